What follows belongs to an exercise in optimizing a design on an open flow for small area, a short achievable clock period and few clock cycles per item; a production flow would make more cautious choices. At most, simulation tests tie the RTL to the original design; equivalence was not proved. Runs are listed by start time; runs that overlapped did not see each other's results, and the first one shown may already differ from the original design. The series may have gaps, and a smaller design here may also do less where the tests do not look. The RTL of runs 2 to 5, 20, 23 and 24 was laid out without a check of its function.

## run.sh

```bash
#!/bin/bash
# synth_recipe.tcl (not shown) runs the flow's synth.tcl, then flattens the netlist and writes it again
# the make line also repeats each setting of config.mk as NAME=value (left out here)
make -C /OpenROAD-flow-scripts/flow DESIGN_CONFIG=/design/flow/config.mk WORK_HOME=/design/flow/orfs CLKGATE_MAP_FILE= SYNTH_SCRIPT=/design/flow/synth_recipe.tcl finish
```

## config.mk

```make
export PLATFORM = sky130hd
export DESIGN_NAME = fpu_pipe_unit
export DESIGN_NICKNAME = fpu_pipe_unit
export VERILOG_FILES = /design/flow/design.v
export SDC_FILE = /design/flow/constraint.sdc
export NUM_CORES = 4
export LEC_CHECK = 0
export CAP_MARGIN = 20
export CORE_MARGIN = 2
export CORE_UTILIZATION = 40
export SLEW_MARGIN = 20
```

## constraint.sdc

```tcl
create_clock -name core_clock -period 10.0 [get_ports {clk}]
set_input_delay 2.0000 -clock core_clock [delete_from_list [all_inputs] [get_ports {clk}]]
set_output_delay 2.0000 -clock core_clock [all_outputs]
set_load 0.01 [all_outputs]
```

## design.v

```verilog
module fpu_pipe_unit #(
    parameter int EXP_W = 8,
    parameter int MAN_W = 23,
    parameter int TAG_W = 4
) (
    input  logic                 clk,
    input  logic                 rst_n,
    input  logic                 in_valid,
    output logic                 in_ready,
    input  logic [1:0]           in_op,
    input  logic [EXP_W+MAN_W:0] in_a,
    input  logic [EXP_W+MAN_W:0] in_b,
    input  logic [TAG_W-1:0]     in_tag,
    output logic                 out_valid,
    input  logic                 out_ready,
    output logic [EXP_W+MAN_W:0] out_y,
    output logic [TAG_W-1:0]     out_tag,
    output logic [3:0]           out_flags,
    output logic [3:0]           sticky,
    input  logic                 sticky_clr
);
    localparam int FW  = 1 + EXP_W + MAN_W;
    localparam int SW  = MAN_W + 4;
    localparam int PW  = 2 * MAN_W + 2;
    localparam int EW  = EXP_W + 2;
    localparam int LZW = $clog2(SW) + 1;
    localparam logic signed [EW-1:0] BIAS = EW'((1 << (EXP_W - 1)) - 1);
    localparam logic signed [EW-1:0] EMAX = EW'((1 << EXP_W) - 1);
    localparam logic signed [EW-1:0] EMIN = EW'(1);
    localparam logic [FW-2:0] INF_M = {{EXP_W{1'b1}}, {MAN_W{1'b0}}};
    localparam logic [FW-1:0] QNAN  = {FW{1'b1}};
    localparam logic [3:0] F_NV  = 4'b1000;
    localparam logic [3:0] F_OFX = 4'b0101;
    localparam logic [3:0] F_UFX = 4'b0011;
    localparam logic [1:0] OP_SUB = 2'b01;
    localparam logic [1:0] OP_MUL = 2'b10;
    typedef struct packed {
        logic             v;
        logic [TAG_W-1:0] tag;
        logic             mul;
        logic             spec;
        logic [FW-1:0]    spec_y;
        logic [3:0]       spec_f;
        logic             sgn;
        logic [EW-1:0]    exp;
        logic             sub;
        logic [SW-1:0]    big;
        logic [SW-1:0]    sml;
        logic [PW-1:0]    prod;
    } s1_t;
    typedef struct packed {
        logic             v;
        logic [TAG_W-1:0] tag;
        logic             spec;
        logic [FW-1:0]    spec_y;
        logic [3:0]       spec_f;
        logic             sgn;
        logic [EW-1:0]    exp;
        logic [SW-1:0]    nm;
    } s2_t;
    s1_t s1_d, s1_q;
    s2_t s2_d, s2_q;
    logic                 out_v_q;
    logic [FW-1:0]        y_q, y_d;
    logic [TAG_W-1:0]     tag_q;
    logic [3:0]           flg_q, flg_d;
    logic [3:0]           sticky_q;
    logic                 stall;
    assign stall     = out_v_q && !out_ready;
    assign in_ready  = !stall;
    assign out_valid = out_v_q;
    assign out_y     = y_q;
    assign out_tag   = tag_q;
    assign out_flags = flg_q;
    assign sticky    = sticky_q;
    logic             sa, sb, sbe;
    logic             is_mul, is_sub;
    logic [EXP_W-1:0] ea, eb;
    logic [MAN_W-1:0] ma, mb;
    logic             za, zb, ia, ib, na, nb;
    logic             a_ge;
    logic [MAN_W:0]   siga, sigb;
    logic [EXP_W-1:0] e_big, e_sml, e_diff;
    logic [SW-1:0]    ext_big, ext_sml;
    logic [SW-1:0]    lost_mask, sml_al;
    logic             sml_lost;
    logic signed [EW-1:0] m_exp;
    assign is_mul = (in_op == OP_MUL);
    assign is_sub = (in_op == OP_SUB);
    assign sa = in_a[FW-1];
    assign sb = in_b[FW-1];
    assign ea = in_a[FW-2:MAN_W];
    assign eb = in_b[FW-2:MAN_W];
    assign ma = in_a[MAN_W-1:0];
    assign mb = in_b[MAN_W-1:0];
    assign sbe = sb ^ is_sub;
    assign za = (ea == '0);
    assign zb = (eb == '0);
    assign ia = (&ea) && (ma == '0);
    assign ib = (&eb) && (mb == '0);
    assign na = (&ea) && (ma != '0);
    assign nb = (&eb) && (mb != '0);
    assign siga = za ? '0 : {1'b1, ma};
    assign sigb = zb ? '0 : {1'b1, mb};
    assign a_ge  = (in_a[FW-2:0] >= in_b[FW-2:0]);
    assign e_big = a_ge ? ea : eb;
    assign e_sml = a_ge ? eb : ea;
    assign e_diff = e_big - e_sml;
    assign ext_big = {(a_ge ? siga : sigb), 3'b000};
    assign ext_sml = {(a_ge ? sigb : siga), 3'b000};
    assign lost_mask = ~({SW{1'b1}} << e_diff);
    assign sml_lost  = |(ext_sml & lost_mask);
    assign sml_al    = (ext_sml >> e_diff) | {{(SW-1){1'b0}}, sml_lost};
    assign m_exp = $signed({2'b00, ea}) + $signed({2'b00, eb}) - BIAS;
    logic          sp_hit;
    logic [FW-1:0] sp_y;
    logic [3:0]    sp_f;
    always_comb begin
        sp_hit = 1'b0;
        sp_y   = '0;
        sp_f   = '0;
        if (na || nb) begin
            sp_hit = 1'b1;
            sp_y   = QNAN;
        end else if (is_mul) begin
            if ((ia && zb) || (za && ib)) begin
                sp_hit = 1'b1;
                sp_y   = QNAN;
                sp_f   = F_NV;
            end else if (ia || ib) begin
                sp_hit = 1'b1;
                sp_y   = {sa ^ sb, INF_M};
            end else if (za || zb) begin
                sp_hit = 1'b1;
                sp_y   = {sa ^ sb, {(FW-1){1'b0}}};
            end
        end else begin
            if (ia && ib && (sa != sbe)) begin
                sp_hit = 1'b1;
                sp_y   = QNAN;
                sp_f   = F_NV;
            end else if (ia) begin
                sp_hit = 1'b1;
                sp_y   = {sa, INF_M};
            end else if (ib) begin
                sp_hit = 1'b1;
                sp_y   = {sbe, INF_M};
            end
        end
    end
    always_comb begin
        s1_d        = '0;
        s1_d.v      = in_valid;
        s1_d.tag    = in_tag;
        s1_d.mul    = is_mul;
        s1_d.spec   = sp_hit;
        s1_d.spec_y = sp_y;
        s1_d.spec_f = sp_f;
        if (is_mul) begin
            s1_d.sgn  = sa ^ sb;
            s1_d.exp  = m_exp;
            s1_d.prod = PW'(siga) * PW'(sigb);
        end else begin
            s1_d.sgn = a_ge ? sa : sbe;
            s1_d.exp = {2'b00, e_big};
            s1_d.sub = sa ^ sbe;
            s1_d.big = ext_big;
            s1_d.sml = sml_al;
        end
    end
    logic [SW:0]    sum;
    logic [LZW-1:0] lz;
    logic [PW-1:0]  pn;
    logic           top;
    logic [SW-1:0]  nm_mul;
    assign top    = s1_q.prod[PW-1];
    assign pn     = top ? s1_q.prod : (s1_q.prod << 1);
    assign nm_mul = {pn[PW-1 -: SW-1], |pn[PW-SW:0]};
    always_comb begin
        sum = s1_q.sub ? ({1'b0, s1_q.big} - {1'b0, s1_q.sml})
                       : ({1'b0, s1_q.big} + {1'b0, s1_q.sml});
        lz = '0;
        for (int i = 0; i < SW; i++) begin
            if (sum[i]) lz = LZW'(SW - 1 - i);
        end
    end
    always_comb begin
        s2_d        = '0;
        s2_d.v      = s1_q.v;
        s2_d.tag    = s1_q.tag;
        s2_d.spec   = s1_q.spec;
        s2_d.spec_y = s1_q.spec_y;
        s2_d.spec_f = s1_q.spec_f;
        s2_d.sgn    = s1_q.sgn;
        if (s1_q.mul) begin
            s2_d.exp = $signed(s1_q.exp)
                     + $signed({{(EW-1){1'b0}}, top});
            s2_d.nm  = nm_mul;
        end else if (sum[SW]) begin
            s2_d.exp = $signed(s1_q.exp) + EMIN;
            s2_d.nm  = {sum[SW:2], sum[1] | sum[0]};
        end else begin
            s2_d.exp = $signed(s1_q.exp) - $signed(EW'(lz));
            s2_d.nm  = sum[SW-1:0] << lz;
            if (sum == '0) s2_d.sgn = 1'b0;
        end
    end
    logic                 g_bit, rs_bit, up, inx;
    logic [MAN_W:0]       frc;
    logic signed [EW-1:0] e_r;
    assign g_bit  = s2_q.nm[2];
    assign rs_bit = s2_q.nm[1] | s2_q.nm[0];
    assign up     = g_bit && (rs_bit || s2_q.nm[3]);
    assign inx    = g_bit || rs_bit;
    assign frc    = {1'b0, s2_q.nm[SW-2:3]} + {{MAN_W{1'b0}}, up};
    assign e_r    = $signed(s2_q.exp)
                  + $signed({{(EW-1){1'b0}}, frc[MAN_W]});
    always_comb begin
        y_d   = '0;
        flg_d = '0;
        if (s2_q.spec) begin
            y_d   = s2_q.spec_y;
            flg_d = s2_q.spec_f;
        end else if (!s2_q.nm[SW-1]) begin
            y_d   = '0;
        end else if (e_r >= EMAX) begin
            y_d   = {s2_q.sgn, INF_M};
            flg_d = F_OFX;
        end else if (e_r < EMIN) begin
            y_d   = {s2_q.sgn, {(FW-1){1'b0}}};
            flg_d = F_UFX;
        end else begin
            y_d   = {s2_q.sgn, e_r[EXP_W-1:0], frc[MAN_W-1:0]};
            flg_d = {3'b000, inx};
        end
    end
    always_ff @(posedge clk or negedge rst_n) begin
        if (!rst_n) begin
            s1_q    <= '0;
            s2_q    <= '0;
            out_v_q <= 1'b0;
            y_q     <= '0;
            tag_q   <= '0;
            flg_q   <= '0;
        end else if (!stall) begin
            s1_q    <= s1_d;
            s2_q    <= s2_d;
            out_v_q <= s2_q.v;
            if (s2_q.v) begin
                y_q   <= y_d;
                tag_q <= s2_q.tag;
                flg_q <= flg_d;
            end
        end
    end
    always_ff @(posedge clk or negedge rst_n) begin
        if (!rst_n) begin
            sticky_q <= '0;
        end else if (sticky_clr) begin
            sticky_q <= '0;
        end else if (out_v_q && out_ready) begin
            sticky_q <= sticky_q | flg_q;
        end
    end
endmodule
```

==> results of run 1 <==
==> stage by stage <==
step	worst slack [ns]	hold WS (ns)	TNS (ns)	cells
2_1_floorplan	0.02346	0.4386	0	4362
3_3_place_gp	-0.5074	0.4490	-4.188	5729
3_5_place_dp	-0.5676	0.4557	-4.655	5729
4_1_cts	0.02982	0.4661	0	5775
5_1_grt	-0.06097	0.4889	-0.1370	5776
6_report	0.2587	0.4612	0	5777
==> per-layer routing <==
metal / track usage / vias to the layer above / wire (um)
met5: 0 / - / 0
met4: 0.08911 / 0 / 4622
met3: 0.03560 / 177 / 9284
met2: 0.4373 / 1131 / 57760
met1: 0.3861 / 16320 / 56430
li1: - / 14870 / -
==> registers in the layout, indices dropped and copies added, names as in the netlist <==
name      flops
flg_q         4
out_v_q       1
s1_q        122
s2_q         48
sticky_q      4
tag_q         4
y_q          32
==> critical path, delay by kind of cell <==
family / cells / cell delay [ns]
adders and majority gates: 8 / 3.69
buffers and inverters: 12 / 1.73
AOI/OAI and AO/OA: 9 / 1.64
and+or+nand+nor: 5 / 0.96
xor gates and xnor gates: 1 / 0.12
==> placed cells by master (no fill, tap or decap), types with 97 or more instances in the layout <==
cell type          n
nand2_1          651
inv_1            599
fa_1             484
nor2_1           352
buf_4            308
ha_1             261
dfrtp_1          215
o21ai_0          186
a21oi_1          172
clkdlybuf4s50_1  119
nand3_1          107
mux2i_1           97
==> cell usage after synthesis (22+ instances only) <==
cell type and instances:
a31oi_1 25, xor2_1 40, nor3_1 58, dfrtp_1 215, nand3_1 107, mux2i_1 97
and2_1 55, clkbuf_1 222, nor4_1 40, nand2b_1 28, and3_1 60, a211oi_1 30
a21o_1 50, a22o_1 50, fa_1 484, o21ai_0 188, nand4_1 22, o22a_1 23
nand2_1 652, mux2_2 35, xnor2_1 93, nor2_1 353, ha_1 262, o211ai_1 26
inv_1 602, a21oi_1 175, nor2b_1 25
==> area by class of cell <==
type	count	area, um2	share of cell area
tap	1176	1471	0.03540
sequential	215	5380	0.1294
clock inverter	15	192.7	0.004636
inverter	612	2297	0.05527
antenna	1	2.502	0.00006021
timing repair buffer	446	3879	0.09332
clock buffer	31	678.2	0.01632
multi-input combinational	3281	27660	0.6656
==> worst paths after layout <==
path / endpoint / slack (ns) / cells after the start / from
setup / recovery: s1_q[47]$_DFFE_PN0N_ / 0.26 / 35 / in_b[24]
hold / removal: s2_q[76]$_DFFE_PN0N_ / 0.46 / 2 / s1_q[153]$_DFFE_PN0N_
setup reg to reg: s2_q[36]$_DFFE_PN0N_ / 1.58 / 37 / s1_q[51]$_DFFE_PN0N_
hold reg to reg: s2_q[76]$_DFFE_PN0N_ / 0.46 / 2 / s1_q[153]$_DFFE_PN0N_
max in group asynchronous: s1_q[21]$_DFFE_PN0N_ / 7.18 / 2 / rst_n
min in group asynchronous: y_q[7]$_DFFE_PN0P_ / 1.45 / 1 / rst_n
==> cell families after synthesis <==
logic type | count (synthesis) | synth area share
AND/OR/NAND/NOR | 1471 | 0.1823
adder cells (fa/ha/maj) | 746 | 0.3585
buffers and inverters | 866 | 0.09095
multiplexers | 135 | 0.03868
AO/OA/AOI/OAI | 795 | 0.1482
XOR/XNOR | 134 | 0.03266
flip-flops | 215 | 0.1488
==> repair_timing <==
| item | in CTS | in global routing |
|---|---|---|
| gates resized for setup | 0 | 25 |
| setup buffers | 0 | 1 |
| setup endpoints to repair | 0 | 12 |
==> summary.txt, run 1 <==
Route
  • First DRT Iteration DRCs: 2859
  • Vias post-DR: 32500
  • Antenna viol nets, final: 0
  • Routed wire length: 128.1 mm
  • TritonRoute pass-1 iters: 6
  • # DRC: 0
  • Via density: 5.625
  • WL/cell: 22.17 um

Yosys
  • Syn_area_per_cell: 8.292 um2
  • Synth Net Count: 5183
  • Synth cell types: 95
  • FFs w/ async S/R, synth: 1.000
  • Synth top area cells: fa_1 27%, dfrtp_1 15%, ha_1 9.1%
  • Synthesized area: 36170 um2
  • EDFF count, synth: 0
  • Primary FF master, synth: dfrtp_1
  • Seq/Total Area, Yosys: 0.1488
  • Synth Register Bits: 215
  • Cells after synthesis: 4362
  • Yosys Warn Count: 1
  • Post-synth top area cell: fa_1
  • Synth top area share: 0.2679

Critical path
  • Most frequent CP cell: fa_1
  • Data required time at the worst endpoint: 10.43 ns
  • Crit. End Element: flop
  • Setup Crit Path Kind: in -> reg
  • Largest stage delay, worst path: 0.56 ns
  • Critical path fanouts, max: 7
  • Critical-path top delay cell: clkdlybuf4s50_1
  • Critical Path Start Type: input pin
  • CP arrival: 10.17 ns

Global routing
  • Largest net degree at the start of global routing: 95
  • GRT Overall Usage: 0.2743
  • Vias in the first global route: 32390
  • Initial antenna violation count: 3
  • Total gr overflow: 0
  • First-pass GRT wire length: 197.3 mm

Clocking
  • Clk root buf: clkbuf_16
  • Clock Latency Late Sink: 0.57 ns
  • Hold-fix buffers at CTS: 0
  • Clock Path Buffers: 3
  • H-tree lvl count: 1
  • Clock-pin slew on the worst setup and hold paths: 0.06 ns
  • Total CTS buffers: 25
  • CTS tree: done
  • Clk sinks: 215

Timing
  • RSZ-0062 raised after global routing: yes
  • Period utilisation layout: 0.9741
  • Worst rel slew slack: 0.2979
  • Endpoints failing setup: 0
  • Post-layout min period: 9.741 ns
  • F_max: 0.1027 GHz
  • Final hold vios: 0
  • Worst Skew: 0.01923 ns
  • Pins Over Slew Limit: 0
  • Worst-Margin Slew: 1.047 ns

Floorplanning
  • Core area: 89870 um2
  • Full die area: 92840 um2
  • Die W: 304.7 um
  • Initial core utilization: 0.4024
  • Height of the die: 304.7 um
  • Row Count: 110
  • IO Pins: 121

Placed design
  • I/O Buffers: 120
  • Dpl hpwl: 106.0 mm
  • Placed cell areas: 40590 um2
  • Gp weighted congestion: 1.001

Layout
  • Post-layout util: 0.4625
  • Final Instance Area: 41560 um2
  • Fillers: 8867
  • Ratio of cells with drive above 1 in the final layout: 0.1037
  • Area grow syn2layout: 14.92%
  • Nets: 5402

Flow run
  • Max Cap Violations: 0

Outcome
  • Status: finished clean

Worst hold path
  • HP Class: reg -> reg
Testbench counts, summed over its fixed seeds: cycles 12,024, items 12,000.
Power of run 1 is not shown: default switching activity piles up to over one toggle a cycle in this logic, so the estimate is an artifact.
==> run 2: changes to the inputs <==
==> design.v (replaced) <==
module fpu_pipe_unit #(
    parameter int EXP_W = 8,
    parameter int MAN_W = 23,
    parameter int TAG_W = 4
) (
    input  logic                 clk,
    input  logic                 rst_n,
    input  logic                 in_valid,
    output logic                 in_ready,
    input  logic [1:0]           in_op,
    input  logic [EXP_W+MAN_W:0] in_a,
    input  logic [EXP_W+MAN_W:0] in_b,
    input  logic [TAG_W-1:0]     in_tag,
    output logic                 out_valid,
    input  logic                 out_ready,
    output logic [EXP_W+MAN_W:0] out_y,
    output logic [TAG_W-1:0]     out_tag,
    output logic [3:0]           out_flags,
    output logic [3:0]           sticky,
    input  logic                 sticky_clr
);
    localparam logic [1:0] K_ZERO = 2'd0;
    localparam logic [1:0] K_INF  = 2'd1;
    localparam logic [1:0] K_NAN  = 2'd2;
    localparam logic [1:0] K_NV   = 2'd3;
    logic adv;           
    logic sv_q;          
    logic rdy_q;         
    assign adv      = !sv_q;
    assign in_ready = rdy_q;
    logic        v1_q;
    logic [3:0]  tag1_q;
    logic        mul1_q;
    logic [31:0] a1_q, b1_q;     
    always_ff @(posedge clk or negedge rst_n) begin
        if (!rst_n)   v1_q <= 1'b0;
        else if (adv) v1_q <= in_valid;
    end
    always_ff @(posedge clk) begin
        if (adv) begin
            tag1_q <= in_tag;
            mul1_q <= (in_op == 2'd2);
            a1_q   <= in_a;
            b1_q   <= {in_b[31] ^ (in_op == 2'd1), in_b[30:0]};
        end
    end
    logic       sa, sb;
    logic [7:0] ea, eb;
    logic [22:0] ma, mb;
    logic       za, zb, ia, ib, na, nb, fa, fb;
    assign sa = a1_q[31];
    assign sb = b1_q[31];
    assign ea = a1_q[30:23];
    assign eb = b1_q[30:23];
    assign ma = a1_q[22:0];
    assign mb = b1_q[22:0];
    assign za = (ea == 8'd0);
    assign zb = (eb == 8'd0);
    assign fa = (ea == 8'hFF);
    assign fb = (eb == 8'hFF);
    assign ia = fa && (ma == 23'd0);
    assign ib = fb && (mb == 23'd0);
    assign na = fa && (ma != 23'd0);
    assign nb = fb && (mb != 23'd0);
    logic       sp2;
    logic [1:0] spk2;
    logic       sps2;
    always_comb begin
        sp2  = 1'b1;
        spk2 = K_NAN;
        sps2 = sa ^ sb;
        if (na || nb) begin
            spk2 = K_NAN;
        end else if (mul1_q) begin
            if ((ia && zb) || (za && ib)) spk2 = K_NV;
            else if (ia || ib)            spk2 = K_INF;
            else if (za || zb)            spk2 = K_ZERO;
            else                          sp2  = 1'b0;
        end else begin
            if (ia && ib && (sa != sb)) spk2 = K_NV;
            else if (ia) begin spk2 = K_INF; sps2 = sa; end
            else if (ib) begin spk2 = K_INF; sps2 = sb; end
            else sp2 = 1'b0;
        end
    end
    logic [47:0] ps, pc;
    fpu_mul_cs24 u_mul (.x({1'b1, ma}), .y({1'b1, mb}), .s(ps), .c(pc));
    logic [9:0] mexp;
    assign mexp = {2'b00, ea} + {2'b00, eb} - 10'd127;
    logic        a_ge;
    logic [7:0]  dab, dba, ediff, ebig;
    logic [23:0] sig_big, sig_sml;
    logic        sub2, sgn_add;
    assign a_ge    = (a1_q[30:0] >= b1_q[30:0]);
    assign dab     = ea - eb;
    assign dba     = eb - ea;
    assign ediff   = a_ge ? dab : dba;
    assign ebig    = a_ge ? ea : eb;
    assign sig_big = a_ge ? (za ? 24'd0 : {1'b1, ma}) : (zb ? 24'd0 : {1'b1, mb});
    assign sig_sml = a_ge ? (zb ? 24'd0 : {1'b1, mb}) : (za ? 24'd0 : {1'b1, ma});
    assign sub2    = sa ^ sb;
    assign sgn_add = a_ge ? sa : sb;
    logic [26:0] al0, al1, al2, al3, al4, al5, sml_al;
    logic        st1, st2, st3, st4, st5, big_sh;
    assign big_sh = (ediff[7:5] != 3'd0);
    assign al0 = {sig_sml, 3'b000};
    assign st1 = ediff[4] && (al0[15:0] != 16'd0);
    assign al1 = ediff[4] ? {16'd0, al0[26:16]} : al0;
    assign st2 = ediff[3] && (al1[7:0] != 8'd0);
    assign al2 = ediff[3] ? {8'd0, al1[26:8]} : al1;
    assign st3 = ediff[2] && (al2[3:0] != 4'd0);
    assign al3 = ediff[2] ? {4'd0, al2[26:4]} : al2;
    assign st4 = ediff[1] && (al3[1:0] != 2'd0);
    assign al4 = ediff[1] ? {2'd0, al3[26:2]} : al3;
    assign st5 = ediff[0] && al4[0];
    assign al5 = ediff[0] ? {1'd0, al4[26:1]} : al4;
    assign sml_al = big_sh ? {26'd0, (sig_sml != 24'd0)}
                           : {al5[26:1], al5[0] | st1 | st2 | st3 | st4 | st5};
    logic        v2_q;
    logic [3:0]  tag2_q;
    logic        mul2_q, sp2_q, sgn2_q;
    logic [1:0]  spk2_q;
    logic [9:0]  e2_q;
    logic [47:0] r0_q, r1_q;
    always_ff @(posedge clk or negedge rst_n) begin
        if (!rst_n)   v2_q <= 1'b0;
        else if (adv) v2_q <= v1_q;
    end
    always_ff @(posedge clk) begin
        if (adv) begin
            tag2_q <= tag1_q;
            mul2_q <= mul1_q;
            sp2_q  <= sp2;
            spk2_q <= spk2;
            if (mul1_q) begin
                sgn2_q <= sp2 ? sps2 : (sa ^ sb);
                e2_q   <= mexp;
                r0_q   <= ps;
                r1_q   <= pc;
            end else begin
                sgn2_q <= sp2 ? sps2 : sgn_add;
                e2_q   <= {2'b00, ebig};
                r0_q   <= {1'b0, sig_big, 3'b000, {20{sub2}}};
                r1_q   <= {sub2, sml_al ^ {27{sub2}}, 19'd0, sub2};
            end
        end
    end
    logic [47:0] sum;
    logic [27:0] z;
    logic [4:0]  lz;
    logic        zz;
    logic [9:0]  e3;
    assign sum = r0_q + r1_q;
    assign z   = {sum[47:21], mul2_q ? (sum[20:0] != 21'd0) : sum[20]};
    assign zz  = (z[26:0] == 27'd0);
    always_comb begin
        lz = 5'd0;
        for (int i = 0; i < 27; i++) begin
            if (z[i]) lz = 5'(26 - i);
        end
    end
    assign e3 = z[27] ? (e2_q + 10'd1) : (e2_q - {5'd0, lz});
    logic        v3_q;
    logic [3:0]  tag3_q;
    logic        sp3_q, sgn3_q, zz3_q;
    logic [1:0]  spk3_q;
    logic [27:0] z3_q;
    logic [4:0]  lz3_q;
    logic [9:0]  e3_q;
    always_ff @(posedge clk or negedge rst_n) begin
        if (!rst_n)   v3_q <= 1'b0;
        else if (adv) v3_q <= v2_q;
    end
    always_ff @(posedge clk) begin
        if (adv) begin
            tag3_q <= tag2_q;
            sp3_q  <= sp2_q;
            spk3_q <= spk2_q;
            sgn3_q <= sgn2_q;
            zz3_q  <= !z[27] && zz;
            z3_q   <= z;
            lz3_q  <= lz;
            e3_q   <= e3;
        end
    end
    logic [26:0] nm;
    logic        up, inx, cy, ovf, unf;
    logic [30:0] rnd;
    logic [31:0] y4;
    logic [3:0]  f4;
    assign nm  = z3_q[27] ? {z3_q[27:2], z3_q[1] | z3_q[0]} : (z3_q[26:0] << lz3_q);
    assign up  = nm[2] && (nm[1] || nm[0] || nm[3]);
    assign inx = nm[2] || nm[1] || nm[0];
    assign rnd = {e3_q[7:0], nm[25:3]} + {30'd0, up};
    assign cy  = up && (nm[25:3] == 23'h7FFFFF);
    assign ovf = (!e3_q[9] && (e3_q[8] || (e3_q[7:0] == 8'hFF)))
              || (e3_q == 10'd254 && cy);
    assign unf = e3_q[9] || (e3_q == 10'd0 && !cy);
    always_comb begin
        f4 = 4'b0000;
        if (sp3_q) begin
            case (spk3_q)
                K_ZERO:  y4 = {sgn3_q, 31'd0};
                K_INF:   y4 = {sgn3_q, 8'hFF, 23'd0};
                default: y4 = 32'hFFFFFFFF;
            endcase
            if (spk3_q == K_NV) f4 = 4'b1000;
        end else if (zz3_q) begin
            y4 = 32'd0;
        end else if (ovf) begin
            y4 = {sgn3_q, 8'hFF, 23'd0};
            f4 = 4'b0101;
        end else if (unf) begin
            y4 = {sgn3_q, 31'd0};
            f4 = 4'b0011;
        end else begin
            y4 = {sgn3_q, rnd};
            f4 = {3'b000, inx};
        end
    end
    logic        hv_q;
    logic [31:0] hy_q, sy_q;
    logic [3:0]  ht_q, hf_q, st_q, sf_q;
    logic [3:0]  sticky_q;
    logic        enq, deq, hload;
    assign enq   = adv && v3_q;
    assign deq   = hv_q && out_ready;
    assign hload = !hv_q || out_ready;
    always_ff @(posedge clk or negedge rst_n) begin
        if (!rst_n) begin
            hv_q  <= 1'b0;
            sv_q  <= 1'b0;
            rdy_q <= 1'b1;
        end else if (hload) begin
            hv_q  <= sv_q || enq;
            sv_q  <= 1'b0;
            rdy_q <= 1'b1;
        end else if (enq) begin
            sv_q  <= 1'b1;
            rdy_q <= 1'b0;
        end
    end
    always_ff @(posedge clk) begin
        if (hload) begin
            hy_q <= sv_q ? sy_q : y4;
            ht_q <= sv_q ? st_q : tag3_q;
            hf_q <= sv_q ? sf_q : f4;
        end
        if (!sv_q) begin
            sy_q <= y4;
            st_q <= tag3_q;
            sf_q <= f4;
        end
    end
    always_ff @(posedge clk or negedge rst_n) begin
        if (!rst_n)          sticky_q <= 4'd0;
        else if (sticky_clr) sticky_q <= 4'd0;
        else if (deq)        sticky_q <= sticky_q | hf_q;
    end
    assign out_valid = hv_q;
    assign out_y     = hy_q;
    assign out_tag   = ht_q;
    assign out_flags = hf_q;
    assign sticky    = sticky_q;
endmodule
module fpu_mul_cs24 (input wire [23:0] x, input wire [23:0] y,
    output wire [47:0] s, output wire [47:0] c);
    wire one0, two0, neg0;
    assign one0 = y[0] ^ 1'b0;
    assign two0 = (y[1] & ~y[0] & ~1'b0) | (~y[1] & y[0] & 1'b0);
    assign neg0 = y[1];
    wire p0_0 = ((one0 & x[0]) | (two0 & 1'b0)) ^ neg0;
    wire p0_1 = ((one0 & x[1]) | (two0 & x[0])) ^ neg0;
    wire p0_2 = ((one0 & x[2]) | (two0 & x[1])) ^ neg0;
    wire p0_3 = ((one0 & x[3]) | (two0 & x[2])) ^ neg0;
    wire p0_4 = ((one0 & x[4]) | (two0 & x[3])) ^ neg0;
    wire p0_5 = ((one0 & x[5]) | (two0 & x[4])) ^ neg0;
    wire p0_6 = ((one0 & x[6]) | (two0 & x[5])) ^ neg0;
    wire p0_7 = ((one0 & x[7]) | (two0 & x[6])) ^ neg0;
    wire p0_8 = ((one0 & x[8]) | (two0 & x[7])) ^ neg0;
    wire p0_9 = ((one0 & x[9]) | (two0 & x[8])) ^ neg0;
    wire p0_10 = ((one0 & x[10]) | (two0 & x[9])) ^ neg0;
    wire p0_11 = ((one0 & x[11]) | (two0 & x[10])) ^ neg0;
    wire p0_12 = ((one0 & x[12]) | (two0 & x[11])) ^ neg0;
    wire p0_13 = ((one0 & x[13]) | (two0 & x[12])) ^ neg0;
    wire p0_14 = ((one0 & x[14]) | (two0 & x[13])) ^ neg0;
    wire p0_15 = ((one0 & x[15]) | (two0 & x[14])) ^ neg0;
    wire p0_16 = ((one0 & x[16]) | (two0 & x[15])) ^ neg0;
    wire p0_17 = ((one0 & x[17]) | (two0 & x[16])) ^ neg0;
    wire p0_18 = ((one0 & x[18]) | (two0 & x[17])) ^ neg0;
    wire p0_19 = ((one0 & x[19]) | (two0 & x[18])) ^ neg0;
    wire p0_20 = ((one0 & x[20]) | (two0 & x[19])) ^ neg0;
    wire p0_21 = ((one0 & x[21]) | (two0 & x[20])) ^ neg0;
    wire p0_22 = ((one0 & x[22]) | (two0 & x[21])) ^ neg0;
    wire p0_23 = ((one0 & x[23]) | (two0 & x[22])) ^ neg0;
    wire p0_24 = ((one0 & 1'b0) | (two0 & x[23])) ^ neg0;
    wire one1, two1, neg1;
    assign one1 = y[2] ^ y[1];
    assign two1 = (y[3] & ~y[2] & ~y[1]) | (~y[3] & y[2] & y[1]);
    assign neg1 = y[3];
    wire p1_0 = ((one1 & x[0]) | (two1 & 1'b0)) ^ neg1;
    wire p1_1 = ((one1 & x[1]) | (two1 & x[0])) ^ neg1;
    wire p1_2 = ((one1 & x[2]) | (two1 & x[1])) ^ neg1;
    wire p1_3 = ((one1 & x[3]) | (two1 & x[2])) ^ neg1;
    wire p1_4 = ((one1 & x[4]) | (two1 & x[3])) ^ neg1;
    wire p1_5 = ((one1 & x[5]) | (two1 & x[4])) ^ neg1;
    wire p1_6 = ((one1 & x[6]) | (two1 & x[5])) ^ neg1;
    wire p1_7 = ((one1 & x[7]) | (two1 & x[6])) ^ neg1;
    wire p1_8 = ((one1 & x[8]) | (two1 & x[7])) ^ neg1;
    wire p1_9 = ((one1 & x[9]) | (two1 & x[8])) ^ neg1;
    wire p1_10 = ((one1 & x[10]) | (two1 & x[9])) ^ neg1;
    wire p1_11 = ((one1 & x[11]) | (two1 & x[10])) ^ neg1;
    wire p1_12 = ((one1 & x[12]) | (two1 & x[11])) ^ neg1;
    wire p1_13 = ((one1 & x[13]) | (two1 & x[12])) ^ neg1;
    wire p1_14 = ((one1 & x[14]) | (two1 & x[13])) ^ neg1;
    wire p1_15 = ((one1 & x[15]) | (two1 & x[14])) ^ neg1;
    wire p1_16 = ((one1 & x[16]) | (two1 & x[15])) ^ neg1;
    wire p1_17 = ((one1 & x[17]) | (two1 & x[16])) ^ neg1;
    wire p1_18 = ((one1 & x[18]) | (two1 & x[17])) ^ neg1;
    wire p1_19 = ((one1 & x[19]) | (two1 & x[18])) ^ neg1;
    wire p1_20 = ((one1 & x[20]) | (two1 & x[19])) ^ neg1;
    wire p1_21 = ((one1 & x[21]) | (two1 & x[20])) ^ neg1;
    wire p1_22 = ((one1 & x[22]) | (two1 & x[21])) ^ neg1;
    wire p1_23 = ((one1 & x[23]) | (two1 & x[22])) ^ neg1;
    wire p1_24 = ((one1 & 1'b0) | (two1 & x[23])) ^ neg1;
    wire one2, two2, neg2;
    assign one2 = y[4] ^ y[3];
    assign two2 = (y[5] & ~y[4] & ~y[3]) | (~y[5] & y[4] & y[3]);
    assign neg2 = y[5];
    wire p2_0 = ((one2 & x[0]) | (two2 & 1'b0)) ^ neg2;
    wire p2_1 = ((one2 & x[1]) | (two2 & x[0])) ^ neg2;
    wire p2_2 = ((one2 & x[2]) | (two2 & x[1])) ^ neg2;
    wire p2_3 = ((one2 & x[3]) | (two2 & x[2])) ^ neg2;
    wire p2_4 = ((one2 & x[4]) | (two2 & x[3])) ^ neg2;
    wire p2_5 = ((one2 & x[5]) | (two2 & x[4])) ^ neg2;
    wire p2_6 = ((one2 & x[6]) | (two2 & x[5])) ^ neg2;
    wire p2_7 = ((one2 & x[7]) | (two2 & x[6])) ^ neg2;
    wire p2_8 = ((one2 & x[8]) | (two2 & x[7])) ^ neg2;
    wire p2_9 = ((one2 & x[9]) | (two2 & x[8])) ^ neg2;
    wire p2_10 = ((one2 & x[10]) | (two2 & x[9])) ^ neg2;
    wire p2_11 = ((one2 & x[11]) | (two2 & x[10])) ^ neg2;
    wire p2_12 = ((one2 & x[12]) | (two2 & x[11])) ^ neg2;
    wire p2_13 = ((one2 & x[13]) | (two2 & x[12])) ^ neg2;
    wire p2_14 = ((one2 & x[14]) | (two2 & x[13])) ^ neg2;
    wire p2_15 = ((one2 & x[15]) | (two2 & x[14])) ^ neg2;
    wire p2_16 = ((one2 & x[16]) | (two2 & x[15])) ^ neg2;
    wire p2_17 = ((one2 & x[17]) | (two2 & x[16])) ^ neg2;
    wire p2_18 = ((one2 & x[18]) | (two2 & x[17])) ^ neg2;
    wire p2_19 = ((one2 & x[19]) | (two2 & x[18])) ^ neg2;
    wire p2_20 = ((one2 & x[20]) | (two2 & x[19])) ^ neg2;
    wire p2_21 = ((one2 & x[21]) | (two2 & x[20])) ^ neg2;
    wire p2_22 = ((one2 & x[22]) | (two2 & x[21])) ^ neg2;
    wire p2_23 = ((one2 & x[23]) | (two2 & x[22])) ^ neg2;
    wire p2_24 = ((one2 & 1'b0) | (two2 & x[23])) ^ neg2;
    wire one3, two3, neg3;
    assign one3 = y[6] ^ y[5];
    assign two3 = (y[7] & ~y[6] & ~y[5]) | (~y[7] & y[6] & y[5]);
    assign neg3 = y[7];
    wire p3_0 = ((one3 & x[0]) | (two3 & 1'b0)) ^ neg3;
    wire p3_1 = ((one3 & x[1]) | (two3 & x[0])) ^ neg3;
    wire p3_2 = ((one3 & x[2]) | (two3 & x[1])) ^ neg3;
    wire p3_3 = ((one3 & x[3]) | (two3 & x[2])) ^ neg3;
    wire p3_4 = ((one3 & x[4]) | (two3 & x[3])) ^ neg3;
    wire p3_5 = ((one3 & x[5]) | (two3 & x[4])) ^ neg3;
    wire p3_6 = ((one3 & x[6]) | (two3 & x[5])) ^ neg3;
    wire p3_7 = ((one3 & x[7]) | (two3 & x[6])) ^ neg3;
    wire p3_8 = ((one3 & x[8]) | (two3 & x[7])) ^ neg3;
    wire p3_9 = ((one3 & x[9]) | (two3 & x[8])) ^ neg3;
    wire p3_10 = ((one3 & x[10]) | (two3 & x[9])) ^ neg3;
    wire p3_11 = ((one3 & x[11]) | (two3 & x[10])) ^ neg3;
    wire p3_12 = ((one3 & x[12]) | (two3 & x[11])) ^ neg3;
    wire p3_13 = ((one3 & x[13]) | (two3 & x[12])) ^ neg3;
    wire p3_14 = ((one3 & x[14]) | (two3 & x[13])) ^ neg3;
    wire p3_15 = ((one3 & x[15]) | (two3 & x[14])) ^ neg3;
    wire p3_16 = ((one3 & x[16]) | (two3 & x[15])) ^ neg3;
    wire p3_17 = ((one3 & x[17]) | (two3 & x[16])) ^ neg3;
    wire p3_18 = ((one3 & x[18]) | (two3 & x[17])) ^ neg3;
    wire p3_19 = ((one3 & x[19]) | (two3 & x[18])) ^ neg3;
    wire p3_20 = ((one3 & x[20]) | (two3 & x[19])) ^ neg3;
    wire p3_21 = ((one3 & x[21]) | (two3 & x[20])) ^ neg3;
    wire p3_22 = ((one3 & x[22]) | (two3 & x[21])) ^ neg3;
    wire p3_23 = ((one3 & x[23]) | (two3 & x[22])) ^ neg3;
    wire p3_24 = ((one3 & 1'b0) | (two3 & x[23])) ^ neg3;
    wire one4, two4, neg4;
    assign one4 = y[8] ^ y[7];
    assign two4 = (y[9] & ~y[8] & ~y[7]) | (~y[9] & y[8] & y[7]);
    assign neg4 = y[9];
    wire p4_0 = ((one4 & x[0]) | (two4 & 1'b0)) ^ neg4;
    wire p4_1 = ((one4 & x[1]) | (two4 & x[0])) ^ neg4;
    wire p4_2 = ((one4 & x[2]) | (two4 & x[1])) ^ neg4;
    wire p4_3 = ((one4 & x[3]) | (two4 & x[2])) ^ neg4;
    wire p4_4 = ((one4 & x[4]) | (two4 & x[3])) ^ neg4;
    wire p4_5 = ((one4 & x[5]) | (two4 & x[4])) ^ neg4;
    wire p4_6 = ((one4 & x[6]) | (two4 & x[5])) ^ neg4;
    wire p4_7 = ((one4 & x[7]) | (two4 & x[6])) ^ neg4;
    wire p4_8 = ((one4 & x[8]) | (two4 & x[7])) ^ neg4;
    wire p4_9 = ((one4 & x[9]) | (two4 & x[8])) ^ neg4;
    wire p4_10 = ((one4 & x[10]) | (two4 & x[9])) ^ neg4;
    wire p4_11 = ((one4 & x[11]) | (two4 & x[10])) ^ neg4;
    wire p4_12 = ((one4 & x[12]) | (two4 & x[11])) ^ neg4;
    wire p4_13 = ((one4 & x[13]) | (two4 & x[12])) ^ neg4;
    wire p4_14 = ((one4 & x[14]) | (two4 & x[13])) ^ neg4;
    wire p4_15 = ((one4 & x[15]) | (two4 & x[14])) ^ neg4;
    wire p4_16 = ((one4 & x[16]) | (two4 & x[15])) ^ neg4;
    wire p4_17 = ((one4 & x[17]) | (two4 & x[16])) ^ neg4;
    wire p4_18 = ((one4 & x[18]) | (two4 & x[17])) ^ neg4;
    wire p4_19 = ((one4 & x[19]) | (two4 & x[18])) ^ neg4;
    wire p4_20 = ((one4 & x[20]) | (two4 & x[19])) ^ neg4;
    wire p4_21 = ((one4 & x[21]) | (two4 & x[20])) ^ neg4;
    wire p4_22 = ((one4 & x[22]) | (two4 & x[21])) ^ neg4;
    wire p4_23 = ((one4 & x[23]) | (two4 & x[22])) ^ neg4;
    wire p4_24 = ((one4 & 1'b0) | (two4 & x[23])) ^ neg4;
    wire one5, two5, neg5;
    assign one5 = y[10] ^ y[9];
    assign two5 = (y[11] & ~y[10] & ~y[9]) | (~y[11] & y[10] & y[9]);
    assign neg5 = y[11];
    wire p5_0 = ((one5 & x[0]) | (two5 & 1'b0)) ^ neg5;
    wire p5_1 = ((one5 & x[1]) | (two5 & x[0])) ^ neg5;
    wire p5_2 = ((one5 & x[2]) | (two5 & x[1])) ^ neg5;
    wire p5_3 = ((one5 & x[3]) | (two5 & x[2])) ^ neg5;
    wire p5_4 = ((one5 & x[4]) | (two5 & x[3])) ^ neg5;
    wire p5_5 = ((one5 & x[5]) | (two5 & x[4])) ^ neg5;
    wire p5_6 = ((one5 & x[6]) | (two5 & x[5])) ^ neg5;
    wire p5_7 = ((one5 & x[7]) | (two5 & x[6])) ^ neg5;
    wire p5_8 = ((one5 & x[8]) | (two5 & x[7])) ^ neg5;
    wire p5_9 = ((one5 & x[9]) | (two5 & x[8])) ^ neg5;
    wire p5_10 = ((one5 & x[10]) | (two5 & x[9])) ^ neg5;
    wire p5_11 = ((one5 & x[11]) | (two5 & x[10])) ^ neg5;
    wire p5_12 = ((one5 & x[12]) | (two5 & x[11])) ^ neg5;
    wire p5_13 = ((one5 & x[13]) | (two5 & x[12])) ^ neg5;
    wire p5_14 = ((one5 & x[14]) | (two5 & x[13])) ^ neg5;
    wire p5_15 = ((one5 & x[15]) | (two5 & x[14])) ^ neg5;
    wire p5_16 = ((one5 & x[16]) | (two5 & x[15])) ^ neg5;
    wire p5_17 = ((one5 & x[17]) | (two5 & x[16])) ^ neg5;
    wire p5_18 = ((one5 & x[18]) | (two5 & x[17])) ^ neg5;
    wire p5_19 = ((one5 & x[19]) | (two5 & x[18])) ^ neg5;
    wire p5_20 = ((one5 & x[20]) | (two5 & x[19])) ^ neg5;
    wire p5_21 = ((one5 & x[21]) | (two5 & x[20])) ^ neg5;
    wire p5_22 = ((one5 & x[22]) | (two5 & x[21])) ^ neg5;
    wire p5_23 = ((one5 & x[23]) | (two5 & x[22])) ^ neg5;
    wire p5_24 = ((one5 & 1'b0) | (two5 & x[23])) ^ neg5;
    wire one6, two6, neg6;
    assign one6 = y[12] ^ y[11];
    assign two6 = (y[13] & ~y[12] & ~y[11]) | (~y[13] & y[12] & y[11]);
    assign neg6 = y[13];
    wire p6_0 = ((one6 & x[0]) | (two6 & 1'b0)) ^ neg6;
    wire p6_1 = ((one6 & x[1]) | (two6 & x[0])) ^ neg6;
    wire p6_2 = ((one6 & x[2]) | (two6 & x[1])) ^ neg6;
    wire p6_3 = ((one6 & x[3]) | (two6 & x[2])) ^ neg6;
    wire p6_4 = ((one6 & x[4]) | (two6 & x[3])) ^ neg6;
    wire p6_5 = ((one6 & x[5]) | (two6 & x[4])) ^ neg6;
    wire p6_6 = ((one6 & x[6]) | (two6 & x[5])) ^ neg6;
    wire p6_7 = ((one6 & x[7]) | (two6 & x[6])) ^ neg6;
    wire p6_8 = ((one6 & x[8]) | (two6 & x[7])) ^ neg6;
    wire p6_9 = ((one6 & x[9]) | (two6 & x[8])) ^ neg6;
    wire p6_10 = ((one6 & x[10]) | (two6 & x[9])) ^ neg6;
    wire p6_11 = ((one6 & x[11]) | (two6 & x[10])) ^ neg6;
    wire p6_12 = ((one6 & x[12]) | (two6 & x[11])) ^ neg6;
    wire p6_13 = ((one6 & x[13]) | (two6 & x[12])) ^ neg6;
    wire p6_14 = ((one6 & x[14]) | (two6 & x[13])) ^ neg6;
    wire p6_15 = ((one6 & x[15]) | (two6 & x[14])) ^ neg6;
    wire p6_16 = ((one6 & x[16]) | (two6 & x[15])) ^ neg6;
    wire p6_17 = ((one6 & x[17]) | (two6 & x[16])) ^ neg6;
    wire p6_18 = ((one6 & x[18]) | (two6 & x[17])) ^ neg6;
    wire p6_19 = ((one6 & x[19]) | (two6 & x[18])) ^ neg6;
    wire p6_20 = ((one6 & x[20]) | (two6 & x[19])) ^ neg6;
    wire p6_21 = ((one6 & x[21]) | (two6 & x[20])) ^ neg6;
    wire p6_22 = ((one6 & x[22]) | (two6 & x[21])) ^ neg6;
    wire p6_23 = ((one6 & x[23]) | (two6 & x[22])) ^ neg6;
    wire p6_24 = ((one6 & 1'b0) | (two6 & x[23])) ^ neg6;
    wire one7, two7, neg7;
    assign one7 = y[14] ^ y[13];
    assign two7 = (y[15] & ~y[14] & ~y[13]) | (~y[15] & y[14] & y[13]);
    assign neg7 = y[15];
    wire p7_0 = ((one7 & x[0]) | (two7 & 1'b0)) ^ neg7;
    wire p7_1 = ((one7 & x[1]) | (two7 & x[0])) ^ neg7;
    wire p7_2 = ((one7 & x[2]) | (two7 & x[1])) ^ neg7;
    wire p7_3 = ((one7 & x[3]) | (two7 & x[2])) ^ neg7;
    wire p7_4 = ((one7 & x[4]) | (two7 & x[3])) ^ neg7;
    wire p7_5 = ((one7 & x[5]) | (two7 & x[4])) ^ neg7;
    wire p7_6 = ((one7 & x[6]) | (two7 & x[5])) ^ neg7;
    wire p7_7 = ((one7 & x[7]) | (two7 & x[6])) ^ neg7;
    wire p7_8 = ((one7 & x[8]) | (two7 & x[7])) ^ neg7;
    wire p7_9 = ((one7 & x[9]) | (two7 & x[8])) ^ neg7;
    wire p7_10 = ((one7 & x[10]) | (two7 & x[9])) ^ neg7;
    wire p7_11 = ((one7 & x[11]) | (two7 & x[10])) ^ neg7;
    wire p7_12 = ((one7 & x[12]) | (two7 & x[11])) ^ neg7;
    wire p7_13 = ((one7 & x[13]) | (two7 & x[12])) ^ neg7;
    wire p7_14 = ((one7 & x[14]) | (two7 & x[13])) ^ neg7;
    wire p7_15 = ((one7 & x[15]) | (two7 & x[14])) ^ neg7;
    wire p7_16 = ((one7 & x[16]) | (two7 & x[15])) ^ neg7;
    wire p7_17 = ((one7 & x[17]) | (two7 & x[16])) ^ neg7;
    wire p7_18 = ((one7 & x[18]) | (two7 & x[17])) ^ neg7;
    wire p7_19 = ((one7 & x[19]) | (two7 & x[18])) ^ neg7;
    wire p7_20 = ((one7 & x[20]) | (two7 & x[19])) ^ neg7;
    wire p7_21 = ((one7 & x[21]) | (two7 & x[20])) ^ neg7;
    wire p7_22 = ((one7 & x[22]) | (two7 & x[21])) ^ neg7;
    wire p7_23 = ((one7 & x[23]) | (two7 & x[22])) ^ neg7;
    wire p7_24 = ((one7 & 1'b0) | (two7 & x[23])) ^ neg7;
    wire one8, two8, neg8;
    assign one8 = y[16] ^ y[15];
    assign two8 = (y[17] & ~y[16] & ~y[15]) | (~y[17] & y[16] & y[15]);
    assign neg8 = y[17];
    wire p8_0 = ((one8 & x[0]) | (two8 & 1'b0)) ^ neg8;
    wire p8_1 = ((one8 & x[1]) | (two8 & x[0])) ^ neg8;
    wire p8_2 = ((one8 & x[2]) | (two8 & x[1])) ^ neg8;
    wire p8_3 = ((one8 & x[3]) | (two8 & x[2])) ^ neg8;
    wire p8_4 = ((one8 & x[4]) | (two8 & x[3])) ^ neg8;
    wire p8_5 = ((one8 & x[5]) | (two8 & x[4])) ^ neg8;
    wire p8_6 = ((one8 & x[6]) | (two8 & x[5])) ^ neg8;
    wire p8_7 = ((one8 & x[7]) | (two8 & x[6])) ^ neg8;
    wire p8_8 = ((one8 & x[8]) | (two8 & x[7])) ^ neg8;
    wire p8_9 = ((one8 & x[9]) | (two8 & x[8])) ^ neg8;
    wire p8_10 = ((one8 & x[10]) | (two8 & x[9])) ^ neg8;
    wire p8_11 = ((one8 & x[11]) | (two8 & x[10])) ^ neg8;
    wire p8_12 = ((one8 & x[12]) | (two8 & x[11])) ^ neg8;
    wire p8_13 = ((one8 & x[13]) | (two8 & x[12])) ^ neg8;
    wire p8_14 = ((one8 & x[14]) | (two8 & x[13])) ^ neg8;
    wire p8_15 = ((one8 & x[15]) | (two8 & x[14])) ^ neg8;
    wire p8_16 = ((one8 & x[16]) | (two8 & x[15])) ^ neg8;
    wire p8_17 = ((one8 & x[17]) | (two8 & x[16])) ^ neg8;
    wire p8_18 = ((one8 & x[18]) | (two8 & x[17])) ^ neg8;
    wire p8_19 = ((one8 & x[19]) | (two8 & x[18])) ^ neg8;
    wire p8_20 = ((one8 & x[20]) | (two8 & x[19])) ^ neg8;
    wire p8_21 = ((one8 & x[21]) | (two8 & x[20])) ^ neg8;
    wire p8_22 = ((one8 & x[22]) | (two8 & x[21])) ^ neg8;
    wire p8_23 = ((one8 & x[23]) | (two8 & x[22])) ^ neg8;
    wire p8_24 = ((one8 & 1'b0) | (two8 & x[23])) ^ neg8;
    wire one9, two9, neg9;
    assign one9 = y[18] ^ y[17];
    assign two9 = (y[19] & ~y[18] & ~y[17]) | (~y[19] & y[18] & y[17]);
    assign neg9 = y[19];
    wire p9_0 = ((one9 & x[0]) | (two9 & 1'b0)) ^ neg9;
    wire p9_1 = ((one9 & x[1]) | (two9 & x[0])) ^ neg9;
    wire p9_2 = ((one9 & x[2]) | (two9 & x[1])) ^ neg9;
    wire p9_3 = ((one9 & x[3]) | (two9 & x[2])) ^ neg9;
    wire p9_4 = ((one9 & x[4]) | (two9 & x[3])) ^ neg9;
    wire p9_5 = ((one9 & x[5]) | (two9 & x[4])) ^ neg9;
    wire p9_6 = ((one9 & x[6]) | (two9 & x[5])) ^ neg9;
    wire p9_7 = ((one9 & x[7]) | (two9 & x[6])) ^ neg9;
    wire p9_8 = ((one9 & x[8]) | (two9 & x[7])) ^ neg9;
    wire p9_9 = ((one9 & x[9]) | (two9 & x[8])) ^ neg9;
    wire p9_10 = ((one9 & x[10]) | (two9 & x[9])) ^ neg9;
    wire p9_11 = ((one9 & x[11]) | (two9 & x[10])) ^ neg9;
    wire p9_12 = ((one9 & x[12]) | (two9 & x[11])) ^ neg9;
    wire p9_13 = ((one9 & x[13]) | (two9 & x[12])) ^ neg9;
    wire p9_14 = ((one9 & x[14]) | (two9 & x[13])) ^ neg9;
    wire p9_15 = ((one9 & x[15]) | (two9 & x[14])) ^ neg9;
    wire p9_16 = ((one9 & x[16]) | (two9 & x[15])) ^ neg9;
    wire p9_17 = ((one9 & x[17]) | (two9 & x[16])) ^ neg9;
    wire p9_18 = ((one9 & x[18]) | (two9 & x[17])) ^ neg9;
    wire p9_19 = ((one9 & x[19]) | (two9 & x[18])) ^ neg9;
    wire p9_20 = ((one9 & x[20]) | (two9 & x[19])) ^ neg9;
    wire p9_21 = ((one9 & x[21]) | (two9 & x[20])) ^ neg9;
    wire p9_22 = ((one9 & x[22]) | (two9 & x[21])) ^ neg9;
    wire p9_23 = ((one9 & x[23]) | (two9 & x[22])) ^ neg9;
    wire p9_24 = ((one9 & 1'b0) | (two9 & x[23])) ^ neg9;
    wire one10, two10, neg10;
    assign one10 = y[20] ^ y[19];
    assign two10 = (y[21] & ~y[20] & ~y[19]) | (~y[21] & y[20] & y[19]);
    assign neg10 = y[21];
    wire p10_0 = ((one10 & x[0]) | (two10 & 1'b0)) ^ neg10;
    wire p10_1 = ((one10 & x[1]) | (two10 & x[0])) ^ neg10;
    wire p10_2 = ((one10 & x[2]) | (two10 & x[1])) ^ neg10;
    wire p10_3 = ((one10 & x[3]) | (two10 & x[2])) ^ neg10;
    wire p10_4 = ((one10 & x[4]) | (two10 & x[3])) ^ neg10;
    wire p10_5 = ((one10 & x[5]) | (two10 & x[4])) ^ neg10;
    wire p10_6 = ((one10 & x[6]) | (two10 & x[5])) ^ neg10;
    wire p10_7 = ((one10 & x[7]) | (two10 & x[6])) ^ neg10;
    wire p10_8 = ((one10 & x[8]) | (two10 & x[7])) ^ neg10;
    wire p10_9 = ((one10 & x[9]) | (two10 & x[8])) ^ neg10;
    wire p10_10 = ((one10 & x[10]) | (two10 & x[9])) ^ neg10;
    wire p10_11 = ((one10 & x[11]) | (two10 & x[10])) ^ neg10;
    wire p10_12 = ((one10 & x[12]) | (two10 & x[11])) ^ neg10;
    wire p10_13 = ((one10 & x[13]) | (two10 & x[12])) ^ neg10;
    wire p10_14 = ((one10 & x[14]) | (two10 & x[13])) ^ neg10;
    wire p10_15 = ((one10 & x[15]) | (two10 & x[14])) ^ neg10;
    wire p10_16 = ((one10 & x[16]) | (two10 & x[15])) ^ neg10;
    wire p10_17 = ((one10 & x[17]) | (two10 & x[16])) ^ neg10;
    wire p10_18 = ((one10 & x[18]) | (two10 & x[17])) ^ neg10;
    wire p10_19 = ((one10 & x[19]) | (two10 & x[18])) ^ neg10;
    wire p10_20 = ((one10 & x[20]) | (two10 & x[19])) ^ neg10;
    wire p10_21 = ((one10 & x[21]) | (two10 & x[20])) ^ neg10;
    wire p10_22 = ((one10 & x[22]) | (two10 & x[21])) ^ neg10;
    wire p10_23 = ((one10 & x[23]) | (two10 & x[22])) ^ neg10;
    wire p10_24 = ((one10 & 1'b0) | (two10 & x[23])) ^ neg10;
    wire one11, two11, neg11;
    assign one11 = y[22] ^ y[21];
    assign two11 = (y[23] & ~y[22] & ~y[21]) | (~y[23] & y[22] & y[21]);
    assign neg11 = y[23];
    wire p11_0 = ((one11 & x[0]) | (two11 & 1'b0)) ^ neg11;
    wire p11_1 = ((one11 & x[1]) | (two11 & x[0])) ^ neg11;
    wire p11_2 = ((one11 & x[2]) | (two11 & x[1])) ^ neg11;
    wire p11_3 = ((one11 & x[3]) | (two11 & x[2])) ^ neg11;
    wire p11_4 = ((one11 & x[4]) | (two11 & x[3])) ^ neg11;
    wire p11_5 = ((one11 & x[5]) | (two11 & x[4])) ^ neg11;
    wire p11_6 = ((one11 & x[6]) | (two11 & x[5])) ^ neg11;
    wire p11_7 = ((one11 & x[7]) | (two11 & x[6])) ^ neg11;
    wire p11_8 = ((one11 & x[8]) | (two11 & x[7])) ^ neg11;
    wire p11_9 = ((one11 & x[9]) | (two11 & x[8])) ^ neg11;
    wire p11_10 = ((one11 & x[10]) | (two11 & x[9])) ^ neg11;
    wire p11_11 = ((one11 & x[11]) | (two11 & x[10])) ^ neg11;
    wire p11_12 = ((one11 & x[12]) | (two11 & x[11])) ^ neg11;
    wire p11_13 = ((one11 & x[13]) | (two11 & x[12])) ^ neg11;
    wire p11_14 = ((one11 & x[14]) | (two11 & x[13])) ^ neg11;
    wire p11_15 = ((one11 & x[15]) | (two11 & x[14])) ^ neg11;
    wire p11_16 = ((one11 & x[16]) | (two11 & x[15])) ^ neg11;
    wire p11_17 = ((one11 & x[17]) | (two11 & x[16])) ^ neg11;
    wire p11_18 = ((one11 & x[18]) | (two11 & x[17])) ^ neg11;
    wire p11_19 = ((one11 & x[19]) | (two11 & x[18])) ^ neg11;
    wire p11_20 = ((one11 & x[20]) | (two11 & x[19])) ^ neg11;
    wire p11_21 = ((one11 & x[21]) | (two11 & x[20])) ^ neg11;
    wire p11_22 = ((one11 & x[22]) | (two11 & x[21])) ^ neg11;
    wire p11_23 = ((one11 & x[23]) | (two11 & x[22])) ^ neg11;
    wire p11_24 = ((one11 & 1'b0) | (two11 & x[23])) ^ neg11;
    wire p12_0 = x[0] & y[23];
    wire p12_1 = x[1] & y[23];
    wire p12_2 = x[2] & y[23];
    wire p12_3 = x[3] & y[23];
    wire p12_4 = x[4] & y[23];
    wire p12_5 = x[5] & y[23];
    wire p12_6 = x[6] & y[23];
    wire p12_7 = x[7] & y[23];
    wire p12_8 = x[8] & y[23];
    wire p12_9 = x[9] & y[23];
    wire p12_10 = x[10] & y[23];
    wire p12_11 = x[11] & y[23];
    wire p12_12 = x[12] & y[23];
    wire p12_13 = x[13] & y[23];
    wire p12_14 = x[14] & y[23];
    wire p12_15 = x[15] & y[23];
    wire p12_16 = x[16] & y[23];
    wire p12_17 = x[17] & y[23];
    wire p12_18 = x[18] & y[23];
    wire p12_19 = x[19] & y[23];
    wire p12_20 = x[20] & y[23];
    wire p12_21 = x[21] & y[23];
    wire p12_22 = x[22] & y[23];
    wire p12_23 = x[23] & y[23];
    wire hs1, hc1;
    assign hs1 = ~neg0 ^ p1_23;
    assign hc1 = ~neg0 & p1_23;
    wire hs2, hc2;
    assign hs2 = p1_24 ^ p2_22;
    assign hc2 = p1_24 & p2_22;
    wire hs3, hc3;
    assign hs3 = p0_16 ^ p1_14;
    assign hc3 = p0_16 & p1_14;
    wire hs4, hc4;
    assign hs4 = p0_17 ^ p1_15;
    assign hc4 = p0_17 & p1_15;
    wire fs5, fc5;
    assign fs5 = p0_18 ^ p1_16 ^ p2_14;
    assign fc5 = (p0_18 & p1_16) | (p0_18 & p2_14) | (p1_16 & p2_14);
    wire hs6, hc6;
    assign hs6 = p3_12 ^ p4_10;
    assign hc6 = p3_12 & p4_10;
    wire fs7, fc7;
    assign fs7 = p0_19 ^ p1_17 ^ p2_15;
    assign fc7 = (p0_19 & p1_17) | (p0_19 & p2_15) | (p1_17 & p2_15);
    wire hs8, hc8;
    assign hs8 = p3_13 ^ p4_11;
    assign hc8 = p3_13 & p4_11;
    wire fs9, fc9;
    assign fs9 = p0_20 ^ p1_18 ^ p2_16;
    assign fc9 = (p0_20 & p1_18) | (p0_20 & p2_16) | (p1_18 & p2_16);
    wire fs10, fc10;
    assign fs10 = p3_14 ^ p4_12 ^ p5_10;
    assign fc10 = (p3_14 & p4_12) | (p3_14 & p5_10) | (p4_12 & p5_10);
    wire hs11, hc11;
    assign hs11 = p6_8 ^ p7_6;
    assign hc11 = p6_8 & p7_6;
    wire fs12, fc12;
    assign fs12 = p0_21 ^ p1_19 ^ p2_17;
    assign fc12 = (p0_21 & p1_19) | (p0_21 & p2_17) | (p1_19 & p2_17);
    wire fs13, fc13;
    assign fs13 = p3_15 ^ p4_13 ^ p5_11;
    assign fc13 = (p3_15 & p4_13) | (p3_15 & p5_11) | (p4_13 & p5_11);
    wire hs14, hc14;
    assign hs14 = p6_9 ^ p7_7;
    assign hc14 = p6_9 & p7_7;
    wire fs15, fc15;
    assign fs15 = p0_22 ^ p1_20 ^ p2_18;
    assign fc15 = (p0_22 & p1_20) | (p0_22 & p2_18) | (p1_20 & p2_18);
    wire fs16, fc16;
    assign fs16 = p3_16 ^ p4_14 ^ p5_12;
    assign fc16 = (p3_16 & p4_14) | (p3_16 & p5_12) | (p4_14 & p5_12);
    wire fs17, fc17;
    assign fs17 = p6_10 ^ p7_8 ^ p8_6;
    assign fc17 = (p6_10 & p7_8) | (p6_10 & p8_6) | (p7_8 & p8_6);
    wire hs18, hc18;
    assign hs18 = p9_4 ^ p10_2;
    assign hc18 = p9_4 & p10_2;
    wire fs19, fc19;
    assign fs19 = p0_23 ^ p1_21 ^ p2_19;
    assign fc19 = (p0_23 & p1_21) | (p0_23 & p2_19) | (p1_21 & p2_19);
    wire fs20, fc20;
    assign fs20 = p3_17 ^ p4_15 ^ p5_13;
    assign fc20 = (p3_17 & p4_15) | (p3_17 & p5_13) | (p4_15 & p5_13);
    wire fs21, fc21;
    assign fs21 = p6_11 ^ p7_9 ^ p8_7;
    assign fc21 = (p6_11 & p7_9) | (p6_11 & p8_7) | (p7_9 & p8_7);
    wire hs22, hc22;
    assign hs22 = p9_5 ^ p10_3;
    assign hc22 = p9_5 & p10_3;
    wire fs23, fc23;
    assign fs23 = p0_24 ^ p1_22 ^ p2_20;
    assign fc23 = (p0_24 & p1_22) | (p0_24 & p2_20) | (p1_22 & p2_20);
    wire fs24, fc24;
    assign fs24 = p3_18 ^ p4_16 ^ p5_14;
    assign fc24 = (p3_18 & p4_16) | (p3_18 & p5_14) | (p4_16 & p5_14);
    wire fs25, fc25;
    assign fs25 = p6_12 ^ p7_10 ^ p8_8;
    assign fc25 = (p6_12 & p7_10) | (p6_12 & p8_8) | (p7_10 & p8_8);
    wire fs26, fc26;
    assign fs26 = p9_6 ^ p10_4 ^ p11_2;
    assign fc26 = (p9_6 & p10_4) | (p9_6 & p11_2) | (p10_4 & p11_2);
    wire fs27, fc27;
    assign fs27 = hs1 ^ p2_21 ^ p3_19;
    assign fc27 = (hs1 & p2_21) | (hs1 & p3_19) | (p2_21 & p3_19);
    wire fs28, fc28;
    assign fs28 = p4_17 ^ p5_15 ^ p6_13;
    assign fc28 = (p4_17 & p5_15) | (p4_17 & p6_13) | (p5_15 & p6_13);
    wire fs29, fc29;
    assign fs29 = p7_11 ^ p8_9 ^ p9_7;
    assign fc29 = (p7_11 & p8_9) | (p7_11 & p9_7) | (p8_9 & p9_7);
    wire fs30, fc30;
    assign fs30 = p10_5 ^ p11_3 ^ p12_1;
    assign fc30 = (p10_5 & p11_3) | (p10_5 & p12_1) | (p11_3 & p12_1);
    wire fs31, fc31;
    assign fs31 = hs2 ^ p3_20 ^ p4_18;
    assign fc31 = (hs2 & p3_20) | (hs2 & p4_18) | (p3_20 & p4_18);
    wire fs32, fc32;
    assign fs32 = p5_16 ^ p6_14 ^ p7_12;
    assign fc32 = (p5_16 & p6_14) | (p5_16 & p7_12) | (p6_14 & p7_12);
    wire fs33, fc33;
    assign fs33 = p8_10 ^ p9_8 ^ p10_6;
    assign fc33 = (p8_10 & p9_8) | (p8_10 & p10_6) | (p9_8 & p10_6);
    wire fs34, fc34;
    assign fs34 = p11_4 ^ p12_2 ^ 1'b1;
    assign fc34 = (p11_4 & p12_2) | (p11_4 & 1'b1) | (p12_2 & 1'b1);
    wire fs35, fc35;
    assign fs35 = ~neg1 ^ p2_23 ^ p3_21;
    assign fc35 = (~neg1 & p2_23) | (~neg1 & p3_21) | (p2_23 & p3_21);
    wire fs36, fc36;
    assign fs36 = p4_19 ^ p5_17 ^ p6_15;
    assign fc36 = (p4_19 & p5_17) | (p4_19 & p6_15) | (p5_17 & p6_15);
    wire fs37, fc37;
    assign fs37 = p7_13 ^ p8_11 ^ p9_9;
    assign fc37 = (p7_13 & p8_11) | (p7_13 & p9_9) | (p8_11 & p9_9);
    wire fs38, fc38;
    assign fs38 = p10_7 ^ p11_5 ^ p12_3;
    assign fc38 = (p10_7 & p11_5) | (p10_7 & p12_3) | (p11_5 & p12_3);
    wire fs39, fc39;
    assign fs39 = p2_24 ^ p3_22 ^ p4_20;
    assign fc39 = (p2_24 & p3_22) | (p2_24 & p4_20) | (p3_22 & p4_20);
    wire fs40, fc40;
    assign fs40 = p5_18 ^ p6_16 ^ p7_14;
    assign fc40 = (p5_18 & p6_16) | (p5_18 & p7_14) | (p6_16 & p7_14);
    wire fs41, fc41;
    assign fs41 = p8_12 ^ p9_10 ^ p10_8;
    assign fc41 = (p8_12 & p9_10) | (p8_12 & p10_8) | (p9_10 & p10_8);
    wire hs42, hc42;
    assign hs42 = p11_6 ^ p12_4;
    assign hc42 = p11_6 & p12_4;
    wire fs43, fc43;
    assign fs43 = ~neg2 ^ p3_23 ^ p4_21;
    assign fc43 = (~neg2 & p3_23) | (~neg2 & p4_21) | (p3_23 & p4_21);
    wire fs44, fc44;
    assign fs44 = p5_19 ^ p6_17 ^ p7_15;
    assign fc44 = (p5_19 & p6_17) | (p5_19 & p7_15) | (p6_17 & p7_15);
    wire fs45, fc45;
    assign fs45 = p8_13 ^ p9_11 ^ p10_9;
    assign fc45 = (p8_13 & p9_11) | (p8_13 & p10_9) | (p9_11 & p10_9);
    wire fs46, fc46;
    assign fs46 = p3_24 ^ p4_22 ^ p5_20;
    assign fc46 = (p3_24 & p4_22) | (p3_24 & p5_20) | (p4_22 & p5_20);
    wire fs47, fc47;
    assign fs47 = p6_18 ^ p7_16 ^ p8_14;
    assign fc47 = (p6_18 & p7_16) | (p6_18 & p8_14) | (p7_16 & p8_14);
    wire hs48, hc48;
    assign hs48 = p9_12 ^ p10_10;
    assign hc48 = p9_12 & p10_10;
    wire fs49, fc49;
    assign fs49 = ~neg3 ^ p4_23 ^ p5_21;
    assign fc49 = (~neg3 & p4_23) | (~neg3 & p5_21) | (p4_23 & p5_21);
    wire fs50, fc50;
    assign fs50 = p6_19 ^ p7_17 ^ p8_15;
    assign fc50 = (p6_19 & p7_17) | (p6_19 & p8_15) | (p7_17 & p8_15);
    wire fs51, fc51;
    assign fs51 = p4_24 ^ p5_22 ^ p6_20;
    assign fc51 = (p4_24 & p5_22) | (p4_24 & p6_20) | (p5_22 & p6_20);
    wire hs52, hc52;
    assign hs52 = p7_18 ^ p8_16;
    assign hc52 = p7_18 & p8_16;
    wire fs53, fc53;
    assign fs53 = ~neg4 ^ p5_23 ^ p6_21;
    assign fc53 = (~neg4 & p5_23) | (~neg4 & p6_21) | (p5_23 & p6_21);
    wire hs54, hc54;
    assign hs54 = p5_24 ^ p6_22;
    assign hc54 = p5_24 & p6_22;
    wire hs55, hc55;
    assign hs55 = p0_10 ^ p1_8;
    assign hc55 = p0_10 & p1_8;
    wire hs56, hc56;
    assign hs56 = p0_11 ^ p1_9;
    assign hc56 = p0_11 & p1_9;
    wire fs57, fc57;
    assign fs57 = p0_12 ^ p1_10 ^ p2_8;
    assign fc57 = (p0_12 & p1_10) | (p0_12 & p2_8) | (p1_10 & p2_8);
    wire hs58, hc58;
    assign hs58 = p3_6 ^ p4_4;
    assign hc58 = p3_6 & p4_4;
    wire fs59, fc59;
    assign fs59 = p0_13 ^ p1_11 ^ p2_9;
    assign fc59 = (p0_13 & p1_11) | (p0_13 & p2_9) | (p1_11 & p2_9);
    wire hs60, hc60;
    assign hs60 = p3_7 ^ p4_5;
    assign hc60 = p3_7 & p4_5;
    wire fs61, fc61;
    assign fs61 = p0_14 ^ p1_12 ^ p2_10;
    assign fc61 = (p0_14 & p1_12) | (p0_14 & p2_10) | (p1_12 & p2_10);
    wire fs62, fc62;
    assign fs62 = p3_8 ^ p4_6 ^ p5_4;
    assign fc62 = (p3_8 & p4_6) | (p3_8 & p5_4) | (p4_6 & p5_4);
    wire hs63, hc63;
    assign hs63 = p6_2 ^ p7_0;
    assign hc63 = p6_2 & p7_0;
    wire fs64, fc64;
    assign fs64 = p0_15 ^ p1_13 ^ p2_11;
    assign fc64 = (p0_15 & p1_13) | (p0_15 & p2_11) | (p1_13 & p2_11);
    wire fs65, fc65;
    assign fs65 = p3_9 ^ p4_7 ^ p5_5;
    assign fc65 = (p3_9 & p4_7) | (p3_9 & p5_5) | (p4_7 & p5_5);
    wire hs66, hc66;
    assign hs66 = p6_3 ^ p7_1;
    assign hc66 = p6_3 & p7_1;
    wire fs67, fc67;
    assign fs67 = hs3 ^ p2_12 ^ p3_10;
    assign fc67 = (hs3 & p2_12) | (hs3 & p3_10) | (p2_12 & p3_10);
    wire fs68, fc68;
    assign fs68 = p4_8 ^ p5_6 ^ p6_4;
    assign fc68 = (p4_8 & p5_6) | (p4_8 & p6_4) | (p5_6 & p6_4);
    wire fs69, fc69;
    assign fs69 = p7_2 ^ p8_0 ^ neg8;
    assign fc69 = (p7_2 & p8_0) | (p7_2 & neg8) | (p8_0 & neg8);
    wire fs70, fc70;
    assign fs70 = hs4 ^ p2_13 ^ p3_11;
    assign fc70 = (hs4 & p2_13) | (hs4 & p3_11) | (p2_13 & p3_11);
    wire fs71, fc71;
    assign fs71 = p4_9 ^ p5_7 ^ p6_5;
    assign fc71 = (p4_9 & p5_7) | (p4_9 & p6_5) | (p5_7 & p6_5);
    wire fs72, fc72;
    assign fs72 = p7_3 ^ p8_1 ^ hc3;
    assign fc72 = (p7_3 & p8_1) | (p7_3 & hc3) | (p8_1 & hc3);
    wire fs73, fc73;
    assign fs73 = fs5 ^ hs6 ^ p5_8;
    assign fc73 = (fs5 & hs6) | (fs5 & p5_8) | (hs6 & p5_8);
    wire fs74, fc74;
    assign fs74 = p6_6 ^ p7_4 ^ p8_2;
    assign fc74 = (p6_6 & p7_4) | (p6_6 & p8_2) | (p7_4 & p8_2);
    wire fs75, fc75;
    assign fs75 = p9_0 ^ neg9 ^ hc4;
    assign fc75 = (p9_0 & neg9) | (p9_0 & hc4) | (neg9 & hc4);
    wire fs76, fc76;
    assign fs76 = fs7 ^ hs8 ^ p5_9;
    assign fc76 = (fs7 & hs8) | (fs7 & p5_9) | (hs8 & p5_9);
    wire fs77, fc77;
    assign fs77 = p6_7 ^ p7_5 ^ p8_3;
    assign fc77 = (p6_7 & p7_5) | (p6_7 & p8_3) | (p7_5 & p8_3);
    wire fs78, fc78;
    assign fs78 = p9_1 ^ fc5 ^ hc6;
    assign fc78 = (p9_1 & fc5) | (p9_1 & hc6) | (fc5 & hc6);
    wire fs79, fc79;
    assign fs79 = fs9 ^ fs10 ^ hs11;
    assign fc79 = (fs9 & fs10) | (fs9 & hs11) | (fs10 & hs11);
    wire fs80, fc80;
    assign fs80 = p8_4 ^ p9_2 ^ p10_0;
    assign fc80 = (p8_4 & p9_2) | (p8_4 & p10_0) | (p9_2 & p10_0);
    wire fs81, fc81;
    assign fs81 = neg10 ^ fc7 ^ hc8;
    assign fc81 = (neg10 & fc7) | (neg10 & hc8) | (fc7 & hc8);
    wire fs82, fc82;
    assign fs82 = fs12 ^ fs13 ^ hs14;
    assign fc82 = (fs12 & fs13) | (fs12 & hs14) | (fs13 & hs14);
    wire fs83, fc83;
    assign fs83 = p8_5 ^ p9_3 ^ p10_1;
    assign fc83 = (p8_5 & p9_3) | (p8_5 & p10_1) | (p9_3 & p10_1);
    wire fs84, fc84;
    assign fs84 = fc9 ^ fc10 ^ hc11;
    assign fc84 = (fc9 & fc10) | (fc9 & hc11) | (fc10 & hc11);
    wire fs85, fc85;
    assign fs85 = fs15 ^ fs16 ^ fs17;
    assign fc85 = (fs15 & fs16) | (fs15 & fs17) | (fs16 & fs17);
    wire fs86, fc86;
    assign fs86 = hs18 ^ p11_0 ^ neg11;
    assign fc86 = (hs18 & p11_0) | (hs18 & neg11) | (p11_0 & neg11);
    wire fs87, fc87;
    assign fs87 = fc12 ^ fc13 ^ hc14;
    assign fc87 = (fc12 & fc13) | (fc12 & hc14) | (fc13 & hc14);
    wire fs88, fc88;
    assign fs88 = fs19 ^ fs20 ^ fs21;
    assign fc88 = (fs19 & fs20) | (fs19 & fs21) | (fs20 & fs21);
    wire fs89, fc89;
    assign fs89 = hs22 ^ p11_1 ^ fc15;
    assign fc89 = (hs22 & p11_1) | (hs22 & fc15) | (p11_1 & fc15);
    wire fs90, fc90;
    assign fs90 = fc16 ^ fc17 ^ hc18;
    assign fc90 = (fc16 & fc17) | (fc16 & hc18) | (fc17 & hc18);
    wire fs91, fc91;
    assign fs91 = fs23 ^ fs24 ^ fs25;
    assign fc91 = (fs23 & fs24) | (fs23 & fs25) | (fs24 & fs25);
    wire fs92, fc92;
    assign fs92 = fs26 ^ p12_0 ^ fc19;
    assign fc92 = (fs26 & p12_0) | (fs26 & fc19) | (p12_0 & fc19);
    wire fs93, fc93;
    assign fs93 = fc20 ^ fc21 ^ hc22;
    assign fc93 = (fc20 & fc21) | (fc20 & hc22) | (fc21 & hc22);
    wire fs94, fc94;
    assign fs94 = fs27 ^ fs28 ^ fs29;
    assign fc94 = (fs27 & fs28) | (fs27 & fs29) | (fs28 & fs29);
    wire fs95, fc95;
    assign fs95 = fs30 ^ 1'b1 ^ fc23;
    assign fc95 = (fs30 & 1'b1) | (fs30 & fc23) | (1'b1 & fc23);
    wire fs96, fc96;
    assign fs96 = fc24 ^ fc25 ^ fc26;
    assign fc96 = (fc24 & fc25) | (fc24 & fc26) | (fc25 & fc26);
    wire fs97, fc97;
    assign fs97 = fs31 ^ fs32 ^ fs33;
    assign fc97 = (fs31 & fs32) | (fs31 & fs33) | (fs32 & fs33);
    wire fs98, fc98;
    assign fs98 = fs34 ^ hc1 ^ fc27;
    assign fc98 = (fs34 & hc1) | (fs34 & fc27) | (hc1 & fc27);
    wire fs99, fc99;
    assign fs99 = fc28 ^ fc29 ^ fc30;
    assign fc99 = (fc28 & fc29) | (fc28 & fc30) | (fc29 & fc30);
    wire fs100, fc100;
    assign fs100 = fs35 ^ fs36 ^ fs37;
    assign fc100 = (fs35 & fs36) | (fs35 & fs37) | (fs36 & fs37);
    wire fs101, fc101;
    assign fs101 = fs38 ^ hc2 ^ fc31;
    assign fc101 = (fs38 & hc2) | (fs38 & fc31) | (hc2 & fc31);
    wire fs102, fc102;
    assign fs102 = fc32 ^ fc33 ^ fc34;
    assign fc102 = (fc32 & fc33) | (fc32 & fc34) | (fc33 & fc34);
    wire fs103, fc103;
    assign fs103 = fs39 ^ fs40 ^ fs41;
    assign fc103 = (fs39 & fs40) | (fs39 & fs41) | (fs40 & fs41);
    wire fs104, fc104;
    assign fs104 = hs42 ^ 1'b1 ^ fc35;
    assign fc104 = (hs42 & 1'b1) | (hs42 & fc35) | (1'b1 & fc35);
    wire fs105, fc105;
    assign fs105 = fc36 ^ fc37 ^ fc38;
    assign fc105 = (fc36 & fc37) | (fc36 & fc38) | (fc37 & fc38);
    wire fs106, fc106;
    assign fs106 = fs43 ^ fs44 ^ fs45;
    assign fc106 = (fs43 & fs44) | (fs43 & fs45) | (fs44 & fs45);
    wire fs107, fc107;
    assign fs107 = p11_7 ^ p12_5 ^ fc39;
    assign fc107 = (p11_7 & p12_5) | (p11_7 & fc39) | (p12_5 & fc39);
    wire fs108, fc108;
    assign fs108 = fc40 ^ fc41 ^ hc42;
    assign fc108 = (fc40 & fc41) | (fc40 & hc42) | (fc41 & hc42);
    wire fs109, fc109;
    assign fs109 = fs46 ^ fs47 ^ hs48;
    assign fc109 = (fs46 & fs47) | (fs46 & hs48) | (fs47 & hs48);
    wire fs110, fc110;
    assign fs110 = p11_8 ^ p12_6 ^ 1'b1;
    assign fc110 = (p11_8 & p12_6) | (p11_8 & 1'b1) | (p12_6 & 1'b1);
    wire fs111, fc111;
    assign fs111 = fc43 ^ fc44 ^ fc45;
    assign fc111 = (fc43 & fc44) | (fc43 & fc45) | (fc44 & fc45);
    wire fs112, fc112;
    assign fs112 = fs49 ^ fs50 ^ p9_13;
    assign fc112 = (fs49 & fs50) | (fs49 & p9_13) | (fs50 & p9_13);
    wire fs113, fc113;
    assign fs113 = p10_11 ^ p11_9 ^ p12_7;
    assign fc113 = (p10_11 & p11_9) | (p10_11 & p12_7) | (p11_9 & p12_7);
    wire fs114, fc114;
    assign fs114 = fc46 ^ fc47 ^ hc48;
    assign fc114 = (fc46 & fc47) | (fc46 & hc48) | (fc47 & hc48);
    wire fs115, fc115;
    assign fs115 = fs51 ^ hs52 ^ p9_14;
    assign fc115 = (fs51 & hs52) | (fs51 & p9_14) | (hs52 & p9_14);
    wire fs116, fc116;
    assign fs116 = p10_12 ^ p11_10 ^ p12_8;
    assign fc116 = (p10_12 & p11_10) | (p10_12 & p12_8) | (p11_10 & p12_8);
    wire fs117, fc117;
    assign fs117 = 1'b1 ^ fc49 ^ fc50;
    assign fc117 = (1'b1 & fc49) | (1'b1 & fc50) | (fc49 & fc50);
    wire fs118, fc118;
    assign fs118 = fs53 ^ p7_19 ^ p8_17;
    assign fc118 = (fs53 & p7_19) | (fs53 & p8_17) | (p7_19 & p8_17);
    wire fs119, fc119;
    assign fs119 = p9_15 ^ p10_13 ^ p11_11;
    assign fc119 = (p9_15 & p10_13) | (p9_15 & p11_11) | (p10_13 & p11_11);
    wire fs120, fc120;
    assign fs120 = p12_9 ^ fc51 ^ hc52;
    assign fc120 = (p12_9 & fc51) | (p12_9 & hc52) | (fc51 & hc52);
    wire fs121, fc121;
    assign fs121 = hs54 ^ p7_20 ^ p8_18;
    assign fc121 = (hs54 & p7_20) | (hs54 & p8_18) | (p7_20 & p8_18);
    wire fs122, fc122;
    assign fs122 = p9_16 ^ p10_14 ^ p11_12;
    assign fc122 = (p9_16 & p10_14) | (p9_16 & p11_12) | (p10_14 & p11_12);
    wire fs123, fc123;
    assign fs123 = p12_10 ^ 1'b1 ^ fc53;
    assign fc123 = (p12_10 & 1'b1) | (p12_10 & fc53) | (1'b1 & fc53);
    wire fs124, fc124;
    assign fs124 = ~neg5 ^ p6_23 ^ p7_21;
    assign fc124 = (~neg5 & p6_23) | (~neg5 & p7_21) | (p6_23 & p7_21);
    wire fs125, fc125;
    assign fs125 = p8_19 ^ p9_17 ^ p10_15;
    assign fc125 = (p8_19 & p9_17) | (p8_19 & p10_15) | (p9_17 & p10_15);
    wire fs126, fc126;
    assign fs126 = p11_13 ^ p12_11 ^ hc54;
    assign fc126 = (p11_13 & p12_11) | (p11_13 & hc54) | (p12_11 & hc54);
    wire fs127, fc127;
    assign fs127 = p6_24 ^ p7_22 ^ p8_20;
    assign fc127 = (p6_24 & p7_22) | (p6_24 & p8_20) | (p7_22 & p8_20);
    wire fs128, fc128;
    assign fs128 = p9_18 ^ p10_16 ^ p11_14;
    assign fc128 = (p9_18 & p10_16) | (p9_18 & p11_14) | (p10_16 & p11_14);
    wire hs129, hc129;
    assign hs129 = p12_12 ^ 1'b1;
    assign hc129 = p12_12 & 1'b1;
    wire fs130, fc130;
    assign fs130 = ~neg6 ^ p7_23 ^ p8_21;
    assign fc130 = (~neg6 & p7_23) | (~neg6 & p8_21) | (p7_23 & p8_21);
    wire fs131, fc131;
    assign fs131 = p9_19 ^ p10_17 ^ p11_15;
    assign fc131 = (p9_19 & p10_17) | (p9_19 & p11_15) | (p10_17 & p11_15);
    wire fs132, fc132;
    assign fs132 = p7_24 ^ p8_22 ^ p9_20;
    assign fc132 = (p7_24 & p8_22) | (p7_24 & p9_20) | (p8_22 & p9_20);
    wire hs133, hc133;
    assign hs133 = p10_18 ^ p11_16;
    assign hc133 = p10_18 & p11_16;
    wire fs134, fc134;
    assign fs134 = ~neg7 ^ p8_23 ^ p9_21;
    assign fc134 = (~neg7 & p8_23) | (~neg7 & p9_21) | (p8_23 & p9_21);
    wire hs135, hc135;
    assign hs135 = p8_24 ^ p9_22;
    assign hc135 = p8_24 & p9_22;
    wire hs136, hc136;
    assign hs136 = p0_6 ^ p1_4;
    assign hc136 = p0_6 & p1_4;
    wire hs137, hc137;
    assign hs137 = p0_7 ^ p1_5;
    assign hc137 = p0_7 & p1_5;
    wire fs138, fc138;
    assign fs138 = p0_8 ^ p1_6 ^ p2_4;
    assign fc138 = (p0_8 & p1_6) | (p0_8 & p2_4) | (p1_6 & p2_4);
    wire hs139, hc139;
    assign hs139 = p3_2 ^ p4_0;
    assign hc139 = p3_2 & p4_0;
    wire fs140, fc140;
    assign fs140 = p0_9 ^ p1_7 ^ p2_5;
    assign fc140 = (p0_9 & p1_7) | (p0_9 & p2_5) | (p1_7 & p2_5);
    wire hs141, hc141;
    assign hs141 = p3_3 ^ p4_1;
    assign hc141 = p3_3 & p4_1;
    wire fs142, fc142;
    assign fs142 = hs55 ^ p2_6 ^ p3_4;
    assign fc142 = (hs55 & p2_6) | (hs55 & p3_4) | (p2_6 & p3_4);
    wire fs143, fc143;
    assign fs143 = p4_2 ^ p5_0 ^ neg5;
    assign fc143 = (p4_2 & p5_0) | (p4_2 & neg5) | (p5_0 & neg5);
    wire fs144, fc144;
    assign fs144 = hs56 ^ p2_7 ^ p3_5;
    assign fc144 = (hs56 & p2_7) | (hs56 & p3_5) | (p2_7 & p3_5);
    wire fs145, fc145;
    assign fs145 = p4_3 ^ p5_1 ^ hc55;
    assign fc145 = (p4_3 & p5_1) | (p4_3 & hc55) | (p5_1 & hc55);
    wire fs146, fc146;
    assign fs146 = fs57 ^ hs58 ^ p5_2;
    assign fc146 = (fs57 & hs58) | (fs57 & p5_2) | (hs58 & p5_2);
    wire fs147, fc147;
    assign fs147 = p6_0 ^ neg6 ^ hc56;
    assign fc147 = (p6_0 & neg6) | (p6_0 & hc56) | (neg6 & hc56);
    wire fs148, fc148;
    assign fs148 = fs59 ^ hs60 ^ p5_3;
    assign fc148 = (fs59 & hs60) | (fs59 & p5_3) | (hs60 & p5_3);
    wire fs149, fc149;
    assign fs149 = p6_1 ^ fc57 ^ hc58;
    assign fc149 = (p6_1 & fc57) | (p6_1 & hc58) | (fc57 & hc58);
    wire fs150, fc150;
    assign fs150 = fs61 ^ fs62 ^ hs63;
    assign fc150 = (fs61 & fs62) | (fs61 & hs63) | (fs62 & hs63);
    wire fs151, fc151;
    assign fs151 = neg7 ^ fc59 ^ hc60;
    assign fc151 = (neg7 & fc59) | (neg7 & hc60) | (fc59 & hc60);
    wire fs152, fc152;
    assign fs152 = fs64 ^ fs65 ^ hs66;
    assign fc152 = (fs64 & fs65) | (fs64 & hs66) | (fs65 & hs66);
    wire fs153, fc153;
    assign fs153 = fc61 ^ fc62 ^ hc63;
    assign fc153 = (fc61 & fc62) | (fc61 & hc63) | (fc62 & hc63);
    wire fs154, fc154;
    assign fs154 = fs67 ^ fs68 ^ fs69;
    assign fc154 = (fs67 & fs68) | (fs67 & fs69) | (fs68 & fs69);
    wire fs155, fc155;
    assign fs155 = fc64 ^ fc65 ^ hc66;
    assign fc155 = (fc64 & fc65) | (fc64 & hc66) | (fc65 & hc66);
    wire fs156, fc156;
    assign fs156 = fs70 ^ fs71 ^ fs72;
    assign fc156 = (fs70 & fs71) | (fs70 & fs72) | (fs71 & fs72);
    wire fs157, fc157;
    assign fs157 = fc67 ^ fc68 ^ fc69;
    assign fc157 = (fc67 & fc68) | (fc67 & fc69) | (fc68 & fc69);
    wire fs158, fc158;
    assign fs158 = fs73 ^ fs74 ^ fs75;
    assign fc158 = (fs73 & fs74) | (fs73 & fs75) | (fs74 & fs75);
    wire fs159, fc159;
    assign fs159 = fc70 ^ fc71 ^ fc72;
    assign fc159 = (fc70 & fc71) | (fc70 & fc72) | (fc71 & fc72);
    wire fs160, fc160;
    assign fs160 = fs76 ^ fs77 ^ fs78;
    assign fc160 = (fs76 & fs77) | (fs76 & fs78) | (fs77 & fs78);
    wire fs161, fc161;
    assign fs161 = fc73 ^ fc74 ^ fc75;
    assign fc161 = (fc73 & fc74) | (fc73 & fc75) | (fc74 & fc75);
    wire fs162, fc162;
    assign fs162 = fs79 ^ fs80 ^ fs81;
    assign fc162 = (fs79 & fs80) | (fs79 & fs81) | (fs80 & fs81);
    wire fs163, fc163;
    assign fs163 = fc76 ^ fc77 ^ fc78;
    assign fc163 = (fc76 & fc77) | (fc76 & fc78) | (fc77 & fc78);
    wire fs164, fc164;
    assign fs164 = fs82 ^ fs83 ^ fs84;
    assign fc164 = (fs82 & fs83) | (fs82 & fs84) | (fs83 & fs84);
    wire fs165, fc165;
    assign fs165 = fc79 ^ fc80 ^ fc81;
    assign fc165 = (fc79 & fc80) | (fc79 & fc81) | (fc80 & fc81);
    wire fs166, fc166;
    assign fs166 = fs85 ^ fs86 ^ fs87;
    assign fc166 = (fs85 & fs86) | (fs85 & fs87) | (fs86 & fs87);
    wire fs167, fc167;
    assign fs167 = fc82 ^ fc83 ^ fc84;
    assign fc167 = (fc82 & fc83) | (fc82 & fc84) | (fc83 & fc84);
    wire fs168, fc168;
    assign fs168 = fs88 ^ fs89 ^ fs90;
    assign fc168 = (fs88 & fs89) | (fs88 & fs90) | (fs89 & fs90);
    wire fs169, fc169;
    assign fs169 = fc85 ^ fc86 ^ fc87;
    assign fc169 = (fc85 & fc86) | (fc85 & fc87) | (fc86 & fc87);
    wire fs170, fc170;
    assign fs170 = fs91 ^ fs92 ^ fs93;
    assign fc170 = (fs91 & fs92) | (fs91 & fs93) | (fs92 & fs93);
    wire fs171, fc171;
    assign fs171 = fc88 ^ fc89 ^ fc90;
    assign fc171 = (fc88 & fc89) | (fc88 & fc90) | (fc89 & fc90);
    wire fs172, fc172;
    assign fs172 = fs94 ^ fs95 ^ fs96;
    assign fc172 = (fs94 & fs95) | (fs94 & fs96) | (fs95 & fs96);
    wire fs173, fc173;
    assign fs173 = fc91 ^ fc92 ^ fc93;
    assign fc173 = (fc91 & fc92) | (fc91 & fc93) | (fc92 & fc93);
    wire fs174, fc174;
    assign fs174 = fs97 ^ fs98 ^ fs99;
    assign fc174 = (fs97 & fs98) | (fs97 & fs99) | (fs98 & fs99);
    wire fs175, fc175;
    assign fs175 = fc94 ^ fc95 ^ fc96;
    assign fc175 = (fc94 & fc95) | (fc94 & fc96) | (fc95 & fc96);
    wire fs176, fc176;
    assign fs176 = fs100 ^ fs101 ^ fs102;
    assign fc176 = (fs100 & fs101) | (fs100 & fs102) | (fs101 & fs102);
    wire fs177, fc177;
    assign fs177 = fc97 ^ fc98 ^ fc99;
    assign fc177 = (fc97 & fc98) | (fc97 & fc99) | (fc98 & fc99);
    wire fs178, fc178;
    assign fs178 = fs103 ^ fs104 ^ fs105;
    assign fc178 = (fs103 & fs104) | (fs103 & fs105) | (fs104 & fs105);
    wire fs179, fc179;
    assign fs179 = fc100 ^ fc101 ^ fc102;
    assign fc179 = (fc100 & fc101) | (fc100 & fc102) | (fc101 & fc102);
    wire fs180, fc180;
    assign fs180 = fs106 ^ fs107 ^ fs108;
    assign fc180 = (fs106 & fs107) | (fs106 & fs108) | (fs107 & fs108);
    wire fs181, fc181;
    assign fs181 = fc103 ^ fc104 ^ fc105;
    assign fc181 = (fc103 & fc104) | (fc103 & fc105) | (fc104 & fc105);
    wire fs182, fc182;
    assign fs182 = fs109 ^ fs110 ^ fs111;
    assign fc182 = (fs109 & fs110) | (fs109 & fs111) | (fs110 & fs111);
    wire fs183, fc183;
    assign fs183 = fc106 ^ fc107 ^ fc108;
    assign fc183 = (fc106 & fc107) | (fc106 & fc108) | (fc107 & fc108);
    wire fs184, fc184;
    assign fs184 = fs112 ^ fs113 ^ fs114;
    assign fc184 = (fs112 & fs113) | (fs112 & fs114) | (fs113 & fs114);
    wire fs185, fc185;
    assign fs185 = fc109 ^ fc110 ^ fc111;
    assign fc185 = (fc109 & fc110) | (fc109 & fc111) | (fc110 & fc111);
    wire fs186, fc186;
    assign fs186 = fs115 ^ fs116 ^ fs117;
    assign fc186 = (fs115 & fs116) | (fs115 & fs117) | (fs116 & fs117);
    wire fs187, fc187;
    assign fs187 = fc112 ^ fc113 ^ fc114;
    assign fc187 = (fc112 & fc113) | (fc112 & fc114) | (fc113 & fc114);
    wire fs188, fc188;
    assign fs188 = fs118 ^ fs119 ^ fs120;
    assign fc188 = (fs118 & fs119) | (fs118 & fs120) | (fs119 & fs120);
    wire fs189, fc189;
    assign fs189 = fc115 ^ fc116 ^ fc117;
    assign fc189 = (fc115 & fc116) | (fc115 & fc117) | (fc116 & fc117);
    wire fs190, fc190;
    assign fs190 = fs121 ^ fs122 ^ fs123;
    assign fc190 = (fs121 & fs122) | (fs121 & fs123) | (fs122 & fs123);
    wire fs191, fc191;
    assign fs191 = fc118 ^ fc119 ^ fc120;
    assign fc191 = (fc118 & fc119) | (fc118 & fc120) | (fc119 & fc120);
    wire fs192, fc192;
    assign fs192 = fs124 ^ fs125 ^ fs126;
    assign fc192 = (fs124 & fs125) | (fs124 & fs126) | (fs125 & fs126);
    wire fs193, fc193;
    assign fs193 = fc121 ^ fc122 ^ fc123;
    assign fc193 = (fc121 & fc122) | (fc121 & fc123) | (fc122 & fc123);
    wire fs194, fc194;
    assign fs194 = fs127 ^ fs128 ^ hs129;
    assign fc194 = (fs127 & fs128) | (fs127 & hs129) | (fs128 & hs129);
    wire fs195, fc195;
    assign fs195 = fc124 ^ fc125 ^ fc126;
    assign fc195 = (fc124 & fc125) | (fc124 & fc126) | (fc125 & fc126);
    wire fs196, fc196;
    assign fs196 = fs130 ^ fs131 ^ p12_13;
    assign fc196 = (fs130 & fs131) | (fs130 & p12_13) | (fs131 & p12_13);
    wire fs197, fc197;
    assign fs197 = fc127 ^ fc128 ^ hc129;
    assign fc197 = (fc127 & fc128) | (fc127 & hc129) | (fc128 & hc129);
    wire fs198, fc198;
    assign fs198 = fs132 ^ hs133 ^ p12_14;
    assign fc198 = (fs132 & hs133) | (fs132 & p12_14) | (hs133 & p12_14);
    wire fs199, fc199;
    assign fs199 = 1'b1 ^ fc130 ^ fc131;
    assign fc199 = (1'b1 & fc130) | (1'b1 & fc131) | (fc130 & fc131);
    wire fs200, fc200;
    assign fs200 = fs134 ^ p10_19 ^ p11_17;
    assign fc200 = (fs134 & p10_19) | (fs134 & p11_17) | (p10_19 & p11_17);
    wire fs201, fc201;
    assign fs201 = p12_15 ^ fc132 ^ hc133;
    assign fc201 = (p12_15 & fc132) | (p12_15 & hc133) | (fc132 & hc133);
    wire fs202, fc202;
    assign fs202 = hs135 ^ p10_20 ^ p11_18;
    assign fc202 = (hs135 & p10_20) | (hs135 & p11_18) | (p10_20 & p11_18);
    wire fs203, fc203;
    assign fs203 = p12_16 ^ 1'b1 ^ fc134;
    assign fc203 = (p12_16 & 1'b1) | (p12_16 & fc134) | (1'b1 & fc134);
    wire fs204, fc204;
    assign fs204 = ~neg8 ^ p9_23 ^ p10_21;
    assign fc204 = (~neg8 & p9_23) | (~neg8 & p10_21) | (p9_23 & p10_21);
    wire fs205, fc205;
    assign fs205 = p11_19 ^ p12_17 ^ hc135;
    assign fc205 = (p11_19 & p12_17) | (p11_19 & hc135) | (p12_17 & hc135);
    wire fs206, fc206;
    assign fs206 = p9_24 ^ p10_22 ^ p11_20;
    assign fc206 = (p9_24 & p10_22) | (p9_24 & p11_20) | (p10_22 & p11_20);
    wire hs207, hc207;
    assign hs207 = p12_18 ^ 1'b1;
    assign hc207 = p12_18 & 1'b1;
    wire fs208, fc208;
    assign fs208 = ~neg9 ^ p10_23 ^ p11_21;
    assign fc208 = (~neg9 & p10_23) | (~neg9 & p11_21) | (p10_23 & p11_21);
    wire hs209, hc209;
    assign hs209 = p10_24 ^ p11_22;
    assign hc209 = p10_24 & p11_22;
    wire hs210, hc210;
    assign hs210 = p0_4 ^ p1_2;
    assign hc210 = p0_4 & p1_2;
    wire hs211, hc211;
    assign hs211 = p0_5 ^ p1_3;
    assign hc211 = p0_5 & p1_3;
    wire fs212, fc212;
    assign fs212 = hs136 ^ p2_2 ^ p3_0;
    assign fc212 = (hs136 & p2_2) | (hs136 & p3_0) | (p2_2 & p3_0);
    wire fs213, fc213;
    assign fs213 = hs137 ^ p2_3 ^ p3_1;
    assign fc213 = (hs137 & p2_3) | (hs137 & p3_1) | (p2_3 & p3_1);
    wire fs214, fc214;
    assign fs214 = fs138 ^ hs139 ^ neg4;
    assign fc214 = (fs138 & hs139) | (fs138 & neg4) | (hs139 & neg4);
    wire fs215, fc215;
    assign fs215 = fs140 ^ hs141 ^ fc138;
    assign fc215 = (fs140 & hs141) | (fs140 & fc138) | (hs141 & fc138);
    wire fs216, fc216;
    assign fs216 = fs142 ^ fs143 ^ fc140;
    assign fc216 = (fs142 & fs143) | (fs142 & fc140) | (fs143 & fc140);
    wire fs217, fc217;
    assign fs217 = fs144 ^ fs145 ^ fc142;
    assign fc217 = (fs144 & fs145) | (fs144 & fc142) | (fs145 & fc142);
    wire fs218, fc218;
    assign fs218 = fs146 ^ fs147 ^ fc144;
    assign fc218 = (fs146 & fs147) | (fs146 & fc144) | (fs147 & fc144);
    wire fs219, fc219;
    assign fs219 = fs148 ^ fs149 ^ fc146;
    assign fc219 = (fs148 & fs149) | (fs148 & fc146) | (fs149 & fc146);
    wire fs220, fc220;
    assign fs220 = fs150 ^ fs151 ^ fc148;
    assign fc220 = (fs150 & fs151) | (fs150 & fc148) | (fs151 & fc148);
    wire fs221, fc221;
    assign fs221 = fs152 ^ fs153 ^ fc150;
    assign fc221 = (fs152 & fs153) | (fs152 & fc150) | (fs153 & fc150);
    wire fs222, fc222;
    assign fs222 = fs154 ^ fs155 ^ fc152;
    assign fc222 = (fs154 & fs155) | (fs154 & fc152) | (fs155 & fc152);
    wire fs223, fc223;
    assign fs223 = fs156 ^ fs157 ^ fc154;
    assign fc223 = (fs156 & fs157) | (fs156 & fc154) | (fs157 & fc154);
    wire fs224, fc224;
    assign fs224 = fs158 ^ fs159 ^ fc156;
    assign fc224 = (fs158 & fs159) | (fs158 & fc156) | (fs159 & fc156);
    wire fs225, fc225;
    assign fs225 = fs160 ^ fs161 ^ fc158;
    assign fc225 = (fs160 & fs161) | (fs160 & fc158) | (fs161 & fc158);
    wire fs226, fc226;
    assign fs226 = fs162 ^ fs163 ^ fc160;
    assign fc226 = (fs162 & fs163) | (fs162 & fc160) | (fs163 & fc160);
    wire fs227, fc227;
    assign fs227 = fs164 ^ fs165 ^ fc162;
    assign fc227 = (fs164 & fs165) | (fs164 & fc162) | (fs165 & fc162);
    wire fs228, fc228;
    assign fs228 = fs166 ^ fs167 ^ fc164;
    assign fc228 = (fs166 & fs167) | (fs166 & fc164) | (fs167 & fc164);
    wire fs229, fc229;
    assign fs229 = fs168 ^ fs169 ^ fc166;
    assign fc229 = (fs168 & fs169) | (fs168 & fc166) | (fs169 & fc166);
    wire fs230, fc230;
    assign fs230 = fs170 ^ fs171 ^ fc168;
    assign fc230 = (fs170 & fs171) | (fs170 & fc168) | (fs171 & fc168);
    wire fs231, fc231;
    assign fs231 = fs172 ^ fs173 ^ fc170;
    assign fc231 = (fs172 & fs173) | (fs172 & fc170) | (fs173 & fc170);
    wire fs232, fc232;
    assign fs232 = fs174 ^ fs175 ^ fc172;
    assign fc232 = (fs174 & fs175) | (fs174 & fc172) | (fs175 & fc172);
    wire fs233, fc233;
    assign fs233 = fs176 ^ fs177 ^ fc174;
    assign fc233 = (fs176 & fs177) | (fs176 & fc174) | (fs177 & fc174);
    wire fs234, fc234;
    assign fs234 = fs178 ^ fs179 ^ fc176;
    assign fc234 = (fs178 & fs179) | (fs178 & fc176) | (fs179 & fc176);
    wire fs235, fc235;
    assign fs235 = fs180 ^ fs181 ^ fc178;
    assign fc235 = (fs180 & fs181) | (fs180 & fc178) | (fs181 & fc178);
    wire fs236, fc236;
    assign fs236 = fs182 ^ fs183 ^ fc180;
    assign fc236 = (fs182 & fs183) | (fs182 & fc180) | (fs183 & fc180);
    wire fs237, fc237;
    assign fs237 = fs184 ^ fs185 ^ fc182;
    assign fc237 = (fs184 & fs185) | (fs184 & fc182) | (fs185 & fc182);
    wire fs238, fc238;
    assign fs238 = fs186 ^ fs187 ^ fc184;
    assign fc238 = (fs186 & fs187) | (fs186 & fc184) | (fs187 & fc184);
    wire fs239, fc239;
    assign fs239 = fs188 ^ fs189 ^ fc186;
    assign fc239 = (fs188 & fs189) | (fs188 & fc186) | (fs189 & fc186);
    wire fs240, fc240;
    assign fs240 = fs190 ^ fs191 ^ fc188;
    assign fc240 = (fs190 & fs191) | (fs190 & fc188) | (fs191 & fc188);
    wire fs241, fc241;
    assign fs241 = fs192 ^ fs193 ^ fc190;
    assign fc241 = (fs192 & fs193) | (fs192 & fc190) | (fs193 & fc190);
    wire fs242, fc242;
    assign fs242 = fs194 ^ fs195 ^ fc192;
    assign fc242 = (fs194 & fs195) | (fs194 & fc192) | (fs195 & fc192);
    wire fs243, fc243;
    assign fs243 = fs196 ^ fs197 ^ fc194;
    assign fc243 = (fs196 & fs197) | (fs196 & fc194) | (fs197 & fc194);
    wire fs244, fc244;
    assign fs244 = fs198 ^ fs199 ^ fc196;
    assign fc244 = (fs198 & fs199) | (fs198 & fc196) | (fs199 & fc196);
    wire fs245, fc245;
    assign fs245 = fs200 ^ fs201 ^ fc198;
    assign fc245 = (fs200 & fs201) | (fs200 & fc198) | (fs201 & fc198);
    wire fs246, fc246;
    assign fs246 = fs202 ^ fs203 ^ fc200;
    assign fc246 = (fs202 & fs203) | (fs202 & fc200) | (fs203 & fc200);
    wire fs247, fc247;
    assign fs247 = fs204 ^ fs205 ^ fc202;
    assign fc247 = (fs204 & fs205) | (fs204 & fc202) | (fs205 & fc202);
    wire fs248, fc248;
    assign fs248 = fs206 ^ hs207 ^ fc204;
    assign fc248 = (fs206 & hs207) | (fs206 & fc204) | (hs207 & fc204);
    wire fs249, fc249;
    assign fs249 = fs208 ^ p12_19 ^ fc206;
    assign fc249 = (fs208 & p12_19) | (fs208 & fc206) | (p12_19 & fc206);
    wire fs250, fc250;
    assign fs250 = hs209 ^ p12_20 ^ 1'b1;
    assign fc250 = (hs209 & p12_20) | (hs209 & 1'b1) | (p12_20 & 1'b1);
    wire fs251, fc251;
    assign fs251 = ~neg10 ^ p11_23 ^ p12_21;
    assign fc251 = (~neg10 & p11_23) | (~neg10 & p12_21) | (p11_23 & p12_21);
    wire hs252, hc252;
    assign hs252 = p11_24 ^ p12_22;
    assign hc252 = p11_24 & p12_22;
    wire hs253, hc253;
    assign hs253 = p0_2 ^ p1_0;
    assign hc253 = p0_2 & p1_0;
    wire hs254, hc254;
    assign hs254 = p0_3 ^ p1_1;
    assign hc254 = p0_3 & p1_1;
    wire fs255, fc255;
    assign fs255 = hs210 ^ p2_0 ^ neg2;
    assign fc255 = (hs210 & p2_0) | (hs210 & neg2) | (p2_0 & neg2);
    wire fs256, fc256;
    assign fs256 = hs211 ^ p2_1 ^ hc210;
    assign fc256 = (hs211 & p2_1) | (hs211 & hc210) | (p2_1 & hc210);
    wire fs257, fc257;
    assign fs257 = fs212 ^ neg3 ^ hc211;
    assign fc257 = (fs212 & neg3) | (fs212 & hc211) | (neg3 & hc211);
    wire fs258, fc258;
    assign fs258 = fs213 ^ hc136 ^ fc212;
    assign fc258 = (fs213 & hc136) | (fs213 & fc212) | (hc136 & fc212);
    wire fs259, fc259;
    assign fs259 = fs214 ^ hc137 ^ fc213;
    assign fc259 = (fs214 & hc137) | (fs214 & fc213) | (hc137 & fc213);
    wire fs260, fc260;
    assign fs260 = fs215 ^ hc139 ^ fc214;
    assign fc260 = (fs215 & hc139) | (fs215 & fc214) | (hc139 & fc214);
    wire fs261, fc261;
    assign fs261 = fs216 ^ hc141 ^ fc215;
    assign fc261 = (fs216 & hc141) | (fs216 & fc215) | (hc141 & fc215);
    wire fs262, fc262;
    assign fs262 = fs217 ^ fc143 ^ fc216;
    assign fc262 = (fs217 & fc143) | (fs217 & fc216) | (fc143 & fc216);
    wire fs263, fc263;
    assign fs263 = fs218 ^ fc145 ^ fc217;
    assign fc263 = (fs218 & fc145) | (fs218 & fc217) | (fc145 & fc217);
    wire fs264, fc264;
    assign fs264 = fs219 ^ fc147 ^ fc218;
    assign fc264 = (fs219 & fc147) | (fs219 & fc218) | (fc147 & fc218);
    wire fs265, fc265;
    assign fs265 = fs220 ^ fc149 ^ fc219;
    assign fc265 = (fs220 & fc149) | (fs220 & fc219) | (fc149 & fc219);
    wire fs266, fc266;
    assign fs266 = fs221 ^ fc151 ^ fc220;
    assign fc266 = (fs221 & fc151) | (fs221 & fc220) | (fc151 & fc220);
    wire fs267, fc267;
    assign fs267 = fs222 ^ fc153 ^ fc221;
    assign fc267 = (fs222 & fc153) | (fs222 & fc221) | (fc153 & fc221);
    wire fs268, fc268;
    assign fs268 = fs223 ^ fc155 ^ fc222;
    assign fc268 = (fs223 & fc155) | (fs223 & fc222) | (fc155 & fc222);
    wire fs269, fc269;
    assign fs269 = fs224 ^ fc157 ^ fc223;
    assign fc269 = (fs224 & fc157) | (fs224 & fc223) | (fc157 & fc223);
    wire fs270, fc270;
    assign fs270 = fs225 ^ fc159 ^ fc224;
    assign fc270 = (fs225 & fc159) | (fs225 & fc224) | (fc159 & fc224);
    wire fs271, fc271;
    assign fs271 = fs226 ^ fc161 ^ fc225;
    assign fc271 = (fs226 & fc161) | (fs226 & fc225) | (fc161 & fc225);
    wire fs272, fc272;
    assign fs272 = fs227 ^ fc163 ^ fc226;
    assign fc272 = (fs227 & fc163) | (fs227 & fc226) | (fc163 & fc226);
    wire fs273, fc273;
    assign fs273 = fs228 ^ fc165 ^ fc227;
    assign fc273 = (fs228 & fc165) | (fs228 & fc227) | (fc165 & fc227);
    wire fs274, fc274;
    assign fs274 = fs229 ^ fc167 ^ fc228;
    assign fc274 = (fs229 & fc167) | (fs229 & fc228) | (fc167 & fc228);
    wire fs275, fc275;
    assign fs275 = fs230 ^ fc169 ^ fc229;
    assign fc275 = (fs230 & fc169) | (fs230 & fc229) | (fc169 & fc229);
    wire fs276, fc276;
    assign fs276 = fs231 ^ fc171 ^ fc230;
    assign fc276 = (fs231 & fc171) | (fs231 & fc230) | (fc171 & fc230);
    wire fs277, fc277;
    assign fs277 = fs232 ^ fc173 ^ fc231;
    assign fc277 = (fs232 & fc173) | (fs232 & fc231) | (fc173 & fc231);
    wire fs278, fc278;
    assign fs278 = fs233 ^ fc175 ^ fc232;
    assign fc278 = (fs233 & fc175) | (fs233 & fc232) | (fc175 & fc232);
    wire fs279, fc279;
    assign fs279 = fs234 ^ fc177 ^ fc233;
    assign fc279 = (fs234 & fc177) | (fs234 & fc233) | (fc177 & fc233);
    wire fs280, fc280;
    assign fs280 = fs235 ^ fc179 ^ fc234;
    assign fc280 = (fs235 & fc179) | (fs235 & fc234) | (fc179 & fc234);
    wire fs281, fc281;
    assign fs281 = fs236 ^ fc181 ^ fc235;
    assign fc281 = (fs236 & fc181) | (fs236 & fc235) | (fc181 & fc235);
    wire fs282, fc282;
    assign fs282 = fs237 ^ fc183 ^ fc236;
    assign fc282 = (fs237 & fc183) | (fs237 & fc236) | (fc183 & fc236);
    wire fs283, fc283;
    assign fs283 = fs238 ^ fc185 ^ fc237;
    assign fc283 = (fs238 & fc185) | (fs238 & fc237) | (fc185 & fc237);
    wire fs284, fc284;
    assign fs284 = fs239 ^ fc187 ^ fc238;
    assign fc284 = (fs239 & fc187) | (fs239 & fc238) | (fc187 & fc238);
    wire fs285, fc285;
    assign fs285 = fs240 ^ fc189 ^ fc239;
    assign fc285 = (fs240 & fc189) | (fs240 & fc239) | (fc189 & fc239);
    wire fs286, fc286;
    assign fs286 = fs241 ^ fc191 ^ fc240;
    assign fc286 = (fs241 & fc191) | (fs241 & fc240) | (fc191 & fc240);
    wire fs287, fc287;
    assign fs287 = fs242 ^ fc193 ^ fc241;
    assign fc287 = (fs242 & fc193) | (fs242 & fc241) | (fc193 & fc241);
    wire fs288, fc288;
    assign fs288 = fs243 ^ fc195 ^ fc242;
    assign fc288 = (fs243 & fc195) | (fs243 & fc242) | (fc195 & fc242);
    wire fs289, fc289;
    assign fs289 = fs244 ^ fc197 ^ fc243;
    assign fc289 = (fs244 & fc197) | (fs244 & fc243) | (fc197 & fc243);
    wire fs290, fc290;
    assign fs290 = fs245 ^ fc199 ^ fc244;
    assign fc290 = (fs245 & fc199) | (fs245 & fc244) | (fc199 & fc244);
    wire fs291, fc291;
    assign fs291 = fs246 ^ fc201 ^ fc245;
    assign fc291 = (fs246 & fc201) | (fs246 & fc245) | (fc201 & fc245);
    wire fs292, fc292;
    assign fs292 = fs247 ^ fc203 ^ fc246;
    assign fc292 = (fs247 & fc203) | (fs247 & fc246) | (fc203 & fc246);
    wire fs293, fc293;
    assign fs293 = fs248 ^ fc205 ^ fc247;
    assign fc293 = (fs248 & fc205) | (fs248 & fc247) | (fc205 & fc247);
    wire fs294, fc294;
    assign fs294 = fs249 ^ hc207 ^ fc248;
    assign fc294 = (fs249 & hc207) | (fs249 & fc248) | (hc207 & fc248);
    wire fs295, fc295;
    assign fs295 = fs250 ^ fc208 ^ fc249;
    assign fc295 = (fs250 & fc208) | (fs250 & fc249) | (fc208 & fc249);
    wire fs296, fc296;
    assign fs296 = fs251 ^ hc209 ^ fc250;
    assign fc296 = (fs251 & hc209) | (fs251 & fc250) | (hc209 & fc250);
    wire fs297, fc297;
    assign fs297 = hs252 ^ 1'b1 ^ fc251;
    assign fc297 = (hs252 & 1'b1) | (hs252 & fc251) | (1'b1 & fc251);
    wire fs298, fc298;
    assign fs298 = ~neg11 ^ p12_23 ^ hc252;
    assign fc298 = (~neg11 & p12_23) | (~neg11 & hc252) | (p12_23 & hc252);
    assign s[0] = p0_0;
    assign c[0] = neg0;
    assign s[1] = p0_1;
    assign c[1] = 1'b0;
    assign s[2] = hs253;
    assign c[2] = neg1;
    assign s[3] = hs254;
    assign c[3] = hc253;
    assign s[4] = fs255;
    assign c[4] = hc254;
    assign s[5] = fs256;
    assign c[5] = fc255;
    assign s[6] = fs257;
    assign c[6] = fc256;
    assign s[7] = fs258;
    assign c[7] = fc257;
    assign s[8] = fs259;
    assign c[8] = fc258;
    assign s[9] = fs260;
    assign c[9] = fc259;
    assign s[10] = fs261;
    assign c[10] = fc260;
    assign s[11] = fs262;
    assign c[11] = fc261;
    assign s[12] = fs263;
    assign c[12] = fc262;
    assign s[13] = fs264;
    assign c[13] = fc263;
    assign s[14] = fs265;
    assign c[14] = fc264;
    assign s[15] = fs266;
    assign c[15] = fc265;
    assign s[16] = fs267;
    assign c[16] = fc266;
    assign s[17] = fs268;
    assign c[17] = fc267;
    assign s[18] = fs269;
    assign c[18] = fc268;
    assign s[19] = fs270;
    assign c[19] = fc269;
    assign s[20] = fs271;
    assign c[20] = fc270;
    assign s[21] = fs272;
    assign c[21] = fc271;
    assign s[22] = fs273;
    assign c[22] = fc272;
    assign s[23] = fs274;
    assign c[23] = fc273;
    assign s[24] = fs275;
    assign c[24] = fc274;
    assign s[25] = fs276;
    assign c[25] = fc275;
    assign s[26] = fs277;
    assign c[26] = fc276;
    assign s[27] = fs278;
    assign c[27] = fc277;
    assign s[28] = fs279;
    assign c[28] = fc278;
    assign s[29] = fs280;
    assign c[29] = fc279;
    assign s[30] = fs281;
    assign c[30] = fc280;
    assign s[31] = fs282;
    assign c[31] = fc281;
    assign s[32] = fs283;
    assign c[32] = fc282;
    assign s[33] = fs284;
    assign c[33] = fc283;
    assign s[34] = fs285;
    assign c[34] = fc284;
    assign s[35] = fs286;
    assign c[35] = fc285;
    assign s[36] = fs287;
    assign c[36] = fc286;
    assign s[37] = fs288;
    assign c[37] = fc287;
    assign s[38] = fs289;
    assign c[38] = fc288;
    assign s[39] = fs290;
    assign c[39] = fc289;
    assign s[40] = fs291;
    assign c[40] = fc290;
    assign s[41] = fs292;
    assign c[41] = fc291;
    assign s[42] = fs293;
    assign c[42] = fc292;
    assign s[43] = fs294;
    assign c[43] = fc293;
    assign s[44] = fs295;
    assign c[44] = fc294;
    assign s[45] = fs296;
    assign c[45] = fc295;
    assign s[46] = fs297;
    assign c[46] = fc296;
    assign s[47] = fs298;
    assign c[47] = fc297;
endmodule
--- a/config.mk
+++ b/config.mk
@@ -7,2 +7,3 @@
 export LEC_CHECK = 0
+export ABC_AREA = 1
 export CAP_MARGIN = 20
@@ -10,2 +11,3 @@
 export CORE_UTILIZATION = 40
+export SETUP_SLACK_MARGIN = 5
 export SLEW_MARGIN = 20
==> summary.txt, run 2 <==
Worst hold path
  • HP Class: reg -> reg

Route
  • Antenna viol nets, final: 0
  • Via density: 5.637
  • First DRT Iteration DRCs: 3111
  • Vias post-DR: 29430
  • Routed wire length: 112.9 mm
  • WL/cell: 21.62 um
  • # DRC: 0
  • TritonRoute pass-1 iters: 5

Timing
  • Setup_tns: 0 ns
  • Worst rel slew slack: 0.3730
  • RSZ-0062 raised after global routing: yes
  • Worst Skew: 0.06481 ns
  • Endpoints failing setup: 0
  • Crit path setup slack, layout: 4.537 ns
  • Period utilisation layout: 0.5463
  • Worst-Margin Slew: 0.9404 ns
  • Hold WS: 0.4175 ns
  • Post-layout min period: 5.463 ns
  • Final hold vios: 0
  • F_max: 0.1831 GHz
  • Pins Over Slew Limit: 0

Yosys
  • Synth top area cells: edfxtp_1 25%, fa_1 15%, nand2_1 8.4%
  • FFs w/ async S/R, synth: 0.03077
  • Synthesized area: 32820 um2
  • Syn_area_per_cell: 8.284 um2
  • Commonest cells post-synth: 731 x nand2_1, 526 x inv_1, 305 x xor2_1, 280 x o22ai_1, 275 x edfxtp_1
  • Synth cell types: 85
  • EDFF count, synth: 275
  • Most numerous cell in the Yosys netlist: nand2_1
  • Primary FF master, synth: edfxtp_1
  • Cells after synthesis: 3962
  • Synth top area share: 0.2516
  • Post-synth top area cell: edfxtp_1
  • Yosys Warn Count: 1
  • Seq/Total Area, Yosys: 0.2837
  • Synth Register Bits: 325
  • Synth Net Count: 4446

Floorplanning
  • Core area: 81720 um2
  • Die W: 290.5 um
  • Row Count: 105
  • Full die area: 84360 um2
  • IO Pins: 121
  • Initial core utilization: 0.4017
  • Height of the die: 290.5 um

Critical path
  • Critical-path top delay cell: edfxtp_1
  • Critical path fanouts, max: 4
  • Setup Crit Path Kind: reg -> reg
  • Critical Path Start Type: flop
  • Data required time at the worst endpoint: 10.36 ns
  • CP arrival: 5.82 ns
  • Most frequent CP cell: nand2_1
  • Crit. End Element: flop
  • Largest stage delay, worst path: 0.42 ns

Clocking
  • CTS tree: done
  • Total CTS buffers: 41
  • Clk sinks: 325
  • Clock Path Buffers: 3
  • Clk root buf: clkbuf_16
  • Clock Latency Late Sink: 0.64 ns
  • Clock-pin slew on the worst setup and hold paths: 0.06 ns
  • H-tree lvl count: 2

Layout
  • Most common cell after layout, fill and taps aside: nand2_1
  • Max reg flops: 48
  • Largest regs: r0_q (48), r1_q (47)
  • Most frequent cells in the layout: 675 x nand2_1, 512 x inv_1, 299 x xor2_1
  • Largest reg by FF count: r0_q
  • Nets: 4603
  • Area grow syn2layout: 18.77%
  • # diodes: 0
  • Ratio of cells with drive above 1 in the final layout: 0.1370

Outcome
  • Status: finished clean

Global routing
  • Vias in the first global route: 28210
  • Largest net degree at the start of global routing: 133
  • First-pass GRT wire length: 168.8 mm
  • GRT Overall Usage: 0.2567
  • Total gr overflow: 0
  • Initial antenna violation count: 1

Placed design
  • I/O Buffers: 120
  • Gp weighted congestion: 0.9799
  • Placement Setup Slack: 3.431 ns
  • Dpl hpwl: 77.75 mm

Flow run
  • Max Cap Violations: 0
==> run 2: cell count changes in the layout (fill, tap and decap cells not counted), sizes merged, moves of 84 or more <==
cell and delta:
dfrtp -206, fa -234, o22ai +264, edfxtp +275, buf -130, ha -103
mux2i -88, xor2 +267, nand2 +100, nor2 -84
==> run 2: path summary, 6_finish.rpt <==
check | slack, ns | cells after the start | from | to
worst max-delay path | 4.54 | 41 | r0_q[16]$_DFFE_PN_ | e3_q[9]$_DFFE_PN_
worst min-delay path | 0.42 | 0 | sgn2_q$_DFFE_PN_ | sgn3_q$_DFFE_PN_
worst min register to register | 0.42 | 0 | sgn2_q$_DFFE_PN_ | sgn3_q$_DFFE_PN_
min in group asynchronous | 1.71 | 1 | rst_n | sticky_q[2]$_DFFE_PN0P_
worst max register to register | 4.54 | 41 | r0_q[16]$_DFFE_PN_ | e3_q[9]$_DFFE_PN_
max in group asynchronous | 7.94 | 1 | rst_n | rdy_q$_DFFE_PN1P_
==> run 2: logic make-up after synthesis <==
family,after synthesis,synth area share
flip-flops,325,0.2837
XOR/XNOR,324,0.08691
adder cells (fa/ha/maj),409,0.2131
AND/OR/NAND/NOR,1297,0.1683
AO/OA/AOI/OAI,807,0.1509
multiplexers,9,0.002745
buffers and inverters,791,0.09442
==> run 2: worst max-delay path, delay by kind of cell (launching register included) <==
kind                     cells  cell delay, ns
AND/OR/NAND/NOR             18            1.55
AO/OA/AOI/OAI                9            1.18
adder cells (fa/ha/maj)      4            1.08
buffers and inverters        8            0.58
flip-flops                   1            0.42
XOR/XNOR                     2            0.40
==> run 2: repair_timing <==
item | CTS | global route
setup buffers | 65 | 64
resized for setup | 192 | 141
hold buffers | 0 | 0
cloned | 7 | 12
endpoints found under the setup margin | 71 | 73
endpoints found under the hold margin | 0 | 0
pin swaps | 47 | 51
==> run 2: routing by layer <==
metal,GRT usage,share of wire
met4,0.1127,0.053
met1,0.3364,0.40
met5,0,0.00011
met3,0.04887,0.087
met2,0.4138,0.46
==> run 2: area by class of cell <==
cell class              instances  area (um2)
repair inverters                6       40.04
fillers                      7868       42730
multi-input cells            2854       21500
clock inverters                28       389.1
repair buffers                321        3020
clock buffers                  48        1115
inverters                     570        2267
flip-flops and latches        325        9310
well taps                    1070        1339
==> run 2: through the flow <==
| step | instance area (um2) | cells | utilization |
|---|---|---|---|
| floorplan | 32830 | 3962 | - |
| global placement | 34920 | 4998 | 0.4274 |
| detailed placement | 34920 | 4998 | 0.4274 |
| CTS | 37800 | 5146 | 0.4626 |
| global route | 38980 | 5222 | 0.4771 |
| finish | 38980 | 5222 | 0.4771 |
Power of run 2 is left out for the same reason.
==> run 3: changes to the inputs <==
--- a/design.v
+++ b/design.v
@@ -26,6 +26,5 @@
     logic adv;           
-    logic sv_q;          
-    logic rdy_q;         
-    assign adv      = !sv_q;
-    assign in_ready = rdy_q;
+    logic hv_q;          
+    assign adv      = !hv_q || out_ready;
+    assign in_ready = adv;
     logic        v1_q;
@@ -34,2 +33,5 @@
     logic [31:0] a1_q, b1_q;     
+    logic [11:0] one1_q, two1_q, neg1_q;   
+    logic [11:0] one_in, two_in, neg_in;
+    fpu_booth_enc u_enc (.y({1'b1, in_b[22:0]}), .one(one_in), .two(two_in), .neg(neg_in));
     always_ff @(posedge clk or negedge rst_n) begin
@@ -44,2 +46,5 @@
             b1_q   <= {in_b[31] ^ (in_op == 2'd1), in_b[30:0]};
+            one1_q <= one_in;
+            two1_q <= two_in;
+            neg1_q <= neg_in;
         end
@@ -86,3 +91,4 @@
     logic [47:0] ps, pc;
-    fpu_mul_cs24 u_mul (.x({1'b1, ma}), .y({1'b1, mb}), .s(ps), .c(pc));
+    fpu_mul_cs24 u_mul (.x({1'b1, ma}), .one(one1_q), .two(two1_q), .neg(neg1_q),
+                        .y23(1'b1), .s(ps), .c(pc));
     logic [9:0] mexp;
@@ -151,3 +157,2 @@
     logic        zz;
-    logic [9:0]  e3;
     assign sum = r0_q + r1_q;
@@ -161,3 +166,2 @@
     end
-    assign e3 = z[27] ? (e2_q + 10'd1) : (e2_q - {5'd0, lz});
     logic        v3_q;
@@ -182,3 +186,3 @@
             lz3_q  <= lz;
-            e3_q   <= e3;
+            e3_q   <= e2_q;
         end
@@ -186,2 +190,3 @@
     logic [26:0] nm;
+    logic [9:0]  e4;
     logic        up, inx, cy, ovf, unf;
@@ -190,2 +195,3 @@
     logic [3:0]  f4;
+    assign e4  = z3_q[27] ? (e3_q + 10'd1) : (e3_q - {5'd0, lz3_q});
     assign nm  = z3_q[27] ? {z3_q[27:2], z3_q[1] | z3_q[0]} : (z3_q[26:0] << lz3_q);
@@ -193,7 +199,7 @@
     assign inx = nm[2] || nm[1] || nm[0];
-    assign rnd = {e3_q[7:0], nm[25:3]} + {30'd0, up};
+    assign rnd = {e4[7:0], nm[25:3]} + {30'd0, up};
     assign cy  = up && (nm[25:3] == 23'h7FFFFF);
-    assign ovf = (!e3_q[9] && (e3_q[8] || (e3_q[7:0] == 8'hFF)))
-              || (e3_q == 10'd254 && cy);
-    assign unf = e3_q[9] || (e3_q == 10'd0 && !cy);
+    assign ovf = (!e4[9] && (e4[8] || (e4[7:0] == 8'hFF)))
+              || (e4 == 10'd254 && cy);
+    assign unf = e4[9] || (e4 == 10'd0 && !cy);
     always_comb begin
@@ -220,34 +226,14 @@
     end
-    logic        hv_q;
-    logic [31:0] hy_q, sy_q;
-    logic [3:0]  ht_q, hf_q, st_q, sf_q;
+    logic [31:0] hy_q;
+    logic [3:0]  ht_q, hf_q;
     logic [3:0]  sticky_q;
-    logic        enq, deq, hload;
-    assign enq   = adv && v3_q;
-    assign deq   = hv_q && out_ready;
-    assign hload = !hv_q || out_ready;
     always_ff @(posedge clk or negedge rst_n) begin
-        if (!rst_n) begin
-            hv_q  <= 1'b0;
-            sv_q  <= 1'b0;
-            rdy_q <= 1'b1;
-        end else if (hload) begin
-            hv_q  <= sv_q || enq;
-            sv_q  <= 1'b0;
-            rdy_q <= 1'b1;
-        end else if (enq) begin
-            sv_q  <= 1'b1;
-            rdy_q <= 1'b0;
-        end
+        if (!rst_n)   hv_q <= 1'b0;
+        else if (adv) hv_q <= v3_q;
     end
     always_ff @(posedge clk) begin
-        if (hload) begin
-            hy_q <= sv_q ? sy_q : y4;
-            ht_q <= sv_q ? st_q : tag3_q;
-            hf_q <= sv_q ? sf_q : f4;
-        end
-        if (!sv_q) begin
-            sy_q <= y4;
-            st_q <= tag3_q;
-            sf_q <= f4;
+        if (adv) begin
+            hy_q <= y4;
+            ht_q <= tag3_q;
+            hf_q <= f4;
         end
@@ -257,3 +243,3 @@
         else if (sticky_clr) sticky_q <= 4'd0;
-        else if (deq)        sticky_q <= sticky_q | hf_q;
+        else if (hv_q && out_ready)        sticky_q <= sticky_q | hf_q;
     end
@@ -265,8 +251,18 @@
 endmodule
-module fpu_mul_cs24 (input wire [23:0] x, input wire [23:0] y,
+module fpu_booth_enc (input wire [23:0] y, output wire [11:0] one,
+    output wire [11:0] two, output wire [11:0] neg);
+    genvar i;
+    generate
+        for (i = 0; i < 12; i = i + 1) begin : g
+            wire lo = (i == 0) ? 1'b0 : y[2*i-1];
+            assign one[i] = y[2*i] ^ lo;
+            assign two[i] = (y[2*i+1] & ~y[2*i] & ~lo) | (~y[2*i+1] & y[2*i] & lo);
+            assign neg[i] = y[2*i+1];
+        end
+    endgenerate
+endmodule
+module fpu_mul_cs24 (input wire [23:0] x, input wire [11:0] one,
+    input wire [11:0] two, input wire [11:0] neg, input wire y23,
     output wire [47:0] s, output wire [47:0] c);
-    wire one0, two0, neg0;
-    assign one0 = y[0] ^ 1'b0;
-    assign two0 = (y[1] & ~y[0] & ~1'b0) | (~y[1] & y[0] & 1'b0);
-    assign neg0 = y[1];
+    wire one0 = one[0], two0 = two[0], neg0 = neg[0];
     wire p0_0 = ((one0 & x[0]) | (two0 & 1'b0)) ^ neg0;
@@ -296,6 +292,3 @@
     wire p0_24 = ((one0 & 1'b0) | (two0 & x[23])) ^ neg0;
-    wire one1, two1, neg1;
-    assign one1 = y[2] ^ y[1];
-    assign two1 = (y[3] & ~y[2] & ~y[1]) | (~y[3] & y[2] & y[1]);
-    assign neg1 = y[3];
+    wire one1 = one[1], two1 = two[1], neg1 = neg[1];
     wire p1_0 = ((one1 & x[0]) | (two1 & 1'b0)) ^ neg1;
@@ -325,6 +318,3 @@
     wire p1_24 = ((one1 & 1'b0) | (two1 & x[23])) ^ neg1;
-    wire one2, two2, neg2;
-    assign one2 = y[4] ^ y[3];
-    assign two2 = (y[5] & ~y[4] & ~y[3]) | (~y[5] & y[4] & y[3]);
-    assign neg2 = y[5];
+    wire one2 = one[2], two2 = two[2], neg2 = neg[2];
     wire p2_0 = ((one2 & x[0]) | (two2 & 1'b0)) ^ neg2;
@@ -354,6 +344,3 @@
     wire p2_24 = ((one2 & 1'b0) | (two2 & x[23])) ^ neg2;
-    wire one3, two3, neg3;
-    assign one3 = y[6] ^ y[5];
-    assign two3 = (y[7] & ~y[6] & ~y[5]) | (~y[7] & y[6] & y[5]);
-    assign neg3 = y[7];
+    wire one3 = one[3], two3 = two[3], neg3 = neg[3];
     wire p3_0 = ((one3 & x[0]) | (two3 & 1'b0)) ^ neg3;
@@ -383,6 +370,3 @@
     wire p3_24 = ((one3 & 1'b0) | (two3 & x[23])) ^ neg3;
-    wire one4, two4, neg4;
-    assign one4 = y[8] ^ y[7];
-    assign two4 = (y[9] & ~y[8] & ~y[7]) | (~y[9] & y[8] & y[7]);
-    assign neg4 = y[9];
+    wire one4 = one[4], two4 = two[4], neg4 = neg[4];
     wire p4_0 = ((one4 & x[0]) | (two4 & 1'b0)) ^ neg4;
@@ -412,6 +396,3 @@
     wire p4_24 = ((one4 & 1'b0) | (two4 & x[23])) ^ neg4;
-    wire one5, two5, neg5;
-    assign one5 = y[10] ^ y[9];
-    assign two5 = (y[11] & ~y[10] & ~y[9]) | (~y[11] & y[10] & y[9]);
-    assign neg5 = y[11];
+    wire one5 = one[5], two5 = two[5], neg5 = neg[5];
     wire p5_0 = ((one5 & x[0]) | (two5 & 1'b0)) ^ neg5;
@@ -441,6 +422,3 @@
     wire p5_24 = ((one5 & 1'b0) | (two5 & x[23])) ^ neg5;
-    wire one6, two6, neg6;
-    assign one6 = y[12] ^ y[11];
-    assign two6 = (y[13] & ~y[12] & ~y[11]) | (~y[13] & y[12] & y[11]);
-    assign neg6 = y[13];
+    wire one6 = one[6], two6 = two[6], neg6 = neg[6];
     wire p6_0 = ((one6 & x[0]) | (two6 & 1'b0)) ^ neg6;
@@ -470,6 +448,3 @@
     wire p6_24 = ((one6 & 1'b0) | (two6 & x[23])) ^ neg6;
-    wire one7, two7, neg7;
-    assign one7 = y[14] ^ y[13];
-    assign two7 = (y[15] & ~y[14] & ~y[13]) | (~y[15] & y[14] & y[13]);
-    assign neg7 = y[15];
+    wire one7 = one[7], two7 = two[7], neg7 = neg[7];
     wire p7_0 = ((one7 & x[0]) | (two7 & 1'b0)) ^ neg7;
@@ -499,6 +474,3 @@
     wire p7_24 = ((one7 & 1'b0) | (two7 & x[23])) ^ neg7;
-    wire one8, two8, neg8;
-    assign one8 = y[16] ^ y[15];
-    assign two8 = (y[17] & ~y[16] & ~y[15]) | (~y[17] & y[16] & y[15]);
-    assign neg8 = y[17];
+    wire one8 = one[8], two8 = two[8], neg8 = neg[8];
     wire p8_0 = ((one8 & x[0]) | (two8 & 1'b0)) ^ neg8;
@@ -528,6 +500,3 @@
     wire p8_24 = ((one8 & 1'b0) | (two8 & x[23])) ^ neg8;
-    wire one9, two9, neg9;
-    assign one9 = y[18] ^ y[17];
-    assign two9 = (y[19] & ~y[18] & ~y[17]) | (~y[19] & y[18] & y[17]);
-    assign neg9 = y[19];
+    wire one9 = one[9], two9 = two[9], neg9 = neg[9];
     wire p9_0 = ((one9 & x[0]) | (two9 & 1'b0)) ^ neg9;
@@ -557,6 +526,3 @@
     wire p9_24 = ((one9 & 1'b0) | (two9 & x[23])) ^ neg9;
-    wire one10, two10, neg10;
-    assign one10 = y[20] ^ y[19];
-    assign two10 = (y[21] & ~y[20] & ~y[19]) | (~y[21] & y[20] & y[19]);
-    assign neg10 = y[21];
+    wire one10 = one[10], two10 = two[10], neg10 = neg[10];
     wire p10_0 = ((one10 & x[0]) | (two10 & 1'b0)) ^ neg10;
@@ -586,6 +552,3 @@
     wire p10_24 = ((one10 & 1'b0) | (two10 & x[23])) ^ neg10;
-    wire one11, two11, neg11;
-    assign one11 = y[22] ^ y[21];
-    assign two11 = (y[23] & ~y[22] & ~y[21]) | (~y[23] & y[22] & y[21]);
-    assign neg11 = y[23];
+    wire one11 = one[11], two11 = two[11], neg11 = neg[11];
     wire p11_0 = ((one11 & x[0]) | (two11 & 1'b0)) ^ neg11;
@@ -615,26 +578,26 @@
     wire p11_24 = ((one11 & 1'b0) | (two11 & x[23])) ^ neg11;
-    wire p12_0 = x[0] & y[23];
-    wire p12_1 = x[1] & y[23];
-    wire p12_2 = x[2] & y[23];
-    wire p12_3 = x[3] & y[23];
-    wire p12_4 = x[4] & y[23];
-    wire p12_5 = x[5] & y[23];
-    wire p12_6 = x[6] & y[23];
-    wire p12_7 = x[7] & y[23];
-    wire p12_8 = x[8] & y[23];
-    wire p12_9 = x[9] & y[23];
-    wire p12_10 = x[10] & y[23];
-    wire p12_11 = x[11] & y[23];
-    wire p12_12 = x[12] & y[23];
-    wire p12_13 = x[13] & y[23];
-    wire p12_14 = x[14] & y[23];
-    wire p12_15 = x[15] & y[23];
-    wire p12_16 = x[16] & y[23];
-    wire p12_17 = x[17] & y[23];
-    wire p12_18 = x[18] & y[23];
-    wire p12_19 = x[19] & y[23];
-    wire p12_20 = x[20] & y[23];
-    wire p12_21 = x[21] & y[23];
-    wire p12_22 = x[22] & y[23];
-    wire p12_23 = x[23] & y[23];
+    wire p12_0 = x[0] & y23;
+    wire p12_1 = x[1] & y23;
+    wire p12_2 = x[2] & y23;
+    wire p12_3 = x[3] & y23;
+    wire p12_4 = x[4] & y23;
+    wire p12_5 = x[5] & y23;
+    wire p12_6 = x[6] & y23;
+    wire p12_7 = x[7] & y23;
+    wire p12_8 = x[8] & y23;
+    wire p12_9 = x[9] & y23;
+    wire p12_10 = x[10] & y23;
+    wire p12_11 = x[11] & y23;
+    wire p12_12 = x[12] & y23;
+    wire p12_13 = x[13] & y23;
+    wire p12_14 = x[14] & y23;
+    wire p12_15 = x[15] & y23;
+    wire p12_16 = x[16] & y23;
+    wire p12_17 = x[17] & y23;
+    wire p12_18 = x[18] & y23;
+    wire p12_19 = x[19] & y23;
+    wire p12_20 = x[20] & y23;
+    wire p12_21 = x[21] & y23;
+    wire p12_22 = x[22] & y23;
+    wire p12_23 = x[23] & y23;
     wire hs1, hc1;
==> summary.txt, run 3 <==
Outcome
  • Status: finished clean

Worst hold path
  • Min-Delay Endpoint: ht_q[3]$_DFFE_PP_
  • Min-delay src: tag3_q[3]$_DFFE_PP_
  • Hold Path Cell Cnt: 0
  • HP Class: reg -> reg

Critical path
  • Critical-path top delay cell: clkinvlp_2
  • Data required time at the worst endpoint: 10.29 ns
  • Most frequent CP cell: fa_1
  • CP Buf/Inv Count: 2
  • R2r startpoint: one1_q[8]$_DFFE_PP_
  • CP Cell Sequence: clkinvlp_2 > o22ai_1 > xor2_1 > fa_1 > fa_1 > inv_1 > fa_1 > fa_1 > nor2_1 > a31oi_1
  • Worst reg2reg path depth: 10
  • Largest stage delay, worst path: 0.78 ns
  • Crit-path leading delay family: adder cells
  • R2r endpoint: r0_q[35]$_DFFE_PP_
  • Setup Crit Path Kind: reg -> reg
  • Critical path fanouts, max: 11
  • Crit. End Element: flop
  • Critical Path Start Type: flop
  • CP arrival: 5.31 ns
  • Reg2reg setup slack: 4.98 ns

Yosys
  • EDFF count, synth: 298
  • Most numerous cell in the Yosys netlist: nand2_1
  • Primary FF master, synth: edfxtp_1
  • Cells after synthesis: 3910
  • FFs w/ async S/R, synth: 0.02614
  • Post-synth top area cell: edfxtp_1
  • Yosys Warn Count: 1
  • Synth top area share: 0.2772
  • Synth cell types: 68
  • Commonest cells post-synth: 708 x nand2_1, 560 x inv_1, 321 x xor2_1, 298 x edfxtp_1, 271 x o22ai_1
  • Synth Net Count: 4395
  • Synth Register Bits: 306
  • Synthesized area: 32280 um2
  • Syn_area_per_cell: 8.257 um2
  • Seq/Total Area, Yosys: 0.2834
  • Synth top area cells: edfxtp_1 28%, fa_1 16%, xor2_1 8.7%

Clocking
  • Total CTS buffers: 38
  • Clock-pin slew on the worst setup and hold paths: 0.05 ns
  • Clock Path Buffers: 3
  • Hold-fix buffers at CTS: 0
  • CTS tree: done
  • H-tree lvl count: 2
  • Clk root buf: clkbuf_16
  • Clock Latency Late Sink: 0.61 ns
  • Clk sinks: 306

Timing
  • Pins Over Slew Limit: 0
  • Period utilisation layout: 0.5020
  • Worst-Margin Slew: 1.095 ns
  • Endpoints failing setup: 0
  • Post-layout min period: 5.020 ns
  • RSZ-0062 raised after global routing: no
  • Worst Skew: 0.05940 ns
  • Worst rel slew slack: 0.2699
  • Final hold vios: 0
  • F_max: 0.1992 GHz
  • Setup_tns: 0 ns

Layout
  • Post-layout util: 0.4534
  • Layout Cells excl Fill: 5064
  • Largest regs: r0_q (48), r1_q (47)
  • Max reg flops: 48
  • Most frequent cells in the layout: 705 x nand2_1, 537 x inv_1, 320 x xor2_1
  • Most common cell after layout, fill and taps aside: nand2_1
  • Fillers: 8021
  • Area grow syn2layout: 12.57%
  • Ratio of cells with drive above 1 in the final layout: 0.07767
  • Nets: 4460
  • # diodes: 0
  • Final Instance Area: 36340 um2
  • Largest reg by FF count: r0_q

Floorplanning
  • Initial core utilization: 0.4028
  • Row Count: 104
  • Full die area: 83000 um2
  • IO Pins: 121
  • Core area: 80160 um2
  • Die W: 288.1 um
  • Height of the die: 288.1 um

Route
  • Routed wire length: 107.2 mm
  • Vias post-DR: 28280
  • # DRC: 0
  • Via density: 5.585
  • Antenna viol nets, final: 0
  • WL/cell: 21.18 um
  • TritonRoute pass-1 iters: 7
  • First DRT Iteration DRCs: 2948

Placed design
  • Cells after DPL: 4925
  • Gp weighted congestion: 0.9823
  • Placed cell areas: 34350 um2
  • I/O Buffers: 120
  • Dpl hpwl: 76.19 mm

Global routing
  • Largest net degree at the start of global routing: 169
  • Total gr overflow: 0
  • GRT Overall Usage: 0.2513
  • First-pass GRT wire length: 160.2 mm
  • Initial antenna violation count: 5
  • Vias in the first global route: 26760

Flow run
  • Max Cap Violations: 0
## run 3: area by class of cell
type	instances	area [um2]	share of cell area
clock buffers	50	1016	0.02796
clock inverters	19	202.7	0.005578
inverters	600	2379	0.06545
multi-input cells	2791	20140	0.5541
flip-flops and latches	306	9149	0.2517
well taps	1060	1326	0.03650
repair buffers	219	2028	0.05581
repair inverters	19	105.1	0.002892
## run 3: cell families after synthesis
kind of cell               after synthesis  synth area share
AOI/OAI and AO/OA                      736            0.1356
xor gates and xnor gates               341           0.09251
adders and majority gates              410            0.2173
buffers and inverters                  813           0.09654
DFF                                    306            0.2834
muxes                                   14          0.004767
and+or+nand+nor                       1290            0.1699
## run 3: worst max path at each step
stage,startpoint,cells after the start,end,slack (ns)
2_1_floorplan,out_ready,2,in_ready,4.74
3_3_place_gp,b1_q[5]$_DFFE_PP_,20,r1_q[42]$_DFFE_PP_,4.13
3_5_place_dp,b1_q[5]$_DFFE_PP_,19,r1_q[42]$_DFFE_PP_,4.04
4_1_cts,out_ready,4,in_ready,5.00
5_1_grt,lz3_q[1]$_SDFFCE_PP0P_,26,hy_q[2]$_DFFE_PP_,4.93
6_report,one1_q[8]$_DFFE_PP_,10,r0_q[35]$_DFFE_PP_,4.98
## run 3: repair_timing
| action | in CTS | in global routing |
|---|---|---|
| gates cloned | 8 | 11 |
| pin swaps | 1 | 0 |
| resized for setup | 41 | 51 |
| setup buffers | 4 | 47 |
| setup endpoints to repair | 47 | 71 |
## run 3: stage by stage
step                      setup WS (ns)  hold WS, ns
final                             4.980       0.4147
after CTS                         5.003       0.4159
after global routing              4.925       0.4208
after detailed placement          4.037       0.4045
after floorplan                   4.738       0.4003
after global placement            4.126       0.4004
## run 3: metal layers
metal	global-route usage	part of all wire
met3	0.05238	0.093
met2	0.3941	0.44
met5	0	0.00072
met1	0.3342	0.41
met4	0.1128	0.052
Power of run 3 is left out for the same reason.
==> run 4: changes to the inputs <==
--- a/design.v
+++ b/design.v
@@ -32,4 +32,6 @@
     logic        mul1_q;
-    logic [31:0] a1_q, b1_q;     
-    logic [11:0] one1_q, two1_q, neg1_q;   
+    logic [31:0] a1_q;
+    logic [8:0]  b1_q;           
+    logic [35:0] f1_q;           
+    logic        mzb1_q;         
     logic [11:0] one_in, two_in, neg_in;
@@ -45,6 +47,5 @@
             a1_q   <= in_a;
-            b1_q   <= {in_b[31] ^ (in_op == 2'd1), in_b[30:0]};
-            one1_q <= one_in;
-            two1_q <= two_in;
-            neg1_q <= neg_in;
+            b1_q   <= {in_b[31] ^ (in_op == 2'd1), in_b[30:23]};
+            f1_q   <= (in_op == 2'd2) ? {neg_in, two_in, one_in} : {13'd0, in_b[22:0]};
+            mzb1_q <= (in_b[22:0] == 23'd0);
         end
@@ -56,7 +57,7 @@
     assign sa = a1_q[31];
-    assign sb = b1_q[31];
+    assign sb = b1_q[8];
     assign ea = a1_q[30:23];
-    assign eb = b1_q[30:23];
+    assign eb = b1_q[7:0];
     assign ma = a1_q[22:0];
-    assign mb = b1_q[22:0];
+    assign mb = f1_q[22:0];
     assign za = (ea == 8'd0);
@@ -66,5 +67,5 @@
     assign ia = fa && (ma == 23'd0);
-    assign ib = fb && (mb == 23'd0);
+    assign ib = fb && mzb1_q;
     assign na = fa && (ma != 23'd0);
-    assign nb = fb && (mb != 23'd0);
+    assign nb = fb && !mzb1_q;
     logic       sp2;
@@ -91,3 +92,3 @@
     logic [47:0] ps, pc;
-    fpu_mul_cs24 u_mul (.x({1'b1, ma}), .one(one1_q), .two(two1_q), .neg(neg1_q),
+    fpu_mul_cs24 u_mul (.x({1'b1, ma}), .one(f1_q[11:0]), .two(f1_q[23:12]), .neg(f1_q[35:24]),
                         .y23(1'b1), .s(ps), .c(pc));
@@ -99,3 +100,3 @@
     logic        sub2, sgn_add;
-    assign a_ge    = (a1_q[30:0] >= b1_q[30:0]);
+    assign a_ge    = (a1_q[30:0] >= {eb, mb});
     assign dab     = ea - eb;
@@ -681,25 +682,25 @@
     wire fs27, fc27;
-    assign fs27 = hs1 ^ p2_21 ^ p3_19;
-    assign fc27 = (hs1 & p2_21) | (hs1 & p3_19) | (p2_21 & p3_19);
+    assign fs27 = ~(hs1 ^ p2_21);
+    assign fc27 = hs1 | p2_21;
     wire fs28, fc28;
-    assign fs28 = p4_17 ^ p5_15 ^ p6_13;
-    assign fc28 = (p4_17 & p5_15) | (p4_17 & p6_13) | (p5_15 & p6_13);
+    assign fs28 = p3_19 ^ p4_17 ^ p5_15;
+    assign fc28 = (p3_19 & p4_17) | (p3_19 & p5_15) | (p4_17 & p5_15);
     wire fs29, fc29;
-    assign fs29 = p7_11 ^ p8_9 ^ p9_7;
-    assign fc29 = (p7_11 & p8_9) | (p7_11 & p9_7) | (p8_9 & p9_7);
+    assign fs29 = p6_13 ^ p7_11 ^ p8_9;
+    assign fc29 = (p6_13 & p7_11) | (p6_13 & p8_9) | (p7_11 & p8_9);
     wire fs30, fc30;
-    assign fs30 = p10_5 ^ p11_3 ^ p12_1;
-    assign fc30 = (p10_5 & p11_3) | (p10_5 & p12_1) | (p11_3 & p12_1);
+    assign fs30 = p9_7 ^ p10_5 ^ p11_3;
+    assign fc30 = (p9_7 & p10_5) | (p9_7 & p11_3) | (p10_5 & p11_3);
     wire fs31, fc31;
-    assign fs31 = hs2 ^ p3_20 ^ p4_18;
-    assign fc31 = (hs2 & p3_20) | (hs2 & p4_18) | (p3_20 & p4_18);
+    assign fs31 = ~(hs2 ^ p3_20);
+    assign fc31 = hs2 | p3_20;
     wire fs32, fc32;
-    assign fs32 = p5_16 ^ p6_14 ^ p7_12;
-    assign fc32 = (p5_16 & p6_14) | (p5_16 & p7_12) | (p6_14 & p7_12);
+    assign fs32 = p4_18 ^ p5_16 ^ p6_14;
+    assign fc32 = (p4_18 & p5_16) | (p4_18 & p6_14) | (p5_16 & p6_14);
     wire fs33, fc33;
-    assign fs33 = p8_10 ^ p9_8 ^ p10_6;
-    assign fc33 = (p8_10 & p9_8) | (p8_10 & p10_6) | (p9_8 & p10_6);
+    assign fs33 = p7_12 ^ p8_10 ^ p9_8;
+    assign fc33 = (p7_12 & p8_10) | (p7_12 & p9_8) | (p8_10 & p9_8);
     wire fs34, fc34;
-    assign fs34 = p11_4 ^ p12_2 ^ 1'b1;
-    assign fc34 = (p11_4 & p12_2) | (p11_4 & 1'b1) | (p12_2 & 1'b1);
+    assign fs34 = p10_6 ^ p11_4 ^ p12_2;
+    assign fc34 = (p10_6 & p11_4) | (p10_6 & p12_2) | (p11_4 & p12_2);
     wire fs35, fc35;
@@ -717,13 +718,13 @@
     wire fs39, fc39;
-    assign fs39 = p2_24 ^ p3_22 ^ p4_20;
-    assign fc39 = (p2_24 & p3_22) | (p2_24 & p4_20) | (p3_22 & p4_20);
+    assign fs39 = ~(p2_24 ^ p3_22);
+    assign fc39 = p2_24 | p3_22;
     wire fs40, fc40;
-    assign fs40 = p5_18 ^ p6_16 ^ p7_14;
-    assign fc40 = (p5_18 & p6_16) | (p5_18 & p7_14) | (p6_16 & p7_14);
+    assign fs40 = p4_20 ^ p5_18 ^ p6_16;
+    assign fc40 = (p4_20 & p5_18) | (p4_20 & p6_16) | (p5_18 & p6_16);
     wire fs41, fc41;
-    assign fs41 = p8_12 ^ p9_10 ^ p10_8;
-    assign fc41 = (p8_12 & p9_10) | (p8_12 & p10_8) | (p9_10 & p10_8);
+    assign fs41 = p7_14 ^ p8_12 ^ p9_10;
+    assign fc41 = (p7_14 & p8_12) | (p7_14 & p9_10) | (p8_12 & p9_10);
     wire hs42, hc42;
-    assign hs42 = p11_6 ^ p12_4;
-    assign hc42 = p11_6 & p12_4;
+    assign hs42 = p10_8 ^ p11_6;
+    assign hc42 = p10_8 & p11_6;
     wire fs43, fc43;
@@ -738,10 +739,10 @@
     wire fs46, fc46;
-    assign fs46 = p3_24 ^ p4_22 ^ p5_20;
-    assign fc46 = (p3_24 & p4_22) | (p3_24 & p5_20) | (p4_22 & p5_20);
+    assign fs46 = ~(p3_24 ^ p4_22);
+    assign fc46 = p3_24 | p4_22;
     wire fs47, fc47;
-    assign fs47 = p6_18 ^ p7_16 ^ p8_14;
-    assign fc47 = (p6_18 & p7_16) | (p6_18 & p8_14) | (p7_16 & p8_14);
+    assign fs47 = p5_20 ^ p6_18 ^ p7_16;
+    assign fc47 = (p5_20 & p6_18) | (p5_20 & p7_16) | (p6_18 & p7_16);
     wire hs48, hc48;
-    assign hs48 = p9_12 ^ p10_10;
-    assign hc48 = p9_12 & p10_10;
+    assign hs48 = p8_14 ^ p9_12;
+    assign hc48 = p8_14 & p9_12;
     wire fs49, fc49;
@@ -753,7 +754,7 @@
     wire fs51, fc51;
-    assign fs51 = p4_24 ^ p5_22 ^ p6_20;
-    assign fc51 = (p4_24 & p5_22) | (p4_24 & p6_20) | (p5_22 & p6_20);
+    assign fs51 = ~(p4_24 ^ p5_22);
+    assign fc51 = p4_24 | p5_22;
     wire hs52, hc52;
-    assign hs52 = p7_18 ^ p8_16;
-    assign hc52 = p7_18 & p8_16;
+    assign hs52 = p6_20 ^ p7_18;
+    assign hc52 = p6_20 & p7_18;
     wire fs53, fc53;
@@ -885,4 +886,4 @@
     wire fs95, fc95;
-    assign fs95 = fs30 ^ 1'b1 ^ fc23;
-    assign fc95 = (fs30 & 1'b1) | (fs30 & fc23) | (1'b1 & fc23);
+    assign fs95 = fs30 ^ p12_1 ^ fc23;
+    assign fc95 = (fs30 & p12_1) | (fs30 & fc23) | (p12_1 & fc23);
     wire fs96, fc96;
@@ -912,4 +913,4 @@
     wire fs104, fc104;
-    assign fs104 = hs42 ^ 1'b1 ^ fc35;
-    assign fc104 = (hs42 & 1'b1) | (hs42 & fc35) | (1'b1 & fc35);
+    assign fs104 = hs42 ^ p12_4 ^ fc35;
+    assign fc104 = (hs42 & p12_4) | (hs42 & fc35) | (p12_4 & fc35);
     wire fs105, fc105;
@@ -930,4 +931,4 @@
     wire fs110, fc110;
-    assign fs110 = p11_8 ^ p12_6 ^ 1'b1;
-    assign fc110 = (p11_8 & p12_6) | (p11_8 & 1'b1) | (p12_6 & 1'b1);
+    assign fs110 = p10_10 ^ p11_8 ^ p12_6;
+    assign fc110 = (p10_10 & p11_8) | (p10_10 & p12_6) | (p11_8 & p12_6);
     wire fs111, fc111;
@@ -945,10 +946,10 @@
     wire fs115, fc115;
-    assign fs115 = fs51 ^ hs52 ^ p9_14;
-    assign fc115 = (fs51 & hs52) | (fs51 & p9_14) | (hs52 & p9_14);
+    assign fs115 = fs51 ^ hs52 ^ p8_16;
+    assign fc115 = (fs51 & hs52) | (fs51 & p8_16) | (hs52 & p8_16);
     wire fs116, fc116;
-    assign fs116 = p10_12 ^ p11_10 ^ p12_8;
-    assign fc116 = (p10_12 & p11_10) | (p10_12 & p12_8) | (p11_10 & p12_8);
+    assign fs116 = p9_14 ^ p10_12 ^ p11_10;
+    assign fc116 = (p9_14 & p10_12) | (p9_14 & p11_10) | (p10_12 & p11_10);
     wire fs117, fc117;
-    assign fs117 = 1'b1 ^ fc49 ^ fc50;
-    assign fc117 = (1'b1 & fc49) | (1'b1 & fc50) | (fc49 & fc50);
+    assign fs117 = p12_8 ^ fc49 ^ fc50;
+    assign fc117 = (p12_8 & fc49) | (p12_8 & fc50) | (fc49 & fc50);
     wire fs118, fc118;
@@ -963,10 +964,10 @@
     wire fs121, fc121;
-    assign fs121 = hs54 ^ p7_20 ^ p8_18;
-    assign fc121 = (hs54 & p7_20) | (hs54 & p8_18) | (p7_20 & p8_18);
+    assign fs121 = ~(hs54 ^ p7_20);
+    assign fc121 = hs54 | p7_20;
     wire fs122, fc122;
-    assign fs122 = p9_16 ^ p10_14 ^ p11_12;
-    assign fc122 = (p9_16 & p10_14) | (p9_16 & p11_12) | (p10_14 & p11_12);
+    assign fs122 = p8_18 ^ p9_16 ^ p10_14;
+    assign fc122 = (p8_18 & p9_16) | (p8_18 & p10_14) | (p9_16 & p10_14);
     wire fs123, fc123;
-    assign fs123 = p12_10 ^ 1'b1 ^ fc53;
-    assign fc123 = (p12_10 & 1'b1) | (p12_10 & fc53) | (1'b1 & fc53);
+    assign fs123 = p11_12 ^ p12_10 ^ fc53;
+    assign fc123 = (p11_12 & p12_10) | (p11_12 & fc53) | (p12_10 & fc53);
     wire fs124, fc124;
@@ -981,10 +982,10 @@
     wire fs127, fc127;
-    assign fs127 = p6_24 ^ p7_22 ^ p8_20;
-    assign fc127 = (p6_24 & p7_22) | (p6_24 & p8_20) | (p7_22 & p8_20);
+    assign fs127 = ~(p6_24 ^ p7_22);
+    assign fc127 = p6_24 | p7_22;
     wire fs128, fc128;
-    assign fs128 = p9_18 ^ p10_16 ^ p11_14;
-    assign fc128 = (p9_18 & p10_16) | (p9_18 & p11_14) | (p10_16 & p11_14);
+    assign fs128 = p8_20 ^ p9_18 ^ p10_16;
+    assign fc128 = (p8_20 & p9_18) | (p8_20 & p10_16) | (p9_18 & p10_16);
     wire hs129, hc129;
-    assign hs129 = p12_12 ^ 1'b1;
-    assign hc129 = p12_12 & 1'b1;
+    assign hs129 = p11_14 ^ p12_12;
+    assign hc129 = p11_14 & p12_12;
     wire fs130, fc130;
@@ -996,7 +997,7 @@
     wire fs132, fc132;
-    assign fs132 = p7_24 ^ p8_22 ^ p9_20;
-    assign fc132 = (p7_24 & p8_22) | (p7_24 & p9_20) | (p8_22 & p9_20);
+    assign fs132 = ~(p7_24 ^ p8_22);
+    assign fc132 = p7_24 | p8_22;
     wire hs133, hc133;
-    assign hs133 = p10_18 ^ p11_16;
-    assign hc133 = p10_18 & p11_16;
+    assign hs133 = p9_20 ^ p10_18;
+    assign hc133 = p9_20 & p10_18;
     wire fs134, fc134;
@@ -1194,7 +1195,7 @@
     wire fs198, fc198;
-    assign fs198 = fs132 ^ hs133 ^ p12_14;
-    assign fc198 = (fs132 & hs133) | (fs132 & p12_14) | (hs133 & p12_14);
+    assign fs198 = fs132 ^ hs133 ^ p11_16;
+    assign fc198 = (fs132 & hs133) | (fs132 & p11_16) | (hs133 & p11_16);
     wire fs199, fc199;
-    assign fs199 = 1'b1 ^ fc130 ^ fc131;
-    assign fc199 = (1'b1 & fc130) | (1'b1 & fc131) | (fc130 & fc131);
+    assign fs199 = p12_14 ^ fc130 ^ fc131;
+    assign fc199 = (p12_14 & fc130) | (p12_14 & fc131) | (fc130 & fc131);
     wire fs200, fc200;
@@ -1206,7 +1207,7 @@
     wire fs202, fc202;
-    assign fs202 = hs135 ^ p10_20 ^ p11_18;
-    assign fc202 = (hs135 & p10_20) | (hs135 & p11_18) | (p10_20 & p11_18);
+    assign fs202 = ~(hs135 ^ p10_20);
+    assign fc202 = hs135 | p10_20;
     wire fs203, fc203;
-    assign fs203 = p12_16 ^ 1'b1 ^ fc134;
-    assign fc203 = (p12_16 & 1'b1) | (p12_16 & fc134) | (1'b1 & fc134);
+    assign fs203 = p11_18 ^ p12_16 ^ fc134;
+    assign fc203 = (p11_18 & p12_16) | (p11_18 & fc134) | (p12_16 & fc134);
     wire fs204, fc204;
@@ -1218,7 +1219,7 @@
     wire fs206, fc206;
-    assign fs206 = p9_24 ^ p10_22 ^ p11_20;
-    assign fc206 = (p9_24 & p10_22) | (p9_24 & p11_20) | (p10_22 & p11_20);
+    assign fs206 = ~(p9_24 ^ p10_22);
+    assign fc206 = p9_24 | p10_22;
     wire hs207, hc207;
-    assign hs207 = p12_18 ^ 1'b1;
-    assign hc207 = p12_18 & 1'b1;
+    assign hs207 = p11_20 ^ p12_18;
+    assign hc207 = p11_20 & p12_18;
     wire fs208, fc208;
@@ -1350,4 +1351,4 @@
     wire fs250, fc250;
-    assign fs250 = hs209 ^ p12_20 ^ 1'b1;
-    assign fc250 = (hs209 & p12_20) | (hs209 & 1'b1) | (p12_20 & 1'b1);
+    assign fs250 = ~(hs209 ^ p12_20);
+    assign fc250 = hs209 | p12_20;
     wire fs251, fc251;
@@ -1491,4 +1492,4 @@
     wire fs297, fc297;
-    assign fs297 = hs252 ^ 1'b1 ^ fc251;
-    assign fc297 = (hs252 & 1'b1) | (hs252 & fc251) | (1'b1 & fc251);
+    assign fs297 = ~(hs252 ^ fc251);
+    assign fc297 = hs252 | fc251;
     wire fs298, fc298;
==> summary.txt, run 4 <==
Yosys
  • Synth top area cells: edfxtp_1 27%, fa_1 15%, xor2_1 9.3%
  • Commonest cells post-synth: 721 x nand2_1, 520 x inv_1, 346 x xor2_1, 288 x edfxtp_1, 260 x nor2_1
  • Most numerous cell in the Yosys netlist: nand2_1
  • Synth Net Count: 4475
  • Synth cell types: 65
  • Cells after synthesis: 3969
  • Syn_area_per_cell: 8.215 um2
  • Synth Register Bits: 296
  • Primary FF master, synth: edfxtp_1
  • Synthesized area: 32610 um2
  • Seq/Total Area, Yosys: 0.2714
  • FFs w/ async S/R, synth: 0.02703
  • Post-synth top area cell: edfxtp_1
  • Yosys Warn Count: 1
  • EDFF count, synth: 288
  • Synth top area share: 0.2652

Critical path
  • CP arrival: 5.25 ns
  • CP Cell Sequence: inv_1 > buf_6 > o22ai_1 > xor2_1 > fa_1 > inv_1 > fa_1 > fa_1 > inv_1 > fa_1 > fa_1 > nor2_1 > a21oi_2
  • Worst setup path start: f1_q[17]$_DFFE_PP_
  • Largest stage delay, worst path: 0.61 ns
  • Critical-path top delay cell: fa_1
  • Most frequent CP cell: fa_1
  • R2r startpoint: f1_q[17]$_DFFE_PP_
  • Crit. End Element: flop
  • Setup Crit Path Kind: reg -> reg
  • Crit-path leading delay family: adder cells
  • Critical Path Start Type: flop
  • Critical path fanouts, max: 21
  • Data required time at the worst endpoint: 10.30 ns
  • CP Buf/Inv Count: 4

Layout
  • Most frequent cells in the layout: 719 x nand2_1, 506 x inv_1, 345 x xor2_1
  • Largest regs: r0_q (48), r1_q (47), f1_q (36)
  • Max reg flops: 48
  • Largest reg by FF count: r0_q
  • # diodes: 0
  • Most common cell after layout, fill and taps aside: nand2_1
  • Nets: 4556
  • Area grow syn2layout: 12.77%
  • Ratio of cells with drive above 1 in the final layout: 0.08068

Flow run
  • Max Cap Violations: 0

Global routing
  • Total gr overflow: 0
  • First-pass GRT wire length: 168.1 mm
  • Largest net degree at the start of global routing: 120
  • Initial antenna violation count: 2
  • GRT Overall Usage: 0.2651
  • Vias in the first global route: 27980

Floorplanning
  • IO Pins: 121
  • Full die area: 83820 um2
  • Core area: 80680 um2
  • Height of the die: 289.5 um
  • Die W: 289.5 um
  • Row Count: 104
  • Initial core utilization: 0.4042

Clocking
  • H-tree lvl count: 2
  • Clock Path Buffers: 3
  • Clock Latency Late Sink: 0.60 ns
  • Clock-pin slew on the worst setup and hold paths: 0.05 ns
  • Clk sinks: 296
  • Total CTS buffers: 37
  • Clk root buf: clkbuf_16
  • Hold-fix buffers at CTS: 0
  • CTS tree: done

Worst hold path
  • Min-delay src: tag2_q[1]$_DFFE_PP_
  • HP Class: reg -> reg

Placed design
  • Gp weighted congestion: 0.9680
  • Placement Setup Slack: 3.579 ns
  • I/O Buffers: 120
  • Dpl hpwl: 79.47 mm

Route
  • First DRT Iteration DRCs: 3067
  • # DRC: 0
  • Antenna viol nets, final: 0
  • WL/cell: 21.79 um
  • Vias post-DR: 28880
  • Via density: 5.620
  • Routed wire length: 112.0 mm
  • TritonRoute pass-1 iters: 6

Timing
  • Period utilisation layout: 0.4957
  • RSZ-0062 raised after global routing: yes
  • F_max: 0.2017 GHz
  • Setup_tns: 0 ns
  • Endpoints failing setup: 0
  • Post-layout min period: 4.957 ns
  • Crit path setup slack, layout: 5.043 ns
  • Final hold vios: 0
  • Worst rel slew slack: 0.2343
  • Worst-Margin Slew: 1.138 ns
  • Pins Over Slew Limit: 0
  • Worst Skew: 0.03673 ns

Outcome
  • Status: finished clean
## run 4: changes by cell type after synthesis, moves of 38 or more
| cell | delta |
|---|---|
| o21ai_1 | +70 |
| nand3_1 | -45 |
| a21oi_1 | +43 |
| inv_1 | -40 |
| o21ai_0 | -38 |
## run 4: worst paths after layout
path / to / slack (ns) / depth (start not counted)
min in group asynchronous: sticky_q[0]$_DFFE_PN0P_ / 1.69 / 1
worst max register to register: r0_q[31]$_DFFE_PP_ / 5.04 / 13
worst max-delay path: r0_q[31]$_DFFE_PP_ / 5.04 / 13
worst min register to register: tag3_q[1]$_DFFE_PP_ / 0.42 / 0
worst min-delay path: tag3_q[1]$_DFFE_PP_ / 0.42 / 0
max in group asynchronous: hv_q$_DFFE_PN0P_ / 8.02 / 1
## run 4: per-layer routing
metal  share of wire  track usage  vias to the layer above
li1                -            -                    13370
met1            0.40       0.3423                    13630
met2            0.44       0.4130                     1469
met3           0.094      0.05683                      409
met4           0.067       0.1500                        0
met5               0            0                        -
## run 4: kinds of logic after synthesis
kind of cell / count (synthesis) / share of synthesized area
buf+inv: 785 / 0.09371
mux: 10 / 0.003147
xor+xnor: 372 / 0.09992
simple gates: 1283 / 0.1668
fa+ha+maj: 431 / 0.2227
flops: 296 / 0.2714
compound gates: 792 / 0.1423
## run 4: worst reg2reg max path: cells and delay by family, from the launching register on
family          cells  cell delay [ns]
simple gates        1             0.26
fa+ha+maj           5             2.61
flops               1             0.50
buf+inv             4             0.86
xor+xnor            1             0.18
compound gates      2             0.26
## run 4: layout make-up
cell class / count / area, um2
Clock buffer: 42 / 954.7
Clock inverter: 25 / 269.0
Fill cell: 8055 / 43910
Inverter: 566 / 2218
Multi-Input combinational cell: 2892 / 20840
Sequential cell: 296 / 8848
Tap cell: 1060 / 1326
Timing Repair Buffer: 249 / 2271
Timing Repair inverter: 8 / 42.54
## run 4: per-stage QoR
stage	instance area, um2	hold WS (ns)	util	instances
2_1_floorplan	32620	0.4003	-	3969
3_3_place_gp	34690	0.4007	0.4300	4990
3_5_place_dp	34690	0.4045	0.4300	4990
4_1_cts	36170	0.4181	0.4483	5079
5_1_grt	36770	0.4236	0.4558	5138
6_report	36770	0.4169	0.4558	5138
## run 4: repair_timing
item,in CTS,in global routing
gates cloned,7,5
endpoints found under the setup margin,109,62
setup buffers,15,54
resized for setup,30,33
pin swaps,1,3
Power of run 4 is left out for the same reason.
==> run 5: changes to the inputs <==
--- a/config.mk
+++ b/config.mk
@@ -11,3 +11,3 @@
 export CORE_UTILIZATION = 40
-export SETUP_SLACK_MARGIN = 5
+export SETUP_SLACK_MARGIN = 4.5
 export SLEW_MARGIN = 20
==> summary.txt, run 5 <==
Outcome
  • Status: finished clean

Floorplanning
  • Row Count: 104
  • Height of the die: 289.5 um
  • Core area: 80680 um2
  • Initial core utilization: 0.4042
  • Die W: 289.5 um
  • IO Pins: 121
  • Full die area: 83820 um2

Layout
  • Ratio of cells with drive above 1 in the final layout: 0.06052
  • Largest regs: r0_q (48), r1_q (47), f1_q (36)
  • Most common cell after layout, fill and taps aside: nand2_1
  • Max reg flops: 48
  • Largest reg by FF count: r0_q
  • Most frequent cells in the layout: 719 x nand2_1, 514 x inv_1, 346 x xor2_1
  • Nets: 4494
  • Area grow syn2layout: 10.44%

Clocking
  • CTS tree: done
  • Clk root buf: clkbuf_16
  • Total CTS buffers: 37
  • Clk sinks: 296
  • Clock Path Buffers: 3
  • Hold-fix buffers at CTS: 0
  • Clock Latency Late Sink: 0.59 ns
  • Clock-pin slew on the worst setup and hold paths: 0.06 ns
  • H-tree lvl count: 2

Critical path
  • R2r endpoint: r0_q[31]$_DFFE_PP_
  • R2r startpoint: f1_q[28]$_SDFFCE_PN0P_
  • Data required time at the worst endpoint: 10.28 ns
  • Setup Crit Path Kind: reg -> reg
  • Crit. End Element: flop
  • Reg2reg setup slack: 4.57 ns
  • Critical Path Start Type: flop
  • CP arrival: 5.71 ns
  • Critical path fanouts, max: 19
  • Worst reg2reg path depth: 11

Route
  • Routed wire length: 110.1 mm
  • Vias post-DR: 28480
  • First DRT Iteration DRCs: 2976
  • Via density: 5.611
  • WL/cell: 21.69 um
  • # DRC: 0
  • TritonRoute pass-1 iters: 7
  • Antenna viol nets, final: 0

Timing
  • Worst rel slew slack: 0.1979
  • Period utilisation layout: 0.5427
  • RSZ-0062 raised after global routing: no
  • F_max: 0.1843 GHz
  • Final hold vios: 0
  • Worst-Margin Slew: 1.202 ns
  • Setup_tns: 0 ns
  • Post-layout min period: 5.427 ns
  • Endpoints failing setup: 0
  • Worst Skew: 0.04142 ns
  • Pins Over Slew Limit: 0

Yosys
  • Synth Net Count: 4475
  • Post-synthesis adder-cell area fraction: 0.2227
  • Commonest cells post-synth: 721 x nand2_1, 520 x inv_1, 346 x xor2_1, 288 x edfxtp_1, 260 x nor2_1
  • Cells after synthesis: 3969
  • Synth Register Bits: 296
  • Synth cell types: 65
  • Post-synthesis xor/xnor area fraction: 0.09992
  • Synthesized area: 32610 um2
  • Simple-gate portion of the synthesized area: 0.1668
  • Post-synthesis compound-gate area fraction: 0.1423
  • Post-synth top area cell: edfxtp_1
  • Synth top area cells: edfxtp_1 27%, fa_1 15%, xor2_1 9.3%
  • Primary FF master, synth: edfxtp_1
  • FFs w/ async S/R, synth: 0.02703
  • Syn_area_per_cell: 8.215 um2
  • Yosys Warn Count: 1
  • Main combinational cell family by area after synthesis: adder cells
  • EDFF count, synth: 288
  • Most numerous cell in the Yosys netlist: nand2_1
  • Synth top area share: 0.2652
  • Seq/Total Area, Yosys: 0.2714
  • Multiplexer share of the synthesized area: 0.003147

Worst hold path
  • HP Class: reg -> reg
  • Min-delay src: e2_q[2]$_DFFE_PP_
  • Hold Path Cell Cnt: 0
  • Min-Delay Endpoint: e3_q[2]$_DFFE_PP_

Flow run
  • Max Cap Violations: 0

Global routing
  • Largest net degree at the start of global routing: 70
  • Initial antenna violation count: 3
  • Vias in the first global route: 27520
  • First-pass GRT wire length: 165.6 mm
  • Total gr overflow: 0
  • GRT Overall Usage: 0.2599

Placed design
  • Dpl hpwl: 80.47 mm
  • Gp weighted congestion: 1.006
  • I/O Buffers: 120
run 5: cell counts after synthesis:
Identical to the previous run, type by type.
run 5: area by class of cell:
class                   instances  area (um2)
fillers                      8065       44670
well taps                    1060        1326
repair inverters                3       15.01
clock inverters                18       152.6
multi-input cells            2891       20780
clock buffers                  48       977.2
diodes                          1       2.502
flip-flops and latches        296        8848
inverters                     566        2152
repair buffers                193        1755
run 5: cell families after synthesis:
group	Yosys count
flops	296
buf+inv	785
xor+xnor	372
simple gates	1283
mux	10
fa+ha+maj	431
compound gates	792
run 5: timing repair:
action / CTS / global route
resized for setup: 4 / 12
setup buffers: 1 / 5
cloned: 3 / 3
endpoints found under the setup margin: 26 / 29
pin swaps: 1 / 0
run 5: worst max-delay path by stage:
stage	cells after the start	endpoint	slack [ns]	from
floorplan	2	in_ready	4.78	out_ready
global placement	16	r1_q[41]$_DFFE_PP_	4.11	a1_q[23]$_DFFE_PP_
detailed placement	15	r1_q[42]$_DFFE_PP_	3.98	a1_q[23]$_DFFE_PP_
CTS	4	in_ready	4.52	out_ready
global route	21	r1_q[27]$_DFFE_PP_	4.60	f1_q[22]$_DFFE_PP_
finish	11	r0_q[31]$_DFFE_PP_	4.57	f1_q[28]$_SDFFCE_PN0P_
run 5: metrics by stage:
stage / hold slack (ns) / utilization / area, um2 / cells / setup WS (ns)
floorplan: 0.4003 / - / 32620 / 3969 / 4.775
global placement: 0.4006 / 0.4305 / 34730 / 4997 / 4.107
detailed placement: 0.4045 / 0.4305 / 34730 / 4997 / 3.984
CTS: 0.4137 / 0.4452 / 35920 / 5067 / 4.517
global route: 0.4254 / 0.4463 / 36010 / 5075 / 4.601
finish: 0.4128 / 0.4463 / 36010 / 5076 / 4.573
run 5: critical path, cell delays in order (launching register included):
cell	delay, ns
edfxtp_1	0.85
inv_2	0.50
xor2_1	0.31
fa_1	0.66
inv_1	0.11
fa_1	0.48
fa_1	0.55
inv_1	0.05
fa_1	0.50
fa_1	0.57
nor2_1	0.08
a21oi_1	0.44
run 5: metal layers:
| metal | part of all wire | up-vias | global-route usage |
|---|---|---|---|
| met1 | 0.40 | 13440 | 0.3376 |
| met5 | 0.00029 | - | 0 |
| met3 | 0.096 | 370 | 0.05306 |
| met2 | 0.44 | 1462 | 0.4101 |
| li1 | - | 13200 | - |
| met4 | 0.059 | 4 | 0.1349 |
Power of run 5 is left out for the same reason.
==> run 6: changes to the inputs <==
--- a/design.v
+++ b/design.v
@@ -100,3 +100,3 @@
     logic        sub2, sgn_add;
-    assign a_ge    = (a1_q[30:0] >= {eb, mb});
+    fpu_add31 u_cmp (.a(a1_q[30:0]), .b(~{eb, mb}), .ci(1'b1), .s(), .co(a_ge));
     assign dab     = ea - eb;
@@ -158,3 +158,3 @@
     logic        zz;
-    assign sum = r0_q + r1_q;
+    fpu_add48 u_sum (.a(r0_q), .b(r1_q), .s(sum), .co());
     assign z   = {sum[47:21], mul2_q ? (sum[20:0] != 21'd0) : sum[20]};
@@ -200,3 +200,3 @@
     assign inx = nm[2] || nm[1] || nm[0];
-    assign rnd = {e4[7:0], nm[25:3]} + {30'd0, up};
+    fpu_add31 u_rnd (.a({e4[7:0], nm[25:3]}), .b(31'd0), .ci(up), .s(rnd), .co());
     assign cy  = up && (nm[25:3] == 23'h7FFFFF);
@@ -1594 +1594,371 @@
 endmodule
+module fpu_add48 (input wire [47:0] a, input wire [47:0] b, output wire [47:0] s, output wire co);
+    wire [47:0] p0 = a ^ b;
+    wire [47:0] g0 = a & b;
+    wire G1 = g0[1] | (p0[1] & g0[0]);
+    wire P1 = p0[1] & p0[0];
+    wire G2 = g0[3] | (p0[3] & g0[2]);
+    wire P2 = p0[3] & p0[2];
+    wire G3 = g0[5] | (p0[5] & g0[4]);
+    wire P3 = p0[5] & p0[4];
+    wire G4 = g0[7] | (p0[7] & g0[6]);
+    wire P4 = p0[7] & p0[6];
+    wire G5 = g0[9] | (p0[9] & g0[8]);
+    wire P5 = p0[9] & p0[8];
+    wire G6 = g0[11] | (p0[11] & g0[10]);
+    wire P6 = p0[11] & p0[10];
+    wire G7 = g0[13] | (p0[13] & g0[12]);
+    wire P7 = p0[13] & p0[12];
+    wire G8 = g0[15] | (p0[15] & g0[14]);
+    wire P8 = p0[15] & p0[14];
+    wire G9 = g0[17] | (p0[17] & g0[16]);
+    wire P9 = p0[17] & p0[16];
+    wire G10 = g0[19] | (p0[19] & g0[18]);
+    wire P10 = p0[19] & p0[18];
+    wire G11 = g0[21] | (p0[21] & g0[20]);
+    wire P11 = p0[21] & p0[20];
+    wire G12 = g0[23] | (p0[23] & g0[22]);
+    wire P12 = p0[23] & p0[22];
+    wire G13 = g0[25] | (p0[25] & g0[24]);
+    wire P13 = p0[25] & p0[24];
+    wire G14 = g0[27] | (p0[27] & g0[26]);
+    wire P14 = p0[27] & p0[26];
+    wire G15 = g0[29] | (p0[29] & g0[28]);
+    wire P15 = p0[29] & p0[28];
+    wire G16 = g0[31] | (p0[31] & g0[30]);
+    wire P16 = p0[31] & p0[30];
+    wire G17 = g0[33] | (p0[33] & g0[32]);
+    wire P17 = p0[33] & p0[32];
+    wire G18 = g0[35] | (p0[35] & g0[34]);
+    wire P18 = p0[35] & p0[34];
+    wire G19 = g0[37] | (p0[37] & g0[36]);
+    wire P19 = p0[37] & p0[36];
+    wire G20 = g0[39] | (p0[39] & g0[38]);
+    wire P20 = p0[39] & p0[38];
+    wire G21 = g0[41] | (p0[41] & g0[40]);
+    wire P21 = p0[41] & p0[40];
+    wire G22 = g0[43] | (p0[43] & g0[42]);
+    wire P22 = p0[43] & p0[42];
+    wire G23 = g0[45] | (p0[45] & g0[44]);
+    wire P23 = p0[45] & p0[44];
+    wire G24 = g0[47] | (p0[47] & g0[46]);
+    wire P24 = p0[47] & p0[46];
+    wire G25 = G2 | (P2 & G1);
+    wire P25 = P2 & P1;
+    wire G26 = G4 | (P4 & G3);
+    wire P26 = P4 & P3;
+    wire G27 = G6 | (P6 & G5);
+    wire P27 = P6 & P5;
+    wire G28 = G8 | (P8 & G7);
+    wire P28 = P8 & P7;
+    wire G29 = G10 | (P10 & G9);
+    wire P29 = P10 & P9;
+    wire G30 = G12 | (P12 & G11);
+    wire P30 = P12 & P11;
+    wire G31 = G14 | (P14 & G13);
+    wire P31 = P14 & P13;
+    wire G32 = G16 | (P16 & G15);
+    wire P32 = P16 & P15;
+    wire G33 = G18 | (P18 & G17);
+    wire P33 = P18 & P17;
+    wire G34 = G20 | (P20 & G19);
+    wire P34 = P20 & P19;
+    wire G35 = G22 | (P22 & G21);
+    wire P35 = P22 & P21;
+    wire G36 = G24 | (P24 & G23);
+    wire P36 = P24 & P23;
+    wire G37 = G26 | (P26 & G25);
+    wire P37 = P26 & P25;
+    wire G38 = G28 | (P28 & G27);
+    wire P38 = P28 & P27;
+    wire G39 = G30 | (P30 & G29);
+    wire P39 = P30 & P29;
+    wire G40 = G32 | (P32 & G31);
+    wire P40 = P32 & P31;
+    wire G41 = G34 | (P34 & G33);
+    wire P41 = P34 & P33;
+    wire G42 = G36 | (P36 & G35);
+    wire P42 = P36 & P35;
+    wire G43 = G38 | (P38 & G37);
+    wire P43 = P38 & P37;
+    wire G44 = G40 | (P40 & G39);
+    wire P44 = P40 & P39;
+    wire G45 = G42 | (P42 & G41);
+    wire P45 = P42 & P41;
+    wire G46 = G44 | (P44 & G43);
+    wire P46 = P44 & P43;
+    wire G47 = G45 | (P45 & G46);
+    wire P47 = P45 & P46;
+    wire G48 = G39 | (P39 & G43);
+    wire P48 = P39 & P43;
+    wire G49 = G41 | (P41 & G46);
+    wire P49 = P41 & P46;
+    wire G50 = G27 | (P27 & G37);
+    wire P50 = P27 & P37;
+    wire G51 = G29 | (P29 & G43);
+    wire P51 = P29 & P43;
+    wire G52 = G31 | (P31 & G48);
+    wire P52 = P31 & P48;
+    wire G53 = G33 | (P33 & G46);
+    wire P53 = P33 & P46;
+    wire G54 = G35 | (P35 & G49);
+    wire P54 = P35 & P49;
+    wire G55 = G3 | (P3 & G25);
+    wire P55 = P3 & P25;
+    wire G56 = G5 | (P5 & G37);
+    wire P56 = P5 & P37;
+    wire G57 = G7 | (P7 & G50);
+    wire P57 = P7 & P50;
+    wire G58 = G9 | (P9 & G43);
+    wire P58 = P9 & P43;
+    wire G59 = G11 | (P11 & G51);
+    wire P59 = P11 & P51;
+    wire G60 = G13 | (P13 & G48);
+    wire P60 = P13 & P48;
+    wire G61 = G15 | (P15 & G52);
+    wire P61 = P15 & P52;
+    wire G62 = G17 | (P17 & G46);
+    wire P62 = P17 & P46;
+    wire G63 = G19 | (P19 & G53);
+    wire P63 = P19 & P53;
+    wire G64 = G21 | (P21 & G49);
+    wire P64 = P21 & P49;
+    wire G65 = G23 | (P23 & G54);
+    wire P65 = P23 & P54;
+    wire G66 = g0[2] | (p0[2] & G1);
+    wire P66 = p0[2] & P1;
+    wire G67 = g0[4] | (p0[4] & G25);
+    wire P67 = p0[4] & P25;
+    wire G68 = g0[6] | (p0[6] & G55);
+    wire P68 = p0[6] & P55;
+    wire G69 = g0[8] | (p0[8] & G37);
+    wire P69 = p0[8] & P37;
+    wire G70 = g0[10] | (p0[10] & G56);
+    wire P70 = p0[10] & P56;
+    wire G71 = g0[12] | (p0[12] & G50);
+    wire P71 = p0[12] & P50;
+    wire G72 = g0[14] | (p0[14] & G57);
+    wire P72 = p0[14] & P57;
+    wire G73 = g0[16] | (p0[16] & G43);
+    wire P73 = p0[16] & P43;
+    wire G74 = g0[18] | (p0[18] & G58);
+    wire P74 = p0[18] & P58;
+    wire G75 = g0[20] | (p0[20] & G51);
+    wire P75 = p0[20] & P51;
+    wire G76 = g0[22] | (p0[22] & G59);
+    wire P76 = p0[22] & P59;
+    wire G77 = g0[24] | (p0[24] & G48);
+    wire P77 = p0[24] & P48;
+    wire G78 = g0[26] | (p0[26] & G60);
+    wire P78 = p0[26] & P60;
+    wire G79 = g0[28] | (p0[28] & G52);
+    wire P79 = p0[28] & P52;
+    wire G80 = g0[30] | (p0[30] & G61);
+    wire P80 = p0[30] & P61;
+    wire G81 = g0[32] | (p0[32] & G46);
+    wire P81 = p0[32] & P46;
+    wire G82 = g0[34] | (p0[34] & G62);
+    wire P82 = p0[34] & P62;
+    wire G83 = g0[36] | (p0[36] & G53);
+    wire P83 = p0[36] & P53;
+    wire G84 = g0[38] | (p0[38] & G63);
+    wire P84 = p0[38] & P63;
+    wire G85 = g0[40] | (p0[40] & G49);
+    wire P85 = p0[40] & P49;
+    wire G86 = g0[42] | (p0[42] & G64);
+    wire P86 = p0[42] & P64;
+    wire G87 = g0[44] | (p0[44] & G54);
+    wire P87 = p0[44] & P54;
+    wire G88 = g0[46] | (p0[46] & G65);
+    wire P88 = p0[46] & P65;
+    assign s[0] = p0[0];
+    assign s[1] = p0[1] ^ g0[0];
+    assign s[2] = p0[2] ^ G1;
+    assign s[3] = p0[3] ^ G66;
+    assign s[4] = p0[4] ^ G25;
+    assign s[5] = p0[5] ^ G67;
+    assign s[6] = p0[6] ^ G55;
+    assign s[7] = p0[7] ^ G68;
+    assign s[8] = p0[8] ^ G37;
+    assign s[9] = p0[9] ^ G69;
+    assign s[10] = p0[10] ^ G56;
+    assign s[11] = p0[11] ^ G70;
+    assign s[12] = p0[12] ^ G50;
+    assign s[13] = p0[13] ^ G71;
+    assign s[14] = p0[14] ^ G57;
+    assign s[15] = p0[15] ^ G72;
+    assign s[16] = p0[16] ^ G43;
+    assign s[17] = p0[17] ^ G73;
+    assign s[18] = p0[18] ^ G58;
+    assign s[19] = p0[19] ^ G74;
+    assign s[20] = p0[20] ^ G51;
+    assign s[21] = p0[21] ^ G75;
+    assign s[22] = p0[22] ^ G59;
+    assign s[23] = p0[23] ^ G76;
+    assign s[24] = p0[24] ^ G48;
+    assign s[25] = p0[25] ^ G77;
+    assign s[26] = p0[26] ^ G60;
+    assign s[27] = p0[27] ^ G78;
+    assign s[28] = p0[28] ^ G52;
+    assign s[29] = p0[29] ^ G79;
+    assign s[30] = p0[30] ^ G61;
+    assign s[31] = p0[31] ^ G80;
+    assign s[32] = p0[32] ^ G46;
+    assign s[33] = p0[33] ^ G81;
+    assign s[34] = p0[34] ^ G62;
+    assign s[35] = p0[35] ^ G82;
+    assign s[36] = p0[36] ^ G53;
+    assign s[37] = p0[37] ^ G83;
+    assign s[38] = p0[38] ^ G63;
+    assign s[39] = p0[39] ^ G84;
+    assign s[40] = p0[40] ^ G49;
+    assign s[41] = p0[41] ^ G85;
+    assign s[42] = p0[42] ^ G64;
+    assign s[43] = p0[43] ^ G86;
+    assign s[44] = p0[44] ^ G54;
+    assign s[45] = p0[45] ^ G87;
+    assign s[46] = p0[46] ^ G65;
+    assign s[47] = p0[47] ^ G88;
+    assign co = G47;
+endmodule
+module fpu_add31 (input wire [30:0] a, input wire [30:0] b, input wire ci, output wire [30:0] s, output wire co);
+    wire [30:0] p0 = a ^ b;
+    wire [30:0] g0 = a & b;
+    wire gc0 = g0[0] | (p0[0] & ci);
+    wire G1 = g0[1] | (p0[1] & gc0);
+    wire P1 = p0[1] & p0[0];
+    wire G2 = g0[3] | (p0[3] & g0[2]);
+    wire P2 = p0[3] & p0[2];
+    wire G3 = g0[5] | (p0[5] & g0[4]);
+    wire P3 = p0[5] & p0[4];
+    wire G4 = g0[7] | (p0[7] & g0[6]);
+    wire P4 = p0[7] & p0[6];
+    wire G5 = g0[9] | (p0[9] & g0[8]);
+    wire P5 = p0[9] & p0[8];
+    wire G6 = g0[11] | (p0[11] & g0[10]);
+    wire P6 = p0[11] & p0[10];
+    wire G7 = g0[13] | (p0[13] & g0[12]);
+    wire P7 = p0[13] & p0[12];
+    wire G8 = g0[15] | (p0[15] & g0[14]);
+    wire P8 = p0[15] & p0[14];
+    wire G9 = g0[17] | (p0[17] & g0[16]);
+    wire P9 = p0[17] & p0[16];
+    wire G10 = g0[19] | (p0[19] & g0[18]);
+    wire P10 = p0[19] & p0[18];
+    wire G11 = g0[21] | (p0[21] & g0[20]);
+    wire P11 = p0[21] & p0[20];
+    wire G12 = g0[23] | (p0[23] & g0[22]);
+    wire P12 = p0[23] & p0[22];
+    wire G13 = g0[25] | (p0[25] & g0[24]);
+    wire P13 = p0[25] & p0[24];
+    wire G14 = g0[27] | (p0[27] & g0[26]);
+    wire P14 = p0[27] & p0[26];
+    wire G15 = g0[29] | (p0[29] & g0[28]);
+    wire P15 = p0[29] & p0[28];
+    wire G16 = G2 | (P2 & G1);
+    wire P16 = P2 & P1;
+    wire G17 = G4 | (P4 & G3);
+    wire P17 = P4 & P3;
+    wire G18 = G6 | (P6 & G5);
+    wire P18 = P6 & P5;
+    wire G19 = G8 | (P8 & G7);
+    wire P19 = P8 & P7;
+    wire G20 = G10 | (P10 & G9);
+    wire P20 = P10 & P9;
+    wire G21 = G12 | (P12 & G11);
+    wire P21 = P12 & P11;
+    wire G22 = G14 | (P14 & G13);
+    wire P22 = P14 & P13;
+    wire G23 = G17 | (P17 & G16);
+    wire P23 = P17 & P16;
+    wire G24 = G19 | (P19 & G18);
+    wire P24 = P19 & P18;
+    wire G25 = G21 | (P21 & G20);
+    wire P25 = P21 & P20;
+    wire G26 = G24 | (P24 & G23);
+    wire P26 = P24 & P23;
+    wire G27 = G25 | (P25 & G26);
+    wire P27 = P25 & P26;
+    wire G28 = G18 | (P18 & G23);
+    wire P28 = P18 & P23;
+    wire G29 = G20 | (P20 & G26);
+    wire P29 = P20 & P26;
+    wire G30 = G22 | (P22 & G27);
+    wire P30 = P22 & P27;
+    wire G31 = G3 | (P3 & G16);
+    wire P31 = P3 & P16;
+    wire G32 = G5 | (P5 & G23);
+    wire P32 = P5 & P23;
+    wire G33 = G7 | (P7 & G28);
+    wire P33 = P7 & P28;
+    wire G34 = G9 | (P9 & G26);
+    wire P34 = P9 & P26;
+    wire G35 = G11 | (P11 & G29);
+    wire P35 = P11 & P29;
+    wire G36 = G13 | (P13 & G27);
+    wire P36 = P13 & P27;
+    wire G37 = G15 | (P15 & G30);
+    wire P37 = P15 & P30;
+    wire G38 = g0[2] | (p0[2] & G1);
+    wire P38 = p0[2] & P1;
+    wire G39 = g0[4] | (p0[4] & G16);
+    wire P39 = p0[4] & P16;
+    wire G40 = g0[6] | (p0[6] & G31);
+    wire P40 = p0[6] & P31;
+    wire G41 = g0[8] | (p0[8] & G23);
+    wire P41 = p0[8] & P23;
+    wire G42 = g0[10] | (p0[10] & G32);
+    wire P42 = p0[10] & P32;
+    wire G43 = g0[12] | (p0[12] & G28);
+    wire P43 = p0[12] & P28;
+    wire G44 = g0[14] | (p0[14] & G33);
+    wire P44 = p0[14] & P33;
+    wire G45 = g0[16] | (p0[16] & G26);
+    wire P45 = p0[16] & P26;
+    wire G46 = g0[18] | (p0[18] & G34);
+    wire P46 = p0[18] & P34;
+    wire G47 = g0[20] | (p0[20] & G29);
+    wire P47 = p0[20] & P29;
+    wire G48 = g0[22] | (p0[22] & G35);
+    wire P48 = p0[22] & P35;
+    wire G49 = g0[24] | (p0[24] & G27);
+    wire P49 = p0[24] & P27;
+    wire G50 = g0[26] | (p0[26] & G36);
+    wire P50 = p0[26] & P36;
+    wire G51 = g0[28] | (p0[28] & G30);
+    wire P51 = p0[28] & P30;
+    wire G52 = g0[30] | (p0[30] & G37);
+    wire P52 = p0[30] & P37;
+    assign s[0] = p0[0] ^ ci;
+    assign s[1] = p0[1] ^ gc0;
+    assign s[2] = p0[2] ^ G1;
+    assign s[3] = p0[3] ^ G38;
+    assign s[4] = p0[4] ^ G16;
+    assign s[5] = p0[5] ^ G39;
+    assign s[6] = p0[6] ^ G31;
+    assign s[7] = p0[7] ^ G40;
+    assign s[8] = p0[8] ^ G23;
+    assign s[9] = p0[9] ^ G41;
+    assign s[10] = p0[10] ^ G32;
+    assign s[11] = p0[11] ^ G42;
+    assign s[12] = p0[12] ^ G28;
+    assign s[13] = p0[13] ^ G43;
+    assign s[14] = p0[14] ^ G33;
+    assign s[15] = p0[15] ^ G44;
+    assign s[16] = p0[16] ^ G26;
+    assign s[17] = p0[17] ^ G45;
+    assign s[18] = p0[18] ^ G34;
+    assign s[19] = p0[19] ^ G46;
+    assign s[20] = p0[20] ^ G29;
+    assign s[21] = p0[21] ^ G47;
+    assign s[22] = p0[22] ^ G35;
+    assign s[23] = p0[23] ^ G48;
+    assign s[24] = p0[24] ^ G27;
+    assign s[25] = p0[25] ^ G49;
+    assign s[26] = p0[26] ^ G36;
+    assign s[27] = p0[27] ^ G50;
+    assign s[28] = p0[28] ^ G30;
+    assign s[29] = p0[29] ^ G51;
+    assign s[30] = p0[30] ^ G37;
+    assign co = G52;
+endmodule
--- a/config.mk
+++ b/config.mk
@@ -11,3 +11,3 @@
 export CORE_UTILIZATION = 40
-export SETUP_SLACK_MARGIN = 4.5
+export SETUP_SLACK_MARGIN = 5
 export SLEW_MARGIN = 20
==> summary.txt, run 6 <==
Layout
  • Most frequent cells in the layout: 628 x nand2_1, 504 x inv_1, 330 x xor2_1
  • Area grow syn2layout: 12.88%
  • Largest regs: r0_q (48), r1_q (47), f1_q (36)
  • Max reg flops: 48
  • Nets: 4344
  • Ratio of cells with drive above 1 in the final layout: 0.07704
  • Most common cell after layout, fill and taps aside: nand2_1
  • Area taken by multi-input logic gates: 20200 um2
  • Fillers: 7793
  • Largest reg by FF count: r0_q
  • Storage cell area: 8848 um2
  • Post-layout util: 0.4553

Critical path
  • CP Buf/Inv Count: 3
  • Crit. End Element: flop
  • Critical path fanouts, max: 19
  • R2r startpoint: a1_q[15]$_DFFE_PP_
  • CP arrival: 5.34 ns
  • CP Cell Sequence: inv_1 > buf_6 > o22ai_1 > xor2_1 > fa_1 > fa_1 > fa_1 > inv_1 > fa_1 > fa_1 > nor2_1 > a21oi_1
  • Largest stage delay, worst path: 0.61 ns
  • Setup Crit Path Kind: reg -> reg
  • Worst reg2reg path depth: 12
  • Critical Path Start Type: flop
  • Data required time at the worst endpoint: 10.34 ns
  • Critical-path top delay cell: edfxtp_1
  • Crit-path leading delay family: adder cells
  • Most frequent CP cell: fa_1
  • R2r endpoint: r0_q[31]$_DFFE_PP_
  • Reg2reg setup slack: 5.00 ns

Yosys
  • Syn_area_per_cell: 8.556 um2
  • Post-synth top area cell: edfxtp_1
  • FFs w/ async S/R, synth: 0.02703
  • Synth Register Bits: 296
  • Synth Net Count: 4260
  • Synthesized area: 31810 um2
  • Most numerous cell in the Yosys netlist: nand2_1
  • Cells after synthesis: 3718
  • Seq/Total Area, Yosys: 0.2781
  • Synth top area share: 0.2718
  • Synth top area cells: edfxtp_1 27%, fa_1 17%, xor2_1 9.2%
  • Synth cell types: 64
  • EDFF count, synth: 288
  • Yosys Warn Count: 1
  • Primary FF master, synth: edfxtp_1
  • Commonest cells post-synth: 632 x nand2_1, 520 x inv_1, 333 x xor2_1, 288 x edfxtp_1, 272 x fa_1

Floorplanning
  • Core area: 78870 um2
  • Row Count: 103
  • IO Pins: 121
  • Initial core utilization: 0.4034
  • Height of the die: 286.0 um
  • Die W: 286.0 um
  • Full die area: 81800 um2

Placed design
  • I/O Buffers: 120
  • Dpl hpwl: 75.90 mm
  • Gp weighted congestion: 0.9832

Timing
  • Worst-Margin Slew: 1.094 ns
  • RSZ-0062 raised after global routing: yes
  • Setup_tns: 0 ns
  • Endpoints failing setup: 0
  • Final hold vios: 0
  • F_max: 0.2000 GHz
  • Post-layout min period: 5.001 ns
  • Worst rel slew slack: 0.2640
  • Pins Over Slew Limit: 0
  • Period utilisation layout: 0.5001
  • Worst Skew: 0.05370 ns

Outcome
  • Status: finished clean

Route
  • Vias post-DR: 27500
  • TritonRoute pass-1 iters: 7
  • First DRT Iteration DRCs: 2991
  • WL/cell: 22.22 um
  • # DRC: 0
  • Routed wire length: 108.5 mm
  • Antenna viol nets, final: 0
  • Via density: 5.633

Global routing
  • GRT Overall Usage: 0.2621
  • Busiest grt layer: met2
  • Routing usage on met1: 0.3367
  • M3 GR Usage: 0.06834
  • Vias in the first global route: 26580
  • Total gr overflow: 0
  • First-pass GRT wire length: 162.9 mm
  • Initial antenna violation count: 3
  • Largest net degree at the start of global routing: 158
  • Met2 Track Usage GR: 0.3970

Clocking
  • Clock Latency Late Sink: 0.61 ns
  • Clk root buf: clkbuf_16
  • Clk sinks: 296
  • Total CTS buffers: 36
  • Clock-pin slew on the worst setup and hold paths: 0.06 ns
  • CTS tree: done
  • Clock Path Buffers: 3
  • H-tree lvl count: 2

Worst hold path
  • HP Class: reg -> reg
  • Hold Path Cell Cnt: 0
  • Min-delay src: tag3_q[1]$_DFFE_PP_
  • Min-Delay Endpoint: ht_q[1]$_DFFE_PP_

Flow run
  • Max Cap Violations: 0
==> run 6: cell count changes in the layout (fill, tap and decap cells not counted), moves of 20 or more <==
| cell | change |
|---|---|
| o21ai_1 | -42 |
| nor2_1 | -71 |
| fa_1 | +21 |
| nand3_1 | +42 |
| o21ai_0 | +21 |
| buf_4 | +50 |
| nand2_1 | -91 |
| inv_2 | -23 |
| a21oi_1 | -62 |
| nand4_1 | -20 |
==> run 6: worst max-delay path by stage <==
| stage | startpoint | endpoint | slack (ns) | cells after the start |
|---|---|---|---|---|
| 2_1_floorplan | out_ready | in_ready | 4.78 | 2 |
| 3_3_place_gp | out_ready | in_ready | 4.22 | 4 |
| 3_5_place_dp | out_ready | in_ready | 4.24 | 4 |
| 4_1_cts | out_ready | in_ready | 4.84 | 4 |
| 5_1_grt | a1_q[21]$_DFFE_PP_ | r0_q[33]$_DFFE_PP_ | 4.87 | 12 |
| 6_report | a1_q[15]$_DFFE_PP_ | r0_q[31]$_DFFE_PP_ | 5.00 | 12 |
==> run 6: cell type report <==
| class | instances | area share |
|---|---|---|
| Antenna cell | 3 | 0.0002091 |
| Timing Repair Buffer | 248 | 0.06199 |
| Clock buffer | 44 | 0.02620 |
| Timing Repair inverter | 10 | 0.001742 |
| Tap cell | 1050 | 0.03659 |
| Multi-Input combinational cell | 2667 | 0.5626 |
| Sequential cell | 296 | 0.2464 |
| Inverter | 543 | 0.05878 |
| Clock inverter | 21 | 0.005436 |
==> run 6: metrics by stage <==
stage / worst slack, ns / hold WS, ns / area [um2] / std cells
2_1_floorplan: 4.775 / 0.4003 / 31830 / 3718
3_3_place_gp: 4.220 / 0.4007 / 33930 / 4738
3_5_place_dp: 4.239 / 0.4052 / 33930 / 4738
4_1_cts: 4.838 / 0.4206 / 35340 / 4828
5_1_grt: 4.873 / 0.4242 / 35900 / 4879
6_report: 4.999 / 0.4163 / 35910 / 4882
==> run 6: worst register-to-register path: cells and delay by family (launching register included) <==
kind            cells  cell delay, ns
fa+ha+maj           5            2.64
simple gates        1            0.09
compound gates      2            0.52
buf+inv             3            0.71
xor+xnor            1            0.17
flops               1            0.61
==> run 6: what timing repair did <==
action	4_1_cts	5_1_grt
pin swaps	2	9
setup buffers	15	47
gates resized for setup	20	46
gates cloned	10	4
hold buffers	0	0
setup endpoints to repair	48	86
==> run 6: layer usage <==
metal | wire, um | part of all wire
met1 | 42490 | 0.39
met2 | 46480 | 0.43
met3 | 11540 | 0.11
met4 | 7939 | 0.073
met5 | 26 | 0.00024
==> run 6: logic make-up after synthesis <==
| group | count (synthesis) | synth area share |
|---|---|---|
| AOI/OAI and AO/OA | 691 | 0.1277 |
| and+or+nand+nor | 1134 | 0.1503 |
| xor gates and xnor gates | 363 | 0.09994 |
| adders and majority gates | 467 | 0.2479 |
| muxes | 8 | 0.002596 |
| DFF | 296 | 0.2781 |
| buffers and inverters | 759 | 0.09349 |
Testbench counts for the RTL of run 6, summed over its fixed seeds: cycles 12,032, items 12,000.
Power of run 6 is left out for the same reason.
==> run 7: changes to the inputs <==
--- a/config.mk
+++ b/config.mk
@@ -8,3 +8,3 @@
 export ABC_AREA = 1
-export CAP_MARGIN = 20
+export CAP_MARGIN = 0
 export CORE_MARGIN = 2
@@ -12,2 +12,2 @@
 export SETUP_SLACK_MARGIN = 5
-export SLEW_MARGIN = 20
+export SLEW_MARGIN = 0
==> summary.txt, run 7 <==
Timing
  • Pins Over Slew Limit: 0
  • RSZ-0062 raised after global routing: yes
  • Worst rel slew slack: 0.2640
  • Hold WS: 0.4163 ns
  • Period utilisation layout: 0.5001
  • Worst Skew: 0.05370 ns
  • Final hold vios: 0
  • Worst-Margin Slew: 1.094 ns
  • Endpoints failing setup: 0
  • Post-layout min period: 5.001 ns
  • F_max: 0.2000 GHz
  • Setup_tns: 0 ns

Critical path
  • Crit. End Element: flop
  • Critical path fanouts, max: 19
  • Worst reg2reg path depth: 12
  • Data required time at the worst endpoint: 10.34 ns
  • Critical Path Start Type: flop
  • Setup Crit Path Kind: reg -> reg
  • CP arrival: 5.34 ns

Route
  • Vias post-DR: 27500
  • Via density: 5.633
  • Routed wire length: 108.5 mm
  • First DRT Iteration DRCs: 2991
  • # DRC: 0
  • WL/cell: 22.22 um
  • TritonRoute pass-1 iters: 7
  • Antenna viol nets, final: 0

Clocking
  • Clock-pin slew on the worst setup and hold paths: 0.06 ns
  • Total CTS buffers: 36
  • CTS tree: done
  • Clock Latency Late Sink: 0.61 ns
  • Clock Path Buffers: 3
  • Clk root buf: clkbuf_16
  • Clk sinks: 296
  • Hold-fix buffers at CTS: 0
  • H-tree lvl count: 2

Yosys
  • Synth top area share: 0.2718
  • Synth top area cells: edfxtp_1 27%, fa_1 17%, xor2_1 9.2%
  • Most numerous cell in the Yosys netlist: nand2_1
  • FFs w/ async S/R, synth: 0.02703
  • Yosys Warn Count: 1
  • EDFF count, synth: 288
  • Primary FF master, synth: edfxtp_1
  • Syn_area_per_cell: 8.556 um2
  • Commonest cells post-synth: 632 x nand2_1, 520 x inv_1, 333 x xor2_1, 288 x edfxtp_1, 272 x fa_1
  • Synth cell types: 64
  • Cells after synthesis: 3718
  • Synthesized area: 31810 um2
  • Post-synth top area cell: edfxtp_1
  • Synth Register Bits: 296
  • Seq/Total Area, Yosys: 0.2781
  • Synth Net Count: 4260

Worst hold path
  • Hold Path Cell Cnt: 0
  • HP Class: reg -> reg

Layout
  • Nets: 4344
  • Largest reg by FF count: r0_q
  • Ratio of cells with drive above 1 in the final layout: 0.07704
  • Largest regs: r0_q (48), r1_q (47), f1_q (36)
  • Fillers: 7793
  • Most frequent cells in the layout: 628 x nand2_1, 504 x inv_1, 330 x xor2_1
  • Area grow syn2layout: 12.88%
  • Final Instance Area: 35910 um2
  • Most common cell after layout, fill and taps aside: nand2_1
  • Max reg flops: 48

Global routing
  • Largest net degree at the start of global routing: 158
  • Total gr overflow: 0
  • GRT Overall Usage: 0.2621
  • First-pass GRT wire length: 162.9 mm
  • Vias in the first global route: 26580
  • Initial antenna violation count: 3

Floorplanning
  • Die W: 286.0 um
  • IO Pins: 121
  • Full die area: 81800 um2
  • Row Count: 103
  • Core area: 78870 um2
  • Height of the die: 286.0 um
  • Initial core utilization: 0.4034

Placed design
  • I/O Buffers: 120
  • Placed cell areas: 33930 um2
  • Dpl hpwl: 75.90 mm
  • Gp weighted congestion: 0.9832

Flow run
  • Max Cap Violations: 0

Outcome
  • Status: finished clean
==> run 7: cell counts after synthesis <==
No cell type changed its count.
==> run 7: worst paths after layout <==
| check | start | endpoint | slack [ns] |
|---|---|---|---|
| max in group asynchronous | rst_n | v1_q$_DFFE_PN0P_ | 8.01 |
| setup / recovery | a1_q[15]$_DFFE_PP_ | r0_q[31]$_DFFE_PP_ | 5.00 |
| setup reg to reg | a1_q[15]$_DFFE_PP_ | r0_q[31]$_DFFE_PP_ | 5.00 |
| hold / removal | tag3_q[1]$_DFFE_PP_ | ht_q[1]$_DFFE_PP_ | 0.42 |
| min in group asynchronous | rst_n | v3_q$_DFFE_PN0P_ | 1.71 |
| hold reg to reg | tag3_q[1]$_DFFE_PP_ | ht_q[1]$_DFFE_PP_ | 0.42 |
==> run 7: metrics by stage <==
step	utilization	worst slack (ns)	std cells
global placement	0.4302	4.220	4738
floorplan	-	4.775	3718
CTS	0.4481	4.838	4828
global route	0.4552	4.873	4879
detailed placement	0.4302	4.239	4738
finish	0.4553	4.999	4882
==> run 7: kinds of logic (layout without fill, tap and decap cells) <==
kind of cell / after synthesis / count (layout) / synth area share
multiplexers: 8 / 8 / 0.002596
AND/OR/NAND/NOR: 1134 / 1137 / 0.1503
buffers and inverters: 759 / 866 / 0.09349
adder cells (fa/ha/maj): 467 / 467 / 0.2479
other: 0 / 3 / 0
XOR/XNOR: 363 / 363 / 0.09994
flip-flops: 296 / 296 / 0.2781
AO/OA/AOI/OAI: 691 / 692 / 0.1277
==> run 7: what timing repair did <==
action,in CTS,in global routing
endpoints found under the setup margin,48,86
pin swaps,2,9
gates resized for setup,20,46
setup buffers,15,47
cloned,10,4
==> run 7: cell type report <==
cell class | count | area (um2) | share of cell area
timing repair inverter | 10 | 62.56 | 0.001742
inverter | 543 | 2111 | 0.05878
timing repair buffer | 248 | 2226 | 0.06199
clock buffer | 44 | 940.9 | 0.02620
clock inverter | 21 | 195.2 | 0.005436
antenna | 3 | 7.507 | 0.0002091
sequential | 296 | 8848 | 0.2464
multi-input combinational | 2667 | 20200 | 0.5626
tap | 1050 | 1314 | 0.03659
==> run 7: worst max-delay path: stages, from the launching register on <==
cell	delay, ns
edfxtp_1	0.61
inv_1	0.33
buf_6	0.32
o22ai_1	0.15
xor2_1	0.17
fa_1	0.56
fa_1	0.45
fa_1	0.54
inv_1	0.05
fa_1	0.51
fa_1	0.58
nor2_1	0.09
a21oi_1	0.36
==> run 7: routing by layer <==
layer	wire length, um	vias up	track usage
li1	-	12480	-
met1	42490	13060	0.3367
met2	46480	1516	0.3970
met3	11540	444	0.06834
met4	7939	4	0.1573
met5	26	-	0
Power of run 7 is left out for the same reason.
==> run 8: changes to the inputs <==
--- a/config.mk
+++ b/config.mk
@@ -8,6 +8,7 @@
 export ABC_AREA = 1
-export CAP_MARGIN = 0
+export CAP_MARGIN = 20
 export CORE_MARGIN = 2
 export CORE_UTILIZATION = 40
+export CTS_BUF_LIST = sky130_fd_sc_hd__clkbuf_4 sky130_fd_sc_hd__clkbuf_8
 export SETUP_SLACK_MARGIN = 5
-export SLEW_MARGIN = 0
+export SLEW_MARGIN = 20
==> summary.txt, run 8 <==
Clocking
  • Clock Path Buffers: 3
  • Clk sinks: 296
  • Clock-pin slew on the worst setup and hold paths: 0.07 ns
  • H-tree lvl count: 2
  • CTS tree: done
  • Total CTS buffers: 54
  • Hold-fix buffers at CTS: 0
  • Clk root buf: clkbuf_8
  • Clock Latency Late Sink: 0.70 ns

Yosys
  • Post-synthesis compound-gate area fraction: 0.1277
  • Primary FF master, synth: edfxtp_1
  • Synth cell types: 64
  • Post-synthesis adder-cell area fraction: 0.2479
  • FFs w/ async S/R, synth: 0.02703
  • Syn_area_per_cell: 8.556 um2
  • Synth top area cells: edfxtp_1 27%, fa_1 17%, xor2_1 9.2%
  • Most numerous cell in the Yosys netlist: nand2_1
  • Synth Register Bits: 296
  • Post-synthesis xor/xnor area fraction: 0.09994
  • Synthesized area: 31810 um2
  • Synth top area share: 0.2718
  • Seq/Total Area, Yosys: 0.2781
  • Post-synth top area cell: edfxtp_1
  • Synth Net Count: 4260
  • Yosys Warn Count: 1
  • Multiplexer share of the synthesized area: 0.002596
  • Simple-gate portion of the synthesized area: 0.1503
  • Cells after synthesis: 3718
  • Main combinational cell family by area after synthesis: adder cells
  • Commonest cells post-synth: 632 x nand2_1, 520 x inv_1, 333 x xor2_1, 288 x edfxtp_1, 272 x fa_1
  • EDFF count, synth: 288

Timing
  • Hold WS: 0.4171 ns
  • Period utilisation layout: 0.5011
  • Worst rel slew slack: 0.3379
  • Post-layout min period: 5.011 ns
  • RSZ-0062 raised after global routing: yes
  • F_max: 0.1995 GHz
  • Pins Over Slew Limit: 0
  • Worst Skew: 0.05654 ns
  • Setup_tns: 0 ns
  • Final hold vios: 0
  • Worst-Margin Slew: 0.9921 ns
  • Endpoints failing setup: 0

Layout
  • Most common cell after layout, fill and taps aside: nand2_1
  • Largest reg by FF count: r0_q
  • Max reg flops: 48
  • Nets: 4360
  • Most frequent cells in the layout: 630 x nand2_1, 504 x inv_1, 330 x xor2_1
  • Largest regs: r0_q (48), r1_q (47), f1_q (36)
  • Ratio of cells with drive above 1 in the final layout: 0.08443
  • Final Instance Area: 35840 um2
  • Post-layout util: 0.4545
  • Area grow syn2layout: 12.67%

Route
  • Antenna viol nets, final: 0
  • # DRC: 0
  • TritonRoute pass-1 iters: 8
  • Vias post-DR: 27490
  • First DRT Iteration DRCs: 2963
  • WL/cell: 22.13 um
  • Via density: 5.596
  • Routed wire length: 108.7 mm

Global routing
  • Vias in the first global route: 26840
  • GRT Overall Usage: 0.2628
  • Total gr overflow: 0
  • First-pass GRT wire length: 163.5 mm
  • Initial antenna violation count: 6
  • Largest net degree at the start of global routing: 158

Floorplanning
  • Full die area: 81800 um2
  • Die W: 286.0 um
  • Initial core utilization: 0.4034
  • Height of the die: 286.0 um
  • Row Count: 103
  • IO Pins: 121
  • Core area: 78870 um2

Flow run
  • Max Cap Violations: 0

Critical path
  • CP arrival: 5.44 ns
  • Critical path fanouts, max: 11
  • Crit. End Element: flop
  • Critical Path Start Type: flop
  • Data required time at the worst endpoint: 10.42 ns
  • Setup Crit Path Kind: reg -> reg

Placed design
  • Gp weighted congestion: 0.9832
  • Dpl hpwl: 75.90 mm
  • I/O Buffers: 120
  • Placed cell areas: 33930 um2

Outcome
  • Status: finished clean

Worst hold path
  • HP Class: reg -> reg
==> run 8: cell counts after synthesis <==
Identical to the previous run, type by type.
==> run 8: critical path, stage by stage (launching register included) <==
cell and delay (ns):
edfxtp_1 0.34, buf_4 0.24, clkinvlp_2 0.82, o22ai_1 0.43, xor2_1 0.21, fa_1 0.46, fa_1 0.56, inv_1 0.06
fa_1 0.50, fa_1 0.59, nor2_1 0.09, a21oi_1 0.41
==> run 8: routing by layer <==
layer,part of all wire,wire length (um),vias up,GRT usage
met4,0.067,7311,6,0.1491
met2,0.43,47240,1505,0.4030
met1,0.40,43230,13020,0.3416
li1,-,-,12530,-
met3,0.10,10920,433,0.06108
met5,0.00042,46,-,0
==> run 8: final timing paths <==
path / slack, ns / depth (start not counted) / startpoint / end
min in group asynchronous: 1.60 / 1 / rst_n / sticky_q[2]$_DFFE_PN0P_
max in group asynchronous: 8.14 / 1 / rst_n / v3_q$_DFFE_PN0P_
max: 4.99 / 11 / a1_q[16]$_DFFE_PP_ / r0_q[32]$_DFFE_PP_
min reg2reg: 0.42 / 0 / tag2_q[2]$_DFFE_PP_ / tag3_q[2]$_DFFE_PP_
min: 0.42 / 0 / tag2_q[2]$_DFFE_PP_ / tag3_q[2]$_DFFE_PP_
max reg2reg: 4.99 / 11 / a1_q[16]$_DFFE_PP_ / r0_q[32]$_DFFE_PP_
==> run 8: through the flow <==
stage	setup WS [ns]	std cells
after floorplan	4.775	3718
after global placement	4.220	4738
after detailed placement	4.239	4738
after CTS	5.029	4878
after global routing	4.852	4912
final	4.989	4913
==> run 8: area by class of cell <==
cell class              count  area, um2
fillers                  7816      43030
multi-input cells        2667      20200
flip-flops and latches    296       8848
repair buffers            246       2192
inverters                 543       2107
well taps                1050       1314
clock buffers              69      855.8
clock inverters            30      264.0
repair inverters           10      57.56
diodes                      2      5.005
==> run 8: repair_timing <==
item | CTS | global route
setup buffers | 30 | 30
pin swaps | 2 | 9
hold endpoints to repair | 0 | 0
gates cloned | 11 | 3
setup endpoints to repair | 47 | 81
resized for setup | 22 | 40
==> run 8: cells by family (layout without fill, tap and decap cells) <==
group	after synthesis	after routing
XOR/XNOR	363	363
flip-flops	296	296
adder cells (fa/ha/maj)	467	467
AND/OR/NAND/NOR	1134	1137
AO/OA/AOI/OAI	691	692
buffers and inverters	759	898
other	0	2
multiplexers	8	8
Power of run 8 is left out for the same reason.
==> run 9: changes to the inputs <==
--- a/config.mk
+++ b/config.mk
@@ -10,4 +10,3 @@
 export CORE_MARGIN = 2
-export CORE_UTILIZATION = 40
-export CTS_BUF_LIST = sky130_fd_sc_hd__clkbuf_4 sky130_fd_sc_hd__clkbuf_8
+export CORE_UTILIZATION = 50
 export SETUP_SLACK_MARGIN = 5
==> summary.txt, run 9 <==
Outcome
  • Status: finished clean

Global routing
  • Largest net degree at the start of global routing: 76
  • Total gr overflow: 0
  • First-pass GRT wire length: 174.3 mm
  • Initial antenna violation count: 6
  • GRT Overall Usage: 0.3530
  • Vias in the first global route: 27850

Timing
  • Worst rel slew slack: 0.3239
  • Pins Over Slew Limit: 0
  • Endpoints failing setup: 0
  • F_max: 0.2023 GHz
  • Worst-Margin Slew: 1.014 ns
  • Final hold vios: 0
  • RSZ-0062 raised after global routing: yes
  • Post-layout min period: 4.942 ns
  • Worst Skew: 0.04901 ns
  • Setup_tns: 0 ns
  • Period utilisation layout: 0.4942

Yosys
  • Post-synth top area cell: edfxtp_1
  • Primary FF master, synth: edfxtp_1
  • Synth top area share: 0.2718
  • Synth Net Count: 4260
  • Synthesized area: 31810 um2
  • Synth Register Bits: 296
  • Synth top area cells: edfxtp_1 27%, fa_1 17%, xor2_1 9.2%
  • Yosys Warn Count: 1
  • Cells after synthesis: 3718
  • Commonest cells post-synth: 632 x nand2_1, 520 x inv_1, 333 x xor2_1, 288 x edfxtp_1, 272 x fa_1
  • Most numerous cell in the Yosys netlist: nand2_1
  • Syn_area_per_cell: 8.556 um2
  • Seq/Total Area, Yosys: 0.2781
  • Synth cell types: 64
  • FFs w/ async S/R, synth: 0.02703
  • EDFF count, synth: 288

Critical path
  • Critical-path top delay cell: fa_1
  • Crit-path leading delay family: adder cells
  • Most frequent CP cell: fa_1
  • Cell depth of the worst setup path: 13
  • Crit. End Element: flop
  • Critical Path Start Type: flop
  • Critical path fanouts, max: 21
  • CP arrival: 5.30 ns
  • Largest stage delay, worst path: 0.64 ns
  • Setup Crit Path Kind: reg -> reg
  • CP Cell Sequence: inv_1 > buf_4 > o22ai_1 > xor2_1 > fa_1 > inv_1 > fa_1 > fa_1 > inv_1 > fa_1 > fa_1 > nor2_1 > a21oi_2
  • CP Buf/Inv Count: 4
  • Worst reg2reg path depth: 13
  • Data required time at the worst endpoint: 10.36 ns
  • Reg2reg setup slack: 5.06 ns

Route
  • Antenna viol nets, final: 0
  • Vias post-DR: 28390
  • First DRT Iteration DRCs: 3434
  • Via density: 6.068
  • WL/cell: 25.08 um
  • # DRC: 0
  • Routed wire length: 117.3 mm
  • TritonRoute pass-1 iters: 9

Floorplanning
  • Initial core utilization: 0.5052
  • Core area: 62970 um2
  • Full die area: 65660 um2
  • IO Pins: 121
  • Die W: 256.2 um
  • Height of the die: 256.2 um
  • Row Count: 92

Placed design
  • I/O Buffers: 120
  • Gp weighted congestion: 1.008
  • Placed cell areas: 33560 um2
  • Dpl hpwl: 81.27 mm

Layout
  • Ratio of cells with drive above 1 in the final layout: 0.07935
  • Post-layout util: 0.5676
  • Largest reg by FF count: r0_q
  • Most frequent cells in the layout: 628 x nand2_1, 498 x inv_1, 330 x xor2_1
  • Most common cell after layout, fill and taps aside: nand2_1
  • Nets: 4348
  • Final Instance Area: 35740 um2
  • Fillers: 5801
  • Max reg flops: 48
  • Largest regs: r0_q (48), r1_q (47), f1_q (36)
  • Area grow syn2layout: 12.34%

Clocking
  • H-tree lvl count: 2
  • Clock Latency Late Sink: 0.59 ns
  • Hold-fix buffers at CTS: 0
  • Clock-pin slew on the worst setup and hold paths: 0.06 ns
  • Total CTS buffers: 35
  • Clk root buf: clkbuf_16
  • Clock Path Buffers: 3
  • CTS tree: done
  • Clk sinks: 296

Worst hold path
  • Hold Path Cell Cnt: 0
  • HP Class: reg -> reg

Flow run
  • Max Cap Violations: 0
## run 9: changes by cell type in the layout (fill, tap and decap cells not counted), moves of 7 or more
cell | previous run | this run
buf_4 | 121 | 114
clkbuf_16 | 0 | 36
clkbuf_4 | 15 | 0
clkbuf_8 | 54 | 3
clkinv_1 | 14 | 7
## run 9: final timing paths
path                                           end               start
setup / recovery                r0_q[33]$_DFFE_PP_  f1_q[18]$_DFFE_PP_
hold / removal                   e3_q[2]$_DFFE_PP_   e2_q[2]$_DFFE_PP_
setup reg to reg                r0_q[33]$_DFFE_PP_  f1_q[18]$_DFFE_PP_
hold reg to reg                  e3_q[2]$_DFFE_PP_   e2_q[2]$_DFFE_PP_
max in group asynchronous         hv_q$_DFFE_PN0P_               rst_n
min in group asynchronous  sticky_q[3]$_DFFE_PN0P_               rst_n
## run 9: worst register-to-register path, delay by kind of cell (launching register included)
family | cells | cell delay, ns
simple gates | 1 | 0.09
fa+ha+maj | 5 | 2.73
xor+xnor | 1 | 0.18
compound gates | 2 | 0.46
flops | 1 | 0.55
buf+inv | 4 | 0.69
## run 9: area by class of cell
class	count	area, um2	area share
Multi-Input combinational cell	2668	20250	0.5667
Clock buffer	44	960.9	0.02689
Tap cell	846	1059	0.02962
Clock inverter	18	158.9	0.004446
Inverter	543	2127	0.05952
Timing Repair Buffer	244	2226	0.06228
Timing Repair inverter	18	102.6	0.002871
Antenna cell	1	2.502	0.00007002
Sequential cell	296	8848	0.2476
## run 9: logic make-up after synthesis
family,count (synthesis),share of synthesized area
muxes,8,0.002596
adders and majority gates,467,0.2479
buffers and inverters,759,0.09349
xor gates and xnor gates,363,0.09994
DFF,296,0.2781
and+or+nand+nor,1134,0.1503
AOI/OAI and AO/OA,691,0.1277
## run 9: routing by layer
layer / routed length (um) / global-route usage / vias up
met1: 46650 / 0.4708 / 13610
met3: 14810 / 0.1142 / 457
li1: - / - / 12490
met2: 48810 / 0.5146 / 1822
met4: 6965 / 0.1776 / 12
met5: 112 / 0.004386 / -
## run 9: timing repair
action | in CTS | in global routing
pin swaps | 8 | 6
hold endpoints to repair | 0 | 0
gates resized for setup | 42 | 31
setup buffers | 40 | 33
endpoints found under the setup margin | 80 | 84
cloned | 20 | 3
## run 9: metrics by stage
step / hold WS (ns) / std cells / setup WS (ns)
floorplan: 0.4003 / 3718 / 4.775
global placement: 0.4030 / 4519 / 4.288
detailed placement: 0.4045 / 4519 / 4.235
CTS: 0.4161 / 4641 / 4.929
global route: 0.4255 / 4677 / 4.928
finish: 0.4155 / 4678 / 5.058
Power of run 9 is left out for the same reason.
==> run 10: changes to the inputs <==
--- a/design.v
+++ b/design.v
@@ -36,2 +36,12 @@
     logic        mzb1_q;         
+    logic        stk1_q;         
+    logic [4:0]  tza_in, tzb_in;
+    always_comb begin
+        tza_in = 5'd23;
+        tzb_in = 5'd23;
+        for (int i = 22; i >= 0; i--) begin
+            if (in_a[i]) tza_in = 5'(i);
+            if (in_b[i]) tzb_in = 5'(i);
+        end
+    end
     logic [11:0] one_in, two_in, neg_in;
@@ -50,2 +60,3 @@
             mzb1_q <= (in_b[22:0] == 23'd0);
+            stk1_q <= ({1'b0, tza_in} + {1'b0, tzb_in}) < 6'd20;
         end
@@ -130,3 +141,11 @@
     logic [9:0]  e2_q;
-    logic [47:0] r0_q, r1_q;
+    logic [27:0] r0_q, r1_q;     
+    logic        ci2_q, st2_q;   
+    logic        c20;
+    logic       c16;
+    logic [3:0] lg, lp;
+    fpu_add16 u_low (.a(ps[15:0]), .b(pc[15:0]), .s(), .co(c16));
+    assign lg  = ps[19:16] & pc[19:16];
+    assign lp  = ps[19:16] | pc[19:16];
+    assign c20 = lg[3] | (lp[3] & (lg[2] | (lp[2] & (lg[1] | (lp[1] & (lg[0] | (lp[0] & c16)))))));
     always_ff @(posedge clk or negedge rst_n) begin
@@ -144,4 +163,6 @@
                 e2_q   <= mexp;
-                r0_q   <= ps;
-                r1_q   <= pc;
+                r0_q   <= ps[47:20];
+                r1_q   <= pc[47:20];
+                ci2_q  <= c20;
+                st2_q  <= stk1_q;
             end else begin
@@ -149,4 +170,6 @@
                 e2_q   <= {2'b00, ebig};
-                r0_q   <= {1'b0, sig_big, 3'b000, {20{sub2}}};
-                r1_q   <= {sub2, sml_al ^ {27{sub2}}, 19'd0, sub2};
+                r0_q   <= {1'b0, sig_big, 3'b000};
+                r1_q   <= {sub2, sml_al ^ {27{sub2}}};
+                ci2_q  <= sub2;
+                st2_q  <= 1'b0;
             end
@@ -154,3 +177,3 @@
     end
-    logic [47:0] sum;
+    logic [27:0] sum;
     logic [27:0] z;
@@ -158,4 +181,4 @@
     logic        zz;
-    fpu_add48 u_sum (.a(r0_q), .b(r1_q), .s(sum), .co());
-    assign z   = {sum[47:21], mul2_q ? (sum[20:0] != 21'd0) : sum[20]};
+    fpu_add28 u_sum (.a(r0_q), .b(r1_q), .ci(ci2_q), .s(sum), .co());
+    assign z   = {sum[27:1], sum[0] | st2_q};
     assign zz  = (z[26:0] == 27'd0);
@@ -1594,6 +1617,7 @@
 endmodule
-module fpu_add48 (input wire [47:0] a, input wire [47:0] b, output wire [47:0] s, output wire co);
-    wire [47:0] p0 = a ^ b;
-    wire [47:0] g0 = a & b;
-    wire G1 = g0[1] | (p0[1] & g0[0]);
+module fpu_add28 (input wire [27:0] a, input wire [27:0] b, input wire ci, output wire [27:0] s, output wire co);
+    wire [27:0] p0 = a ^ b;
+    wire [27:0] g0 = a & b;
+    wire gc0 = g0[0] | (p0[0] & ci);
+    wire G1 = g0[1] | (p0[1] & gc0);
     wire P1 = p0[1] & p0[0];
@@ -1625,150 +1649,155 @@
     wire P14 = p0[27] & p0[26];
-    wire G15 = g0[29] | (p0[29] & g0[28]);
-    wire P15 = p0[29] & p0[28];
-    wire G16 = g0[31] | (p0[31] & g0[30]);
-    wire P16 = p0[31] & p0[30];
-    wire G17 = g0[33] | (p0[33] & g0[32]);
-    wire P17 = p0[33] & p0[32];
-    wire G18 = g0[35] | (p0[35] & g0[34]);
-    wire P18 = p0[35] & p0[34];
-    wire G19 = g0[37] | (p0[37] & g0[36]);
-    wire P19 = p0[37] & p0[36];
-    wire G20 = g0[39] | (p0[39] & g0[38]);
-    wire P20 = p0[39] & p0[38];
-    wire G21 = g0[41] | (p0[41] & g0[40]);
-    wire P21 = p0[41] & p0[40];
-    wire G22 = g0[43] | (p0[43] & g0[42]);
-    wire P22 = p0[43] & p0[42];
-    wire G23 = g0[45] | (p0[45] & g0[44]);
-    wire P23 = p0[45] & p0[44];
-    wire G24 = g0[47] | (p0[47] & g0[46]);
-    wire P24 = p0[47] & p0[46];
-    wire G25 = G2 | (P2 & G1);
-    wire P25 = P2 & P1;
-    wire G26 = G4 | (P4 & G3);
-    wire P26 = P4 & P3;
-    wire G27 = G6 | (P6 & G5);
-    wire P27 = P6 & P5;
-    wire G28 = G8 | (P8 & G7);
-    wire P28 = P8 & P7;
-    wire G29 = G10 | (P10 & G9);
-    wire P29 = P10 & P9;
-    wire G30 = G12 | (P12 & G11);
-    wire P30 = P12 & P11;
-    wire G31 = G14 | (P14 & G13);
-    wire P31 = P14 & P13;
-    wire G32 = G16 | (P16 & G15);
-    wire P32 = P16 & P15;
-    wire G33 = G18 | (P18 & G17);
-    wire P33 = P18 & P17;
-    wire G34 = G20 | (P20 & G19);
-    wire P34 = P20 & P19;
-    wire G35 = G22 | (P22 & G21);
-    wire P35 = P22 & P21;
-    wire G36 = G24 | (P24 & G23);
-    wire P36 = P24 & P23;
-    wire G37 = G26 | (P26 & G25);
-    wire P37 = P26 & P25;
-    wire G38 = G28 | (P28 & G27);
-    wire P38 = P28 & P27;
-    wire G39 = G30 | (P30 & G29);
-    wire P39 = P30 & P29;
-    wire G40 = G32 | (P32 & G31);
-    wire P40 = P32 & P31;
-    wire G41 = G34 | (P34 & G33);
-    wire P41 = P34 & P33;
-    wire G42 = G36 | (P36 & G35);
-    wire P42 = P36 & P35;
-    wire G43 = G38 | (P38 & G37);
-    wire P43 = P38 & P37;
-    wire G44 = G40 | (P40 & G39);
-    wire P44 = P40 & P39;
-    wire G45 = G42 | (P42 & G41);
-    wire P45 = P42 & P41;
-    wire G46 = G44 | (P44 & G43);
-    wire P46 = P44 & P43;
-    wire G47 = G45 | (P45 & G46);
-    wire P47 = P45 & P46;
-    wire G48 = G39 | (P39 & G43);
-    wire P48 = P39 & P43;
-    wire G49 = G41 | (P41 & G46);
-    wire P49 = P41 & P46;
-    wire G50 = G27 | (P27 & G37);
-    wire P50 = P27 & P37;
-    wire G51 = G29 | (P29 & G43);
-    wire P51 = P29 & P43;
-    wire G52 = G31 | (P31 & G48);
-    wire P52 = P31 & P48;
-    wire G53 = G33 | (P33 & G46);
-    wire P53 = P33 & P46;
-    wire G54 = G35 | (P35 & G49);
-    wire P54 = P35 & P49;
-    wire G55 = G3 | (P3 & G25);
-    wire P55 = P3 & P25;
-    wire G56 = G5 | (P5 & G37);
-    wire P56 = P5 & P37;
-    wire G57 = G7 | (P7 & G50);
-    wire P57 = P7 & P50;
-    wire G58 = G9 | (P9 & G43);
-    wire P58 = P9 & P43;
-    wire G59 = G11 | (P11 & G51);
-    wire P59 = P11 & P51;
-    wire G60 = G13 | (P13 & G48);
-    wire P60 = P13 & P48;
-    wire G61 = G15 | (P15 & G52);
-    wire P61 = P15 & P52;
-    wire G62 = G17 | (P17 & G46);
-    wire P62 = P17 & P46;
-    wire G63 = G19 | (P19 & G53);
-    wire P63 = P19 & P53;
-    wire G64 = G21 | (P21 & G49);
-    wire P64 = P21 & P49;
-    wire G65 = G23 | (P23 & G54);
-    wire P65 = P23 & P54;
-    wire G66 = g0[2] | (p0[2] & G1);
-    wire P66 = p0[2] & P1;
-    wire G67 = g0[4] | (p0[4] & G25);
-    wire P67 = p0[4] & P25;
-    wire G68 = g0[6] | (p0[6] & G55);
-    wire P68 = p0[6] & P55;
-    wire G69 = g0[8] | (p0[8] & G37);
-    wire P69 = p0[8] & P37;
-    wire G70 = g0[10] | (p0[10] & G56);
-    wire P70 = p0[10] & P56;
-    wire G71 = g0[12] | (p0[12] & G50);
-    wire P71 = p0[12] & P50;
-    wire G72 = g0[14] | (p0[14] & G57);
-    wire P72 = p0[14] & P57;
-    wire G73 = g0[16] | (p0[16] & G43);
-    wire P73 = p0[16] & P43;
-    wire G74 = g0[18] | (p0[18] & G58);
-    wire P74 = p0[18] & P58;
-    wire G75 = g0[20] | (p0[20] & G51);
-    wire P75 = p0[20] & P51;
-    wire G76 = g0[22] | (p0[22] & G59);
-    wire P76 = p0[22] & P59;
-    wire G77 = g0[24] | (p0[24] & G48);
-    wire P77 = p0[24] & P48;
-    wire G78 = g0[26] | (p0[26] & G60);
-    wire P78 = p0[26] & P60;
-    wire G79 = g0[28] | (p0[28] & G52);
-    wire P79 = p0[28] & P52;
-    wire G80 = g0[30] | (p0[30] & G61);
-    wire P80 = p0[30] & P61;
-    wire G81 = g0[32] | (p0[32] & G46);
-    wire P81 = p0[32] & P46;
-    wire G82 = g0[34] | (p0[34] & G62);
-    wire P82 = p0[34] & P62;
-    wire G83 = g0[36] | (p0[36] & G53);
-    wire P83 = p0[36] & P53;
-    wire G84 = g0[38] | (p0[38] & G63);
-    wire P84 = p0[38] & P63;
-    wire G85 = g0[40] | (p0[40] & G49);
-    wire P85 = p0[40] & P49;
-    wire G86 = g0[42] | (p0[42] & G64);
-    wire P86 = p0[42] & P64;
-    wire G87 = g0[44] | (p0[44] & G54);
-    wire P87 = p0[44] & P54;
-    wire G88 = g0[46] | (p0[46] & G65);
-    wire P88 = p0[46] & P65;
+    wire G15 = G2 | (P2 & G1);
+    wire P15 = P2 & P1;
+    wire G16 = G4 | (P4 & G3);
+    wire P16 = P4 & P3;
+    wire G17 = G6 | (P6 & G5);
+    wire P17 = P6 & P5;
+    wire G18 = G8 | (P8 & G7);
+    wire P18 = P8 & P7;
+    wire G19 = G10 | (P10 & G9);
+    wire P19 = P10 & P9;
+    wire G20 = G12 | (P12 & G11);
+    wire P20 = P12 & P11;
+    wire G21 = G14 | (P14 & G13);
+    wire P21 = P14 & P13;
+    wire G22 = G16 | (P16 & G15);
+    wire P22 = P16 & P15;
+    wire G23 = G18 | (P18 & G17);
+    wire P23 = P18 & P17;
+    wire G24 = G20 | (P20 & G19);
+    wire P24 = P20 & P19;
+    wire G25 = G23 | (P23 & G22);
+    wire P25 = P23 & P22;
+    wire G26 = G24 | (P24 & G25);
+    wire P26 = P24 & P25;
+    wire G27 = G17 | (P17 & G22);
+    wire P27 = P17 & P22;
+    wire G28 = G19 | (P19 & G25);
+    wire P28 = P19 & P25;
+    wire G29 = G21 | (P21 & G26);
+    wire P29 = P21 & P26;
+    wire G30 = G3 | (P3 & G15);
+    wire P30 = P3 & P15;
+    wire G31 = G5 | (P5 & G22);
+    wire P31 = P5 & P22;
+    wire G32 = G7 | (P7 & G27);
+    wire P32 = P7 & P27;
+    wire G33 = G9 | (P9 & G25);
+    wire P33 = P9 & P25;
+    wire G34 = G11 | (P11 & G28);
+    wire P34 = P11 & P28;
+    wire G35 = G13 | (P13 & G26);
+    wire P35 = P13 & P26;
+    wire G36 = g0[2] | (p0[2] & G1);
+    wire P36 = p0[2] & P1;
+    wire G37 = g0[4] | (p0[4] & G15);
+    wire P37 = p0[4] & P15;
+    wire G38 = g0[6] | (p0[6] & G30);
+    wire P38 = p0[6] & P30;
+    wire G39 = g0[8] | (p0[8] & G22);
+    wire P39 = p0[8] & P22;
+    wire G40 = g0[10] | (p0[10] & G31);
+    wire P40 = p0[10] & P31;
+    wire G41 = g0[12] | (p0[12] & G27);
+    wire P41 = p0[12] & P27;
+    wire G42 = g0[14] | (p0[14] & G32);
+    wire P42 = p0[14] & P32;
+    wire G43 = g0[16] | (p0[16] & G25);
+    wire P43 = p0[16] & P25;
+    wire G44 = g0[18] | (p0[18] & G33);
+    wire P44 = p0[18] & P33;
+    wire G45 = g0[20] | (p0[20] & G28);
+    wire P45 = p0[20] & P28;
+    wire G46 = g0[22] | (p0[22] & G34);
+    wire P46 = p0[22] & P34;
+    wire G47 = g0[24] | (p0[24] & G26);
+    wire P47 = p0[24] & P26;
+    wire G48 = g0[26] | (p0[26] & G35);
+    wire P48 = p0[26] & P35;
+    assign s[0] = p0[0] ^ ci;
+    assign s[1] = p0[1] ^ gc0;
+    assign s[2] = p0[2] ^ G1;
+    assign s[3] = p0[3] ^ G36;
+    assign s[4] = p0[4] ^ G15;
+    assign s[5] = p0[5] ^ G37;
+    assign s[6] = p0[6] ^ G30;
+    assign s[7] = p0[7] ^ G38;
+    assign s[8] = p0[8] ^ G22;
+    assign s[9] = p0[9] ^ G39;
+    assign s[10] = p0[10] ^ G31;
+    assign s[11] = p0[11] ^ G40;
+    assign s[12] = p0[12] ^ G27;
+    assign s[13] = p0[13] ^ G41;
+    assign s[14] = p0[14] ^ G32;
+    assign s[15] = p0[15] ^ G42;
+    assign s[16] = p0[16] ^ G25;
+    assign s[17] = p0[17] ^ G43;
+    assign s[18] = p0[18] ^ G33;
+    assign s[19] = p0[19] ^ G44;
+    assign s[20] = p0[20] ^ G28;
+    assign s[21] = p0[21] ^ G45;
+    assign s[22] = p0[22] ^ G34;
+    assign s[23] = p0[23] ^ G46;
+    assign s[24] = p0[24] ^ G26;
+    assign s[25] = p0[25] ^ G47;
+    assign s[26] = p0[26] ^ G35;
+    assign s[27] = p0[27] ^ G48;
+    assign co = G29;
+endmodule
+module fpu_add16 (input wire [15:0] a, input wire [15:0] b, output wire [15:0] s, output wire co);
+    wire [15:0] p0 = a ^ b;
+    wire [15:0] g0 = a & b;
+    wire G1 = g0[1] | (p0[1] & g0[0]);
+    wire P1 = p0[1] & p0[0];
+    wire G2 = g0[3] | (p0[3] & g0[2]);
+    wire P2 = p0[3] & p0[2];
+    wire G3 = g0[5] | (p0[5] & g0[4]);
+    wire P3 = p0[5] & p0[4];
+    wire G4 = g0[7] | (p0[7] & g0[6]);
+    wire P4 = p0[7] & p0[6];
+    wire G5 = g0[9] | (p0[9] & g0[8]);
+    wire P5 = p0[9] & p0[8];
+    wire G6 = g0[11] | (p0[11] & g0[10]);
+    wire P6 = p0[11] & p0[10];
+    wire G7 = g0[13] | (p0[13] & g0[12]);
+    wire P7 = p0[13] & p0[12];
+    wire G8 = g0[15] | (p0[15] & g0[14]);
+    wire P8 = p0[15] & p0[14];
+    wire G9 = G2 | (P2 & G1);
+    wire P9 = P2 & P1;
+    wire G10 = G4 | (P4 & G3);
+    wire P10 = P4 & P3;
+    wire G11 = G6 | (P6 & G5);
+    wire P11 = P6 & P5;
+    wire G12 = G8 | (P8 & G7);
+    wire P12 = P8 & P7;
+    wire G13 = G10 | (P10 & G9);
+    wire P13 = P10 & P9;
+    wire G14 = G12 | (P12 & G11);
+    wire P14 = P12 & P11;
+    wire G15 = G14 | (P14 & G13);
+    wire P15 = P14 & P13;
+    wire G16 = G11 | (P11 & G13);
+    wire P16 = P11 & P13;
+    wire G17 = G3 | (P3 & G9);
+    wire P17 = P3 & P9;
+    wire G18 = G5 | (P5 & G13);
+    wire P18 = P5 & P13;
+    wire G19 = G7 | (P7 & G16);
+    wire P19 = P7 & P16;
+    wire G20 = g0[2] | (p0[2] & G1);
+    wire P20 = p0[2] & P1;
+    wire G21 = g0[4] | (p0[4] & G9);
+    wire P21 = p0[4] & P9;
+    wire G22 = g0[6] | (p0[6] & G17);
+    wire P22 = p0[6] & P17;
+    wire G23 = g0[8] | (p0[8] & G13);
+    wire P23 = p0[8] & P13;
+    wire G24 = g0[10] | (p0[10] & G18);
+    wire P24 = p0[10] & P18;
+    wire G25 = g0[12] | (p0[12] & G16);
+    wire P25 = p0[12] & P16;
+    wire G26 = g0[14] | (p0[14] & G19);
+    wire P26 = p0[14] & P19;
     assign s[0] = p0[0];
@@ -1776,48 +1805,16 @@
     assign s[2] = p0[2] ^ G1;
-    assign s[3] = p0[3] ^ G66;
-    assign s[4] = p0[4] ^ G25;
-    assign s[5] = p0[5] ^ G67;
-    assign s[6] = p0[6] ^ G55;
-    assign s[7] = p0[7] ^ G68;
-    assign s[8] = p0[8] ^ G37;
-    assign s[9] = p0[9] ^ G69;
-    assign s[10] = p0[10] ^ G56;
-    assign s[11] = p0[11] ^ G70;
-    assign s[12] = p0[12] ^ G50;
-    assign s[13] = p0[13] ^ G71;
-    assign s[14] = p0[14] ^ G57;
-    assign s[15] = p0[15] ^ G72;
-    assign s[16] = p0[16] ^ G43;
-    assign s[17] = p0[17] ^ G73;
-    assign s[18] = p0[18] ^ G58;
-    assign s[19] = p0[19] ^ G74;
-    assign s[20] = p0[20] ^ G51;
-    assign s[21] = p0[21] ^ G75;
-    assign s[22] = p0[22] ^ G59;
-    assign s[23] = p0[23] ^ G76;
-    assign s[24] = p0[24] ^ G48;
-    assign s[25] = p0[25] ^ G77;
-    assign s[26] = p0[26] ^ G60;
-    assign s[27] = p0[27] ^ G78;
-    assign s[28] = p0[28] ^ G52;
-    assign s[29] = p0[29] ^ G79;
-    assign s[30] = p0[30] ^ G61;
-    assign s[31] = p0[31] ^ G80;
-    assign s[32] = p0[32] ^ G46;
-    assign s[33] = p0[33] ^ G81;
-    assign s[34] = p0[34] ^ G62;
-    assign s[35] = p0[35] ^ G82;
-    assign s[36] = p0[36] ^ G53;
-    assign s[37] = p0[37] ^ G83;
-    assign s[38] = p0[38] ^ G63;
-    assign s[39] = p0[39] ^ G84;
-    assign s[40] = p0[40] ^ G49;
-    assign s[41] = p0[41] ^ G85;
-    assign s[42] = p0[42] ^ G64;
-    assign s[43] = p0[43] ^ G86;
-    assign s[44] = p0[44] ^ G54;
-    assign s[45] = p0[45] ^ G87;
-    assign s[46] = p0[46] ^ G65;
-    assign s[47] = p0[47] ^ G88;
-    assign co = G47;
+    assign s[3] = p0[3] ^ G20;
+    assign s[4] = p0[4] ^ G9;
+    assign s[5] = p0[5] ^ G21;
+    assign s[6] = p0[6] ^ G17;
+    assign s[7] = p0[7] ^ G22;
+    assign s[8] = p0[8] ^ G13;
+    assign s[9] = p0[9] ^ G23;
+    assign s[10] = p0[10] ^ G18;
+    assign s[11] = p0[11] ^ G24;
+    assign s[12] = p0[12] ^ G16;
+    assign s[13] = p0[13] ^ G25;
+    assign s[14] = p0[14] ^ G19;
+    assign s[15] = p0[15] ^ G26;
+    assign co = G15;
 endmodule
--- a/config.mk
+++ b/config.mk
@@ -10,3 +10,3 @@
 export CORE_MARGIN = 2
-export CORE_UTILIZATION = 50
+export CORE_UTILIZATION = 40
 export SETUP_SLACK_MARGIN = 5
==> summary.txt, run 10 <==
Outcome
  • Status: finished clean

Clocking
  • Clock Path Buffers: 3
  • Clock Latency Late Sink: 0.57 ns
  • H-tree lvl count: 1
  • Clock-pin slew on the worst setup and hold paths: 0.06 ns
  • Clk sinks: 259
  • Hold-fix buffers at CTS: 0
  • CTS tree: done
  • Clk root buf: clkbuf_16
  • Total CTS buffers: 29

Layout
  • Most frequent cells in the layout: 624 x nand2_1, 488 x inv_1, 322 x xor2_1
  • Largest regs: f1_q (35), a1_q (32), hy_q (32)
  • Layout Cells excl Fill: 4738
  • Nets: 4275
  • Ratio of cells with drive above 1 in the final layout: 0.07727
  • Max reg flops: 35
  • Fillers: 7306
  • Largest reg by FF count: f1_q
  • Most common cell after layout, fill and taps aside: nand2_1
  • Area grow syn2layout: 13.05%

Route
  • Routed wire length: 102.2 mm
  • # DRC: 0
  • TritonRoute pass-1 iters: 6
  • Via density: 5.649
  • WL/cell: 21.57 um
  • Antenna viol nets, final: 0
  • First DRT Iteration DRCs: 2787
  • Vias post-DR: 26770

Global routing
  • Initial antenna violation count: 3
  • Total gr overflow: 0
  • Vias in the first global route: 25500
  • First-pass GRT wire length: 154.2 mm
  • GRT Overall Usage: 0.2566
  • Largest net degree at the start of global routing: 78

Worst hold path
  • Hold Path Cell Cnt: 0
  • HP Class: reg -> reg
  • Min-Delay Endpoint: tag3_q[1]$_DFFE_PP_
  • Min-delay src: tag2_q[1]$_DFFE_PP_

Critical path
  • CP arrival: 5.41 ns
  • Critical-path top delay cell: fa_1
  • Crit. End Element: flop
  • Setup Crit Path Kind: reg -> reg
  • Most frequent CP cell: fa_1
  • Data required time at the worst endpoint: 10.38 ns
  • CP Cell Sequence: inv_1 > buf_4 > o22ai_1 > xor2_1 > fa_1 > inv_1 > fa_1 > fa_1 > inv_1 > fa_1 > fa_1 > nand2_1 > nand3_1 > o221ai_2 > a21oi_4
  • Reg2reg setup slack: 4.97 ns
  • Critical Path Start Type: flop
  • Critical path fanouts, max: 20
  • Crit-path leading delay family: adder cells
  • CP Buf/Inv Count: 4
  • Worst reg2reg path depth: 15
  • R2r startpoint: a1_q[13]$_DFFE_PP_
  • Largest stage delay, worst path: 0.61 ns
  • R2r endpoint: ci2_q$_DFFE_PP_

Yosys
  • FFs w/ async S/R, synth: 0.03089
  • Synth Net Count: 4168
  • Yosys Warn Count: 1
  • Synth top area cells: edfxtp_1 25%, fa_1 17%, xor2_1 9.3%
  • Commonest cells post-synth: 626 x nand2_1, 505 x inv_1, 323 x xor2_1, 264 x fa_1, 254 x o22ai_1
  • Synth cell types: 59
  • Synth top area share: 0.2487
  • Post-synth top area cell: edfxtp_1
  • Most numerous cell in the Yosys netlist: nand2_1
  • Synth Register Bits: 259
  • Primary FF master, synth: edfxtp_1
  • Seq/Total Area, Yosys: 0.2553
  • Syn_area_per_cell: 8.332 um2
  • EDFF count, synth: 251
  • Cells after synthesis: 3637
  • Synthesized area: 30300 um2

Placed design
  • Cells after DPL: 4573
  • Placement Setup Slack: 3.908 ns
  • Gp weighted congestion: 0.9770
  • I/O Buffers: 120
  • Dpl hpwl: 74.67 mm

Timing
  • Setup_tns: 0 ns
  • F_max: 0.1989 GHz
  • Endpoints failing setup: 0
  • Worst rel slew slack: 0.3641
  • Pins Over Slew Limit: 0
  • Hold WS: 0.4138 ns
  • RSZ-0062 raised after global routing: yes
  • Crit path setup slack, layout: 4.972 ns
  • Period utilisation layout: 0.5028
  • Worst-Margin Slew: 0.9539 ns
  • Final hold vios: 0
  • Post-layout min period: 5.028 ns
  • Worst Skew: 0.01397 ns

Floorplanning
  • Full die area: 77980 um2
  • IO Pins: 121
  • Height of the die: 279.2 um
  • Initial core utilization: 0.4057
  • Die W: 279.2 um
  • Core area: 74700 um2
  • Row Count: 100

Flow run
  • Max Cap Violations: 0
-- run 10: layout make-up --
class | instances | area [um2] | area share
Clock inverter | 14 | 137.6 | 0.004018
Sequential cell | 259 | 7737 | 0.2259
Inverter | 532 | 2074 | 0.06056
Antenna cell | 3 | 7.507 | 0.0002191
Timing Repair Buffer | 270 | 2399 | 0.07001
Tap cell | 969 | 1212 | 0.03539
Multi-Input combinational cell | 2637 | 19840 | 0.5790
Timing Repair inverter | 15 | 80.08 | 0.002337
Clock buffer | 39 | 773.2 | 0.02257
-- run 10: worst max path at each step --
| stage | startpoint | endpoint | slack, ns | cells after the start |
|---|---|---|---|---|
| finish | a1_q[13]$_DFFE_PP_ | ci2_q$_DFFE_PP_ | 4.97 | 15 |
| global route | a1_q[13]$_DFFE_PP_ | ci2_q$_DFFE_PP_ | 4.73 | 15 |
| CTS | a1_q[8]$_DFFE_PP_ | ci2_q$_DFFE_PP_ | 4.79 | 19 |
| detailed placement | f1_q[27]$_SDFFCE_PN0P_ | ci2_q$_DFFE_PP_ | 3.91 | 18 |
| global placement | f1_q[27]$_SDFFCE_PN0P_ | ci2_q$_DFFE_PP_ | 4.00 | 18 |
| floorplan | out_ready | in_ready | 4.91 | 2 |
-- run 10: cell families after synthesis --
kind of cell	Yosys count	synth area share
adders and majority gates	456	0.2537
muxes	4	0.001321
and+or+nand+nor	1112	0.1546
buffers and inverters	745	0.09526
xor gates and xnor gates	353	0.1020
AOI/OAI and AO/OA	708	0.1377
DFF	259	0.2553
-- run 10: metal layers --
layer,part of all wire,GRT usage,up-vias
met4,0.053,0.1205,0
li1,-,-,12290
met1,0.42,0.3503,12740
met2,0.43,0.3911,1412
met3,0.095,0.05079,328
met5,0,0,-
-- run 10: through the flow --
step           utilization  instance area [um2]
2_1_floorplan            -                30320
3_3_place_gp        0.4325                32310
3_5_place_dp        0.4325                32310
4_1_cts             0.4491                33540
5_1_grt             0.4586                34260
6_report            0.4586                34260
-- run 10: what timing repair did --
action	in CTS	in global routing
endpoints found under the setup margin	76	77
resized for setup	25	41
setup buffers	22	68
gates cloned	13	6
pin swaps	1	7
Testbench counts for the RTL of run 10, summed over its fixed seeds: cycles 12,032, items 12,000.
Power of run 10 is left out for the same reason.
==> run 11: changes to the inputs <==
==> flow/run.sh (new file) <==
#!/bin/bash
# The standard layout (standard.sh), with the port buffers that
# buffer_ports inserts made of sky130_fd_sc_hd__buf_1 cells (every input and
# output port still gets its own buffer). Everything else is the standard flow's.
set -euo pipefail
sed 's|"\${@:-finish}"|BUFFER_PORTS_ARGS="-buffer_cell sky130_fd_sc_hd__buf_1" "${@:-finish}"|' standard.sh > standard_ports.sh
grep -q 'BUFFER_PORTS_ARGS="-buffer_cell sky130_fd_sc_hd__buf_1"' standard_ports.sh
bash standard_ports.sh > standard.log 2>&1
==> standard.sh (new file) <==
#!/bin/bash
# synth_recipe.tcl (not shown) runs the flow's synth.tcl, then flattens the netlist and writes it again
# the make line also repeats each setting of config.mk as NAME=value (left out here)
make -C /OpenROAD-flow-scripts/flow DESIGN_CONFIG=/design/flow/config.mk WORK_HOME=/design/flow/orfs CLKGATE_MAP_FILE= SYNTH_SCRIPT=/design/flow/synth_recipe.tcl "${@:-finish}"
removed: run.sh
==> summary.txt, run 11 <==
Layout
  • Ratio of cells with drive above 1 in the final layout: 0.08695
  • Most common cell after layout, fill and taps aside: nand2_1
  • Largest regs: f1_q (35), a1_q (32), hy_q (32)
  • Most frequent cells in the layout: 622 x nand2_1, 486 x inv_1, 320 x xor2_1
  • Area grow syn2layout: 12.00%
  • Final Instance Area: 33940 um2
  • Largest reg by FF count: f1_q
  • Max reg flops: 35
  • Nets: 4295

Route
  • Vias post-DR: 27120
  • Routed wire length: 103.6 mm
  • WL/cell: 21.79 um
  • Top Metal Used: met4
  • TritonRoute pass-1 iters: 6
  • Via density: 5.702
  • # DRC: 0
  • Met2 routed WL: 44.63 mm
  • WL met3: 10.75 mm
  • M1 WL: 42.14 mm
  • Antenna viol nets, final: 0
  • First DRT Iteration DRCs: 3119

Critical path
  • Most frequent CP cell: fa_1
  • CP arrival: 5.32 ns
  • Reg2reg setup slack: 5.00 ns
  • R2r endpoint: r0_q[13]$_DFFE_PP_
  • Largest stage delay, worst path: 0.75 ns
  • Critical path fanouts, max: 17
  • Worst reg2reg path depth: 12
  • Critical Path Start Type: flop
  • R2r startpoint: f1_q[29]$_SDFFCE_PN0P_
  • Setup Crit Path Kind: reg -> reg
  • Critical-path top delay cell: edfxtp_1
  • Data required time at the worst endpoint: 10.32 ns
  • Crit. End Element: flop
  • CP Cell Sequence: inv_1 > buf_4 > xor2_1 > fa_1 > inv_1 > fa_1 > fa_1 > inv_1 > fa_1 > fa_1 > nor2_1 > a21oi_1

Clocking
  • Clk sinks: 259
  • Clock-pin slew on the worst setup and hold paths: 0.06 ns
  • Clock Path Buffers: 3
  • Total CTS buffers: 30
  • Hold-fix buffers at CTS: 0
  • Clock Latency Late Sink: 0.58 ns
  • H-tree lvl count: 1
  • Clk root buf: clkbuf_16
  • CTS tree: done

Worst hold path
  • Hold Path Cell Cnt: 0
  • Min-delay src: e2_q[9]$_SDFFCE_PN0P_
  • HP Class: reg -> reg
  • Min-Delay Endpoint: e3_q[9]$_DFFE_PP_

Timing
  • Hold WS: 0.4165 ns
  • Period utilisation layout: 0.4996
  • F_max: 0.2002 GHz
  • RSZ-0062 raised after global routing: yes
  • Worst-Margin Slew: 1.118 ns
  • Pins Over Slew Limit: 0
  • Worst Skew: 0.03115 ns
  • Crit path setup slack, layout: 5.004 ns
  • Final hold vios: 0
  • Endpoints failing setup: 0
  • Post-layout min period: 4.996 ns
  • Worst rel slew slack: 0.2466
  • Setup_tns: 0 ns

Yosys
  • EDFF count, synth: 251
  • Yosys Warn Count: 1
  • Syn_area_per_cell: 8.332 um2
  • Post-synth top area cell: edfxtp_1
  • Primary FF master, synth: edfxtp_1
  • Most numerous cell in the Yosys netlist: nand2_1
  • Synth cell types: 59
  • Synth top area cells: edfxtp_1 25%, fa_1 17%, xor2_1 9.3%
  • Synth Register Bits: 259
  • FFs w/ async S/R, synth: 0.03089
  • Commonest cells post-synth: 626 x nand2_1, 505 x inv_1, 323 x xor2_1, 264 x fa_1, 254 x o22ai_1
  • Synthesized area: 30300 um2
  • Seq/Total Area, Yosys: 0.2553
  • Synth top area share: 0.2487
  • Synth Net Count: 4168
  • Cells after synthesis: 3637

Floorplanning
  • Row Count: 100
  • Core area: 74700 um2
  • Die W: 279.2 um
  • Height of the die: 279.2 um
  • Initial core utilization: 0.4057
  • Full die area: 77980 um2
  • IO Pins: 121

Global routing
  • Initial antenna violation count: 4
  • First-pass GRT wire length: 154.7 mm
  • GRT Overall Usage: 0.2562
  • Vias in the first global route: 25730
  • Largest net degree at the start of global routing: 79
  • Total gr overflow: 0

Placed design
  • Placed cell areas: 31530 um2
  • Placement Setup Slack: 4.136 ns
  • I/O Buffers: 120
  • Gp weighted congestion: 0.9843
  • Dpl hpwl: 74.67 mm

Flow run
  • Max Cap Violations: 0

Outcome
  • Status: finished clean
run 11: cell counts after synthesis:
Identical to the previous run, type by type.
run 11: layout make-up:
cell class	instances	area (um2)
antenna	3	7.507
clock buffer	39	805.8
clock inverter	13	116.4
fill	7337	40760
inverter	532	2081
multi-input combinational	2636	19950
sequential	259	7737
tap	969	1212
timing repair buffer	291	1952
timing repair inverter	14	80.08
run 11: what timing repair did:
action | 4_1_cts | 5_1_grt
pin swaps | 2 | 31
endpoints found under the setup margin | 74 | 77
resized for setup | 27 | 86
cloned | 11 | 10
setup buffers | 34 | 77
run 11: how the worst max path moves through the flow:
stage | endpoint | slack [ns] | depth (start not counted) | startpoint
6_report | r0_q[13]$_DFFE_PP_ | 5.00 | 12 | f1_q[29]$_SDFFCE_PN0P_
5_1_grt | zz3_q$_DFFE_PP_ | 4.92 | 21 | r1_q[0]$_DFFE_PP_
4_1_cts | ci2_q$_DFFE_PP_ | 5.02 | 21 | a1_q[12]$_DFFE_PP_
3_5_place_dp | r1_q[21]$_DFFE_PP_ | 4.14 | 21 | f1_q[11]$_DFFE_PP_
3_3_place_gp | r1_q[21]$_DFFE_PP_ | 4.18 | 23 | f1_q[15]$_DFFE_PP_
2_1_floorplan | in_ready | 4.91 | 2 | out_ready
run 11: metal layers:
metal / GRT usage / vias to the layer above
met2: 0.3904 / 1535
met5: 0 / -
met1: 0.3508 / 12860
li1: - / 12330
met4: 0.1126 / 0
met3: 0.05405 / 394
run 11: through the flow:
stage | instances | util
final | 4756 | 0.4544
after global routing | 4756 | 0.4544
after CTS | 4666 | 0.4400
after detailed placement | 4569 | 0.4221
after global placement | 4569 | 0.4221
after floorplan | 3637 | -
run 11: cell families after synthesis:
family	synth area share
xor gates and xnor gates	0.1020
muxes	0.001321
and+or+nand+nor	0.1546
buffers and inverters	0.09526
AOI/OAI and AO/OA	0.1377
DFF	0.2553
adders and majority gates	0.2537
run 11: worst max-delay path, delay by kind of cell (launching register included):
family | cells | cell delay (ns)
DFF | 1 | 0.75
and+or+nand+nor | 1 | 0.05
adders and majority gates | 5 | 2.62
xor gates and xnor gates | 1 | 0.22
buffers and inverters | 4 | 0.71
AOI/OAI and AO/OA | 1 | 0.37
Power of run 11 is left out for the same reason.
==> run 12: changes to the inputs <==
==> run.sh (new file) <==
#!/bin/bash
# synth_recipe.tcl (not shown) runs the flow's synth.tcl, then flattens the netlist and writes it again
# the make line also repeats each setting of config.mk as NAME=value (left out here)
make -C /OpenROAD-flow-scripts/flow DESIGN_CONFIG=/design/flow/config.mk WORK_HOME=/design/flow/orfs CLKGATE_MAP_FILE= SYNTH_SCRIPT=/design/flow/synth_recipe.tcl finish
--- a/config.mk
+++ b/config.mk
@@ -11,2 +11,3 @@
 export CORE_UTILIZATION = 40
+export GPL_TIMING_DRIVEN = 1
 export SETUP_SLACK_MARGIN = 5
removed: flow/run.sh
removed: standard.sh
==> summary.txt, run 12 <==
Timing
  • F_max: 0.1989 GHz
  • Worst rel slew slack: 0.3641
  • Endpoints failing setup: 0
  • Post-layout min period: 5.028 ns
  • RSZ-0062 raised after global routing: yes
  • Period utilisation layout: 0.5028
  • Pins Over Slew Limit: 0
  • Worst-Margin Slew: 0.9539 ns
  • Final hold vios: 0
  • Worst Skew: 0.01397 ns
  • Setup_tns: 0 ns

Yosys
  • FFs w/ async S/R, synth: 0.03089
  • Commonest cells post-synth: 626 x nand2_1, 505 x inv_1, 323 x xor2_1, 264 x fa_1, 254 x o22ai_1
  • EDFF count, synth: 251
  • Yosys Warn Count: 1
  • Most numerous cell in the Yosys netlist: nand2_1
  • Synth top area share: 0.2487
  • Primary FF master, synth: edfxtp_1
  • Synth Net Count: 4168
  • Synthesized area: 30300 um2
  • Post-synth top area cell: edfxtp_1
  • Synth Register Bits: 259
  • Cells after synthesis: 3637
  • Synth top area cells: edfxtp_1 25%, fa_1 17%, xor2_1 9.3%
  • Synth cell types: 59
  • Syn_area_per_cell: 8.332 um2
  • Seq/Total Area, Yosys: 0.2553

Worst hold path
  • HP Class: reg -> reg

Critical path
  • Crit. End Element: flop
  • Critical-path top delay cell: fa_1
  • Crit-path leading delay family: adder cells
  • Data required time at the worst endpoint: 10.38 ns
  • Critical path fanouts, max: 20
  • Critical Path Start Type: flop
  • CP arrival: 5.41 ns
  • CP Buf/Inv Count: 4
  • CP Cell Sequence: inv_1 > buf_4 > o22ai_1 > xor2_1 > fa_1 > inv_1 > fa_1 > fa_1 > inv_1 > fa_1 > fa_1 > nand2_1 > nand3_1 > o221ai_2 > a21oi_4
  • Most frequent CP cell: fa_1
  • Setup Crit Path Kind: reg -> reg
  • Largest stage delay, worst path: 0.61 ns

Layout
  • Max reg flops: 35
  • Most frequent cells in the layout: 624 x nand2_1, 488 x inv_1, 322 x xor2_1
  • Area taken by multi-input logic gates: 19840 um2
  • Most common cell after layout, fill and taps aside: nand2_1
  • Area grow syn2layout: 13.05%
  • Largest regs: f1_q (35), a1_q (32), hy_q (32)
  • Ratio of cells with drive above 1 in the final layout: 0.07727
  • Largest reg by FF count: f1_q
  • Storage cell area: 7737 um2
  • Fillers: 7306
  • Nets: 4275

Clocking
  • Clk sinks: 259
  • Hold-fix buffers at CTS: 0
  • Clock-pin slew on the worst setup and hold paths: 0.06 ns
  • CTS tree: done
  • Clock Latency Late Sink: 0.57 ns
  • Total CTS buffers: 29
  • H-tree lvl count: 1
  • Clock Path Buffers: 3
  • Clk root buf: clkbuf_16

Route
  • Via density: 5.649
  • Routed wire length: 102.2 mm
  • WL/cell: 21.57 um
  • Antenna viol nets, final: 0
  • # DRC: 0
  • First DRT Iteration DRCs: 2787
  • TritonRoute pass-1 iters: 6
  • Vias post-DR: 26770

Global routing
  • First-pass GRT wire length: 154.2 mm
  • Largest net degree at the start of global routing: 78
  • Total gr overflow: 0
  • GRT Overall Usage: 0.2566
  • Vias in the first global route: 25500
  • Initial antenna violation count: 3

Floorplanning
  • Initial core utilization: 0.4057
  • Core area: 74700 um2
  • Height of the die: 279.2 um
  • Full die area: 77980 um2
  • Row Count: 100
  • Die W: 279.2 um
  • IO Pins: 121

Flow run
  • Max Cap Violations: 0

Placed design
  • I/O Buffers: 120
  • Dpl hpwl: 74.67 mm
  • Gp weighted congestion: 0.9770

Outcome
  • Status: finished clean
-- run 12: timing repair --
action	in CTS	in global routing
gates cloned	13	6
endpoints found under the setup margin	76	77
pin swaps	1	7
setup buffers	22	68
gates resized for setup	25	41
-- run 12: final cells by class --
type,count,share of cell area
Timing Repair inverter,15,0.002337
Clock buffer,39,0.02257
Timing Repair Buffer,270,0.07001
Tap cell,969,0.03539
Inverter,532,0.06056
Multi-Input combinational cell,2637,0.5790
Antenna cell,3,0.0002191
Clock inverter,14,0.004018
Sequential cell,259,0.2259
-- run 12: logic make-up (layout without fill, tap and decap cells) --
family / count (synthesis) / after routing / synth area share
multiplexers: 4 / 4 / 0.001321
adder cells (fa/ha/maj): 456 / 456 / 0.2537
buffers and inverters: 745 / 870 / 0.09526
other: 0 / 3 / 0
flip-flops: 259 / 259 / 0.2553
AO/OA/AOI/OAI: 708 / 708 / 0.1377
XOR/XNOR: 353 / 353 / 0.1020
AND/OR/NAND/NOR: 1112 / 1116 / 0.1546
-- run 12: per-stage QoR --
stage / instance area, um2 / std cells / utilization / setup slack (ns) / hold slack, ns
after detailed placement: 32310 / 4573 / 0.4325 / 3.908 / 0.4045
after global placement: 32310 / 4573 / 0.4325 / 3.998 / 0.4021
after CTS: 33540 / 4661 / 0.4491 / 4.790 / 0.4140
final: 34260 / 4738 / 0.4586 / 4.972 / 0.4138
after floorplan: 30320 / 3637 / - / 4.911 / 0.4003
after global routing: 34260 / 4737 / 0.4586 / 4.733 / 0.4210
-- run 12: path summary, 6_finish.rpt --
check | startpoint | endpoint | slack (ns) | depth (start not counted)
min | tag2_q[1]$_DFFE_PP_ | tag3_q[1]$_DFFE_PP_ | 0.41 | 0
max in group asynchronous | rst_n | sticky_q[3]$_DFFE_PN0P_ | 7.99 | 1
min reg2reg | tag2_q[1]$_DFFE_PP_ | tag3_q[1]$_DFFE_PP_ | 0.41 | 0
max | a1_q[13]$_DFFE_PP_ | ci2_q$_DFFE_PP_ | 4.97 | 15
max reg2reg | a1_q[13]$_DFFE_PP_ | ci2_q$_DFFE_PP_ | 4.97 | 15
min in group asynchronous | rst_n | sticky_q[0]$_DFFE_PN0P_ | 1.72 | 1
-- run 12: per-layer routing --
| layer | wire [um] | track usage | vias up | share of wire |
|---|---|---|---|---|
| li1 | - | - | 12290 | - |
| met1 | 42590 | 0.3503 | 12740 | 0.42 |
| met2 | 44440 | 0.3911 | 1412 | 0.43 |
| met3 | 9720 | 0.05079 | 328 | 0.095 |
| met4 | 5421 | 0.1205 | 0 | 0.053 |
| met5 | 0 | 0 | - | 0 |
Power of run 12 is left out for the same reason.
==> run 13: changes to the inputs <==
--- a/design.v
+++ b/design.v
@@ -34,3 +34,3 @@
     logic [8:0]  b1_q;           
-    logic [35:0] f1_q;           
+    logic [22:0] f1_q;           
     logic        mzb1_q;         
@@ -47,3 +47,3 @@
     logic [11:0] one_in, two_in, neg_in;
-    fpu_booth_enc u_enc (.y({1'b1, in_b[22:0]}), .one(one_in), .two(two_in), .neg(neg_in));
+    fpu_booth_enc u_enc (.y({1'b1, f1_q}), .one(one_in), .two(two_in), .neg(neg_in));
     always_ff @(posedge clk or negedge rst_n) begin
@@ -58,3 +58,3 @@
             b1_q   <= {in_b[31] ^ (in_op == 2'd1), in_b[30:23]};
-            f1_q   <= (in_op == 2'd2) ? {neg_in, two_in, one_in} : {13'd0, in_b[22:0]};
+            f1_q   <= in_b[22:0];
             mzb1_q <= (in_b[22:0] == 23'd0);
@@ -103,3 +103,3 @@
     logic [47:0] ps, pc;
-    fpu_mul_cs24 u_mul (.x({1'b1, ma}), .one(f1_q[11:0]), .two(f1_q[23:12]), .neg(f1_q[35:24]),
+    fpu_mul_cs24 u_mul (.x({1'b1, ma}), .one(one_in), .two(two_in), .neg(neg_in),
                         .y23(1'b1), .s(ps), .c(pc));
--- a/config.mk
+++ b/config.mk
@@ -11,3 +11,2 @@
 export CORE_UTILIZATION = 40
-export GPL_TIMING_DRIVEN = 1
 export SETUP_SLACK_MARGIN = 5
==> summary.txt, run 13 <==
Critical path
  • R2r startpoint: f1_q[4]$_DFFE_PP_
  • CP Cell Sequence: nor2_1 > nor2_4 > clkinvlp_4 > o22ai_4 > xor2_2 > fa_1 > fa_1 > inv_2 > fa_1 > inv_1 > fa_1 > ha_4 > a21oi_4 > o21ai_2 > o31ai_2 > nand2_1 > o221ai_2 > a21oi_1 > a21oi_1 > o21ai_1
  • Crit-path leading delay family: adder cells
  • Setup Crit Path Kind: reg -> reg
  • Worst reg2reg path depth: 20
  • Reg2reg setup slack: 4.96 ns
  • R2r endpoint: ci2_q$_DFFE_PP_
  • Most frequent CP cell: fa_1
  • CP Buf/Inv Count: 3
  • CP arrival: 5.34 ns
  • Cell depth of the worst setup path: 20
  • Largest stage delay, worst path: 0.61 ns
  • Critical-path top delay cell: fa_1
  • Data required time at the worst endpoint: 10.31 ns
  • Critical Path Start Type: flop
  • Crit. End Element: flop
  • Critical path fanouts, max: 6

Timing
  • Worst Skew: 0.01303 ns
  • Hold WS: 0.4051 ns
  • Worst-Margin Slew: 1.142 ns
  • Post-layout min period: 5.037 ns
  • Crit path setup slack, layout: 4.963 ns
  • F_max: 0.1985 GHz
  • Worst rel slew slack: 0.2319
  • Final hold vios: 0
  • Endpoints failing setup: 0
  • Setup_tns: 0 ns
  • Period utilisation layout: 0.5037
  • Pins Over Slew Limit: 0
  • RSZ-0062 raised after global routing: yes

Global routing
  • Initial antenna violation count: 2
  • First-pass GRT wire length: 149.3 mm
  • Total gr overflow: 0
  • Vias in the first global route: 24760
  • Largest net degree at the start of global routing: 62
  • GRT Overall Usage: 0.2558

Floorplanning
  • Row Count: 99
  • Die W: 274.9 um
  • IO Pins: 121
  • Height of the die: 274.9 um
  • Core area: 72830 um2
  • Full die area: 75560 um2
  • Initial core utilization: 0.4030

Yosys
  • Primary FF master, synth: edfxtp_1
  • Synth top area cells: edfxtp_1 24%, fa_1 18%, xor2_1 8.7%
  • Syn_area_per_cell: 8.306 um2
  • Synthesized area: 29350 um2
  • Synth cell types: 63
  • Post-synth top area cell: edfxtp_1
  • Synth Register Bits: 247
  • Synth top area share: 0.2445
  • Seq/Total Area, Yosys: 0.2513
  • Yosys Warn Count: 1
  • Synth Net Count: 4044
  • FFs w/ async S/R, synth: 0.03239
  • Commonest cells post-synth: 583 x nand2_1, 519 x inv_1, 293 x xor2_1, 274 x o22ai_1, 263 x fa_1
  • Most numerous cell in the Yosys netlist: nand2_1
  • EDFF count, synth: 239
  • Cells after synthesis: 3534

Layout
  • Largest regs: a1_q (32), hy_q (32)
  • # diodes: 0
  • Most common cell after layout, fill and taps aside: nand2_1
  • Most frequent cells in the layout: 565 x nand2_1, 496 x inv_1, 286 x xor2_1
  • Ratio of cells with drive above 1 in the final layout: 0.09403
  • Fillers: 7134
  • Nets: 4124
  • Area grow syn2layout: 15.43%

Clocking
  • H-tree lvl count: 1
  • Total CTS buffers: 29
  • Clock Path Buffers: 3
  • CTS tree: done
  • Clk sinks: 247
  • Clock-pin slew on the worst setup and hold paths: 0.07 ns
  • Clock Latency Late Sink: 0.58 ns
  • Clk root buf: clkbuf_16
  • Hold-fix buffers at CTS: 0

Route
  • # DRC: 0
  • Antenna viol nets, final: 0
  • Via density: 5.669
  • WL/cell: 21.58 um
  • TritonRoute pass-1 iters: 6
  • First DRT Iteration DRCs: 3315
  • Routed wire length: 99.20 mm
  • Vias post-DR: 26060

Worst hold path
  • HP Class: reg -> reg
  • Min-delay src: e2_q[2]$_DFFE_PP_
  • Hold Path Cell Cnt: 0
  • Min-Delay Endpoint: e3_q[2]$_DFFE_PP_

Flow run
  • Max Cap Violations: 0

Placed design
  • Dpl hpwl: 70.45 mm
  • Gp weighted congestion: 0.9437
  • I/O Buffers: 120
  • Placement Setup Slack: 3.813 ns

Outcome
  • Status: finished clean
-- run 13: changes by cell type after synthesis, moves of 20 or more --
cell / before / now
a21oi_1: 143 / 111
nand3_1: 201 / 172
o22ai_1: 254 / 274
ha_1: 192 / 172
nand2_1: 626 / 583
xor2_1: 323 / 293
-- run 13: cells by family (layout without fill, tap and decap cells) --
kind of cell    after synthesis  after routing  synth area share
flops                       247            247            0.2513
compound gates              710            711            0.1439
fa+ha+maj                   435            435            0.2527
simple gates               1051           1055            0.1509
xor+xnor                    316            316           0.09429
buf+inv                     760            858            0.1017
mux                          15             15          0.005200
-- run 13: worst reg2reg max path, cell delays in order, from the launching register on --
cell,delay [ns]
edfxtp_1,0.55
nor2_1,0.15
nor2_4,0.16
clkinvlp_4,0.19
o22ai_4,0.24
xor2_2,0.17
fa_1,0.46
fa_1,0.61
inv_2,0.05
fa_1,0.48
inv_1,0.05
fa_1,0.54
ha_4,0.23
a21oi_4,0.15
o21ai_2,0.08
o31ai_2,0.22
nand2_1,0.09
o221ai_2,0.06
a21oi_1,0.08
a21oi_1,0.13
o21ai_1,0.08
-- run 13: how the worst max path moves through the flow --
stage	startpoint	end	slack, ns
after floorplan	out_ready	in_ready	4.96
after global placement	f1_q[0]$_DFFE_PP_	ci2_q$_DFFE_PP_	3.85
after detailed placement	f1_q[0]$_DFFE_PP_	ci2_q$_DFFE_PP_	3.81
after CTS	f1_q[7]$_DFFE_PP_	ci2_q$_DFFE_PP_	4.87
after global routing	f1_q[1]$_DFFE_PP_	ci2_q$_DFFE_PP_	4.72
final	f1_q[4]$_DFFE_PP_	ci2_q$_DFFE_PP_	4.96
-- run 13: metrics by stage --
step	utilization	cell area, um2	std cells
2_1_floorplan	-	29380	3534
3_3_place_gp	0.4289	31240	4454
3_5_place_dp	0.4289	31240	4454
4_1_cts	0.4535	33030	4557
5_1_grt	0.4652	33880	4596
6_report	0.4652	33880	4596
-- run 13: cell type report --
class	count	area, um2	share of cell area
clock inverters	23	260.3	0.007681
multi-input cells	2532	19580	0.5780
well taps	959	1200	0.03541
flip-flops and latches	247	7377	0.2177
repair inverters	8	51.30	0.001514
clock buffers	31	733.2	0.02164
inverters	550	2175	0.06418
repair buffers	246	2504	0.07389
-- run 13: routing by layer --
layer	share of wire	wire length [um]	up-vias	track usage
li1	-	-	11920	-
met1	0.42	41530	12480	0.3626
met2	0.43	43110	1400	0.3900
met3	0.11	10680	255	0.05412
met4	0.039	3846	4	0.08165
met5	0.00025	25	-	0
-- run 13: repair_timing --
item | 4_1_cts | 5_1_grt
pin swaps | 23 | 65
gates resized for setup | 93 | 124
endpoints found under the setup margin | 61 | 74
gates cloned | 15 | 9
hold endpoints to repair | 0 | 0
setup buffers | 34 | 30
Testbench counts for the RTL of run 13, summed over its fixed seeds: cycles 12,032, items 12,000.
Power of run 13 is left out for the same reason.
==> run 14: changes to the inputs <==
--- a/design.v
+++ b/design.v
@@ -34,3 +34,3 @@
     logic [8:0]  b1_q;           
-    logic [22:0] f1_q;           
+    logic [35:0] f1_q;           
     logic        mzb1_q;         
@@ -47,3 +47,3 @@
     logic [11:0] one_in, two_in, neg_in;
-    fpu_booth_enc u_enc (.y({1'b1, f1_q}), .one(one_in), .two(two_in), .neg(neg_in));
+    fpu_booth_enc u_enc (.y({1'b1, in_b[22:0]}), .one(one_in), .two(two_in), .neg(neg_in));
     always_ff @(posedge clk or negedge rst_n) begin
@@ -58,3 +58,3 @@
             b1_q   <= {in_b[31] ^ (in_op == 2'd1), in_b[30:23]};
-            f1_q   <= in_b[22:0];
+            f1_q   <= (in_op == 2'd2) ? {neg_in, two_in, one_in} : {13'd0, in_b[22:0]};
             mzb1_q <= (in_b[22:0] == 23'd0);
@@ -103,3 +103,3 @@
     logic [47:0] ps, pc;
-    fpu_mul_cs24 u_mul (.x({1'b1, ma}), .one(one_in), .two(two_in), .neg(neg_in),
+    fpu_mul_cs24 u_mul (.x({1'b1, ma}), .one(f1_q[11:0]), .two(f1_q[23:12]), .neg(f1_q[35:24]),
                         .y23(1'b1), .s(ps), .c(pc));
==> flow/run.sh (new file) <==
#!/bin/bash
# The standard layout (standard.sh), with the port buffers that
# buffer_ports inserts made of sky130_fd_sc_hd__buf_1 cells (every input and
# output port still gets its own buffer). Everything else is the standard flow's.
set -euo pipefail
sed 's|"\${@:-finish}"|BUFFER_PORTS_ARGS="-buffer_cell sky130_fd_sc_hd__buf_1" "${@:-finish}"|' standard.sh > standard_ports.sh
grep -q 'BUFFER_PORTS_ARGS="-buffer_cell sky130_fd_sc_hd__buf_1"' standard_ports.sh
bash standard_ports.sh > standard.log 2>&1
==> standard.sh (new file) <==
#!/bin/bash
# synth_recipe.tcl (not shown) runs the flow's synth.tcl, then flattens the netlist and writes it again
# the make line also repeats each setting of config.mk as NAME=value (left out here)
make -C /OpenROAD-flow-scripts/flow DESIGN_CONFIG=/design/flow/config.mk WORK_HOME=/design/flow/orfs CLKGATE_MAP_FILE= SYNTH_SCRIPT=/design/flow/synth_recipe.tcl "${@:-finish}"
--- a/config.mk
+++ b/config.mk
@@ -10,3 +10,3 @@
 export CORE_MARGIN = 2
-export CORE_UTILIZATION = 40
+export CORE_UTILIZATION = 50
 export SETUP_SLACK_MARGIN = 5
removed: run.sh
==> summary.txt, run 14 <==
Outcome
  • Status: finished clean

Critical path
  • CP arrival: 5.22 ns
  • Worst setup path start: a1_q[22]$_DFFE_PP_
  • Critical Path Start Type: flop
  • Crit. End Element: flop
  • Data required time at the worst endpoint: 10.30 ns
  • Reg2reg setup slack: 5.08 ns
  • R2r startpoint: a1_q[22]$_DFFE_PP_
  • Setup Crit Path Kind: reg -> reg
  • Critical path endpoint: r0_q[4]$_DFFE_PP_
  • Critical path fanouts, max: 17
  • R2r endpoint: r0_q[4]$_DFFE_PP_
  • Worst reg2reg path depth: 13

Timing
  • Worst rel slew slack: 0.1890
  • RSZ-0062 raised after global routing: yes
  • Worst-Margin Slew: 1.205 ns
  • Final hold vios: 0
  • Pins Over Slew Limit: 0
  • Worst Skew: 0.03598 ns
  • Endpoints failing setup: 0
  • F_max: 0.2031 GHz
  • Setup_tns: 0 ns
  • Post-layout min period: 4.923 ns
  • Period utilisation layout: 0.4923

Placed design
  • Gp weighted congestion: 1.021
  • Dpl hpwl: 81.72 mm
  • Cells after DPL: 4385
  • I/O Buffers: 120

Yosys
  • FFs w/ async S/R, synth: 0.03089
  • Cells after synthesis: 3637
  • Multiplexer share of the synthesized area: 0.001321
  • Synthesized area: 30300 um2
  • Synth cell types: 59
  • Post-synthesis adder-cell area fraction: 0.2537
  • EDFF count, synth: 251
  • Main combinational cell family by area after synthesis: adder cells
  • Simple-gate portion of the synthesized area: 0.1546
  • Post-synthesis compound-gate area fraction: 0.1377
  • Syn_area_per_cell: 8.332 um2
  • Post-synthesis xor/xnor area fraction: 0.1020
  • Primary FF master, synth: edfxtp_1
  • Post-synth top area cell: edfxtp_1
  • Synth top area share: 0.2487
  • Synth Register Bits: 259
  • Synth top area cells: edfxtp_1 25%, fa_1 17%, xor2_1 9.3%
  • Yosys Warn Count: 1
  • Most numerous cell in the Yosys netlist: nand2_1
  • Synth Net Count: 4168
  • Seq/Total Area, Yosys: 0.2553
  • Commonest cells post-synth: 626 x nand2_1, 505 x inv_1, 323 x xor2_1, 264 x fa_1, 254 x o22ai_1

Global routing
  • GRT Overall Usage: 0.3651
  • Initial antenna violation count: 3
  • Total gr overflow: 0
  • First-pass GRT wire length: 171.4 mm
  • Vias in the first global route: 28010
  • Largest net degree at the start of global routing: 71

Route
  • Antenna viol nets, final: 0
  • # DRC: 0
  • WL/cell: 25.15 um
  • Vias post-DR: 27950
  • First DRT Iteration DRCs: 3062
  • Routed wire length: 115.8 mm
  • TritonRoute pass-1 iters: 8
  • Via density: 6.071

Layout
  • Ratio of cells with drive above 1 in the final layout: 0.09241
  • Most frequent cells in the layout: 625 x nand2_1, 480 x inv_1, 322 x xor2_1
  • Area grow syn2layout: 11.86%
  • Max reg flops: 35
  • Post-layout util: 0.5637
  • Largest reg by FF count: f1_q
  • Nets: 4326
  • Largest regs: f1_q (35), a1_q (32), hy_q (32)
  • Most common cell after layout, fill and taps aside: nand2_1
  • Layout Cells excl Fill: 4604

Flow run
  • Max Cap Violations: 0

Floorplanning
  • Die W: 250.2 um
  • Initial core utilization: 0.5039
  • Core area: 60130 um2
  • Height of the die: 250.2 um
  • Full die area: 62590 um2
  • IO Pins: 121
  • Row Count: 90

Clocking
  • H-tree lvl count: 2
  • Clock Path Buffers: 3
  • CTS tree: done
  • Total CTS buffers: 34
  • Clk sinks: 259
  • Clock Latency Late Sink: 0.58 ns
  • Clk root buf: clkbuf_16
  • Clock-pin slew on the worst setup and hold paths: 0.06 ns

Worst hold path
  • Min-delay src: e2_q[4]$_DFFE_PP_
  • HP Class: reg -> reg
## run 14: kinds of logic (layout without fill, tap and decap cells)
group                    after synthesis  after routing
AO/OA/AOI/OAI                        708            708
XOR/XNOR                             353            353
adder cells (fa/ha/maj)              456            456
buffers and inverters                745            926
flip-flops                           259            259
multiplexers                           4              4
other                                  0              2
AND/OR/NAND/NOR                     1112           1114
## run 14: layer usage
metal / GRT usage / wire length, um
met4: 0.2618 / 9745
met1: 0.4202 / 41060
met3: 0.07337 / 10870
met2: 0.6090 / 54070
met5: 0 / 27
## run 14: worst min path at each step
stage / endpoint / cells after the start
after floorplan: e3_q[0]$_DFFE_PP_ / 0
after global placement: tag2_q[2]$_DFFE_PP_ / 0
after detailed placement: e3_q[4]$_DFFE_PP_ / 0
after CTS: e3_q[4]$_DFFE_PP_ / 0
after global routing: tag3_q[3]$_DFFE_PP_ / 0
final: e3_q[4]$_DFFE_PP_ / 0
## run 14: area by class of cell
class / instances / area (um2)
fill: 5567 / 26240
multi-input combinational: 2635 / 19840
sequential: 259 / 7737
inverter: 532 / 2100
timing repair buffer: 315 / 2018
tap: 782 / 978.4
clock buffer: 40 / 873.3
clock inverter: 21 / 225.2
timing repair inverter: 18 / 122.6
antenna: 2 / 5.005
## run 14: critical path, stage by stage (launching register included)
cell	delay (ns)
edfxtp_1	0.32
buf_4	0.31
clkinvlp_4	0.54
o22ai_1	0.30
xor2_1	0.12
fa_1	0.55
inv_1	0.07
fa_1	0.53
fa_1	0.55
inv_1	0.05
fa_1	0.51
fa_1	0.49
nor2_1	0.19
a21oi_1	0.10
## run 14: what timing repair did
action | CTS | global route
pin swaps | 2 | 7
endpoints found under the setup margin | 73 | 80
resized for setup | 31 | 57
hold buffers | 0 | 0
gates cloned | 18 | 3
setup buffers | 42 | 93
## run 14: stage by stage
step / area (um2) / hold slack, ns / worst slack (ns)
after floorplan: 30320 / 0.4003 / 4.911
after global placement: 31320 / 0.4003 / 4.407
after detailed placement: 31320 / 0.4045 / 4.300
after CTS: 32940 / 0.4177 / 4.903
after global routing: 33890 / 0.4243 / 4.879
final: 33900 / 0.4158 / 5.077
Testbench counts for the RTL of run 14, summed over its fixed seeds: cycles 12,032, items 12,000.
Power of run 14 is left out for the same reason.
==> run 15: changes to the inputs <==
--- a/design.v
+++ b/design.v
@@ -34,3 +34,3 @@
     logic [8:0]  b1_q;           
-    logic [35:0] f1_q;           
+    logic [22:0] f1_q;           
     logic        mzb1_q;         
@@ -47,3 +47,3 @@
     logic [11:0] one_in, two_in, neg_in;
-    fpu_booth_enc u_enc (.y({1'b1, in_b[22:0]}), .one(one_in), .two(two_in), .neg(neg_in));
+    fpu_booth_enc u_enc (.y({1'b1, f1_q}), .one(one_in), .two(two_in), .neg(neg_in));
     always_ff @(posedge clk or negedge rst_n) begin
@@ -58,3 +58,3 @@
             b1_q   <= {in_b[31] ^ (in_op == 2'd1), in_b[30:23]};
-            f1_q   <= (in_op == 2'd2) ? {neg_in, two_in, one_in} : {13'd0, in_b[22:0]};
+            f1_q   <= in_b[22:0];
             mzb1_q <= (in_b[22:0] == 23'd0);
@@ -103,3 +103,3 @@
     logic [47:0] ps, pc;
-    fpu_mul_cs24 u_mul (.x({1'b1, ma}), .one(f1_q[11:0]), .two(f1_q[23:12]), .neg(f1_q[35:24]),
+    fpu_mul_cs24 u_mul (.x({1'b1, ma}), .one(one_in), .two(two_in), .neg(neg_in),
                         .y23(1'b1), .s(ps), .c(pc));
--- a/config.mk
+++ b/config.mk
@@ -10,3 +10,3 @@
 export CORE_MARGIN = 2
-export CORE_UTILIZATION = 50
+export CORE_UTILIZATION = 40
 export SETUP_SLACK_MARGIN = 5
==> summary.txt, run 15 <==
Outcome
  • Status: finished clean

Global routing
  • Largest net degree at the start of global routing: 74
  • GRT Overall Usage: 0.2492
  • Initial antenna violation count: 1
  • Total gr overflow: 0
  • First-pass GRT wire length: 145.9 mm
  • Vias in the first global route: 24280

Yosys
  • EDFF count, synth: 239
  • Synth Register Bits: 247
  • Synth top area cells: edfxtp_1 24%, fa_1 18%, xor2_1 8.7%
  • FFs w/ async S/R, synth: 0.03239
  • Post-synth top area cell: edfxtp_1
  • Most numerous cell in the Yosys netlist: nand2_1
  • Synth Net Count: 4044
  • Synthesized area: 29350 um2
  • Commonest cells post-synth: 583 x nand2_1, 519 x inv_1, 293 x xor2_1, 274 x o22ai_1, 263 x fa_1
  • Seq/Total Area, Yosys: 0.2513
  • Syn_area_per_cell: 8.306 um2
  • Cells after synthesis: 3534
  • Primary FF master, synth: edfxtp_1
  • Yosys Warn Count: 1
  • Synth top area share: 0.2445
  • Synth cell types: 63

Flow run
  • Max Cap Violations: 0

Clocking
  • H-tree lvl count: 1
  • Total CTS buffers: 28
  • Clock Latency Late Sink: 0.58 ns
  • CTS tree: done
  • Hold-fix buffers at CTS: 0
  • Clock Path Buffers: 3
  • Clock-pin slew on the worst setup and hold paths: 0.08 ns
  • Clk sinks: 247
  • Clk root buf: clkbuf_16

Floorplanning
  • IO Pins: 121
  • Full die area: 75560 um2
  • Die W: 274.9 um
  • Height of the die: 274.9 um
  • Initial core utilization: 0.4030
  • Row Count: 99
  • Core area: 72830 um2

Timing
  • Period utilisation layout: 0.5065
  • Post-layout min period: 5.065 ns
  • Endpoints failing setup: 0
  • Worst Skew: 0.02880 ns
  • Worst-Margin Slew: 1.254 ns
  • Pins Over Slew Limit: 0
  • F_max: 0.1974 GHz
  • Final hold vios: 0
  • RSZ-0062 raised after global routing: yes
  • Worst rel slew slack: 0.1563
  • Setup_tns: 0 ns

Route
  • First DRT Iteration DRCs: 2869
  • TritonRoute pass-1 iters: 8
  • WL/cell: 21.04 um
  • Via density: 5.620
  • Routed wire length: 96.92 mm
  • Antenna viol nets, final: 0
  • Vias post-DR: 25890
  • # DRC: 0

Worst hold path
  • HP Class: reg -> reg

Placed design
  • Dpl hpwl: 69.47 mm
  • I/O Buffers: 120
  • Gp weighted congestion: 0.9581

Critical path
  • Crit. End Element: flop
  • CP arrival: 5.37 ns
  • Critical path fanouts, max: 10
  • Data required time at the worst endpoint: 10.30 ns
  • Setup Crit Path Kind: reg -> reg
  • Critical Path Start Type: flop

Layout
  • Most common cell after layout, fill and taps aside: nand2_1
  • Ratio of cells with drive above 1 in the final layout: 0.09378
  • Largest regs: a1_q (32), hy_q (32)
  • Most frequent cells in the layout: 572 x nand2_1, 500 x inv_1, 289 x xor2_1
  • Nets: 4135
  • Area grow syn2layout: 12.62%
  • # diodes: 0
run 15: metal layers:
layer,GRT usage,vias up,share of wire,routed length [um]
li1,-,11930,-,-
met1,0.3606,12360,0.43,41400
met2,0.3801,1347,0.43,41990
met3,0.04347,247,0.10,9692
met4,0.07610,2,0.039,3821
met5,0,-,0.00015,15
run 15: final cells by class:
cell class	instances	area, um2
sequential	247	7377
tap	959	1200
timing repair buffer	258	1878
clock buffer	32	737.0
fill	7258	39780
clock inverter	20	165.2
multi-input combinational	2530	19480
timing repair inverter	10	60.06
inverter	550	2163
run 15: kinds of logic (layout without fill, tap and decap cells):
logic type,after synthesis,count (layout),synth area share
xor gates and xnor gates,316,316,0.09429
buffers and inverters,760,870,0.1017
adders and majority gates,435,435,0.2527
DFF,247,247,0.2513
and+or+nand+nor,1051,1053,0.1509
muxes,15,15,0.005200
AOI/OAI and AO/OA,710,711,0.1439
run 15: path summary, 6_finish.rpt:
path	startpoint	cells past startpoint	slack (ns)	end
worst max register to register	f1_q[7]$_DFFE_PP_	21	4.94	ci2_q$_DFFE_PP_
max in group asynchronous	rst_n	1	8.29	sticky_q[0]$_DFFE_PN0P_
min in group asynchronous	rst_n	1	1.37	v1_q$_DFFE_PN0P_
worst min register to register	e2_q[6]$_DFFE_PP_	0	0.42	e3_q[6]$_DFFE_PP_
worst max-delay path	f1_q[7]$_DFFE_PP_	21	4.94	ci2_q$_DFFE_PP_
worst min-delay path	e2_q[6]$_DFFE_PP_	0	0.42	e3_q[6]$_DFFE_PP_
run 15: worst max-delay path: stages, from the launching register on:
cell,delay (ns)
edfxtp_1,0.40
buf_4,0.16
clkinv_4,0.14
nor2_1,0.21
o21bai_2,0.19
buf_6,0.17
o22ai_2,0.08
xor2_2,0.22
fa_1,0.48
fa_1,0.53
fa_1,0.45
fa_1,0.54
inv_1,0.04
ha_1,0.32
a21oi_2,0.15
o21ai_1,0.07
o31ai_1,0.22
nand2_1,0.09
o221ai_2,0.06
a21oi_1,0.08
a21oi_1,0.12
o21ai_1,0.06
run 15: timing repair:
action | in CTS | in global routing
setup buffers | 28 | 46
pin swaps | 21 | 72
setup endpoints to repair | 58 | 72
gates cloned | 13 | 10
gates resized for setup | 101 | 94
run 15: metrics by stage:
stage	instances	cell area [um2]	setup slack, ns	util	hold slack (ns)
floorplan	3534	29380	4.958	-	0.4003
global placement	4457	30510	3.971	0.4190	0.4021
detailed placement	4457	30510	3.919	0.4190	0.4045
CTS	4550	32190	4.978	0.4419	0.4190
global route	4606	33060	4.722	0.4539	0.4239
finish	4606	33060	4.935	0.4539	0.4172
Testbench counts for the RTL of run 15, summed over its fixed seeds: cycles 12,032, items 12,000.
Power of run 15 is left out for the same reason.
==> run 16: changes to the inputs <==
--- a/config.mk
+++ b/config.mk
@@ -10,3 +10,3 @@
 export CORE_MARGIN = 2
-export CORE_UTILIZATION = 40
+export CORE_UTILIZATION = 50
 export SETUP_SLACK_MARGIN = 5
==> summary.txt, run 16 <==
Placed design
  • Gp weighted congestion: 0.9580
  • Placement Setup Slack: 3.836 ns
  • I/O Buffers: 120
  • Placed cell areas: 30240 um2
  • Dpl hpwl: 76.45 mm

Floorplanning
  • Height of the die: 246.3 um
  • IO Pins: 121
  • Row Count: 88
  • Core area: 57920 um2
  • Full die area: 60660 um2
  • Die W: 246.3 um
  • Initial core utilization: 0.5068

Yosys
  • FFs w/ async S/R, synth: 0.03239
  • Synth Net Count: 4044
  • Synth Register Bits: 247
  • Primary FF master, synth: edfxtp_1
  • Commonest cells post-synth: 583 x nand2_1, 519 x inv_1, 293 x xor2_1, 274 x o22ai_1, 263 x fa_1
  • Synth cell types: 63
  • Post-synth top area cell: edfxtp_1
  • Synthesized area: 29350 um2
  • Synth top area cells: edfxtp_1 24%, fa_1 18%, xor2_1 8.7%
  • EDFF count, synth: 239
  • Seq/Total Area, Yosys: 0.2513
  • Cells after synthesis: 3534
  • Synth top area share: 0.2445
  • Syn_area_per_cell: 8.306 um2
  • Most numerous cell in the Yosys netlist: nand2_1
  • Yosys Warn Count: 1

Route
  • Routed wire length: 107.3 mm
  • Vias post-DR: 26650
  • TritonRoute pass-1 iters: 5
  • WL/cell: 24.30 um
  • Antenna viol nets, final: 0
  • Via density: 6.036
  • # DRC: 0
  • First DRT Iteration DRCs: 2554

Global routing
  • Total gr overflow: 0
  • Vias in the first global route: 26150
  • GRT Overall Usage: 0.3432
  • Initial antenna violation count: 3
  • Largest net degree at the start of global routing: 72
  • First-pass GRT wire length: 156.9 mm

Critical path
  • CP Buf/Inv Count: 6
  • Largest stage delay, worst path: 0.57 ns
  • CP arrival: 5.46 ns
  • Data required time at the worst endpoint: 10.36 ns
  • Crit. End Element: flop
  • Worst reg2reg path depth: 23
  • Crit-path leading delay family: adder cells
  • Most frequent CP cell: fa_1
  • Critical-path top delay cell: fa_1
  • CP Cell Sequence: buf_12 > buf_12 > inv_8 > o21ai_2 > nand2_2 > buf_12 > o22ai_4 > xor2_2 > fa_1 > inv_2 > fa_1 > fa_1 > fa_1 > inv_2 > ha_4 > a21oi_2 > o21ai_1 > o31ai_1 > nand2_1 > o221ai_2 > a21oi_1 > a21oi_1 > o21ai_1
  • Setup Crit Path Kind: reg -> reg
  • Cell depth of the worst setup path: 23
  • Critical Path Start Type: flop
  • Critical path fanouts, max: 10

Clocking
  • Clk root buf: clkbuf_16
  • Clock Latency Late Sink: 0.63 ns
  • CTS tree: done
  • Clock Path Buffers: 3
  • H-tree lvl count: 1
  • Clock-pin slew on the worst setup and hold paths: 0.08 ns
  • Total CTS buffers: 29
  • Clk sinks: 247

Timing
  • Crit path setup slack, layout: 4.901 ns
  • F_max: 0.1961 GHz
  • Final hold vios: 0
  • Worst rel slew slack: 0.3819
  • Setup_tns: 0 ns
  • RSZ-0062 raised after global routing: yes
  • Endpoints failing setup: 0
  • Period utilisation layout: 0.5099
  • Pins Over Slew Limit: 0
  • Worst-Margin Slew: 0.9271 ns
  • Post-layout min period: 5.099 ns
  • Worst Skew: 0.05383 ns

Layout
  • Most common cell after layout, fill and taps aside: nand2_1
  • Area grow syn2layout: 12.08%
  • Final Instance Area: 32900 um2
  • Post-layout util: 0.5681
  • Ratio of cells with drive above 1 in the final layout: 0.09211
  • Largest regs: a1_q (32), hy_q (32)
  • Nets: 4139
  • Most frequent cells in the layout: 568 x nand2_1, 500 x inv_1, 289 x xor2_1

Flow run
  • Max Cap Violations: 0

Outcome
  • Status: finished clean

Worst hold path
  • Hold Path Cell Cnt: 0
  • HP Class: reg -> reg
run 16: cell counts after synthesis:
Identical to the previous run, type by type.
run 16: layout make-up:
cell class / count / area (um2)
antenna: 2 / 5.005
clock buffer: 38 / 769.5
clock inverter: 12 / 133.9
fill: 5327 / 25020
inverter: 550 / 2166
multi-input combinational: 2530 / 19530
sequential: 247 / 7377
tap: 765 / 957.2
timing repair buffer: 262 / 1901
timing repair inverter: 9 / 61.31
run 16: layer usage:
layer  global-route usage  share of wire  up-vias
met4               0.1619          0.054        2
met3              0.07810          0.097      323
met1               0.4354           0.39    13000
li1                     -              -    11930
met5                    0       0.000075        -
met2               0.5555           0.46     1395
run 16: worst reg2reg max path, delay by kind of cell (launching register included):
family                   cells  cell delay [ns]
adder cells (fa/ha/maj)      5             2.34
AO/OA/AOI/OAI                9             0.98
buffers and inverters        6             0.68
flip-flops                   1             0.43
AND/OR/NAND/NOR              2             0.26
XOR/XNOR                     1             0.18
run 16: final timing paths:
| path | from | endpoint | slack (ns) |
|---|---|---|---|
| min in group asynchronous | rst_n | sticky_q[1]$_DFFE_PN0P_ | 1.34 |
| max in group asynchronous | rst_n | sticky_q[0]$_DFFE_PN0P_ | 8.35 |
| worst min register to register | sp2_q$_DFFE_PP_ | sp3_q$_DFFE_PP_ | 0.42 |
| worst min-delay path | sp2_q$_DFFE_PP_ | sp3_q$_DFFE_PP_ | 0.42 |
| worst max register to register | f1_q[5]$_DFFE_PP_ | ci2_q$_DFFE_PP_ | 4.90 |
| worst max-delay path | f1_q[5]$_DFFE_PP_ | ci2_q$_DFFE_PP_ | 4.90 |
run 16: metrics by stage:
stage,std cells,hold WS [ns]
2_1_floorplan,3534,0.4003
3_3_place_gp,4258,0.4007
3_5_place_dp,4258,0.4054
4_1_cts,4356,0.4197
5_1_grt,4413,0.4247
6_report,4415,0.4191
run 16: logic make-up after synthesis:
logic type | Yosys count | synth area share
flops | 247 | 0.2513
compound gates | 710 | 0.1439
fa+ha+maj | 435 | 0.2527
xor+xnor | 316 | 0.09429
mux | 15 | 0.005200
simple gates | 1051 | 0.1509
buf+inv | 760 | 0.1017
run 16: what timing repair did:
item | 4_1_cts | 5_1_grt
setup buffers | 38 | 44
hold endpoints to repair | 0 | 0
cloned | 10 | 13
hold buffers | 0 | 0
pin swaps | 37 | 70
setup endpoints to repair | 83 | 75
resized for setup | 112 | 103
Power of run 16 is left out for the same reason.
==> run 17: changes to the inputs <==
==> flow/run.sh (replaced) <==
#!/bin/bash
# The standard layout (standard.sh), with the port buffers that
# buffer_ports inserts made of sky130_fd_sc_hd__buf_1 cells (every input and
# output port still gets its own buffer), and power recovery after global
# routing. Everything else is the standard flow's.
set -euo pipefail
sed 's|"\${@:-finish}"|BUFFER_PORTS_ARGS="-buffer_cell sky130_fd_sc_hd__buf_1" RECOVER_POWER=100 "${@:-finish}"|' standard.sh > standard_ports.sh
grep -q 'RECOVER_POWER=100' standard_ports.sh
bash standard_ports.sh > standard.log 2>&1
--- a/config.mk
+++ b/config.mk
@@ -10,3 +10,3 @@
 export CORE_MARGIN = 2
-export CORE_UTILIZATION = 50
+export CORE_UTILIZATION = 40
 export SETUP_SLACK_MARGIN = 5
==> summary.txt, run 17 <==
Outcome
  • Layout check failures: max-capacitance violations, max-slew violations
  • Status: failed layout checks

Yosys
  • Synthesized area: 29350 um2
  • Most numerous cell in the Yosys netlist: nand2_1
  • Primary FF master, synth: edfxtp_1
  • Commonest cells post-synth: 583 x nand2_1, 519 x inv_1, 293 x xor2_1, 274 x o22ai_1, 263 x fa_1
  • Synth top area cells: edfxtp_1 24%, fa_1 18%, xor2_1 8.7%
  • Synth Net Count: 4044
  • Synth cell types: 63
  • Yosys Warn Count: 1
  • Syn_area_per_cell: 8.306 um2
  • Post-synth top area cell: edfxtp_1
  • EDFF count, synth: 239
  • Seq/Total Area, Yosys: 0.2513
  • Synth Register Bits: 247
  • FFs w/ async S/R, synth: 0.03239
  • Cells after synthesis: 3534
  • Synth top area share: 0.2445

Timing
  • Worst-Margin Slew: 3.857 ns
  • RSZ-0062 raised after global routing: yes
  • F_max: 0.1410 GHz
  • Post-layout min period: 7.092 ns
  • Pins Over Slew Limit: 358
  • Worst rel slew slack: -1.571
  • Period utilisation layout: 0.7092
  • Endpoints failing setup: 0
  • Final hold vios: 0
  • Setup_tns: 0 ns
  • Worst Skew: 0.02673 ns

Critical path
  • R2r startpoint: f1_q[9]$_DFFE_PP_
  • CP Buf/Inv Count: 3
  • Most frequent CP cell: nand2_1
  • Crit. End Element: flop
  • Critical Path Start Type: flop
  • Worst setup path start: f1_q[9]$_DFFE_PP_
  • CP Cell Sequence: inv_1 > clkbuf_1 > ha_1 > a21oi_1 > o21ai_0 > a21oi_1 > nand2_1 > nand2_1 > nand2_1 > nand2_1 > nand2_1 > nand2_1 > nand2_1 > a21oi_1 > clkbuf_1 > nand2_1 > nand2_1 > o21ai_0 > a21oi_1
  • Largest stage delay, worst path: 1.38 ns
  • Critical-path top delay cell: clkbuf_1
  • Setup Crit Path Kind: reg -> reg
  • Critical path fanouts, max: 30
  • CP arrival: 7.46 ns
  • Data required time at the worst endpoint: 10.36 ns
  • Crit-path leading delay family: buffers and inverters

Route
  • TritonRoute pass-1 iters: 7
  • WL met3: 9.467 mm
  • # DRC: 0
  • Met2 routed WL: 41.85 mm
  • Vias post-DR: 25990
  • Top Metal Used: met5
  • First DRT Iteration DRCs: 2903
  • M1 WL: 41.70 mm
  • Via density: 5.642
  • Antenna viol nets, final: 0
  • WL/cell: 21.06 um
  • Routed wire length: 97.00 mm

Clocking
  • Clock Latency Late Sink: 0.57 ns
  • CTS tree: done
  • Clock Path Buffers: 3
  • Clk root buf: clkbuf_16
  • Clock-pin slew on the worst setup and hold paths: 0.08 ns
  • Clk sinks: 247
  • Total CTS buffers: 28
  • H-tree lvl count: 1

Layout
  • Most common cell after layout, fill and taps aside: nand2_1
  • Most frequent cells in the layout: 576 x nand2_1, 502 x inv_1, 290 x xor2_1
  • # diodes: 0
  • Layout Cells excl Fill: 4606
  • Area grow syn2layout: 12.11%
  • Ratio of cells with drive above 1 in the final layout: 0.08555
  • Nets: 4135
  • Largest regs: a1_q (32), hy_q (32)

Global routing
  • Initial antenna violation count: 1
  • First-pass GRT wire length: 145.9 mm
  • Largest net degree at the start of global routing: 74
  • GRT Overall Usage: 0.2492
  • Total gr overflow: 0
  • Vias in the first global route: 24280

Floorplanning
  • Die W: 274.9 um
  • Height of the die: 274.9 um
  • Core area: 72830 um2
  • Row Count: 99
  • IO Pins: 121
  • Full die area: 75560 um2
  • Initial core utilization: 0.4030

Placed design
  • I/O Buffers: 120
  • Gp weighted congestion: 0.9581
  • Cells after DPL: 4457
  • Dpl hpwl: 69.47 mm

Flow run
  • Max Cap Violations: 7

Worst hold path
  • Min-delay src: e2_q[6]$_DFFE_PP_
  • HP Class: reg -> reg
==> run 17: cell types whose count changed in the layout (fill, tap and decap cells not counted), moves of 6 or more <==
| cell | previous run | this run |
|---|---|---|
| buf_6 | 23 | 8 |
| clkinv_2 | 3 | 11 |
| nand2_1 | 568 | 576 |
| o21ai_0 | 128 | 159 |
| o21ai_1 | 81 | 52 |
| o22ai_1 | 259 | 253 |
| o22ai_2 | 10 | 20 |
==> run 17: final timing paths <==
check,endpoint,slack (ns),depth (start not counted)
worst max register to register,r0_q[3]$_DFFE_PP_,2.91,19
worst min register to register,e3_q[6]$_DFFE_PP_,0.42,0
worst max-delay path,r0_q[3]$_DFFE_PP_,2.91,19
worst min-delay path,e3_q[6]$_DFFE_PP_,0.42,0
min in group asynchronous,v1_q$_DFFE_PN0P_,1.37,1
max in group asynchronous,sticky_q[0]$_DFFE_PN0P_,8.29,1
==> run 17: per-layer routing <==
layer / GRT usage / vias to the layer above
met5: 0 / -
met4: 0.07610 / 2
met3: 0.04347 / 261
li1: - / 11930
met1: 0.3606 / 12420
met2: 0.3801 / 1372
==> run 17: final cells by class <==
type	instances	area [um2]
fillers	7292	39930
multi-input cells	2530	19360
flip-flops and latches	247	7377
inverters	550	2162
repair buffers	258	1844
well taps	959	1200
clock buffers	32	737.0
clock inverters	20	165.2
repair inverters	10	60.06
==> run 17: logic make-up after synthesis <==
family | after synthesis | synth area share
XOR/XNOR | 316 | 0.09429
multiplexers | 15 | 0.005200
adder cells (fa/ha/maj) | 435 | 0.2527
AO/OA/AOI/OAI | 710 | 0.1439
buffers and inverters | 760 | 0.1017
flip-flops | 247 | 0.2513
AND/OR/NAND/NOR | 1051 | 0.1509
==> run 17: stage by stage <==
stage / instance area [um2] / hold slack [ns] / utilization / setup WS, ns
CTS: 32190 / 0.4190 / 0.4419 / 4.978
detailed placement: 30510 / 0.4045 / 0.4190 / 3.919
floorplan: 29380 / 0.4003 / - / 4.958
global placement: 30510 / 0.4021 / 0.4190 / 3.971
global route: 32910 / 0.4239 / 0.4518 / 2.565
finish: 32910 / 0.4173 / 0.4518 / 2.908
==> run 17: repair_timing <==
action,in CTS,in global routing
cloned,13,10
hold buffers,0,0
gates resized for setup,101,94
pin swaps,21,72
setup endpoints to repair,58,72
setup buffers,28,46
Power of run 17 is left out for the same reason.
==> run 18: changes to the inputs <==
==> flow/run.sh (replaced) <==
#!/bin/bash
# The standard layout (standard.sh), with the port buffers that
# buffer_ports inserts made of sky130_fd_sc_hd__buf_1 cells (every input and
# output port still gets its own buffer). Everything else is the standard flow's.
set -euo pipefail
sed 's|"\${@:-finish}"|BUFFER_PORTS_ARGS="-buffer_cell sky130_fd_sc_hd__buf_1" "${@:-finish}"|' standard.sh > standard_ports.sh
grep -q 'BUFFER_PORTS_ARGS="-buffer_cell sky130_fd_sc_hd__buf_1"' standard_ports.sh
bash standard_ports.sh > standard.log 2>&1
--- a/config.mk
+++ b/config.mk
@@ -11,2 +11,3 @@
 export CORE_UTILIZATION = 40
+export PLACE_DENSITY = 0.75
 export SETUP_SLACK_MARGIN = 5
==> summary.txt, run 18 <==
Global routing
  • First-pass GRT wire length: 142.0 mm
  • Largest net degree at the start of global routing: 72
  • Vias in the first global route: 25150
  • GRT Overall Usage: 0.2391
  • Initial antenna violation count: 3
  • Total gr overflow: 0

Critical path
  • Reg2reg setup slack: 4.92 ns
  • Crit-path leading delay family: adder cells
  • CP Cell Sequence: buf_4 > nand2_1 > inv_1 > nor2_4 > buf_4 > clkinvlp_4 > o22ai_1 > xor2_1 > fa_1 > fa_1 > inv_1 > fa_1 > fa_1 > fa_1 > nor2_1 > a21oi_1
  • R2r startpoint: f1_q[8]$_DFFE_PP_
  • Crit. End Element: flop
  • Worst reg2reg path depth: 16
  • CP Buf/Inv Count: 5
  • CP arrival: 5.37 ns
  • Critical-path top delay cell: fa_1
  • Largest stage delay, worst path: 0.55 ns
  • R2r endpoint: r0_q[3]$_DFFE_PP_
  • Critical Path Start Type: flop
  • Critical path fanouts, max: 11
  • Most frequent CP cell: fa_1
  • Data required time at the worst endpoint: 10.29 ns
  • Setup Crit Path Kind: reg -> reg

Yosys
  • Cells after synthesis: 3534
  • Primary FF master, synth: edfxtp_1
  • Most numerous cell in the Yosys netlist: nand2_1
  • Syn_area_per_cell: 8.306 um2
  • EDFF count, synth: 239
  • Commonest cells post-synth: 583 x nand2_1, 519 x inv_1, 293 x xor2_1, 274 x o22ai_1, 263 x fa_1
  • Synth top area cells: edfxtp_1 24%, fa_1 18%, xor2_1 8.7%
  • Synthesized area: 29350 um2
  • Synth cell types: 63
  • Yosys Warn Count: 1
  • Post-synth top area cell: edfxtp_1
  • Synth Register Bits: 247
  • Synth Net Count: 4044
  • Seq/Total Area, Yosys: 0.2513
  • FFs w/ async S/R, synth: 0.03239
  • Synth top area share: 0.2445

Route
  • # DRC: 0
  • WL/cell: 21.18 um
  • TritonRoute pass-1 iters: 10
  • WL met3: 13.02 mm
  • Vias post-DR: 27010
  • Top Metal Used: met5
  • First DRT Iteration DRCs: 3438
  • Routed wire length: 97.44 mm
  • Met2 routed WL: 41.25 mm
  • M1 WL: 36.57 mm
  • Antenna viol nets, final: 0
  • Via density: 5.870

Timing
  • RSZ-0062 raised after global routing: yes
  • Worst rel slew slack: 0.4162
  • Worst Skew: 0.04332 ns
  • Post-layout min period: 5.083 ns
  • Pins Over Slew Limit: 0
  • Period utilisation layout: 0.5083
  • Final hold vios: 0
  • F_max: 0.1967 GHz
  • Endpoints failing setup: 0
  • Worst-Margin Slew: 0.8684 ns
  • Setup_tns: 0 ns

Clocking
  • CTS tree: done
  • Clk root buf: clkbuf_16
  • Clk sinks: 247
  • Clock Path Buffers: 3
  • Clock Latency Late Sink: 0.61 ns
  • Clock-pin slew on the worst setup and hold paths: 0.06 ns
  • H-tree lvl count: 1
  • Total CTS buffers: 29

Layout
  • Ratio of cells with drive above 1 in the final layout: 0.09036
  • Area grow syn2layout: 12.95%
  • Nets: 4128
  • Largest regs: a1_q (32), hy_q (32)
  • Most frequent cells in the layout: 564 x nand2_1, 501 x inv_1, 290 x xor2_1
  • Most common cell after layout, fill and taps aside: nand2_1

Placed design
  • Dpl hpwl: 67.23 mm
  • I/O Buffers: 120
  • Gp weighted congestion: 1.015

Floorplanning
  • Core area: 72830 um2
  • Row Count: 99
  • Height of the die: 274.9 um
  • Initial core utilization: 0.4030
  • Die W: 274.9 um
  • IO Pins: 121
  • Full die area: 75560 um2

Outcome
  • Status: finished clean

Flow run
  • Max Cap Violations: 0

Worst hold path
  • HP Class: reg -> reg
  • Hold Path Cell Cnt: 0
  • Min-delay src: e2_q[5]$_DFFE_PP_
  • Min-Delay Endpoint: e3_q[5]$_DFFE_PP_
[run 18: cell counts after synthesis]
No cell type changed its count.
[run 18: cell families after synthesis]
kind of cell               after synthesis  share of synthesized area
and+or+nand+nor                       1051                     0.1509
buffers and inverters                  760                     0.1017
muxes                                   15                   0.005200
xor gates and xnor gates               316                    0.09429
AOI/OAI and AO/OA                      710                     0.1439
adders and majority gates              435                     0.2527
DFF                                    247                     0.2513
[run 18: worst max-delay path by stage]
stage | slack, ns | start | end | cells after the start
floorplan | 4.96 | out_ready | in_ready | 2
global placement | 4.08 | f1_q[9]$_DFFE_PP_ | ci2_q$_DFFE_PP_ | 20
detailed placement | 3.84 | f1_q[0]$_DFFE_PP_ | ci2_q$_DFFE_PP_ | 21
CTS | 4.81 | f1_q[5]$_DFFE_PP_ | ci2_q$_DFFE_PP_ | 22
global route | 4.76 | a1_q[4]$_DFFE_PP_ | ci2_q$_DFFE_PP_ | 17
finish | 4.92 | f1_q[8]$_DFFE_PP_ | r0_q[3]$_DFFE_PP_ | 16
[run 18: worst register-to-register path: cells and delay by family (launching register included)]
kind,cells,cell delay [ns]
compound gates,2,0.40
xor+xnor,1,0.24
fa+ha+maj,5,2.60
buf+inv,5,0.74
flops,1,0.44
simple gates,3,0.35
[run 18: timing repair]
| item | CTS | global route |
|---|---|---|
| setup endpoints to repair | 78 | 80 |
| hold buffers | 0 | 0 |
| gates cloned | 9 | 16 |
| pin swaps | 7 | 63 |
| setup buffers | 28 | 40 |
| gates resized for setup | 66 | 144 |
[run 18: per-layer routing]
layer	vias to the layer above	track usage
li1	11910	-
met1	12580	0.3196
met4	6	0.1122
met3	565	0.06354
met2	1953	0.3609
met5	-	0.001880
[run 18: area by class of cell]
cell class	instances	area, um2
antenna	1	2.502
clock buffer	37	838.3
clock inverter	17	163.9
fill	6917	39680
inverter	550	2158
multi-input combinational	2529	19500
sequential	247	7377
tap	959	1200
timing repair buffer	252	1859
timing repair inverter	9	56.30
[run 18: per-stage QoR]
| stage | cells | worst slack [ns] | utilization | hold WS, ns | area (um2) |
|---|---|---|---|---|---|
| global route | 4600 | 4.756 | 0.4552 | 0.4217 | 33150 |
| global placement | 4453 | 4.077 | 0.4185 | 0.4005 | 30480 |
| finish | 4601 | 4.917 | 0.4552 | 0.4155 | 33160 |
| detailed placement | 4453 | 3.839 | 0.4185 | 0.4052 | 30480 |
| floorplan | 3534 | 4.958 | - | 0.4003 | 29380 |
| CTS | 4544 | 4.809 | 0.4396 | 0.4187 | 32020 |
Power of run 18 is left out for the same reason.
==> run 19: changes to the inputs <==
--- a/design.v
+++ b/design.v
@@ -141,11 +141,9 @@
     logic [9:0]  e2_q;
-    logic [27:0] r0_q, r1_q;     
+    logic [31:0] r0_q, r1_q;     
     logic        ci2_q, st2_q;   
-    logic        c20;
-    logic       c16;
-    logic [3:0] lg, lp;
+    logic        zz2_q;          
+    logic        c16, a_eq, zz2;
     fpu_add16 u_low (.a(ps[15:0]), .b(pc[15:0]), .s(), .co(c16));
-    assign lg  = ps[19:16] & pc[19:16];
-    assign lp  = ps[19:16] | pc[19:16];
-    assign c20 = lg[3] | (lp[3] & (lg[2] | (lp[2] & (lg[1] | (lp[1] & (lg[0] | (lp[0] & c16)))))));
+    assign a_eq = (a1_q[30:0] == {eb, mb});
+    assign zz2  = !mul1_q && ((za && zb) || (sub2 && a_eq));
     always_ff @(posedge clk or negedge rst_n) begin
@@ -160,2 +158,3 @@
             spk2_q <= spk2;
+            zz2_q  <= zz2;
             if (mul1_q) begin
@@ -163,5 +162,5 @@
                 e2_q   <= mexp;
-                r0_q   <= ps[47:20];
-                r1_q   <= pc[47:20];
-                ci2_q  <= c20;
+                r0_q   <= ps[47:16];
+                r1_q   <= pc[47:16];
+                ci2_q  <= c16;
                 st2_q  <= stk1_q;
@@ -170,4 +169,4 @@
                 e2_q   <= {2'b00, ebig};
-                r0_q   <= {1'b0, sig_big, 3'b000};
-                r1_q   <= {sub2, sml_al ^ {27{sub2}}};
+                r0_q   <= {1'b0, sig_big, 3'b000, {4{sub2}}};
+                r1_q   <= {sub2, sml_al ^ {27{sub2}}, 4'd0};
                 ci2_q  <= sub2;
@@ -177,9 +176,7 @@
     end
-    logic [27:0] sum;
+    logic [31:0] sum;
     logic [27:0] z;
     logic [4:0]  lz;
-    logic        zz;
-    fpu_add28 u_sum (.a(r0_q), .b(r1_q), .ci(ci2_q), .s(sum), .co());
-    assign z   = {sum[27:1], sum[0] | st2_q};
-    assign zz  = (z[26:0] == 27'd0);
+    fpu_add32 u_sum (.a(r0_q), .b(r1_q), .ci(ci2_q), .s(sum), .co());
+    assign z   = {sum[31:5], sum[4] | st2_q};
     always_comb begin
@@ -207,3 +204,3 @@
             sgn3_q <= sgn2_q;
-            zz3_q  <= !z[27] && zz;
+            zz3_q  <= zz2_q;
             z3_q   <= z;
@@ -1617,5 +1614,5 @@
 endmodule
-module fpu_add28 (input wire [27:0] a, input wire [27:0] b, input wire ci, output wire [27:0] s, output wire co);
-    wire [27:0] p0 = a ^ b;
-    wire [27:0] g0 = a & b;
+module fpu_add32 (input wire [31:0] a, input wire [31:0] b, input wire ci, output wire [31:0] s, output wire co);
+    wire [31:0] p0 = a ^ b;
+    wire [31:0] g0 = a & b;
     wire gc0 = g0[0] | (p0[0] & ci);
@@ -1649,70 +1646,88 @@
     wire P14 = p0[27] & p0[26];
-    wire G15 = G2 | (P2 & G1);
-    wire P15 = P2 & P1;
-    wire G16 = G4 | (P4 & G3);
-    wire P16 = P4 & P3;
-    wire G17 = G6 | (P6 & G5);
-    wire P17 = P6 & P5;
-    wire G18 = G8 | (P8 & G7);
-    wire P18 = P8 & P7;
-    wire G19 = G10 | (P10 & G9);
-    wire P19 = P10 & P9;
-    wire G20 = G12 | (P12 & G11);
-    wire P20 = P12 & P11;
-    wire G21 = G14 | (P14 & G13);
-    wire P21 = P14 & P13;
-    wire G22 = G16 | (P16 & G15);
-    wire P22 = P16 & P15;
-    wire G23 = G18 | (P18 & G17);
-    wire P23 = P18 & P17;
-    wire G24 = G20 | (P20 & G19);
-    wire P24 = P20 & P19;
-    wire G25 = G23 | (P23 & G22);
-    wire P25 = P23 & P22;
-    wire G26 = G24 | (P24 & G25);
-    wire P26 = P24 & P25;
-    wire G27 = G17 | (P17 & G22);
-    wire P27 = P17 & P22;
-    wire G28 = G19 | (P19 & G25);
-    wire P28 = P19 & P25;
-    wire G29 = G21 | (P21 & G26);
-    wire P29 = P21 & P26;
-    wire G30 = G3 | (P3 & G15);
-    wire P30 = P3 & P15;
-    wire G31 = G5 | (P5 & G22);
-    wire P31 = P5 & P22;
-    wire G32 = G7 | (P7 & G27);
-    wire P32 = P7 & P27;
-    wire G33 = G9 | (P9 & G25);
-    wire P33 = P9 & P25;
-    wire G34 = G11 | (P11 & G28);
-    wire P34 = P11 & P28;
-    wire G35 = G13 | (P13 & G26);
-    wire P35 = P13 & P26;
-    wire G36 = g0[2] | (p0[2] & G1);
-    wire P36 = p0[2] & P1;
-    wire G37 = g0[4] | (p0[4] & G15);
-    wire P37 = p0[4] & P15;
-    wire G38 = g0[6] | (p0[6] & G30);
-    wire P38 = p0[6] & P30;
-    wire G39 = g0[8] | (p0[8] & G22);
-    wire P39 = p0[8] & P22;
-    wire G40 = g0[10] | (p0[10] & G31);
-    wire P40 = p0[10] & P31;
-    wire G41 = g0[12] | (p0[12] & G27);
-    wire P41 = p0[12] & P27;
-    wire G42 = g0[14] | (p0[14] & G32);
-    wire P42 = p0[14] & P32;
-    wire G43 = g0[16] | (p0[16] & G25);
-    wire P43 = p0[16] & P25;
-    wire G44 = g0[18] | (p0[18] & G33);
-    wire P44 = p0[18] & P33;
-    wire G45 = g0[20] | (p0[20] & G28);
-    wire P45 = p0[20] & P28;
-    wire G46 = g0[22] | (p0[22] & G34);
-    wire P46 = p0[22] & P34;
-    wire G47 = g0[24] | (p0[24] & G26);
-    wire P47 = p0[24] & P26;
-    wire G48 = g0[26] | (p0[26] & G35);
-    wire P48 = p0[26] & P35;
+    wire G15 = g0[29] | (p0[29] & g0[28]);
+    wire P15 = p0[29] & p0[28];
+    wire G16 = g0[31] | (p0[31] & g0[30]);
+    wire P16 = p0[31] & p0[30];
+    wire G17 = G2 | (P2 & G1);
+    wire P17 = P2 & P1;
+    wire G18 = G4 | (P4 & G3);
+    wire P18 = P4 & P3;
+    wire G19 = G6 | (P6 & G5);
+    wire P19 = P6 & P5;
+    wire G20 = G8 | (P8 & G7);
+    wire P20 = P8 & P7;
+    wire G21 = G10 | (P10 & G9);
+    wire P21 = P10 & P9;
+    wire G22 = G12 | (P12 & G11);
+    wire P22 = P12 & P11;
+    wire G23 = G14 | (P14 & G13);
+    wire P23 = P14 & P13;
+    wire G24 = G16 | (P16 & G15);
+    wire P24 = P16 & P15;
+    wire G25 = G18 | (P18 & G17);
+    wire P25 = P18 & P17;
+    wire G26 = G20 | (P20 & G19);
+    wire P26 = P20 & P19;
+    wire G27 = G22 | (P22 & G21);
+    wire P27 = P22 & P21;
+    wire G28 = G24 | (P24 & G23);
+    wire P28 = P24 & P23;
+    wire G29 = G26 | (P26 & G25);
+    wire P29 = P26 & P25;
+    wire G30 = G28 | (P28 & G27);
+    wire P30 = P28 & P27;
+    wire G31 = G30 | (P30 & G29);
+    wire P31 = P30 & P29;
+    wire G32 = G27 | (P27 & G29);
+    wire P32 = P27 & P29;
+    wire G33 = G19 | (P19 & G25);
+    wire P33 = P19 & P25;
+    wire G34 = G21 | (P21 & G29);
+    wire P34 = P21 & P29;
+    wire G35 = G23 | (P23 & G32);
+    wire P35 = P23 & P32;
+    wire G36 = G3 | (P3 & G17);
+    wire P36 = P3 & P17;
+    wire G37 = G5 | (P5 & G25);
+    wire P37 = P5 & P25;
+    wire G38 = G7 | (P7 & G33);
+    wire P38 = P7 & P33;
+    wire G39 = G9 | (P9 & G29);
+    wire P39 = P9 & P29;
+    wire G40 = G11 | (P11 & G34);
+    wire P40 = P11 & P34;
+    wire G41 = G13 | (P13 & G32);
+    wire P41 = P13 & P32;
+    wire G42 = G15 | (P15 & G35);
+    wire P42 = P15 & P35;
+    wire G43 = g0[2] | (p0[2] & G1);
+    wire P43 = p0[2] & P1;
+    wire G44 = g0[4] | (p0[4] & G17);
+    wire P44 = p0[4] & P17;
+    wire G45 = g0[6] | (p0[6] & G36);
+    wire P45 = p0[6] & P36;
+    wire G46 = g0[8] | (p0[8] & G25);
+    wire P46 = p0[8] & P25;
+    wire G47 = g0[10] | (p0[10] & G37);
+    wire P47 = p0[10] & P37;
+    wire G48 = g0[12] | (p0[12] & G33);
+    wire P48 = p0[12] & P33;
+    wire G49 = g0[14] | (p0[14] & G38);
+    wire P49 = p0[14] & P38;
+    wire G50 = g0[16] | (p0[16] & G29);
+    wire P50 = p0[16] & P29;
+    wire G51 = g0[18] | (p0[18] & G39);
+    wire P51 = p0[18] & P39;
+    wire G52 = g0[20] | (p0[20] & G34);
+    wire P52 = p0[20] & P34;
+    wire G53 = g0[22] | (p0[22] & G40);
+    wire P53 = p0[22] & P40;
+    wire G54 = g0[24] | (p0[24] & G32);
+    wire P54 = p0[24] & P32;
+    wire G55 = g0[26] | (p0[26] & G41);
+    wire P55 = p0[26] & P41;
+    wire G56 = g0[28] | (p0[28] & G35);
+    wire P56 = p0[28] & P35;
+    wire G57 = g0[30] | (p0[30] & G42);
+    wire P57 = p0[30] & P42;
     assign s[0] = p0[0] ^ ci;
@@ -1720,28 +1735,32 @@
     assign s[2] = p0[2] ^ G1;
-    assign s[3] = p0[3] ^ G36;
-    assign s[4] = p0[4] ^ G15;
-    assign s[5] = p0[5] ^ G37;
-    assign s[6] = p0[6] ^ G30;
-    assign s[7] = p0[7] ^ G38;
-    assign s[8] = p0[8] ^ G22;
-    assign s[9] = p0[9] ^ G39;
-    assign s[10] = p0[10] ^ G31;
-    assign s[11] = p0[11] ^ G40;
-    assign s[12] = p0[12] ^ G27;
-    assign s[13] = p0[13] ^ G41;
-    assign s[14] = p0[14] ^ G32;
-    assign s[15] = p0[15] ^ G42;
-    assign s[16] = p0[16] ^ G25;
-    assign s[17] = p0[17] ^ G43;
-    assign s[18] = p0[18] ^ G33;
-    assign s[19] = p0[19] ^ G44;
-    assign s[20] = p0[20] ^ G28;
-    assign s[21] = p0[21] ^ G45;
-    assign s[22] = p0[22] ^ G34;
-    assign s[23] = p0[23] ^ G46;
-    assign s[24] = p0[24] ^ G26;
-    assign s[25] = p0[25] ^ G47;
-    assign s[26] = p0[26] ^ G35;
-    assign s[27] = p0[27] ^ G48;
-    assign co = G29;
+    assign s[3] = p0[3] ^ G43;
+    assign s[4] = p0[4] ^ G17;
+    assign s[5] = p0[5] ^ G44;
+    assign s[6] = p0[6] ^ G36;
+    assign s[7] = p0[7] ^ G45;
+    assign s[8] = p0[8] ^ G25;
+    assign s[9] = p0[9] ^ G46;
+    assign s[10] = p0[10] ^ G37;
+    assign s[11] = p0[11] ^ G47;
+    assign s[12] = p0[12] ^ G33;
+    assign s[13] = p0[13] ^ G48;
+    assign s[14] = p0[14] ^ G38;
+    assign s[15] = p0[15] ^ G49;
+    assign s[16] = p0[16] ^ G29;
+    assign s[17] = p0[17] ^ G50;
+    assign s[18] = p0[18] ^ G39;
+    assign s[19] = p0[19] ^ G51;
+    assign s[20] = p0[20] ^ G34;
+    assign s[21] = p0[21] ^ G52;
+    assign s[22] = p0[22] ^ G40;
+    assign s[23] = p0[23] ^ G53;
+    assign s[24] = p0[24] ^ G32;
+    assign s[25] = p0[25] ^ G54;
+    assign s[26] = p0[26] ^ G41;
+    assign s[27] = p0[27] ^ G55;
+    assign s[28] = p0[28] ^ G35;
+    assign s[29] = p0[29] ^ G56;
+    assign s[30] = p0[30] ^ G42;
+    assign s[31] = p0[31] ^ G57;
+    assign co = G31;
 endmodule
--- a/config.mk
+++ b/config.mk
@@ -11,3 +11,2 @@
 export CORE_UTILIZATION = 40
-export PLACE_DENSITY = 0.75
 export SETUP_SLACK_MARGIN = 5
==> summary.txt, run 19 <==
Critical path
  • R2r startpoint: f1_q[19]$_DFFE_PP_
  • Worst setup path start: f1_q[19]$_DFFE_PP_
  • Critical Path Start Type: flop
  • Data required time at the worst endpoint: 10.33 ns
  • Crit. End Element: flop
  • CP arrival: 5.20 ns
  • Setup Crit Path Kind: reg -> reg
  • Critical path fanouts, max: 20

Route
  • Vias post-DR: 26150
  • First DRT Iteration DRCs: 2549
  • WL/cell: 21.20 um
  • Via density: 5.618
  • # DRC: 0
  • TritonRoute pass-1 iters: 6
  • Antenna viol nets, final: 0
  • Routed wire length: 98.66 mm

Placed design
  • Gp weighted congestion: 0.9557
  • I/O Buffers: 120
  • Dpl hpwl: 71.06 mm

Clocking
  • Clk root buf: clkbuf_16
  • CTS tree: done
  • Total CTS buffers: 30
  • Clk sinks: 256
  • H-tree lvl count: 1
  • Hold-fix buffers at CTS: 0
  • Clock Latency Late Sink: 0.61 ns
  • Clock-pin slew on the worst setup and hold paths: 0.06 ns
  • Clock Path Buffers: 3

Yosys
  • FFs w/ async S/R, synth: 0.03125
  • Cells after synthesis: 3612
  • Seq/Total Area, Yosys: 0.2557
  • Synth cell types: 69
  • Synth Register Bits: 256
  • EDFF count, synth: 248
  • Syn_area_per_cell: 8.281 um2
  • Synth top area share: 0.2490
  • Primary FF master, synth: edfxtp_1
  • Most numerous cell in the Yosys netlist: nand2_1
  • Commonest cells post-synth: 675 x nand2_1, 499 x inv_1, 291 x xor2_1, 274 x o22ai_1, 262 x fa_1
  • Synthesized area: 29910 um2
  • Synth top area cells: edfxtp_1 25%, fa_1 18%, xor2_1 8.5%
  • Synth Net Count: 4129
  • Post-synth top area cell: edfxtp_1
  • Yosys Warn Count: 1

Timing
  • F_max: 0.2054 GHz
  • Post-layout min period: 4.870 ns
  • Setup_tns: 0 ns
  • RSZ-0062 raised after global routing: yes
  • Worst rel slew slack: 0.4213
  • Period utilisation layout: 0.4870
  • Worst-Margin Slew: 0.8681 ns
  • Final hold vios: 0
  • Endpoints failing setup: 0
  • Worst Skew: 0.03656 ns
  • Pins Over Slew Limit: 0

Floorplanning
  • Core area: 74200 um2
  • IO Pins: 121
  • Row Count: 100
  • Height of the die: 277.5 um
  • Initial core utilization: 0.4031
  • Die W: 277.5 um
  • Full die area: 76980 um2

Global routing
  • Total gr overflow: 0
  • Largest net degree at the start of global routing: 74
  • Initial antenna violation count: 3
  • GRT Overall Usage: 0.2496
  • Vias in the first global route: 25760
  • First-pass GRT wire length: 150.0 mm

Layout
  • Nets: 4178
  • Most common cell after layout, fill and taps aside: nand2_1
  • Area grow syn2layout: 10.40%
  • # diodes: 0
  • Ratio of cells with drive above 1 in the final layout: 0.07218
  • Most frequent cells in the layout: 666 x nand2_1, 486 x inv_1, 291 x xor2_1

Worst hold path
  • HP Class: reg -> reg
  • Min-delay src: tag1_q[2]$_DFFE_PP_

Flow run
  • Max Cap Violations: 0

Outcome
  • Status: finished clean
run 19: path summary, 6_finish.rpt:
path                                                end  slack (ns)  depth (start not counted)
worst min register to register      tag2_q[2]$_DFFE_PP_        0.41                          0
worst min-delay path                tag2_q[2]$_DFFE_PP_        0.41                          0
max in group asynchronous              v2_q$_DFFE_PN0P_        8.33                          1
worst max-delay path                  r0_q[9]$_DFFE_PP_        5.13                         16
worst max register to register        r0_q[9]$_DFFE_PP_        5.13                         16
min in group asynchronous       sticky_q[2]$_DFFE_PN0P_        1.35                          1
run 19: area by class of cell:
cell class | instances | area [um2]
well taps | 969 | 1212
clock buffers | 31 | 754.5
fillers | 7388 | 41180
flip-flops and latches | 256 | 7647
inverters | 540 | 2093
multi-input cells | 2604 | 19480
clock inverters | 25 | 295.3
repair inverters | 6 | 40.04
repair buffers | 223 | 1494
run 19: what timing repair did:
| item | in CTS | in global routing |
|---|---|---|
| setup buffers | 11 | 23 |
| gates cloned | 5 | 7 |
| endpoints found under the setup margin | 56 | 79 |
| resized for setup | 38 | 87 |
| pin swaps | 0 | 9 |
run 19: routing by layer:
metal | global-route usage | vias to the layer above | share of wire
met1 | 0.3211 | 12460 | 0.40
li1 | - | 12080 | -
met5 | 0 | - | 0.00026
met4 | 0.1002 | 4 | 0.049
met3 | 0.06292 | 298 | 0.10
met2 | 0.4016 | 1313 | 0.45
run 19: through the flow:
stage	instance area, um2	setup slack (ns)	cells	hold WS [ns]	util
after CTS	32460	5.005	4624	0.4154	0.4375
after global routing	33020	4.977	4654	0.4204	0.4450
after global placement	31160	3.962	4551	0.4007	0.4199
final	33020	5.130	4654	0.4118	0.4450
after floorplan	29930	4.924	3612	0.4003	-
after detailed placement	31170	4.015	4552	0.4045	0.4202
run 19: worst max-delay path: stages, from the launching register on:
cell and delay (ns):
edfxtp_1 0.51, inv_2 0.15, buf_12 0.22, nand2_1 0.11, o21ai_2 0.13, buf_6 0.26, o22ai_1 0.11, xor2_1 0.19
fa_1 0.58, inv_1 0.07, fa_1 0.53, inv_1 0.05, fa_1 0.49, inv_1 0.05, fa_1 0.50, fa_1 0.48
o21a_1 0.18
run 19: kinds of logic after synthesis:
kind of cell	Yosys count	synth area share
buffers and inverters	752	0.09810
XOR/XNOR	315	0.09224
flip-flops	256	0.2557
AND/OR/NAND/NOR	1156	0.1631
AO/OA/AOI/OAI	681	0.1368
adder cells (fa/ha/maj)	442	0.2507
multiplexers	10	0.003430
Testbench counts for the RTL of run 19, summed over its fixed seeds: cycles 12,032, items 12,000.
Power of run 19 is left out for the same reason.
==> run 20: changes to the inputs <==
--- a/design.v
+++ b/design.v
@@ -34,3 +34,3 @@
     logic [8:0]  b1_q;           
-    logic [22:0] f1_q;           
+    logic [35:0] f1_q;           
     logic        mzb1_q;         
@@ -47,3 +47,3 @@
     logic [11:0] one_in, two_in, neg_in;
-    fpu_booth_enc u_enc (.y({1'b1, f1_q}), .one(one_in), .two(two_in), .neg(neg_in));
+    fpu_booth_enc u_enc (.y({1'b1, in_b[22:0]}), .one(one_in), .two(two_in), .neg(neg_in));
     always_ff @(posedge clk or negedge rst_n) begin
@@ -58,3 +58,3 @@
             b1_q   <= {in_b[31] ^ (in_op == 2'd1), in_b[30:23]};
-            f1_q   <= in_b[22:0];
+            f1_q   <= (in_op == 2'd2) ? {neg_in, two_in, one_in} : {13'd0, in_b[22:0]};
             mzb1_q <= (in_b[22:0] == 23'd0);
@@ -103,3 +103,3 @@
     logic [47:0] ps, pc;
-    fpu_mul_cs24 u_mul (.x({1'b1, ma}), .one(one_in), .two(two_in), .neg(neg_in),
+    fpu_mul_cs24 u_mul (.x({1'b1, ma}), .one(f1_q[11:0]), .two(f1_q[23:12]), .neg(f1_q[35:24]),
                         .y23(1'b1), .s(ps), .c(pc));
==> run.sh (new file) <==
#!/bin/bash
# synth_recipe.tcl (not shown) runs the flow's synth.tcl, then flattens the netlist and writes it again
# the make line also repeats each setting of config.mk as NAME=value (left out here)
make -C /OpenROAD-flow-scripts/flow DESIGN_CONFIG=/design/flow/config.mk WORK_HOME=/design/flow/orfs CLKGATE_MAP_FILE= SYNTH_SCRIPT=/design/flow/synth_recipe.tcl finish
removed: flow/run.sh
removed: standard.sh
==> summary.txt, run 20 <==
Worst hold path
  • Hold Path Cell Cnt: 0
  • Min-Delay Endpoint: sgn3_q$_DFFE_PP_
  • HP Class: reg -> reg
  • Min-delay src: sgn2_q$_DFFE_PP_

Layout
  • Area grow syn2layout: 13.04%
  • # diodes: 0
  • Nets: 4329
  • Max reg flops: 35
  • Largest reg by FF count: f1_q
  • Layout Cells excl Fill: 4858
  • Most common cell after layout, fill and taps aside: nand2_1
  • Ratio of cells with drive above 1 in the final layout: 0.07569
  • Post-layout util: 0.4541
  • Most frequent cells in the layout: 701 x nand2_1, 503 x inv_1, 324 x xor2_1

Route
  • WL/cell: 22.18 um
  • # DRC: 0
  • Vias post-DR: 27220
  • Routed wire length: 107.7 mm
  • First DRT Iteration DRCs: 3003
  • Antenna viol nets, final: 0
  • TritonRoute pass-1 iters: 6
  • Via density: 5.603

Floorplanning
  • Full die area: 79670 um2
  • Height of the die: 282.3 um
  • Row Count: 102
  • IO Pins: 121
  • Initial core utilization: 0.4018
  • Core area: 77080 um2
  • Die W: 282.3 um

Global routing
  • Vias in the first global route: 26360
  • Initial antenna violation count: 2
  • Total gr overflow: 0
  • GRT Overall Usage: 0.2661
  • First-pass GRT wire length: 159.8 mm
  • Largest net degree at the start of global routing: 76

Timing
  • RSZ-0062 raised after global routing: no
  • Pins Over Slew Limit: 0
  • Setup_tns: 0 ns
  • F_max: 0.2015 GHz
  • Worst rel slew slack: 0.1815
  • Final hold vios: 0
  • Endpoints failing setup: 0
  • Period utilisation layout: 0.4964
  • Worst Skew: 0.03914 ns
  • Post-layout min period: 4.964 ns
  • Worst-Margin Slew: 1.217 ns

Yosys
  • Seq/Total Area, Yosys: 0.2586
  • Cells after synthesis: 3715
  • EDFF count, synth: 260
  • Synth Net Count: 4253
  • Synth top area share: 0.2521
  • Synth cell types: 60
  • Post-synth top area cell: edfxtp_1
  • Primary FF master, synth: edfxtp_1
  • Synth top area cells: edfxtp_1 25%, fa_1 17%, xor2_1 9.2%
  • FFs w/ async S/R, synth: 0.02985
  • Syn_area_per_cell: 8.336 um2
  • Yosys Warn Count: 1
  • Synth Register Bits: 268
  • Most numerous cell in the Yosys netlist: nand2_1
  • Commonest cells post-synth: 703 x nand2_1, 521 x inv_1, 324 x xor2_1, 263 x fa_1, 260 x edfxtp_1
  • Synthesized area: 30970 um2

Clocking
  • Hold-fix buffers at CTS: 0
  • H-tree lvl count: 2
  • CTS tree: done
  • Clk root buf: clkbuf_16
  • Clock Path Buffers: 3
  • Clock Latency Late Sink: 0.58 ns
  • Clock-pin slew on the worst setup and hold paths: 0.06 ns
  • Clk sinks: 268
  • Total CTS buffers: 35

Outcome
  • Status: finished clean

Flow run
  • Max Cap Violations: 0

Critical path
  • Critical Path Start Type: flop
  • CP arrival: 5.34 ns
  • R2r startpoint: f1_q[17]$_DFFE_PP_
  • Crit. End Element: flop
  • Data required time at the worst endpoint: 10.37 ns
  • Setup Crit Path Kind: reg -> reg
  • Critical path fanouts, max: 8
  • R2r endpoint: r0_q[13]$_DFFE_PP_
  • Reg2reg setup slack: 5.04 ns
  • Worst reg2reg path depth: 12

Placed design
  • Dpl hpwl: 74.62 mm
  • I/O Buffers: 120
  • Gp weighted congestion: 0.9619
  • Cells after DPL: 4713
-- run 20: worst max-delay path by stage --
| stage | startpoint | endpoint | slack, ns | cells past startpoint |
|---|---|---|---|---|
| 2_1_floorplan | out_ready | in_ready | 4.88 | 2 |
| 3_5_place_dp | out_ready | in_ready | 4.30 | 4 |
| 3_3_place_gp | out_ready | in_ready | 4.29 | 4 |
| 6_report | f1_q[17]$_DFFE_PP_ | r0_q[13]$_DFFE_PP_ | 5.04 | 12 |
| 5_1_grt | f1_q[17]$_DFFE_PP_ | r0_q[13]$_DFFE_PP_ | 5.00 | 12 |
| 4_1_cts | out_ready | in_ready | 4.87 | 4 |
-- run 20: area by class of cell --
class	instances	area (um2)
Clock buffer	40	924.6
Sequential cell	268	8008
Fill cell	7621	42080
Multi-Input combinational cell	2688	20110
Inverter	548	2137
Timing Repair Buffer	234	2095
Clock inverter	24	332.8
Timing Repair inverter	16	95.09
Tap cell	1040	1301
-- run 20: kinds of logic after synthesis --
group                      count (synthesis)  share of synthesized area
and+or+nand+nor                         1174                     0.1585
xor gates and xnor gates                 353                    0.09983
muxes                                      7                   0.002343
DFF                                      268                     0.2586
AOI/OAI and AO/OA                        687                     0.1339
buffers and inverters                    763                    0.09611
adders and majority gates                463                     0.2508
-- run 20: metal layers --
metal,part of all wire,track usage,up-vias
li1,-,-,12430
met1,0.39,0.3360,12820
met4,0.075,0.1647,2
met5,0.00012,0,-
met3,0.11,0.06971,450
met2,0.43,0.4069,1520
-- run 20: critical path: stages, from the launching register on --
cell and delay, ns:
edfxtp_1 0.76, clkinvlp_4 0.27, buf_4 0.23, o22ai_1 0.19, xor2_1 0.22, fa_1 0.45, fa_1 0.57, fa_1 0.57
inv_1 0.06, fa_1 0.52, fa_1 0.57, nor2_1 0.07, a21oi_1 0.29
-- run 20: timing repair --
action,in CTS,in global routing
cloned,14,6
pin swaps,2,2
setup buffers,32,29
setup endpoints to repair,42,71
resized for setup,22,31
-- run 20: metrics by stage --
step / setup slack [ns] / area [um2] / hold WS [ns]
6_report: 5.036 / 35010 / 0.4061
3_3_place_gp: 4.286 / 32980 / 0.4002
2_1_floorplan: 4.880 / 30990 / 0.4003
3_5_place_dp: 4.303 / 32980 / 0.4045
4_1_cts: 4.865 / 34660 / 0.4021
5_1_grt: 5.003 / 35010 / 0.4086
Power of run 20 is left out for the same reason.
==> run 21: changes to the inputs <==
--- a/design.v
+++ b/design.v
@@ -32,6 +32,7 @@
     logic        mul1_q;
-    logic [31:0] a1_q;
-    logic [8:0]  b1_q;           
-    logic [35:0] f1_q;           
-    logic        mzb1_q;         
+    logic [31:0] x1_q, y1_q;
+    logic [31:0] bx_in;
+    logic        a_ge;
+    assign bx_in = {in_b[31] ^ (in_op == 2'd1), in_b[30:0]};
+    fpu_add31 u_cmp (.a(in_a[30:0]), .b(~in_b[30:0]), .ci(1'b1), .s(), .co(a_ge));
     logic        stk1_q;         
@@ -47,3 +48,3 @@
     logic [11:0] one_in, two_in, neg_in;
-    fpu_booth_enc u_enc (.y({1'b1, in_b[22:0]}), .one(one_in), .two(two_in), .neg(neg_in));
+    fpu_booth_enc u_enc (.y({1'b1, y1_q[22:0]}), .one(one_in), .two(two_in), .neg(neg_in));
     always_ff @(posedge clk or negedge rst_n) begin
@@ -56,6 +57,4 @@
             mul1_q <= (in_op == 2'd2);
-            a1_q   <= in_a;
-            b1_q   <= {in_b[31] ^ (in_op == 2'd1), in_b[30:23]};
-            f1_q   <= (in_op == 2'd2) ? {neg_in, two_in, one_in} : {13'd0, in_b[22:0]};
-            mzb1_q <= (in_b[22:0] == 23'd0);
+            x1_q   <= a_ge ? in_a : bx_in;
+            y1_q   <= a_ge ? bx_in : in_a;
             stk1_q <= ({1'b0, tza_in} + {1'b0, tzb_in}) < 6'd20;
@@ -67,8 +66,8 @@
     logic       za, zb, ia, ib, na, nb, fa, fb;
-    assign sa = a1_q[31];
-    assign sb = b1_q[8];
-    assign ea = a1_q[30:23];
-    assign eb = b1_q[7:0];
-    assign ma = a1_q[22:0];
-    assign mb = f1_q[22:0];
+    assign sa = x1_q[31];
+    assign sb = y1_q[31];
+    assign ea = x1_q[30:23];
+    assign eb = y1_q[30:23];
+    assign ma = x1_q[22:0];
+    assign mb = y1_q[22:0];
     assign za = (ea == 8'd0);
@@ -78,5 +77,5 @@
     assign ia = fa && (ma == 23'd0);
-    assign ib = fb && mzb1_q;
+    assign ib = fb && (mb == 23'd0);
     assign na = fa && (ma != 23'd0);
-    assign nb = fb && !mzb1_q;
+    assign nb = fb && (mb != 23'd0);
     logic       sp2;
@@ -103,3 +102,3 @@
     logic [47:0] ps, pc;
-    fpu_mul_cs24 u_mul (.x({1'b1, ma}), .one(f1_q[11:0]), .two(f1_q[23:12]), .neg(f1_q[35:24]),
+    fpu_mul_cs24 u_mul (.x({1'b1, ma}), .one(one_in), .two(two_in), .neg(neg_in),
                         .y23(1'b1), .s(ps), .c(pc));
@@ -107,15 +106,11 @@
     assign mexp = {2'b00, ea} + {2'b00, eb} - 10'd127;
-    logic        a_ge;
-    logic [7:0]  dab, dba, ediff, ebig;
+    logic [7:0]  ediff, ebig;
     logic [23:0] sig_big, sig_sml;
     logic        sub2, sgn_add;
-    fpu_add31 u_cmp (.a(a1_q[30:0]), .b(~{eb, mb}), .ci(1'b1), .s(), .co(a_ge));
-    assign dab     = ea - eb;
-    assign dba     = eb - ea;
-    assign ediff   = a_ge ? dab : dba;
-    assign ebig    = a_ge ? ea : eb;
-    assign sig_big = a_ge ? (za ? 24'd0 : {1'b1, ma}) : (zb ? 24'd0 : {1'b1, mb});
-    assign sig_sml = a_ge ? (zb ? 24'd0 : {1'b1, mb}) : (za ? 24'd0 : {1'b1, ma});
+    assign ediff   = ea - eb;
+    assign ebig    = ea;
+    assign sig_big = za ? 24'd0 : {1'b1, ma};
+    assign sig_sml = zb ? 24'd0 : {1'b1, mb};
     assign sub2    = sa ^ sb;
-    assign sgn_add = a_ge ? sa : sb;
+    assign sgn_add = sa;
     logic [26:0] al0, al1, al2, al3, al4, al5, sml_al;
@@ -146,3 +141,3 @@
     fpu_add16 u_low (.a(ps[15:0]), .b(pc[15:0]), .s(), .co(c16));
-    assign a_eq = (a1_q[30:0] == {eb, mb});
+    assign a_eq = (x1_q[30:0] == y1_q[30:0]);
     assign zz2  = !mul1_q && ((za && zb) || (sub2 && a_eq));
==> summary.txt, run 21 <==
Outcome
  • Status: finished clean

Layout
  • Most frequent cells in the layout: 602 x nand2_1, 521 x inv_1, 305 x xor2_1
  • Nets: 4124
  • Area grow syn2layout: 13.85%
  • Ratio of cells with drive above 1 in the final layout: 0.08485
  • Final Instance Area: 33670 um2
  • Most common cell after layout, fill and taps aside: nand2_1
  • Fillers: 7156

Yosys
  • Synth cell types: 66
  • Seq/Total Area, Yosys: 0.2576
  • Synth top area cells: edfxtp_1 25%, fa_1 18%, xor2_1 9.0%
  • Primary FF master, synth: edfxtp_1
  • Cells after synthesis: 3522
  • Synth Net Count: 4038
  • Synthesized area: 29570 um2
  • FFs w/ async S/R, synth: 0.03137
  • EDFF count, synth: 247
  • Yosys Warn Count: 1
  • Commonest cells post-synth: 611 x nand2_1, 534 x inv_1, 305 x xor2_1, 289 x o22ai_1, 261 x fa_1
  • Most numerous cell in the Yosys netlist: nand2_1
  • Syn_area_per_cell: 8.397 um2
  • Synth Register Bits: 255
  • Synth top area share: 0.2508
  • Post-synth top area cell: edfxtp_1

Placed design
  • I/O Buffers: 120
  • Gp weighted congestion: 0.9649
  • Dpl hpwl: 67.20 mm
  • Placed cell areas: 31630 um2

Route
  • TritonRoute pass-1 iters: 6
  • # DRC: 0
  • First DRT Iteration DRCs: 2499
  • Vias post-DR: 25480
  • Antenna viol nets, final: 0
  • Routed wire length: 95.46 mm
  • WL/cell: 20.80 um
  • Via density: 5.552

Clocking
  • Clock Latency Late Sink: 0.62 ns
  • Clock Path Buffers: 3
  • Total CTS buffers: 30
  • Clk root buf: clkbuf_16
  • Hold-fix buffers at CTS: 0
  • CTS tree: done
  • Clk sinks: 255
  • H-tree lvl count: 1
  • Clock-pin slew on the worst setup and hold paths: 0.06 ns

Timing
  • Endpoints failing setup: 0
  • Post-layout min period: 4.913 ns
  • Period utilisation layout: 0.4913
  • Final hold vios: 0
  • RSZ-0062 raised after global routing: yes
  • Setup_tns: 0 ns
  • Worst-Margin Slew: 0.9167 ns
  • F_max: 0.2035 GHz
  • Worst rel slew slack: 0.3824
  • Pins Over Slew Limit: 0
  • Worst Skew: 0.01274 ns

Global routing
  • GRT Overall Usage: 0.2471
  • Total gr overflow: 0
  • First-pass GRT wire length: 144.8 mm
  • Largest net degree at the start of global routing: 96
  • Initial antenna violation count: 1
  • Vias in the first global route: 24480

Worst hold path
  • HP Class: reg -> reg
  • Min-delay src: e2_q[2]$_DFFE_PP_

Critical path
  • Crit. End Element: flop
  • Worst setup path start: y1_q[15]$_DFFE_PP_
  • CP arrival: 5.23 ns
  • Setup Crit Path Kind: reg -> reg
  • R2r startpoint: y1_q[15]$_DFFE_PP_
  • Critical Path Start Type: flop
  • Data required time at the worst endpoint: 10.32 ns
  • Critical path fanouts, max: 24

Floorplanning
  • Row Count: 99
  • IO Pins: 121
  • Full die area: 76130 um2
  • Height of the die: 275.9 um
  • Core area: 73080 um2
  • Die W: 275.9 um
  • Initial core utilization: 0.4047

Flow run
  • Max Cap Violations: 0
==> run 21: final timing paths <==
| path | cells past startpoint | slack (ns) | end |
|---|---|---|---|
| setup / recovery | 15 | 5.09 | r1_q[16]$_DFFE_PP_ |
| min in group asynchronous | 1 | 1.67 | v2_q$_DFFE_PN0P_ |
| hold reg to reg | 0 | 0.42 | e3_q[2]$_DFFE_PP_ |
| setup reg to reg | 15 | 5.09 | r1_q[16]$_DFFE_PP_ |
| hold / removal | 0 | 0.42 | e3_q[2]$_DFFE_PP_ |
| max in group asynchronous | 1 | 8.04 | hv_q$_DFFE_PN0P_ |
==> run 21: metal layers <==
layer  part of all wire  track usage
met1               0.42       0.3379
met2               0.44       0.3847
met3              0.097      0.04873
met4              0.048      0.09890
met5                  0            0
==> run 21: cells by family after synthesis <==
kind of cell | Yosys count | share of synthesized area
muxes | 13 | 0.004485
xor gates and xnor gates | 327 | 0.09684
buffers and inverters | 773 | 0.1017
DFF | 255 | 0.2576
AOI/OAI and AO/OA | 762 | 0.1534
and+or+nand+nor | 951 | 0.1332
adders and majority gates | 441 | 0.2528
==> run 21: cell type report <==
cell class | instances | area, um2 | share of cell area
diodes | 1 | 2.502 | 0.00007432
clock buffers | 44 | 863.3 | 0.02564
clock inverters | 10 | 113.9 | 0.003382
inverters | 568 | 2198 | 0.06529
multi-input cells | 2497 | 19170 | 0.5694
flip-flops and latches | 255 | 7617 | 0.2262
well taps | 959 | 1200 | 0.03564
repair buffers | 252 | 2477 | 0.07358
repair inverters | 4 | 25.02 | 0.0007432
==> run 21: what timing repair did <==
action / CTS / global route
setup buffers: 18 / 41
resized for setup: 52 / 87
endpoints found under the hold margin: 0 / 0
setup endpoints to repair: 94 / 114
cloned: 7 / 5
pin swaps: 1 / 7
==> run 21: worst max-delay path, stage by stage (launching register included) <==
cell	delay, ns
edfxtp_1	0.36
buf_8	0.24
inv_1	0.12
buf_12	0.21
o21ai_2	0.31
buf_8	0.24
o22ai_1	0.11
xor2_1	0.18
fa_1	0.48
fa_1	0.52
fa_1	0.55
inv_1	0.05
fa_1	0.50
fa_1	0.48
nand2_1	0.10
o21ai_0	0.13
==> run 21: through the flow <==
step | worst slack (ns) | std cells | hold slack (ns) | util
2_1_floorplan | 4.928 | 3522 | 0.4003 | -
3_3_place_gp | 4.161 | 4464 | 0.4007 | 0.4328
3_5_place_dp | 4.108 | 4464 | 0.4045 | 0.4328
4_1_cts | 4.908 | 4543 | 0.4089 | 0.4508
5_1_grt | 4.971 | 4589 | 0.4182 | 0.4607
6_report | 5.087 | 4590 | 0.4163 | 0.4607
Testbench counts for the RTL of run 21, summed over its fixed seeds: cycles 12,032, items 12,000.
Power of run 21 is left out for the same reason.
==> run 22: changes to the inputs <==
==> flow/run.sh (new file) <==
#!/bin/bash
# The standard layout (standard.sh), with the port buffers that
# buffer_ports inserts made of sky130_fd_sc_hd__buf_1 cells (every input and
# output port still gets its own buffer). Everything else is the standard flow's.
set -euo pipefail
sed 's|"\${@:-finish}"|BUFFER_PORTS_ARGS="-buffer_cell sky130_fd_sc_hd__buf_1" "${@:-finish}"|' standard.sh > standard_ports.sh
grep -q 'BUFFER_PORTS_ARGS="-buffer_cell sky130_fd_sc_hd__buf_1"' standard_ports.sh
bash standard_ports.sh > standard.log 2>&1
==> standard.sh (new file) <==
#!/bin/bash
# synth_recipe.tcl (not shown) runs the flow's synth.tcl, then flattens the netlist and writes it again
# the make line also repeats each setting of config.mk as NAME=value (left out here)
make -C /OpenROAD-flow-scripts/flow DESIGN_CONFIG=/design/flow/config.mk WORK_HOME=/design/flow/orfs CLKGATE_MAP_FILE= SYNTH_SCRIPT=/design/flow/synth_recipe.tcl "${@:-finish}"
removed: run.sh
==> summary.txt, run 22 <==
Yosys
  • Cells after synthesis: 3522
  • Post-synth top area cell: edfxtp_1
  • FFs w/ async S/R, synth: 0.03137
  • Most numerous cell in the Yosys netlist: nand2_1
  • Synth top area share: 0.2508
  • Synth Net Count: 4038
  • EDFF count, synth: 247
  • Synth Register Bits: 255
  • Syn_area_per_cell: 8.397 um2
  • Primary FF master, synth: edfxtp_1
  • Synth top area cells: edfxtp_1 25%, fa_1 18%, xor2_1 9.0%
  • Synthesized area: 29570 um2
  • Commonest cells post-synth: 611 x nand2_1, 534 x inv_1, 305 x xor2_1, 289 x o22ai_1, 261 x fa_1
  • Yosys Warn Count: 1
  • Seq/Total Area, Yosys: 0.2576
  • Synth cell types: 66

Critical path
  • Reg2reg setup slack: 5.05 ns
  • CP arrival: 5.31 ns
  • Critical Path Start Type: flop
  • Data required time at the worst endpoint: 10.36 ns
  • Crit. End Element: flop
  • Setup Crit Path Kind: reg -> reg
  • Critical path fanouts, max: 26

Flow run
  • Max Cap Violations: 0

Route
  • TritonRoute pass-1 iters: 7
  • Routed wire length: 93.91 mm
  • # DRC: 0
  • Via density: 5.565
  • WL/cell: 20.58 um
  • First DRT Iteration DRCs: 2497
  • Antenna viol nets, final: 0
  • Vias post-DR: 25390

Clocking
  • Clk root buf: clkbuf_16
  • Clk sinks: 255
  • Clock-pin slew on the worst setup and hold paths: 0.06 ns
  • Hold-fix buffers at CTS: 0
  • CTS tree: done
  • Clock Path Buffers: 3
  • H-tree lvl count: 1
  • Total CTS buffers: 29
  • Clock Latency Late Sink: 0.62 ns

Global routing
  • Total gr overflow: 0
  • Vias in the first global route: 24440
  • Largest net degree at the start of global routing: 96
  • Initial antenna violation count: 0
  • Met2 Track Usage GR: 0.3836
  • M3 GR Usage: 0.04110
  • GRT Overall Usage: 0.2428
  • Routing usage on met1: 0.3311
  • First-pass GRT wire length: 143.0 mm
  • Busiest grt layer: met2

Timing
  • Setup_tns: 0 ns
  • Worst-Margin Slew: 1.011 ns
  • Hold WS: 0.4177 ns
  • Final hold vios: 0
  • Pins Over Slew Limit: 0
  • Period utilisation layout: 0.4954
  • F_max: 0.2019 GHz
  • Endpoints failing setup: 0
  • Post-layout min period: 4.954 ns
  • Worst rel slew slack: 0.3259
  • Worst Skew: 0.02695 ns
  • RSZ-0062 raised after global routing: yes

Placed design
  • Cells after DPL: 4461
  • Placed cell areas: 30860 um2
  • Gp weighted congestion: 0.9491
  • I/O Buffers: 120
  • Dpl hpwl: 67.65 mm

Layout
  • Storage cell area: 7617 um2
  • Most common cell after layout, fill and taps aside: nand2_1
  • Area grow syn2layout: 10.47%
  • Final Instance Area: 32670 um2
  • Layout Cells excl Fill: 4563
  • Fillers: 7257
  • Ratio of cells with drive above 1 in the final layout: 0.07825
  • Nets: 4101
  • Most frequent cells in the layout: 602 x nand2_1, 521 x inv_1, 305 x xor2_1
  • Area taken by multi-input logic gates: 19110 um2
  • # diodes: 0

Worst hold path
  • HP Class: reg -> reg

Floorplanning
  • IO Pins: 121
  • Core area: 73080 um2
  • Die W: 275.9 um
  • Full die area: 76130 um2
  • Row Count: 99
  • Initial core utilization: 0.4047
  • Height of the die: 275.9 um

Outcome
  • Status: finished clean
## run 22: cell counts after synthesis
No cell type changed its count.
## run 22: area by class of cell
type	count	area share
repair inverters	4	0.0008426
clock inverters	18	0.008272
clock buffers	32	0.02286
inverters	568	0.06706
flip-flops and latches	255	0.2332
multi-input cells	2495	0.5848
well taps	959	0.03673
repair buffers	232	0.04623
## run 22: critical path, stage by stage, from the launching register on
cell and delay, ns:
edfxtp_1 0.52, clkinv_1 0.08, buf_4 0.35, nand2_4 0.28, o22ai_1 0.22, xor2_1 0.13, fa_1 0.55, inv_1 0.06
fa_1 0.51, fa_1 0.56, inv_1 0.06, fa_1 0.54, inv_1 0.05, ha_1 0.32, a21oi_1 0.15, o21ai_0 0.08
o21ai_0 0.17, nand2_1 0.06
## run 22: logic make-up (layout without fill, tap and decap cells)
kind of cell,Yosys count,after routing,share of synthesized area
AND/OR/NAND/NOR,951,952,0.1332
buffers and inverters,773,854,0.1017
AO/OA/AOI/OAI,762,762,0.1534
adder cells (fa/ha/maj),441,441,0.2528
XOR/XNOR,327,327,0.09684
flip-flops,255,255,0.2576
multiplexers,13,13,0.004485
## run 22: worst paths after layout
path                                           endpoint  cells past startpoint           startpoint
worst min register to register      tag2_q[2]$_DFFE_PP_                      0  tag1_q[2]$_DFFE_PP_
worst min-delay path                tag2_q[2]$_DFFE_PP_                      0  tag1_q[2]$_DFFE_PP_
worst max-delay path                    ci2_q$_DFFE_PP_                     17    y1_q[0]$_DFFE_PP_
min in group asynchronous       sticky_q[0]$_DFFE_PN0P_                      1                rst_n
max in group asynchronous              hv_q$_DFFE_PN0P_                      1                rst_n
worst max register to register          ci2_q$_DFFE_PP_                     17    y1_q[0]$_DFFE_PP_
## run 22: timing repair
action,4_1_cts,5_1_grt
endpoints found under the setup margin,49,101
gates cloned,4,7
setup buffers,14,27
hold endpoints to repair,0,0
pin swaps,0,2
gates resized for setup,51,59
## run 22: metrics by stage
| step | worst slack, ns | utilization |
|---|---|---|
| global placement | 4.306 | 0.4222 |
| finish | 5.046 | 0.4470 |
| global route | 4.844 | 0.4470 |
| floorplan | 4.928 | - |
| detailed placement | 4.217 | 0.4222 |
| CTS | 4.965 | 0.4401 |
## run 22: layer usage
metal	wire length (um)	share of wire	up-vias
met1	38850	0.41	12070
met4	4608	0.049	0
met5	0	0	-
met2	41580	0.44	1277
li1	-	-	11780
met3	8876	0.095	265
Power of run 22 is left out for the same reason.
==> run 23: changes to the inputs <==
--- a/design.v
+++ b/design.v
@@ -32,7 +32,9 @@
     logic        mul1_q;
-    logic [31:0] x1_q, y1_q;
-    logic [31:0] bx_in;
-    logic        a_ge;
-    assign bx_in = {in_b[31] ^ (in_op == 2'd1), in_b[30:0]};
-    fpu_add31 u_cmp (.a(in_a[30:0]), .b(~in_b[30:0]), .ci(1'b1), .s(), .co(a_ge));
+    logic [31:0] a1_q;
+    logic [8:0]  b1_q;           
+    logic [35:0] f1_q;           
+    logic        mzb1_q;         
+    logic        age1_q;         
+    logic        a_ge_in;
+    fpu_add31 u_cmp (.a(in_a[30:0]), .b(~in_b[30:0]), .ci(1'b1), .s(), .co(a_ge_in));
     logic        stk1_q;         
@@ -48,3 +50,3 @@
     logic [11:0] one_in, two_in, neg_in;
-    fpu_booth_enc u_enc (.y({1'b1, y1_q[22:0]}), .one(one_in), .two(two_in), .neg(neg_in));
+    fpu_booth_enc u_enc (.y({1'b1, in_b[22:0]}), .one(one_in), .two(two_in), .neg(neg_in));
     always_ff @(posedge clk or negedge rst_n) begin
@@ -57,4 +59,7 @@
             mul1_q <= (in_op == 2'd2);
-            x1_q   <= a_ge ? in_a : bx_in;
-            y1_q   <= a_ge ? bx_in : in_a;
+            a1_q   <= in_a;
+            b1_q   <= {in_b[31] ^ (in_op == 2'd1), in_b[30:23]};
+            f1_q   <= (in_op == 2'd2) ? {neg_in, two_in, one_in} : {13'd0, in_b[22:0]};
+            mzb1_q <= (in_b[22:0] == 23'd0);
+            age1_q <= a_ge_in;
             stk1_q <= ({1'b0, tza_in} + {1'b0, tzb_in}) < 6'd20;
@@ -66,8 +71,8 @@
     logic       za, zb, ia, ib, na, nb, fa, fb;
-    assign sa = x1_q[31];
-    assign sb = y1_q[31];
-    assign ea = x1_q[30:23];
-    assign eb = y1_q[30:23];
-    assign ma = x1_q[22:0];
-    assign mb = y1_q[22:0];
+    assign sa = a1_q[31];
+    assign sb = b1_q[8];
+    assign ea = a1_q[30:23];
+    assign eb = b1_q[7:0];
+    assign ma = a1_q[22:0];
+    assign mb = f1_q[22:0];
     assign za = (ea == 8'd0);
@@ -77,5 +82,5 @@
     assign ia = fa && (ma == 23'd0);
-    assign ib = fb && (mb == 23'd0);
+    assign ib = fb && mzb1_q;
     assign na = fa && (ma != 23'd0);
-    assign nb = fb && (mb != 23'd0);
+    assign nb = fb && !mzb1_q;
     logic       sp2;
@@ -102,3 +107,3 @@
     logic [47:0] ps, pc;
-    fpu_mul_cs24 u_mul (.x({1'b1, ma}), .one(one_in), .two(two_in), .neg(neg_in),
+    fpu_mul_cs24 u_mul (.x({1'b1, ma}), .one(f1_q[11:0]), .two(f1_q[23:12]), .neg(f1_q[35:24]),
                         .y23(1'b1), .s(ps), .c(pc));
@@ -106,11 +111,15 @@
     assign mexp = {2'b00, ea} + {2'b00, eb} - 10'd127;
-    logic [7:0]  ediff, ebig;
+    logic        a_ge;
+    logic [7:0]  dab, dba, ediff, ebig;
     logic [23:0] sig_big, sig_sml;
     logic        sub2, sgn_add;
-    assign ediff   = ea - eb;
-    assign ebig    = ea;
-    assign sig_big = za ? 24'd0 : {1'b1, ma};
-    assign sig_sml = zb ? 24'd0 : {1'b1, mb};
+    assign a_ge    = age1_q;
+    assign dab     = ea - eb;
+    assign dba     = eb - ea;
+    assign ediff   = a_ge ? dab : dba;
+    assign ebig    = a_ge ? ea : eb;
+    assign sig_big = a_ge ? (za ? 24'd0 : {1'b1, ma}) : (zb ? 24'd0 : {1'b1, mb});
+    assign sig_sml = a_ge ? (zb ? 24'd0 : {1'b1, mb}) : (za ? 24'd0 : {1'b1, ma});
     assign sub2    = sa ^ sb;
-    assign sgn_add = sa;
+    assign sgn_add = a_ge ? sa : sb;
     logic [26:0] al0, al1, al2, al3, al4, al5, sml_al;
@@ -141,3 +150,3 @@
     fpu_add16 u_low (.a(ps[15:0]), .b(pc[15:0]), .s(), .co(c16));
-    assign a_eq = (x1_q[30:0] == y1_q[30:0]);
+    assign a_eq = (a1_q[30:0] == {eb, mb});
     assign zz2  = !mul1_q && ((za && zb) || (sub2 && a_eq));
==> run.sh (new file) <==
#!/bin/bash
# synth_recipe.tcl (not shown) runs the flow's synth.tcl, then flattens the netlist and writes it again
# the make line also repeats each setting of config.mk as NAME=value (left out here)
make -C /OpenROAD-flow-scripts/flow DESIGN_CONFIG=/design/flow/config.mk WORK_HOME=/design/flow/orfs CLKGATE_MAP_FILE= SYNTH_SCRIPT=/design/flow/synth_recipe.tcl finish
removed: flow/run.sh
removed: standard.sh
==> summary.txt, run 23 <==
Layout
  • Storage cell area: 8038 um2
  • Most frequent cells in the layout: 605 x nand2_1, 518 x inv_1, 328 x xor2_1
  • Final Instance Area: 34510 um2
  • Ratio of cells with drive above 1 in the final layout: 0.08180
  • Area taken by multi-input logic gates: 19640 um2
  • Post-layout util: 0.4551
  • Nets: 4260
  • Max reg flops: 35
  • Most common cell after layout, fill and taps aside: nand2_1
  • Fillers: 7511
  • Largest reg by FF count: f1_q
  • Area grow syn2layout: 12.76%

Clocking
  • Clock Path Buffers: 3
  • Clk root buf: clkbuf_16
  • Clock Latency Late Sink: 0.61 ns
  • H-tree lvl count: 1
  • Hold-fix buffers at CTS: 0
  • CTS tree: done
  • Clock-pin slew on the worst setup and hold paths: 0.06 ns
  • Total CTS buffers: 30
  • Clk sinks: 269

Yosys
  • Post-synth top area cell: edfxtp_1
  • Syn_area_per_cell: 8.458 um2
  • Synth top area share: 0.2561
  • FFs w/ async S/R, synth: 0.02974
  • Most numerous cell in the Yosys netlist: nand2_1
  • Seq/Total Area, Yosys: 0.2627
  • Primary FF master, synth: edfxtp_1
  • Synth Net Count: 4160
  • Yosys Warn Count: 1
  • Synth top area cells: edfxtp_1 26%, fa_1 17%, xor2_1 9.5%
  • Cells after synthesis: 3618
  • Synth cell types: 62
  • Commonest cells post-synth: 606 x nand2_1, 548 x inv_1, 331 x xor2_1, 273 x o22ai_1, 263 x fa_1
  • Synthesized area: 30600 um2
  • EDFF count, synth: 261
  • Synth Register Bits: 269

Placed design
  • Dpl hpwl: 71.43 mm
  • Gp weighted congestion: 1.001
  • I/O Buffers: 120
  • Placed cell areas: 32560 um2

Timing
  • F_max: 0.1971 GHz
  • Worst rel slew slack: 0.1146
  • Setup_tns: 0 ns
  • RSZ-0062 raised after global routing: yes
  • Endpoints failing setup: 0
  • Final hold vios: 0
  • Worst-Margin Slew: 1.316 ns
  • Period utilisation layout: 0.5073
  • Worst Skew: 0.02406 ns
  • Pins Over Slew Limit: 0
  • Post-layout min period: 5.073 ns

Floorplanning
  • Initial core utilization: 0.4036
  • IO Pins: 121
  • Core area: 75820 um2
  • Die W: 280.6 um
  • Height of the die: 280.6 um
  • Full die area: 78730 um2
  • Row Count: 101

Global routing
  • First-pass GRT wire length: 151.8 mm
  • Total gr overflow: 0
  • GRT Overall Usage: 0.2513
  • Initial antenna violation count: 2
  • Largest net degree at the start of global routing: 86
  • Vias in the first global route: 25720

Critical path
  • Data required time at the worst endpoint: 10.31 ns
  • Critical path fanouts, max: 22
  • Critical Path Start Type: flop
  • Crit. End Element: flop
  • Setup Crit Path Kind: reg -> reg
  • CP arrival: 5.38 ns

Route
  • Antenna viol nets, final: 0
  • # DRC: 0
  • Routed wire length: 102.1 mm
  • WL/cell: 21.63 um
  • First DRT Iteration DRCs: 2717
  • Via density: 5.652
  • Vias post-DR: 26680
  • TritonRoute pass-1 iters: 8

Flow run
  • Max Cap Violations: 0

Worst hold path
  • HP Class: reg -> reg

Outcome
  • Status: finished clean
-- run 23: changes by cell type in the layout (fill, tap and decap cells not counted), moves of 35 or more --
cell             delta
buf_1             -120
clkdlybuf4s50_1   +119
o21ai_0            -55
buf_4              +43
a21oi_1            +42
nor2_1             +35
-- run 23: worst paths after layout --
check                              startpoint                 endpoint  slack, ns  depth (start not counted)
min                         e2_q[4]$_DFFE_PP_        e3_q[4]$_DFFE_PP_       0.41                          0
min in group asynchronous               rst_n  sticky_q[2]$_DFFE_PN0P_       1.70                          1
max reg2reg                f1_q[10]$_DFFE_PP_       r0_q[13]$_DFFE_PP_       4.93                         12
max                        f1_q[10]$_DFFE_PP_       r0_q[13]$_DFFE_PP_       4.93                         12
min reg2reg                 e2_q[4]$_DFFE_PP_        e3_q[4]$_DFFE_PP_       0.41                          0
max in group asynchronous               rst_n  sticky_q[0]$_DFFE_PN0P_       8.02                          1
-- run 23: what timing repair did --
| action | in CTS | in global routing |
|---|---|---|
| hold endpoints to repair | 0 | 0 |
| cloned | 9 | 16 |
| pin swaps | 1 | 0 |
| resized for setup | 21 | 37 |
| setup endpoints to repair | 13 | 56 |
| setup buffers | 12 | 69 |
-- run 23: critical path: stages, from the launching register on --
cell and delay (ns):
edfxtp_1 0.32, buf_4 0.18, clkinvlp_4 0.51, o22ai_1 0.42, xor2_1 0.22, fa_1 0.46, fa_1 0.47, fa_1 0.55
inv_1 0.06, fa_1 0.52, fa_1 0.55, nor2_1 0.05, a31oi_1 0.47
-- run 23: layout make-up --
cell class                      count  area share
Timing Repair Buffer              247     0.06306
Multi-Input combinational cell   2571      0.5691
Clock inverter                     23    0.007542
Tap cell                          978     0.03546
Sequential cell                   269      0.2329
Antenna cell                        1  0.00007252
Inverter                          576     0.06581
Clock buffer                       32     0.02197
Timing Repair inverter             23    0.004061
-- run 23: metal layers --
| layer | track usage | vias up | part of all wire |
|---|---|---|---|
| met4 | 0.1235 | 2 | 0.065 |
| met3 | 0.05996 | 430 | 0.11 |
| met2 | 0.3871 | 1515 | 0.43 |
| li1 | - | 12210 | - |
| met5 | 0 | - | 0.00013 |
| met1 | 0.3310 | 12520 | 0.40 |
-- run 23: cell families after synthesis --
logic type,synth area share
flops,0.2627
compound gates,0.1434
simple gates,0.1346
buf+inv,0.09825
fa+ha+maj,0.2555
xor+xnor,0.1010
mux,0.004661
-- run 23: metrics by stage --
step                cells  setup slack (ns)  hold slack, ns
floorplan            3618             4.876          0.4003
global placement     4558             4.391          0.4007
detailed placement   4558             4.411          0.4045
CTS                  4634             4.990          0.4130
global route         4720             4.851          0.4251
finish               4720             4.927          0.4131
Power of run 23 is left out for the same reason.
==> run 24: changes to the inputs <==
--- a/design.v
+++ b/design.v
@@ -34,3 +34,3 @@
     logic [8:0]  b1_q;           
-    logic [35:0] f1_q;           
+    logic [22:0] f1_q;           
     logic        mzb1_q;         
@@ -50,3 +50,3 @@
     logic [11:0] one_in, two_in, neg_in;
-    fpu_booth_enc u_enc (.y({1'b1, in_b[22:0]}), .one(one_in), .two(two_in), .neg(neg_in));
+    fpu_booth_enc u_enc (.y({1'b1, f1_q}), .one(one_in), .two(two_in), .neg(neg_in));
     always_ff @(posedge clk or negedge rst_n) begin
@@ -61,3 +61,3 @@
             b1_q   <= {in_b[31] ^ (in_op == 2'd1), in_b[30:23]};
-            f1_q   <= (in_op == 2'd2) ? {neg_in, two_in, one_in} : {13'd0, in_b[22:0]};
+            f1_q   <= in_b[22:0];
             mzb1_q <= (in_b[22:0] == 23'd0);
@@ -107,3 +107,3 @@
     logic [47:0] ps, pc;
-    fpu_mul_cs24 u_mul (.x({1'b1, ma}), .one(f1_q[11:0]), .two(f1_q[23:12]), .neg(f1_q[35:24]),
+    fpu_mul_cs24 u_mul (.x({1'b1, ma}), .one(one_in), .two(two_in), .neg(neg_in),
                         .y23(1'b1), .s(ps), .c(pc));
==> summary.txt, run 24 <==
Outcome
  • Status: finished clean

Critical path
  • CP arrival: 5.17 ns
  • Setup Crit Path Kind: reg -> reg
  • Critical path fanouts, max: 22
  • CP Cell Sequence: inv_1 > ha_1 > inv_1 > buf_6 > o22ai_1 > fa_1 > inv_1 > fa_1 > inv_1 > fa_1 > inv_1 > fa_1 > fa_1 > nor2_1 > a31oi_1
  • Critical Path Start Type: flop
  • Crit-path leading delay family: adder cells
  • Crit. End Element: flop
  • Critical-path top delay cell: fa_1
  • CP Buf/Inv Count: 6
  • Largest stage delay, worst path: 0.58 ns
  • Data required time at the worst endpoint: 10.25 ns

Floorplanning
  • IO Pins: 121
  • Initial core utilization: 0.4055
  • Die W: 276.7 um
  • Height of the die: 276.7 um
  • Full die area: 76540 um2
  • Row Count: 99
  • Core area: 73330 um2

Yosys
  • Primary FF master, synth: edfxtp_1
  • Synth top area cells: edfxtp_1 25%, fa_1 18%, xor2_1 8.9%
  • Yosys Warn Count: 1
  • Synthesized area: 29740 um2
  • Synth Net Count: 4050
  • Cells after synthesis: 3528
  • Main combinational cell family by area after synthesis: adder cells
  • Synth cell types: 61
  • Most numerous cell in the Yosys netlist: nand2_1
  • Synth Register Bits: 257
  • Seq/Total Area, Yosys: 0.2582
  • Post-synthesis xor/xnor area fraction: 0.09719
  • FFs w/ async S/R, synth: 0.03113
  • Post-synthesis adder-cell area fraction: 0.2542
  • EDFF count, synth: 249
  • Multiplexer share of the synthesized area: 0.005133
  • Post-synth top area cell: edfxtp_1
  • Commonest cells post-synth: 634 x nand2_1, 514 x inv_1, 303 x xor2_1, 292 x o22ai_1, 262 x fa_1
  • Post-synthesis compound-gate area fraction: 0.1462
  • Syn_area_per_cell: 8.429 um2
  • Simple-gate portion of the synthesized area: 0.1407
  • Synth top area share: 0.2514

Placed design
  • Placed cell areas: 31780 um2
  • Cells after DPL: 4465
  • Dpl hpwl: 68.67 mm
  • I/O Buffers: 120
  • Placement Setup Slack: 4.082 ns
  • Gp weighted congestion: 0.9389

Timing
  • F_max: 0.2030 GHz
  • Crit path setup slack, layout: 5.075 ns
  • Period utilisation layout: 0.4925
  • Pins Over Slew Limit: 0
  • Endpoints failing setup: 0
  • Worst rel slew slack: 0.3565
  • Post-layout min period: 4.925 ns
  • Setup_tns: 0 ns
  • Final hold vios: 0
  • RSZ-0062 raised after global routing: yes
  • Worst Skew: 0.03904 ns
  • Worst-Margin Slew: 0.9564 ns

Layout
  • Ratio of cells with drive above 1 in the final layout: 0.07576
  • Layout Cells excl Fill: 4590
  • Most common cell after layout, fill and taps aside: nand2_1
  • Most frequent cells in the layout: 627 x nand2_1, 500 x inv_1, 302 x xor2_1
  • Nets: 4126
  • Area grow syn2layout: 14.02%
  • Final Instance Area: 33910 um2

Clocking
  • Clk root buf: clkbuf_16
  • Total CTS buffers: 35
  • H-tree lvl count: 2
  • Clk sinks: 257
  • Clock Latency Late Sink: 0.57 ns
  • Clock Path Buffers: 3
  • Hold-fix buffers at CTS: 0
  • Clock-pin slew on the worst setup and hold paths: 0.06 ns
  • CTS tree: done

Flow run
  • Max Cap Violations: 0

Route
  • Via density: 5.670
  • Antenna viol nets, final: 0
  • TritonRoute pass-1 iters: 8
  • Vias post-DR: 26030
  • # DRC: 0
  • Routed wire length: 98.80 mm
  • WL/cell: 21.53 um
  • First DRT Iteration DRCs: 2642

Global routing
  • Largest net degree at the start of global routing: 72
  • Total gr overflow: 0
  • First-pass GRT wire length: 150.0 mm
  • Initial antenna violation count: 1
  • GRT Overall Usage: 0.2523
  • Vias in the first global route: 25040

Worst hold path
  • HP Class: reg -> reg
-- run 24: cell types whose count changed after synthesis, moves of 28 or more --
cell,delta
nand2_1,+28
xor2_1,-28
inv_1,-34
a21oi_1,-37
-- run 24: area by class of cell --
| type | instances | area, um2 |
|---|---|---|
| fillers | 7126 | 39430 |
| multi-input cells | 2522 | 19320 |
| repair buffers | 243 | 2437 |
| clock inverters | 18 | 225.2 |
| clock buffers | 45 | 933.4 |
| diodes | 1 | 2.502 |
| repair inverters | 4 | 25.02 |
| inverters | 541 | 2086 |
| well taps | 959 | 1200 |
| flip-flops and latches | 257 | 7677 |
-- run 24: kinds of logic (layout without fill, tap and decap cells) --
logic type,after synthesis,count (layout)
and+or+nand+nor,998,1000
buffers and inverters,751,851
AOI/OAI and AO/OA,730,730
adders and majority gates,447,447
xor gates and xnor gates,330,330
DFF,257,257
muxes,15,15
other,0,1
-- run 24: metrics by stage --
| stage | hold WS, ns | util |
|---|---|---|
| after floorplan | 0.4003 | - |
| after global placement | 0.4012 | 0.4334 |
| after detailed placement | 0.4045 | 0.4334 |
| after CTS | 0.4177 | 0.4558 |
| after global routing | 0.4162 | 0.4623 |
| final | 0.4151 | 0.4624 |
-- run 24: routing by layer --
| layer | GRT usage | part of all wire | vias up |
|---|---|---|---|
| met5 | 0 | 0 | - |
| met1 | 0.3378 | 0.41 | 12410 |
| li1 | - | - | 11900 |
| met2 | 0.3915 | 0.44 | 1423 |
| met3 | 0.05408 | 0.10 | 288 |
| met4 | 0.1155 | 0.051 | 0 |
-- run 24: final timing paths --
| kind | from | end | slack [ns] | cells past startpoint |
|---|---|---|---|---|
| max in group asynchronous | rst_n | v3_q$_DFFE_PN0P_ | 7.99 | 1 |
| setup / recovery | f1_q[21]$_DFFE_PP_ | r0_q[11]$_DFFE_PP_ | 5.07 | 15 |
| hold reg to reg | tag1_q[3]$_DFFE_PP_ | tag2_q[3]$_DFFE_PP_ | 0.42 | 0 |
| setup reg to reg | f1_q[21]$_DFFE_PP_ | r0_q[11]$_DFFE_PP_ | 5.07 | 15 |
| hold / removal | tag1_q[3]$_DFFE_PP_ | tag2_q[3]$_DFFE_PP_ | 0.42 | 0 |
| min in group asynchronous | rst_n | v1_q$_DFFE_PN0P_ | 1.73 | 1 |
-- run 24: timing repair --
item / 4_1_cts / 5_1_grt
setup endpoints to repair: 46 / 66
pin swaps: 1 / 6
gates resized for setup: 65 / 62
cloned: 10 / 3
setup buffers: 20 / 28
Power of run 24 is left out for the same reason.
==> run 25: changes to the inputs <==
--- a/design.v
+++ b/design.v
@@ -36,5 +36,2 @@
     logic        mzb1_q;         
-    logic        age1_q;         
-    logic        a_ge_in;
-    fpu_add31 u_cmp (.a(in_a[30:0]), .b(~in_b[30:0]), .ci(1'b1), .s(), .co(a_ge_in));
     logic        stk1_q;         
@@ -63,3 +60,2 @@
             mzb1_q <= (in_b[22:0] == 23'd0);
-            age1_q <= a_ge_in;
             stk1_q <= ({1'b0, tza_in} + {1'b0, tzb_in}) < 6'd20;
@@ -115,3 +111,3 @@
     logic        sub2, sgn_add;
-    assign a_ge    = age1_q;
+    fpu_add31 u_cmp (.a(a1_q[30:0]), .b(~{eb, mb}), .ci(1'b1), .s(), .co(a_ge));
     assign dab     = ea - eb;
==> flow/run.sh (new file) <==
#!/bin/bash
# The standard layout (standard.sh), with the port buffers that
# buffer_ports inserts made of sky130_fd_sc_hd__buf_1 cells (every input and
# output port still gets its own buffer), and timing repair asked for 5.6 ns of
# setup slack instead of config.mk's 5. The SDC, the clock period and the
# synthesis are the standard flow's.
set -euo pipefail
sed -e 's|"\${@:-finish}"|BUFFER_PORTS_ARGS="-buffer_cell sky130_fd_sc_hd__buf_1" "${@:-finish}"|' \
    -e 's/SETUP_SLACK_MARGIN=[0-9.]*/SETUP_SLACK_MARGIN=5.6/' standard.sh > standard_ports.sh
grep -q 'BUFFER_PORTS_ARGS="-buffer_cell sky130_fd_sc_hd__buf_1"' standard_ports.sh
grep -q 'SETUP_SLACK_MARGIN=5.6' standard_ports.sh
bash standard_ports.sh > standard.log 2>&1
==> standard.sh (new file) <==
#!/bin/bash
# synth_recipe.tcl (not shown) runs the flow's synth.tcl, then flattens the netlist and writes it again
# the make line also repeats each setting of config.mk as NAME=value (left out here)
make -C /OpenROAD-flow-scripts/flow DESIGN_CONFIG=/design/flow/config.mk WORK_HOME=/design/flow/orfs CLKGATE_MAP_FILE= SYNTH_SCRIPT=/design/flow/synth_recipe.tcl "${@:-finish}"
removed: run.sh
==> summary.txt, run 25 <==
Worst hold path
  • HP Class: reg -> reg
  • Hold Path Cell Cnt: 0

Yosys
  • Synthesized area: 29910 um2
  • Most numerous cell in the Yosys netlist: nand2_1
  • Synth Register Bits: 256
  • Synth top area share: 0.2490
  • Seq/Total Area, Yosys: 0.2557
  • Commonest cells post-synth: 675 x nand2_1, 499 x inv_1, 291 x xor2_1, 274 x o22ai_1, 262 x fa_1
  • Syn_area_per_cell: 8.281 um2
  • Cells after synthesis: 3612
  • Yosys Warn Count: 1
  • Synth Net Count: 4129
  • Post-synth top area cell: edfxtp_1
  • EDFF count, synth: 248
  • Primary FF master, synth: edfxtp_1
  • Synth top area cells: edfxtp_1 25%, fa_1 18%, xor2_1 8.5%
  • FFs w/ async S/R, synth: 0.03125
  • Synth cell types: 69

Critical path
  • Critical Path Start Type: flop
  • Critical-path top delay cell: fa_1
  • Largest stage delay, worst path: 0.61 ns
  • CP arrival: 5.09 ns
  • Most frequent CP cell: fa_1
  • CP Cell Sequence: inv_2 > buf_12 > o21ai_4 > buf_2 > o22ai_1 > xor2_1 > fa_1 > fa_1 > inv_1 > fa_1 > fa_2 > nand2_1 > nand2_1
  • Critical path fanouts, max: 11
  • Worst reg2reg path depth: 13
  • Crit. End Element: flop
  • Data required time at the worst endpoint: 10.37 ns
  • Setup Crit Path Kind: reg -> reg

Clocking
  • H-tree lvl count: 1
  • Clock Latency Late Sink: 0.63 ns
  • CTS tree: done
  • Clk sinks: 256
  • Total CTS buffers: 30
  • Clock Path Buffers: 3
  • Clock-pin slew on the worst setup and hold paths: 0.07 ns
  • Clk root buf: clkbuf_16

Layout
  • Ratio of cells with drive above 1 in the final layout: 0.1758
  • Nets: 4356
  • Storage cell area: 7647 um2
  • Most common cell after layout, fill and taps aside: nand2_1
  • Fillers: 6926
  • Area taken by multi-input logic gates: 21150 um2
  • Area grow syn2layout: 22.44%
  • Most frequent cells in the layout: 637 x nand2_1, 455 x inv_1, 277 x xor2_1

Outcome
  • Status: finished clean

Timing
  • Endpoints failing setup: 0
  • Worst-Margin Slew: 0.9227 ns
  • Worst Skew: 0.03002 ns
  • Period utilisation layout: 0.4720
  • Post-layout min period: 4.720 ns
  • Setup_tns: 0 ns
  • RSZ-0062 raised after global routing: yes
  • Worst rel slew slack: 0.3849
  • Final hold vios: 0
  • F_max: 0.2119 GHz
  • Pins Over Slew Limit: 0

Route
  • First DRT Iteration DRCs: 3532
  • Via density: 5.833
  • WL/cell: 23.36 um
  • Routed wire length: 112.9 mm
  • # DRC: 0
  • TritonRoute pass-1 iters: 7
  • Vias post-DR: 28200
  • Antenna viol nets, final: 0

Placed design
  • Dpl hpwl: 71.05 mm
  • I/O Buffers: 120
  • Gp weighted congestion: 0.9563

Global routing
  • Initial antenna violation count: 4
  • GRT Overall Usage: 0.2777
  • Vias in the first global route: 26820
  • First-pass GRT wire length: 163.2 mm
  • Total gr overflow: 0
  • Largest net degree at the start of global routing: 76

Floorplanning
  • IO Pins: 121
  • Initial core utilization: 0.4031
  • Row Count: 100
  • Die W: 277.5 um
  • Height of the die: 277.5 um
  • Core area: 74200 um2
  • Full die area: 76980 um2

Flow run
  • Max Cap Violations: 0
[run 25: worst max-delay path: cells and delay by family (launching register included)]
family	cells	cell delay (ns)
adder cells (fa/ha/maj)	4	2.16
AND/OR/NAND/NOR	2	0.13
AO/OA/AOI/OAI	2	0.40
buffers and inverters	4	0.72
XOR/XNOR	1	0.55
flip-flops	1	0.49
[run 25: layout make-up]
type | count | area share
diodes | 2 | 0.0001367
clock buffers | 38 | 0.02159
clock inverters | 18 | 0.007175
inverters | 540 | 0.05887
multi-input cells | 2625 | 0.5775
flip-flops and latches | 256 | 0.2088
well taps | 969 | 0.03311
repair buffers | 379 | 0.09139
repair inverters | 7 | 0.001401
[run 25: cell families (layout without fill, tap and decap cells)]
kind of cell / Yosys count / after routing / share of synthesized area
and+or+nand+nor: 1156 / 1176 / 0.1631
buffers and inverters: 752 / 982 / 0.09810
AOI/OAI and AO/OA: 681 / 682 / 0.1368
adders and majority gates: 442 / 442 / 0.2507
xor gates and xnor gates: 315 / 315 / 0.09224
DFF: 256 / 256 / 0.2557
muxes: 10 / 10 / 0.003430
other: 0 / 2 / 0
[run 25: layer usage]
layer,vias to the layer above,track usage,routed length [um]
met5,-,0,13
met3,591,0.08380,13580
met2,1780,0.4197,47400
met4,2,0.1717,9226
met1,13360,0.3479,42720
li1,12460,-,-
[run 25: through the flow]
step	std cells	utilization	hold WS (ns)	area, um2	worst slack [ns]
6_report	4834	0.4936	0.4188	36620	5.280
5_1_grt	4833	0.4935	0.4240	36620	5.275
4_1_cts	4752	0.4725	0.4193	35060	5.412
3_5_place_dp	4544	0.4204	0.4045	31190	3.770
3_3_place_gp	4544	0.4204	0.4007	31190	3.836
2_1_floorplan	3612	-	0.4003	30230	4.924
[run 25: timing repair]
item,4_1_cts,5_1_grt
cloned,36,10
endpoints found under the setup margin,104,91
hold buffers,0,0
resized for setup,330,203
pin swaps,69,103
setup buffers,116,70
[run 25: final timing paths]
kind,from,end,slack [ns]
min in group asynchronous,rst_n,sticky_q[2]$_DFFE_PN0P_,1.31
min,sgn2_q$_DFFE_PP_,sgn3_q$_DFFE_PP_,0.42
max reg2reg,f1_q[15]$_DFFE_PP_,r0_q[2]$_DFFE_PP_,5.28
max in group asynchronous,rst_n,hv_q$_DFFE_PN0P_,8.38
min reg2reg,sgn2_q$_DFFE_PP_,sgn3_q$_DFFE_PP_,0.42
max,f1_q[15]$_DFFE_PP_,r0_q[2]$_DFFE_PP_,5.28
Testbench counts for the RTL of run 25, summed over its fixed seeds: cycles 12,032, items 12,000.
Power of run 25 is left out for the same reason.
==> run 26: changes to the inputs <==
==> flow/run.sh (replaced) <==
#!/bin/bash
# The standard layout (standard.sh), with the port buffers that
# buffer_ports inserts made of sky130_fd_sc_hd__buf_1 cells (every input and
# output port still gets its own buffer), and timing repair without gate
# cloning. Everything else is the standard flow's.
set -euo pipefail
sed 's|"\${@:-finish}"|BUFFER_PORTS_ARGS="-buffer_cell sky130_fd_sc_hd__buf_1" SKIP_GATE_CLONING=1 "${@:-finish}"|' standard.sh > standard_ports.sh
grep -q 'SKIP_GATE_CLONING=1' standard_ports.sh
bash standard_ports.sh > standard.log 2>&1
==> summary.txt, run 26 <==
Clocking
  • Clk root buf: clkbuf_16
  • CTS tree: done
  • H-tree lvl count: 1
  • Total CTS buffers: 30
  • Clk sinks: 256
  • Clock Path Buffers: 3
  • Hold-fix buffers at CTS: 0
  • Clock Latency Late Sink: 0.60 ns
  • Clock-pin slew on the worst setup and hold paths: 0.07 ns

Yosys
  • Primary FF master, synth: edfxtp_1
  • Commonest cells post-synth: 675 x nand2_1, 499 x inv_1, 291 x xor2_1, 274 x o22ai_1, 262 x fa_1
  • Post-synth top area cell: edfxtp_1
  • Post-synthesis compound-gate area fraction: 0.1368
  • Main combinational cell family by area after synthesis: adder cells
  • Multiplexer share of the synthesized area: 0.003430
  • Synth Register Bits: 256
  • EDFF count, synth: 248
  • Post-synthesis adder-cell area fraction: 0.2507
  • Synth top area share: 0.2490
  • Syn_area_per_cell: 8.281 um2
  • FFs w/ async S/R, synth: 0.03125
  • Seq/Total Area, Yosys: 0.2557
  • Cells after synthesis: 3612
  • Synth Net Count: 4129
  • Synthesized area: 29910 um2
  • Yosys Warn Count: 1
  • Simple-gate portion of the synthesized area: 0.1631
  • Synth cell types: 69
  • Post-synthesis xor/xnor area fraction: 0.09224
  • Most numerous cell in the Yosys netlist: nand2_1
  • Synth top area cells: edfxtp_1 25%, fa_1 18%, xor2_1 8.5%

Route
  • TritonRoute pass-1 iters: 6
  • Vias post-DR: 26260
  • # DRC: 0
  • Antenna viol nets, final: 0
  • Routed wire length: 98.28 mm
  • WL/cell: 21.12 um
  • First DRT Iteration DRCs: 2470
  • Via density: 5.643

Critical path
  • Critical Path Start Type: flop
  • Largest stage delay, worst path: 0.58 ns
  • Critical-path top delay cell: fa_1
  • CP arrival: 5.31 ns
  • Most frequent CP cell: fa_1
  • Setup Crit Path Kind: reg -> reg
  • Data required time at the worst endpoint: 10.39 ns
  • Crit. End Element: flop
  • CP Cell Sequence: clkinv_1 > buf_4 > nand2_1 > nand2_4 > o22ai_1 > xor2_1 > fa_1 > fa_1 > fa_1 > inv_1 > fa_1 > fa_1 > nor2_1 > a21oi_2
  • Critical path fanouts, max: 23

Layout
  • Nets: 4176
  • Final Instance Area: 32940 um2
  • Ratio of cells with drive above 1 in the final layout: 0.06924
  • Most frequent cells in the layout: 667 x nand2_1, 489 x inv_1, 291 x xor2_1
  • Layout Cells excl Fill: 4654
  • Post-layout util: 0.4440
  • Area grow syn2layout: 10.14%
  • Most common cell after layout, fill and taps aside: nand2_1

Placed design
  • Placed cell areas: 31170 um2
  • Gp weighted congestion: 0.9557
  • I/O Buffers: 120
  • Dpl hpwl: 71.06 mm
  • Cells after DPL: 4552

Floorplanning
  • Height of the die: 277.5 um
  • Core area: 74200 um2
  • Row Count: 100
  • IO Pins: 121
  • Die W: 277.5 um
  • Full die area: 76980 um2
  • Initial core utilization: 0.4031

Timing
  • Pins Over Slew Limit: 0
  • Post-layout min period: 4.926 ns
  • RSZ-0062 raised after global routing: yes
  • Setup_tns: 0 ns
  • F_max: 0.2030 GHz
  • Endpoints failing setup: 0
  • Worst rel slew slack: 0.4212
  • Final hold vios: 0
  • Period utilisation layout: 0.4926
  • Worst-Margin Slew: 0.8682 ns
  • Worst Skew: 0.03528 ns

Global routing
  • Total gr overflow: 0
  • GRT Overall Usage: 0.2493
  • First-pass GRT wire length: 149.9 mm
  • Vias in the first global route: 25720
  • Initial antenna violation count: 2
  • Largest net degree at the start of global routing: 74

Flow run
  • Max Cap Violations: 0

Worst hold path
  • HP Class: reg -> reg

Outcome
  • Status: finished clean
==> run 26: cell counts after synthesis <==
Identical to the previous run, type by type.
==> run 26: cells by family after synthesis <==
family | after synthesis
adders and majority gates | 442
DFF | 256
buffers and inverters | 752
xor gates and xnor gates | 315
muxes | 10
and+or+nand+nor | 1156
AOI/OAI and AO/OA | 681
==> run 26: area by class of cell <==
type,count,area (um2)
Fill cell,7393,41250
Multi-Input combinational cell,2604,19440
Sequential cell,256,7647
Inverter,540,2086
Timing Repair Buffer,227,1504
Tap cell,969,1212
Clock buffer,31,754.5
Clock inverter,25,295.3
Antenna cell,2,5.005
==> run 26: metrics by stage <==
step                      hold slack (ns)  worst slack [ns]
after floorplan                    0.4003             4.924
after detailed placement           0.4045             4.015
after global placement             0.4007             3.962
final                              0.4118             5.074
after global routing               0.4204             4.952
after CTS                          0.4154             5.005
==> run 26: final timing paths <==
check	start	end	slack, ns	depth (start not counted)
worst min-delay path	tag2_q[0]$_DFFE_PP_	tag3_q[0]$_DFFE_PP_	0.41	0
min in group asynchronous	rst_n	sticky_q[2]$_DFFE_PN0P_	1.35	1
max in group asynchronous	rst_n	hv_q$_DFFE_PN0P_	8.33	1
worst max-delay path	f1_q[17]$_DFFE_PP_	r0_q[14]$_DFFE_PP_	5.07	14
worst min register to register	tag2_q[0]$_DFFE_PP_	tag3_q[0]$_DFFE_PP_	0.41	0
worst max register to register	f1_q[17]$_DFFE_PP_	r0_q[14]$_DFFE_PP_	5.07	14
==> run 26: timing repair <==
item                                    CTS  global route
gates resized for setup                  32            63
setup buffers                            14            30
pin swaps                                 0             2
endpoints found under the setup margin   56            79
==> run 26: per-layer routing <==
metal / global-route usage / share of wire / routed length, um / vias up
met2: 0.4001 / 0.45 / 44300 / 1287
li1: - / - / - / 12070
met5: 0 / 0.00013 / 13 / -
met1: 0.3231 / 0.40 / 39360 / 12600
met4: 0.1005 / 0.048 / 4736 / 2
met3: 0.06056 / 0.10 / 9865 / 304
==> run 26: worst max-delay path: cells and delay by family, from the launching register on <==
family,cells,cell delay (ns)
xor gates and xnor gates,1,0.19
buffers and inverters,3,0.52
DFF,1,0.44
and+or+nand+nor,3,0.58
adders and majority gates,5,2.58
AOI/OAI and AO/OA,2,0.38
Power of run 26 is left out for the same reason.
==> run 27: changes to the inputs <==
==> flow/run.sh (replaced) <==
#!/bin/bash
# The standard layout (standard.sh), with the port buffers that
# buffer_ports inserts made of sky130_fd_sc_hd__buf_1 cells (every input and
# output port still gets its own buffer), and timing repair limited to
# resizing, swapping pins and buffering. Everything else is the standard flow's.
set -euo pipefail
sed 's|"\${@:-finish}"|BUFFER_PORTS_ARGS="-buffer_cell sky130_fd_sc_hd__buf_1" SETUP_MOVE_SEQUENCE=unbuffer,sizeup,swap,buffer "${@:-finish}"|' standard.sh > standard_ports.sh
grep -q 'SETUP_MOVE_SEQUENCE=unbuffer,sizeup,swap,buffer' standard_ports.sh
bash standard_ports.sh > standard.log 2>&1
==> summary.txt, run 27 <==
Placed design
  • Cells after DPL: 4552
  • Gp weighted congestion: 0.9557
  • Dpl hpwl: 71.06 mm
  • I/O Buffers: 120
  • Placement Setup Slack: 4.015 ns

Clocking
  • Clock-pin slew on the worst setup and hold paths: 0.06 ns
  • Clk sinks: 256
  • Clock Latency Late Sink: 0.60 ns
  • H-tree lvl count: 1
  • Clock Path Buffers: 3
  • Total CTS buffers: 30
  • Clk root buf: clkbuf_16
  • CTS tree: done

Yosys
  • Primary FF master, synth: edfxtp_1
  • Synth Register Bits: 256
  • Cells after synthesis: 3612
  • Synthesized area: 29910 um2
  • Post-synth top area cell: edfxtp_1
  • Yosys Warn Count: 1
  • Seq/Total Area, Yosys: 0.2557
  • Syn_area_per_cell: 8.281 um2
  • Synth Net Count: 4129
  • Synth cell types: 69
  • FFs w/ async S/R, synth: 0.03125
  • Synth top area share: 0.2490
  • EDFF count, synth: 248
  • Most numerous cell in the Yosys netlist: nand2_1
  • Commonest cells post-synth: 675 x nand2_1, 499 x inv_1, 291 x xor2_1, 274 x o22ai_1, 262 x fa_1
  • Synth top area cells: edfxtp_1 25%, fa_1 18%, xor2_1 8.5%

Critical path
  • Critical Path Start Type: flop
  • Crit. End Element: flop
  • CP arrival: 5.32 ns
  • Crit-path leading delay family: adder cells
  • Critical path fanouts, max: 23
  • Data required time at the worst endpoint: 10.39 ns
  • CP Buf/Inv Count: 5
  • Worst setup path start: f1_q[11]$_DFFE_PP_
  • Most frequent CP cell: fa_1
  • Critical-path top delay cell: fa_1
  • R2r startpoint: f1_q[11]$_DFFE_PP_
  • Setup Crit Path Kind: reg -> reg
  • Largest stage delay, worst path: 0.59 ns
  • CP Cell Sequence: buf_12 > inv_1 > buf_12 > o21ai_0 > nand2_1 > buf_12 > o22ai_1 > xor2_1 > fa_1 > fa_1 > fa_1 > inv_1 > fa_1 > fa_1 > nor2_1 > a21oi_2

Timing
  • Post-layout min period: 4.929 ns
  • Period utilisation layout: 0.4929
  • Worst-Margin Slew: 0.8704 ns
  • Hold WS: 0.4118 ns
  • Worst rel slew slack: 0.4198
  • Setup_tns: 0 ns
  • Final hold vios: 0
  • F_max: 0.2029 GHz
  • Pins Over Slew Limit: 0
  • Worst Skew: 0.03451 ns
  • RSZ-0062 raised after global routing: yes
  • Crit path setup slack, layout: 5.071 ns
  • Endpoints failing setup: 0

Floorplanning
  • Core area: 74200 um2
  • Initial core utilization: 0.4031
  • Height of the die: 277.5 um
  • Row Count: 100
  • Die W: 277.5 um
  • Full die area: 76980 um2
  • IO Pins: 121

Global routing
  • Total gr overflow: 0
  • GRT Overall Usage: 0.2482
  • Vias in the first global route: 25680
  • Initial antenna violation count: 2
  • First-pass GRT wire length: 149.2 mm
  • Largest net degree at the start of global routing: 74

Layout
  • Nets: 4160
  • Area grow syn2layout: 10.72%
  • Most common cell after layout, fill and taps aside: nand2_1
  • Most frequent cells in the layout: 666 x nand2_1, 481 x inv_1, 281 x xor2_1
  • # diodes: 0
  • Ratio of cells with drive above 1 in the final layout: 0.07963
  • Layout Cells excl Fill: 4636

Route
  • Vias post-DR: 25960
  • First DRT Iteration DRCs: 2349
  • Antenna viol nets, final: 0
  • TritonRoute pass-1 iters: 6
  • # DRC: 0
  • WL/cell: 20.77 um
  • Routed wire length: 96.28 mm
  • Via density: 5.600

Flow run
  • Max Cap Violations: 0

Outcome
  • Status: finished clean

Worst hold path
  • HP Class: reg -> reg
  • Min-delay src: tag2_q[0]$_DFFE_PP_
==> run 27: cell counts after synthesis <==
Identical to the previous run, type by type.
==> run 27: final cells by class <==
class | count | area [um2]
multi-input combinational | 2604 | 19790
inverter | 540 | 2081
timing repair buffer | 211 | 1338
clock buffer | 31 | 754.5
fill | 7363 | 41080
tap | 969 | 1212
sequential | 256 | 7647
clock inverter | 25 | 295.3
==> run 27: layer usage <==
layer | global-route usage | wire length [um]
met2 | 0.3988 | 43560
met1 | 0.3209 | 39390
met3 | 0.06098 | 9015
met4 | 0.09922 | 4310
met5 | 0 | 13
==> run 27: final timing paths <==
check                                           to  slack, ns  cells past startpoint
hold / removal                 tag3_q[0]$_DFFE_PP_       0.41                      0
min in group asynchronous  sticky_q[2]$_DFFE_PN0P_       1.35                      1
setup reg to reg                r0_q[14]$_DFFE_PP_       5.07                     16
setup / recovery                r0_q[14]$_DFFE_PP_       5.07                     16
max in group asynchronous         v2_q$_DFFE_PN0P_       8.33                      1
hold reg to reg                tag3_q[0]$_DFFE_PP_       0.41                      0
==> run 27: logic make-up (layout without fill, tap and decap cells) <==
kind of cell	Yosys count	in the layout	share of synthesized area
and+or+nand+nor	1156	1156	0.1631
buffers and inverters	752	807	0.09810
AOI/OAI and AO/OA	681	681	0.1368
adders and majority gates	442	442	0.2507
xor gates and xnor gates	315	315	0.09224
DFF	256	256	0.2557
muxes	10	10	0.003430
==> run 27: repair_timing <==
item | in CTS | in global routing
endpoints found under the setup margin | 56 | 80
resized for setup | 39 | 128
hold endpoints to repair | 0 | 0
pin swaps | 1 | 81
hold buffers | 0 | 0
setup buffers | 8 | 20
==> run 27: per-stage QoR <==
stage,cell area [um2],utilization
floorplan,29930,-
global placement,31160,0.4199
detailed placement,31170,0.4202
CTS,32430,0.4370
global route,33120,0.4463
finish,33120,0.4463
Power of run 27 is left out for the same reason.
==> run 28: changes to the inputs <==
==> flow/run.sh (replaced) <==
#!/bin/bash
# The standard layout (standard.sh), with the port buffers that
# buffer_ports inserts made of sky130_fd_sc_hd__buf_1 cells (every input and
# output port still gets its own buffer). Everything else is the standard flow's.
set -euo pipefail
sed 's|"\${@:-finish}"|BUFFER_PORTS_ARGS="-buffer_cell sky130_fd_sc_hd__buf_1" "${@:-finish}"|' standard.sh > standard_ports.sh
grep -q 'BUFFER_PORTS_ARGS="-buffer_cell sky130_fd_sc_hd__buf_1"' standard_ports.sh
bash standard_ports.sh > standard.log 2>&1
--- a/config.mk
+++ b/config.mk
@@ -7,3 +7,2 @@
 export LEC_CHECK = 0
-export ABC_AREA = 1
 export CAP_MARGIN = 20
==> summary.txt, run 28 <==
Placed design
  • I/O Buffers: 120
  • Dpl hpwl: 94.44 mm
  • Placed cell areas: 35950 um2
  • Gp weighted congestion: 0.9757

Yosys
  • Synth top area cells: edfxtp_1 21%, fa_1 15%, ha_1 6.5%
  • Synth cell types: 93
  • Cells after synthesis: 4157
  • FFs w/ async S/R, synth: 0.03125
  • Post-synth top area cell: edfxtp_1
  • Simple-gate portion of the synthesized area: 0.1274
  • Synth Register Bits: 256
  • Synth top area share: 0.2141
  • Primary FF master, synth: edfxtp_1
  • Synthesized area: 34780 um2
  • Multiplexer share of the synthesized area: 0.04608
  • EDFF count, synth: 248
  • Commonest cells post-synth: 363 x inv_1, 344 x nor2_1, 340 x a21oi_1, 319 x clkbuf_1, 319 x nand2_1
  • Most numerous cell in the Yosys netlist: inv_1
  • Post-synthesis compound-gate area fraction: 0.2728
  • Synth Net Count: 4674
  • Post-synthesis xor/xnor area fraction: 0.01888
  • Syn_area_per_cell: 8.368 um2
  • Yosys Warn Count: 1
  • Post-synthesis adder-cell area fraction: 0.2259
  • Main combinational cell family by area after synthesis: compound AO/OA/AOI/OAI gates
  • Seq/Total Area, Yosys: 0.2198

Flow run
  • Max Cap Violations: 0

Route
  • First DRT Iteration DRCs: 4961
  • Antenna viol nets, final: 0
  • Via density: 6.542
  • Vias post-DR: 34690
  • TritonRoute pass-1 iters: 8
  • Routed wire length: 145.7 mm
  • WL/cell: 27.47 um
  • # DRC: 0

Clocking
  • Clock Latency Late Sink: 0.63 ns
  • CTS tree: done
  • Clock Path Buffers: 3
  • Total CTS buffers: 31
  • Clk root buf: clkbuf_16
  • H-tree lvl count: 1
  • Clk sinks: 256
  • Clock-pin slew on the worst setup and hold paths: 0.06 ns

Timing
  • Worst Skew: 0.02563 ns
  • Setup_tns: 0 ns
  • RSZ-0062 raised after global routing: yes
  • Hold WS: 0.4188 ns
  • Final hold vios: 0
  • Post-layout min period: 5.009 ns
  • Pins Over Slew Limit: 0
  • Period utilisation layout: 0.5009
  • Worst-Margin Slew: 1.068 ns
  • F_max: 0.1997 GHz
  • Worst rel slew slack: 0.2881
  • Endpoints failing setup: 0

Floorplanning
  • Height of the die: 298.9 um
  • Core area: 86480 um2
  • Die W: 298.9 um
  • Full die area: 89340 um2
  • Row Count: 108
  • Initial core utilization: 0.4022
  • IO Pins: 121

Global routing
  • Vias in the first global route: 31860
  • Largest net degree at the start of global routing: 74
  • GRT Overall Usage: 0.3034
  • First-pass GRT wire length: 207.8 mm
  • Initial antenna violation count: 5
  • Total gr overflow: 0

Outcome
  • Status: finished clean

Critical path
  • Crit. End Element: flop
  • Critical Path Start Type: flop
  • Critical path fanouts, max: 25
  • CP Cell Sequence: buf_12 > inv_2 > nor2_1 > nor3_1 > a31o_2 > fa_1 > inv_1 > fa_1 > fa_1 > inv_1 > fa_1 > fa_1 > a221o_1
  • CP arrival: 5.36 ns
  • Most frequent CP cell: fa_1
  • Data required time at the worst endpoint: 10.35 ns
  • R2r startpoint: f1_q[5]$_DFFE_PP_
  • Largest stage delay, worst path: 0.56 ns
  • Reg2reg setup slack: 4.99 ns
  • R2r endpoint: r1_q[12]$_DFFE_PP_
  • Critical-path top delay cell: fa_1
  • Setup Crit Path Kind: reg -> reg
  • Worst reg2reg path depth: 13

Worst hold path
  • Min-Delay Endpoint: ht_q[2]$_DFFE_PP_
  • Hold Path Cell Cnt: 0
  • Min-delay src: tag3_q[2]$_DFFE_PP_
  • HP Class: reg -> reg

Layout
  • # diodes: 0
  • Post-layout util: 0.4558
  • Area grow syn2layout: 13.32%
  • Fillers: 8459
  • Nets: 4640
  • Final Instance Area: 39420 um2
  • Ratio of cells with drive above 1 in the final layout: 0.1191
  • Most frequent cells in the layout: 351 x inv_1, 334 x a21oi_1, 323 x nor2_1
  • Most common cell after layout, fill and taps aside: inv_1
run 28: cell count changes after synthesis, moves of 128 or more:
| cell | change |
|---|---|
| a22oi_1 | +176 |
| nor2_1 | +158 |
| xor2_1 | -255 |
| o21ai_0 | +156 |
| clkbuf_1 | +184 |
| a21oi_1 | +235 |
| o22ai_1 | -144 |
| nand3_1 | -128 |
| nand2_1 | -356 |
| inv_1 | -136 |
run 28: per-layer routing:
metal  wire length (um)  track usage
met5                 46            0
met4               8688       0.1298
met3              19850      0.08775
met2              60470       0.4476
met1              56600       0.4138
run 28: kinds of logic after synthesis:
group / Yosys count
simple gates: 994
xor+xnor: 75
flops: 256
fa+ha+maj: 478
buf+inv: 796
compound gates: 1444
mux: 114
run 28: how the worst max path moves through the flow:
stage / from / end / slack, ns / cells after the start
floorplan: out_ready / in_ready / 4.21 / 1
global placement: f1_q[14]$_DFFE_PP_ / r1_q[7]$_DFFE_PP_ / 3.62 / 15
detailed placement: f1_q[14]$_DFFE_PP_ / r1_q[7]$_DFFE_PP_ / 3.50 / 15
CTS: f1_q[8]$_DFFE_PP_ / r1_q[8]$_DFFE_PP_ / 4.97 / 15
global route: f1_q[5]$_DFFE_PP_ / r1_q[12]$_DFFE_PP_ / 4.93 / 13
finish: f1_q[5]$_DFFE_PP_ / r1_q[12]$_DFFE_PP_ / 4.99 / 13
run 28: cell type report:
class / count / area (um2) / share of cell area
sequential: 256 / 7647 / 0.1940
tap: 1155 / 1445 / 0.03666
clock buffer: 38 / 822.0 / 0.02085
multi-input combinational: 3111 / 24700 / 0.6266
timing repair buffer: 343 / 3095 / 0.07853
inverter: 379 / 1503 / 0.03812
timing repair inverter: 1 / 5.005 / 0.0001270
clock inverter: 20 / 201.4 / 0.005110
run 28: metrics by stage:
| step | cells | setup slack, ns |
|---|---|---|
| floorplan | 4157 | 4.214 |
| global placement | 5135 | 3.619 |
| global route | 5303 | 4.929 |
| CTS | 5242 | 4.970 |
| detailed placement | 5135 | 3.498 |
| finish | 5303 | 4.991 |
run 28: worst max-delay path, delay by kind of cell (launching register included):
kind,cells,cell delay [ns]
buffers and inverters,4,0.50
flip-flops,1,0.40
adder cells (fa/ha/maj),5,2.58
AND/OR/NAND/NOR,2,0.59
AO/OA/AOI/OAI,2,0.63
run 28: timing repair:
item	in CTS	in global routing
setup buffers	43	41
pin swaps	13	18
hold buffers	0	0
setup endpoints to repair	64	48
cloned	6	20
gates resized for setup	165	171
Power of run 28 is not shown: the default activity estimate is doubtful for this run.
==> run 29: changes to the inputs <==
==> run.sh (new file) <==
#!/bin/bash
# synth_recipe.tcl (not shown) runs the flow's synth.tcl, then flattens the netlist and writes it again
# the make line also repeats each setting of config.mk as NAME=value (left out here)
make -C /OpenROAD-flow-scripts/flow DESIGN_CONFIG=/design/flow/config.mk WORK_HOME=/design/flow/orfs CLKGATE_MAP_FILE= SYNTH_SCRIPT=/design/flow/synth_recipe.tcl finish
--- a/config.mk
+++ b/config.mk
@@ -7,2 +7,3 @@
 export LEC_CHECK = 0
+export ABC_AREA = 1
 export CAP_MARGIN = 20
removed: flow/run.sh
removed: standard.sh
==> summary.txt, run 29 <==
Critical path
  • R2r startpoint: a1_q[1]$_DFFE_PP_
  • Data required time at the worst endpoint: 10.37 ns
  • Critical Path Start Type: flop
  • R2r endpoint: ci2_q$_DFFE_PP_
  • Reg2reg setup slack: 5.04 ns
  • Worst reg2reg path depth: 15
  • Crit. End Element: flop
  • CP arrival: 5.33 ns
  • Critical path fanouts, max: 22
  • Setup Crit Path Kind: reg -> reg

Timing
  • Final hold vios: 0
  • Endpoints failing setup: 0
  • Pins Over Slew Limit: 0
  • Worst-Margin Slew: 0.9691 ns
  • Period utilisation layout: 0.4965
  • Worst rel slew slack: 0.3500
  • F_max: 0.2014 GHz
  • Worst Skew: 0.03672 ns
  • Post-layout min period: 4.965 ns
  • Crit path setup slack, layout: 5.035 ns
  • Setup_tns: 0 ns
  • RSZ-0062 raised after global routing: no

Global routing
  • Vias in the first global route: 25090
  • GRT Overall Usage: 0.2561
  • Initial antenna violation count: 2
  • Total gr overflow: 0
  • First-pass GRT wire length: 152.2 mm
  • Largest net degree at the start of global routing: 74

Floorplanning
  • Initial core utilization: 0.4031
  • Full die area: 76980 um2
  • Die W: 277.5 um
  • Row Count: 100
  • Core area: 74200 um2
  • Height of the die: 277.5 um
  • IO Pins: 121

Placed design
  • Placement Setup Slack: 4.254 ns
  • Dpl hpwl: 72.24 mm
  • Gp weighted congestion: 0.9677
  • I/O Buffers: 120

Outcome
  • Status: finished clean

Worst hold path
  • Hold Path Cell Cnt: 0
  • HP Class: reg -> reg
  • Min-delay src: tag3_q[1]$_DFFE_PP_
  • Min-Delay Endpoint: ht_q[1]$_DFFE_PP_

Yosys
  • Synth Net Count: 4129
  • Synth top area share: 0.2490
  • Synthesized area: 29910 um2
  • FFs w/ async S/R, synth: 0.03125
  • Seq/Total Area, Yosys: 0.2557
  • Post-synth top area cell: edfxtp_1
  • Most numerous cell in the Yosys netlist: nand2_1
  • EDFF count, synth: 248
  • Synth cell types: 69
  • Commonest cells post-synth: 675 x nand2_1, 499 x inv_1, 291 x xor2_1, 274 x o22ai_1, 262 x fa_1
  • Primary FF master, synth: edfxtp_1
  • Yosys Warn Count: 1
  • Synth top area cells: edfxtp_1 25%, fa_1 18%, xor2_1 8.5%
  • Cells after synthesis: 3612
  • Synth Register Bits: 256
  • Syn_area_per_cell: 8.281 um2

Layout
  • # diodes: 0
  • Most frequent cells in the layout: 663 x nand2_1, 490 x inv_1, 291 x xor2_1
  • Nets: 4185
  • Most common cell after layout, fill and taps aside: nand2_1
  • Fillers: 7340
  • Ratio of cells with drive above 1 in the final layout: 0.07344
  • Area grow syn2layout: 12.73%

Clocking
  • Clk sinks: 256
  • Clock Latency Late Sink: 0.64 ns
  • Clock Path Buffers: 3
  • Total CTS buffers: 31
  • CTS tree: done
  • Clock-pin slew on the worst setup and hold paths: 0.06 ns
  • Clk root buf: clkbuf_16
  • H-tree lvl count: 1

Route
  • Routed wire length: 101.3 mm
  • WL/cell: 21.75 um
  • First DRT Iteration DRCs: 2889
  • # DRC: 0
  • Vias post-DR: 26190
  • Via density: 5.622
  • Antenna viol nets, final: 0
  • TritonRoute pass-1 iters: 6

Flow run
  • Max Cap Violations: 0
## run 29: repair_timing
item	4_1_cts	5_1_grt
hold buffers	0	0
cloned	6	5
setup buffers	15	27
pin swaps	1	3
gates resized for setup	46	65
setup endpoints to repair	53	80
## run 29: critical path, cell delays in order, from the launching register on
cell and delay [ns]:
edfxtp_1 0.70, clkinv_1 0.46, buf_4 0.37, o22ai_1 0.24
xor2_1 0.35, fa_1 0.49, inv_1 0.09, fa_1 0.44
fa_1 0.56, inv_1 0.05, ha_1 0.31, a21oi_1 0.15
o221a_2 0.24, o221ai_1 0.12, nand2_1 0.07, nand2_1 0.06
## run 29: worst max path at each step
| stage | from | end | slack, ns | cells past startpoint |
|---|---|---|---|---|
| 5_1_grt | f1_q[5]$_DFFE_PP_ | ci2_q$_DFFE_PP_ | 4.97 | 20 |
| 3_5_place_dp | f1_q[21]$_DFFE_PP_ | r1_q[4]$_DFFE_PP_ | 4.25 | 25 |
| 6_report | a1_q[1]$_DFFE_PP_ | ci2_q$_DFFE_PP_ | 5.04 | 15 |
| 3_3_place_gp | f1_q[21]$_DFFE_PP_ | r1_q[4]$_DFFE_PP_ | 4.28 | 27 |
| 2_1_floorplan | out_ready | in_ready | 4.92 | 2 |
| 4_1_cts | f1_q[1]$_DFFE_PP_ | r1_q[4]$_DFFE_PP_ | 4.95 | 29 |
## run 29: logic make-up after synthesis
family	Yosys count	synth area share
flops	256	0.2557
simple gates	1156	0.1631
mux	10	0.003430
xor+xnor	315	0.09224
compound gates	681	0.1368
fa+ha+maj	442	0.2507
buf+inv	752	0.09810
## run 29: final cells by class
cell class,instances,area [um2],area share
flip-flops and latches,256,7647,0.2268
clock buffers,38,832.0,0.02468
inverters,540,2076,0.06157
repair inverters,5,32.53,0.0009649
clock inverters,17,162.7,0.004824
well taps,969,1212,0.03596
multi-input cells,2605,19540,0.5795
repair buffers,229,2215,0.06568
## run 29: metal layers
| metal | share of wire | routed length (um) | track usage |
|---|---|---|---|
| met4 | 0.058 | 5905 | 0.1246 |
| met3 | 0.098 | 9881 | 0.05096 |
| met2 | 0.44 | 44350 | 0.3979 |
| met5 | 0.00026 | 26 | 0 |
| met1 | 0.41 | 41160 | 0.3417 |
## run 29: per-stage QoR
| step | hold WS (ns) | utilization | std cells | area [um2] |
|---|---|---|---|---|
| after floorplan | 0.4003 | - | 3612 | 29930 |
| after global placement | 0.4004 | 0.4301 | 4551 | 31910 |
| after detailed placement | 0.4045 | 0.4301 | 4551 | 31910 |
| after CTS | 0.4150 | 0.4474 | 4627 | 33200 |
| after global routing | 0.4223 | 0.4544 | 4659 | 33720 |
| final | 0.4154 | 0.4544 | 4659 | 33720 |
Power of run 29 is left out: the tool's default activity adds up to more than one toggle a clock period on the data nets, which glitch-free logic cannot reach.

## re-timing with driven ports
The flow's constraints put no driver on any port. The routed layouts listed below were extracted and timed again, unchanged, in two steps. Step 1 sets driving cells, clkbuf_16 on the clock port and buf_2 on the other inputs (assumed; they add their load-dependent delay and slew). Step 2 moves the port delays by t, midway between the first and last clock arrival at a register: inputs arrive t later, outputs are due t later. That takes back most of the time a late clock gives input paths. Three values: ideal ports, drivers, drivers and shift; two values: the first two.
| run | shift t [ns] | setup slack, ns | hold slack, ns | clock arrival spread, ns | worst register clock-pin slew, ns |
|---|---|---|---|---|---|
| run 1 | 0.629 | 0.259 / 0.298 / -0.331 | 0.461 / 0.461 / 0.461 | 0.020 / 0.020 | 0.07 / 0.07 |
| run 2 | 0.676 | 4.537 / 4.537 / 4.537 | 0.418 / 0.418 / 0.418 | 0.066 / 0.066 | 0.10 / 0.10 |
| run 3 | 0.637 | 4.980 / 4.980 / 4.980 | 0.415 / 0.415 / 0.415 | 0.060 / 0.059 | 0.07 / 0.07 |
| run 4 | 0.641 | 5.043 / 5.043 / 4.633 | 0.417 / 0.417 / 0.417 | 0.036 / 0.037 | 0.07 / 0.07 |
| run 5 | 0.629 | 4.573 / 4.573 / 4.573 | 0.413 / 0.413 / 0.413 | 0.042 / 0.041 | 0.07 / 0.07 |
| run 6 | 0.647 | 4.999 / 4.999 / 4.999 | 0.416 / 0.416 / 0.416 | 0.054 / 0.053 | 0.08 / 0.08 |
| run 7 | 0.647 | 4.999 / 4.999 / 4.999 | 0.416 / 0.416 / 0.416 | 0.054 / 0.053 | 0.08 / 0.08 |
| run 8 | 0.727 | 4.989 / 4.989 / 4.989 | 0.417 / 0.417 / 0.417 | 0.059 / 0.058 | 0.08 / 0.08 |
| run 9 | 0.625 | 5.058 / 5.022 / 4.698 | 0.416 / 0.416 / 0.416 | 0.049 / 0.049 | 0.07 / 0.07 |
| run 10 | 0.625 | 4.972 / 4.972 / 4.972 | 0.414 / 0.414 / 0.414 | 0.016 / 0.016 | 0.07 / 0.07 |
| run 11 | 0.629 | 5.004 / 5.004 / 5.004 | 0.417 / 0.417 / 0.417 | 0.031 / 0.031 | 0.06 / 0.06 |
| run 12 | 0.625 | 4.972 / 4.972 / 4.972 | 0.414 / 0.414 / 0.414 | 0.016 / 0.016 | 0.07 / 0.07 |
| run 13 | 0.633 | 4.963 / 4.963 / 4.963 | 0.405 / 0.405 / 0.405 | 0.015 / 0.014 | 0.07 / 0.07 |
| run 14 | 0.625 | 5.077 / 5.077 / 5.077 | 0.416 / 0.416 / 0.416 | 0.036 / 0.036 | 0.07 / 0.07 |
| run 15 | 0.620 | 4.935 / 4.935 / 4.935 | 0.417 / 0.417 / 0.417 | 0.031 / 0.030 | 0.08 / 0.08 |
| run 16 | 0.663 | 4.901 / 4.901 / 4.901 | 0.419 / 0.419 / 0.419 | 0.054 / 0.054 | 0.08 / 0.08 |
| run 17 | 0.620 | 2.908 / 2.908 / 2.577 | 0.417 / 0.417 / 0.417 | 0.027 / 0.028 | 0.08 / 0.08 |
| run 18 | 0.651 | 4.917 / 4.917 / 4.917 | 0.415 / 0.415 / 0.415 | 0.043 / 0.044 | 0.08 / 0.08 |
| run 19 | 0.649 | 5.130 / 5.130 / 5.130 | 0.412 / 0.412 / 0.412 | 0.038 / 0.037 | 0.07 / 0.07 |
| run 20 | 0.623 | 5.036 / 5.036 / 5.036 | 0.406 / 0.406 / 0.406 | 0.040 / 0.039 | 0.07 / 0.07 |
| run 21 | 0.674 | 5.087 / 5.087 / 4.644 | 0.416 / 0.416 / 0.416 | 0.014 / 0.014 | 0.06 / 0.06 |
| run 22 | 0.673 | 5.046 / 5.046 / 4.719 | 0.418 / 0.418 / 0.418 | 0.027 / 0.028 | 0.06 / 0.06 |
| run 23 | 0.663 | 4.927 / 4.927 / 4.927 | 0.413 / 0.413 / 0.413 | 0.025 / 0.024 | 0.07 / 0.07 |
| run 24 | 0.615 | 5.075 / 5.075 / 5.047 | 0.415 / 0.415 / 0.415 | 0.041 / 0.041 | 0.07 / 0.07 |
| run 25 | 0.670 | 5.280 / 5.280 / 5.280 | 0.419 / 0.419 / 0.419 | 0.030 / 0.030 | 0.07 / 0.07 |
| run 26 | 0.646 | 5.074 / 5.074 / 5.074 | 0.412 / 0.412 / 0.412 | 0.037 / 0.036 | 0.07 / 0.07 |
| run 27 | 0.647 | 5.071 / 5.071 / 5.071 | 0.412 / 0.412 / 0.412 | 0.037 / 0.037 | 0.07 / 0.07 |
| run 28 | 0.676 | 4.991 / 4.991 / 4.991 | 0.419 / 0.419 / 0.419 | 0.026 / 0.027 | 0.08 / 0.08 |
| run 29 | 0.677 | 5.035 / 5.035 / 5.022 | 0.415 / 0.415 / 0.415 | 0.037 / 0.037 | 0.08 / 0.08 |
With both steps, setup timing fails in run 1, where it was met with ideal ports. For run 1, which loses most, drivers alone change the setup slack by +0.039 ns; drivers and shift together by -0.590 ns.
